This is an optimization exercise on Yosys and OpenROAD, whose aim is small area, a short achievable clock period and few clock cycles, not a production implementation.
At most, simulation tests tie the RTL to the original design; equivalence was not proved.
Runs are listed by start time; runs that overlapped did not see each other's results, and the first one shown may already differ from the original design.
The series may have gaps, and a smaller design here may also do less where the tests do not look.
Function not checked in runs 5 to 7, 9, 10, 14 to 16 and 21: the RTL went through the layout flow alone.
Power and IR drop assume default switching activity.

==> flow/design.v <==
`timescale 1ns / 1ps
`default_nettype none
package iap_pkg;
	localparam int CHAR_W         = 8;
	localparam int ACC_W          = 40;
	localparam int FACTOR_W       = 17;
	localparam int SAT_W          = ACC_W + FACTOR_W;
	localparam int CNT_W          = 4;
	localparam int FLASH_W        = 5;
	localparam int MAX_DIGITS_DEF = 12;
	localparam logic [FACTOR_W-1:0] FACTOR_M   = FACTOR_W'(100000);
	localparam logic [FACTOR_W-1:0] FACTOR_U   = FACTOR_W'(100);
	localparam logic [FACTOR_W-1:0] FACTOR_ONE = FACTOR_W'(1);
	typedef enum logic [1:0] {
		ST_OK        = 2'd0,
		ST_NO_DIGITS = 2'd1,
		ST_UNIT_ERR  = 2'd2,
		ST_OVERFLOW  = 2'd3
	} status_t;
	typedef enum logic [1:0] {
		PH_SEEK_DIGIT = 2'd0,
		PH_DIGITS     = 2'd1,
		PH_SEEK_UNIT  = 2'd2,
		PH_DONE       = 2'd3
	} phase_t;
	typedef enum logic [1:0] {
		SC_ONE = 2'd0,
		SC_U   = 2'd1,
		SC_M   = 2'd2
	} scale_t;
	typedef struct packed {
		status_t             status;
		logic [ACC_W-1:0]    operand;
		scale_t              scale;
		logic [FLASH_W-1:0]  flash;
	} snap_t;
endpackage
`default_nettype wire
`timescale 1ns / 1ps
`default_nettype none
import iap_pkg::*;
module iap_parse #(
	parameter int MAX_DIGITS = MAX_DIGITS_DEF
) (
	input  logic              clk,
	input  logic              arst_n,
	input  logic              in_valid,
	output logic              in_stall,
	input  logic [CHAR_W-1:0] character,
	input  logic              last_char,
	input  logic              dn_ready,
	output logic              snap_valid,
	output iap_pkg::snap_t             snap
);
	typedef enum logic [2:0] {
		UNIT_NONE  = 3'd0,
		UNIT_M     = 3'd1,
		UNIT_U     = 3'd2,
		UNIT_N     = 3'd3,
		UNIT_P     = 3'd4,
		UNIT_OTHER = 3'd5
	} unit_t;
	localparam int HIST_N = 4;
	localparam logic [CHAR_W-1:0] CH_0  = 8'h30;
	localparam logic [CHAR_W-1:0] CH_9  = 8'h39;
	localparam logic [CHAR_W-1:0] CH_LA = 8'h61;
	localparam logic [CHAR_W-1:0] CH_LZ = 8'h7A;
	localparam logic [CHAR_W-1:0] CH_UA = 8'h41;
	localparam logic [CHAR_W-1:0] CH_UZ = 8'h5A;
	localparam logic [CHAR_W-1:0] CH_M  = 8'h6D;
	localparam logic [CHAR_W-1:0] CH_U  = 8'h75;
	localparam logic [CHAR_W-1:0] CH_N  = 8'h6E;
	localparam logic [CHAR_W-1:0] CH_P  = 8'h70;
	localparam logic [FLASH_W-1:0] EXP_M = FLASH_W'(5);
	localparam logic [FLASH_W-1:0] EXP_U = FLASH_W'(2);
	localparam logic [FLASH_W-1:0] EXP_N = FLASH_W'(1);
	localparam logic [FLASH_W-1:0] EXP_P = FLASH_W'(4);
	iap_pkg::phase_t             phase_q, phase_d;
	logic [ACC_W-1:0]   acc_q, acc_upd, acc_x10;
	logic [ACC_W-1:0]   hist_q [HIST_N];
	logic [ACC_W-1:0]   hist_upd [HIST_N];
	logic [CNT_W-1:0]   cnt_q, cnt_upd;
	logic [CNT_W-1:0]   sig_q, sig_upd;
	unit_t              unit_q, unit_upd, letter_unit;
	logic               ovf_q, ovf_upd;
	logic               is_digit, is_letter, take, unit_hit, room, in_fire;
	logic [3:0]         digit_val;
	logic [FLASH_W-1:0] sig_wide, sig_res;
	iap_pkg::snap_t              snap_d, snap_s1;
	logic               snap_valid_s1;
	assign in_stall   = snap_valid_s1 && !dn_ready;
	assign in_fire    = in_valid && !in_stall;
	assign snap_valid = snap_valid_s1;
	assign snap       = snap_s1;
	assign is_digit  = (character >= CH_0) && (character <= CH_9);
	assign is_letter = ((character >= CH_LA) && (character <= CH_LZ)) ||
	                   ((character >= CH_UA) && (character <= CH_UZ));
	assign digit_val = character[3:0];
	always_comb begin
		unique case (character)
			CH_M:    letter_unit = UNIT_M;
			CH_U:    letter_unit = UNIT_U;
			CH_N:    letter_unit = UNIT_N;
			CH_P:    letter_unit = UNIT_P;
			default: letter_unit = UNIT_OTHER;
		endcase
	end
	always_comb begin
		phase_d = phase_q;
		unique case (phase_q)
			PH_SEEK_DIGIT: begin
				if (is_digit) begin
					phase_d = PH_DIGITS;
				end
			end
			PH_DIGITS: begin
				if (is_letter) begin
					phase_d = PH_DONE;
				end else if (!is_digit) begin
					phase_d = PH_SEEK_UNIT;
				end
			end
			PH_SEEK_UNIT: begin
				if (is_letter) begin
					phase_d = PH_DONE;
				end
			end
			PH_DONE: begin
				phase_d = PH_DONE;
			end
			default: begin
				phase_d = PH_SEEK_DIGIT;
			end
		endcase
	end
	always_comb begin
		take     = 1'b0;
		unit_hit = 1'b0;
		unique case (phase_q)
			PH_SEEK_DIGIT: begin
				take = is_digit;
			end
			PH_DIGITS: begin
				take     = is_digit;
				unit_hit = !is_digit && is_letter;
			end
			PH_SEEK_UNIT: begin
				unit_hit = is_letter;
			end
			default: begin
				take     = 1'b0;
				unit_hit = 1'b0;
			end
		endcase
	end
	assign acc_x10 = {acc_q[ACC_W-4:0], 3'b000} + {acc_q[ACC_W-2:0], 1'b0};
	assign room    = cnt_q < CNT_W'(MAX_DIGITS);
	always_comb begin
		acc_upd  = acc_q;
		cnt_upd  = cnt_q;
		sig_upd  = sig_q;
		ovf_upd  = ovf_q;
		unit_upd = unit_q;
		for (int i = 0; i < HIST_N; i++) begin
			hist_upd[i] = hist_q[i];
		end
		if (take) begin
			if (room) begin
				acc_upd     = acc_x10 + ACC_W'(digit_val);
				cnt_upd     = cnt_q + CNT_W'(1);
				hist_upd[0] = acc_q;
				for (int i = 1; i < HIST_N; i++) begin
					hist_upd[i] = hist_q[i-1];
				end
				if (sig_q == '0) begin
					sig_upd = CNT_W'(digit_val != 4'd0);
				end else begin
					sig_upd = sig_q + CNT_W'(1);
				end
			end else begin
				ovf_upd = 1'b1;
			end
		end
		if (unit_hit) begin
			unit_upd = letter_unit;
		end
	end
	assign sig_wide = FLASH_W'(sig_upd);
	always_comb begin
		snap_d.status  = ST_OK;
		snap_d.operand = '0;
		snap_d.scale   = SC_ONE;
		sig_res        = '0;
		if (phase_d == PH_SEEK_DIGIT) begin
			snap_d.status = ST_NO_DIGITS;
		end else if (ovf_upd) begin
			snap_d.status = ST_OVERFLOW;
		end else begin
			case (unit_upd)
				UNIT_M: begin
					snap_d.operand = acc_upd;
					snap_d.scale   = SC_M;
					sig_res        = (sig_wide == '0) ? '0 : sig_wide + EXP_M;
				end
				UNIT_U: begin
					snap_d.operand = acc_upd;
					snap_d.scale   = SC_U;
					sig_res        = (sig_wide == '0) ? '0 : sig_wide + EXP_U;
				end
				UNIT_N: begin
					snap_d.operand = hist_upd[0];
					sig_res        = (sig_wide > EXP_N) ? sig_wide - EXP_N : '0;
				end
				UNIT_P: begin
					snap_d.operand = hist_upd[HIST_N-1];
					sig_res        = (sig_wide > EXP_P) ? sig_wide - EXP_P : '0;
				end
				default: begin
					snap_d.status = ST_UNIT_ERR;
				end
			endcase
		end
		snap_d.flash = (sig_res == '0) ? FLASH_W'(1) : sig_res;
	end
	always_ff @(posedge clk or negedge arst_n) begin
		if (!arst_n) begin
			phase_q <= PH_SEEK_DIGIT;
			acc_q   <= '0;
			cnt_q   <= '0;
			sig_q   <= '0;
			ovf_q   <= 1'b0;
			unit_q  <= UNIT_NONE;
			for (int i = 0; i < HIST_N; i++) begin
				hist_q[i] <= '0;
			end
		end else if (in_fire) begin
			if (last_char) begin
				phase_q <= PH_SEEK_DIGIT;
				acc_q   <= '0;
				cnt_q   <= '0;
				sig_q   <= '0;
				ovf_q   <= 1'b0;
				unit_q  <= UNIT_NONE;
				for (int i = 0; i < HIST_N; i++) begin
					hist_q[i] <= '0;
				end
			end else begin
				phase_q <= phase_d;
				acc_q   <= acc_upd;
				cnt_q   <= cnt_upd;
				sig_q   <= sig_upd;
				ovf_q   <= ovf_upd;
				unit_q  <= unit_upd;
				for (int i = 0; i < HIST_N; i++) begin
					hist_q[i] <= hist_upd[i];
				end
			end
		end
	end
	always_ff @(posedge clk or negedge arst_n) begin
		if (!arst_n) begin
			snap_valid_s1 <= 1'b0;
		end else if (in_fire && last_char) begin
			snap_valid_s1 <= 1'b1;
		end else if (dn_ready) begin
			snap_valid_s1 <= 1'b0;
		end
	end
	always_ff @(posedge clk) begin
		if (in_fire && last_char) begin
			snap_s1 <= snap_d;
		end
	end
endmodule
`default_nettype wire
`timescale 1ns / 1ps
`default_nettype none
import iap_pkg::*;
module iap_scale (
	input  logic               clk,
	input  logic               arst_n,
	input  logic               snap_valid,
	input  iap_pkg::snap_t              snap,
	output logic               up_ready,
	output logic               out_valid,
	input  logic               out_stall,
	output logic [1:0]         status,
	output logic [SAT_W-1:0]   satoshis,
	output logic [FLASH_W-1:0] flash_count
);
	logic [FACTOR_W-1:0] factor;
	logic [SAT_W-1:0]    prod;
	logic                out_valid_s2;
	iap_pkg::status_t             status_s2;
	logic [SAT_W-1:0]    sats_s2;
	logic [FLASH_W-1:0]  flash_s2;
	assign up_ready = !out_valid_s2 || !out_stall;
	always_comb begin
		unique case (snap.scale)
			SC_M:    factor = FACTOR_M;
			SC_U:    factor = FACTOR_U;
			default: factor = FACTOR_ONE;
		endcase
	end
	assign prod = SAT_W'(snap.operand) * SAT_W'(factor);
	always_ff @(posedge clk or negedge arst_n) begin
		if (!arst_n) begin
			out_valid_s2 <= 1'b0;
		end else if (up_ready) begin
			out_valid_s2 <= snap_valid;
		end
	end
	always_ff @(posedge clk) begin
		if (up_ready && snap_valid) begin
			status_s2 <= snap.status;
			sats_s2   <= prod;
			flash_s2  <= snap.flash;
		end
	end
	assign out_valid   = out_valid_s2;
	assign status      = status_s2;
	assign satoshis    = sats_s2;
	assign flash_count = flash_s2;
endmodule
`default_nettype wire
`timescale 1ns / 1ps
`default_nettype none
import iap_pkg::*;
module invoice_amount_parser #(
	parameter int MAX_DIGITS = MAX_DIGITS_DEF
) (
	input  logic               clk,
	input  logic               arst_n,
	input  logic               in_valid,
	output logic               in_stall,
	input  logic [CHAR_W-1:0]  character,
	input  logic               last_char,
	output logic               out_valid,
	input  logic               out_stall,
	output logic [1:0]         status,
	output logic [SAT_W-1:0]   satoshis,
	output logic [FLASH_W-1:0] flash_count
);
	logic  snap_valid;
	logic  scale_ready;
	iap_pkg::snap_t snap;
	iap_parse #(
		.MAX_DIGITS(MAX_DIGITS)
	) u_parse (
		.clk        (clk),
		.arst_n     (arst_n),
		.in_valid   (in_valid),
		.in_stall   (in_stall),
		.character  (character),
		.last_char  (last_char),
		.dn_ready   (scale_ready),
		.snap_valid (snap_valid),
		.snap       (snap)
	);
	iap_scale u_scale (
		.clk         (clk),
		.arst_n      (arst_n),
		.snap_valid  (snap_valid),
		.snap        (snap),
		.up_ready    (scale_ready),
		.out_valid   (out_valid),
		.out_stall   (out_stall),
		.status      (status),
		.satoshis    (satoshis),
		.flash_count (flash_count)
	);
endmodule
`default_nettype wire
==> flow/run.sh <==
#!/bin/bash
# synth_recipe.tcl (not shown) runs the flow's synth.tcl, then flattens the netlist and writes it again
# the make line also repeats each setting of config.mk as NAME=value (left out here)
make -C /OpenROAD-flow-scripts/flow DESIGN_CONFIG=/design/flow/config.mk WORK_HOME=/design/flow/orfs CLKGATE_MAP_FILE= SYNTH_SCRIPT=/design/flow/synth_recipe.tcl finish
==> flow/config.mk <==
export PLATFORM = sky130hd
export DESIGN_NAME = invoice_amount_parser
export DESIGN_NICKNAME = invoice_amount_parser
export VERILOG_FILES = /design/flow/design.v
export SDC_FILE = /design/flow/constraint.sdc
export NUM_CORES = 4
export LEC_CHECK = 0
export CAP_MARGIN = 20
export CORE_MARGIN = 2
export CORE_UTILIZATION = 40
export SLEW_MARGIN = 20
==> flow/constraint.sdc <==
create_clock -name core_clock -period 9.0 [get_ports {clk}]
set_input_delay 1.8000 -clock core_clock [delete_from_list [all_inputs] [get_ports {clk}]]
set_output_delay 1.8000 -clock core_clock [all_outputs]
set_load 0.01 [all_outputs]
==> summary.txt, run 1 <==
The worst setup path is captured at a flip-flop. Counting every sink on the clock net gives 329. The number of design rule violations left after detail routing is 0. The detailed-route wire length per cell came out at 18.7 um. The aggregate routed wire length is 73500 um. The critical-path maximum fanout came out at 63.

The final count of pins violating max slew came out at 0. The setup TNS is 0 ps. The number of top-level pins came out at 79. The number of nets in the layout came out at 3518.

The number of cells upsized or downsized after cts came out at 0. Cells with a size suffix above 1 make up 4.28% of the layout. The worst setup path is of the flip-flop to flip-flop kind. In this design, the critical path's most frequently occurring cell is fa_1. The master of the slowest instance on the critical path is ha_2. The diode insertion count for antenna repair is 0.

The number of distinct library cells after synthesis came out at 87. The number of cells on the worst reg-to-reg path came out at 24. The number of global-route vias before repair came to 21900. After clock tree synthesis, the clock-pin slew on the worst setup and hold paths is 60 ps. The area overhead of the layout relative to synthesis came out at 10.2%.

The count of yosys warnings during synthesis came out at 4. The final cell count without fillers is 3929. The number of instances in the placed design is 3857.

The final period demand of the worst path is 7750 ps. Walking the worst path, the cells encountered are inv_1 -> ha_2 -> and2_1 -> xnor2_1 -> ha_1 -> a31oi_1 -> fa_1 -> inv_1 -> fa_1 -> inv_1 -> fa_1 -> inv_1 -> fa_1 -> fa_1 -> ha_1 -> and3_1 -> and3_1 -> and4bb_2 -> nor3_2 -> a21oi_2 -> a311o_1 -> a31oi_2 -> o21ai_0 -> a2bb2oi_1. Per report_power, the clock group accounts for 30.4% of the total.

Setup repair after global routing left no endpoint under its margin. The share of total power dissipated in combinational logic is 37.2%. Clock tree synthesis selected as its root buffer the cell clkbuf_16. The min-delay analysis places its worst path in the category flip-flop to flip-flop. TritonCTS built the clock tree.

The post-synthesis instance area came out at 29300 sq um. In this run the post-CTS setup repair buffer count came out at 0. The sequential share of the synthesized area came out at 30.0%.

The core occupancy in the finished layout came out at 44.4%. The cell row count came out at 99. The die area is 75500 sq um. The number of I/O port buffers is 78. The number of instances on the worst hold path came out at 0.

The vias per cell came out at 5.42. The static leakage power came out at 15.4 nW. Summing all placed instances gives a cell area of 31000 sq um. The width of the die is 275 um. The worst stage delay on the critical path is 820 ps.

The flow ran to the end and the layout has no timing, DRC or antenna violations. The synthesized design contains 329 register bits. The wire length of the first global-routing pass came out at 119000 um.

The count of endpoints failing hold in the final timing report is 0. The final weighted congestion in routability-driven placement is 0.917. The latest clock arrival within the worst-skew pair came out at 570 ps. The largest buffer count on any clock path came out at 3. The worst setup path is launched from a flip-flop. The setup slack on the worst flop-to-flop path is 1250 ps. The switching power came out at 1.92 mW. The final number of setup-violating endpoints came out at 0. The synthesized instance count came out at 2931. The iteration count of the initial detailed-routing pass is 7.

The standard cell core area came out at 72800 sq um. The total CTS buffers came out at 39. Detailed placement finished with a half-perimeter wire length of 55300 um.

Among all flip-flop cells after synthesis, the most frequent one is dfrtp_1. The power per cell area came out at 167 nW/um^2. From bottom edge to top edge, the die measures 275 um.

Derived from the worst setup path, the maximum achievable clock frequency is 129 MHz. The actual transition at the worst max-transition pin is 1070 ps. The largest voltage drop on the vdd net came out at 0.131 mV. After clock tree synthesis, the flow added hold-fix buffers numbering 0. The switching share of total power is 35.5%. The net count after synthesis came out at 3510. The average cell area after synthesis came out at 10.0 sq um. The worst-case headroom to the max-slew limit is 28.4%. After routing the design area is 32300 sq um.

The combined global-route utilization of all metal layers is 19.5%. Of the total power, registers draw 32.4%. The design internal power is 3.49 mW. Summed over all layers, the global routing overflow is 0. The number of antenna violations at the first check in global routing was 0.

STA puts the critical path data arrival time at 8060 ps. The number of flops mapped to enable cells by yosys is 113. For this block, the initial DRC count from the detailed router was 1687. Max-cap violations in this run came to 0. The design draws 5.41 mW. The clock skew is 20.6 ps. The routed layout has 21300 vias.

The count of H-tree levels built during CTS is 2. The layout has 6893 filler cells. The post-detailed-route count of antenna-violating nets came out at 0.

The worst endpoint required time is 9320 ps. After synthesis, the share of flip-flops with an asynchronous set or reset is 65.7%. Entering global routing, the biggest net connects 88 pins. The starting density of the core is 40.3%.

The share of the cycle needed by the critical path after routing came out at 86.1%.
area by class of cell:
cell class                 count  area, sq um  share of cell area, %
inverter                     441         1660                   5.12
clock inverter                12          135                  0.418
sequential                   329         8800                   27.2
timing repair buffer          96          945                   2.92
tap                          959         1200                   3.71
clock buffer                  60         1200                   3.70
multi-input combinational   2032        18400                   56.9
final timing paths:
kind / to / startpoint
max: u_scale.sats_s2[55] / u_parse.snap_s1[5]
min: u_scale.flash_s2[4] / u_parse.snap_s1[4]
max in group asynchronous: u_parse.hist_q[3][14] / arst_n
min in group asynchronous: u_parse.sig_q[3] / arst_n
min reg2reg: u_scale.flash_s2[4] / u_parse.snap_s1[4]
max reg2reg: u_scale.sats_s2[55] / u_parse.snap_s1[5]
worst max-delay path, delay by kind of cell (launching register included):
kind                       cells  cell delay (ps)
AOI/OAI and AO/OA              6             1320
xor gates and xnor gates       1              150
adders and majority gates      8             3880
buffers and inverters          4              230
DFF                            1              400
and+or+nand+nor                5             1480
cells in the final DEF, fill, tap and decap left out, types with 13 or more instances in the layout:
cell,synthesis,routed
xnor2_1,62,62
dfrtp_1,216,216
mux2i_1,75,75
a22o_1,161,161
o211ai_1,13,13
nor3_1,22,22
edfxtp_1,113,113
clkbuf_16,0,41
a31oi_1,17,17
fa_1,235,235
and3_1,19,18
and2_1,105,105
buf_4,0,16
ha_1,331,330
clkdlybuf4s50_1,0,77
o21bai_1,14,14
nor2b_1,47,47
o21ai_0,118,117
xor2_1,40,40
a21oi_1,139,139
nand4_1,18,18
a21o_1,31,31
nand2b_1,20,20
o21a_1,19,19
nand3_1,33,32
o22ai_1,48,48
inv_1,438,437
a211oi_1,20,20
nor2_1,118,116
nand2_1,177,177
sequential cells by signal (all words and copies together), names as in the netlist:
name / count
u_parse.hist_q: 160
u_scale.sats_s2: 57
u_parse.snap_s1: 49
u_parse.acc_q: 40
u_scale.flash_s2: 5
u_parse.cnt_q: 4
u_parse.sig_q: 4
u_parse.unit_q: 3
u_parse.phase_q: 2
u_scale.status_s2: 2
u_parse.ovf_q: 1
u_parse.snap_valid_s1: 1
u_scale.out_valid_s2: 1
per-stage QoR:
stage / hold WS [ps] / setup slack, ps
3_3_place_gp: 407 / 1380
6_report: 419 / 1250
2_1_floorplan: 400 / 1980
5_1_grt: 429 / 734
4_1_cts: 420 / 1210
3_5_place_dp: 405 / 1220
synthesized netlist by cell type (all sizes together), types with 23 or more instances:
cell type	number	area, sq um
xnor2	62	543
inv	441	1660
o22ai	49	313
clkbuf	104	390
nand3	33	165
fa	235	4700
a22o	161	1410
o21ai	120	604
mux2i	77	796
and2	106	663
a21o	31	233
dfrtp	216	5410
nor3	23	120
a21oi	141	713
edfxtp	113	3390
nand2	178	671
ha	331	4140
nor2b	47	294
buf	25	130
xor2	40	350
nor2	119	449
power by group through the flow:
stage               logic (mW)  registers [mW]  clock network, mW
finish                    2.01            1.75               1.64
global route              2.28            1.76               1.74
CTS                       2.02            1.75               1.69
detailed placement        2.00            1.78                  0
global placement          1.96            1.78                  0
floorplan                 1.41            1.81                  0
logic make-up (layout without fill, tap and decap cells):
family	Yosys count	after routing	share of synthesized area, %
compound gates	674	674	16.1
simple gates	612	612	10.6
buf+inv	570	609	7.41
fa+ha+maj	566	566	30.1
flops	329	329	30.0
xor+xnor	102	102	3.04
mux	78	78	2.75
per-layer routing:
layer,share of wire [%],up-vias,global-route usage [%]
li1,-,10100,-
met1,47,10600,27.4
met2,46,471,31.8
met3,4.1,103,2.40
met4,2.5,0,5.31
met5,0,-,0
Testbench counts, summed over its fixed seeds: cycles 32,521.
==> run 2: changes to the inputs <==
==> flow/design.v (replaced) <==
`timescale 1ns / 1ps
`default_nettype none
package iap_pkg;
	localparam int CHAR_W         = 8;
	localparam int SAT_W          = 57;
	localparam int FLASH_W        = 5;
	localparam int MAX_DIGITS_DEF = 12;
	localparam logic [1:0] ST_OK        = 2'd0;
	localparam logic [1:0] ST_NO_DIGITS = 2'd1;
	localparam logic [1:0] ST_UNIT_ERR  = 2'd2;
	localparam logic [1:0] ST_OVERFLOW  = 2'd3;
endpackage
`default_nettype wire
`timescale 1ns / 1ps
`default_nettype none
import iap_pkg::*;
module invoice_amount_parser #(
	parameter int MAX_DIGITS = MAX_DIGITS_DEF
) (
	input  logic               clk,
	input  logic               arst_n,
	input  logic               in_valid,
	output logic               in_stall,
	input  logic [CHAR_W-1:0]  character,
	input  logic               last_char,
	output logic               out_valid,
	input  logic               out_stall,
	output logic [1:0]         status,
	output logic [SAT_W-1:0]   satoshis,
	output logic [FLASH_W-1:0] flash_count
);
	localparam logic [1:0] PH_SEEK  = 2'd0;
	localparam logic [1:0] PH_DIG   = 2'd1;
	localparam logic [1:0] PH_UNIT  = 2'd2;
	localparam logic [1:0] PH_DONE  = 2'd3;
	localparam logic [1:0] U_M = 2'd0;
	localparam logic [1:0] U_U = 2'd1;
	localparam logic [1:0] U_N = 2'd2;
	localparam logic [1:0] U_P = 2'd3;
	logic [1:0]  ph_q;
	logic [3:0]  cnt_q;       
	logic [3:0]  sig_q;       
	logic [1:0]  uk_q;        
	logic        ug_q;        
	logic [26:0] b_q;
	logic [15:0] l_q;
	logic        ended_q;     
	logic        loaded_q;    
	logic        stall_q;
	logic [56:0] acc_q;
	logic [15:0] el_q;
	logic [3:0]  rem_q;
	logic        active_q;
	logic        eended_q;
	logic        ov_q;
	logic [1:0]  st_q;
	logic [4:0]  fl_q;
	logic is_dig, is_let, is_mnup;
	logic [1:0] kind;
	assign is_dig = (character >= 8'h30) && (character <= 8'h39);
	assign is_let = ((character >= 8'h61) && (character <= 8'h7a)) ||
	                ((character >= 8'h41) && (character <= 8'h5a));
	always_comb begin
		is_mnup = 1'b1;
		kind    = U_M;
		unique case (character)
			8'h6d:   kind = U_M;
			8'h75:   kind = U_U;
			8'h6e:   kind = U_N;
			8'h70:   kind = U_P;
			default: is_mnup = 1'b0;
		endcase
	end
	logic dec, pending, can_load, load, proc, fresh;
	assign dec      = ended_q || (ph_q == PH_DONE);
	assign pending  = dec && !loaded_q;
	assign can_load = !active_q && (!ov_q || !out_stall);
	assign load     = pending && can_load;
	assign proc     = in_valid && !stall_q;
	assign fresh    = ended_q && (loaded_q || load);
	logic [1:0]  ph_b, ph_n;
	logic [3:0]  cnt_b, sig_b;
	logic        ug_b;
	logic        in_run, take, ovf_set, unit_hit;
	logic        ended_n, loaded_n;
	assign ph_b   = fresh ? PH_SEEK : ph_q;
	assign cnt_b  = fresh ? 4'd0 : cnt_q;
	assign sig_b  = fresh ? 4'd0 : sig_q;
	assign ug_b   = fresh ? 1'b0 : ug_q;
	assign in_run   = proc && is_dig && ((ph_b == PH_SEEK) || (ph_b == PH_DIG));
	assign take     = in_run && (cnt_b < 4'(MAX_DIGITS));
	assign ovf_set  = in_run && !(cnt_b < 4'(MAX_DIGITS));
	assign unit_hit = proc && is_let && ((ph_b == PH_DIG) || (ph_b == PH_UNIT));
	always_comb begin
		ph_n = ph_b;
		unique case (ph_b)
			PH_SEEK: if (is_dig) ph_n = PH_DIG;
			PH_DIG:  if (is_let) ph_n = PH_DONE; else if (!is_dig) ph_n = PH_UNIT;
			PH_UNIT: if (is_let) ph_n = PH_DONE;
			default: ph_n = PH_DONE;
		endcase
	end
	assign ended_n  = proc ? last_char : ended_q;
	assign loaded_n = (proc && fresh) ? 1'b0 : (loaded_q || load);
	always_ff @(posedge clk or negedge arst_n) begin
		if (!arst_n) begin
			ended_q  <= 1'b1;
			loaded_q <= 1'b1;
		end else begin
			ended_q  <= ended_n;
			loaded_q <= loaded_n;
		end
	end
	always_ff @(posedge clk) begin
		if (proc) begin
			ph_q  <= ph_n;
			ug_q  <= unit_hit ? is_mnup : ug_b;
			if (unit_hit) uk_q <= kind;
			if (take) begin
				cnt_q <= cnt_b + 4'd1;
				sig_q <= (sig_b == 4'd0) ? {3'd0, character[3:0] != 4'd0} : sig_b + 4'd1;
			end else begin
				cnt_q <= ovf_set ? 4'd13 : cnt_b;
				sig_q <= sig_b;
			end
		end
	end
	always_ff @(posedge clk) begin
		if (proc && fresh && !take) begin
			b_q <= '0;
			l_q <= '0;
		end else if (take) begin
			b_q <= fresh ? 27'd0 : ({b_q[23:0], 3'b000} + {b_q[25:0], 1'b0} + {23'd0, l_q[15:12]});
			l_q <= fresh ? {12'd0, character[3:0]} : {l_q[11:0], character[3:0]};
		end
	end
	logic [1:0] st_ld;
	logic [3:0] steps_ld;
	logic [4:0] fl_ld;
	logic       ok_ld;
	always_comb begin
		if (ph_q == PH_SEEK)             st_ld = ST_NO_DIGITS;
		else if (cnt_q == 4'd13)         st_ld = ST_OVERFLOW;
		else if (ph_q != PH_DONE || !ug_q) st_ld = ST_UNIT_ERR;
		else                             st_ld = ST_OK;
	end
	assign ok_ld = (st_ld == ST_OK);
	always_comb begin
		steps_ld = 4'd0;
		fl_ld    = 5'd1;
		if (ok_ld) begin
			unique case (uk_q)
				U_M: begin steps_ld = 4'd9; if (sig_q != 4'd0) fl_ld = {1'b0, sig_q} + 5'd5; end
				U_U: begin steps_ld = 4'd6; if (sig_q != 4'd0) fl_ld = {1'b0, sig_q} + 5'd2; end
				U_N: begin steps_ld = 4'd3; if (sig_q > 4'd1)  fl_ld = {1'b0, sig_q} - 5'd1; end
				default: begin steps_ld = 4'd0; if (sig_q > 4'd4) fl_ld = {1'b0, sig_q} - 5'd4; end
			endcase
		end
	end
	logic        step, eend_now, eended_n, fin;
	logic [3:0]  rem_n;
	logic        active_n, ov_n;
	assign step     = active_q && (rem_q != 4'd0);
	assign eend_now = proc && last_char && !ended_q && (loaded_q || load);
	assign eended_n = load ? (ended_q || eend_now) : (eended_q || eend_now);
	assign rem_n    = load ? steps_ld : (step ? rem_q - 4'd1 : rem_q);
	assign fin      = (load || active_q) && (rem_n == 4'd0) && eended_n;
	assign active_n = (load || active_q) && !fin;
	assign ov_n     = fin || (ov_q && out_stall);
	always_ff @(posedge clk or negedge arst_n) begin
		if (!arst_n) begin
			active_q <= 1'b0;
			ov_q     <= 1'b0;
			stall_q  <= 1'b0;
		end else begin
			active_q <= active_n;
			ov_q     <= ov_n;
			stall_q  <= ended_n && !loaded_n && (active_n || ov_n);
		end
	end
	always_ff @(posedge clk) begin
		eended_q <= eended_n;
		rem_q    <= rem_n;
		el_q     <= load ? l_q : {el_q[11:0], 4'd0};
		if (load) begin
			st_q  <= st_ld;
			fl_q  <= fl_ld;
			acc_q <= ok_ld ? {30'd0, b_q} : 57'd0;
		end else if (step) begin
			acc_q <= {acc_q[53:0], 3'b000} + {acc_q[55:0], 1'b0} + {53'd0, el_q[15:12]};
		end
	end
	assign in_stall    = stall_q;
	assign out_valid   = ov_q;
	assign status      = st_q;
	assign satoshis    = acc_q;
	assign flash_count = fl_q;
endmodule
`default_nettype wire
==> summary.txt, run 2 <==
The run finished with no timing, DRC or antenna violations. In the synthesized netlist, the number of instances is 1222. Once the floorplan was initialized, standard cells occupied 40.5% of the core.

The clock skew is 11.9 ps. The number of distinct library cells after synthesis came out at 74. The number of I/O port buffers is 78. The flop and latch count out of synthesis is 146. The longest clock path from root to sink contains 2 buffers. The final period demand of the worst path is 4640 ps.

The flip-flop count of the largest register, all copies and words added came out at 57. Data arrives at the worst endpoint at 5010 ps. The most common library cell in the layout ignoring fill and taps is ha_1. The proportion of layout cells with a drive suffix above 1 came out at 4.83%. The wire length of the first global-routing pass is 42900 um. The clock drives 146 sinks. The latest clock arrival within the worst-skew pair came out at 420 ps.

The number of global-route vias before repair is 8602. The synthesized design spends more area on one cell type than any other, namely edfxtp_1. The clock transition time at the flip-flop clock pins of the worst setup and hold paths came out at 70 ps. By count the netlist is led by 177 x ha_1, 119 x nand2_1, 89 x a21oi_1. The critical register-to-register path startpoint is acc_q[0]. At the end of routability-driven placement, the weighted congestion stood at 0.875. The iteration count of the initial detailed-routing pass came out at 5. The sequential share of the synthesized area is 33.2%. At the end of the flow, the number of nets in the layout was 1465. Setup repair after global routing left no endpoint under its margin. Routed signal wires occupy layers up through met4. The number of flops mapped to enable cells by yosys came out at 77.

The net count after synthesis is 1416. The height of the die is 171 um. After clock tree synthesis, the setup repair step added 0 buffers.

Entering global routing, the biggest net connects 58 pins. For this block, wires on met1 add up to 13100 um. The worst setup path is launched from an input port.

The aggregate routed wire length came out at 25900 um. The post-synthesis instance area is 11200 sq um. In this run, post-CTS hold repair placed 0 buffers. The category of the worst setup path capture point is a flip-flop.

The top cell types in the final layout, fill and taps aside, are 177 x ha_1, 118 x nand2_1, 88 x a21oi_1, 78 x clkdlybuf4s50_1. The maximum clock frequency is 215 MHz. Fill cells in the final layout number 2635. The count of endpoints failing hold in the final timing report is 0. The total area of multi-input combinational cells is 7130 sq um. The share of the cycle needed by the critical path after routing came out at 51.6%. The core occupancy in the finished layout came out at 46.8%. For the pin with the worst max-slew slack, the measured transition is 795 ps. The standard cell core area came out at 27700 sq um.

The routed layout has 8911 vias. In the routed design, unresolved DRC markers number 0. The number of top-level pins is 79. The cell row count is 61. After synthesis, the mean cell area works out to 9.17 sq um.

The area growth from synthesis to layout is 15.6%. The startpoint of the worst setup timing path is out_stall. The wire-length estimate of the detail-placed layout is 19500 um. The portion of synthesized cell area occupied by the leading cell type is 20.6%.

In the final timing run, aggregate negative setup slack is 0 ps. The met3 wire length is 521 um. Registers take 3720 sq um. The number of cells upsized or downsized after cts came out at 0. The final count of pins violating max slew came out at 0.

The worst-case headroom to the max-slew limit came out at 47.0%. The number of antenna violations at the first check in global routing is 0. The floorplan step defined a die boundary enclosing 29400 sq um. The width of the die is 171 um.

The most instantiated library cell after synthesis is ha_1. Clock tree synthesis inserted a total of 17 buffers. The buffer cell driving the clock tree root is clkbuf_16. The met2 wire length is 12000 um. The count of yosys warnings during synthesis came out at 1. In this run the most critical hold path is launched from el_q[0]. In the synthesized netlist the dominant register cell turns out to be edfxtp_1. The total congestion overflow came out at 0.

The register with the most flip-flops in the final layout is acc_q. In the post-synthesis netlist, the biggest area contributors are edfxtp_1 21%, ha_1 20%, dfxtp_1 11%. The count of H-tree levels built during CTS is 4.

For the worst setup path, the data required time is 9360 ps. Across every metal layer, demand over resource in global routing totals 18.0%. The detailed-route wire length per cell came out at 15.6 um. The detail route stage leaves a number of antenna-violating nets equal to 0. In this run the worst path has a maximum fanout of 39.

The tool flagged a number of max-cap violations equal to 0. The worst hold path belongs to the class flip-flop to flip-flop. The final number of setup-violating endpoints is 0. The async set-or-reset flop fraction in the synthesized netlist is 3.42%. The kind of critical path is input port to flip-flop. The repair_antennas step left the layout with diodes totalling 0. TritonCTS built the clock tree. The first-iteration detailed-routing DRC count came out at 499. The largest registers in the layout are acc_q: 57 flops, b_q: 27 flops.

Using the TritonRoute via totals, the vias-per-cell ratio works out to 5.36.
-- run 2: cells by family after synthesis --
| logic type | after synthesis | synth area share (%) |
|---|---|---|
| AOI/OAI and AO/OA | 370 | 22.0 |
| buffers and inverters | 97 | 3.31 |
| and+or+nand+nor | 351 | 14.9 |
| DFF | 146 | 33.2 |
| adders and majority gates | 181 | 20.5 |
| muxes | 5 | 0.458 |
| xor gates and xnor gates | 72 | 5.62 |
-- run 2: cell type report --
cell class | instances | area share (%)
Clock inverter | 15 | 1.68
Inverter | 42 | 1.23
Multi-Input combinational cell | 979 | 55.0
Clock buffer | 17 | 3.28
Tap cell | 378 | 3.65
Timing Repair Buffer | 85 | 6.43
Sequential cell | 146 | 28.7
-- run 2: worst max-delay path, cell delays in order --
cell             delay (ps)
clkdlybuf4s50_1         420
a21oi_1                 170
o21ai_1                 260
nand2_1                 230
inv_1                   100
nor3b_1                 380
inv_1                   130
a31oi_2                 650
and2_1                  230
buf_4                   390
a32o_1                  230
-- run 2: metal layers --
layer	GRT usage (%)	vias to the layer above
met5	0	-
met4	3.94	0
met3	2.25	19
met2	30.0	102
met1	25.1	4169
li1	-	4621
-- run 2: worst paths after layout --
check	endpoint	slack [ps]	depth (start not counted)
max	b_q[24]	4360	11
min	el_q[4]	420	2
max reg2reg	acc_q[55]	5020	14
min reg2reg	el_q[4]	420	2
max in group asynchronous	loaded_q	7150	1
min in group asynchronous	ov_q	1590	1
-- run 2: per-stage QoR --
step	cells	hold slack (ps)	area [sq um]	setup WS [ps]
floorplan	1222	399	11200	4550
global placement	1630	405	12300	3990
detailed placement	1630	406	12300	3950
CTS	1662	417	13000	4380
global route	1662	441	13000	4030
finish	1662	418	13000	4360
Testbench counts for the RTL of run 2, summed over its fixed seeds: cycles 33,298.
Power of run 2 is not shown: the default activity estimate is doubtful for this run.
==> run 3: changes to the inputs <==
--- a/flow/config.mk
+++ b/flow/config.mk
@@ -6,6 +6,8 @@
 export NUM_CORES = 4
 export LEC_CHECK = 0
+export ABC_CLOCK_PERIOD_IN_PS = 3000
 export CAP_MARGIN = 20
 export CORE_MARGIN = 2
-export CORE_UTILIZATION = 40
+export CORE_UTILIZATION = 60
+export SETUP_SLACK_MARGIN = 5
 export SLEW_MARGIN = 20
==> summary.txt, run 3 <==
The region available for standard cell placement spans 18100 sq um. The tree is rooted in a clkbuf_16. The multiplexer share of the synthesized area came out at 0.458%. The worst endpoint data arrival time came out at 4070 ps. After the last flow step, the layout net total stands at 1472. The largest buffer count on any clock path is 2. The clock drives 146 sinks. The average instance in the mapped netlist occupies 9.17 sq um.

Once detail routing completed, the nets flagged for antenna violations numbered 0. The number of flops mapped to enable cells by yosys came out at 77. Once the floorplan was initialized, standard cells occupied 61.8% of the core. The cell family contributing the most delay on the critical path is compound AO/OA/AOI/OAI gates. Across the run, the number of max-cap violations was 0. TritonCTS built the clock tree. The library cells used most frequently in the layout, excluding fill and tap cells, are 177 x ha_1, 118 x nand2_1, 87 x a21oi_1, 78 x clkdlybuf4s50_1, 77 x edfxtp_1. The proportion of layout cells with a drive suffix above 1 came out at 5.73%. Of all flip-flops after synthesis, the portion carrying an async set or reset was 3.42%.

The detailed router placed 9083 vias in this run. The clock skew came out at 11.7 ps. The most instantiated library cell after synthesis is ha_1. The number of distinct library cells after synthesis is 74. STA puts the critical path data required time at 9180 ps.

The top register by number of flip-flops is acc_q. The number of nets in the synthesized netlist is 1416. The number of top-level pins came out at 79. The adder-cell area share of the yosys netlist is 20.5%.

The final period demand of the worst path came out at 3890 ps. Relative to the synthesized area, the layout overhead comes to 14.8%. The vias per cell came out at 5.98. The maximum number of pins on one net before global-route repair is 75. Global routing used 25.4% of the available tracks across all layers. In this run, the number of DRC markers left after iteration 0 of detailed routing was 457. After synthesis, the largest family of logic cells by area is compound AO/OA/AOI/OAI gates. Dividing the detail-routed wire length by the instance count gives 16.4 um. The final weighted congestion in routability-driven placement is 0.885.

The number of buffers and inverters on the critical path is 1. The width of the die came out at 141 um. The type of the worst min-delay path is flip-flop to flip-flop. The slowest stage of the critical path belongs to the cell fa_1. The worst hold slack came out at 423 ps. The aggregate routed wire length is 25000 um. Walking the worst path, the cells encountered are inv_1 -> fa_1 -> fa_1 -> nand2b_1 -> a21oi_1 -> o21a_1 -> a221o_1 -> a31oi_4 -> o21ai_2 -> o211ai_2 -> a211oi_1 -> o21a_1 -> nor3_1. The library cell used most frequently in the layout, excluding fill and tap cells, is ha_1.

Setup repair after global routing could not meet its margin everywhere. Summed over all failing endpoints, the final setup total negative slack is 0 ps. Fill cells in the final layout number 1498.

The worst-case headroom to the max-slew limit is 64.7%. Summing the sequential cell areas from Yosys gives 33.2% of the chip area. The number of design rule violations left after detail routing came out at 0. The fraction of the mapped netlist area in simple logic gates came out at 14.9%. The flip-flop count of the largest register, all copies and words added came out at 57. The number of global-route vias before repair came out at 8548. The diode insertion count for antenna repair came out at 0.

The iteration count of the initial detailed-routing pass is 4. Synthesis handed over a netlist of 1222 instances. Sorting the synthesized cells by area gives the leading types as edfxtp_1 21%, ha_1 20%, dfxtp_1 11%.

By count the netlist is led by 177 x ha_1, 119 x nand2_1, 89 x a21oi_1. After Yosys synthesis, XOR and XNOR cells account for 5.62% of the synthesized area. The clock transition time at the flip-flop clock pins of the worst setup and hold paths is 70 ps.

The critical-path maximum fanout came out at 6. The total congestion overflow is 0. The maximum clock frequency is 257 MHz. The kind of critical path is flip-flop to flip-flop.

Summed over all instances, the cell type with the most area after synthesis is edfxtp_1. The flop and latch count out of synthesis is 146. For this run, the leading register cell type out of synthesis is edfxtp_1.

The setup slack on the worst flop-to-flop path is 5110 ps. The post-synthesis instance area came out at 11200 sq um. The count of endpoints failing hold in the final timing report came to 0. The latest clock arrival within the worst-skew pair came out at 430 ps. The number of antenna violations at the first check in global routing is 0. The portion of synthesized cell area occupied by the leading cell type is 20.6%. The compound-cell area share of the yosys netlist came out at 22.0%. The count of H-tree levels built during CTS came out at 4. For the pin with the worst max-slew slack, the measured transition is 527 ps. The wire length of the first global-routing pass is 41200 um. Measured along the y axis, the die boundary spans 141 um. The number of I/O port buffers came out at 78. The final number of setup-violating endpoints came out at 0.

The count of yosys warnings during synthesis is 1. The final critical path takes up 43.2% of the cycle. In the final layout, the registers with the most flip-flops are acc_q: 57 flops, b_q: 27 flops. The total CTS buffers came out at 17. STA classifies the critical path startpoint as a flip-flop. The die area is 19800 sq um.

The cell row count is 49. The worst setup path is captured at a flip-flop. The worst stage delay on the critical path is 490 ps.

The flow ran to the end and the layout has no timing, DRC or antenna violations. The half-perimeter wire length after detailed placement came out at 18800 um. The final count of pins violating max slew was 0.
run 3: cell counts after synthesis:
No cell type changed its count.
run 3: final cells by class:
cell class	instances	area (sq um)	area share (%)
Clock inverter	12	119	0.924
Clock buffer	20	500	3.89
Timing Repair Buffer	92	893	6.94
Sequential cell	146	3720	28.9
Multi-Input combinational cell	979	7180	55.8
Tap cell	229	287	2.23
Inverter	42	165	1.28
run 3: path summary, 6_finish.rpt:
kind | start | endpoint | cells past startpoint
min | el_q[7] | el_q[11] | 2
max | acc_q[2] | acc_q[56] | 13
max in group asynchronous | arst_n | ended_q | 1
max reg2reg | acc_q[2] | acc_q[56] | 13
min reg2reg | el_q[7] | el_q[11] | 2
min in group asynchronous | arst_n | stall_q | 1
run 3: kinds of logic (layout without fill, tap and decap cells):
logic type / Yosys count / count (layout)
xor+xnor: 72 / 72
compound gates: 370 / 370
simple gates: 351 / 351
mux: 5 / 5
fa+ha+maj: 181 / 181
buf+inv: 97 / 166
flops: 146 / 146
run 3: worst min-delay path, stage by stage (launching register included):
cell and delay, ps:
dfxtp_1 310, nand2_1 40, nand2_1 50
run 3: timing repair:
item,CTS,global route
gates resized for setup,4,11
pin swaps,0,3
gates cloned,0,0
setup buffers,3,4
setup endpoints to repair,118,105
hold buffers,0,0
run 3: through the flow:
step	worst slack, ps	utilization (%)	cell area (sq um)	cells
2_1_floorplan	5040	-	11200	1222
3_3_place_gp	4040	66.8	12100	1481
3_5_place_dp	3960	66.8	12100	1481
4_1_cts	4940	70.5	12800	1516
5_1_grt	4960	70.9	12900	1520
6_report	5110	70.9	12900	1520
run 3: per-layer routing:
metal | vias to the layer above | share of wire, % | GRT usage (%)
li1 | 4635 | - | -
met1 | 4255 | 49 | 36.2
met2 | 174 | 47 | 41.8
met3 | 19 | 3.8 | 3.63
met4 | 0 | 0.78 | 4.63
met5 | - | 0 | 0
Power of run 3 is not shown: the default activity estimate is doubtful for this run.
==> run 4: changes to the inputs <==
--- a/flow/design.v
+++ b/flow/design.v
@@ -11,4 +11,44 @@
 	localparam logic [1:0] ST_OVERFLOW  = 2'd3;
 endpackage
+`default_nettype wire
+`timescale 1ns / 1ps
+`default_nettype none
+module iap_mul10_add #(
+	parameter int W = 57
+) (
+	input  wire [W-1:0] a,
+	input  wire [3:0]   d,
+	output wire [W-1:0] s
+);
+	localparam int N  = W - 4;      
+	localparam int NP = N + 1;      
+	localparam int LV = (NP > 64) ? 7 : (NP > 32) ? 6 : (NP > 16) ? 5 : (NP > 8) ? 4 : 3;
+	wire [4:0] lo = {1'b0, a[2:0], 1'b0} + {1'b0, d} + {1'b0, a[0], 3'b000};
+	wire [N-1:0] x = a[W-4:1];      
+	wire [N-1:0] y = a[W-2:3];      
+	wire [NP-1:0] g0 = {x & y, lo[4]};
+	wire [NP-1:0] p0 = {x ^ y, 1'b0};
+	wire [NP-1:0] gl [LV+1];
+	wire [NP-1:0] pl [LV+1];
+	assign gl[0] = g0;
+	assign pl[0] = p0;
+	genvar l, i;
+	generate
+		for (l = 0; l < LV; l++) begin : g_lv
+			for (i = 0; i < NP; i++) begin : g_pos
+				if (((i >> l) & 1) == 1) begin : g_node
+					localparam int J = ((i >> l) << l) - 1;
+					assign gl[l+1][i] = gl[l][i] | (pl[l][i] & gl[l][J]);
+					assign pl[l+1][i] = pl[l][i] & pl[l][J];
+				end else begin : g_pass
+					assign gl[l+1][i] = gl[l][i];
+					assign pl[l+1][i] = pl[l][i];
+				end
+			end
+		end
+	endgenerate
+	wire [N-1:0] hi = (x ^ y) ^ gl[LV][N-1:0];
+	assign s = {hi, lo[3:0]};
+endmodule
 `default_nettype wire
 `timescale 1ns / 1ps
@@ -43,6 +83,6 @@
 	logic [1:0]  uk_q;        
 	logic        ug_q;        
-	logic [26:0] b_q;
 	logic [15:0] l_q;
+	logic        accj_q;      
 	logic        ended_q;     
 	logic        loaded_q;    
@@ -80,7 +120,7 @@
 	assign fresh    = ended_q && (loaded_q || load);
 	logic [1:0]  ph_b, ph_n;
-	logic [3:0]  cnt_b, sig_b;
+	logic [3:0]  cnt_b, sig_b, cnt_n;
 	logic        ug_b;
-	logic        in_run, take, ovf_set, unit_hit;
+	logic        in_run, take, ovf_set, unit_hit, pop;
 	logic        ended_n, loaded_n;
 	assign ph_b   = fresh ? PH_SEEK : ph_q;
@@ -92,4 +132,5 @@
 	assign ovf_set  = in_run && !(cnt_b < 4'(MAX_DIGITS));
 	assign unit_hit = proc && is_let && ((ph_b == PH_DIG) || (ph_b == PH_UNIT));
+	assign pop      = take && (cnt_b >= 4'd4);
 	always_comb begin
 		ph_n = ph_b;
@@ -103,4 +144,5 @@
 	assign ended_n  = proc ? last_char : ended_q;
 	assign loaded_n = (proc && fresh) ? 1'b0 : (loaded_q || load);
+	assign cnt_n    = proc ? (take ? cnt_b + 4'd1 : (ovf_set ? 4'd13 : cnt_b)) : cnt_q;
 	always_ff @(posedge clk or negedge arst_n) begin
 		if (!arst_n) begin
@@ -114,12 +156,12 @@
 	always_ff @(posedge clk) begin
 		if (proc) begin
-			ph_q  <= ph_n;
-			ug_q  <= unit_hit ? is_mnup : ug_b;
+			ph_q   <= ph_n;
+			ug_q   <= unit_hit ? is_mnup : ug_b;
+			cnt_q  <= cnt_n;
+			accj_q <= (fresh ? 1'b0 : accj_q) || pop;
 			if (unit_hit) uk_q <= kind;
 			if (take) begin
-				cnt_q <= cnt_b + 4'd1;
 				sig_q <= (sig_b == 4'd0) ? {3'd0, character[3:0] != 4'd0} : sig_b + 4'd1;
 			end else begin
-				cnt_q <= ovf_set ? 4'd13 : cnt_b;
 				sig_q <= sig_b;
 			end
@@ -127,10 +169,8 @@
 	end
 	always_ff @(posedge clk) begin
-		if (proc && fresh && !take) begin
-			b_q <= '0;
+		if (take) begin
+			l_q <= {fresh ? 12'd0 : l_q[11:0], character[3:0]};
+		end else if (proc && fresh) begin
 			l_q <= '0;
-		end else if (take) begin
-			b_q <= fresh ? 27'd0 : ({b_q[23:0], 3'b000} + {b_q[25:0], 1'b0} + {23'd0, l_q[15:12]});
-			l_q <= fresh ? {12'd0, character[3:0]} : {l_q[11:0], character[3:0]};
 		end
 	end
@@ -140,8 +180,8 @@
 	logic       ok_ld;
 	always_comb begin
-		if (ph_q == PH_SEEK)             st_ld = ST_NO_DIGITS;
-		else if (cnt_q == 4'd13)         st_ld = ST_OVERFLOW;
+		if (ph_q == PH_SEEK)               st_ld = ST_NO_DIGITS;
+		else if (cnt_q == 4'd13)           st_ld = ST_OVERFLOW;
 		else if (ph_q != PH_DONE || !ug_q) st_ld = ST_UNIT_ERR;
-		else                             st_ld = ST_OK;
+		else                               st_ld = ST_OK;
 	end
 	assign ok_ld = (st_ld == ST_OK);
@@ -168,4 +208,6 @@
 	assign active_n = (load || active_q) && !fin;
 	assign ov_n     = fin || (ov_q && out_stall);
+	logic busy_n;
+	assign busy_n = active_n || ov_n;
 	always_ff @(posedge clk or negedge arst_n) begin
 		if (!arst_n) begin
@@ -176,7 +218,13 @@
 			active_q <= active_n;
 			ov_q     <= ov_n;
-			stall_q  <= ended_n && !loaded_n && (active_n || ov_n);
-		end
-	end
+			stall_q  <= busy_n && !loaded_n &&
+			            (ended_n || (cnt_n >= 4'd4 && cnt_n < 4'(MAX_DIGITS) && (proc ? ph_n : ph_q) == PH_DIG));
+		end
+	end
+	logic [56:0] h_a, h_s;
+	logic [3:0]  h_d;
+	assign h_a = (step || accj_q) ? acc_q : 57'd0;
+	assign h_d = step ? el_q[15:12] : l_q[15:12];
+	iap_mul10_add #(.W(57)) u_h (.a(h_a), .d(h_d), .s(h_s));
 	always_ff @(posedge clk) begin
 		eended_q <= eended_n;
@@ -186,7 +234,9 @@
 			st_q  <= st_ld;
 			fl_q  <= fl_ld;
-			acc_q <= ok_ld ? {30'd0, b_q} : 57'd0;
-		end else if (step) begin
-			acc_q <= {acc_q[53:0], 3'b000} + {acc_q[55:0], 1'b0} + {53'd0, el_q[15:12]};
+		end
+		if (load) begin
+			acc_q <= (ok_ld && accj_q) ? acc_q : 57'd0;
+		end else if (step || pop) begin
+			acc_q <= h_s;
 		end
 	end
==> summary.txt, run 4 <==
The flow ran to the end and the layout has no timing, DRC or antenna violations. Summed over all instances, the cell type with the most area after synthesis is edfxtp_1. At the worst endpoint, the required time is 9150 ps. The clock transition time at the flip-flop clock pins of the worst setup and hold paths came out at 60 ps. The number of maximum-capacitance violations is 0. In this run the vertical extent of the chip is 119 um.

The final number of setup-violating endpoints came out at 0. In this run the deepest clock path goes through 2 buffers. The most common library cell in the layout ignoring fill and taps is edfxtp_1. The worst stage delay on the critical path is 500 ps. The proportion of layout cells with a drive suffix above 1 came out at 18.9%. The cell count after synthesis came out at 806. The number of antenna violations at the first check in global routing is 0. The largest registers in the layout are acc_q: 57 flops, el_q: 16 flops, l_q: 16 flops.

Clock tree synthesis selected as its root buffer the cell clkbuf_16. The most instantiated library cell after synthesis is edfxtp_1. By area the synthesized netlist is led by edfxtp_1 35%, ha_1 12%, dfxtp_1 5.8%. The post-detailed-route count of antenna-violating nets came out at 0. The total congestion overflow came out at 0. The final count of pins violating max slew came out at 0.

STA classifies the critical path endpoint as a flip-flop. The worst-case headroom to the max-slew limit is 50.8%. The setup TNS is 0 ps. Setup repair after global routing could not meet its margin everywhere. More flip-flops sit in one register than any other, and that register is acc_q. The post-synthesis instance area is 7890 sq um.

In this run the critical register-to-register path is captured at acc_q[34]. The setup slack on the worst flop-to-flop path is 4450 ps. The register with the most flip-flops in the layout has 57 of them. The startpoint of the worst hold path is el_q[5]. The maximum number of pins on one net before global-route repair came out at 44.

The detailed-route wire length per cell came out at 17.9 um. For this design, the CTS-stage hold fixing added 0 buffers. The total area inside the core boundary comes to 12700 sq um.

By startpoint and endpoint, the worst setup path is classified as flip-flop to flip-flop. The worst register-to-register path begins at rem_q[0]. The number of distinct library cells after synthesis is 68. The latest clock arrival within the worst-skew pair came out at 420 ps.

The number of global-route vias before repair is 6569. The count of endpoints failing hold in the final timing report came to 0. The final period demand of the worst path came out at 4550 ps. The routed design has 20200 um of wire.

The total CTS buffers is 17. Detailed placement finished with a half-perimeter wire length of 12500 um. The average cell area after synthesis is 9.79 sq um. The iteration count of the initial detailed-routing pass came out at 5.

The share of the Yosys chip area taken by registers is 42.5%. The final weighted congestion in routability-driven placement is 0.899. The number of instances on the worst hold path came out at 2.

The vias per cell is 5.95. The diode insertion count for antenna repair came out at 0. The via count came out at 6715. The number of cells on the worst reg-to-reg path is 22. The worst endpoint data arrival time came out at 4700 ps. From synthesis to final layout, the design area changed by 31.6%. The kind of start point of the critical path is a flip-flop.

The number of sinks on the clock net is 120. The wire length of the first global-routing pass is 31900 um. Of the available clock period, the critical path in the final layout requires 50.5%.

At the pin with the least slew margin, the transition time is 736 ps. In the synthesized netlist the dominant register cell turns out to be edfxtp_1. The first-iteration detailed-routing DRC count is 401. The net count after synthesis came out at 901. The floorplan step set the die width to 119 um. The library cells used most frequently in the layout, excluding fill and tap cells, are 92 x edfxtp_1, 86 x nand2_1, 78 x nor2_1, 75 x clkdlybuf4s50_1, 71 x ha_1. The portion of synthesized cell area occupied by the leading cell type came out at 35.0%. For hold timing, the worst endpoint is el_q[9].

Derived from the worst setup path, the maximum achievable clock frequency is 220 MHz. TritonCTS built the clock tree. The die covers 14100 sq um. The number of design rule violations left after detail routing came out at 0. The number of I/O port buffers came out at 78. The clock arrives with 9.61 ps of skew.

After synthesis, the most frequently instantiated cells are 92 x edfxtp_1, 90 x nand2_1, 82 x nor2_1. For this configuration, the core starts out at a cell density of 62.0%. The signal on the critical path passes through inv_2 -> ha_4 -> nand2_8 -> a21oi_4 -> buf_6 -> nor2b_4 -> inv_2 -> fa_1 -> inv_1 -> fa_2 -> xnor2_2 -> fa_2 -> a211o_1 -> a21oi_2 -> o21ba_4 -> a211oi_4 -> buf_4 -> nand2b_4 -> a221o_1 -> a21oi_2 -> xor2_1 -> nor2_1. The count of yosys warnings during synthesis came out at 2. The combined global-route utilization of all metal layers came out at 28.2%. The H-tree was split into 4 levels. For this run, asynchronously set or reset flops after synthesis account for 4.17%. The cell row count came out at 41.

The master of the slowest instance on the critical path is fa_1. The number of top-level pins is 79. The type of the worst min-delay path is flip-flop to flip-flop. The flop and latch count out of synthesis came out at 120. The number of flops mapped to enable cells by yosys is 92. The critical-path maximum fanout is 4.

The number of nets in the layout is 1038.
==> run 4: changes by cell type in the layout (fill, tap and decap cells not counted), sizes merged, moves of 11 or more <==
cell    delta
xnor2     -17
nand2     -29
a21oi     -46
nand4     -11
a22o      -36
a21o      -35
o21ai     -55
edfxtp    +15
nand3     -33
dfxtp     -41
buf       +45
nor2b     +51
nor3      -14
ha       -103
==> run 4: repair_timing <==
item | in CTS | in global routing
setup endpoints to repair | 121 | 105
gates cloned | 3 | 1
setup buffers | 30 | 22
gates resized for setup | 46 | 32
pin swaps | 39 | 33
==> run 4: final cells by class <==
type / instances / area [sq um]
fill: 787 / 2340
tap: 172 / 215
timing repair buffer: 137 / 1300
inverter: 41 / 156
clock buffer: 19 / 475
clock inverter: 13 / 131
multi-input combinational: 626 / 4750
sequential: 120 / 3350
==> run 4: cell families (layout without fill, tap and decap cells) <==
group           Yosys count  after routing  share of synthesized area, %
fa+ha+maj                82             82                          13.8
mux                       6              6                         0.793
compound gates          165            168                          14.5
buf+inv                  63            210                          3.00
xor+xnor                 47             47                          5.22
flops                   120            120                          42.5
simple gates            323            323                          20.2
==> run 4: worst max-delay path by stage <==
stage	from	to	slack, ps
6_report	rem_q[0]	acc_q[34]	4450
3_5_place_dp	character[1]	acc_q[41]	3210
2_1_floorplan	rem_q[1]	acc_q[56]	4670
5_1_grt	rem_q[0]	acc_q[55]	4340
4_1_cts	rem_q[0]	acc_q[56]	4530
3_3_place_gp	character[1]	acc_q[40]	3410
==> run 4: worst max-delay path: cells and delay by family, from the launching register on <==
| kind | cells | cell delay, ps |
|---|---|---|
| AO/OA/AOI/OAI | 7 | 1350 |
| AND/OR/NAND/NOR | 4 | 410 |
| flip-flops | 1 | 340 |
| XOR/XNOR | 2 | 320 |
| buffers and inverters | 5 | 480 |
| adder cells (fa/ha/maj) | 4 | 1360 |
==> run 4: metrics by stage <==
step	setup WS, ps	std cells	hold slack [ps]	utilization, %	instance area, sq um
floorplan	4670	806	399	-	8040
global placement	3410	1040	401	70.6	8990
detailed placement	3210	1040	414	70.6	8990
CTS	4530	1105	428	79.3	10100
global route	4340	1128	458	81.6	10400
finish	4450	1128	425	81.6	10400
==> run 4: layer usage <==
layer  vias to the layer above  track usage, %  part of all wire (%)
met4                         0            11.3                   3.2
met1                      3255            34.5                    41
met3                        65            5.26                   4.8
met2                       234            49.2                    51
met5                         -               0                     0
li1                       3161               -                     -
Testbench counts for the RTL of run 4, summed over its fixed seeds: cycles 33,938.
Power of run 4 is not shown: the default activity estimate is doubtful for this run.
==> run 5: changes to the inputs <==
--- a/flow/design.v
+++ b/flow/design.v
@@ -21,11 +21,13 @@
 	output wire [W-1:0] s
 );
-	localparam int N  = W - 4;      
+	localparam int N  = W;          
 	localparam int NP = N + 1;      
 	localparam int LV = (NP > 64) ? 7 : (NP > 32) ? 6 : (NP > 16) ? 5 : (NP > 8) ? 4 : 3;
-	wire [4:0] lo = {1'b0, a[2:0], 1'b0} + {1'b0, d} + {1'b0, a[0], 3'b000};
-	wire [N-1:0] x = a[W-4:1];      
-	wire [N-1:0] y = a[W-2:3];      
-	wire [NP-1:0] g0 = {x & y, lo[4]};
+	wire [2:0] xl = d[3] ? 3'b111 : d[2:0];
+	wire       y0 = d[3];
+	wire       ci = d[3] & d[0];
+	wire [N-1:0] x = {a[W-4:0], xl};       
+	wire [N-1:0] y = {a[W-2:0], y0};       
+	wire [NP-1:0] g0 = {x & y, ci};
 	wire [NP-1:0] p0 = {x ^ y, 1'b0};
 	wire [NP-1:0] gl [LV+1];
@@ -48,6 +50,5 @@
 		end
 	endgenerate
-	wire [N-1:0] hi = (x ^ y) ^ gl[LV][N-1:0];
-	assign s = {hi, lo[3:0]};
+	assign s = (x ^ y) ^ gl[LV][N-1:0];
 endmodule
 `default_nettype wire
@@ -88,7 +89,9 @@
 	logic        loaded_q;    
 	logic        stall_q;
+	logic        g_q;         
+	logic        dz_q;        
 	logic [56:0] acc_q;
-	logic [15:0] el_q;
-	logic [3:0]  rem_q;
+	logic [2:0]  k_q;         
+	logic [2:0]  z_q;         
 	logic        active_q;
 	logic        eended_q;
@@ -154,11 +157,17 @@
 		end
 	end
+	logic [1:0] ph_x, uk_x;
+	logic       ug_x, accj_x;
+	assign ph_x   = proc ? ph_n : ph_q;
+	assign ug_x   = proc ? (unit_hit ? is_mnup : ug_b) : ug_q;
+	assign uk_x   = unit_hit ? kind : uk_q;
+	assign accj_x = proc ? ((fresh ? 1'b0 : accj_q) || pop) : accj_q;
 	always_ff @(posedge clk) begin
+		ph_q   <= ph_x;
+		ug_q   <= ug_x;
+		cnt_q  <= cnt_n;
+		accj_q <= accj_x;
+		uk_q   <= uk_x;
 		if (proc) begin
-			ph_q   <= ph_n;
-			ug_q   <= unit_hit ? is_mnup : ug_b;
-			cnt_q  <= cnt_n;
-			accj_q <= (fresh ? 1'b0 : accj_q) || pop;
-			if (unit_hit) uk_q <= kind;
 			if (take) begin
 				sig_q <= (sig_b == 4'd0) ? {3'd0, character[3:0] != 4'd0} : sig_b + 4'd1;
@@ -168,42 +177,65 @@
 		end
 	end
+	logic       shift;
+	logic [2:0] occ, wpos;
+	logic [2:0] k_cur;
+	assign k_cur = load ? k_ld : (active_q ? k_q : 3'd0);
+	assign shift = epop || pop;
+	assign occ   = k_cur + ((cnt_b >= 4'd4) ? 3'd4 : cnt_b[2:0]);
+	assign wpos  = shift ? occ - 3'd1 : occ;
 	always_ff @(posedge clk) begin
-		if (take) begin
-			l_q <= {fresh ? 12'd0 : l_q[11:0], character[3:0]};
-		end else if (proc && fresh) begin
-			l_q <= '0;
+		for (int i = 0; i < 4; i++) begin
+			if (take && wpos == 3'(i)) begin
+				l_q[15-4*i -: 4] <= character[3:0];
+			end else if (shift) begin
+				l_q[15-4*i -: 4] <= (i == 3) ? 4'd0 : l_q[11-4*i -: 4];
+			end
 		end
 	end
 	logic [1:0] st_ld;
-	logic [3:0] steps_ld;
+	logic [2:0] k_ld, z_ld;
 	logic [4:0] fl_ld;
 	logic       ok_ld;
+	function automatic logic [1:0] f_status(input logic [1:0] ph, input logic [3:0] cnt, input logic ug);
+		if (ph == PH_SEEK)             f_status = ST_NO_DIGITS;
+		else if (cnt == 4'd13)         f_status = ST_OVERFLOW;
+		else if (ph != PH_DONE || !ug) f_status = ST_UNIT_ERR;
+		else                           f_status = ST_OK;
+	endfunction
+	function automatic logic [2:0] f_pops(input logic ok, input logic [1:0] uk, input logic [3:0] cnt);
+		logic [2:0] c;
+		c = (cnt >= 4'd4) ? 3'd4 : cnt[2:0];
+		if (!ok)            f_pops = 3'd0;
+		else if (uk == U_N) f_pops = c - 3'd1;
+		else if (uk == U_P) f_pops = 3'd0;
+		else                f_pops = c;
+	endfunction
+	assign st_ld = f_status(ph_q, cnt_q, ug_q);
+	assign ok_ld = (st_ld == ST_OK);
+	assign k_ld  = f_pops(ok_ld, uk_q, cnt_q);
 	always_comb begin
-		if (ph_q == PH_SEEK)               st_ld = ST_NO_DIGITS;
-		else if (cnt_q == 4'd13)           st_ld = ST_OVERFLOW;
-		else if (ph_q != PH_DONE || !ug_q) st_ld = ST_UNIT_ERR;
-		else                               st_ld = ST_OK;
-	end
-	assign ok_ld = (st_ld == ST_OK);
-	always_comb begin
-		steps_ld = 4'd0;
-		fl_ld    = 5'd1;
+		z_ld  = 3'd0;
+		fl_ld = 5'd1;
 		if (ok_ld) begin
 			unique case (uk_q)
-				U_M: begin steps_ld = 4'd9; if (sig_q != 4'd0) fl_ld = {1'b0, sig_q} + 5'd5; end
-				U_U: begin steps_ld = 4'd6; if (sig_q != 4'd0) fl_ld = {1'b0, sig_q} + 5'd2; end
-				U_N: begin steps_ld = 4'd3; if (sig_q > 4'd1)  fl_ld = {1'b0, sig_q} - 5'd1; end
-				default: begin steps_ld = 4'd0; if (sig_q > 4'd4) fl_ld = {1'b0, sig_q} - 5'd4; end
+				U_M: begin z_ld = 3'd5; if (sig_q != 4'd0) fl_ld = {1'b0, sig_q} + 5'd5; end
+				U_U: begin z_ld = 3'd2; if (sig_q != 4'd0) fl_ld = {1'b0, sig_q} + 5'd2; end
+				U_N: begin              if (sig_q > 4'd1)  fl_ld = {1'b0, sig_q} - 5'd1; end
+				default: begin          if (sig_q > 4'd4)  fl_ld = {1'b0, sig_q} - 5'd4; end
 			endcase
 		end
 	end
-	logic        step, eend_now, eended_n, fin;
-	logic [3:0]  rem_n;
+	logic        step, epop, eend_now, eended_n, fin;
+	logic [2:0]  k_n, z_n;
 	logic        active_n, ov_n;
-	assign step     = active_q && (rem_q != 4'd0);
+	logic lpop;
+	assign lpop     = load && (k_ld != 3'd0);
+	assign epop     = (active_q && (k_q != 3'd0)) || lpop;
+	assign step     = active_q && ((k_q != 3'd0) || (z_q != 3'd0));
 	assign eend_now = proc && last_char && !ended_q && (loaded_q || load);
 	assign eended_n = load ? (ended_q || eend_now) : (eended_q || eend_now);
-	assign rem_n    = load ? steps_ld : (step ? rem_q - 4'd1 : rem_q);
-	assign fin      = (load || active_q) && (rem_n == 4'd0) && eended_n;
+	assign k_n      = load ? (k_ld - {2'd0, lpop}) : ((active_q && (k_q != 3'd0)) ? k_q - 3'd1 : k_q);
+	assign z_n      = load ? z_ld : ((step && !epop) ? z_q - 3'd1 : z_q);
+	assign fin      = (load || active_q) && (k_n == 3'd0) && (z_n == 3'd0) && eended_n;
 	assign active_n = (load || active_q) && !fin;
 	assign ov_n     = fin || (ov_q && out_stall);
@@ -224,18 +256,33 @@
 	logic [56:0] h_a, h_s;
 	logic [3:0]  h_d;
-	assign h_a = (step || accj_q) ? acc_q : 57'd0;
-	assign h_d = step ? el_q[15:12] : l_q[15:12];
+	logic step_x, pending_x, ok_x, g_x, dz_x;
+	logic [2:0] kld_x;
+	assign step_x    = active_n && ((k_n != 3'd0) || (z_n != 3'd0));
+	assign pending_x = (ended_n || (ph_x == PH_DONE)) && !loaded_n;
+	assign ok_x      = (f_status(ph_x, cnt_n, ug_x) == ST_OK);
+	assign kld_x     = f_pops(ok_x, uk_x, cnt_n);
+	assign g_x       = step_x || (pending_x ? (ok_x && accj_x) : accj_x);
+	assign dz_x      = step_x ? (k_n == 3'd0) : (pending_x && (kld_x == 3'd0));
+	assign h_a = g_q ? acc_q : 57'd0;
+	assign h_d = dz_q ? 4'd0 : l_q[15:12];
 	iap_mul10_add #(.W(57)) u_h (.a(h_a), .d(h_d), .s(h_s));
+	always_ff @(posedge clk or negedge arst_n) begin
+		if (!arst_n) begin
+			g_q  <= 1'b0;
+			dz_q <= 1'b0;
+		end else begin
+			g_q  <= g_x;
+			dz_q <= dz_x;
+		end
+	end
 	always_ff @(posedge clk) begin
 		eended_q <= eended_n;
-		rem_q    <= rem_n;
-		el_q     <= load ? l_q : {el_q[11:0], 4'd0};
+		k_q      <= k_n;
+		z_q      <= z_n;
 		if (load) begin
 			st_q  <= st_ld;
 			fl_q  <= fl_ld;
 		end
-		if (load) begin
-			acc_q <= (ok_ld && accj_q) ? acc_q : 57'd0;
-		end else if (step || pop) begin
+		if (step || pop || (load && ((k_ld != 3'd0) || !(ok_ld && accj_q)))) begin
 			acc_q <= h_s;
 		end
==> summary.txt, run 5 <==
The final layout contains 1028 nets. The half-perimeter wire length after detailed placement came out at 13900 um. In the final timing run, aggregate negative setup slack is 0 ps.

Dividing the detail-routed wire length by the instance count gives 17.1 um. The number of design rule violations left after detail routing came out at 0. Along the worst hold path, the cell count comes to 2. The worst register-to-register path begins at g_q. Ranked by flip-flop count, first place goes to acc_q. The most common library cell in the layout ignoring fill and taps is edfxtp_1. The number of antenna violations at the first check in global routing is 0.

The total non-filler cell area in the finished layout is 9880 sq um. Global routing finished with a remaining overflow of 0. In this run, the number of DRC markers left after iteration 0 of detailed routing was 515. TritonCTS built the clock tree. STA puts the critical path data required time at 9110 ps. The flip-flop count of the largest register, all copies and words added came out at 57. The width of the die came out at 121 um. The area overhead of the layout relative to synthesis came out at 21.1%. The startpoint identified for the worst hold timing path is eended_q. Leaving out fill and tap cells, the most frequent cells in the layout are 84 x edfxtp_1, 75 x ha_1, 69 x clkdlybuf4s50_1, 64 x a21oi_1, 64 x and2_1. The most instantiated library cell after synthesis is edfxtp_1. CTS placed an instance of clkbuf_16 at the clock tree root.

The number of flops mapped to enable cells by yosys came out at 84. The pre-antenna-repair detailed-routing pass consisted of 5 iterations. The master of the slowest instance on the critical path is fa_2.

The H-tree generated during clock tree synthesis spans 3 levels. The critical-path maximum fanout came out at 5. The latest clock arrival within the worst-skew pair is 350 ps. On the worst path, the slowest cell contributes a delay of 450 ps.

The combined global-route utilization of all metal layers is 27.0%. In this run the cell area of the synthesized design comes to 8160 sq um. The worst endpoint data arrival time came out at 4340 ps. The actual transition at the worst max-transition pin is 847 ps.

The commonest register cell after synthesis is edfxtp_1. The via count is 6755. The aggregate routed wire length is 19000 um. For this run, asynchronously set or reset flops after synthesis account for 6.48%. Final hold analysis gives a worst-case slack of 476 ps.

Of all cell types, the one taking the most synthesized area is edfxtp_1. The final number of setup-violating endpoints came out at 0. The synthesized design contains 108 register bits. The path with the worst hold slack has its endpoint at eended_q.

The tree built by TritonCTS fans out to 108 sinks. The synthesized instance count is 838. The total CTS buffers is 9.

The sequential share of the synthesized area came out at 37.2%. The net count after synthesis is 938. 0 antenna diodes ended up in the layout.

The largest buffer count on any clock path came out at 2. The maximum number of pins on one net before global-route repair came out at 58. The final count of pins violating max slew is 0. At the end of the flow the core is filled with cells to 74.6%. Setup repair after global routing could not meet its margin everywhere. The final period demand of the worst path is 4230 ps.

The number of global-route vias before repair came out at 6698. The type of the worst min-delay path is flip-flop to flip-flop. Measured in cells, the most critical reg-to-reg path has a length of 12.

The worst-case headroom to the max-slew limit came out at 43.2%. The critical path goes through buf_6 -> a21oi_4 -> nand2b_1 -> nor2_2 -> a22o_1 -> ha_2 -> fa_2 -> inv_2 -> ha_4 -> o22ai_1 -> and3_4 -> mux2_4. The final weighted congestion in routability-driven placement came out at 0.954.

The average cell area after synthesis is 9.74 sq um. The vias per cell came out at 6.09. The share of the cycle needed by the critical path after routing is 47.0%. The number of top-level pins is 79. The die area is 14600 sq um. The clock transition time at the flip-flop clock pins of the worst setup and hold paths is 70 ps. The number of maximum-capacitance violations is 0. Synthesis instantiated 90 different standard cells from the library. The number of I/O port buffers came out at 78. In the final layout, the registers with the most flip-flops are acc_q: 57 flops, l_q: 16 flops, fl_q: 5 flops. The cell row count is 42.

The clock skew is 7.65 ps. The standard cell core area came out at 13200 sq um. The number of hold buffers added after CTS was 0. The gate family responsible for the most delay along the worst path is adder cells. The flow ran to the end and the layout has no timing, DRC or antenna violations. The portion of synthesized cell area occupied by the leading cell type is 30.9%.

The worst setup path is captured at a flip-flop. The count of yosys warnings during synthesis is 2. By startpoint and endpoint, the worst setup path is classified as input port to flip-flop. The wire length of the first global-routing pass is 31600 um. The height of the die came out at 121 um. Ranked by total cell area, the synthesized netlist is headed by edfxtp_1 31%, ha_1 13%, and2_1 5.0%. The endpoint identified for the worst register-to-register timing path is acc_q[27]. Counting instances in the post-synthesis netlist gives the leading cell types as 84 x edfxtp_1, 82 x ha_1, 65 x and2_1.

The proportion of layout cells with a drive suffix above 1 came out at 13.9%. The post-detailed-route count of antenna-violating nets is 0. The maximum clock frequency is 236 MHz. The setup slack on the worst flop-to-flop path came out at 5390 ps. The count of endpoints failing hold in the final timing report is 0. Together, buffers and inverters on the worst path number 2. The kind of start point of the critical path is an input port. Once the floorplan was initialized, standard cells occupied 61.6% of the core.

The instance area at placement came out at 9260 sq um.
[run 5: cell count changes after synthesis, moves of 10 or more]
cell | previous run | this run
and2_1 | 19 | 65
nor2_1 | 82 | 62
inv_1 | 40 | 50
nand2_1 | 90 | 59
mux2_1 | 0 | 12
nor2b_1 | 61 | 6
a21oi_1 | 43 | 64
[run 5: worst max-delay path by stage]
stage	startpoint	to	slack, ps	depth (start not counted)
floorplan	out_stall	dz_q	4420	19
global placement	out_stall	l_q[6]	3550	13
detailed placement	out_stall	l_q[4]	3420	13
CTS	out_stall	l_q[15]	4820	13
global route	out_stall	l_q[15]	4690	13
finish	out_stall	l_q[4]	4770	12
[run 5: through the flow]
step,setup WS [ps],cells
global placement,3550,1070
global route,4690,1109
finish,4770,1109
detailed placement,3420,1070
floorplan,4420,838
CTS,4820,1107
[run 5: final cells by class]
type / instances / area [sq um]
clock buffers: 11 / 258
well taps: 176 / 220
inverters: 52 / 200
multi-input cells: 654 / 5150
fillers: 975 / 3360
repair buffers: 103 / 985
flip-flops and latches: 108 / 3040
clock inverters: 5 / 31.3
[run 5: what timing repair did]
action / 4_1_cts / 5_1_grt
gates cloned: 0 / 0
resized for setup: 42 / 7
setup buffers: 21 / 2
setup endpoints to repair: 97 / 43
pin swaps: 27 / 4
[run 5: worst register-to-register path: stages (launching register included)]
cell and delay (ps):
dfrtp_1 350, buf_4 400, nand2_1 220, inv_1 130
ha_1 300, a21o_1 240, a2111oi_4 410, a2bb2oi_4 250
a21oi_1 120, nor2_1 190, o21ai_1 150, a2111oi_0 550
nand3b_1 180
[run 5: kinds of logic after synthesis]
family,count (synthesis),synth area share [%]
DFF,108,37.2
buffers and inverters,76,3.66
adders and majority gates,87,13.8
muxes,18,2.47
AOI/OAI and AO/OA,206,18.3
xor gates and xnor gates,55,6.08
and+or+nand+nor,288,18.5
[run 5: layer usage]
metal / routed length (um) / track usage [%]
met1: 8000 / 32.8
met2: 9530 / 47.2
met3: 738 / 3.44
met4: 719 / 12.7
met5: 0 / 0
Power of run 5 is not shown: the default activity estimate is doubtful for this run.
==> run 6: changes to the inputs <==
--- a/flow/design.v
+++ b/flow/design.v
@@ -118,5 +118,5 @@
 	assign dec      = ended_q || (ph_q == PH_DONE);
 	assign pending  = dec && !loaded_q;
-	assign can_load = !active_q && (!ov_q || !out_stall);
+	assign can_load = !active_q && !ov_q;
 	assign load     = pending && can_load;
 	assign proc     = in_valid && !stall_q;
@@ -178,10 +178,9 @@
 	end
 	logic       shift;
-	logic [2:0] occ, wpos;
+	logic [2:0] wpos;
 	logic [2:0] k_cur;
 	assign k_cur = load ? k_ld : (active_q ? k_q : 3'd0);
 	assign shift = epop || pop;
-	assign occ   = k_cur + ((cnt_b >= 4'd4) ? 3'd4 : cnt_b[2:0]);
-	assign wpos  = shift ? occ - 3'd1 : occ;
+	assign wpos  = (cnt_b >= 4'd4) ? 3'd3 : k_cur + cnt_b[2:0] - {2'd0, epop};
 	always_ff @(posedge clk) begin
 		for (int i = 0; i < 4; i++) begin
==> summary.txt, run 6 <==
The vias per cell came out at 6.08. The number of nets in the layout came out at 1003. The die area is 14300 sq um. The flip-flop count of the largest register, all copies and words added came out at 57. By area the synthesized netlist is led by edfxtp_1 32%, ha_1 13%, and2_1 4.7%. The final count of pins violating max slew is 0. The post-detailed-route count of antenna-violating nets is 0. In the routed design, unresolved DRC markers number 0.

The number of clock buffers added by TritonCTS is 9. The kind of start point of the critical path is an input port. Summed over all layers, the routed wires come to 18500 um. The flop and latch count out of synthesis is 108.

The TritonCTS clock tree is built. The starting density of the core is 60.9%. The die is 119 um tall.

The portion of synthesized cell area occupied by the leading cell type is 31.5%. CTS saw 108 sinks. The congestion estimate from routability-driven global placement came to 0.953. The count of yosys warnings during synthesis is 2. The total congestion overflow is 0. The width of the die came out at 119 um. Counting flops per register, the top entry is acc_q. After routing, the total negative slack on setup checks comes to 0 ps. The most used flip-flop cell after synthesis is edfxtp_1. In the synthesized netlist the async set-or-reset flop fraction comes to 6.48%. The number of antenna violations at the first check in global routing is 0.

The category of the worst setup path capture point is a flip-flop. The number of distinct library cells after synthesis is 81. The run finished with no timing, DRC or antenna violations. The total non-filler cell area in the finished layout is 9510 sq um. The number of I/O port buffers is 78.

At the pin with the least slew margin, the transition time is 886 ps. Summing all placed instances gives a cell area of 8960 sq um. The via count is 6586. The cell row count is 42. After synthesis, the most frequently instantiated cells are 84 x edfxtp_1, 82 x ha_1, 69 x nand2_1. The number of maximum-capacitance violations is 0. The type of the worst min-delay path is flip-flop to flip-flop.

The worst endpoint data arrival time came out at 4160 ps. The post-synthesis instance area came out at 8000 sq um. The latest clock arrival within the worst-skew pair is 360 ps. After synthesis, flip-flops and latches occupy 38.0% of the total area.

The average cell area after synthesis is 9.73 sq um. The maximum clock frequency came out at 255 MHz. The library cell used most frequently in the layout, excluding fill and tap cells, is edfxtp_1. The share of the cycle needed by the critical path after routing is 43.5%. On the final layout, the worst clock skew is 6.30 ps. The standard cell core area came out at 13100 sq um. The maximum number of pins on one net before global-route repair came out at 57.

The number of top-level pins came out at 79. The clock transition time at the flip-flop clock pins of the worst setup and hold paths is 70 ps. The half-perimeter wire length after detailed placement is 13500 um.

The count of H-tree levels built during CTS is 3. The wire length of the first global-routing pass is 29900 um. Setup repair after global routing left no endpoint under its margin. The number of flops mapped to enable cells by yosys came out at 84. The largest buffer count on any clock path came out at 2. For the worst setup path, the data required time is 9250 ps.

The cell count after synthesis came out at 822. The count of endpoints failing hold in the final timing report is 0. The number of fillers in the final layout is 954.

Before antenna repair, the detailed router went through 5 iterations. The final number of setup-violating endpoints came out at 0. The detailed-route wire length per cell came out at 17.0 um.

In this run the worst path has a maximum fanout of 10. The detailed router finished its first iteration with 416 violations. The net count after synthesis came out at 922. Leaving out fill and tap cells, the most frequent cells in the layout are 84 x edfxtp_1, 80 x ha_1, 71 x clkdlybuf4s50_1, 64 x nand2_1, 60 x nor2_1. In the final layout, the registers with the most flip-flops are acc_q: 57 flops, l_q: 16 flops, fl_q: 5 flops. The proportion of layout cells with a drive suffix above 1 is 11.5%. The biggest area consumer among synthesized cells is edfxtp_1. Clock tree synthesis selected as its root buffer the cell clkbuf_16. In this run the tightest slew margin relative to its limit is 41.0%. The area growth from synthesis to layout is 19.0%. The number of antenna diodes in the final layout is 0. The kind of critical path is input port to flip-flop. The final period demand of the worst path came out at 3910 ps. Global routing consumed, over all layers together, 25.9% of the routing resources. The number of global-route vias before repair came out at 6195. The most instantiated library cell after synthesis is edfxtp_1.
[run 6: cell type report]
cell class	count	area (sq um)	share of cell area (%)
repair buffers	90	866	9.10
clock inverters	7	53.8	0.566
flip-flops and latches	108	3050	32.1
clock buffers	9	225	2.37
multi-input cells	650	4930	51.8
well taps	176	220	2.31
inverters	44	170	1.79
[run 6: logic make-up after synthesis]
kind of cell	count (synthesis)	share of synthesized area, %
mux	23	3.13
flops	108	38.0
simple gates	294	19.1
compound gates	192	16.8
buf+inv	65	3.07
xor+xnor	53	5.80
fa+ha+maj	87	14.1
[run 6: timing repair]
action	CTS	global route
pin swaps	5	6
hold buffers	0	0
setup buffers	4	6
gates resized for setup	23	36
gates cloned	1	0
endpoints found under the setup margin	92	96
[run 6: per-stage QoR]
step           utilization, %  setup WS, ps  instances  hold WS [ps]
6_report                 72.4          5090       1084           548
5_1_grt                  72.4          4980       1084           570
4_1_cts                  71.3          5000       1078           534
3_5_place_dp             68.2          4020       1057           517
3_3_place_gp             68.2          4140       1057           501
2_1_floorplan               -          5020        822           464
[run 6: path summary, 6_finish.rpt]
kind,start,to,slack [ps],cells past startpoint
max in group asynchronous,arst_n,loaded_q,6990,1
setup / recovery,character[2],dz_q,5090,9
hold / removal,accj_q,accj_q,550,1
min in group asynchronous,arst_n,g_q,1710,1
setup reg to reg,cnt_q[3],l_q[7],5100,19
hold reg to reg,accj_q,accj_q,550,1
[run 6: routing by layer]
| layer | GRT usage [%] | part of all wire, % | vias up |
|---|---|---|---|
| li1 | - | - | 3184 |
| met1 | 31.9 | 42 | 3141 |
| met2 | 45.6 | 51 | 212 |
| met3 | 3.21 | 4.4 | 49 |
| met4 | 11.3 | 3.4 | 0 |
| met5 | 0 | 0 | - |
[run 6: worst max-delay path, stage by stage]
cell	delay, ps
dlygate4sd2_1	350
or4_4	560
o221ai_2	240
o21ai_0	130
a2111o_1	410
nand3b_1	160
a21oi_1	100
o2bb2a_1	300
o21a_1	110
Power of run 6 is not shown: the default activity estimate is doubtful for this run.
==> run 7: changes to the inputs <==
==> flow/flow/run.sh (new file) <==
#!/bin/bash
set -euo pipefail
bash standard.sh SETUP_SLACK_MARGIN=6 "BUFFER_PORTS_ARGS=-buffer_cell sky130_fd_sc_hd__buf_2" finish > make_finish.log 2>&1
==> flow/standard.sh (new file) <==
#!/bin/bash
# synth_recipe.tcl (not shown) runs the flow's synth.tcl, then flattens the netlist and writes it again
# the make line also repeats each setting of config.mk as NAME=value (left out here)
make -C /OpenROAD-flow-scripts/flow DESIGN_CONFIG=/design/flow/config.mk WORK_HOME=/design/flow/orfs CLKGATE_MAP_FILE= SYNTH_SCRIPT=/design/flow/synth_recipe.tcl "${@:-finish}"
removed: flow/run.sh
==> summary.txt, run 7 <==
The compound-cell area share of the yosys netlist is 16.8%. After synthesis, the mean cell area works out to 9.73 sq um. For this run, the detailed router's first-pass iteration total came to 5. The post-synthesis instance area came out at 8000 sq um. The count of yosys warnings during synthesis is 2. The critical-path maximum fanout is 5.

The number of instances on the worst hold path came out at 1. The instance area at placement is 9030 sq um. The width of the die came out at 119 um. The worst endpoint required time came out at 9130 ps. The startpoint of the worst hold path is l_q[3]. The largest registers in the layout are acc_q: 57 flops, l_q: 16 flops, fl_q: 5 flops. After routing the design area is 11400 sq um.

The latest clock arrival within the worst-skew pair is 380 ps. The final count of pins violating max slew was 0. Of all flip-flops after synthesis, the portion carrying an async set or reset was 6.48%.

The worst setup path is captured at a flip-flop. The starting density of the core is 60.9%. The vias per cell is 6.68. The number of design rule violations left after detail routing came out at 0. By area, the combinational part of the netlist is dominated by simple AND/OR/NAND/NOR gates. The maximum number of pins on one net before global-route repair came out at 20.

The run finished with no timing, DRC or antenna violations. The critical path is of the flip-flop to flip-flop type. The number of global-route vias before repair was 7505. Synthesis handed over a netlist of 822 instances. The number of nets in the layout came out at 1097. The count of H-tree levels built during CTS came out at 3. The number of maximum-capacitance violations is 0. In this run the critical register-to-register path is captured at l_q[7].

The number of flops mapped to enable cells by yosys came out at 84. The worst endpoint data arrival time is 3980 ps. The first global-routing pass estimated 38100 um of wire. The floorplan has 42 rows. The flip-flop count of the largest register, all copies and words added came out at 57. The setup slack on the worst flop-to-flop path is 5150 ps. In the synthesized netlist, the cells that appear most often are 84 x edfxtp_1, 82 x ha_1, 69 x nand2_1. The biggest area consumer among synthesized cells is edfxtp_1.

The number of antenna violations at the first check in global routing came out at 0. In the global route stage, overall resource usage came out at 33.8%. The number of cells on the worst reg-to-reg path came out at 18. The post-detailed-route count of antenna-violating nets came out at 0. The most instantiated library cell after synthesis is edfxtp_1. The largest buffer count on any clock path came out at 2. The fraction of the mapped netlist area in simple logic gates came out at 19.1%. The portion of synthesized cell area occupied by the leading cell type came out at 31.5%. The critical register-to-register path startpoint is cnt_q[3].

Leaving out fill and tap cells, the most frequent cell in the layout is edfxtp_1. The clock transition time at the flip-flop clock pins of the worst setup and hold paths is 80 ps. Measured along the y axis, the die boundary spans 119 um. Walking the worst path, the cells encountered are nor2_4 -> nand2_2 -> ha_4 -> o22ai_4 -> a21oi_2 -> nor3_2 -> nand2b_4 -> ha_4 -> inv_2 -> ha_4 -> inv_2 -> fa_2 -> xnor2_2 -> xnor2_2 -> xnor2_2 -> nand4b_1 -> or2_4 -> mux2_2. Detailed routing inserted a total of 7873 vias.

The proportion of layout cells with a drive suffix above 1 came out at 42.7%. The flop and latch count out of synthesis came out at 108. By area the synthesized netlist is led by edfxtp_1 32%, ha_1 13%, and2_1 4.7%. The number of I/O port buffers came out at 78. The detailed-route wire length per cell is 24.3 um. After the first detailed-routing iteration, the DRC count stood at 808. The number of sinks on the clock net is 108. The commonest register cell after synthesis is edfxtp_1. The number of distinct library cells after synthesis is 81.

The core occupancy in the finished layout came out at 86.9%. Routability-driven placement finished with a final weighted congestion of 0.900. The number of top-level pins came out at 79.

The top register by number of flip-flops is acc_q. Once detailed placement completed, the half-perimeter wirelength came to 13900 um. TritonCTS built the clock tree. The net count after synthesis came out at 922.

Setup violations remaining at the end of the flow were counted as 0. At the pin with the least slew margin, the transition time is 877 ps. The final period demand of the worst path came out at 3850 ps. Setup repair after global routing could not meet its margin everywhere. Leaving out fill and tap cells, the most frequent cells in the layout are 84 x edfxtp_1, 72 x buf_2, 62 x buf_4, 53 x nand2_1, 50 x nor2_1. The synthesized netlist devotes 5.81% of its cell area to XOR and XNOR gates. The type of the worst min-delay path is flip-flop to flip-flop. The maximum clock frequency came out at 260 MHz.

The setup TNS came out at 0 ps. The die covers 14300 sq um. The buffer cell driving the clock tree root is clkbuf_16. The largest individual stage delay along the critical path comes from the cell dfxtp_4.

The total CTS buffers came out at 9. The share of the cycle needed by the critical path after routing came out at 42.8%. The worst pin sits at a relative slew slack of 41.4%. The sequential share of the synthesized area came out at 38.0%.

The multiplexer share of the synthesized area is 3.13%. The number of antenna diodes in the final layout is 0. The count of endpoints failing hold in the final timing report came out at 0. The standard cell core area is 13100 sq um. The total congestion overflow came out at 0. Wires add up to 28600 um. Compared with the post-synthesis result, the final layout area differs by 42.8%. The worst setup path is launched from a flip-flop. The end of the worst hold path is l_q[7].

The clock skew is 11.3 ps. The worst stage delay on the critical path came out at 360 ps. The worst hold slack is 557 ps. The adder-cell area share of the yosys netlist is 14.1%.
==> run 7: final cells by class <==
cell class              instances  area (sq um)
inverters                      44           173
repair buffers                179          1540
well taps                     176           220
clock buffers                   9           225
fillers                       619          1720
multi-input cells             655          6160
flip-flops and latches        108          3050
clock inverters                 7          52.6
==> run 7: worst max-delay path: cells and delay by family, from the launching register on <==
family	cells	cell delay [ps]
simple gates	6	1140
fa+ha+maj	4	940
xor+xnor	3	610
flops	1	360
mux	1	270
compound gates	2	160
buf+inv	2	90
==> run 7: logic make-up after synthesis <==
family,after synthesis
AO/OA/AOI/OAI,192
XOR/XNOR,53
adder cells (fa/ha/maj),87
buffers and inverters,65
flip-flops,108
multiplexers,23
AND/OR/NAND/NOR,294
==> run 7: worst max path at each step <==
stage	start	to	slack [ps]
CTS	cnt_q[3]	l_q[7]	5320
global placement	character[7]	acc_q[20]	4710
finish	cnt_q[3]	l_q[7]	5150
detailed placement	in_valid	acc_q[21]	4590
floorplan	character[2]	dz_q	5220
global route	cnt_q[3]	l_q[5]	5040
==> run 7: repair_timing <==
item	in CTS	in global routing
hold buffers	0	0
gates resized for setup	160	77
gates cloned	13	0
setup buffers	67	26
pin swaps	61	41
endpoints found under the setup margin	140	144
==> run 7: per-stage QoR <==
stage | cells | setup slack, ps
2_1_floorplan | 822 | 5220
3_3_place_gp | 1056 | 4710
3_5_place_dp | 1056 | 4590
4_1_cts | 1152 | 5320
5_1_grt | 1178 | 5040
6_report | 1178 | 5150
==> run 7: metal layers <==
metal	routed length, um	GRT usage, %
met5	0	0
met4	2220	17.6
met3	2190	4.12
met2	14100	60.8
met1	10000	39.2
Power of run 7 is not shown: the default activity estimate is doubtful for this run.
==> run 8: changes to the inputs <==
--- a/flow/design.v
+++ b/flow/design.v
@@ -89,4 +89,7 @@
 	logic        loaded_q;    
 	logic        stall_q;
+	logic [1:0]  std_q;       
+	logic [2:0]  kd_q;        
+	logic [2:0]  occ_q;       
 	logic        g_q;         
 	logic        dz_q;        
@@ -179,8 +182,9 @@
 	logic       shift;
 	logic [2:0] wpos;
-	logic [2:0] k_cur;
-	assign k_cur = load ? k_ld : (active_q ? k_q : 3'd0);
 	assign shift = epop || pop;
-	assign wpos  = (cnt_b >= 4'd4) ? 3'd3 : k_cur + cnt_b[2:0] - {2'd0, epop};
+	logic [2:0] occ_cur, occ_n;
+	assign occ_cur = load ? kd_q : occ_q;
+	assign wpos    = (occ_cur == 3'd4) ? 3'd3 : occ_cur - {2'd0, epop};
+	assign occ_n   = occ_cur - {2'd0, epop} + {2'd0, take && !pop};
 	always_ff @(posedge clk) begin
 		for (int i = 0; i < 4; i++) begin
@@ -210,7 +214,7 @@
 		else                f_pops = c;
 	endfunction
-	assign st_ld = f_status(ph_q, cnt_q, ug_q);
-	assign ok_ld = (st_ld == ST_OK);
-	assign k_ld  = f_pops(ok_ld, uk_q, cnt_q);
+	assign st_ld = std_q;
+	assign ok_ld = (std_q == ST_OK);
+	assign k_ld  = kd_q;
 	always_comb begin
 		z_ld  = 3'd0;
@@ -259,5 +263,7 @@
 	assign step_x    = active_n && ((k_n != 3'd0) || (z_n != 3'd0));
 	assign pending_x = (ended_n || (ph_x == PH_DONE)) && !loaded_n;
-	assign ok_x      = (f_status(ph_x, cnt_n, ug_x) == ST_OK);
+	logic [1:0] st_x;
+	assign st_x      = f_status(ph_x, cnt_n, ug_x);
+	assign ok_x      = (st_x == ST_OK);
 	assign kld_x     = f_pops(ok_x, uk_x, cnt_n);
 	assign g_x       = step_x || (pending_x ? (ok_x && accj_x) : accj_x);
@@ -270,10 +276,14 @@
 			g_q  <= 1'b0;
 			dz_q <= 1'b0;
+			occ_q <= 3'd0;
 		end else begin
 			g_q  <= g_x;
 			dz_q <= dz_x;
+			occ_q <= occ_n;
 		end
 	end
 	always_ff @(posedge clk) begin
+		std_q    <= st_x;
+		kd_q     <= kld_x;
 		eended_q <= eended_n;
 		k_q      <= k_n;
==> flow/run.sh (new file) <==
#!/bin/bash
# synth_recipe.tcl (not shown) runs the flow's synth.tcl, then flattens the netlist and writes it again
# the make line also repeats each setting of config.mk as NAME=value (left out here)
make -C /OpenROAD-flow-scripts/flow DESIGN_CONFIG=/design/flow/config.mk WORK_HOME=/design/flow/orfs CLKGATE_MAP_FILE= SYNTH_SCRIPT=/design/flow/synth_recipe.tcl finish
removed: flow/flow/run.sh
removed: flow/standard.sh
==> summary.txt, run 8 <==
Entering global routing, the biggest net connects 58 pins. Max-cap violations in this run came to 0. The setup TNS is 0 ps. The worst endpoint required time is 9300 ps. Across every metal layer, demand over resource in global routing totals 25.5%. The most common cell in the synthesized netlist is edfxtp_1. The worst hold path terminates at accj_q. The half-perimeter wire length after detailed placement is 13000 um. The worst path in the final design needs a cycle of 3890 ps, including I/O delays and setup. Of all cell types, the one taking the most synthesized area is edfxtp_1. The number of global-route vias before repair is 6480. The detailed-route wire length per cell came out at 16.4 um. The total CTS buffers came out at 17. The highest metal layer used by the detailed router is met4. In the final layout, the registers with the most flip-flops are acc_q: 57 flops, l_q: 16 flops, fl_q: 5 flops. The diode insertion count for antenna repair came out at 0. The setup slack on the worst flop-to-flop path is 5420 ps. The count of yosys warnings during synthesis is 2. CTS placed an instance of clkbuf_16 at the clock tree root. The wire length of the first global-routing pass came out at 30200 um. The worst setup path is launched from an input port. The sequential share of the synthesized area is 39.5%. The number of I/O port buffers came out at 78. After filler insertion, the fill cell instance count of the layout stands at 939. The initial utilization of the core area, before any placement, comes to 61.5%. The number of antenna violations at the first check in global routing came out at 0. The via count came out at 6494. Routability-driven placement finished with a final weighted congestion of 0.899.

The post-synthesis instance area is 8150 sq um. The pre-antenna-repair detailed-routing pass consisted of 5 iterations. The clock skew is 7.60 ps. The startpoint of the worst setup timing path is character[7].

The synthesized instance count came out at 823. The die is 121 um wide. The number of cells on the worst reg-to-reg path is 18. The proportion of layout cells with a drive suffix above 1 is 10.6%. The async set-or-reset flop fraction in the synthesized netlist came out at 8.62%. Setup repair after global routing left no endpoint under its margin. In the synthesized netlist, the cells that appear most often are 84 x edfxtp_1, 83 x ha_1, 67 x and2_1. The die area is 14500 sq um. At the later pin of the worst-skew pair, clock insertion delay measures 420 ps. More flip-flops sit in one register than any other, and that register is acc_q. The average cell area after synthesis is 9.90 sq um.

The commonest register cell after synthesis is edfxtp_1. The number of top-level pins is 79. The category of the worst setup path capture point is a flip-flop.

In the detailed route, the total length drawn on met3 is 690 um. The path class of the tightest hold or removal check is flip-flop to flip-flop. Of the post-synthesis cell area, the dominant cell type holds 31.0%. The met2 wire length is 9210 um.

The maximum clock frequency is 257 MHz. In the final routing, the length of wire on met1 measures 7770 um. TritonCTS built the clock tree. Compared with the post-synthesis result, the final layout area differs by 20.7%.

In this run the core area contains 42 standard-cell rows. Leaving out fill and tap cells, the most frequent cells in the layout are 84 x edfxtp_1, 81 x ha_1, 69 x clkdlybuf4s50_1, 65 x and2_1, 53 x nor2_1. The standard cell core area is 13200 sq um. The clock passes through at most 2 buffers.

The clock transition time at the flip-flop clock pins of the worst setup and hold paths is 60 ps. The vias per cell came out at 5.90. The number of instances on the worst hold path came out at 1. The number of distinct library cells after synthesis is 87. The flow ran to the end and the layout has no timing, DRC or antenna violations. The worst register-to-register path ends at dz_q.

By startpoint and endpoint, the worst setup path is classified as input port to flip-flop. The total congestion overflow is 0. The aggregate routed wire length came out at 18000 um. The worst-case headroom to the max-slew limit came out at 57.8%. The height of the die is 121 um. The worst register-to-register path begins at active_q.

At the pin with the least slew margin, the transition time is 632 ps. The register with the most flip-flops in the layout has 57 of them. The first-iteration detailed-routing DRC count came out at 427. Setup violations remaining at the end of the flow were counted as 0.

The number of sinks on the clock net came out at 116. Ranked by total cell area, the synthesized netlist is headed by edfxtp_1 31%, ha_1 13%, dfxtp_1 5.4%. The library cell used most frequently in the layout, excluding fill and tap cells, is edfxtp_1. The count of endpoints failing hold in the final timing report came out at 0. The detail route stage leaves a number of antenna-violating nets equal to 0. The net count after synthesis came out at 923. The tightest hold path in the finished design has a slack of 484 ps.

The final count of pins violating max slew is 0. The count of H-tree levels built during CTS is 4. The critical-path maximum fanout is 4. The net count of the finished layout is 1012. For the worst setup path, the data arrival time is 4200 ps.

Dividing the final minimum period by the clock period gives 43.3%. The startpoint of the worst hold path is accj_q. The number of flops mapped to enable cells by yosys is 84. The flop and latch count out of synthesis is 116. After detailed routing, the number of remaining DRC violations is 0.
[run 8: worst max path at each step]
stage / slack [ps] / to
floorplan: 4690 / dz_q
global placement: 3390 / dz_q
detailed placement: 3270 / dz_q
CTS: 4920 / dz_q
global route: 4990 / dz_q
finish: 5110 / dz_q
[run 8: layer usage]
metal / vias to the layer above / track usage, %
met2: 159 / 44.2
met1: 3082 / 31.9
met5: - / 0
met4: 0 / 8.79
met3: 31 / 5.00
li1: 3222 / -
[run 8: cell families after synthesis]
logic type                 after synthesis  share of synthesized area (%)
xor gates and xnor gates                52                           5.59
DFF                                    116                           39.5
buffers and inverters                   75                           3.65
muxes                                   20                           2.79
AOI/OAI and AO/OA                      206                           17.3
adders and majority gates               87                           13.7
and+or+nand+nor                        267                           17.5
[run 8: worst max-delay path, stage by stage]
cell,delay [ps]
clkdlybuf4s15_1,170
and4bb_2,330
o2111ai_4,150
a31oi_4,190
nand2_2,80
xor2_2,160
inv_2,80
ha_4,150
and2_4,140
inv_2,50
ha_4,150
a41o_1,220
a221oi_2,230
o21ai_1,80
a31o_1,210
[run 8: repair_timing]
item / in CTS / in global routing
pin swaps: 9 / 7
gates resized for setup: 16 / 11
hold buffers: 0 / 0
setup buffers: 10 / 3
endpoints found under the setup margin: 101 / 66
cloned: 0 / 0
[run 8: layout make-up]
| cell class | instances | area (sq um) | share of cell area [%] |
|---|---|---|---|
| Clock inverter | 14 | 161 | 1.64 |
| Sequential cell | 116 | 3220 | 32.7 |
| Tap cell | 176 | 220 | 2.24 |
| Timing Repair Buffer | 93 | 883 | 8.98 |
| Multi-Input combinational cell | 632 | 4730 | 48.1 |
| Inverter | 52 | 199 | 2.02 |
| Clock buffer | 18 | 429 | 4.36 |
[run 8: through the flow]
| step | cell area [sq um] | cells | util, % | worst slack, ps |
|---|---|---|---|---|
| final | 9840 | 1101 | 74.3 | 5110 |
| after global routing | 9840 | 1101 | 74.3 | 4990 |
| after CTS | 9810 | 1098 | 74.1 | 4920 |
| after detailed placement | 9100 | 1056 | 68.8 | 3270 |
| after global placement | 9100 | 1056 | 68.8 | 3390 |
| after floorplan | 8200 | 823 | - | 4690 |
Testbench counts for the RTL of run 8, summed over its fixed seeds: cycles 33,205.
Power of run 8 is not shown: the default activity estimate is doubtful for this run.
==> run 9: changes to the inputs <==
--- a/flow/design.v
+++ b/flow/design.v
@@ -118,4 +118,9 @@
 		endcase
 	end
+	logic       ir_v, ir_dig, ir_let, ir_mnup, ir_last;
+	logic [1:0] ir_kind;
+	logic [3:0] ir_d;
+	logic       accept, ir_v_n, ir_dig_n;
+	assign accept   = in_valid && !stall_q;
 	logic dec, pending, can_load, load, proc, fresh;
 	assign dec      = ended_q || (ph_q == PH_DONE);
@@ -123,6 +128,10 @@
 	assign can_load = !active_q && !ov_q;
 	assign load     = pending && can_load;
-	assign proc     = in_valid && !stall_q;
 	assign fresh    = ended_q && (loaded_q || load);
+	logic blocked;
+	assign blocked  = (ended_q && !loaded_q && !load) ||
+	                  (ir_dig && !fresh && (ph_q == PH_DIG) && (cnt_q >= 4'd4) &&
+	                   (cnt_q < 4'(MAX_DIGITS)) && (active_q || ov_q));
+	assign proc     = ir_v && !blocked;
 	logic [1:0]  ph_b, ph_n;
 	logic [3:0]  cnt_b, sig_b, cnt_n;
@@ -134,19 +143,19 @@
 	assign sig_b  = fresh ? 4'd0 : sig_q;
 	assign ug_b   = fresh ? 1'b0 : ug_q;
-	assign in_run   = proc && is_dig && ((ph_b == PH_SEEK) || (ph_b == PH_DIG));
+	assign in_run   = proc && ir_dig && ((ph_b == PH_SEEK) || (ph_b == PH_DIG));
 	assign take     = in_run && (cnt_b < 4'(MAX_DIGITS));
 	assign ovf_set  = in_run && !(cnt_b < 4'(MAX_DIGITS));
-	assign unit_hit = proc && is_let && ((ph_b == PH_DIG) || (ph_b == PH_UNIT));
+	assign unit_hit = proc && ir_let && ((ph_b == PH_DIG) || (ph_b == PH_UNIT));
 	assign pop      = take && (cnt_b >= 4'd4);
 	always_comb begin
 		ph_n = ph_b;
 		unique case (ph_b)
-			PH_SEEK: if (is_dig) ph_n = PH_DIG;
-			PH_DIG:  if (is_let) ph_n = PH_DONE; else if (!is_dig) ph_n = PH_UNIT;
-			PH_UNIT: if (is_let) ph_n = PH_DONE;
+			PH_SEEK: if (ir_dig) ph_n = PH_DIG;
+			PH_DIG:  if (ir_let) ph_n = PH_DONE; else if (!ir_dig) ph_n = PH_UNIT;
+			PH_UNIT: if (ir_let) ph_n = PH_DONE;
 			default: ph_n = PH_DONE;
 		endcase
 	end
-	assign ended_n  = proc ? last_char : ended_q;
+	assign ended_n  = proc ? ir_last : ended_q;
 	assign loaded_n = (proc && fresh) ? 1'b0 : (loaded_q || load);
 	assign cnt_n    = proc ? (take ? cnt_b + 4'd1 : (ovf_set ? 4'd13 : cnt_b)) : cnt_q;
@@ -163,6 +172,6 @@
 	logic       ug_x, accj_x;
 	assign ph_x   = proc ? ph_n : ph_q;
-	assign ug_x   = proc ? (unit_hit ? is_mnup : ug_b) : ug_q;
-	assign uk_x   = unit_hit ? kind : uk_q;
+	assign ug_x   = proc ? (unit_hit ? ir_mnup : ug_b) : ug_q;
+	assign uk_x   = unit_hit ? ir_kind : uk_q;
 	assign accj_x = proc ? ((fresh ? 1'b0 : accj_q) || pop) : accj_q;
 	always_ff @(posedge clk) begin
@@ -174,5 +183,5 @@
 		if (proc) begin
 			if (take) begin
-				sig_q <= (sig_b == 4'd0) ? {3'd0, character[3:0] != 4'd0} : sig_b + 4'd1;
+				sig_q <= (sig_b == 4'd0) ? {3'd0, ir_d != 4'd0} : sig_b + 4'd1;
 			end else begin
 				sig_q <= sig_b;
@@ -190,5 +199,5 @@
 		for (int i = 0; i < 4; i++) begin
 			if (take && wpos == 3'(i)) begin
-				l_q[15-4*i -: 4] <= character[3:0];
+				l_q[15-4*i -: 4] <= ir_d;
 			end else if (shift) begin
 				l_q[15-4*i -: 4] <= (i == 3) ? 4'd0 : l_q[11-4*i -: 4];
@@ -236,5 +245,5 @@
 	assign epop     = (active_q && (k_q != 3'd0)) || lpop;
 	assign step     = active_q && ((k_q != 3'd0) || (z_q != 3'd0));
-	assign eend_now = proc && last_char && !ended_q && (loaded_q || load);
+	assign eend_now = proc && ir_last && !ended_q && (loaded_q || load);
 	assign eended_n = load ? (ended_q || eend_now) : (eended_q || eend_now);
 	assign k_n      = load ? (k_ld - {2'd0, lpop}) : ((active_q && (k_q != 3'd0)) ? k_q - 3'd1 : k_q);
@@ -243,6 +252,30 @@
 	assign active_n = (load || active_q) && !fin;
 	assign ov_n     = fin || (ov_q && out_stall);
-	logic busy_n;
-	assign busy_n = active_n || ov_n;
+	logic busy_n, load_n, fresh_n, blocked_n, pending_x;
+	assign busy_n    = active_n || ov_n;
+	assign load_n    = pending_x && !busy_n;
+	assign fresh_n   = ended_n && (loaded_n || load_n);
+	assign blocked_n = (ended_n && !loaded_n && !load_n) ||
+	                   (ir_dig_n && !fresh_n && (ph_x == PH_DIG) && (cnt_n >= 4'd4) &&
+	                    (cnt_n < 4'(MAX_DIGITS)) && busy_n);
+	assign ir_v_n    = accept || (ir_v && !proc);
+	assign ir_dig_n  = accept ? is_dig : ir_dig;
+	always_ff @(posedge clk or negedge arst_n) begin
+		if (!arst_n) begin
+			ir_v <= 1'b0;
+		end else begin
+			ir_v <= ir_v_n;
+		end
+	end
+	always_ff @(posedge clk) begin
+		if (accept) begin
+			ir_dig  <= is_dig;
+			ir_let  <= is_let;
+			ir_mnup <= is_mnup;
+			ir_kind <= kind;
+			ir_d    <= character[3:0];
+			ir_last <= last_char;
+		end
+	end
 	always_ff @(posedge clk or negedge arst_n) begin
 		if (!arst_n) begin
@@ -253,11 +286,10 @@
 			active_q <= active_n;
 			ov_q     <= ov_n;
-			stall_q  <= busy_n && !loaded_n &&
-			            (ended_n || (cnt_n >= 4'd4 && cnt_n < 4'(MAX_DIGITS) && (proc ? ph_n : ph_q) == PH_DIG));
+			stall_q  <= ir_v_n && blocked_n;
 		end
 	end
 	logic [56:0] h_a, h_s;
 	logic [3:0]  h_d;
-	logic step_x, pending_x, ok_x, g_x, dz_x;
+	logic step_x, ok_x, g_x, dz_x;
 	logic [2:0] kld_x;
 	assign step_x    = active_n && ((k_n != 3'd0) || (z_n != 3'd0));
==> flow/flow/run.sh (new file) <==
#!/bin/bash
set -euo pipefail
bash standard.sh SETUP_SLACK_MARGIN=6 "BUFFER_PORTS_ARGS=-buffer_cell sky130_fd_sc_hd__buf_2" finish > make_finish.log 2>&1
==> flow/standard.sh (new file) <==
#!/bin/bash
# synth_recipe.tcl (not shown) runs the flow's synth.tcl, then flattens the netlist and writes it again
# the make line also repeats each setting of config.mk as NAME=value (left out here)
make -C /OpenROAD-flow-scripts/flow DESIGN_CONFIG=/design/flow/config.mk WORK_HOME=/design/flow/orfs CLKGATE_MAP_FILE= SYNTH_SCRIPT=/design/flow/synth_recipe.tcl "${@:-finish}"
removed: flow/run.sh
==> summary.txt, run 9 <==
The run finished with no timing, DRC or antenna violations. The half-perimeter wire length after detailed placement is 14500 um. After detailed routing, the average wire length per cell comes to 19.3 um. For this configuration, the core starts out at a cell density of 60.6%. The final layout contains 1140 nets. The net count after synthesis came out at 997.

The number of top-level pins came out at 79. The kind of start point of the critical path is a flip-flop. The critical path is of the flip-flop to flip-flop type. The top register by number of flip-flops is acc_q. The synthesized instance count came out at 900. The clock skew is 9.90 ps. Input and output buffers added on the ports amount to 78. The most instantiated library cell after synthesis is edfxtp_1. The number of antenna violations at the first check in global routing is 0. Of the available clock period, the critical path in the final layout requires 38.0%. In the layout the commonest cells are 93 x edfxtp_1, 78 x buf_2, 70 x nor2_1, 60 x nand2_1. The diode insertion count for antenna repair is 0. The critical-path maximum fanout came out at 7.

The actual transition at the worst max-transition pin came out at 813 ps. The maximum number of pins on one net before global-route repair is 58. The first-iteration detailed-routing DRC count is 742. The height of the die is 124 um.

The latest clock arrival within the worst-skew pair is 430 ps. The synthesized design contains 93 enable-type register cells. In this run the tightest slew margin relative to its limit is 45.8%.

The die is 124 um wide. By area the synthesized netlist is led by edfxtp_1 32%, ha_1 11%, dfxtp_1 5.3%. TritonCTS built the clock tree. The instance area at placement is 9440 sq um. The total CTS buffers is 17. Static timing analysis puts the maximum clock frequency at 292 MHz.

The category of the worst setup path capture point is a flip-flop. The slowest stage of the critical path is the or4b_4 cell. The post-synthesis instance area is 8710 sq um. The largest registers in the layout are acc_q: 57 flops, l_q: 16 flops, fl_q: 5 flops. The final count of pins violating max slew is 0. The tree is rooted in a clkbuf_16. The wire length of the first global-routing pass came out at 35800 um. The flip-flop count of the largest register, all copies and words added came out at 57. Setup repair after global routing could not meet its margin everywhere.

The commonest register cell after synthesis is edfxtp_1. The sequential share of the synthesized area came out at 40.6%. The post-detailed-route count of antenna-violating nets is 0. The signal on the critical path passes through buf_12 -> and2_4 -> ha_4 -> nand2_4 -> or3_4 -> or4b_4 -> a21oi_4 -> o21a_4 -> nor2_4 -> and2_4 -> fa_1 -> inv_1.

The synthesized design contains 127 register bits. Of all flip-flops after synthesis, the portion carrying an async set or reset was 8.66%. Summed over all layers, the global routing overflow is 0. The cell row count came out at 44. The routed layout has 7791 vias.

Setup violations remaining at the end of the flow were counted as 0. The most numerous cell on the critical path is and2_4. The core occupancy in the finished layout came out at 81.6%. Wires add up to 23900 um. The number of global-route vias before repair came to 7513. The most common library cell in the layout ignoring fill and taps is edfxtp_1. The proportion of layout cells with a drive suffix above 1 is 35.5%. After clock tree synthesis, the clock-pin slew on the worst setup and hold paths is 60 ps.

The number of sinks on the clock net is 127. The biggest area consumer among synthesized cells is edfxtp_1. Averaged over all synthesized cells, the footprint is 9.67 sq um.

The count of H-tree levels built during CTS came out at 4. The total non-filler cell area in the finished layout came out at 11700 sq um. The setup TNS is 0 ps. The iteration count of the initial detailed-routing pass came out at 5. The worst endpoint required time is 9190 ps. The worst endpoint data arrival time came out at 3610 ps. The area overhead of the layout relative to synthesis is 34.6%. The count of endpoints failing hold in the final timing report was 0. The number of distinct library cells after synthesis is 76. The worst path in the final design needs a cycle of 3420 ps, including I/O delays and setup. The number of design rule violations left after detail routing is 0. The number of maximum-capacitance violations came out at 0. At the end of routability-driven placement, the weighted congestion stood at 0.903.

The worst stage delay on the critical path is 510 ps. The worst hold path belongs to the class flip-flop to flip-flop. In this run the biggest area consumer among cell types represents 32.1% of the synthesized area.

In the routed layout, each cell is associated on average with a via count of 6.28. The die area came out at 15500 sq um. The largest buffer count on any clock path is 2. The standard cell core area is 14400 sq um. The count of yosys warnings during synthesis came out at 2. The commonest cells after synthesis are 93 x edfxtp_1, 80 x ha_1, 78 x nor2_1. The combined global-route utilization of all metal layers is 28.2%.
## run 9: cell types whose count changed after synthesis, moves of 6 or more
| cell | change |
|---|---|
| nor2_1 | +25 |
| nor3_1 | +14 |
| edfxtp_1 | +9 |
| mux2_2 | +6 |
| mux2i_1 | +6 |
| nor2b_1 | +7 |
| a311oi_1 | +6 |
| xnor2_1 | -10 |
| mux2_1 | -6 |
| o311ai_1 | +6 |
| nand2_1 | +23 |
## run 9: final timing paths
check,depth (start not counted),slack [ps],from,endpoint
setup / recovery,12,5580,g_q,acc_q[31]
hold / removal,0,460,std_q[1],st_q[1]
setup reg to reg,12,5580,g_q,acc_q[31]
hold reg to reg,0,460,std_q[1],st_q[1]
max in group asynchronous,1,7480,arst_n,loaded_q
min in group asynchronous,1,1250,arst_n,ir_v
## run 9: cells by family after synthesis
logic type                 share of synthesized area [%]
muxes                                               2.98
adders and majority gates                           12.4
AOI/OAI and AO/OA                                   15.8
buffers and inverters                               3.49
and+or+nand+nor                                     20.5
xor gates and xnor gates                            4.23
DFF                                                 40.6
## run 9: area by class of cell
type                    instances  area [sq um]
clock buffers                  17           425
clock inverters                15           221
fillers                       823          2650
inverters                      54           233
multi-input cells             694          5940
flip-flops and latches        127          3540
well taps                     184           230
repair buffers                149          1130
## run 9: layer usage
metal  part of all wire [%]  track usage, %  vias to the layer above
met1                     39            33.1                     3766
met5                      0               0                        -
met4                    3.9            12.8                        0
met2                     52            49.8                      318
met3                    5.6            5.76                       88
li1                       -               -                     3619
## run 9: critical path, delay by kind of cell, from the launching register on
kind / cells / cell delay (ps)
AO/OA/AOI/OAI: 2 / 370
adder cells (fa/ha/maj): 2 / 760
AND/OR/NAND/NOR: 6 / 1330
buffers and inverters: 2 / 230
flip-flops: 1 / 500
## run 9: per-stage QoR
step	hold WS (ps)	instances	setup WS, ps
after detailed placement	452	1139	5290
final	457	1240	5580
after floorplan	422	900	5710
after CTS	466	1219	5640
after global routing	483	1240	5510
after global placement	434	1139	5430
## run 9: repair_timing
item	4_1_cts	5_1_grt
setup buffers	44	20
cloned	4	1
endpoints found under the setup margin	84	80
hold buffers	0	0
pin swaps	52	57
resized for setup	113	93
Power of run 9 is left out: the tool's default activity adds up to more than one toggle a clock period on the data nets, which glitch-free logic cannot reach.
==> run 10: changes to the inputs <==
--- a/flow/design.v
+++ b/flow/design.v
@@ -118,9 +118,4 @@
 		endcase
 	end
-	logic       ir_v, ir_dig, ir_let, ir_mnup, ir_last;
-	logic [1:0] ir_kind;
-	logic [3:0] ir_d;
-	logic       accept, ir_v_n, ir_dig_n;
-	assign accept   = in_valid && !stall_q;
 	logic dec, pending, can_load, load, proc, fresh;
 	assign dec      = ended_q || (ph_q == PH_DONE);
@@ -128,10 +123,6 @@
 	assign can_load = !active_q && !ov_q;
 	assign load     = pending && can_load;
+	assign proc     = in_valid && !stall_q;
 	assign fresh    = ended_q && (loaded_q || load);
-	logic blocked;
-	assign blocked  = (ended_q && !loaded_q && !load) ||
-	                  (ir_dig && !fresh && (ph_q == PH_DIG) && (cnt_q >= 4'd4) &&
-	                   (cnt_q < 4'(MAX_DIGITS)) && (active_q || ov_q));
-	assign proc     = ir_v && !blocked;
 	logic [1:0]  ph_b, ph_n;
 	logic [3:0]  cnt_b, sig_b, cnt_n;
@@ -143,19 +134,19 @@
 	assign sig_b  = fresh ? 4'd0 : sig_q;
 	assign ug_b   = fresh ? 1'b0 : ug_q;
-	assign in_run   = proc && ir_dig && ((ph_b == PH_SEEK) || (ph_b == PH_DIG));
+	assign in_run   = proc && is_dig && ((ph_b == PH_SEEK) || (ph_b == PH_DIG));
 	assign take     = in_run && (cnt_b < 4'(MAX_DIGITS));
 	assign ovf_set  = in_run && !(cnt_b < 4'(MAX_DIGITS));
-	assign unit_hit = proc && ir_let && ((ph_b == PH_DIG) || (ph_b == PH_UNIT));
+	assign unit_hit = proc && is_let && ((ph_b == PH_DIG) || (ph_b == PH_UNIT));
 	assign pop      = take && (cnt_b >= 4'd4);
 	always_comb begin
 		ph_n = ph_b;
 		unique case (ph_b)
-			PH_SEEK: if (ir_dig) ph_n = PH_DIG;
-			PH_DIG:  if (ir_let) ph_n = PH_DONE; else if (!ir_dig) ph_n = PH_UNIT;
-			PH_UNIT: if (ir_let) ph_n = PH_DONE;
+			PH_SEEK: if (is_dig) ph_n = PH_DIG;
+			PH_DIG:  if (is_let) ph_n = PH_DONE; else if (!is_dig) ph_n = PH_UNIT;
+			PH_UNIT: if (is_let) ph_n = PH_DONE;
 			default: ph_n = PH_DONE;
 		endcase
 	end
-	assign ended_n  = proc ? ir_last : ended_q;
+	assign ended_n  = proc ? last_char : ended_q;
 	assign loaded_n = (proc && fresh) ? 1'b0 : (loaded_q || load);
 	assign cnt_n    = proc ? (take ? cnt_b + 4'd1 : (ovf_set ? 4'd13 : cnt_b)) : cnt_q;
@@ -172,6 +163,6 @@
 	logic       ug_x, accj_x;
 	assign ph_x   = proc ? ph_n : ph_q;
-	assign ug_x   = proc ? (unit_hit ? ir_mnup : ug_b) : ug_q;
-	assign uk_x   = unit_hit ? ir_kind : uk_q;
+	assign ug_x   = proc ? (unit_hit ? is_mnup : ug_b) : ug_q;
+	assign uk_x   = unit_hit ? kind : uk_q;
 	assign accj_x = proc ? ((fresh ? 1'b0 : accj_q) || pop) : accj_q;
 	always_ff @(posedge clk) begin
@@ -183,5 +174,5 @@
 		if (proc) begin
 			if (take) begin
-				sig_q <= (sig_b == 4'd0) ? {3'd0, ir_d != 4'd0} : sig_b + 4'd1;
+				sig_q <= (sig_b == 4'd0) ? {3'd0, character[3:0] != 4'd0} : sig_b + 4'd1;
 			end else begin
 				sig_q <= sig_b;
@@ -199,5 +190,5 @@
 		for (int i = 0; i < 4; i++) begin
 			if (take && wpos == 3'(i)) begin
-				l_q[15-4*i -: 4] <= ir_d;
+				l_q[15-4*i -: 4] <= character[3:0];
 			end else if (shift) begin
 				l_q[15-4*i -: 4] <= (i == 3) ? 4'd0 : l_q[11-4*i -: 4];
@@ -245,5 +236,5 @@
 	assign epop     = (active_q && (k_q != 3'd0)) || lpop;
 	assign step     = active_q && ((k_q != 3'd0) || (z_q != 3'd0));
-	assign eend_now = proc && ir_last && !ended_q && (loaded_q || load);
+	assign eend_now = proc && last_char && !ended_q && (loaded_q || load);
 	assign eended_n = load ? (ended_q || eend_now) : (eended_q || eend_now);
 	assign k_n      = load ? (k_ld - {2'd0, lpop}) : ((active_q && (k_q != 3'd0)) ? k_q - 3'd1 : k_q);
@@ -252,30 +243,6 @@
 	assign active_n = (load || active_q) && !fin;
 	assign ov_n     = fin || (ov_q && out_stall);
-	logic busy_n, load_n, fresh_n, blocked_n, pending_x;
-	assign busy_n    = active_n || ov_n;
-	assign load_n    = pending_x && !busy_n;
-	assign fresh_n   = ended_n && (loaded_n || load_n);
-	assign blocked_n = (ended_n && !loaded_n && !load_n) ||
-	                   (ir_dig_n && !fresh_n && (ph_x == PH_DIG) && (cnt_n >= 4'd4) &&
-	                    (cnt_n < 4'(MAX_DIGITS)) && busy_n);
-	assign ir_v_n    = accept || (ir_v && !proc);
-	assign ir_dig_n  = accept ? is_dig : ir_dig;
-	always_ff @(posedge clk or negedge arst_n) begin
-		if (!arst_n) begin
-			ir_v <= 1'b0;
-		end else begin
-			ir_v <= ir_v_n;
-		end
-	end
-	always_ff @(posedge clk) begin
-		if (accept) begin
-			ir_dig  <= is_dig;
-			ir_let  <= is_let;
-			ir_mnup <= is_mnup;
-			ir_kind <= kind;
-			ir_d    <= character[3:0];
-			ir_last <= last_char;
-		end
-	end
+	logic busy_n;
+	assign busy_n = active_n || ov_n;
 	always_ff @(posedge clk or negedge arst_n) begin
 		if (!arst_n) begin
@@ -286,10 +253,11 @@
 			active_q <= active_n;
 			ov_q     <= ov_n;
-			stall_q  <= ir_v_n && blocked_n;
+			stall_q  <= busy_n && !loaded_n &&
+			            (ended_n || (cnt_n >= 4'd4 && cnt_n < 4'(MAX_DIGITS) && (proc ? ph_n : ph_q) == PH_DIG));
 		end
 	end
 	logic [56:0] h_a, h_s;
 	logic [3:0]  h_d;
-	logic step_x, ok_x, g_x, dz_x;
+	logic step_x, pending_x, ok_x, g_x, dz_x;
 	logic [2:0] kld_x;
 	assign step_x    = active_n && ((k_n != 3'd0) || (z_n != 3'd0));
@@ -306,14 +274,14 @@
 	always_ff @(posedge clk or negedge arst_n) begin
 		if (!arst_n) begin
-			g_q  <= 1'b0;
-			dz_q <= 1'b0;
 			occ_q <= 3'd0;
 		end else begin
-			g_q  <= g_x;
-			dz_q <= dz_x;
 			occ_q <= occ_n;
 		end
 	end
 	always_ff @(posedge clk) begin
+		g_q  <= g_x;
+		dz_q <= dz_x;
+	end
+	always_ff @(posedge clk) begin
 		std_q    <= st_x;
 		kd_q     <= kld_x;
==> flow/flow/run.sh (replaced) <==
#!/bin/bash
set -euo pipefail
M=5.2
bash standard.sh "SETUP_SLACK_MARGIN=$M" \
  "BUFFER_PORTS_ARGS=-buffer_cell sky130_fd_sc_hd__buf_1" \
  "CTS_ARGS=-sink_clustering_enable -repair_clock_nets -dont_use_dummy_load -buf_list {sky130_fd_sc_hd__clkbuf_4 sky130_fd_sc_hd__clkbuf_8}" \
  finish > make_finish.log 2>&1
--- a/flow/config.mk
+++ b/flow/config.mk
@@ -6,8 +6,7 @@
 export NUM_CORES = 4
 export LEC_CHECK = 0
-export ABC_CLOCK_PERIOD_IN_PS = 3000
 export CAP_MARGIN = 20
 export CORE_MARGIN = 2
 export CORE_UTILIZATION = 60
-export SETUP_SLACK_MARGIN = 5
+export CTS_BUF_LIST = sky130_fd_sc_hd__clkbuf_4 sky130_fd_sc_hd__clkbuf_8
 export SLEW_MARGIN = 20
==> summary.txt, run 10 <==
The total CTS buffers is 17. The clock skew is 28.3 ps. In this run the mean area of a mapped cell was 9.89 sq um.

The combined global-route utilization of all metal layers is 24.4%. The number of buffers added to fix hold violations after cts is 0. The commonest register cell after synthesis is edfxtp_1. The final number of setup-violating endpoints came out at 0. The synthesized instance count came out at 823.

The half-perimeter wire length after detailed placement is 12800 um. By count the netlist is led by 84 x edfxtp_1, 83 x ha_1, 67 x and2_1. The capturing point of the worst reg2reg path is dz_q.

Summed over all failing endpoints, the final setup total negative slack is 0 ps. The first-iteration detailed-routing DRC count came out at 385. The most common library cell in the layout ignoring fill and taps is edfxtp_1. On the final layout, the worst hold slack is 489 ps.

Yosys mapped a number of flops with a built-in enable equal to 84. The cell row count came out at 42. The count of buffers added on input and output ports is 78.

The kind of start point of the critical path is an input port. The worst stage delay on the critical path is 250 ps. Dividing the final minimum period by the clock period gives 41.7%. The count of yosys warnings during synthesis came out at 2. After global routing the overflow that remains totals 0.

The clock transition time at the flip-flop clock pins of the worst setup and hold paths is 70 ps. The actual transition at the worst max-transition pin came out at 622 ps. The aggregate routed wire length is 17100 um. The net count after synthesis came out at 923. The largest registers in the layout are acc_q: 57 flops, l_q: 16 flops, fl_q: 5 flops. The via count came out at 6416. The largest buffer count on any clock path is 2. The later pin in the worst-skew pair is clocked with a latency of 440 ps. The biggest area contributor in the post-synthesis netlist is edfxtp_1. Data arrives at the worst endpoint at 4100 ps. The detailed-route wire length per cell came out at 15.7 um. The starting density of the core is 61.5%. The die area is 14500 sq um.

The number of design rule violations left after detail routing is 0. The first detailed-routing pass took 5 iterations. Leaving out fill and tap cells, the most frequent cells in the layout are 84 x edfxtp_1, 81 x ha_1, 74 x buf_1, 65 x and2_1, 53 x nor2_1. The maximum number of pins on one net before global-route repair came out at 58. The maximum clock frequency is 266 MHz.

The type of the worst min-delay path is flip-flop to flip-flop. The post-detailed-route count of antenna-violating nets came out at 0. The critical path ends at dz_q. The worst-case headroom to the max-slew limit is 58.5%. In this run the critical register-to-register path is launched from loaded_q. The first global-routing pass estimated 28700 um of wire. TritonCTS built the clock tree.

The number of global-route vias before repair is 6310. Along the worst hold path, the cell count comes to 1. The sequential share of the synthesized area came out at 39.4%. In this run, distinct cell masters in the synthesized netlist total 87. The diode insertion count for antenna repair is 0. The count of endpoints failing hold in the final timing report is 0. The register with the most flip-flops in the layout has 57 of them.

The region available for standard cell placement spans 13200 sq um. The number of cells on the worst reg-to-reg path is 17. The register with the most flip-flops in the final layout is acc_q. The buffer cell driving the clock tree root is clkbuf_8.

The portion of synthesized cell area occupied by the leading cell type came out at 31.0%. The congestion estimate from routability-driven global placement came to 0.929. The number of top-level pins is 79. Sorting the synthesized cells by area gives the leading types as edfxtp_1 31%, ha_1 13%, dfxtp_1 5.9%. The width of the die came out at 120 um.

The slowest stage of the critical path is the nand3_1 cell. The kind of critical path is input port to flip-flop. Counting flops with an async set or reset pin after synthesis yields a share of 6.90%. In the final design database the tool counted 1009 nets. The worst setup path is captured at a flip-flop.

Along the worst path, the maximum fanout reaches 5. The clock tree synthesis step divided the H-tree into 4 levels. The setup slack on the worst flop-to-flop path is 5500 ps.

The worst endpoint required time came out at 9350 ps. Setup repair after global routing could not meet its margin everywhere. The final count of pins violating max slew is 0.

For this design, the sink count on the clock tree is 116. The number of antenna violations at the first check in global routing came to 0. Traced cell by cell, the critical path runs through buf_1 -> nand2b_1 -> clkinvlp_4 -> nand3_1 -> nand2_1 -> xor2_2 -> inv_2 -> ha_4 -> and2_4 -> inv_2 -> ha_4 -> a41o_1 -> a221oi_2 -> o21ai_1 -> a31o_1.

By instance count, the leading cell after synthesis is edfxtp_1. The post-route netlist has 9.37% of its cells at a drive strength greater than 1. The vias per cell came out at 5.92. The flow ran to the end and the layout has no timing, DRC or antenna violations. The cell area that synthesis handed to floorplanning was 8140 sq um. In this run the worst setup path begins at in_valid. From synthesis to final layout, the design area changed by 10.5%. The height of the die is 120 um. Synthesis inferred 116 register bits. The number of maximum-capacitance violations is 0. The final period demand of the worst path is 3750 ps.
==> run 10: metal layers <==
layer  track usage [%]  up-vias  part of all wire, %
li1                  -     3188                    -
met1              29.2     3038                   43
met2              42.5      158                   50
met3              5.61       32                  4.7
met4              9.59        0                  2.5
met5                 0        -                    0
==> run 10: worst max-delay path, delay by kind of cell <==
| kind | cells | cell delay, ps |
|---|---|---|
| xor+xnor | 1 | 210 |
| fa+ha+maj | 2 | 320 |
| buf+inv | 4 | 400 |
| simple gates | 4 | 710 |
| compound gates | 4 | 670 |
==> run 10: kinds of logic after synthesis <==
family,Yosys count,share of synthesized area (%)
AND/OR/NAND/NOR,267,17.5
AO/OA/AOI/OAI,206,17.3
flip-flops,116,39.4
adder cells (fa/ha/maj),87,13.7
buffers and inverters,75,3.66
XOR/XNOR,52,5.60
multiplexers,20,2.80
==> run 10: per-stage QoR <==
stage	setup WS (ps)	cell area (sq um)	util [%]	std cells
global route	5130	8990	67.9	1083
floorplan	4720	8190	-	823
finish	5250	8990	67.9	1083
CTS	5230	8930	67.5	1079
detailed placement	3780	8610	65.0	1056
global placement	3910	8610	65.0	1056
==> run 10: final cells by class <==
class,instances,area (sq um)
multi-input cells,632,4740
fillers,1041,4250
flip-flops and latches,116,3210
repair buffers,90,394
clock buffers,17,234
well taps,176,220
inverters,52,199
==> run 10: what timing repair did <==
item | CTS | global route
hold endpoints to repair | 0 | 0
setup buffers | 6 | 4
pin swaps | 2 | 6
setup endpoints to repair | 93 | 59
resized for setup | 10 | 8
==> run 10: worst min path at each step <==
stage / startpoint / endpoint
finish: accj_q / accj_q
global route: std_q[0] / st_q[0]
CTS: accj_q / accj_q
detailed placement: std_q[0] / st_q[0]
global placement: accj_q / accj_q
floorplan: std_q[0] / st_q[0]
Power of run 10 is not shown: the default activity estimate is doubtful for this run.
==> run 11: changes to the inputs <==
--- a/flow/design.v
+++ b/flow/design.v
@@ -118,4 +118,9 @@
 		endcase
 	end
+	logic       ir_v, ir_dig, ir_let, ir_mnup, ir_last;
+	logic [1:0] ir_kind;
+	logic [3:0] ir_d;
+	logic       accept, ir_v_n, ir_dig_n;
+	assign accept   = in_valid && !stall_q;
 	logic dec, pending, can_load, load, proc, fresh;
 	assign dec      = ended_q || (ph_q == PH_DONE);
@@ -123,6 +128,10 @@
 	assign can_load = !active_q && !ov_q;
 	assign load     = pending && can_load;
-	assign proc     = in_valid && !stall_q;
 	assign fresh    = ended_q && (loaded_q || load);
+	logic blocked;
+	assign blocked  = (ended_q && !loaded_q && !load) ||
+	                  (ir_dig && !fresh && (ph_q == PH_DIG) && (cnt_q >= 4'd4) &&
+	                   (cnt_q < 4'(MAX_DIGITS)) && (active_q || ov_q));
+	assign proc     = ir_v && !blocked;
 	logic [1:0]  ph_b, ph_n;
 	logic [3:0]  cnt_b, sig_b, cnt_n;
@@ -134,19 +143,19 @@
 	assign sig_b  = fresh ? 4'd0 : sig_q;
 	assign ug_b   = fresh ? 1'b0 : ug_q;
-	assign in_run   = proc && is_dig && ((ph_b == PH_SEEK) || (ph_b == PH_DIG));
+	assign in_run   = proc && ir_dig && ((ph_b == PH_SEEK) || (ph_b == PH_DIG));
 	assign take     = in_run && (cnt_b < 4'(MAX_DIGITS));
 	assign ovf_set  = in_run && !(cnt_b < 4'(MAX_DIGITS));
-	assign unit_hit = proc && is_let && ((ph_b == PH_DIG) || (ph_b == PH_UNIT));
+	assign unit_hit = proc && ir_let && ((ph_b == PH_DIG) || (ph_b == PH_UNIT));
 	assign pop      = take && (cnt_b >= 4'd4);
 	always_comb begin
 		ph_n = ph_b;
 		unique case (ph_b)
-			PH_SEEK: if (is_dig) ph_n = PH_DIG;
-			PH_DIG:  if (is_let) ph_n = PH_DONE; else if (!is_dig) ph_n = PH_UNIT;
-			PH_UNIT: if (is_let) ph_n = PH_DONE;
+			PH_SEEK: if (ir_dig) ph_n = PH_DIG;
+			PH_DIG:  if (ir_let) ph_n = PH_DONE; else if (!ir_dig) ph_n = PH_UNIT;
+			PH_UNIT: if (ir_let) ph_n = PH_DONE;
 			default: ph_n = PH_DONE;
 		endcase
 	end
-	assign ended_n  = proc ? last_char : ended_q;
+	assign ended_n  = proc ? ir_last : ended_q;
 	assign loaded_n = (proc && fresh) ? 1'b0 : (loaded_q || load);
 	assign cnt_n    = proc ? (take ? cnt_b + 4'd1 : (ovf_set ? 4'd13 : cnt_b)) : cnt_q;
@@ -163,6 +172,6 @@
 	logic       ug_x, accj_x;
 	assign ph_x   = proc ? ph_n : ph_q;
-	assign ug_x   = proc ? (unit_hit ? is_mnup : ug_b) : ug_q;
-	assign uk_x   = unit_hit ? kind : uk_q;
+	assign ug_x   = proc ? (unit_hit ? ir_mnup : ug_b) : ug_q;
+	assign uk_x   = unit_hit ? ir_kind : uk_q;
 	assign accj_x = proc ? ((fresh ? 1'b0 : accj_q) || pop) : accj_q;
 	always_ff @(posedge clk) begin
@@ -174,5 +183,5 @@
 		if (proc) begin
 			if (take) begin
-				sig_q <= (sig_b == 4'd0) ? {3'd0, character[3:0] != 4'd0} : sig_b + 4'd1;
+				sig_q <= (sig_b == 4'd0) ? {3'd0, ir_d != 4'd0} : sig_b + 4'd1;
 			end else begin
 				sig_q <= sig_b;
@@ -190,5 +199,5 @@
 		for (int i = 0; i < 4; i++) begin
 			if (take && wpos == 3'(i)) begin
-				l_q[15-4*i -: 4] <= character[3:0];
+				l_q[15-4*i -: 4] <= ir_d;
 			end else if (shift) begin
 				l_q[15-4*i -: 4] <= (i == 3) ? 4'd0 : l_q[11-4*i -: 4];
@@ -236,5 +245,5 @@
 	assign epop     = (active_q && (k_q != 3'd0)) || lpop;
 	assign step     = active_q && ((k_q != 3'd0) || (z_q != 3'd0));
-	assign eend_now = proc && last_char && !ended_q && (loaded_q || load);
+	assign eend_now = proc && ir_last && !ended_q && (loaded_q || load);
 	assign eended_n = load ? (ended_q || eend_now) : (eended_q || eend_now);
 	assign k_n      = load ? (k_ld - {2'd0, lpop}) : ((active_q && (k_q != 3'd0)) ? k_q - 3'd1 : k_q);
@@ -243,6 +252,30 @@
 	assign active_n = (load || active_q) && !fin;
 	assign ov_n     = fin || (ov_q && out_stall);
-	logic busy_n;
-	assign busy_n = active_n || ov_n;
+	logic busy_n, load_n, fresh_n, blocked_n, pending_x;
+	assign busy_n    = active_n || ov_n;
+	assign load_n    = pending_x && !busy_n;
+	assign fresh_n   = ended_n && (loaded_n || load_n);
+	assign blocked_n = (ended_n && !loaded_n && !load_n) ||
+	                   (ir_dig_n && !fresh_n && (ph_x == PH_DIG) && (cnt_n >= 4'd4) &&
+	                    (cnt_n < 4'(MAX_DIGITS)) && busy_n);
+	assign ir_v_n    = accept || (ir_v && !proc);
+	assign ir_dig_n  = accept ? is_dig : ir_dig;
+	always_ff @(posedge clk or negedge arst_n) begin
+		if (!arst_n) begin
+			ir_v <= 1'b0;
+		end else begin
+			ir_v <= ir_v_n;
+		end
+	end
+	always_ff @(posedge clk) begin
+		if (accept) begin
+			ir_dig  <= is_dig;
+			ir_let  <= is_let;
+			ir_mnup <= is_mnup;
+			ir_kind <= kind;
+			ir_d    <= character[3:0];
+			ir_last <= last_char;
+		end
+	end
 	always_ff @(posedge clk or negedge arst_n) begin
 		if (!arst_n) begin
@@ -253,11 +286,10 @@
 			active_q <= active_n;
 			ov_q     <= ov_n;
-			stall_q  <= busy_n && !loaded_n &&
-			            (ended_n || (cnt_n >= 4'd4 && cnt_n < 4'(MAX_DIGITS) && (proc ? ph_n : ph_q) == PH_DIG));
+			stall_q  <= ir_v_n && blocked_n;
 		end
 	end
 	logic [56:0] h_a, h_s;
 	logic [3:0]  h_d;
-	logic step_x, pending_x, ok_x, g_x, dz_x;
+	logic step_x, ok_x, g_x, dz_x;
 	logic [2:0] kld_x;
 	assign step_x    = active_n && ((k_n != 3'd0) || (z_n != 3'd0));
--- a/flow/flow/run.sh
+++ b/flow/flow/run.sh
@@ -1,5 +1,5 @@
 #!/bin/bash
 set -euo pipefail
-M=5.2
+M=5.4
 bash standard.sh "SETUP_SLACK_MARGIN=$M" \
   "BUFFER_PORTS_ARGS=-buffer_cell sky130_fd_sc_hd__buf_1" \
==> summary.txt, run 11 <==
The run finished with no timing, DRC or antenna violations. Clock tree synthesis selected as its root buffer the cell clkbuf_8. The count of H-tree levels built during CTS came out at 4. The library cell used most frequently in the layout, excluding fill and tap cells, is edfxtp_1.

The number of antenna violations at the first check in global routing came out at 0. The HPWL after detailed placement is 13900 um. Port buffering added 78 buffers.

The final number of setup-violating endpoints came out at 0. The worst hold path belongs to the class flip-flop to flip-flop. The iteration count of the initial detailed-routing pass came out at 5. The final weighted congestion in routability-driven placement is 0.876. The worst stage delay on the critical path is 510 ps. The actual transition at the worst max-transition pin is 880 ps.

The kind of cell with the highest combined delay along the critical path is simple AND/OR/NAND/NOR gates. Based on the critical path, the design can be clocked at up to 289 MHz. The critical path in this run is classified as flip-flop to flip-flop. The area overhead of the layout relative to synthesis is 10.5%. The clock reaches the later pin of the worst-skew pair after 450 ps.

The combined global-route utilization of all metal layers came out at 24.0%. Buffers inserted during clock tree synthesis total 17. Among all stages on the critical path, the largest delay is contributed by or4b_4. The number of design rule violations left after detail routing came out at 0.

After synthesis, the largest family of logic cells by area is simple AND/OR/NAND/NOR gates. The post-synthesis instance area is 8700 sq um. Of the post-synthesis cell area, the part taken by muxes is 2.98%. The total congestion overflow came out at 0. The final period demand of the worst path came out at 3460 ps. Among all cell types in the netlist, the one instantiated most often is edfxtp_1. The net count after synthesis came out at 997. The average cell area after synthesis came out at 9.66 sq um. TritonCTS built the clock tree.

Ranked by total cell area, the synthesized netlist is headed by edfxtp_1 32%, ha_1 12%, dfxtp_1 5.8%. The number of maximum-capacitance violations is 0. In the final layout, the share of cells above drive strength 1 is 8.27%.

The post-detailed-route count of antenna-violating nets came out at 0. The number of nets in the layout is 1079. Traced cell by cell, the critical path runs through buf_12 -> nand2_1 -> inv_1 -> ha_1 -> nand2_1 -> or3_1 -> or4b_4 -> a21oi_4 -> o21a_1 -> nor2_1 -> and2_1 -> fa_1 -> xnor2_1. After the first detailed-routing iteration, the DRC count stood at 366.

For this run, the leading register cell type out of synthesis is edfxtp_1. Counting flops with a built-in enable in the synthesized netlist gives 93. The count of buffering cells on the critical path with inverters included came out at 2. The number of top-level pins came out at 79. For this run, the number of Yosys warnings is 2. Synthesis instantiated 76 different standard cells from the library. The worst endpoint data arrival time is 3630 ps. In this run, post-CTS hold repair placed 0 buffers. The compound-cell area share of the yosys netlist came out at 15.8%. The final layout contains routed wiring with a total length of 18900 um.

Setup repair after global routing could not meet its margin everywhere. The final count of pins violating max slew is 0. Dividing the detail-routed wire length by the instance count gives 16.3 um. The largest registers in the layout are acc_q: 57 flops, l_q: 16 flops, fl_q: 5 flops. The number of fillers in the final layout came out at 1130. The die covers 15500 sq um. The routed layout has 6998 vias. The wire length of the first global-routing pass is 31100 um. The biggest area consumer among synthesized cells is edfxtp_1. The standard cell core area is 14000 sq um.

Sorting the synthesized cells by how often they occur yields 93 x edfxtp_1, 80 x ha_1, 78 x nor2_1. The count of endpoints failing hold in the final timing report is 0. Using the TritonRoute via totals, the vias-per-cell ratio works out to 6.03. Summing the areas of all fa, ha and maj instances in the mapped netlist gives 12.4% of the synthesized area. The sequential share of the synthesized area is 40.5%. Of the available clock period, the critical path in the final layout requires 38.4%. The diode insertion count for antenna repair came out at 0.

The number of sinks on the clock net is 127. The setup TNS came out at 0 ps. The cell row count is 43.

Entering global routing, the biggest net connects 58 pins. Headroom to the max-slew limit came out at 41.1%. The portion of synthesized cell area occupied by the leading cell type is 32.1%. The synthesized instance count is 900. The worst setup path is launched from a flip-flop. The starting density of the core came out at 61.9%. The number of global-route vias before repair is 6776.

The width of the die came out at 124 um. acc_q holds more flip-flops than any other register. Clock-pin slew was measured on the worst setup and hold paths at 60 ps.

In this design, the critical path's most frequently occurring cell is nand2_1. The worst endpoint required time is 9180 ps. The flip-flop count of the largest register, all copies and words added came out at 57. The category of the worst setup path capture point is a flip-flop. The critical-path maximum fanout came out at 28. The fraction of the mapped netlist area in simple logic gates is 20.5%. The async set-or-reset flop fraction in the synthesized netlist came out at 7.09%.

The clock skew is 22.2 ps. In the layout the commonest cells are 93 x edfxtp_1, 78 x nor2_1, 78 x buf_1, 77 x ha_1, 69 x nand2_1. The largest buffer count on any clock path came out at 2. Of the total synthesized cell area, the portion taken by XOR and XNOR cells is 4.23%. The flop and latch count out of synthesis came out at 127.

The height of the die is 124 um.
-- run 11: changes by cell type in the layout (fill, tap and decap cells not counted), sizes merged, moves of 6 or more --
cell	before	now
xnor2	34	24
o311ai	4	10
edfxtp	84	93
a311oi	2	9
nor3	14	27
nor2b	5	12
nand2	47	70
nor2	54	78
-- run 11: path summary, 6_finish.rpt --
| check | endpoint | start | slack, ps | depth (start not counted) |
|---|---|---|---|---|
| max in group asynchronous | loaded_q | arst_n | 7340 | 1 |
| min reg2reg | st_q[1] | std_q[1] | 470 | 0 |
| max reg2reg | acc_q[32] | g_q | 5540 | 13 |
| min in group asynchronous | active_q | arst_n | 1290 | 1 |
| max | acc_q[32] | g_q | 5540 | 13 |
| min | st_q[1] | std_q[1] | 470 | 0 |
-- run 11: cell families (layout without fill, tap and decap cells) --
logic type,after synthesis,in the layout
AO/OA/AOI/OAI,198,198
AND/OR/NAND/NOR,346,346
multiplexers,24,24
buffers and inverters,79,159
XOR/XNOR,42,42
flip-flops,127,127
adder cells (fa/ha/maj),84,84
-- run 11: repair_timing --
item                                    in CTS  in global routing
gates resized for setup                      7                 27
gates cloned                                 0                  1
endpoints found under the setup margin      24                 59
pin swaps                                    0                  5
setup buffers                                0                  7
-- run 11: final cells by class --
cell class                      count  area (sq um)  share of cell area (%)
Clock buffer                       17           234                    2.44
Multi-Input combinational cell    694          5020                    52.3
Tap cell                          180           225                    2.34
Timing Repair Buffer               88           398                    4.14
Sequential cell                   127          3520                    36.7
Inverter                           54           208                    2.16
-- run 11: stage by stage --
stage          setup WS (ps)  hold WS (ps)  util (%)  area, sq um  instances
2_1_floorplan           5660           422         -         8700        900
4_1_cts                 5410           463      66.9         9390       1152
6_report                5540           467      68.4         9610       1160
3_5_place_dp            5160           451      65.0         9130       1135
3_3_place_gp            5370           445      65.0         9130       1135
5_1_grt                 5330           475      68.4         9610       1160
-- run 11: routing by layer --
layer / part of all wire [%] / track usage [%] / wire length [um]
met2: 50 / 41.9 / 9510
met4: 2.4 / 9.45 / 461
met5: 0 / 0 / 0
met3: 3.8 / 3.82 / 714
met1: 44 / 29.8 / 8230
Testbench counts for the RTL of run 11, summed over its fixed seeds: cycles 33,131.
Power of run 11 is not shown: the default activity estimate is doubtful for this run.
==> run 12: changes to the inputs <==
--- a/flow/flow/run.sh
+++ b/flow/flow/run.sh
@@ -1,5 +1,5 @@
 #!/bin/bash
 set -euo pipefail
-M=5.4
+M=5.7
 bash standard.sh "SETUP_SLACK_MARGIN=$M" \
   "BUFFER_PORTS_ARGS=-buffer_cell sky130_fd_sc_hd__buf_1" \
--- a/flow/config.mk
+++ b/flow/config.mk
@@ -8,5 +8,5 @@
 export CAP_MARGIN = 20
 export CORE_MARGIN = 2
-export CORE_UTILIZATION = 60
+export CORE_UTILIZATION = 70
 export CTS_BUF_LIST = sky130_fd_sc_hd__clkbuf_4 sky130_fd_sc_hd__clkbuf_8
 export SLEW_MARGIN = 20
==> summary.txt, run 12 <==
The run finished with no timing, DRC or antenna violations. The path class of the tightest hold or removal check is flip-flop to flip-flop. The clock skew came out at 30.6 ps.

The detailed-route wire length per cell came out at 17.7 um. Subtracting the final worst setup slack from the clock period gives 3310 ps. TritonCTS built the clock tree. STA classifies the critical path endpoint as a flip-flop.

The setup TNS came out at 0 ps. After the first detailed-routing iteration, the DRC count stood at 508. The area overhead of the layout relative to synthesis came out at 14.6%. The top cell types in the final layout, fill and taps aside, are 93 x edfxtp_1, 78 x buf_1, 76 x nor2_1, 73 x ha_1, 66 x nand2_1.

Setup repair after global routing could not meet its margin everywhere. The initial utilization of the core area, before any placement, comes to 72.1%. The number of antenna diodes in the final layout is 0. The kind of critical path is flip-flop to flip-flop. The die area is 13300 sq um. The actual transition at the worst max-transition pin is 854 ps. The critical-path maximum fanout came out at 14. The average cell area after synthesis came out at 9.66 sq um.

The post-synthesis instance area came out at 8700 sq um. The count of yosys warnings during synthesis is 2. In this run the worst setup path begins at g_q. In the final layout, the registers with the most flip-flops are acc_q: 57 flops, l_q: 16 flops, fl_q: 5 flops.

The async set-or-reset flop fraction in the synthesized netlist is 7.09%. The share of the Yosys chip area taken by registers is 40.5%. The number of top-level pins came out at 79.

In the final layout, the share of cells above drive strength 1 is 13.7%. Clock tree synthesis inserted a total of 17 buffers. The flip-flop count of the largest register, all copies and words added is 57. Row generation in the floorplan step produced 40 rows. Ranked by instance count, the synthesized netlist is headed by 93 x edfxtp_1, 80 x ha_1, 78 x nor2_1. The most instantiated library cell after synthesis is edfxtp_1. The clock tree synthesis step divided the H-tree into 4 levels.

Counting the fill cells in the layout gives 727. The final number of setup-violating endpoints came out at 0. The clock transition time at the flip-flop clock pins of the worst setup and hold paths came out at 70 ps. The post-detailed-route count of antenna-violating nets is 0.

The setup slack on the worst flop-to-flop path is 5690 ps. Sorting the synthesized cells by area gives the leading types as edfxtp_1 32%, ha_1 12%, dfxtp_1 5.8%. No sink is reached through more buffers than the 2 on the longest clock path. The share of the cycle needed by the critical path after routing came out at 36.7%.

Counting every net in the synthesized netlist gives 997. The area taken by flip-flops and latches is 3530 sq um. At the worst endpoint, the arrival time is 3550 ps.

The floorplan step set the die height to 115 um. The worst register-to-register path ends at acc_q[45]. The combined global-route utilization of all metal layers is 29.7%. Summed over all instances, the cell type with the most area after synthesis is edfxtp_1. The final count of pins violating max slew came out at 0. The portion of synthesized cell area occupied by the leading cell type is 32.1%. The total congestion overflow came out at 0.

The iteration count of the initial detailed-routing pass is 9. The commonest register cell after synthesis is edfxtp_1. The maximum clock frequency came out at 302 MHz. The number of flops mapped to enable cells by yosys is 93. The synthesized instance count came out at 900. The top register by number of flip-flops is acc_q. The number of distinct library cells after synthesis is 76. The half-perimeter wire length after detailed placement came out at 14100 um. The final weighted congestion in routability-driven placement is 0.853. The standard cell core area is 12100 sq um.

The worst endpoint required time is 9240 ps. The maximum number of pins on one net before global-route repair is 58. In this run the critical register-to-register path is launched from g_q. The number of maximum-capacitance violations is 0. The aggregate routed wire length came out at 20600 um. The termination of the worst setup path is acc_q[45]. The count of endpoints failing hold in the final timing report came to 0. The number of global-route vias before repair came to 6932. The buffer cell driving the clock tree root is clkbuf_8. The number of sinks on the clock net is 127. The vias per cell came out at 6.39. Summing over every cut layer, the via total after detailed routing is 7460. Counting cells, the worst reg-to-reg path comes to 12. STA classifies the critical path startpoint as a flip-flop. In the routed design, unresolved DRC markers number 0.

The total area of multi-input combinational cells is 5210 sq um. The most common library cell in the layout ignoring fill and taps is edfxtp_1. The flop and latch count out of synthesis came out at 127. The number of antenna violations at the first check in global routing came out at 0. Headroom to the max-slew limit came out at 42.8%. The number of nets in the layout is 1098.

The number of I/O port buffers is 78. The latest clock arrival within the worst-skew pair came out at 450 ps. The width of the die came out at 115 um.

The wire length of the first global-routing pass came out at 31400 um.
-- run 12: cell counts after synthesis --
No cell type changed its count.
-- run 12: cell families after synthesis --
kind of cell / synth area share (%)
AOI/OAI and AO/OA: 15.8
xor gates and xnor gates: 4.23
adders and majority gates: 12.4
buffers and inverters: 3.50
DFF: 40.5
muxes: 2.98
and+or+nand+nor: 20.5
-- run 12: stage by stage --
stage	worst slack, ps	instance area [sq um]	hold slack [ps]	instances	utilization [%]
after detailed placement	5320	9130	450	1123	75.7
after global routing	5530	9960	484	1167	82.6
after floorplan	5710	8710	422	900	-
after global placement	5480	9130	431	1123	75.7
after CTS	5690	9580	460	1146	79.4
final	5690	9960	453	1167	82.6
-- run 12: worst max-delay path, stage by stage, from the launching register on --
cell and delay [ps]:
dfxtp_4 370, buf_12 150, and2_4 160, ha_4 300
nand2_1 90, or3_4 380, or4b_4 500, a21oi_4 160
o21a_4 170, nor2_4 50, a21o_1 240, and2_4 230
a311oi_1 310
-- run 12: metal layers --
metal	vias to the layer above	GRT usage [%]	wire length [um]
li1	3513	-	-
met1	3570	34.3	8150
met2	316	54.1	10800
met3	61	4.86	1070
met4	0	13.3	625
met5	-	0	0
-- run 12: area by class of cell --
class | instances | share of cell area, %
Multi-Input combinational cell | 694 | 52.3
Sequential cell | 127 | 35.4
Timing Repair Buffer | 107 | 5.75
Clock buffer | 17 | 2.35
Tap cell | 168 | 2.11
Inverter | 54 | 2.08
-- run 12: worst min path at each step --
stage,start,endpoint,slack [ps],cells after the start
3_3_place_gp,std_q[1],st_q[1],430,0
2_1_floorplan,ug_q,ug_q,420,2
4_1_cts,std_q[0],st_q[0],460,0
3_5_place_dp,std_q[0],st_q[0],450,0
5_1_grt,std_q[1],st_q[1],480,0
6_report,std_q[0],st_q[0],450,0
-- run 12: timing repair --
item | CTS | global route
pin swaps | 1 | 12
endpoints found under the hold margin | 0 | 0
hold buffers | 0 | 0
cloned | 1 | 1
resized for setup | 33 | 48
setup buffers | 5 | 20
endpoints found under the setup margin | 70 | 67
Power of run 12 is not shown: default switching activity piles up to over one toggle a cycle in this logic, so the estimate is an artifact.
==> run 13: changes to the inputs <==
--- a/flow/design.v
+++ b/flow/design.v
@@ -249,5 +249,10 @@
 	assign k_n      = load ? (k_ld - {2'd0, lpop}) : ((active_q && (k_q != 3'd0)) ? k_q - 3'd1 : k_q);
 	assign z_n      = load ? z_ld : ((step && !epop) ? z_q - 3'd1 : z_q);
-	assign fin      = (load || active_q) && (k_n == 3'd0) && (z_n == 3'd0) && eended_n;
+	logic kz_n, zz_n;
+	assign kz_n     = load ? (k_ld[2:1] == 2'd0) :
+	                  ((k_q[2:1] == 2'd0) && (!k_q[0] || active_q));
+	assign zz_n     = load ? (z_ld == 3'd0) :
+	                  ((z_q[2:1] == 2'd0) && (!z_q[0] || (active_q && (k_q == 3'd0))));
+	assign fin      = (load || active_q) && kz_n && zz_n && eended_n;
 	assign active_n = (load || active_q) && !fin;
 	assign ov_n     = fin || (ov_q && out_stall);
@@ -293,5 +298,5 @@
 	logic step_x, ok_x, g_x, dz_x;
 	logic [2:0] kld_x;
-	assign step_x    = active_n && ((k_n != 3'd0) || (z_n != 3'd0));
+	assign step_x    = active_n && !(kz_n && zz_n);
 	assign pending_x = (ended_n || (ph_x == PH_DONE)) && !loaded_n;
 	logic [1:0] st_x;
@@ -300,6 +305,6 @@
 	assign kld_x     = f_pops(ok_x, uk_x, cnt_n);
 	assign g_x       = step_x || (pending_x ? (ok_x && accj_x) : accj_x);
-	assign dz_x      = step_x ? (k_n == 3'd0) : (pending_x && (kld_x == 3'd0));
-	assign h_a = g_q ? acc_q : 57'd0;
+	assign dz_x      = step_x ? kz_n : (pending_x && (kld_x == 3'd0));
+	assign h_a = acc_q;
 	assign h_d = dz_q ? 4'd0 : l_q[15:12];
 	iap_mul10_add #(.W(57)) u_h (.a(h_a), .d(h_d), .s(h_s));
@@ -326,5 +331,5 @@
 		end
 		if (step || pop || (load && ((k_ld != 3'd0) || !(ok_ld && accj_q)))) begin
-			acc_q <= h_s;
+			acc_q <= g_q ? h_s : {53'd0, h_d};
 		end
 	end
--- a/flow/flow/run.sh
+++ b/flow/flow/run.sh
@@ -1,5 +1,5 @@
 #!/bin/bash
 set -euo pipefail
-M=5.7
+M=5.6
 bash standard.sh "SETUP_SLACK_MARGIN=$M" \
   "BUFFER_PORTS_ARGS=-buffer_cell sky130_fd_sc_hd__buf_1" \
--- a/flow/config.mk
+++ b/flow/config.mk
@@ -8,5 +8,5 @@
 export CAP_MARGIN = 20
 export CORE_MARGIN = 2
-export CORE_UTILIZATION = 70
+export CORE_UTILIZATION = 60
 export CTS_BUF_LIST = sky130_fd_sc_hd__clkbuf_4 sky130_fd_sc_hd__clkbuf_8
 export SLEW_MARGIN = 20
==> summary.txt, run 13 <==
The run finished with no timing, DRC or antenna violations. The average cell area after synthesis is 9.85 sq um. Among cell families on the critical path, the largest total delay comes from simple AND/OR/NAND/NOR gates. The critical-path maximum fanout is 11.

The top cell types in the final layout, fill and taps aside, are 99 x edfxtp_1, 81 x nor2_1, 80 x ha_1, 78 x buf_1, 69 x nand2_1. Entering global routing, the biggest net connects 58 pins. The width of the die came out at 123 um. Counting every net in the synthesized netlist gives 955.

The number of design rule violations left after detail routing is 0. In this run the tool buffered the top-level ports with 78 buffer cells. Cells with a size suffix above 1 make up 7.40% of the layout. The via count is 6709. Counting along the longest clock path gives a buffer depth of 2. Setup repair after global routing could not meet its margin everywhere.

The standard cell core area came out at 13800 sq um. The number of sinks on the clock net is 127. The number of buffers added to fix hold violations after cts is 0.

The iteration count of the initial detailed-routing pass is 4. The worst endpoint data arrival time is 3470 ps. The synthesized instance count came out at 858. The flip-flop count of the largest register, all copies and words added came out at 57. The detailed-route wire length per cell came out at 16.8 um. The sequential share of the synthesized area is 42.4%. Of the available clock period, the critical path in the final layout requires 36.6%. The worst-case headroom to the max-slew limit came out at 53.4%. The number of antenna violations at the first check in global routing is 0. The initialized floorplan defines 43 standard-cell rows.

The H-tree was split into 4 levels. The synthesized design spends more area on one cell type than any other, namely edfxtp_1. The clock skew came out at 14.8 ps. The async set-or-reset flop fraction in the synthesized netlist came out at 7.09%.

The cell that appears most often on the critical path is ha_1. Leaving out fill and tap cells, the most frequent cell in the layout is edfxtp_1. Among all cell types in the netlist, the one instantiated most often is edfxtp_1. The height of the die is 123 um. The actual transition at the worst max-transition pin is 698 ps. The count of endpoints failing hold in the final timing report is 0. The number of top-level pins is 79. The kind of critical path is flip-flop to flip-flop.

The setup TNS came out at 0 ps. Tracing the worst setup path back leads to its startpoint at active_q. By area the synthesized netlist is led by edfxtp_1 35%, ha_1 12%, dfxtp_1 4.5%. Counting flops per register, the top entry is acc_q. The share of synthesized area in the top cell type comes to 35.2%.

The final period demand of the worst path came out at 3300 ps. Across the run, the number of max-cap violations was 0. The worst stage delay on the critical path came out at 470 ps. The post-synthesis instance area came out at 8450 sq um. The startpoint identified for the worst hold timing path is std_q[0]. The master of the slowest instance on the critical path is or3_4. The flop and latch count out of synthesis came out at 127.

The latest clock arrival within the worst-skew pair is 430 ps. Among all flip-flop cells after synthesis, the most frequent one is edfxtp_1. The worst setup path is captured at a flip-flop. The wire length of the first global-routing pass came out at 30300 um. The area overhead of the layout relative to synthesis came out at 8.66%. The TritonCTS clock tree is built. The number of nets in the layout is 1031. For this block, the initial DRC count from the detailed router was 380. The floorplan step defined a die boundary enclosing 15100 sq um. The number of global-route vias before repair is 6562. The startpoint identified for the worst register-to-register timing path is active_q.

The clock transition time at the flip-flop clock pins of the worst setup and hold paths is 70 ps. The combined global-route utilization of all metal layers is 25.3%. The commonest cells after synthesis are 99 x edfxtp_1, 81 x nor2_1, 80 x ha_1.

The total congestion overflow came out at 0. For this configuration, the core starts out at a cell density of 61.1%. The number of flops mapped to enable cells by yosys came out at 99. The congestion estimate from routability-driven global placement came to 0.954.

The tree is rooted in a clkbuf_8. Dividing the detail-routed via count by the number of cells gives 6.03. The half-perimeter wire length after detailed placement is 14200 um. Walking the worst path, the cells encountered are or2_1 -> or3_4 -> mux2i_1 -> ha_1 -> ha_1 -> xor2_1 -> a311oi_1 -> nand2_1 -> nor2_4 -> mux2_2. In the final layout, the registers with the most flip-flops are acc_q: 57 flops, l_q: 16 flops, fl_q: 5 flops. The count of yosys warnings during synthesis came out at 2. Timing would allow up to 303 MHz. Setup violations remaining at the end of the flow were counted as 0. STA classifies the critical path startpoint as a flip-flop. The final count of pins violating max slew is 0. The post-detailed-route count of antenna-violating nets is 0. The critical path contains buffers and inverters numbering 0 combined.

The aggregate routed wire length is 18700 um. The total CTS buffers came out at 17. The tightest min-delay check is of the flip-flop to flip-flop type. The number of distinct library cells after synthesis is 81. The diode insertion count for antenna repair came out at 0.

STA puts the critical path data required time at 9170 ps.
-- run 13: cell count changes in the layout (fill, tap and decap cells not counted), sizes merged, moves of 8 or more --
| cell | previous run | this run |
|---|---|---|
| and3 | 6 | 14 |
| buf | 105 | 83 |
| o21ai | 37 | 47 |
| a21oi | 49 | 60 |
| and2 | 66 | 15 |
| nor3 | 27 | 37 |
| o311ai | 10 | 0 |
| o21a | 7 | 17 |
-- run 13: area by class of cell --
| cell class | instances | area, sq um |
|---|---|---|
| flip-flops and latches | 127 | 3580 |
| fillers | 1126 | 4640 |
| well taps | 180 | 225 |
| multi-input cells | 654 | 4620 |
| repair buffers | 83 | 334 |
| clock buffers | 17 | 234 |
| inverters | 51 | 194 |
-- run 13: layer usage --
layer	wire (um)	up-vias	GRT usage, %
met5	0	-	0
met3	702	34	4.37
met2	9640	173	46.3
met4	408	0	8.98
met1	7950	3227	29.5
li1	-	3275	-
-- run 13: logic make-up (layout without fill, tap and decap cells) --
group | after synthesis | in the layout | synth area share, %
xor+xnor | 36 | 36 | 3.73
flops | 127 | 127 | 42.4
mux | 26 | 26 | 3.31
compound gates | 206 | 206 | 16.7
fa+ha+maj | 84 | 84 | 12.8
buf+inv | 77 | 151 | 3.70
simple gates | 302 | 302 | 17.4
-- run 13: repair_timing --
item,in CTS,in global routing
gates resized for setup,3,11
setup endpoints to repair,24,89
endpoints found under the hold margin,0,0
pin swaps,0,4
setup buffers,0,3
-- run 13: through the flow --
| step | cells | hold slack [ps] | area (sq um) | worst slack (ps) | util, % |
|---|---|---|---|---|---|
| floorplan | 858 | 423 | 8460 | 5730 | - |
| global placement | 1092 | 438 | 8870 | 5630 | 64.1 |
| detailed placement | 1092 | 450 | 8870 | 5460 | 64.1 |
| CTS | 1109 | 475 | 9110 | 5660 | 65.9 |
| global route | 1112 | 498 | 9190 | 5510 | 66.4 |
| finish | 1112 | 474 | 9190 | 5700 | 66.4 |
-- run 13: final timing paths --
check / end / slack (ps) / cells after the start
min in group asynchronous: ir_v / 1320 / 1
max reg2reg: l_q[12] / 5700 / 10
max: l_q[12] / 5700 / 10
max in group asynchronous: active_q / 7280 / 1
min reg2reg: st_q[0] / 470 / 0
min: st_q[0] / 470 / 0
Testbench counts for the RTL of run 13, summed over its fixed seeds: cycles 33,131.
Power of run 13 is not shown: the default activity estimate is doubtful for this run.
==> run 14: changes to the inputs <==
--- a/flow/design.v
+++ b/flow/design.v
@@ -91,5 +91,6 @@
 	logic [1:0]  std_q;       
 	logic [2:0]  kd_q;        
-	logic [2:0]  occ_q;       
+	logic [4:0]  oh_q;        
+	logic [4:0]  kdh_q;       
 	logic        g_q;         
 	logic        dz_q;        
@@ -190,13 +191,19 @@
 	end
 	logic       shift;
-	logic [2:0] wpos;
+	logic [3:0] wsel;
 	assign shift = epop || pop;
-	logic [2:0] occ_cur, occ_n;
-	assign occ_cur = load ? kd_q : occ_q;
-	assign wpos    = (occ_cur == 3'd4) ? 3'd3 : occ_cur - {2'd0, epop};
-	assign occ_n   = occ_cur - {2'd0, epop} + {2'd0, take && !pop};
+	logic [4:0] ohc, oh_n;
+	assign ohc  = load ? kdh_q : oh_q;
+	assign wsel = epop ? ohc[4:1] : {ohc[4] | ohc[3], ohc[2:0]};
+	always_comb begin
+		unique case ({epop, take && !pop})
+			2'b10:   oh_n = {1'b0, ohc[4:1]};
+			2'b01:   oh_n = {ohc[3:0], 1'b0};
+			default: oh_n = ohc;
+		endcase
+	end
 	always_ff @(posedge clk) begin
 		for (int i = 0; i < 4; i++) begin
-			if (take && wpos == 3'(i)) begin
+			if (take && wsel[i]) begin
 				l_q[15-4*i -: 4] <= ir_d;
 			end else if (shift) begin
@@ -311,7 +318,7 @@
 	always_ff @(posedge clk or negedge arst_n) begin
 		if (!arst_n) begin
-			occ_q <= 3'd0;
+			oh_q  <= 5'b00001;
 		end else begin
-			occ_q <= occ_n;
+			oh_q  <= oh_n;
 		end
 	end
@@ -323,4 +330,5 @@
 		std_q    <= st_x;
 		kd_q     <= kld_x;
+		kdh_q    <= 5'b00001 << kld_x;
 		eended_q <= eended_n;
 		k_q      <= k_n;
--- a/flow/flow/run.sh
+++ b/flow/flow/run.sh
@@ -1,5 +1,5 @@
 #!/bin/bash
 set -euo pipefail
-M=5.6
+M=5.75
 bash standard.sh "SETUP_SLACK_MARGIN=$M" \
   "BUFFER_PORTS_ARGS=-buffer_cell sky130_fd_sc_hd__buf_1" \
==> summary.txt, run 14 <==
The flow ran to the end and the layout has no timing, DRC or antenna violations. The standard cell core area came out at 15000 sq um. The number of instances in the placed design is 1151. In this run, synthesis produced a sequential element count of 134. The number of fillers in the final layout is 1199. The synthesized design devotes to its leading area cell type 32.6% of total area. The total non-filler cell area in the finished layout came out at 10100 sq um.

The clock skew came out at 27.3 ps. The number of distinct library cells after synthesis came out at 93. The number of buffers added to fix hold violations after cts came out at 0.

At the worst endpoint, the arrival time is 3320 ps. Ranked by flip-flop count, first place goes to acc_q. In this run the worst hold path is classified as flip-flop to flip-flop. The number of I/O port buffers came out at 78. The vias per cell is 6.12. Among all flip-flop cells after synthesis, the most frequent one is edfxtp_1. The average cell area after synthesis came out at 10.0 sq um. The buffer cell driving the clock tree root is clkbuf_8. The worst setup path is of the flip-flop to flip-flop kind. The area overhead of the layout relative to synthesis is 10.4%. The number of maximum-capacitance violations came out at 0. Derived from the worst setup path, the maximum achievable clock frequency is 316 MHz. The final period demand of the worst path came out at 3160 ps. The share of the cycle needed by the critical path after routing came out at 35.1%. The largest buffer count on any clock path is 2. The synthesized design contains 99 enable-type register cells. The instance area at placement came out at 9560 sq um. The final count of pins violating max slew is 0. The actual transition at the worst max-transition pin is 765 ps. The cell row count is 45. The half-perimeter wire length after detailed placement is 15200 um. The clock transition time at the flip-flop clock pins of the worst setup and hold paths came out at 60 ps. The worst endpoint required time is 9160 ps. The total congestion overflow came out at 0. The worst-case headroom to the max-slew limit is 48.6%. The total CTS buffers came out at 17. The TritonCTS clock tree is built. Leaving out fill and tap cells, the most frequent cell in the layout is edfxtp_1. The aggregate routed wire length came out at 20800 um.

The number of cells on the worst reg-to-reg path is 13. The category of the worst setup path capture point is a flip-flop. The floorplan step defined a die boundary enclosing 16200 sq um. The first-iteration detailed-routing DRC count came out at 502. The final weighted congestion in routability-driven placement is 0.907. Global routing consumed, over all layers together, 25.3% of the routing resources. The final cell count without fillers came out at 1190. The count of yosys warnings during synthesis came out at 2. The async set-or-reset flop fraction in the synthesized netlist came out at 8.21%. The critical-path maximum fanout came out at 4. The number of instances on the worst hold path is 2. The detail route stage leaves a number of antenna-violating nets equal to 0. The setup TNS came out at 0 ps. The synthesized design spends more area on one cell type than any other, namely edfxtp_1. From left edge to right edge, the die measures 127 um. Yosys attributes the largest share of cell area to edfxtp_1 33%, ha_1 11%, dfxtp_1 5.3%. The cell area that synthesis handed to floorplanning was 9120 sq um.

The diode insertion count for antenna repair came out at 0. Of the cells placed in the final design, the portion with a size suffix greater than 1 is 12.3%. The first global-routing pass estimated 32800 um of wire. Setup repair after global routing could not meet its margin everywhere.

The number of nets in the layout came out at 1099. Pin placement for this block handled 79 I/O pins. After synthesis, the most frequently instantiated cells are 99 x edfxtp_1, 79 x nand2_1, 78 x ha_1. In the routed design, unresolved DRC markers number 0. In the final layout, the registers with the most flip-flops are acc_q: 57 flops, l_q: 16 flops. The register with the most flip-flops in the layout has 57 of them. Counting every sink on the clock net gives 134. The later pin in the worst-skew pair is clocked with a latency of 440 ps.

The via count is 7283. The starting density of the core is 60.7%. The height of the die came out at 127 um. Setup violations remaining at the end of the flow were counted as 0. In this run the number of H-tree levels came out at 4. The worst hold slack is 498 ps. The number of antenna violations at the first check in global routing is 0. STA classifies the critical path startpoint as a flip-flop. The top cell types in the final layout, fill and taps aside, are 99 x edfxtp_1, 79 x nand2_1, 78 x ha_1, 78 x buf_1, 74 x nor2_1. The first detailed-routing pass ran for 5 iterations. Entering global routing, the biggest net connects 58 pins. After technology mapping, the gate count stands at 909.

After detailed routing, the average wire length per cell comes to 17.5 um. The sequential share of the synthesized area came out at 40.9%. The number of global-route vias before repair was 6899. The net count after synthesis is 1004. The count of endpoints failing hold in the final timing report came to 0. The most common cell in the synthesized netlist is edfxtp_1.
run 14: changes by cell type after synthesis, sizes merged, moves of 6 or more:
| cell | delta |
|---|---|
| a211oi | +9 |
| o31ai | +6 |
| a221oi | +7 |
| a21oi | -8 |
| o21ai | +9 |
| o21a | -7 |
| nand2 | +10 |
| xnor2 | +7 |
run 14: critical path: stages, from the launching register on:
cell	delay, ps
edfxtp_1	410
nor2_2	120
nor2_1	50
ha_1	380
nand4b_1	230
a21oi_2	230
o41a_1	210
o21ai_2	90
a21oi_2	260
nor2_1	80
o211a_1	240
fa_1	380
xor2_1	150
nor2_1	50
run 14: per-layer routing:
layer	vias up	track usage (%)	routed length, um
li1	3568	-	-
met1	3430	31.8	8900
met2	246	42.8	10200
met3	39	5.82	1130
met4	0	9.37	513
met5	-	0	0
run 14: worst paths after layout:
| kind | startpoint | slack (ps) | to |
|---|---|---|---|
| max reg2reg | l_q[14] | 5840 | acc_q[16] |
| min reg2reg | accj_q | 500 | accj_q |
| min | accj_q | 500 | accj_q |
| max in group asynchronous | arst_n | 7060 | active_q |
| min in group asynchronous | arst_n | 1400 | oh_q[1] |
| max | l_q[14] | 5840 | acc_q[16] |
run 14: cells by family (layout without fill, tap and decap cells):
logic type	Yosys count	after routing	share of synthesized area (%)
and+or+nand+nor	300	300	16.7
AOI/OAI and AO/OA	242	242	19.6
DFF	134	134	40.9
buffers and inverters	84	177	3.87
adders and majority gates	82	82	11.6
xor gates and xnor gates	40	40	3.92
muxes	27	27	3.42
run 14: cell type report:
type / count / area, sq um / share of cell area, %
Multi-Input combinational cell: 691 / 5150 / 51.1
Sequential cell: 134 / 3730 / 37.1
Timing Repair Buffer: 105 / 505 / 5.02
Tap cell: 188 / 235 / 2.34
Clock buffer: 17 / 234 / 2.32
Inverter: 55 / 210 / 2.09
run 14: what timing repair did:
item	in CTS	in global routing
gates cloned	0	1
resized for setup	3	21
setup buffers	9	12
pin swaps	3	18
endpoints found under the setup margin	71	31
endpoints found under the hold margin	0	0
run 14: per-stage QoR:
step	setup WS, ps	util, %
floorplan	5770	-
global placement	5520	63.6
detailed placement	5370	63.6
CTS	5750	65.7
global route	5640	67.0
finish	5840	67.0
Power of run 14 is not shown: the default activity estimate is doubtful for this run.
==> run 15: changes to the inputs <==
--- a/flow/flow/run.sh
+++ b/flow/flow/run.sh
@@ -1,5 +1,5 @@
 #!/bin/bash
 set -euo pipefail
-M=5.75
+M=5.6
 bash standard.sh "SETUP_SLACK_MARGIN=$M" \
   "BUFFER_PORTS_ARGS=-buffer_cell sky130_fd_sc_hd__buf_1" \
==> summary.txt, run 15 <==
The number of flops mapped to enable cells by yosys is 99. The area overhead of the layout relative to synthesis is 8.90%. The compound-cell area share of the yosys netlist is 19.6%. During I/O placement, the number of pins put on the boundary was 79. At the worst endpoint, the required time is 9200 ps. Setup repair after global routing left no endpoint under its margin. For the final database, setup skew stands at 18.1 ps.

Among all cell types in the netlist, the one instantiated most often is edfxtp_1. The master of the slowest instance on the critical path is edfxtp_1. The total non-filler cell area in the finished layout came out at 9930 sq um. The combined global-route utilization of all metal layers is 25.5%. The library cell used most frequently in the layout, excluding fill and tap cells, is edfxtp_1. The count of buffering cells on the critical path with inverters included came out at 1. Detailed placement ended at an HPWL of 15200 um. The detailed-route wire length per cell is 17.3 um. In this run the clock root is driven by a clkbuf_8. STA puts the critical path data arrival time at 3450 ps. The maximum clock frequency came out at 308 MHz. The height of the die is 127 um.

The commonest cells after synthesis are 99 x edfxtp_1, 79 x nand2_1, 78 x ha_1. The aggregate routed wire length came out at 20400 um. The number of distinct library cells after synthesis came out at 93. In the final layout, the registers with the most flip-flops are acc_q: 57 flops, l_q: 16 flops. The standard cell core area is 15000 sq um. The critical path starts at l_q[15]. For the worst-skew pair, the clock arrives at the later sink with an insertion delay of 440 ps. By area the synthesized netlist is led by edfxtp_1 33%, ha_1 11%, dfxtp_1 5.3%.

The starting density of the core came out at 60.7%. The kind of start point of the critical path is a flip-flop. The first detailed-routing pass ran for 5 iterations. The die area is 16200 sq um. The startpoint of the worst hold path is ug_q. The number of I/O port buffers is 78. The instance area at placement came out at 9560 sq um.

Setup violations remaining at the end of the flow were counted as 0. The cell row count is 45. The number of buffers added to fix hold violations after cts is 0. Of the post-synthesis cell area, the part taken by muxes is 3.42%. The net count after synthesis is 1004. Once layout is complete, the cells apart from fillers number 1183.

The count of H-tree levels built during CTS came out at 4. The synthesized netlist devotes 3.92% of its cell area to XOR and XNOR gates. The number of design rule violations left after detail routing came out at 0. The number of global-route vias before repair came out at 6917. The average cell area after synthesis is 10.0 sq um. Headroom to the max-slew limit came out at 48.3%. Clock tree synthesis inserted a total of 17 buffers. For the pin with the worst max-slew slack, the measured transition is 769 ps. The cell area that synthesis handed to floorplanning was 9120 sq um. Ranked by flip-flop count, first place goes to acc_q.

The final count of pins violating max slew is 0. The share of the cycle needed by the critical path after routing came out at 36.1%. The critical path goes through nor2_1 -> nor2_1 -> ha_1 -> a21oi_2 -> a211oi_1 -> a211oi_2 -> a21oi_1 -> buf_4 -> a311oi_4 -> nor2_1 -> a2111o_1 -> and3_1. The TritonCTS clock tree is built. Entering global routing, the biggest net connects 58 pins. The wire length of the first global-routing pass came out at 33300 um. The worst register-to-register path begins at l_q[15]. Summing the areas of all and, or, nand and nor instances in the mapped netlist gives 16.7% of the synthesized area. The cell that appears most often on the critical path is nor2_1. The proportion of layout cells with a drive suffix above 1 is 10.5%. The top cell types in the final layout, fill and taps aside, are 99 x edfxtp_1, 79 x nand2_1, 78 x ha_1, 78 x buf_1, 76 x nor2_1. The count of yosys warnings during synthesis came out at 2. The number of antenna violations at the first check in global routing came to 0. The commonest register cell after synthesis is edfxtp_1. The tightest min-delay check is of the flip-flop to flip-flop type. The vias per cell is 6.16.

The total congestion overflow came out at 0. Synthesis handed over a netlist of 909 instances. Adding up every negative setup slack in the final design gives 0 ps. The flop and latch count out of synthesis came out at 134.

Among cell families on the critical path, the largest total delay comes from compound AO/OA/AOI/OAI gates. The core occupancy in the finished layout is 66.1%. The largest buffer count on any clock path came out at 2.

Routability-driven placement finished with a final weighted congestion of 0.909. Once detail routing completed, the nets flagged for antenna violations numbered 0. Of all cell types, the one taking the most synthesized area is edfxtp_1. Max-cap violations in this run came to 0.

The number of instances in the placed design is 1151. The flow ran to the end and the layout has no timing, DRC or antenna violations. After layout, the minimum clock period comes to 3250 ps. The diode insertion count for antenna repair is 0. The worst setup path is of the flip-flop to flip-flop kind.

The count of endpoints failing hold in the final timing report came out at 0. The async set-or-reset flop fraction in the synthesized netlist came out at 8.21%. The flip-flop count of the largest register, all copies and words added came out at 57. The worst stage delay on the critical path came out at 430 ps. After Yosys synthesis, full adders, half adders and majority gates account for 11.6% of the synthesized area.

After synthesis, the largest family of logic cells by area is compound AO/OA/AOI/OAI gates. The number of nets in the layout is 1092. The first-iteration detailed-routing DRC count is 387. The clock transition time at the flip-flop clock pins of the worst setup and hold paths came out at 70 ps. The critical-path maximum fanout is 11. The final route contains 7285 vias. The width of the die came out at 127 um. The worst setup path is captured at a flip-flop. The number of sinks on the clock net came out at 134. The share of synthesized area in the top cell type comes to 32.6%. The share of the Yosys chip area taken by registers is 40.9%.
==> run 15: cell counts after synthesis <==
Identical to the previous run, type by type.
==> run 15: final timing paths <==
path                             end  slack, ps  depth (start not counted)
hold reg to reg                 ug_q        500                          1
setup / recovery           acc_q[43]       5750                         12
setup reg to reg           acc_q[43]       5750                         12
min in group asynchronous    oh_q[3]       1380                          1
max in group asynchronous   active_q       7090                          1
hold / removal                  ug_q        500                          1
==> run 15: final cells by class <==
class	instances	area [sq um]
fill	1205	5100
multi-input combinational	691	5080
sequential	134	3730
timing repair buffer	98	443
tap	188	235
clock buffer	17	234
inverter	55	210
==> run 15: cells by family (layout without fill, tap and decap cells) <==
logic type | count (synthesis) | in the layout
AOI/OAI and AO/OA | 242 | 242
xor gates and xnor gates | 40 | 40
DFF | 134 | 134
buffers and inverters | 84 | 170
adders and majority gates | 82 | 82
and+or+nand+nor | 300 | 300
muxes | 27 | 27
==> run 15: per-stage QoR <==
stage                     hold slack (ps)  setup slack [ps]
after CTS                             508              5610
after global routing                  537              5590
after detailed placement              488              5240
after floorplan                       446              5660
final                                 503              5750
after global placement                486              5460
==> run 15: routing by layer <==
layer	track usage [%]	wire length (um)	vias to the layer above
met5	0	0	-
met4	10.1	556	0
met3	5.23	1010	44
met2	42.8	9950	219
met1	32.4	8900	3469
li1	-	-	3553
==> run 15: what timing repair did <==
action / in CTS / in global routing
resized for setup: 3 / 6
endpoints found under the hold margin: 0 / 0
setup endpoints to repair: 7 / 72
setup buffers: 5 / 10
pin swaps: 2 / 4
Power of run 15 is not shown: the default activity estimate is doubtful for this run.
==> run 16: changes to the inputs <==
--- a/flow/config.mk
+++ b/flow/config.mk
@@ -8,5 +8,5 @@
 export CAP_MARGIN = 20
 export CORE_MARGIN = 2
-export CORE_UTILIZATION = 60
+export CORE_UTILIZATION = 75
 export CTS_BUF_LIST = sky130_fd_sc_hd__clkbuf_4 sky130_fd_sc_hd__clkbuf_8
 export SLEW_MARGIN = 20
==> summary.txt, run 16 <==
The run finished with no timing, DRC or antenna violations. The worst endpoint data arrival time came out at 3480 ps. Of all cell types, the one taking the most synthesized area is edfxtp_1. After detailed routing, the average wire length per cell comes to 18.6 um. The flip-flop count of the largest register, all copies and words added is 57. The number of sinks on the clock net is 134. The number of fillers in the final layout is 709. The worst-case headroom to the max-slew limit came out at 51.0%. The setup TNS came out at 0 ps. STA classifies the critical path endpoint as a flip-flop.

The number of buffers added to fix hold violations after cts is 0. The total congestion overflow is 0. The largest registers in the layout are acc_q: 57 flops, l_q: 16 flops.

In this run the critical register-to-register path is launched from l_q[15]. The number of distinct library cells after synthesis came out at 93. The share of the cycle needed by the critical path after routing is 36.4%. In the routed design, unresolved DRC markers number 0.

The height of the die is 114 um. The number of nets in the layout came out at 1087. Sorting the synthesized cells by how often they occur yields 99 x edfxtp_1, 79 x nand2_1, 78 x ha_1.

The maximum clock frequency is 305 MHz. TritonCTS built the clock tree. The area overhead of the layout relative to synthesis is 8.44%. Sorting the synthesized cells by area gives the leading types as edfxtp_1 33%, ha_1 11%, dfxtp_1 5.3%.

CTS placed an instance of clkbuf_8 at the clock tree root. The library cell used most frequently in the layout, excluding fill and tap cells, is edfxtp_1. The synthesized instance count came out at 909. Among all flip-flop cells after synthesis, the most frequent one is edfxtp_1.

The number of I/O port buffers came out at 78. The final route contains 7534 vias. The cell row count is 40. The top cell types in the final layout, fill and taps aside, are 99 x edfxtp_1, 79 x nand2_1, 78 x ha_1, 78 x buf_1, 76 x nor2_1. The most critical setup path has its startpoint at l_q[15]. The maximum number of pins on one net before global-route repair came out at 58. At the pin with the least slew margin, the transition time is 729 ps. In this run the count of I/O pins placed on the die edge is 79. The worst hold path begins at eended_q. The wire length of the first global-routing pass came out at 34000 um. The aggregate routed wire length is 21100 um. After synthesis, the share of flip-flops with an asynchronous set or reset is 8.21%. The number of global-route vias before repair is 7267. For the final database, setup skew stands at 13.8 ps. The post-detailed-route count of antenna-violating nets is 0. The standard cell core area is 12000 sq um. The total area of multi-input combinational cells is 5090 sq um. The type of the worst min-delay path is flip-flop to flip-flop.

The die area is 13100 sq um. The largest buffer count on any clock path came out at 2. edfxtp_1 is the most common cell in the netlist.

The vias per cell came out at 6.63. Of the cells placed in the final design, the portion with a size suffix greater than 1 is 10.2%. The final period demand of the worst path came out at 3280 ps.

The final count of pins violating max slew came out at 0. Yosys printed 2 warnings. The half-perimeter wire length after detailed placement came out at 15500 um.

The latest clock arrival within the worst-skew pair is 450 ps. Yosys mapped a number of flops with a built-in enable equal to 99. In this run the biggest area consumer among cell types represents 32.6% of the synthesized area. A synthesized cell averages 10.0 sq um. The setup path with the least slack is of type flip-flop to flip-flop. The net count after synthesis is 1004.

The critical-path maximum fanout is 11. The combined global-route utilization of all metal layers came out at 33.0%. The area taken by flip-flops and latches came out at 3730 sq um. The post-synthesis instance area came out at 9120 sq um. The final weighted congestion in routability-driven placement is 0.880. Setup violations remaining at the end of the flow were counted as 0. The worst setup path is launched from a flip-flop. The sequential share of the synthesized area came out at 40.9%.

acc_q holds more flip-flops than any other register. The count of endpoints failing hold in the final timing report came out at 0. Clock-pin slew was measured on the worst setup and hold paths at 70 ps. The flop and latch count out of synthesis came out at 134. The number of antenna violations at the first check in global routing is 0. The count of H-tree levels built during CTS came out at 4. The number of antenna diodes in the final layout is 0. Setup repair after global routing could not meet its margin everywhere. The number of maximum-capacitance violations is 0. Buffers inserted during clock tree synthesis total 17.

The first-iteration detailed-routing DRC count came out at 703. From left edge to right edge, the die measures 114 um. The worst endpoint required time came out at 9200 ps. The iteration count of the initial detailed-routing pass is 6. For this configuration, the core starts out at a cell density of 76.3%.
-- run 16: final timing paths --
| check | cells past startpoint | slack, ps | endpoint |
|---|---|---|---|
| worst max register to register | 11 | 5720 | acc_q[43] |
| worst min-delay path | 2 | 500 | eended_q |
| min in group asynchronous | 1 | 1360 | oh_q[1] |
| worst max-delay path | 11 | 5720 | acc_q[43] |
| worst min register to register | 2 | 500 | eended_q |
| max in group asynchronous | 1 | 7170 | active_q |
-- run 16: cell type report --
cell class | instances | share of cell area (%)
repair buffers | 93 | 4.39
well taps | 147 | 1.86
clock buffers | 17 | 2.37
flip-flops and latches | 134 | 37.8
multi-input cells | 691 | 51.5
inverters | 55 | 2.13
-- run 16: per-stage QoR --
step	hold slack [ps]	std cells	util, %	instance area (sq um)	setup slack (ps)
floorplan	446	909	-	9140	5660
global placement	476	1109	79.4	9500	5430
detailed placement	482	1109	79.4	9500	5200
CTS	498	1132	82.2	9830	5680
global route	528	1137	82.7	9890	5550
finish	496	1137	82.7	9890	5720
-- run 16: layer usage --
metal	vias up	routed length, um	track usage [%]
li1	3557	-	-
met1	3596	8460	40.2
met2	323	10700	57.2
met3	58	1260	5.88
met4	0	706	15.1
met5	-	0	0
-- run 16: timing repair --
item / 4_1_cts / 5_1_grt
setup buffers: 6 / 5
setup endpoints to repair: 93 / 33
pin swaps: 3 / 4
gates resized for setup: 7 / 8
gates cloned: 0 / 0
-- run 16: cell families (layout without fill, tap and decap cells) --
group | count (synthesis) | count (layout) | share of synthesized area (%)
xor+xnor | 40 | 40 | 3.92
compound gates | 242 | 242 | 19.6
fa+ha+maj | 82 | 82 | 11.6
flops | 134 | 134 | 40.9
buf+inv | 84 | 165 | 3.87
mux | 27 | 27 | 3.42
simple gates | 300 | 300 | 16.7
-- run 16: critical path, cell delays in order, from the launching register on --
cell	delay, ps
edfxtp_1	430
nor2_1	120
nor2_1	60
ha_1	340
a21oi_1	270
a211oi_1	140
a211oi_2	290
a21oi_4	190
a311oi_4	440
nor2_1	140
a2111o_1	430
and3_1	180
Power of run 16 is not shown: the default activity estimate is doubtful for this run.
==> run 17: changes to the inputs <==
--- a/flow/design.v
+++ b/flow/design.v
@@ -91,6 +91,5 @@
 	logic [1:0]  std_q;       
 	logic [2:0]  kd_q;        
-	logic [4:0]  oh_q;        
-	logic [4:0]  kdh_q;       
+	logic [2:0]  occ_q;       
 	logic        g_q;         
 	logic        dz_q;        
@@ -191,19 +190,13 @@
 	end
 	logic       shift;
-	logic [3:0] wsel;
+	logic [2:0] wpos;
 	assign shift = epop || pop;
-	logic [4:0] ohc, oh_n;
-	assign ohc  = load ? kdh_q : oh_q;
-	assign wsel = epop ? ohc[4:1] : {ohc[4] | ohc[3], ohc[2:0]};
-	always_comb begin
-		unique case ({epop, take && !pop})
-			2'b10:   oh_n = {1'b0, ohc[4:1]};
-			2'b01:   oh_n = {ohc[3:0], 1'b0};
-			default: oh_n = ohc;
-		endcase
-	end
+	logic [2:0] occ_cur, occ_n;
+	assign occ_cur = load ? kd_q : occ_q;
+	assign wpos    = (occ_cur == 3'd4) ? 3'd3 : occ_cur - {2'd0, epop};
+	assign occ_n   = occ_cur - {2'd0, epop} + {2'd0, take && !pop};
 	always_ff @(posedge clk) begin
 		for (int i = 0; i < 4; i++) begin
-			if (take && wsel[i]) begin
+			if (take && wpos == 3'(i)) begin
 				l_q[15-4*i -: 4] <= ir_d;
 			end else if (shift) begin
@@ -318,7 +311,7 @@
 	always_ff @(posedge clk or negedge arst_n) begin
 		if (!arst_n) begin
-			oh_q  <= 5'b00001;
+			occ_q <= 3'd0;
 		end else begin
-			oh_q  <= oh_n;
+			occ_q <= occ_n;
 		end
 	end
@@ -330,5 +323,4 @@
 		std_q    <= st_x;
 		kd_q     <= kld_x;
-		kdh_q    <= 5'b00001 << kld_x;
 		eended_q <= eended_n;
 		k_q      <= k_n;
==> flow/flow/run.sh (replaced) <==
#!/bin/bash
set -euo pipefail
M=5.65
bash standard.sh "SETUP_SLACK_MARGIN=$M" \
  "BUFFER_PORTS_ARGS=-buffer_cell sky130_fd_sc_hd__buf_1" \
  "CTS_ARGS=-sink_clustering_enable -repair_clock_nets -dont_use_dummy_load -buf_list {sky130_fd_sc_hd__clkbuf_2 sky130_fd_sc_hd__clkbuf_4}" \
  finish > make_finish.log 2>&1
--- a/flow/config.mk
+++ b/flow/config.mk
@@ -8,5 +8,5 @@
 export CAP_MARGIN = 20
 export CORE_MARGIN = 2
-export CORE_UTILIZATION = 75
-export CTS_BUF_LIST = sky130_fd_sc_hd__clkbuf_4 sky130_fd_sc_hd__clkbuf_8
+export CORE_UTILIZATION = 60
+export CTS_BUF_LIST = sky130_fd_sc_hd__clkbuf_2 sky130_fd_sc_hd__clkbuf_4
 export SLEW_MARGIN = 20
==> summary.txt, run 17 <==
The startpoint of the worst hold path is std_q[0]. The number of instances on the worst hold path is 0. The number of I/O port buffers came out at 78. The count of yosys warnings during synthesis came out at 2.

The post-detailed-route count of antenna-violating nets is 0. The number of cells on the worst reg-to-reg path came out at 10. By instance count, the cell type seen most on the critical path is ha_1. The diode insertion count for antenna repair came out at 0. Sorting the synthesized cells by area gives the leading types as edfxtp_1 35%, ha_1 12%, dfxtp_1 4.5%.

Synthesis handed over a netlist of 858 instances. The maximum number of pins on one net before global-route repair came out at 58. The number of distinct library cells after synthesis is 81. The largest registers in the layout are acc_q: 57 flops, l_q: 16 flops, fl_q: 5 flops. The kind of critical path is flip-flop to flip-flop. The wire length of the first global-routing pass came out at 30100 um. CTS placed an instance of clkbuf_4 at the clock tree root. The sequential share of the synthesized area is 42.4%. In this run the worst path has a maximum fanout of 6.

The portion of synthesized cell area occupied by the leading cell type is 35.2%. When the netlist entered floorplanning its net count stood at 955. The final count of pins violating max slew came to 0. STA classifies the critical path endpoint as a flip-flop. For this run, the leading register cell type out of synthesis is edfxtp_1. The path with the worst hold slack has its endpoint at st_q[0]. The critical path starts at active_q. The count of H-tree levels built during CTS is 4. Data arrives at the worst endpoint at 3550 ps. The register with the most flip-flops in the layout has 57 of them. At the end of routability-driven placement, the weighted congestion stood at 0.954. The number of global-route vias before repair came out at 6532. The net count of the finished layout is 1041.

In this design, the stage delay of the slowest critical-path cell is 450 ps. By instance count, the leading cell after synthesis is edfxtp_1. The largest total area in the synthesized netlist belongs to edfxtp_1. The aggregate routed wire length came out at 18900 um. The setup slack on the worst flop-to-flop path is 5700 ps. The initialized floorplan defines 43 standard-cell rows. The number of sinks on the clock net came out at 127.

The worst path in the final design needs a cycle of 3300 ps, including I/O delays and setup. The worst-case headroom to the max-slew limit came out at 54.1%. At the worst endpoint, the required time is 9250 ps. The width of the die came out at 123 um. The final number of setup-violating endpoints is 0. The floorplan step defined a die boundary enclosing 15100 sq um.

In the final layout, the share of cells above drive strength 1 is 9.34%. The latest clock arrival within the worst-skew pair came out at 530 ps. The final critical path takes up 36.6% of the cycle. The min-delay analysis places its worst path in the category flip-flop to flip-flop. The async set-or-reset flop fraction in the synthesized netlist is 7.09%. The endpoint identified for the worst register-to-register timing path is l_q[14]. The number of design rule violations left after detail routing is 0. The clock skew came out at 32.5 ps.

The master of the slowest instance on the critical path is or3_4. The count of endpoints failing hold in the final timing report is 0. The height of the die came out at 123 um. The flop and latch count out of synthesis is 127.

The maximum clock frequency is 303 MHz. The commonest cells after synthesis are 99 x edfxtp_1, 81 x nor2_1, 80 x ha_1. For this design the top-level I/O count stands at 79. Leaving out fill and tap cells, the most frequent cells in the layout are 99 x edfxtp_1, 81 x nor2_1, 78 x ha_1, 78 x buf_1, 69 x nand2_1. The setup TNS came out at 0 ps. The iteration count of the initial detailed-routing pass is 5.

In this run the critical register-to-register path is launched from active_q. For this run the aggregate overflow at the end of global routing stands at 0. The run finished with no timing, DRC or antenna violations. The combined global-route utilization of all metal layers came out at 25.2%. The most common library cell in the layout ignoring fill and taps is edfxtp_1. The kind of start point of the critical path is a flip-flop.

The number of flops mapped to enable cells by yosys came out at 99. Traced cell by cell, the critical path runs through or2_4 -> or3_4 -> mux2i_4 -> ha_1 -> ha_1 -> xor2_2 -> a311oi_2 -> nand2_1 -> nor2_4 -> mux2_2. The total CTS buffers came out at 17. The vias per cell came out at 6.02.

After detailed routing, the average wire length per cell comes to 16.9 um. The number of antenna violations at the first check in global routing is 0. The actual transition at the worst max-transition pin is 687 ps. The average cell area after synthesis came out at 9.85 sq um. The first-iteration detailed-routing DRC count came out at 381. The core region is 13800 sq um. From synthesis to final layout, the design area changed by 8.95%. The via count came out at 6760. Setup repair after global routing could not meet its margin everywhere. The number of maximum-capacitance violations is 0. The mapped netlist covers 8450 sq um. The register with the most flip-flops in the final layout is acc_q. The half-perimeter wire length after detailed placement is 14200 um. The largest buffer count on any clock path came out at 2.

After clock tree synthesis, the clock-pin slew on the worst setup and hold paths is 100 ps. The TritonCTS clock tree is built. The starting density of the core is 61.1%.
==> run 17: repair_timing <==
item | in CTS | in global routing
pin swaps | 0 | 8
gates resized for setup | 2 | 22
cloned | 0 | 1
setup buffers | 0 | 12
hold endpoints to repair | 0 | 0
setup endpoints to repair | 24 | 101
hold buffers | 0 | 0
==> run 17: cells by family (layout without fill, tap and decap cells) <==
family,Yosys count,in the layout,share of synthesized area [%]
fa+ha+maj,84,84,12.8
flops,127,127,42.4
compound gates,206,206,16.7
mux,26,26,3.31
xor+xnor,36,36,3.73
buf+inv,77,160,3.70
simple gates,302,303,17.4
==> run 17: layout make-up <==
type	instances	area, sq um
multi-input combinational	655	4680
fill	1125	4620
sequential	127	3580
timing repair buffer	92	402
tap	180	225
inverter	51	194
clock buffer	17	128
==> run 17: how the worst max path moves through the flow <==
stage	endpoint	slack [ps]	cells after the start
2_1_floorplan	l_q[4]	5730	13
3_3_place_gp	l_q[15]	5630	10
3_5_place_dp	l_q[12]	5460	9
4_1_cts	l_q[14]	5650	10
5_1_grt	l_q[13]	5600	10
6_report	l_q[14]	5700	10
==> run 17: metrics by stage <==
step | worst slack [ps] | instances | hold slack [ps] | utilization (%) | area [sq um]
after global routing | 5600 | 1122 | 513 | 66.6 | 9210
after detailed placement | 5460 | 1092 | 450 | 64.1 | 8870
final | 5700 | 1122 | 494 | 66.6 | 9210
after global placement | 5630 | 1092 | 438 | 64.1 | 8870
after floorplan | 5730 | 858 | 423 | - | 8460
after CTS | 5650 | 1109 | 490 | 65.1 | 9000
==> run 17: worst max-delay path, delay by kind of cell (launching register included) <==
kind	cells	cell delay, ps
simple gates	4	1120
fa+ha+maj	2	440
xor+xnor	1	210
flops	1	430
mux	2	570
compound gates	1	260
==> run 17: metal layers <==
layer	GRT usage (%)	vias up	part of all wire (%)
met4	8.69	0	2.4
li1	-	3306	-
met2	46.2	179	52
met3	4.74	37	3.8
met1	29.3	3238	42
met5	0	-	0
Testbench counts for the RTL of run 17, summed over its fixed seeds: cycles 33,131.
Power of run 17 is not shown: the default activity estimate is doubtful for this run.
==> run 18: changes to the inputs <==
==> flow/flow/run.sh (replaced) <==
#!/bin/bash
set -euo pipefail
M=5.6
bash standard.sh "SETUP_SLACK_MARGIN=$M" \
  "BUFFER_PORTS_ARGS=-buffer_cell sky130_fd_sc_hd__buf_1" \
  "CTS_ARGS=-sink_clustering_enable -repair_clock_nets -dont_use_dummy_load -buf_list {sky130_fd_sc_hd__clkbuf_4 sky130_fd_sc_hd__clkbuf_8}" \
  finish > make_finish.log 2>&1
--- a/flow/config.mk
+++ b/flow/config.mk
@@ -8,5 +8,6 @@
 export CAP_MARGIN = 20
 export CORE_MARGIN = 2
-export CORE_UTILIZATION = 60
-export CTS_BUF_LIST = sky130_fd_sc_hd__clkbuf_2 sky130_fd_sc_hd__clkbuf_4
+export CORE_UTILIZATION = 70
+export CTS_BUF_LIST = sky130_fd_sc_hd__clkbuf_4 sky130_fd_sc_hd__clkbuf_8
+export PLACE_DENSITY = 0.75
 export SLEW_MARGIN = 20
==> summary.txt, run 18 <==
The run finished with no timing, DRC or antenna violations. The count of endpoints failing hold in the final timing report is 0. The critical-path maximum fanout came out at 15. The via count came out at 6704.

The core occupancy in the finished layout came out at 76.7%. The cell area that synthesis handed to floorplanning was 8450 sq um. The commonest cells after synthesis are 99 x edfxtp_1, 81 x nor2_1, 80 x ha_1. The share of the cycle needed by the critical path after routing came out at 37.2%. In this run, synthesis produced a sequential element count of 127. The count of H-tree levels built during CTS came out at 4. The number of maximum-capacitance violations is 0.

The async set-or-reset flop fraction in the synthesized netlist is 7.09%. The number of design rule violations left after detail routing came out at 0. The multi-input combinational cells in the finished layout cover a total of 4630 sq um. The actual transition at the worst max-transition pin is 807 ps. The number of sinks on the clock net came out at 127.

After detailed routing, the number of vias per cell comes to 6.23. The final number of setup-violating endpoints came out at 0. The startpoint identified for the worst register-to-register timing path is active_q. The number of clock buffers added by TritonCTS is 17.

Grouping stages by cell kind, the critical path spends the most delay in simple AND/OR/NAND/NOR gates. The worst register-to-register path has a depth of 10. The final count of pins violating max slew is 0. The first global-routing pass estimated 29800 um of wire. The number of I/O port buffers is 78. The first detailed-routing pass took 5 iterations.

During synthesis, Yosys emitted a total of 2 warnings. The maximum clock frequency came out at 298 MHz. The library cells used most frequently in the layout, excluding fill and tap cells, are 99 x edfxtp_1, 81 x nor2_1, 80 x ha_1, 78 x buf_1, 67 x nand2_1. TritonCTS built the clock tree.

The number of instances on the worst hold path came out at 0. Setup repair after global routing could not meet its margin everywhere. The first-iteration detailed-routing DRC count came out at 458. Data arrives at the worst endpoint at 3510 ps. The kind of start point of the critical path is a flip-flop. The number of nets in the layout is 1028.

After floorplanning, the core was sized to cover 11900 sq um. The library cell used most frequently in the layout, excluding fill and tap cells, is edfxtp_1. The post-detailed-route count of antenna-violating nets came out at 0. The number of antenna violations at the first check in global routing is 0. The portion of synthesized cell area occupied by the leading cell type came out at 35.2%.

The latest clock arrival within the worst-skew pair is 440 ps. The floorplan has 40 rows. Among all cell types in the netlist, the one instantiated most often is edfxtp_1.

The critical path is of the flip-flop to flip-flop type. The number of global-route vias before repair came out at 6570. The largest total area in the synthesized netlist belongs to edfxtp_1. In this run the worst setup path begins at active_q. The number of buffers added to fix hold violations after cts is 0. The number of distinct library cells after synthesis came out at 81. The number of top-level pins is 79. Ranked by flip-flop count, first place goes to acc_q. The proportion of layout cells with a drive suffix above 1 came out at 7.32%.

The congestion estimate from routability-driven global placement came to 0.997. The worst setup path is captured at a flip-flop. The root buffer cell chosen for the clock tree is clkbuf_8. The largest buffer count on any clock path came out at 2. The detailed-route wire length per cell came out at 17.0 um. The type of the worst min-delay path is flip-flop to flip-flop. The number of buffers and inverters on the critical path is 0. Counting I/O delays and the setup requirement, the final critical path takes 3350 ps. The area overhead of the layout relative to synthesis is 8.01%. In this run the register-to-register setup slack is 5650 ps.

The signal on the critical path passes through or2_1 -> or3_4 -> mux2i_2 -> ha_1 -> ha_1 -> xor2_1 -> a311oi_2 -> nand2_2 -> nor2_4 -> mux2_2. The worst stage delay on the critical path is 480 ps. The flip-flop count of the largest register, all copies and words added came out at 57.

The synthesized instance count is 858. The average cell area after synthesis is 9.85 sq um. The number of fillers in the final layout is 838. The termination of the worst setup path is l_q[14]. The half-perimeter wire length after detailed placement came out at 13700 um.

The aggregate routed wire length came out at 18300 um. Summed over all layers, the global routing overflow is 0. Once the floorplan was initialized, standard cells occupied 71.0% of the core. The post-CTS setup buffer count came out at 0.

The worst register-to-register path ends at l_q[14]. The worst endpoint required time came out at 9160 ps. Global routing used 28.9% of the available tracks. By instance count, the cell type seen most on the critical path is ha_1. The area taken by flip-flops and latches is 3580 sq um. The number of nets handed over by synthesis was 955. The largest registers in the layout are acc_q: 57 flops, l_q: 16 flops, fl_q: 5 flops. The master of the slowest instance on the critical path is or3_4.

The width of the die is 114 um. The critical path crosses 10 cells after its start point. Summed over all failing endpoints, the final setup total negative slack is 0 ps. The number of flops mapped to enable cells by yosys came out at 99. The clock transition time at the flip-flop clock pins of the worst setup and hold paths is 70 ps. The sequential share of the synthesized area came out at 42.4%. Summing all placed instances gives a cell area of 8830 sq um. Summing all non-filler instances in the final layout gives an area of 9130 sq um. Entering global routing, the biggest net connects 58 pins. By area the synthesized netlist is led by edfxtp_1 35%, ha_1 12%, dfxtp_1 4.5%. The clock skew came out at 25.0 ps. The worst-case headroom to the max-slew limit came out at 46.1%. The height of the die is 114 um. The number of antenna diodes in the final layout is 0.

The commonest register cell after synthesis is edfxtp_1. The die area came out at 13000 sq um. The number of cells upsized or downsized after cts is 1.
[run 18: cell counts after synthesis]
No cell type changed its count.
[run 18: worst min path at each step]
stage	from	endpoint	slack, ps
6_report	std_q[1]	st_q[1]	460
5_1_grt	std_q[1]	st_q[1]	480
4_1_cts	std_q[1]	st_q[1]	460
3_5_place_dp	std_q[1]	st_q[1]	440
3_3_place_gp	std_q[0]	st_q[0]	440
2_1_floorplan	std_q[0]	st_q[0]	420
[run 18: kinds of logic (layout without fill, tap and decap cells)]
| logic type | count (synthesis) | in the layout | synth area share (%) |
|---|---|---|---|
| muxes | 26 | 26 | 3.31 |
| and+or+nand+nor | 302 | 302 | 17.4 |
| buffers and inverters | 77 | 148 | 3.70 |
| xor gates and xnor gates | 36 | 36 | 3.73 |
| DFF | 127 | 127 | 42.4 |
| AOI/OAI and AO/OA | 206 | 206 | 16.7 |
| adders and majority gates | 84 | 84 | 12.8 |
[run 18: metrics by stage]
step	hold slack [ps]	setup WS, ps	cells
after floorplan	423	5730	858
after global placement	439	5650	1059
after detailed placement	440	5480	1059
after CTS	458	5640	1076
after global routing	478	5470	1076
final	457	5650	1076
[run 18: final cells by class]
class / count / area share, %
Clock buffer: 17 / 2.56
Inverter: 51 / 2.12
Multi-Input combinational cell: 654 / 50.7
Sequential cell: 127 / 39.2
Tap cell: 147 / 2.01
Timing Repair Buffer: 80 / 3.37
[run 18: metal layers]
layer	global-route usage, %	part of all wire (%)
met5	0	0
met4	13.5	2.5
met3	6.06	5.0
met2	51.3	51
met1	33.5	41
Power of run 18 is not shown: the default activity estimate is doubtful for this run.
==> run 19: changes to the inputs <==
--- a/flow/design.v
+++ b/flow/design.v
@@ -127,11 +127,8 @@
 	assign pending  = dec && !loaded_q;
 	assign can_load = !active_q && !ov_q;
-	assign load     = pending && can_load;
-	assign fresh    = ended_q && (loaded_q || load);
-	logic blocked;
-	assign blocked  = (ended_q && !loaded_q && !load) ||
-	                  (ir_dig && !fresh && (ph_q == PH_DIG) && (cnt_q >= 4'd4) &&
-	                   (cnt_q < 4'(MAX_DIGITS)) && (active_q || ov_q));
-	assign proc     = ir_v && !blocked;
+	logic load_q, fresh_q, blocked_q;
+	assign load     = load_q;
+	assign fresh    = fresh_q;
+	assign proc     = ir_v && !blocked_q;
 	logic [1:0]  ph_b, ph_n;
 	logic [3:0]  cnt_b, sig_b, cnt_n;
@@ -288,8 +285,14 @@
 			ov_q     <= 1'b0;
 			stall_q  <= 1'b0;
+			load_q   <= 1'b0;
+			fresh_q  <= 1'b1;
+			blocked_q <= 1'b0;
 		end else begin
 			active_q <= active_n;
 			ov_q     <= ov_n;
 			stall_q  <= ir_v_n && blocked_n;
+			load_q   <= load_n;
+			fresh_q  <= fresh_n;
+			blocked_q <= blocked_n;
 		end
 	end
@@ -303,5 +306,5 @@
 	assign st_x      = f_status(ph_x, cnt_n, ug_x);
 	assign ok_x      = (st_x == ST_OK);
-	assign kld_x     = f_pops(ok_x, uk_x, cnt_n);
+	assign kld_x     = f_pops(ok_x, uk_x, proc ? cnt_b : cnt_q);
 	assign g_x       = step_x || (pending_x ? (ok_x && accj_x) : accj_x);
 	assign dz_x      = step_x ? kz_n : (pending_x && (kld_x == 3'd0));
--- a/flow/flow/run.sh
+++ b/flow/flow/run.sh
@@ -1,5 +1,5 @@
 #!/bin/bash
 set -euo pipefail
-M=5.6
+M=5.8
 bash standard.sh "SETUP_SLACK_MARGIN=$M" \
   "BUFFER_PORTS_ARGS=-buffer_cell sky130_fd_sc_hd__buf_1" \
--- a/flow/config.mk
+++ b/flow/config.mk
@@ -8,6 +8,5 @@
 export CAP_MARGIN = 20
 export CORE_MARGIN = 2
-export CORE_UTILIZATION = 70
+export CORE_UTILIZATION = 60
 export CTS_BUF_LIST = sky130_fd_sc_hd__clkbuf_4 sky130_fd_sc_hd__clkbuf_8
-export PLACE_DENSITY = 0.75
 export SLEW_MARGIN = 20
==> summary.txt, run 19 <==
The aggregate routed wire length came out at 17400 um. The clock skew is 24.0 ps. The critical-path maximum fanout is 4.

The initial utilization of the core area, before any placement, comes to 61.7%. The largest buffer count on any clock path is 2. Max-cap violations in this run came to 0.

The diode insertion count for antenna repair came out at 0. The flop and latch count out of synthesis came out at 130. The post-detailed-route count of antenna-violating nets is 0. The clock transition time at the flip-flop clock pins of the worst setup and hold paths is 70 ps.

Yosys attributes the largest share of cell area to edfxtp_1 36%, ha_1 12%, dfxtp_1 4.6%. The total CTS buffers is 17. In the final layout, the registers with the most flip-flops are acc_q: 57 flops, l_q: 16 flops, fl_q: 5 flops. Together, buffers and inverters on the worst path number 1. The latest clock arrival within the worst-skew pair came out at 440 ps. The clock period could shrink to 3260 ps. The height of the die came out at 121 um. The worst setup path is of the flip-flop to flip-flop kind.

The worst stage delay on the critical path is 440 ps. The wire length of the first global-routing pass is 28000 um. The iteration count of the initial detailed-routing pass is 5. Static timing analysis puts the maximum clock frequency at 307 MHz. After detailed routing, no signal wire sits above met4. The number of nets in the synthesized netlist is 884.

At the end of routability-driven placement, the weighted congestion stood at 0.890. The average cell area after synthesis came out at 10.4 sq um. Among cell families on the critical path, the largest total delay comes from compound AO/OA/AOI/OAI gates.

The startpoint of the worst setup timing path is l_q[15]. The number of distinct library cells after synthesis came out at 76. The number of fillers in the final layout is 1051. The number of antenna violations at the first check in global routing came out at 0. The number of I/O port buffers came out at 78.

The startpoint of the worst hold path is std_q[0]. The cell row count is 42. For this design, the sink count on the clock tree is 130. For this block, the via count after detailed routing is 6282. The worst-case headroom to the max-slew limit came out at 34.4%. The first-iteration detailed-routing DRC count is 394.

The TritonCTS clock tree is built. In the finished design, the share of the clock period the worst path needs comes to 36.2%. The final count of pins violating max slew is 0.

The total congestion overflow came out at 0. Walking the worst path, the cells encountered are nor2_1 -> nor2_1 -> ha_1 -> nand4b_4 -> a21oi_4 -> o2111ai_4 -> a2111oi_4 -> buf_4 -> o211ai_4 -> a2111oi_4 -> o31a_2 -> o21a_2 -> nor3_2. After detailed routing, the number of vias per cell comes to 5.90. The synthesized instance count is 791. Entering global routing, the biggest net connects 58 pins. The floorplan step defined a die boundary enclosing 14700 sq um.

The half-perimeter wire length after detailed placement came out at 12500 um. The number of design rule violations left after detail routing came out at 0. The top cell types in the final layout, fill and taps aside, are 99 x edfxtp_1, 78 x buf_1, 76 x nor2_1, 69 x ha_1, 55 x nand2_1.

The post-route netlist has 11.5% of its cells at a drive strength greater than 1. The standard cell core area came out at 13300 sq um. The actual transition at the worst max-transition pin came out at 982 ps.

The width of the die came out at 121 um. The number of global-route vias before repair came out at 6008. The worst endpoint data arrival time came out at 3420 ps. The number of nets in the layout is 984.

The count of endpoints failing hold in the final timing report came out at 0. The flow ran to the end and the layout has no timing, DRC or antenna violations. The async set-or-reset flop fraction in the synthesized netlist is 9.23%.

The biggest area consumer among synthesized cells is edfxtp_1. The top register by number of flip-flops is acc_q. Leaving out fill and tap cells, the most frequent cell in the layout is edfxtp_1. The number of hold buffers added after CTS was 0. The detailed-route wire length per cell came out at 16.4 um. The kind of start point of the critical path is a flip-flop. The area overhead of the layout relative to synthesis came out at 12.2%.

The combined global-route utilization of all metal layers is 23.9%. The post-synthesis instance area is 8240 sq um. Setup repair after global routing could not meet its margin everywhere.

Pin placement for this block handled 79 I/O pins. The synthesized design devotes to its leading area cell type 36.1% of total area. On the critical path, the stage with the largest delay is an instance of edfxtp_1.

The clock tree synthesis step divided the H-tree into 4 levels. The flip-flop count of the largest register, all copies and words added came out at 57. The detailed-route wire length on metal 1 came out at 7730 um. The number of flops mapped to enable cells by yosys came out at 99. The share of the Yosys chip area taken by registers is 44.4%. STA classifies the critical path endpoint as a flip-flop.

The final number of setup-violating endpoints is 0. The most used flip-flop cell after synthesis is edfxtp_1. Among all cell types in the netlist, the one instantiated most often is edfxtp_1. The critical register-to-register path startpoint is l_q[15].

The buffer cell driving the clock tree root is clkbuf_8. The worst hold path belongs to the class flip-flop to flip-flop. The met3 wire length is 566 um.

Sorting the synthesized cells by how often they occur yields 99 x edfxtp_1, 77 x nor2_1, 76 x ha_1. The worst endpoint required time came out at 9160 ps. Summed over all failing endpoints, the final setup total negative slack is 0 ps.

Wire segments on met2 add up to 8890 um in the final route. The Yosys step of the flow raised 2 warnings.
[run 19: cell count changes in the layout (fill, tap and decap cells not counted), sizes merged, moves of 8 or more]
| cell | delta |
|---|---|
| nor3 | -13 |
| a21oi | -8 |
| nand2b | +8 |
| nand2 | -14 |
| inv | -16 |
| o21ai | -9 |
| xor2 | +9 |
| buf | +21 |
[run 19: cells by family (layout without fill, tap and decap cells)]
logic type	count (synthesis)	in the layout	synth area share, %
AOI/OAI and AO/OA	183	183	15.5
xor gates and xnor gates	46	46	4.89
adders and majority gates	80	80	12.5
buffers and inverters	56	154	2.55
DFF	130	130	44.4
muxes	28	28	3.62
and+or+nand+nor	268	268	16.5
[run 19: metal layers]
layer,GRT usage [%],up-vias
met1,29.5,3013
met4,8.84,0
met3,4.09,17
met5,0,-
met2,42.2,138
li1,-,3114
[run 19: timing repair]
action                     CTS  global route
gates resized for setup      4            23
gates cloned                 0             0
setup endpoints to repair   16            49
pin swaps                    7             9
setup buffers                4            16
[run 19: final timing paths]
| path | endpoint | slack (ps) | cells past startpoint |
|---|---|---|---|
| worst max-delay path | acc_q[55] | 5740 | 13 |
| worst min-delay path | st_q[0] | 470 | 0 |
| worst max register to register | acc_q[55] | 5740 | 13 |
| worst min register to register | st_q[0] | 470 | 0 |
| max in group asynchronous | load_q | 7190 | 1 |
| min in group asynchronous | ov_q | 1350 | 1 |
[run 19: layout make-up]
type                       instances  area [sq um]  share of cell area, %
multi-input combinational        605          4530                   49.0
sequential                       130          3660                   39.6
timing repair buffer             101           465                   5.04
clock buffer                      17           234                   2.53
tap                              176           220                   2.38
inverter                          36           135                   1.46
[run 19: metrics by stage]
| stage | hold WS (ps) | util (%) | setup WS, ps | std cells | area, sq um |
|---|---|---|---|---|---|
| 2_1_floorplan | 423 | - | 5910 | 791 | 8240 |
| 3_3_place_gp | 438 | 65.2 | 5620 | 1028 | 8700 |
| 3_5_place_dp | 438 | 65.2 | 5540 | 1028 | 8700 |
| 4_1_cts | 470 | 67.3 | 5790 | 1049 | 8990 |
| 5_1_grt | 487 | 69.3 | 5570 | 1065 | 9240 |
| 6_report | 466 | 69.3 | 5740 | 1065 | 9240 |
[run 19: worst register-to-register path, cell delays in order, from the launching register on]
cell,delay [ps]
edfxtp_1,440
nor2_1,160
nor2_1,60
ha_1,380
nand4b_4,140
a21oi_4,220
o2111ai_4,170
a2111oi_4,320
buf_4,190
o211ai_4,110
a2111oi_4,430
o31a_2,230
o21a_2,120
nor3_2,30
Testbench counts for the RTL of run 19, summed over its fixed seeds: cycles 33,131.
Power of run 19 is not shown: the default activity estimate is doubtful for this run.
==> run 20: changes to the inputs <==
--- a/flow/flow/run.sh
+++ b/flow/flow/run.sh
@@ -1,5 +1,5 @@
 #!/bin/bash
 set -euo pipefail
-M=5.8
+M=5.6
 bash standard.sh "SETUP_SLACK_MARGIN=$M" \
   "BUFFER_PORTS_ARGS=-buffer_cell sky130_fd_sc_hd__buf_1" \
==> summary.txt, run 20 <==
In this run, the number of DRC markers left after iteration 0 of detailed routing was 352. The die covers 14700 sq um. The setup TNS came out at 0 ps.

The total congestion overflow is 0. The tightest hold path in the finished design has a slack of 469 ps. The worst-case headroom to the max-slew limit came out at 37.3%. The share of the cycle needed by the critical path after routing came out at 36.0%. Setup repair after global routing could not meet its margin everywhere. The biggest area consumer among synthesized cells is edfxtp_1. Global routing used 23.8% of the available tracks across all layers. In the synthesized netlist the dominant register cell turns out to be edfxtp_1.

The kind of critical path is flip-flop to flip-flop. The number of design rule violations left after detail routing is 0. In the final layout, the registers with the most flip-flops are acc_q: 57 flops, l_q: 16 flops, fl_q: 5 flops. The end of the worst hold path is st_q[0]. The endpoint identified for the worst register-to-register timing path is acc_q[56]. In this run the cell area measured after placement is 8700 sq um. The actual transition at the worst max-transition pin came out at 939 ps. The final count of pins violating max slew is 0. Counting flops with a built-in enable in the synthesized netlist gives 99. After clock tree synthesis, the clock-pin slew on the worst setup and hold paths is 80 ps. The proportion of layout cells with a drive suffix above 1 is 8.22%. The type of the worst min-delay path is flip-flop to flip-flop. The number of antenna violations at the first check in global routing is 0. The register with the most flip-flops in the layout has 57 of them. The worst register-to-register path begins at l_q[15]. In this run the deepest clock path goes through 2 buffers. The critical path goes through nor2_1 -> nor2_1 -> ha_1 -> nand4b_4 -> a21oi_4 -> o2111ai_4 -> a2111oi_4 -> buf_4 -> o211ai_4 -> a2111oi_4 -> nor3_2 -> nor3_2 -> nor3b_2. The number of sinks on the clock net is 130.

The most instantiated library cell after synthesis is edfxtp_1. The total CTS buffers came out at 17. The worst stage delay on the critical path came out at 440 ps.

The final period demand of the worst path is 3240 ps. The area growth from synthesis to layout is 9.51%. The net count after synthesis came out at 884. The top cell types in the final layout, fill and taps aside, are 99 x edfxtp_1, 78 x buf_1, 76 x nor2_1, 76 x ha_1, 55 x nand2_1.

The number of maximum-capacitance violations is 0. The portion of synthesized cell area occupied by the leading cell type came out at 36.1%. The final number of setup-violating endpoints is 0. Data on the critical path arrives at its endpoint at 3430 ps. The run finished with no timing, DRC or antenna violations. After synthesis the cells add up to 8240 sq um. TritonCTS built the clock tree. The half-perimeter wire length after detailed placement came out at 12500 um. The number of global-route vias before repair was 6009.

For this run, global-route usage on met2 was measured as 41.7%. Of the synthesized area, sequential elements account for 44.4%. The setup slack on the worst flop-to-flop path is 5760 ps. The synthesized instance count came out at 791. Together, buffers and inverters on the worst path number 1. The met3 usage is 4.09%. The vias per cell is 5.88. The number of top-level pins is 79.

The gate family responsible for the most delay along the worst path is compound AO/OA/AOI/OAI gates. Derived from the worst setup path, the maximum achievable clock frequency is 309 MHz. Wires add up to 17000 um. The maximum number of pins on one net before global-route repair is 58.

In this run the most critical hold path is launched from std_q[0]. The average cell area after synthesis came out at 10.4 sq um. The repair_antennas step left the layout with diodes totalling 0. The number of nets in the layout is 971. The floorplan has 42 rows.

The number of I/O port buffers is 78. The count of endpoints failing hold in the final timing report is 0. The detailed-route wire length per cell came out at 16.1 um. For this run, global-route usage on met1 was measured as 29.3%. During synthesis, Yosys emitted a total of 2 warnings. The most used routing layer in global routing is met2. The number of buffers added to fix hold violations after cts is 0. The top register by number of flip-flops is acc_q. The wire length of the first global-routing pass came out at 27800 um. The number of different library cells used by synthesis comes to 76. The tree is rooted in a clkbuf_8. The post-detailed-route count of antenna-violating nets is 0. The count of H-tree levels built during CTS is 4.

The kind of start point of the critical path is a flip-flop. Sorting the synthesized cells by area gives the leading types as edfxtp_1 36%, ha_1 12%, dfxtp_1 4.6%. The total non-filler cell area in the finished layout came out at 9020 sq um. The async set-or-reset flop fraction in the synthesized netlist came out at 9.23%. The master of the slowest instance on the critical path is edfxtp_1. The layout has 1073 filler cells.

The starting density of the core came out at 61.7%. Routability-driven placement finished with a final weighted congestion of 0.890. The worst setup path is captured at a flip-flop. The number of instances on the worst hold path is 0. The iteration count of the initial detailed-routing pass is 4. The width of the die came out at 121 um. The standard cell core area came out at 13300 sq um. The latest clock arrival within the worst-skew pair came out at 440 ps.

On the final layout, the worst clock skew is 24.1 ps. Ranked by instance count, the synthesized netlist is headed by 99 x edfxtp_1, 77 x nor2_1, 76 x ha_1. Data on the critical path is required at its endpoint by 9190 ps.

The critical-path maximum fanout is 5. The via count came out at 6184. The number of cells on the worst reg-to-reg path is 13. The core occupancy in the finished layout is 67.6%.

The library cell used most frequently in the layout, excluding fill and tap cells, is edfxtp_1. The height of the die is 121 um. The synthesized design contains 130 register bits.
==> run 20: per-layer routing <==
metal / vias up / share of wire (%)
li1: 3087 / -
met1: 2948 / 44
met2: 128 / 50
met3: 21 / 3.5
met4: 0 / 1.8
met5: - / 0
==> run 20: cell type report <==
class                      instances  area, sq um  share of cell area [%]
timing repair buffer              88          368                    4.08
multi-input combinational        605         4400                    48.8
sequential                       130         3660                    40.6
inverter                          36          135                    1.50
clock buffer                      17          234                    2.59
tap                              176          220                    2.44
==> run 20: metrics by stage <==
step | instances | worst slack, ps
floorplan | 791 | 5910
global placement | 1028 | 5620
detailed placement | 1028 | 5540
CTS | 1046 | 5610
global route | 1052 | 5530
finish | 1052 | 5760
==> run 20: cell families (layout without fill, tap and decap cells) <==
kind of cell | count (synthesis) | count (layout) | synth area share [%]
AOI/OAI and AO/OA | 183 | 183 | 15.5
xor gates and xnor gates | 46 | 46 | 4.89
adders and majority gates | 80 | 80 | 12.5
buffers and inverters | 56 | 141 | 2.55
DFF | 130 | 130 | 44.4
muxes | 28 | 28 | 3.62
and+or+nand+nor | 268 | 268 | 16.5
==> run 20: repair_timing <==
item | in CTS | in global routing
endpoints found under the setup margin | 2 | 17
resized for setup | 0 | 8
pin swaps | 1 | 6
setup buffers | 1 | 6
==> run 20: how the worst max path moves through the flow <==
stage,from,to,slack [ps],cells after the start
after floorplan,l_q[15],acc_q[56],5910,12
after global placement,l_q[15],acc_q[56],5620,12
after detailed placement,l_q[15],acc_q[56],5540,12
after CTS,l_q[15],acc_q[56],5610,12
after global routing,l_q[15],acc_q[56],5530,13
final,l_q[15],acc_q[56],5760,13
==> run 20: worst register-to-register path: stages, from the launching register on <==
cell,delay [ps]
edfxtp_1,440
nor2_1,120
nor2_1,50
ha_1,360
nand4b_4,130
a21oi_4,210
o2111ai_4,170
a2111oi_4,370
buf_4,190
o211ai_4,110
a2111oi_4,420
nor3_2,110
nor3_2,240
nor3b_2,70
Power of run 20 is not shown: the default activity estimate is doubtful for this run.
==> run 21: changes to the inputs <==
--- a/flow/design.v
+++ b/flow/design.v
@@ -85,5 +85,4 @@
 	logic        ug_q;        
 	logic [15:0] l_q;
-	logic        accj_q;      
 	logic        ended_q;     
 	logic        loaded_q;    
@@ -157,11 +156,14 @@
 	assign loaded_n = (proc && fresh) ? 1'b0 : (loaded_q || load);
 	assign cnt_n    = proc ? (take ? cnt_b + 4'd1 : (ovf_set ? 4'd13 : cnt_b)) : cnt_q;
+	logic ne_q, nl_q;
+	assign ended_q  = !ne_q;
+	assign loaded_q = !nl_q;
 	always_ff @(posedge clk or negedge arst_n) begin
 		if (!arst_n) begin
-			ended_q  <= 1'b1;
-			loaded_q <= 1'b1;
+			ne_q <= 1'b0;
+			nl_q <= 1'b0;
 		end else begin
-			ended_q  <= ended_n;
-			loaded_q <= loaded_n;
+			ne_q <= !ended_n;
+			nl_q <= !loaded_n;
 		end
 	end
@@ -171,10 +173,11 @@
 	assign ug_x   = proc ? (unit_hit ? ir_mnup : ug_b) : ug_q;
 	assign uk_x   = unit_hit ? ir_kind : uk_q;
-	assign accj_x = proc ? ((fresh ? 1'b0 : accj_q) || pop) : accj_q;
+	logic accj_q;
+	assign accj_q = (cnt_q >= 4'd5);
+	assign accj_x = (cnt_n >= 4'd5);
 	always_ff @(posedge clk) begin
 		ph_q   <= ph_x;
 		ug_q   <= ug_x;
 		cnt_q  <= cnt_n;
-		accj_q <= accj_x;
 		uk_q   <= uk_x;
 		if (proc) begin
==> summary.txt, run 21 <==
The run finished with no timing, DRC or antenna violations. In the global route stage, overall resource usage came out at 25.2%. The number of sinks on the clock net is 129. The worst hold slack is 451 ps.

Once the floorplan was initialized, standard cells occupied 61.1% of the core. Headroom to the max-slew limit came out at 40.8%. The commonest register cell after synthesis is edfxtp_1. The width of the die came out at 122 um. The height of the die came out at 122 um. In the layout the commonest cells are 99 x edfxtp_1, 87 x nor2_1, 78 x buf_1, 76 x ha_1, 63 x nand2_1. The most instantiated library cell after synthesis is edfxtp_1.

The gate family responsible for the most delay along the worst path is compound AO/OA/AOI/OAI gates. The synthesized design spends more area on one cell type than any other, namely edfxtp_1. Global routing finished with a remaining overflow of 0.

Of the available clock period, the critical path in the final layout requires 36.9%. The clock passes through at most 2 buffers. Setup repair after global routing could not meet its margin everywhere. Along the worst path, the maximum fanout reaches 4. The number of flops mapped to enable cells by yosys is 99. The half-perimeter wire length after detailed placement came out at 13500 um.

The worst endpoint data arrival time is 3510 ps. The portion of synthesized cell area occupied by the leading cell type came out at 35.3%. In the final layout, the registers with the most flip-flops are acc_q: 57 flops, l_q: 16 flops, fl_q: 5 flops. The proportion of layout cells with a drive suffix above 1 is 7.50%. Synthesis produced 841 cells. The cell row count is 43. The number of global-route vias before repair came out at 6457.

The register with the most flip-flops in the layout has 57 of them. The area overhead of the layout relative to synthesis is 9.16%. The post-detailed-route count of antenna-violating nets is 0. The number of top-level pins came out at 79. The first-iteration detailed-routing DRC count came out at 419.

The worst endpoint required time is 9180 ps. The TritonCTS clock tree is built. The die area came out at 15000 sq um. The latest clock arrival within the worst-skew pair came out at 450 ps. The signal on the critical path passes through ha_1 -> a21o_1 -> a221oi_2 -> o21ai_1 -> a221o_1 -> a221oi_4 -> a21oi_4 -> buf_4 -> o31ai_2 -> nand3_1 -> nor3b_2. The net count after synthesis came out at 934. The wire length of the first global-routing pass came out at 29900 um. The number of antenna violations at the first check in global routing is 0. The worst setup path is launched from a flip-flop. The diode insertion count for antenna repair came out at 0.

For this run, the top clock speed supported by timing is 301 MHz. In the post-synthesis netlist, the biggest area contributors are edfxtp_1 35%, ha_1 11%, dfxtp_1 4.3%. Together, buffers and inverters on the worst path number 1. Ranked by flip-flop count, first place goes to acc_q.

Leaving out fill and tap cells, the most frequent cell in the layout is edfxtp_1. The critical path is of the flip-flop to flip-flop type. The detailed-route wire length per cell came out at 16.6 um. Averaged over all synthesized cells, the footprint is 10.0 sq um. The final period demand of the worst path came out at 3320 ps.

The count of yosys warnings during synthesis came out at 2. The maximum number of pins on one net before global-route repair is 58. By count the netlist is led by 99 x edfxtp_1, 87 x nor2_1, 76 x ha_1. The final cell count without fillers came out at 1100.

The setup TNS came out at 0 ps. The number of I/O port buffers came out at 78. The async set-or-reset flop fraction in the synthesized netlist is 9.30%.

The standard cell core area came out at 13800 sq um. In this run, CTS created clock tree buffers numbering 17. The share of the Yosys chip area taken by registers is 43.2%. The type of the worst min-delay path is flip-flop to flip-flop. For the final database, setup skew stands at 33.2 ps. The aggregate routed wire length came out at 18200 um. The number of design rule violations left after detail routing is 0. The via count came out at 6575. The final weighted congestion in routability-driven placement is 0.856. The final count of pins violating max slew is 0. After synthesis, the netlist uses 83 different library cells. The number of nets in the layout came out at 1015. The vias per cell came out at 5.98. The flop and latch count out of synthesis is 129. The cell sitting at the root of the clock tree is a clkbuf_8.

The tool flagged a number of max-cap violations equal to 0. The worst stage delay on the critical path came out at 440 ps. The count of endpoints failing hold in the final timing report is 0. The post-synthesis instance area is 8420 sq um. The worst setup path is captured at a flip-flop. The number of placed instances, taps included, is 1079. The largest individual stage delay along the critical path comes from the cell a221o_1. The first detailed-routing pass took 5 iterations. The actual transition at the worst max-transition pin came out at 886 ps. The final number of setup-violating endpoints is 0. The clock transition time at the flip-flop clock pins of the worst setup and hold paths came out at 80 ps.

The core occupancy in the finished layout came out at 66.7%. The clock tree synthesis step divided the H-tree into 4 levels.
[run 21: what timing repair did]
item	in CTS	in global routing
setup endpoints to repair	1	27
resized for setup	0	6
setup buffers	2	2
hold buffers	0	0
pin swaps	1	1
[run 21: kinds of logic (layout without fill, tap and decap cells)]
logic type,Yosys count,in the layout,share of synthesized area [%]
AOI/OAI and AO/OA,202,202,16.8
buffers and inverters,77,156,3.45
adders and majority gates,80,80,12.2
xor gates and xnor gates,39,39,4.06
muxes,25,25,3.17
DFF,129,129,43.2
and+or+nand+nor,289,289,17.1
[run 21: worst paths after layout]
kind	cells after the start	endpoint	startpoint	slack (ps)
max in group asynchronous	1	load_q	arst_n	7150
min	0	st_q[1]	std_q[1]	450
max	11	acc_q[49]	acc_q[21]	5680
min in group asynchronous	1	ir_v	arst_n	1360
max reg2reg	11	acc_q[49]	acc_q[21]	5680
min reg2reg	0	st_q[1]	std_q[1]	450
[run 21: through the flow]
stage | area, sq um | worst slack [ps]
floorplan | 8430 | 5820
global placement | 8890 | 5580
detailed placement | 8890 | 5430
CTS | 9140 | 5600
global route | 9190 | 5550
finish | 9190 | 5680
[run 21: layer usage]
layer | vias up | part of all wire [%] | GRT usage, % | wire, um
li1 | 3229 | - | - | -
met4 | 0 | 2.0 | 9.99 | 365
met1 | 3164 | 43 | 31.0 | 7860
met2 | 148 | 51 | 44.5 | 9360
met5 | - | 0 | 0 | 0
met3 | 34 | 3.6 | 3.72 | 656
[run 21: cell type report]
type	count	area, sq um
fillers	1143	4590
inverters	54	203
flip-flops and latches	129	3640
clock buffers	17	234
multi-input cells	635	4540
well taps	180	225
repair buffers	85	345
Power of run 21 is not shown: the default activity estimate is doubtful for this run.
==> run 22: changes to the inputs <==
--- a/flow/design.v
+++ b/flow/design.v
@@ -85,4 +85,5 @@
 	logic        ug_q;        
 	logic [15:0] l_q;
+	logic        accj_q;      
 	logic        ended_q;     
 	logic        loaded_q;    
@@ -156,14 +157,11 @@
 	assign loaded_n = (proc && fresh) ? 1'b0 : (loaded_q || load);
 	assign cnt_n    = proc ? (take ? cnt_b + 4'd1 : (ovf_set ? 4'd13 : cnt_b)) : cnt_q;
-	logic ne_q, nl_q;
-	assign ended_q  = !ne_q;
-	assign loaded_q = !nl_q;
 	always_ff @(posedge clk or negedge arst_n) begin
 		if (!arst_n) begin
-			ne_q <= 1'b0;
-			nl_q <= 1'b0;
+			ended_q  <= 1'b1;
+			loaded_q <= 1'b1;
 		end else begin
-			ne_q <= !ended_n;
-			nl_q <= !loaded_n;
+			ended_q  <= ended_n;
+			loaded_q <= loaded_n;
 		end
 	end
@@ -173,11 +171,10 @@
 	assign ug_x   = proc ? (unit_hit ? ir_mnup : ug_b) : ug_q;
 	assign uk_x   = unit_hit ? ir_kind : uk_q;
-	logic accj_q;
-	assign accj_q = (cnt_q >= 4'd5);
-	assign accj_x = (cnt_n >= 4'd5);
+	assign accj_x = proc ? ((fresh ? 1'b0 : accj_q) || pop) : accj_q;
 	always_ff @(posedge clk) begin
 		ph_q   <= ph_x;
 		ug_q   <= ug_x;
 		cnt_q  <= cnt_n;
+		accj_q <= accj_x;
 		uk_q   <= uk_x;
 		if (proc) begin
--- a/flow/flow/run.sh
+++ b/flow/flow/run.sh
@@ -1,5 +1,5 @@
 #!/bin/bash
 set -euo pipefail
-M=5.6
+M=5.7
 bash standard.sh "SETUP_SLACK_MARGIN=$M" \
   "BUFFER_PORTS_ARGS=-buffer_cell sky130_fd_sc_hd__buf_1" \
==> summary.txt, run 22 <==
The run finished with no timing, DRC or antenna violations. The largest buffer count on any clock path came out at 2. The final count of pins violating max slew came out at 0.

The vias per cell came out at 5.89. The aggregate routed wire length is 17100 um. The number of distinct library cells after synthesis is 76. The width of the die came out at 121 um. The clock transition time at the flip-flop clock pins of the worst setup and hold paths is 60 ps. The post-placement setup slack came out at 5540 ps.

After the first detailed-routing iteration, the DRC count stood at 355. The final weighted congestion in routability-driven placement is 0.890. The synthesized instance count came out at 791. The category of the worst setup path capture point is a flip-flop. Summed over all instances, the cell type with the most area after synthesis is edfxtp_1. The starting density of the core came out at 61.7%. The number of maximum-capacitance violations came out at 0. The gate family responsible for the most delay along the worst path is compound AO/OA/AOI/OAI gates. On the critical path, the stage with the largest delay is an instance of edfxtp_1. The height of the die came out at 121 um. Of the post-synthesis cell area, the dominant cell type holds 36.1%. The most common library cell in the layout ignoring fill and taps is edfxtp_1. After synthesis, the cell types taking the most area are edfxtp_1 36%, ha_1 12%, dfxtp_1 4.6%. The iteration count of the initial detailed-routing pass came out at 4.

The net count after synthesis is 884. The worst stage delay on the critical path came out at 430 ps. The area overhead of the layout relative to synthesis came out at 10.3%. Summing the areas of all compound-gate instances in the mapped netlist gives 15.5% of the synthesized area. The half-perimeter wire length after detailed placement came out at 12500 um. The number of antenna violations at the first check in global routing came to 0.

TritonCTS built the clock tree. For the pin with the worst max-slew slack, the measured transition is 944 ps. The share of the synthesized netlist area taken by xor and xnor gates came out at 4.89%. The count of yosys warnings during synthesis came out at 2. Leaving out fill and tap cells, the most frequent cells in the layout are 99 x edfxtp_1, 78 x buf_1, 76 x nor2_1, 74 x ha_1, 55 x nand2_1. The number of sinks on the clock net came out at 130. The count of H-tree levels built during CTS is 4. Based on the critical path, the design can be clocked at up to 302 MHz.

The kind of start point of the critical path is a flip-flop. The maximum number of pins on one net before global-route repair came out at 58. The standard cell core area came out at 13300 sq um. The critical path contains buffers and inverters numbering 0 combined. The detailed-route wire length per cell came out at 16.2 um. The total CTS buffers came out at 17. The worst endpoint required time came out at 9160 ps.

The critical path goes through ha_1 -> a21o_1 -> a221o_1 -> o31ai_1 -> o21ai_0 -> a21oi_2 -> a2111oi_4 -> o31a_2 -> nor3_1 -> nor3_2. Of all nets on the critical path, the largest fanout is 5. The largest registers in the layout are acc_q: 57 flops, l_q: 16 flops, fl_q: 5 flops. For the final routed database, the setup TNS stands at 0 ps. The average cell area after synthesis came out at 10.4 sq um. The fraction of the mapped netlist area in simple logic gates is 16.5%. Counting flops and latches in the post-synthesis netlist gives 130. The total congestion overflow is 0. The latest clock arrival within the worst-skew pair came out at 440 ps. The detail route stage leaves a number of antenna-violating nets equal to 0.

The number of flops mapped to enable cells by yosys is 99. The proportion of layout cells with a drive suffix above 1 is 9.20%. After synthesis, the share of cell area in mux cells is 3.62%. The diode insertion count for antenna repair is 0. The number of global-route vias before repair was 6013. The top register by number of flip-flops is acc_q. The register with the most flip-flops in the layout has 57 of them.

The global routing stage identified its most utilized layer as met2. The final period demand of the worst path came out at 3310 ps. The die area came out at 14700 sq um. The met3 usage is 4.09%.

By area, the combinational part of the netlist is dominated by simple AND/OR/NAND/NOR gates. The routing usage on met2 is 41.7%. The total area of multi-input combinational cells is 4440 sq um. The combined global-route utilization of all metal layers is 23.8%. The mapped netlist covers 8240 sq um. The adder-cell area share of the yosys netlist came out at 12.5%. In the synthesized netlist the async set-or-reset flop fraction comes to 9.23%. In the post-synthesis netlist, the cell with the most instances is edfxtp_1. The worst setup slack after layout came out at 5690 ps. The critical path in this run is classified as flip-flop to flip-flop. The cell row count is 42. For this run, the leading register cell type out of synthesis is edfxtp_1. Across the whole layout, storage elements account for 3660 sq um.

The filler cells instantiated in the layout total 1069. The share of the cycle needed by the critical path after routing came out at 36.8%. The met1 routing resource usage after global routing came out at 29.4%.

The number of nets in the layout came out at 975. The worst-case headroom to the max-slew limit is 37.0%. Setup repair after global routing could not meet its margin everywhere. The clock skew is 24.8 ps. The number of top-level pins came out at 79. The via count is 6225. The wire length of the first global-routing pass came out at 27800 um. The number of design rule violations left after detail routing came out at 0. The final number of setup-violating endpoints is 0. During placement, the flow inserted port buffers numbering 78.

The setup slack on the worst flop-to-flop path is 5690 ps. The count of endpoints failing hold in the final timing report was 0. The tree is rooted in a clkbuf_8. By count the netlist is led by 99 x edfxtp_1, 77 x nor2_1, 76 x ha_1. The number of buffers added to fix hold violations after cts came out at 0. In this run the worst hold path is classified as flip-flop to flip-flop. After synthesis, flip-flops and latches occupy 44.4% of the total area.

The worst endpoint data arrival time is 3470 ps.
[run 22: per-stage QoR]
stage               hold slack [ps]  std cells  utilization (%)  cell area, sq um
finish                          465       1056             68.1              9090
global route                    487       1056             68.1              9090
CTS                             470       1047             67.0              8950
detailed placement              438       1028             65.2              8700
global placement                438       1028             65.2              8700
floorplan                       423        791                -              8240
[run 22: cell type report]
cell class              instances  share of cell area (%)
flip-flops and latches        130                    40.3
multi-input cells             605                    48.9
clock buffers                  17                    2.58
well taps                     176                    2.42
repair buffers                 92                    4.38
inverters                      36                    1.49
[run 22: logic make-up after synthesis]
kind of cell               after synthesis
AOI/OAI and AO/OA                      183
xor gates and xnor gates                46
muxes                                   28
buffers and inverters                   56
and+or+nand+nor                        268
DFF                                    130
adders and majority gates               80
[run 22: path summary, 6_finish.rpt]
kind                             end  cells after the start      start
max in group asynchronous     load_q                      1     arst_n
max reg2reg                acc_q[55]                     10  acc_q[39]
max                        acc_q[55]                     10  acc_q[39]
min reg2reg                  st_q[0]                      0   std_q[0]
min in group asynchronous       ov_q                      1     arst_n
min                          st_q[0]                      0   std_q[0]
[run 22: timing repair]
| action | CTS | global route |
|---|---|---|
| resized for setup | 0 | 14 |
| endpoints found under the hold margin | 0 | 0 |
| setup endpoints to repair | 5 | 31 |
| pin swaps | 2 | 7 |
| setup buffers | 2 | 9 |
[run 22: layer usage]
layer / routed length (um) / part of all wire [%]
met1: 7600 / 44
met2: 8680 / 51
met3: 596 / 3.5
met4: 271 / 1.6
met5: 0 / 0
[run 22: worst register-to-register path: cells and delay by family (launching register included)]
kind                     cells  cell delay [ps]
adder cells (fa/ha/maj)      1              390
flip-flops                   1              430
AND/OR/NAND/NOR              2              250
AO/OA/AOI/OAI                7             1990
Testbench counts for the RTL of run 22, summed over its fixed seeds: cycles 33,131.
Power of run 22 is not shown: the default activity estimate is doubtful for this run.
==> run 23: changes to the inputs <==
--- a/flow/flow/run.sh
+++ b/flow/flow/run.sh
@@ -1,5 +1,5 @@
 #!/bin/bash
 set -euo pipefail
-M=5.7
+M=5.5
 bash standard.sh "SETUP_SLACK_MARGIN=$M" \
   "BUFFER_PORTS_ARGS=-buffer_cell sky130_fd_sc_hd__buf_1" \
==> summary.txt, run 23 <==
The min-delay analysis places its worst path in the category flip-flop to flip-flop. The H-tree generated during clock tree synthesis spans 4 levels. The worst-case headroom to the max-slew limit came out at 32.3%.

Synthesis handed over a netlist of 791 instances. The number of I/O port buffers came out at 78. STA puts the critical path data required time at 9180 ps. The flip-flop count of the largest register, all copies and words added came out at 57. The width of the die came out at 121 um. The die covers 14700 sq um. Yosys printed 2 warnings. The clock skew is 24.6 ps. The final count of pins violating max slew came out at 0. Summed over all layers, the routed wires come to 16900 um.

The post-synthesis instance area is 8240 sq um. The via count came out at 6193. The number of antenna violations at the first check in global routing came to 0.

Setup repair after global routing could not meet its margin everywhere. The most common library cell in the layout ignoring fill and taps is edfxtp_1. The first-iteration detailed-routing DRC count came out at 380. TritonCTS built the clock tree. The diode insertion count for antenna repair came out at 0.

The portion of synthesized cell area occupied by the leading cell type is 36.1%. In this run the worst path has a maximum fanout of 4. The net count after synthesis is 884. By area the synthesized netlist is led by edfxtp_1 36%, ha_1 12%, dfxtp_1 4.6%.

The actual transition at the worst max-transition pin is 1020 ps. The total CTS buffers is 17. In the layout the commonest cells are 99 x edfxtp_1, 78 x buf_1, 77 x nor2_1, 76 x ha_1, 55 x nand2_1. The count of endpoints failing hold in the final timing report was 0. The run finished with no timing, DRC or antenna violations. The iteration count of the initial detailed-routing pass came out at 4.

The clock drives 130 sinks. Counting along the longest clock path gives a buffer depth of 2. The maximum clock frequency is 297 MHz. The number of nets in the layout came out at 970. The biggest area contributor in the post-synthesis netlist is edfxtp_1. Summed over all nets, the half-perimeter wirelength after detailed placement is 12500 um. Across the run, the number of max-cap violations was 0. The sequential share of the synthesized area came out at 44.4%. During I/O placement, the number of pins put on the boundary was 79. Setup violations remaining at the end of the flow were counted as 0. The setup TNS is 0 ps.

STA classifies the critical path startpoint as a flip-flop. The worst setup path is captured at a flip-flop. The latest clock arrival within the worst-skew pair came out at 440 ps.

The starting density of the core is 61.7%. A synthesized cell averages 10.4 sq um. Entering global routing, the biggest net connects 58 pins. Global routing used 23.8% of the available tracks across all layers. The first global-routing pass estimated 27800 um of wire. The height of the die came out at 121 um. The standard cell core area came out at 13300 sq um. Among all cell types in the netlist, the one instantiated most often is edfxtp_1.

The cell row count came out at 42. Counting flops with an async set or reset pin after synthesis yields a share of 9.23%. The root buffer cell chosen for the clock tree is clkbuf_8. After clock tree synthesis, the clock-pin slew on the worst setup and hold paths is 80 ps.

The final weighted congestion in routability-driven placement came out at 0.890. The number of distinct library cells after synthesis came out at 76. Subtracting the final worst setup slack from the clock period gives 3370 ps.

The detailed-route wire length per cell is 16.1 um. In the final layout, the registers with the most flip-flops are acc_q: 57 flops, l_q: 16 flops, fl_q: 5 flops. The number of flops mapped to enable cells by yosys came out at 99. The number of global-route vias before repair came out at 6017. Counting flops and latches in the post-synthesis netlist gives 130. Of the cells placed in the final design, the portion with a size suffix greater than 1 is 7.66%. The share of the cycle needed by the critical path after routing is 37.5%. The number of design rule violations left after detail routing came out at 0.

In this run the remaining antenna-violating nets after routing total 0. The total congestion overflow came out at 0. In the synthesized netlist the dominant register cell turns out to be edfxtp_1. The worst endpoint data arrival time came out at 3560 ps. Dividing the detail-routed via count by the number of cells gives 5.89.

The area overhead of the layout relative to synthesis came out at 9.16%. By startpoint and endpoint, the worst setup path is classified as flip-flop to flip-flop. The top register by number of flip-flops is acc_q. Counting instances in the post-synthesis netlist gives the leading cell types as 99 x edfxtp_1, 77 x nor2_1, 76 x ha_1.
[run 23: cell counts after synthesis]
Identical to the previous run, type by type.
[run 23: critical path: stages, from the launching register on]
cell       delay, ps
edfxtp_1         440
ha_1             390
and4_1           300
and3_1           220
a2111oi_4         40
buf_4            170
a2111oi_4        330
buf_4            190
o211ai_4         110
a2111oi_4        460
nor3_1           140
nor3_1           250
nor3b_2           70
[run 23: kinds of logic (layout without fill, tap and decap cells)]
family                     count (synthesis)  after routing  share of synthesized area, %
DFF                                      130            130                          44.4
xor gates and xnor gates                  46             46                          4.89
adders and majority gates                 80             80                          12.5
buffers and inverters                     56            140                          2.55
and+or+nand+nor                          268            268                          16.5
AOI/OAI and AO/OA                        183            183                          15.5
muxes                                     28             28                          3.62
[run 23: what timing repair did]
action / 4_1_cts / 5_1_grt
setup buffers: 0 / 6
endpoints found under the setup margin: 0 / 9
hold buffers: 0 / 0
endpoints found under the hold margin: 0 / 0
resized for setup: 0 / 2
[run 23: metrics by stage]
step / hold WS [ps] / area (sq um) / utilization, % / setup WS [ps] / cells
floorplan: 423 / 8240 / - / 5910 / 791
finish: 466 / 8990 / 67.4 / 5630 / 1051
CTS: 470 / 8930 / 66.9 / 5520 / 1045
detailed placement: 438 / 8700 / 65.2 / 5540 / 1028
global placement: 438 / 8700 / 65.2 / 5620 / 1028
global route: 487 / 8990 / 67.4 / 5480 / 1051
[run 23: layout make-up]
cell class | instances | area (sq um)
fill | 1070 | 4360
sequential | 130 | 3660
multi-input combinational | 605 | 4380
clock buffer | 17 | 234
inverter | 36 | 135
tap | 176 | 220
timing repair buffer | 87 | 360
[run 23: layer usage]
metal  GRT usage, %  routed length, um
met5              0                  0
met4           8.84                302
met3           4.09                584
met2           41.7               8490
met1           29.3               7560
[run 23: path summary, 6_finish.rpt]
| path | startpoint | to | slack, ps | depth (start not counted) |
|---|---|---|---|---|
| worst min register to register | std_q[0] | st_q[0] | 470 | 0 |
| worst max register to register | acc_q[7] | acc_q[56] | 5630 | 12 |
| worst max-delay path | acc_q[7] | acc_q[56] | 5630 | 12 |
| min in group asynchronous | arst_n | ov_q | 1350 | 1 |
| worst min-delay path | std_q[0] | st_q[0] | 470 | 0 |
| max in group asynchronous | arst_n | blocked_q | 7200 | 1 |
Power of run 23 is not shown: the default activity estimate is doubtful for this run.
==> run 24: changes to the inputs <==
--- a/flow/flow/run.sh
+++ b/flow/flow/run.sh
@@ -1,5 +1,5 @@
 #!/bin/bash
 set -euo pipefail
-M=5.5
+M=5.6
 bash standard.sh "SETUP_SLACK_MARGIN=$M" \
   "BUFFER_PORTS_ARGS=-buffer_cell sky130_fd_sc_hd__buf_1" \
--- a/flow/config.mk
+++ b/flow/config.mk
@@ -10,3 +10,4 @@
 export CORE_UTILIZATION = 60
 export CTS_BUF_LIST = sky130_fd_sc_hd__clkbuf_4 sky130_fd_sc_hd__clkbuf_8
+export PLACE_DENSITY = 0.7
 export SLEW_MARGIN = 20
==> summary.txt, run 24 <==
The via count came out at 6190. Summed over all nets, the half-perimeter wirelength after detailed placement is 12700 um. After detailed routing, the average wire length per cell comes to 16.4 um. The latest clock arrival within the worst-skew pair came out at 440 ps. Traced cell by cell, the critical path runs through ha_1 -> and4_1 -> and3_1 -> a2111oi_4 -> buf_4 -> a2111oi_4 -> buf_4 -> o211ai_1 -> nand2_2 -> a221o_1 -> a21oi_1 -> mux2i_1. The number of cells on the worst reg-to-reg path came out at 12. The worst-case headroom to the max-slew limit is 38.3%. The final cell count without fillers is 1053.

By area, the combinational part of the netlist is dominated by simple AND/OR/NAND/NOR gates. The critical-path maximum fanout is 7. Dividing the final minimum period by the clock period gives 36.3%. The count of yosys warnings during synthesis is 2. The top register by number of flip-flops is acc_q. The post-route netlist has 8.44% of its cells at a drive strength greater than 1. The worst path needs 3260 ps of the cycle, external delays included. The worst setup path is launched from a flip-flop.

The tree is rooted in a clkbuf_8. The share of the synthesized netlist area taken by xor and xnor gates came out at 4.89%. Sorting the synthesized cells by how often they occur yields 99 x edfxtp_1, 77 x nor2_1, 76 x ha_1. The number of fillers in the final layout came out at 1069. Of the total synthesized cell area, the portion taken by AND, OR, NAND and NOR gates is 16.5%. The register with the most flip-flops in the layout has 57 of them. The adder-cell area share of the yosys netlist came out at 12.5%. The number of nets in the layout is 972. The iteration count of the initial detailed-routing pass came out at 5. The detailed router finished its first iteration with 361 violations.

Yosys instantiated no cell more often than edfxtp_1. The type of the worst min-delay path is flip-flop to flip-flop. The multiplexer share of the synthesized area is 3.62%. The aggregate routed wire length came out at 17300 um. The number of design rule violations left after detail routing is 0. The actual transition at the worst max-transition pin came out at 925 ps. The cell depth of the worst setup path came out at 12. In the synthesized netlist the dominant register cell turns out to be edfxtp_1.

The diode insertion count for antenna repair came out at 0. The number of instances on the worst hold path came out at 0. Grouping stages by cell kind, the critical path spends the most delay in compound AO/OA/AOI/OAI gates.

The share of the Yosys chip area taken by registers is 44.4%. The post-synthesis instance area came out at 8240 sq um. The library cell used most frequently in the layout, excluding fill and tap cells, is edfxtp_1. The portion of synthesized cell area occupied by the leading cell type came out at 36.1%. The vias per cell is 5.88. The clock skew came out at 23.2 ps. The final number of setup-violating endpoints came out at 0. The kind of critical path is flip-flop to flip-flop.

The category of the worst setup path capture point is a flip-flop. The congestion estimate from routability-driven global placement came to 0.861. The count of endpoints failing hold in the final timing report came out at 0. The number of hold buffers added after CTS was 0. Counting every instance in the synthesized netlist gives 791.

During placement, the flow inserted port buffers numbering 78. The starting density of the core came out at 61.7%. The compound-cell area share of the yosys netlist came out at 15.5%. The total area of multi-input combinational cells is 4410 sq um. The average cell area after synthesis came out at 10.4 sq um.

Setup repair after global routing could not meet its margin everywhere. The synthesized design spends more area on one cell type than any other, namely edfxtp_1. The number of sinks on the clock net is 130.

Counting tap cells, the placed design contains a total of 1028 instances. Sorting the synthesized cells by area gives the leading types as edfxtp_1 36%, ha_1 12%, dfxtp_1 4.6%. Entering global routing, the biggest net connects 58 pins.

The combined global-route utilization of all metal layers is 24.7%. The total overflow left after global routing is 0. The maximum clock frequency is 306 MHz. TritonCTS built the clock tree. The die area came out at 14700 sq um. The worst endpoint required time is 9190 ps. The sequential cells in the finished layout cover a total of 3660 sq um. The total CTS buffers came out at 17. The wire length of the first global-routing pass is 28800 um. The number of maximum-capacitance violations came out at 0. The setup TNS is 0 ps. The count of buffering cells on the critical path with inverters included is 2.

The worst stage delay on the critical path came out at 460 ps. In the final layout, the registers with the most flip-flops are acc_q: 57 flops, l_q: 16 flops, fl_q: 5 flops. The worst hold slack is 449 ps. Counting distinct cell types in the post-synthesis netlist gives 76. The synthesized design contains 130 register bits. The count of H-tree levels built during CTS is 4. The run finished with no timing, DRC or antenna violations. The async set-or-reset flop fraction in the synthesized netlist is 9.23%.

The number of global-route vias before repair came out at 6144. The final count of pins violating max slew is 0. The net count after synthesis is 884. The number of antenna violations at the first check in global routing is 0. The largest individual stage delay along the critical path comes from the cell edfxtp_1. After floorplanning, the core was sized to cover 13300 sq um. The die is 121 um tall.

The post-detailed-route count of antenna-violating nets came out at 0. The area overhead of the layout relative to synthesis came out at 9.74%. The clock passes through at most 2 buffers.

The clock transition time at the flip-flop clock pins of the worst setup and hold paths came out at 60 ps. In the layout the commonest cells are 99 x edfxtp_1, 78 x buf_1, 77 x nor2_1, 74 x ha_1, 55 x nand2_1. The number of top-level pins came out at 79. The width of the die came out at 121 um. Yosys mapped a number of flops with a built-in enable equal to 99. The cell row count came out at 42.

Data arrives at the worst endpoint at 3450 ps.
[run 24: changes by cell type in the layout (fill, tap and decap cells not counted)]
cell     delta
dfrtp_2     +1
ha_4        +1
o31ai_1     -1
o31ai_2     +1
dfrtp_1     -1
ha_1        -2
a21oi_1     -1
buf_4       +2
a21oi_4     +1
ha_2        +1
[run 24: path summary, 6_finish.rpt]
kind / startpoint / to / slack (ps)
max in group asynchronous: arst_n / load_q / 7220
worst max-delay path: acc_q[9] / acc_q[43] / 5740
worst max register to register: acc_q[9] / acc_q[43] / 5740
worst min register to register: std_q[1] / st_q[1] / 450
worst min-delay path: std_q[1] / st_q[1] / 450
min in group asynchronous: arst_n / blocked_q / 1340
[run 24: metrics by stage]
step	area, sq um	setup WS [ps]	utilization [%]
finish	9040	5740	67.7
global route	9040	5570	67.7
CTS	8940	5580	67.0
detailed placement	8700	5500	65.2
global placement	8700	5610	65.2
floorplan	8240	5910	-
[run 24: routing by layer]
layer | track usage (%) | part of all wire, %
met2 | 43.1 | 51
met4 | 10.1 | 2.6
met1 | 29.9 | 43
met5 | 0 | 0
met3 | 4.70 | 3.5
[run 24: kinds of logic (layout without fill, tap and decap cells)]
family | Yosys count | after routing
and+or+nand+nor | 268 | 268
AOI/OAI and AO/OA | 183 | 183
DFF | 130 | 130
adders and majority gates | 80 | 80
buffers and inverters | 56 | 142
xor gates and xnor gates | 46 | 46
muxes | 28 | 28
[run 24: final cells by class]
class | instances | area share, %
Multi-Input combinational cell | 605 | 48.8
Sequential cell | 130 | 40.5
Timing Repair Buffer | 89 | 4.15
Clock buffer | 17 | 2.59
Tap cell | 176 | 2.44
Inverter | 36 | 1.50
[run 24: timing repair]
action / 4_1_cts / 5_1_grt
hold endpoints to repair: 0 / 0
setup endpoints to repair: 2 / 25
resized for setup: 0 / 7
pin swaps: 1 / 5
setup buffers: 1 / 7
Power of run 24 is not shown: the default activity estimate is doubtful for this run.
==> run 25: changes to the inputs <==
--- a/flow/config.mk
+++ b/flow/config.mk
@@ -10,4 +10,4 @@
 export CORE_UTILIZATION = 60
 export CTS_BUF_LIST = sky130_fd_sc_hd__clkbuf_4 sky130_fd_sc_hd__clkbuf_8
-export PLACE_DENSITY = 0.7
+export GPL_ROUTABILITY_DRIVEN = 0
 export SLEW_MARGIN = 20
==> summary.txt, run 25 <==
The worst setup path is captured at a flip-flop. The actual transition at the worst max-transition pin is 939 ps. The post-synthesis instance area is 8240 sq um. The end of the worst hold path is st_q[0]. The path class of the tightest hold or removal check is flip-flop to flip-flop. 79 I/O pins were placed. The portion of synthesized cell area occupied by the leading cell type came out at 36.1%. The die is 121 um tall. The number of antenna violations at the first check in global routing is 0. STA classifies the critical path startpoint as a flip-flop. The diode insertion count for antenna repair is 0. The worst stage delay on the critical path came out at 440 ps.

TritonCTS built the clock tree. The region available for standard cell placement spans 13300 sq um. Ranked by instance count, the synthesized netlist is headed by 99 x edfxtp_1, 77 x nor2_1, 76 x ha_1. The maximum clock frequency came out at 309 MHz. During synthesis, Yosys emitted a total of 2 warnings. The die area came out at 14700 sq um.

The number of global-route vias before repair is 6009. The number of sinks on the clock net came out at 130. The most common cell in the synthesized netlist is edfxtp_1. The clock skew is 24.1 ps.

The largest registers in the layout are acc_q: 57 flops, l_q: 16 flops, fl_q: 5 flops. The signal on the critical path passes through nor2_1 -> nor2_1 -> ha_1 -> nand4b_4 -> a21oi_4 -> o2111ai_4 -> a2111oi_4 -> buf_4 -> o211ai_4 -> a2111oi_4 -> nor3_2 -> nor3_2 -> nor3b_2. The library cells used most frequently in the layout, excluding fill and tap cells, are 99 x edfxtp_1, 78 x buf_1, 76 x nor2_1, 76 x ha_1, 55 x nand2_1. The width of the die came out at 121 um. The vias per cell is 5.88. The number of fillers in the final layout came out at 1073. The buffer cell driving the clock tree root is clkbuf_8.

In this run the remaining antenna-violating nets after routing total 0. In this run the tightest slew margin relative to its limit is 37.3%. The async set-or-reset flop fraction in the synthesized netlist came out at 9.23%. On the critical path, the stage with the largest delay is an instance of edfxtp_1.

The flop and latch count out of synthesis is 130. STA puts the critical path data required time at 9190 ps. The startpoint of the worst setup timing path is l_q[15]. The net count after synthesis came out at 884. The final period demand of the worst path is 3240 ps. For this design, the CTS-stage hold fixing added 0 buffers. The final route contains 6184 vias. The number of maximum-capacitance violations is 0. The register with the most flip-flops in the final layout is acc_q. The number of distinct library cells after synthesis is 76. The half-perimeter wire length after detailed placement came out at 12500 um. The worst hold path passes through 0 cells.

The post-route netlist has 8.22% of its cells at a drive strength greater than 1. The commonest register cell after synthesis is edfxtp_1. Setup repair after global routing could not meet its margin everywhere.

The floorplan has 42 rows. The setup check on the worst reg-to-reg path leaves a slack of 5760 ps. The register with the most flip-flops in the layout has 57 of them. In the post-synthesis netlist, the biggest area contributors are edfxtp_1 36%, ha_1 12%, dfxtp_1 4.6%. Global routing consumed, over all layers together, 23.8% of the routing resources.

The total congestion overflow is 0. The critical-path maximum fanout is 5. The worst endpoint data arrival time is 3430 ps. Averaged over all synthesized cells, the footprint is 10.4 sq um. The library cell used most frequently in the layout, excluding fill and tap cells, is edfxtp_1. The number of design rule violations left after detail routing came out at 0.

The run finished with no timing, DRC or antenna violations. The maximum number of pins on one net before global-route repair is 58. The number of cells on the worst reg-to-reg path is 13.

The first routing iteration left 352 violations. After clock tree synthesis, the clock-pin slew on the worst setup and hold paths is 80 ps. Counting the buffers created by CTS gives 17.

The share of the cycle needed by the critical path after routing is 36.0%. The number of nets in the layout is 971. For this configuration, the core starts out at a cell density of 61.7%. In this run the critical register-to-register path is launched from l_q[15]. The startpoint of the worst hold path is std_q[0]. The detailed-route wire length per cell is 16.1 um. The setup TNS is 0 ps. For the worst-skew pair, the clock arrives at the later sink with an insertion delay of 440 ps.

The count of buffers added on input and output ports is 78. The sequential share of the synthesized area is 44.4%. The count of endpoints failing hold in the final timing report is 0.

The aggregate routed wire length is 17000 um. The kind of critical path is flip-flop to flip-flop. In this run the critical register-to-register path is captured at acc_q[56]. The wire length of the first global-routing pass is 27800 um. The largest buffer count on any clock path came out at 2. The count of H-tree levels built during CTS is 4. The final count of pins violating max slew came out at 0. The area taken by flip-flops and latches is 3660 sq um.

Counting flops with a built-in enable in the synthesized netlist gives 99. The area growth from synthesis to layout is 9.51%. The synthesized instance count is 791. The multi-input combinational cells in the finished layout cover a total of 4400 sq um. Of all cell types, the one taking the most synthesized area is edfxtp_1. The final number of setup-violating endpoints is 0. The first detailed-routing pass took 4 iterations.
run 25: cell counts after synthesis:
No cell type changed its count.
run 25: logic make-up (layout without fill, tap and decap cells):
family,count (synthesis),after routing,share of synthesized area [%]
simple gates,268,268,16.5
buf+inv,56,141,2.55
flops,130,130,44.4
mux,28,28,3.62
compound gates,183,183,15.5
xor+xnor,46,46,4.89
fa+ha+maj,80,80,12.5
run 25: through the flow:
stage | utilization (%) | std cells | hold slack [ps] | setup WS (ps) | instance area (sq um)
final | 67.6 | 1052 | 469 | 5760 | 9020
after global routing | 67.6 | 1052 | 487 | 5530 | 9020
after CTS | 67.0 | 1046 | 470 | 5610 | 8940
after detailed placement | 65.2 | 1028 | 438 | 5540 | 8700
after global placement | 65.2 | 1028 | 438 | 5620 | 8700
after floorplan | - | 791 | 423 | 5910 | 8240
run 25: critical path: cells and delay by family, from the launching register on:
kind | cells | cell delay, ps
buf+inv | 1 | 190
compound gates | 5 | 1280
simple gates | 6 | 720
flops | 1 | 440
fa+ha+maj | 1 | 350
run 25: layout make-up:
cell class                 count  area share [%]
clock buffer                  17            2.59
inverter                      36            1.50
multi-input combinational    605            48.8
sequential                   130            40.6
tap                          176            2.44
timing repair buffer          88            4.08
run 25: per-layer routing:
layer	vias to the layer above	global-route usage, %	part of all wire [%]
li1	3087	-	-
met1	2948	29.3	44
met2	128	41.7	50
met3	21	4.09	3.5
met4	0	8.84	1.8
met5	-	0	0
run 25: worst max path at each step:
stage | endpoint | depth (start not counted)
after detailed placement | acc_q[56] | 12
after floorplan | acc_q[56] | 12
after global routing | acc_q[56] | 13
after CTS | acc_q[56] | 12
after global placement | acc_q[56] | 12
final | acc_q[56] | 13
run 25: timing repair:
action	4_1_cts	5_1_grt
gates resized for setup	0	8
setup buffers	1	6
endpoints found under the setup margin	2	17
pin swaps	1	6
Power of run 25 is not shown: the default activity estimate is doubtful for this run.
==> run 26: changes to the inputs <==
--- a/flow/config.mk
+++ b/flow/config.mk
@@ -6,8 +6,7 @@
 export NUM_CORES = 4
 export LEC_CHECK = 0
-export CAP_MARGIN = 20
+export CAP_MARGIN = 10
 export CORE_MARGIN = 2
 export CORE_UTILIZATION = 60
 export CTS_BUF_LIST = sky130_fd_sc_hd__clkbuf_4 sky130_fd_sc_hd__clkbuf_8
-export GPL_ROUTABILITY_DRIVEN = 0
-export SLEW_MARGIN = 20
+export SLEW_MARGIN = 10
==> summary.txt, run 26 <==
The worst endpoint data arrival time came out at 3430 ps. For this run, the leading register cell type out of synthesis is edfxtp_1. For this run the aggregate overflow at the end of global routing stands at 0. The count of endpoints failing hold in the final timing report came out at 0. The final weighted congestion in routability-driven placement came out at 0.890. The final period demand of the worst path came out at 3240 ps.

By instance count, the leading cell after synthesis is edfxtp_1. The setup slack on the worst flop-to-flop path came out at 5760 ps. The top register by number of flip-flops is acc_q. The aggregate routed wire length is 17000 um. The setup TNS came out at 0 ps. The critical path runs through a total of 13 cells. The proportion of layout cells with a drive suffix above 1 is 8.22%. Detailed placement ended at an HPWL of 12500 um.

Leaving out fill and tap cells, the most frequent cells in the layout are 99 x edfxtp_1, 78 x buf_1, 76 x nor2_1, 76 x ha_1, 55 x nand2_1. At the later pin of the worst-skew pair, clock insertion delay measures 440 ps. The combined global-route utilization of all metal layers is 23.8%.

The startpoint identified for the worst hold timing path is std_q[0]. Setup violations remaining at the end of the flow were counted as 0. The average cell area after synthesis is 10.4 sq um.

The startpoint of the worst setup timing path is l_q[15]. Buffers inserted during clock tree synthesis total 17. After clock tree synthesis, the clock-pin slew on the worst setup and hold paths is 80 ps. In this design, the stage delay of the slowest critical-path cell is 440 ps.

The number of buffers and inverters on the critical path is 1. The critical register-to-register path startpoint is l_q[15]. Ranked by total cell area, the synthesized netlist is headed by edfxtp_1 36%, ha_1 12%, dfxtp_1 4.6%.

The number of antenna violations at the first check in global routing came out at 0. For this design, the slowest cell found on the critical path is edfxtp_1. The mapped netlist covers 8240 sq um. The worst hold path passes through 0 cells. The maximum clock frequency is 309 MHz. The post-detailed-route count of antenna-violating nets came out at 0. The flop and latch count out of synthesis came out at 130. Buffers inserted to repair hold after CTS numbered 0.

The cell row count came out at 42. The via count is 6184. The number of I/O port buffers came out at 78.

Pin placement for this block handled 79 I/O pins. Broken down by cell family, the worst path's largest delay share belongs to compound AO/OA/AOI/OAI gates. The worst endpoint required time came out at 9190 ps.

By startpoint and endpoint, the worst setup path is classified as flip-flop to flip-flop. The final count of pins violating max slew came out at 0. Walking the worst path, the cells encountered are nor2_1 -> nor2_1 -> ha_1 -> nand4b_4 -> a21oi_4 -> o2111ai_4 -> a2111oi_4 -> buf_4 -> o211ai_4 -> a2111oi_4 -> nor3_2 -> nor3_2 -> nor3b_2. The buffer cell driving the clock tree root is clkbuf_8. Across the run, the number of max-cap violations was 0. The flow ran to the end and the layout has no timing, DRC or antenna violations. The end of the worst hold path is st_q[0]. The number of distinct library cells after synthesis came out at 76. The number of design rule violations left after detail routing came out at 0. The register with the most flip-flops in the layout has 57 of them. The first-iteration detailed-routing DRC count is 352.

The worst-case headroom to the max-slew limit came out at 37.3%. Counting cells, the worst reg-to-reg path comes to 13. The count of yosys warnings during synthesis came out at 2. The area overhead of the layout relative to synthesis is 9.51%. Dividing the final minimum period by the clock period gives 36.0%. STA classifies the critical path endpoint as a flip-flop. The library cell used most frequently in the layout, excluding fill and tap cells, is edfxtp_1. The wire length of the first global-routing pass is 27800 um. The diode insertion count for antenna repair came out at 0. The die area is 14700 sq um.

The H-tree generated during clock tree synthesis spans 4 levels. The number of global-route vias before repair is 6009. Of the synthesized area, sequential elements account for 44.4%. The largest buffer count on any clock path came out at 2. The clock drives 130 sinks. Ranked by instance count, the synthesized netlist is headed by 99 x edfxtp_1, 77 x nor2_1, 76 x ha_1.

Entering global routing, the biggest net connects 58 pins. The net count of the finished layout is 971. Once the floorplan was initialized, standard cells occupied 61.7% of the core.

The path class of the tightest hold or removal check is flip-flop to flip-flop. The biggest area consumer among synthesized cells is edfxtp_1. The iteration count of the initial detailed-routing pass is 4. After detailed routing, the average wire length per cell comes to 16.1 um. The net count after synthesis came out at 884. The number of flops mapped to enable cells by yosys is 99.

The standard cell core area came out at 13300 sq um. The worst register-to-register path ends at acc_q[56]. In the final layout, the registers with the most flip-flops are acc_q: 57 flops, l_q: 16 flops, fl_q: 5 flops. The core occupancy in the finished layout is 67.6%. From left edge to right edge, the die measures 121 um. STA classifies the critical path startpoint as a flip-flop.

The die is 121 um tall. The worst hold slack is 469 ps. After synthesis, the share of flip-flops with an asynchronous set or reset is 9.23%. TritonCTS built the clock tree.

Setup repair after global routing could not meet its margin everywhere. After detailed routing, the number of vias per cell comes to 5.88. The portion of synthesized cell area occupied by the leading cell type is 36.1%. In this run the worst path has a maximum fanout of 5. The clock skew is 24.1 ps. At the pin with the least slew margin, the transition time is 939 ps. The synthesized instance count is 791.
==> run 26: cell counts in the layout (fill, tap and decap cells not counted) <==
Identical to the previous run, type by type.
==> run 26: how the worst max path moves through the flow <==
| stage | to | slack, ps |
|---|---|---|
| finish | acc_q[56] | 5760 |
| global route | acc_q[56] | 5530 |
| CTS | acc_q[56] | 5610 |
| detailed placement | acc_q[56] | 5540 |
| global placement | acc_q[56] | 5620 |
| floorplan | acc_q[56] | 5910 |
==> run 26: repair_timing <==
item,4_1_cts,5_1_grt
setup endpoints to repair,2,17
gates resized for setup,0,8
setup buffers,1,6
pin swaps,1,6
==> run 26: final cells by class <==
type | instances | area [sq um]
Sequential cell | 130 | 3660
Tap cell | 176 | 220
Inverter | 36 | 135
Timing Repair Buffer | 88 | 368
Multi-Input combinational cell | 605 | 4400
Clock buffer | 17 | 234
Fill cell | 1073 | 4330
==> run 26: kinds of logic after synthesis <==
logic type                 count (synthesis)  share of synthesized area (%)
xor gates and xnor gates                  46                           4.89
buffers and inverters                     56                           2.55
AOI/OAI and AO/OA                        183                           15.5
and+or+nand+nor                          268                           16.5
muxes                                     28                           3.62
DFF                                      130                           44.4
adders and majority gates                 80                           12.5
==> run 26: worst reg2reg max path: stages (launching register included) <==
cell       delay [ps]
edfxtp_1          440
nor2_1            120
nor2_1             50
ha_1              360
nand4b_4          130
a21oi_4           210
o2111ai_4         170
a2111oi_4         370
buf_4             190
o211ai_4          110
a2111oi_4         420
nor3_2            110
nor3_2            240
nor3b_2            70
==> run 26: stage by stage <==
| stage | setup slack (ps) | cells | cell area [sq um] |
|---|---|---|---|
| detailed placement | 5540 | 1028 | 8700 |
| finish | 5760 | 1052 | 9020 |
| global route | 5530 | 1052 | 9020 |
| floorplan | 5910 | 791 | 8240 |
| CTS | 5610 | 1046 | 8940 |
| global placement | 5620 | 1028 | 8700 |
==> run 26: metal layers <==
metal | vias up | share of wire [%] | track usage [%] | routed length, um
li1 | 3087 | - | - | -
met1 | 2948 | 44 | 29.3 | 7550
met2 | 128 | 50 | 41.7 | 8520
met3 | 21 | 3.5 | 4.09 | 600
met4 | 0 | 1.8 | 8.84 | 306
met5 | - | 0 | 0 | 0
Power of run 26 is not shown: the default activity estimate is doubtful for this run.
==> run 27: changes to the inputs <==
==> flow/flow/run.sh (replaced) <==
#!/bin/bash
set -euo pipefail
M=6.1
bash standard.sh "SETUP_SLACK_MARGIN=$M" \
  "BUFFER_PORTS_ARGS=-buffer_cell sky130_fd_sc_hd__buf_2" \
  "CTS_ARGS=-sink_clustering_enable -repair_clock_nets -dont_use_dummy_load -buf_list {sky130_fd_sc_hd__clkbuf_4 sky130_fd_sc_hd__clkbuf_8}" \
  finish > make_finish.log 2>&1
--- a/flow/config.mk
+++ b/flow/config.mk
@@ -6,7 +6,8 @@
 export NUM_CORES = 4
 export LEC_CHECK = 0
-export CAP_MARGIN = 10
+export ABC_AREA = 1
+export CAP_MARGIN = 20
 export CORE_MARGIN = 2
 export CORE_UTILIZATION = 60
 export CTS_BUF_LIST = sky130_fd_sc_hd__clkbuf_4 sky130_fd_sc_hd__clkbuf_8
-export SLEW_MARGIN = 10
+export SLEW_MARGIN = 20
==> summary.txt, run 27 <==
The clock skew is 27.1 ps. At the pin with the least slew margin, the transition time is 780 ps. The async set-or-reset flop fraction in the synthesized netlist came out at 9.23%. The top cell types in the final layout, fill and taps aside, are 277 x nand2_1, 159 x inv_1, 152 x nor2_1, 99 x edfxtp_1, 79 x a21oi_1.

The number of instances on the worst hold path came out at 0. The commonest cells after synthesis are 277 x nand2_1, 159 x inv_1, 153 x nor2_1. The number of buffers added to fix hold violations after cts is 0.

The run finished with no timing, DRC or antenna violations. The share of the Yosys chip area taken by registers is 40.2%. The count of H-tree levels built during CTS is 4. The worst setup path is launched from a flip-flop. The fraction of the mapped netlist area in simple logic gates is 28.3%. The worst hold path begins at std_q[0]. The maximum number of pins on one net before global-route repair came out at 58.

The worst stage delay on the critical path came out at 450 ps. The count of buffering cells on the critical path with inverters included is 1. The count of yosys warnings during synthesis came out at 2. The commonest register cell after synthesis is edfxtp_1.

The first-iteration detailed-routing DRC count is 443. Yosys instantiated no cell more often than nand2_1. The number of I/O port buffers is 78. The tree is rooted in a clkbuf_8. The flop and latch count out of synthesis is 130. The number of global-route vias before repair came to 7003.

Of the cells placed in the final design, the portion with a size suffix greater than 1 is 16.0%. The clock transition time at the flip-flop clock pins of the worst setup and hold paths is 70 ps. The die covers 16100 sq um. The worst endpoint required time came out at 7200 ps.

The total CTS buffers came out at 17. The area overhead of the layout relative to synthesis came out at 10.5%. In this run the vertical extent of the chip is 127 um.

The number of sinks on the clock net came out at 130. The worst register-to-register path has a depth of 16. The register with the most flip-flops in the layout has 57 of them. Setup repair after global routing left no endpoint under its margin. 79 I/O pins were placed. By startpoint and endpoint, the worst setup path is classified as flip-flop to output pin. The maximum clock frequency came out at 349 MHz. The total congestion overflow came out at 0. In the final design database the tool counted 1358 nets. The gate family responsible for the most delay along the worst path is flip-flops. The wire length of the first global-routing pass is 31500 um. The share of the cycle needed by the critical path after routing is 31.9%. The final period demand of the worst path is 2870 ps.

The starting density of the core is 62.1%. The signal on the critical path passes through buf_2. The tool flagged a number of max-cap violations equal to 0. The first TritonRoute pass finished after 6 iterations. Summed over all failing endpoints, the final setup total negative slack is 0 ps. The master of the slowest instance on the critical path is edfxtp_1. The startpoint of the worst setup timing path is acc_q[7]. The synthesized instance count came out at 1158. Across every metal layer, demand over resource in global routing totals 23.9%. The biggest area consumer among synthesized cells is edfxtp_1. In the routed design, unresolved DRC markers number 0. Cells fill 68.6% of the core in the end. The synthesized netlist occupies a cell area of 9090 sq um. Wires add up to 18900 um.

The cell row count is 44. The detailed-route wire length per cell is 13.0 um. The vias per cell came out at 5.30. The worst setup path is captured at an output pin. The worst-case headroom to the max-slew limit came out at 48.0%. The top register by number of flip-flops is acc_q.

0 antenna diodes ended up in the layout. Data on the critical path arrives at its endpoint at 1070 ps. The largest registers in the layout are acc_q: 57 flops, l_q: 16 flops, fl_q: 5 flops.

After Yosys synthesis, XOR and XNOR cells account for 1.45% of the synthesized area. The setup slack on the worst flop-to-flop path is 6310 ps. After synthesis, the share of cell area in mux cells is 0.262%. The portion of synthesized cell area occupied by the leading cell type is 32.7%. The synthesized design contains 99 enable-type register cells. After synthesis, the cell types taking the most area are edfxtp_1 33%, nand2_1 11%, ha_1 10%.

After synthesis, the largest family of logic cells by area is simple AND/OR/NAND/NOR gates. TritonCTS built the clock tree. Dividing the synthesized area by the synthesized cell count gives 7.85 sq um. The worst register-to-register path begins at dz_q. In this run the number of cells on the critical path is 1.

The compound-cell area share of the yosys netlist came out at 10.3%. The number of nets handed over by synthesis was 1251. The latest clock arrival within the worst-skew pair came out at 440 ps. The number of fillers in the final layout came out at 1308. The library cell used most frequently in the layout, excluding fill and tap cells, is nand2_1. The count of endpoints failing hold in the final timing report was 0.

The adder-cell area share of the yosys netlist came out at 11.3%. The type of the worst min-delay path is flip-flop to flip-flop. The count of nets left with antenna violations once routing finished came out at 0. The core region is 14600 sq um. The largest buffer count on any clock path came out at 2. In this run the worst path has a maximum fanout of 3. The number of antenna violations at the first check in global routing came out at 0. The congestion estimate from routability-driven global placement came to 0.869.

Registers take 3660 sq um. In this run the horizontal extent of the chip is 127 um. The half-perimeter wire length after detailed placement is 13900 um. The final count of pins violating max slew came out at 0. Across all layers, the routed design uses 7674 vias. Summing all multi-input logic gate instances after layout gives 4720 sq um. The netlist uses 60 different library cells. The final number of setup-violating endpoints came out at 0.
-- run 27: cell count changes in the layout (fill, tap and decap cells not counted), moves of 16 or more --
cell,previous run,this run
a21o_1,19,3
buf_1,78,0
xor2_1,24,7
inv_1,35,159
buf_2,0,78
nand3_1,19,57
nor2_1,76,152
o21ai_1,3,19
nand2_1,55,277
nand2b_1,21,0
nand2_2,1,33
a21oi_1,50,79
-- run 27: area by class of cell --
cell class	count	share of cell area, %
Multi-Input combinational cell	845	47.0
Tap cell	184	2.29
Inverter	172	6.44
Sequential cell	130	36.4
Clock buffer	17	2.33
Timing Repair Buffer	99	5.46
-- run 27: logic make-up (layout without fill, tap and decap cells) --
family / Yosys count / count (layout)
xor+xnor: 15 / 15
compound gates: 170 / 170
flops: 130 / 130
mux: 2 / 2
buf+inv: 184 / 288
simple gates: 577 / 578
fa+ha+maj: 80 / 80
-- run 27: path summary, 6_finish.rpt --
check	endpoint
max in group asynchronous	ended_q
setup / recovery	satoshis[7]
hold reg to reg	st_q[0]
hold / removal	st_q[0]
min in group asynchronous	ir_v
setup reg to reg	acc_q[32]
-- run 27: per-stage QoR --
step	area [sq um]	cells	setup slack (ps)	hold slack, ps
floorplan	9090	1158	6190	409
global placement	9650	1410	5950	426
global route	10000	1447	6100	451
detailed placement	9650	1410	5920	422
CTS	9930	1432	6100	435
finish	10000	1447	6130	434
-- run 27: routing by layer --
layer,track usage (%),wire length (um),vias up
met5,0,0,-
met4,6.53,293,0
met3,4.82,712,23
met2,40.6,9100,159
met1,31.3,8770,3474
li1,-,-,4018
-- run 27: timing repair --
| action | 4_1_cts | 5_1_grt |
|---|---|---|
| setup buffers | 5 | 14 |
| cloned | 0 | 1 |
| hold endpoints to repair | 0 | 0 |
| pin swaps | 0 | 1 |
| setup endpoints to repair | 6 | 38 |
| resized for setup | 1 | 1 |
Power of run 27 is not shown: the default activity estimate is doubtful for this run.
==> run 28: changes to the inputs <==
==> flow/flow/run.sh (replaced) <==
#!/bin/bash
set -euo pipefail
M=5.6
bash standard.sh "SETUP_SLACK_MARGIN=$M" \
  "BUFFER_PORTS_ARGS=-buffer_cell sky130_fd_sc_hd__buf_1" \
  "CTS_ARGS=-sink_clustering_enable -repair_clock_nets -dont_use_dummy_load -buf_list {sky130_fd_sc_hd__clkbuf_4 sky130_fd_sc_hd__clkbuf_8}" \
  finish > make_finish.log 2>&1
==> summary.txt, run 28 <==
The flow ran to the end and the layout has no timing, DRC or antenna violations. Sorting the synthesized cells by how often they occur yields 277 x nand2_1, 159 x inv_1, 153 x nor2_1. The most common library cell in the layout ignoring fill and taps is nand2_1. The worst setup path is of the flip-flop to output pin kind.

The number of instances on the worst hold path came out at 0. The end of the worst hold path is st_q[0]. During I/O placement, the number of pins put on the boundary was 79.

On the critical path, the stage with the largest delay is an instance of edfxtp_1. The setup slack on the worst flop-to-flop path came out at 6110 ps. The synthesized instance count is 1158. On the critical path the largest part of the delay comes from flip-flops. Setup violations remaining at the end of the flow were counted as 0. Max-cap violations in this run came to 0. The setup TNS is 0 ps. The die covers 16100 sq um. Counting flops with a built-in enable in the synthesized netlist gives 99. The buffer cell driving the clock tree root is clkbuf_8. The width of the die is 127 um.

The floorplan step set the die height to 127 um. The largest single stage delay on the critical path is 470 ps. The number of antenna violations at the first check in global routing came to 0. The flip-flop count of the largest register, all copies and words added came out at 57. The number of nets in the layout is 1338.

The maximum number of pins on one net before global-route repair came out at 58. In the synthesized netlist the async set-or-reset flop fraction comes to 9.23%. The number of sinks on the clock net is 130.

The count of yosys warnings during synthesis came out at 2. The post-synthesis instance area is 9090 sq um. The via count came out at 7523. The iteration count of the initial detailed-routing pass came out at 5.

In the final layout, the share of cells above drive strength 1 is 8.21%. Derived from the worst setup path, the maximum achievable clock frequency is 339 MHz. The number of global-route vias before repair is 6913.

Fill cells in the final layout number 1306. The number of cells upsized or downsized after cts came out at 0. Along the worst path, the maximum fanout reaches 5. Setup repair after global routing left no endpoint under its margin. The count of H-tree levels built during CTS is 4.

The net count after synthesis is 1251. The standard cell core area came out at 14600 sq um. The count of buffering cells on the critical path with inverters included is 1. At the worst endpoint, the required time is 7200 ps. The post-CTS setup buffer count came out at 0.

The biggest area contributor in the post-synthesis netlist is edfxtp_1. In the layout the commonest cells are 277 x nand2_1, 159 x inv_1, 153 x nor2_1, 99 x edfxtp_1, 79 x a21oi_1. Synthesis instantiated 60 different standard cells from the library. The area overhead of the layout relative to synthesis came out at 7.61%. By area the synthesized netlist is led by edfxtp_1 33%, nand2_1 11%, ha_1 10%. The floorplan has 44 rows. The clock skew is 30.0 ps. For this run, design rule violations remaining after detail routing come to 0.

At the pin with the least slew margin, the transition time is 936 ps. The startpoint of the worst hold path is std_q[0]. The half-perimeter wire length after detailed placement is 13900 um. The final count of pins violating max slew came out at 0. The clock transition time at the flip-flop clock pins of the worst setup and hold paths is 70 ps. The largest buffer count on any clock path came out at 2.

The worst-case headroom to the max-slew limit came out at 37.6%. In this run the worst hold path is classified as flip-flop to flip-flop. The number of antenna diodes in the final layout is 0. The kind of start point of the critical path is a flip-flop.

Walking the worst path, the cells encountered are buf_1. The count of endpoints failing hold in the final timing report is 0. The final period demand of the worst path is 2950 ps. The startpoint identified for the worst register-to-register timing path is dz_q. The flop and latch count out of synthesis came out at 130. The sequential share of the synthesized area came out at 40.2%. The vias per cell is 5.27.

The average cell area after synthesis came out at 7.85 sq um. The TritonCTS clock tree is built. The share of the cycle needed by the critical path after routing is 32.7%.

STA puts the critical path data arrival time at 1150 ps. For this configuration, the core starts out at a cell density of 62.1%. The latest clock arrival within the worst-skew pair is 460 ps. During placement, the flow inserted port buffers numbering 78.

The number of cells on the worst reg-to-reg path is 16. The first-iteration detailed-routing DRC count came out at 454. The total congestion overflow came out at 0. The worst register-to-register path ends at acc_q[32]. The portion of synthesized cell area occupied by the leading cell type is 32.7%. The aggregate routed wire length came out at 18600 um. The total CTS buffers came out at 17.

The worst setup path is captured at an output pin. The number of buffers added to fix hold violations after cts is 0. The final weighted congestion in routability-driven placement is 0.841.

The most instantiated library cell after synthesis is nand2_1. Counting flops per register, the top entry is acc_q. The wire length of the first global-routing pass is 31100 um. The detailed-route wire length per cell is 13.0 um. The largest registers in the layout are acc_q: 57 flops, l_q: 16 flops, fl_q: 5 flops. The count of nets left with antenna violations once routing finished came out at 0.

The commonest register cell after synthesis is edfxtp_1. Global routing used 23.8% of the available tracks.
## run 28: routing by layer
metal	wire (um)	share of wire (%)	up-vias	GRT usage, %
met4	279	1.5	0	7.50
met3	651	3.5	24	3.77
met2	9030	49	154	41.8
li1	-	-	3970	-
met1	8590	46	3375	30.2
met5	0	0	-	0
## run 28: layout make-up
| cell class | instances | area [sq um] | area share (%) |
|---|---|---|---|
| Clock buffer | 17 | 234 | 2.39 |
| Inverter | 172 | 647 | 6.61 |
| Multi-Input combinational cell | 844 | 4700 | 48.1 |
| Sequential cell | 130 | 3660 | 37.4 |
| Tap cell | 184 | 230 | 2.35 |
| Timing Repair Buffer | 80 | 308 | 3.15 |
## run 28: logic make-up after synthesis
group	synth area share [%]
buffers and inverters	8.07
and+or+nand+nor	28.3
xor gates and xnor gates	1.45
DFF	40.2
adders and majority gates	11.3
AOI/OAI and AO/OA	10.3
muxes	0.262
## run 28: per-stage QoR
stage          hold WS [ps]  std cells  setup slack (ps)  util [%]  instance area, sq um
2_1_floorplan           409       1158              5950         -                  9090
3_3_place_gp            424       1410              5740      65.2                  9550
3_5_place_dp            422       1410              5630      65.2                  9550
4_1_cts                 439       1427              6020      66.8                  9780
5_1_grt                 448       1427              5860      66.8                  9780
6_report                433       1427              6050      66.8                  9780
## run 28: worst max-delay path by stage
| stage | startpoint | endpoint | slack [ps] | cells past startpoint |
|---|---|---|---|---|
| 2_1_floorplan | fresh_q | acc_q[0] | 5950 | 7 |
| 6_report | acc_q[0] | satoshis[0] | 6050 | 1 |
| 3_5_place_dp | in_valid | stall_q | 5630 | 11 |
| 5_1_grt | dz_q | acc_q[32] | 5860 | 16 |
| 4_1_cts | acc_q[0] | satoshis[0] | 6020 | 1 |
| 3_3_place_gp | in_valid | stall_q | 5740 | 11 |
Power of run 28 is not shown: the default activity estimate is doubtful for this run.
==> run 29: changes to the inputs <==
--- a/flow/flow/run.sh
+++ b/flow/flow/run.sh
@@ -1,5 +1,5 @@
 #!/bin/bash
 set -euo pipefail
-M=5.6
+M=5.9
 bash standard.sh "SETUP_SLACK_MARGIN=$M" \
   "BUFFER_PORTS_ARGS=-buffer_cell sky130_fd_sc_hd__buf_1" \
==> summary.txt, run 29 <==
The run finished with no timing, DRC or antenna violations. The final number of setup-violating endpoints is 0. The width of the die came out at 127 um. In the layout the commonest cells are 277 x nand2_1, 159 x inv_1, 152 x nor2_1, 99 x edfxtp_1, 79 x a21oi_1. The combined global-route utilization of all metal layers came out at 23.8%. By count the netlist is led by 277 x nand2_1, 159 x inv_1, 153 x nor2_1. The largest buffer count on any clock path came out at 2. The root buffer cell chosen for the clock tree is clkbuf_8.

The critical path in this run is classified as flip-flop to output pin. For this block, the initial DRC count from the detailed router was 452. The count of buffering cells on the critical path with inverters included came out at 1. The synthesized instance count came out at 1158. The sequential share of the synthesized area came out at 40.2%. The total overflow left after global routing is 0. The commonest register cell after synthesis is edfxtp_1. Counting I/O delays and the setup requirement, the final critical path takes 2950 ps.

The starting density of the core came out at 62.1%. The post-detailed-route count of antenna-violating nets came out at 0. By instance count, the leading cell after synthesis is nand2_1. The category of the worst setup path capture point is an output pin.

The flip-flop count of the largest register, all copies and words added is 57. The clock transition time at the flip-flop clock pins of the worst setup and hold paths came out at 70 ps. Dividing the detail-routed via count by the number of cells gives 5.27.

After the last flow step, the layout net total stands at 1338. The die is 127 um tall. The proportion of layout cells with a drive suffix above 1 came out at 8.37%.

For this run, the number of Yosys warnings is 2. The gate family responsible for the most delay along the worst path is flip-flops. After layout, the worst path uses 32.7% of the clock period. Routability-driven placement finished with a final weighted congestion of 0.841. The worst setup path is launched from a flip-flop. The via count is 7519. The diode insertion count for antenna repair came out at 0. The tool flagged a number of max-cap violations equal to 0. The largest individual stage delay along the critical path comes from the cell edfxtp_1.

Derived from the worst setup path, the maximum achievable clock frequency is 340 MHz. Of all cell types, the one taking the most synthesized area is edfxtp_1. The worst stage delay on the critical path came out at 460 ps. Leaving out fill and tap cells, the most frequent cell in the layout is nand2_1.

TritonCTS built the clock tree. CTS saw 130 sinks. For the final routed database, the setup TNS stands at 0 ps. The number of flops mapped to enable cells by yosys came out at 99. Averaged over all synthesized cells, the footprint is 7.85 sq um. Setup repair after global routing left no endpoint under its margin. The net count after synthesis came out at 1251. The maximum number of pins on one net before global-route repair is 58. The core region is 14600 sq um. The number of top-level pins came out at 79. The clock skew is 30.1 ps. At the pin with the least slew margin, the transition time is 803 ps. The cell area that synthesis handed to floorplanning was 9090 sq um. The count of H-tree levels built during CTS came out at 4. The number of design rule violations left after detail routing is 0. The first detailed-routing pass ran for 5 iterations.

The flop and latch count out of synthesis came out at 130. The latest clock arrival within the worst-skew pair is 460 ps. The number of global-route vias before repair came out at 6913.

The detailed-route wire length per cell is 13.0 um. More flip-flops sit in one register than any other, and that register is acc_q. The area overhead of the layout relative to synthesis came out at 7.75%. The final count of pins violating max slew came out at 0.

The wire length of the first global-routing pass came out at 31100 um. Summed over all layers, the routed wires come to 18500 um. The number of different library cells used by synthesis comes to 60.

In this run the worst hold path is classified as flip-flop to flip-flop. The worst-case headroom to the max-slew limit came out at 46.4%. In the final layout, the registers with the most flip-flops are acc_q: 57 flops, l_q: 16 flops, fl_q: 5 flops. The die covers 16100 sq um.

Along the worst path, the maximum fanout reaches 5. Traced cell by cell, the critical path runs through buf_1. The number of antenna violations at the first check in global routing is 0.

The total CTS buffers came out at 17. Summed over all nets, the half-perimeter wirelength after detailed placement is 13900 um. The cell row count is 44. By area the synthesized netlist is led by edfxtp_1 33%, nand2_1 11%, ha_1 10%. The portion of synthesized cell area occupied by the leading cell type is 32.7%. The worst endpoint required time came out at 7200 ps. After synthesis, the share of flip-flops with an asynchronous set or reset is 9.23%. The count of endpoints failing hold in the final timing report is 0. The number of I/O port buffers is 78. The post-CTS setup buffer count came out at 0. The worst endpoint data arrival time came out at 1150 ps.
==> run 29: cell counts after synthesis <==
No cell type changed its count.
==> run 29: layer usage <==
metal  wire (um)  vias to the layer above  track usage [%]  part of all wire [%]
li1            -                     3971                -                     -
met5           0                        -                0                     0
met4         279                        0             7.50                   1.5
met1        8570                     3370             30.2                    46
met2        9010                      154             41.8                    49
met3         673                       24             3.77                   3.6
==> run 29: metrics by stage <==
| stage | setup WS [ps] | hold slack (ps) | area [sq um] | instances | util, % |
|---|---|---|---|---|---|
| after floorplan | 5950 | 409 | 9090 | 1158 | - |
| after global placement | 5740 | 424 | 9550 | 1410 | 65.2 |
| after detailed placement | 5630 | 422 | 9550 | 1410 | 65.2 |
| after CTS | 6020 | 439 | 9780 | 1427 | 66.8 |
| after global routing | 5990 | 448 | 9790 | 1427 | 66.9 |
| final | 6050 | 433 | 9790 | 1427 | 66.9 |
==> run 29: cells by family after synthesis <==
logic type	synth area share, %
AO/OA/AOI/OAI	10.3
XOR/XNOR	1.45
adder cells (fa/ha/maj)	11.3
buffers and inverters	8.07
flip-flops	40.2
multiplexers	0.262
AND/OR/NAND/NOR	28.3
==> run 29: final timing paths <==
kind,cells past startpoint,slack [ps],start,to
setup reg to reg,16,6220,dz_q,acc_q[32]
hold reg to reg,0,430,std_q[0],st_q[0]
max in group asynchronous,1,7140,arst_n,load_q
hold / removal,0,430,std_q[0],st_q[0]
min in group asynchronous,1,1360,arst_n,ov_q
setup / recovery,1,6050,acc_q[0],satoshis[0]
==> run 29: area by class of cell <==
| class | count | area (sq um) |
|---|---|---|
| clock buffers | 17 | 234 |
| fillers | 1303 | 4850 |
| inverters | 172 | 647 |
| multi-input cells | 844 | 4710 |
| flip-flops and latches | 130 | 3660 |
| well taps | 184 | 230 |
| repair buffers | 80 | 308 |
==> run 29: timing repair <==
action / 4_1_cts / 5_1_grt
resized for setup: 0 / 3
hold buffers: 0 / 0
endpoints found under the setup margin: 0 / 6
Power of run 29 is not shown: the default activity estimate is doubtful for this run.
==> run 30: changes to the inputs <==
--- a/flow/flow/run.sh
+++ b/flow/flow/run.sh
@@ -1,5 +1,5 @@
 #!/bin/bash
 set -euo pipefail
-M=5.9
+M=6.0
 bash standard.sh "SETUP_SLACK_MARGIN=$M" \
   "BUFFER_PORTS_ARGS=-buffer_cell sky130_fd_sc_hd__buf_1" \
==> summary.txt, run 30 <==
The run finished with no timing, DRC or antenna violations. The cell depth of the worst setup path came out at 1. The count of yosys warnings during synthesis came out at 2. The core occupancy in the finished layout is 66.9%. The number of top-level pins is 79. The worst path needs 2910 ps of the cycle, external delays included.

The termination of the worst setup path is satoshis[2]. The capturing point of the worst reg2reg path is acc_q[32]. In the post-synthesis netlist, the biggest area contributors are edfxtp_1 33%, nand2_1 11%, ha_1 10%. The synthesized design contains 130 register bits. After Yosys synthesis, XOR and XNOR cells account for 1.45% of the synthesized area. STA classifies the critical path startpoint as a flip-flop. By area, the combinational part of the netlist is dominated by simple AND/OR/NAND/NOR gates. The actual transition at the worst max-transition pin came out at 785 ps. The worst setup slack after layout came out at 6090 ps. The number of nets in the layout is 1339. The count of buffering cells on the critical path with inverters included came out at 1. The worst hold path begins at std_q[1]. For the worst setup path, the data required time is 7200 ps. The cell sitting at the root of the clock tree is a clkbuf_8.

Buffers inserted during clock tree synthesis total 17. The clock transition time at the flip-flop clock pins of the worst setup and hold paths came out at 60 ps. The type of the worst min-delay path is flip-flop to flip-flop. The worst-case headroom to the max-slew limit is 47.7%.

The setup slack on the worst flop-to-flop path came out at 6180 ps. The combined global-route utilization of all metal layers came out at 23.6%. Dividing the detail-routed wire length by the instance count gives 13.0 um. Summing the areas of all compound-gate instances in the mapped netlist gives 10.3% of the synthesized area. The count of endpoints failing hold in the final timing report is 0. The number of fillers in the final layout is 1296. The height of the die is 127 um.

The worst endpoint data arrival time is 1110 ps. Of all flip-flops after synthesis, the portion carrying an async set or reset was 9.23%. The clock skew is 30.6 ps.

The width of the die came out at 127 um. The die area is 16100 sq um. The final count of pins violating max slew was 0.

The synthesized instance count came out at 1158. acc_q holds more flip-flops than any other register. The final route contains 7621 vias. The number of global-route vias before repair came out at 6818. Relative to the synthesized area, the layout overhead comes to 7.83%. The largest buffer count on any clock path came out at 2. The share of the cycle needed by the critical path after routing came out at 32.4%. For the final routed database, the setup TNS stands at 0 ps. The sequential share of the synthesized area is 40.2%. The number of sinks on the clock net is 130.

The post-detailed-route count of antenna-violating nets is 0. Yosys mapped the design onto 60 distinct sky130hd cell types. The number of maximum-capacitance violations is 0.

The post-synthesis instance area came out at 9090 sq um. For this configuration, the core starts out at a cell density of 62.1%. The number of antenna violations at the first check in global routing is 0. The number of design rule violations left after detail routing is 0. The synthesized design spends more area on one cell type than any other, namely edfxtp_1.

The latest clock arrival within the worst-skew pair is 450 ps. The adder-cell area share of the yosys netlist is 11.3%. The category of the worst setup path capture point is an output pin. After floorplanning, the core was divided into 44 placement rows. The library cells used most frequently in the layout, excluding fill and tap cells, are 277 x nand2_1, 159 x inv_1, 152 x nor2_1, 99 x edfxtp_1, 79 x a21oi_1.

The worst stage delay on the critical path came out at 430 ps. The final cell count without fillers is 1428. At the end of routability-driven placement, the weighted congestion stood at 0.837. The gate family responsible for the most delay along the worst path is flip-flops. The multiplexer share of the synthesized area is 0.262%. The number of instances in the placed design came out at 1410. The half-perimeter wire length after detailed placement came out at 14000 um. The signal on the critical path passes through buf_1. The post-placement setup slack is 5910 ps.

The largest registers in the layout are acc_q: 57 flops, l_q: 16 flops, fl_q: 5 flops. Yosys mapped a number of flops with a built-in enable equal to 99. The maximum clock frequency is 343 MHz. 0 antenna diodes ended up in the layout. Setup violations remaining at the end of the flow were counted as 0. The critical register-to-register path startpoint is l_q[15]. Entering global routing, the biggest net connects 58 pins. The average cell area after synthesis came out at 7.85 sq um. In this run, the number of DRC markers left after iteration 0 of detailed routing was 442.

For this run, the detailed router's first-pass iteration total came to 5. The fraction of the mapped netlist area in simple logic gates came out at 28.3%. The first global-routing pass estimated 30900 um of wire. The portion of synthesized cell area occupied by the leading cell type is 32.7%. After synthesis, the most frequently instantiated cells are 277 x nand2_1, 159 x inv_1, 153 x nor2_1. The critical-path maximum fanout came out at 4. The total congestion overflow came out at 0. Tracing the worst setup path back leads to its startpoint at acc_q[2]. The commonest register cell after synthesis is edfxtp_1.

The register with the most flip-flops in the layout has 57 of them. The vias per cell came out at 5.34. The routed design has 18500 um of wire. The critical path in this run is classified as flip-flop to output pin.

Leaving out fill and tap cells, the most frequent cell in the layout is nand2_1. The total area inside the core boundary comes to 14600 sq um. TritonCTS built the clock tree. The number of nets handed over by synthesis was 1251. The number of cells on the worst reg-to-reg path came out at 15. The most instantiated library cell after synthesis is nand2_1. The master of the slowest instance on the critical path is edfxtp_1. Cells with a size suffix above 1 make up 8.44% of the layout. Setup repair after global routing could not meet its margin everywhere.

The number of I/O port buffers came out at 78. The count of H-tree levels built during CTS is 4.
-- run 30: cell counts after synthesis --
Identical to the previous run, type by type.
-- run 30: worst min-delay path by stage --
| stage | to | slack [ps] | cells after the start |
|---|---|---|---|
| after detailed placement | st_q[1] | 420 | 0 |
| after global placement | st_q[0] | 430 | 0 |
| after CTS | st_q[1] | 450 | 0 |
| after global routing | st_q[1] | 470 | 0 |
| after floorplan | st_q[1] | 410 | 0 |
| final | st_q[1] | 440 | 0 |
-- run 30: routing by layer --
layer,track usage [%],routed length [um]
met2,40.4,9000
met4,7.30,303
met3,4.06,519
met5,0,0
met1,30.9,8720
-- run 30: cell type report --
class | count | area (sq um) | area share, %
multi-input cells | 844 | 4710 | 48.1
flip-flops and latches | 130 | 3660 | 37.3
inverters | 172 | 647 | 6.60
repair buffers | 81 | 315 | 3.22
clock buffers | 17 | 234 | 2.39
well taps | 184 | 230 | 2.35
-- run 30: what timing repair did --
action | 4_1_cts | 5_1_grt
hold buffers | 0 | 0
setup buffers | 0 | 1
endpoints found under the setup margin | 0 | 7
gates resized for setup | 0 | 2
-- run 30: through the flow --
step,cell area (sq um),hold WS [ps]
3_3_place_gp,9550,427
6_report,9800,442
3_5_place_dp,9550,422
2_1_floorplan,9090,409
5_1_grt,9800,474
4_1_cts,9780,448
-- run 30: cell families (layout without fill, tap and decap cells) --
family,Yosys count,count (layout)
mux,2,2
simple gates,577,577
buf+inv,184,270
compound gates,170,170
xor+xnor,15,15
fa+ha+maj,80,80
flops,130,130
Power of run 30 is not shown: the default activity estimate is doubtful for this run.
==> run 31: changes to the inputs <==
--- a/flow/flow/run.sh
+++ b/flow/flow/run.sh
@@ -1,5 +1,5 @@
 #!/bin/bash
 set -euo pipefail
-M=6.0
+M=6.3
 bash standard.sh "SETUP_SLACK_MARGIN=$M" \
   "BUFFER_PORTS_ARGS=-buffer_cell sky130_fd_sc_hd__buf_1" \
==> summary.txt, run 31 <==
The master of the slowest instance on the critical path is edfxtp_1. Relative to the synthesized area, the layout overhead comes to 16.4%. The worst register-to-register path begins at acc_q[8]. The number of maximum-capacitance violations is 0. TritonCTS built the clock tree.

Setup repair after global routing could not meet its margin everywhere. After the first detailed-routing iteration, the DRC count stood at 523. The met3 usage is 5.07%.

The half-perimeter wire length after detailed placement is 14100 um. The library cell used most frequently in the layout, excluding fill and tap cells, is nand2_1. The number of sinks on the clock net came out at 130. The standard cell core area came out at 14600 sq um. The met1 routing resource usage after global routing is 32.2%. The post-route netlist has 18.7% of its cells at a drive strength greater than 1.

The number of instances on the worst hold path came out at 0. Dividing the detail-routed wire length by the instance count gives 13.3 um. TritonCTS created 17 clock buffers. 0 antenna diodes ended up in the layout.

The actual transition at the worst max-transition pin is 706 ps. The width of the die came out at 127 um. The count of endpoints failing hold in the final timing report is 0. Derived from the worst setup path, the maximum achievable clock frequency is 352 MHz. The share of the synthesized netlist area taken by xor and xnor gates is 1.45%. The worst endpoint data arrival time is 1040 ps. The number of design rule violations left after detail routing came out at 0.

By instance count, the leading cell after synthesis is nand2_1. During synthesis, Yosys emitted a total of 2 warnings. met2 is the most crowded layer. Once the floorplan was initialized, standard cells occupied 62.1% of the core. The iteration count of the initial detailed-routing pass is 5. For this run, global-route usage on met2 was measured as 44.3%. The aggregate routed wire length came out at 20100 um. The final count of pins violating max slew came out at 0. The worst-case headroom to the max-slew limit is 53.0%.

The final period demand of the worst path is 2840 ps. The wire length of the first global-routing pass came out at 33200 um. The compound-cell area share of the yosys netlist came out at 10.3%. The largest buffer count on any clock path came out at 2. The number of antenna violations at the first check in global routing is 0. The startpoint of the worst hold path is std_q[1]. The sequential share of the synthesized area is 40.2%.

The setup slack on the worst flop-to-flop path came out at 6330 ps. The count of nets left with antenna violations once routing finished came out at 0. The count of H-tree levels built during CTS is 4. Together, buffers and inverters on the worst path number 1. The die covers 16100 sq um.

Of all nets on the critical path, the largest fanout is 2. The synthesized netlist contains 60 unique library cells. By area, the combinational part of the netlist is dominated by simple AND/OR/NAND/NOR gates. The flop and latch count out of synthesis is 130. After clock tree synthesis, the clock-pin slew on the worst setup and hold paths is 70 ps.

The net count after synthesis came out at 1251. In this run the mean area of a mapped cell was 7.85 sq um. The gate family responsible for the most delay along the worst path is flip-flops.

Measured against the total synthesized area, the mux share comes to 0.262%. For this run, the leading register cell type out of synthesis is edfxtp_1. For hold timing, the worst endpoint is st_q[1]. The final number of setup-violating endpoints came out at 0. The latest clock arrival within the worst-skew pair is 460 ps.

Timing analysis after detailed placement gives a worst setup slack of 6060 ps. The run finished with no timing, DRC or antenna violations. The register with the most flip-flops in the final layout is acc_q. The share of the cycle needed by the critical path after routing came out at 31.6%. The final weighted congestion in routability-driven placement is 0.848.

The largest registers in the layout are acc_q: 57 flops, l_q: 16 flops, fl_q: 5 flops. After synthesis, the most frequently instantiated cells are 277 x nand2_1, 159 x inv_1, 153 x nor2_1. The setup TNS came out at 0 ps.

The tree is rooted in a clkbuf_8. The vias per cell came out at 5.29. The critical path goes through buf_6.

The number of hold buffers added after CTS was 0. For this run, the total global-route usage over all layers was measured as 25.5%. The number of global-route vias before repair came out at 7371. The height of the die came out at 127 um.

The capturing point of the worst reg2reg path is acc_q[32]. The synthesized instance count is 1158. The number of cells on the worst reg-to-reg path came out at 15.

The maximum number of pins on one net before global-route repair came out at 55. By area the synthesized netlist is led by edfxtp_1 33%, nand2_1 11%, ha_1 10%. In the layout the commonest cells are 274 x nand2_1, 158 x inv_1, 152 x nor2_1, 99 x edfxtp_1, 80 x buf_4. The synthesized netlist devotes 11.3% of its cell area to adder and majority cells. The fraction of the mapped netlist area in simple logic gates is 28.3%. The clock skew came out at 24.4 ps. The type of the worst min-delay path is flip-flop to flip-flop. Of all flip-flops after synthesis, the portion carrying an async set or reset was 9.23%. Summed over all layers, the global routing overflow is 0. Summed over all instances, the cell type with the most area after synthesis is edfxtp_1. The worst setup path is launched from a flip-flop. The critical path is of the flip-flop to output pin type. The worst endpoint required time came out at 7200 ps. The register with the most flip-flops in the layout has 57 of them.

The via count is 7977. The portion of synthesized cell area occupied by the leading cell type is 32.7%. The worst stage delay on the critical path came out at 440 ps. The category of the worst setup path capture point is an output pin.

In the final design database the tool counted 1419 nets. The post-synthesis instance area is 9090 sq um. Pin placement for this block handled 79 I/O pins. In the post-route analysis, the smallest setup slack over all paths is 6160 ps. The number of I/O port buffers is 78. After floorplanning, the core was divided into 44 placement rows. The synthesized design contains 99 enable-type register cells.
==> run 31: cell counts after synthesis <==
Identical to the previous run, type by type.
==> run 31: final cells by class <==
cell class / count / area (sq um)
multi-input combinational: 845 / 4810
sequential: 130 / 3660
timing repair buffer: 160 / 1000
tap: 184 / 230
clock buffer: 17 / 234
fill: 1228 / 4060
inverter: 172 / 647
==> run 31: stage by stage <==
| stage | utilization, % | hold WS (ps) | instances | instance area, sq um |
|---|---|---|---|---|
| 2_1_floorplan | - | 409 | 1158 | 9100 |
| 3_3_place_gp | 65.2 | 424 | 1410 | 9550 |
| 3_5_place_dp | 65.2 | 427 | 1410 | 9550 |
| 4_1_cts | 70.2 | 452 | 1488 | 10300 |
| 5_1_grt | 72.3 | 468 | 1508 | 10600 |
| 6_report | 72.3 | 452 | 1508 | 10600 |
==> run 31: repair_timing <==
| action | CTS | global route |
|---|---|---|
| gates cloned | 1 | 0 |
| pin swaps | 1 | 2 |
| setup buffers | 60 | 20 |
| resized for setup | 11 | 63 |
| endpoints found under the setup margin | 80 | 99 |
==> run 31: worst max path at each step <==
| stage | end | cells past startpoint | slack (ps) | startpoint |
|---|---|---|---|---|
| after floorplan | stall_q | 10 | 6300 | in_valid |
| after global placement | stall_q | 11 | 6070 | in_valid |
| after detailed placement | stall_q | 11 | 6060 | in_valid |
| after CTS | satoshis[7] | 1 | 6130 | acc_q[7] |
| after global routing | satoshis[7] | 1 | 6110 | acc_q[7] |
| final | satoshis[7] | 1 | 6160 | acc_q[7] |
==> run 31: logic make-up after synthesis <==
logic type | after synthesis
flip-flops | 130
XOR/XNOR | 15
adder cells (fa/ha/maj) | 80
AND/OR/NAND/NOR | 577
multiplexers | 2
buffers and inverters | 184
AO/OA/AOI/OAI | 170
==> run 31: worst reg2reg max path, delay by kind of cell, from the launching register on <==
kind / cells / cell delay, ps
XOR/XNOR: 1 / 180
adder cells (fa/ha/maj): 2 / 650
buffers and inverters: 4 / 410
flip-flops: 1 / 420
AND/OR/NAND/NOR: 8 / 740
==> run 31: routing by layer <==
layer / vias up / wire length, um
met5: - / 0
met1: 3628 / 8990
met4: 0 / 473
met2: 176 / 9800
met3: 33 / 801
li1: 4140 / -
Power of run 31 is not shown: the default activity estimate is doubtful for this run.
==> run 32: changes to the inputs <==
--- a/flow/flow/run.sh
+++ b/flow/flow/run.sh
@@ -1,5 +1,5 @@
 #!/bin/bash
 set -euo pipefail
-M=6.3
+M=6.2
 bash standard.sh "SETUP_SLACK_MARGIN=$M" \
   "BUFFER_PORTS_ARGS=-buffer_cell sky130_fd_sc_hd__buf_1" \
==> summary.txt, run 32 <==
The width of the die came out at 127 um. The cell family contributing the most delay on the critical path is flip-flops. The async set-or-reset flop fraction in the synthesized netlist is 9.23%. The number of maximum-capacitance violations came out at 0. The vias per cell is 5.27. The total area of multi-input combinational cells is 4730 sq um. The worst endpoint data arrival time came out at 1040 ps. Summed over all layers, the global routing overflow is 0. The clock tree synthesis step divided the H-tree into 4 levels. The latest clock arrival within the worst-skew pair came out at 460 ps.

The worst register-to-register path ends at acc_q[32]. The clock transition time at the flip-flop clock pins of the worst setup and hold paths came out at 70 ps. The cell depth of the worst setup path came out at 1. The number of flops mapped to enable cells by yosys is 99. The half-perimeter wire length after detailed placement came out at 13900 um. The post-detailed-route count of antenna-violating nets is 0. The clock passes through at most 2 buffers.

The combined global-route utilization of all metal layers is 24.9%. The number of buffers and inverters on the critical path is 1. The diode insertion count for antenna repair is 0. The critical-path maximum fanout is 2. The setup path with the least slack is of type flip-flop to output pin. The top register by number of flip-flops is acc_q.

The number of antenna violations at the first check in global routing came out at 0. The synthesized instance count came out at 1158. The most critical setup path has its endpoint at satoshis[7]. In this run the mean area of a mapped cell was 7.85 sq um. Sorting the synthesized cells by how often they occur yields 277 x nand2_1, 159 x inv_1, 153 x nor2_1. The number of buffers added to fix hold violations after cts is 0. The most used routing layer in global routing is met2.

The clock drives 130 sinks. Setup repair after global routing could not meet its margin everywhere. The worst-case headroom to the max-slew limit came out at 49.1%. The count of buffers added on input and output ports is 78. Counting distinct cell types in the post-synthesis netlist gives 60. The maximum number of pins on one net before global-route repair is 55.

The register with the most flip-flops in the layout has 57 of them. The clock skew came out at 32.0 ps. The starting density of the core is 62.1%. After detailed routing, the average wire length per cell comes to 13.2 um. The largest registers in the layout are acc_q: 57 flops, l_q: 16 flops, fl_q: 5 flops. For the pin with the worst max-slew slack, the measured transition is 763 ps. The startpoint identified for the worst register-to-register timing path is acc_q[2]. The setup slack on the worst flop-to-flop path came out at 6330 ps. The library cells used most frequently in the layout, excluding fill and tap cells, are 276 x nand2_1, 159 x inv_1, 152 x nor2_1, 99 x edfxtp_1, 79 x a21oi_1. The via count is 7877. CTS placed an instance of clkbuf_8 at the clock tree root. The number of top-level pins came out at 79. The synthesized design contains 130 register bits.

The first global-routing pass estimated 32700 um of wire. The first-iteration detailed-routing DRC count is 560. The count of yosys warnings during synthesis came out at 2. For this run, design rule violations remaining after detail routing come to 0. The area overhead of the layout relative to synthesis came out at 14.4%. The setup TNS came out at 0 ps. Among all flip-flop cells after synthesis, the most frequent one is edfxtp_1.

The flow ran to the end and the layout has no timing, DRC or antenna violations. Setup violations remaining at the end of the flow were counted as 0. The sequential share of the synthesized area came out at 40.2%.

The number of cells on the worst reg-to-reg path is 15. The final weighted congestion in routability-driven placement is 0.831. The worst setup path is launched from a flip-flop. After synthesis the cells add up to 9090 sq um. The category of the worst setup path capture point is an output pin. TritonCTS built the clock tree. After the last flow step, the layout net total stands at 1406. For this run, the slowest stage of the critical path takes 450 ps. The die area came out at 16100 sq um. The met3 usage came out at 4.40%.

The number of global-route vias before repair is 7233. After synthesis, the cell types taking the most area are edfxtp_1 33%, nand2_1 11%, ha_1 10%. The final period demand of the worst path is 2840 ps. The standard cell core area came out at 14600 sq um. Traced cell by cell, the critical path runs through buf_6.

For met2 alone, demand over resource in global routing was 42.6%. In this run the worst setup path begins at acc_q[7]. The count of endpoints failing hold in the final timing report is 0. The cell row count is 44.

The worst endpoint required time is 7200 ps. The most instantiated library cell after synthesis is nand2_1. Cells with a size suffix above 1 make up 16.6% of the layout.

The net count after synthesis is 1251. The met1 routing resource usage after global routing came out at 31.7%. The area taken by flip-flops and latches is 3660 sq um. For this run, the detailed router's first-pass iteration total came to 5. Counting the fill cells in the layout gives 1221. The height of the die is 127 um. Leaving out fill and tap cells, the most frequent cell in the layout is nand2_1. The maximum clock frequency is 352 MHz. Counting the buffers created by CTS gives 17. The type of the worst min-delay path is flip-flop to flip-flop.

The final layout contains routed wiring with a total length of 19700 um. The share of the cycle needed by the critical path after routing came out at 31.6%. The master of the slowest instance on the critical path is edfxtp_1. The final count of pins violating max slew came out at 0. The biggest area consumer among synthesized cells is edfxtp_1. The top cell type by area accounts for 32.7% of the synthesized area.
==> run 32: how the worst min path moves through the flow <==
stage / from / to / slack [ps] / cells past startpoint
after floorplan: std_q[1] / st_q[1] / 410 / 0
after global placement: std_q[0] / st_q[0] / 430 / 0
after detailed placement: std_q[1] / st_q[1] / 430 / 0
after CTS: std_q[1] / st_q[1] / 430 / 0
after global routing: std_q[1] / st_q[1] / 450 / 0
final: std_q[1] / st_q[1] / 430 / 0
==> run 32: area by class of cell <==
| class | instances | share of cell area (%) |
|---|---|---|
| flip-flops and latches | 130 | 35.2 |
| multi-input cells | 845 | 45.5 |
| clock buffers | 17 | 2.25 |
| well taps | 184 | 2.21 |
| inverters | 172 | 6.22 |
| repair buffers | 147 | 8.63 |
==> run 32: routing by layer <==
layer	wire length [um]	up-vias
met3	814	39
li1	-	4107
met4	497	0
met1	9000	3556
met2	9410	175
met5	0	-
==> run 32: cell families (layout without fill, tap and decap cells) <==
logic type               after synthesis  after routing  share of synthesized area [%]
XOR/XNOR                              15             15                           1.45
flip-flops                           130            130                           40.2
multiplexers                           2              2                          0.262
adder cells (fa/ha/maj)               80             80                           11.3
AND/OR/NAND/NOR                      577            578                           28.3
AO/OA/AOI/OAI                        170            170                           10.3
buffers and inverters                184            336                           8.07
==> run 32: worst register-to-register path, cell delays in order (launching register included) <==
cell      delay, ps
edfxtp_1        390
buf_4           140
buf_4           140
ha_1            300
nand2_1          70
nor2_1          130
nand2_2          80
nand2_4          90
nand2_2          70
nand2_4         120
nand2_2         120
nand2_8         100
inv_1            50
fa_1            380
xor2_1          170
nor2_1           50
==> run 32: through the flow <==
stage / hold slack [ps] / setup slack [ps] / instances / cell area, sq um / util (%)
after global placement: 428 / 6090 / 1410 / 9550 / 65.2
after floorplan: 409 / 6300 / 1158 / 9100 / -
after detailed placement: 433 / 6050 / 1410 / 9550 / 65.2
final: 433 / 6160 / 1495 / 10400 / 71.0
after CTS: 435 / 6150 / 1484 / 10200 / 70.0
after global routing: 446 / 6130 / 1495 / 10400 / 71.0
==> run 32: timing repair <==
item	in CTS	in global routing
hold endpoints to repair	0	0
resized for setup	10	44
setup buffers	56	11
endpoints found under the setup margin	59	83
cloned	1	0
pin swaps	1	1
Power of run 32 is not shown: the default activity estimate is doubtful for this run.
==> run 33: changes to the inputs <==
--- a/flow/flow/run.sh
+++ b/flow/flow/run.sh
@@ -1,5 +1,5 @@
 #!/bin/bash
 set -euo pipefail
-M=6.2
+M=6.1
 bash standard.sh "SETUP_SLACK_MARGIN=$M" \
   "BUFFER_PORTS_ARGS=-buffer_cell sky130_fd_sc_hd__buf_1" \
==> summary.txt, run 33 <==
The first-iteration detailed-routing DRC count came out at 439. The net count after synthesis came out at 1251. The standard cell core area is 14600 sq um. For this run, the leading register cell type out of synthesis is edfxtp_1. Input and output buffers added on the ports amount to 78. The starting density of the core came out at 62.1%.

The final count of pins violating max slew is 0. The top register by number of flip-flops is acc_q. The category of the worst setup path capture point is an output pin. In this design, the stage delay of the slowest critical-path cell is 450 ps. The most instantiated library cell after synthesis is nand2_1. The count of buffering cells on the critical path with inverters included is 1. The number of antenna violations at the first check in global routing is 0. The sequential share of the synthesized area is 40.2%. The worst hold path belongs to the class flip-flop to flip-flop. The final number of setup-violating endpoints is 0. The smallest clock period supported by the final layout is computed as 2870 ps. The compound-cell area share of the yosys netlist is 10.3%. The adder-cell area share of the yosys netlist is 11.3%. The via count came out at 7679. In this run, CTS created clock tree buffers numbering 17. The die area is 16100 sq um. The total congestion overflow is 0. Relative to the synthesized area, the layout overhead comes to 8.83%. The half-perimeter wire length after detailed placement is 14000 um. The biggest area consumer among synthesized cells is edfxtp_1.

The wire length of the first global-routing pass is 31100 um. The average cell area after synthesis is 7.85 sq um. In the routed design, unresolved DRC markers number 0. In the layout the commonest cells are 276 x nand2_1, 159 x inv_1, 152 x nor2_1, 99 x edfxtp_1, 79 x a21oi_1. The post-detailed-route count of antenna-violating nets is 0. The maximum clock frequency came out at 349 MHz. The flop and latch count out of synthesis is 130. For this run, the number of Yosys warnings is 2.

Setup repair after global routing left no endpoint under its margin. The portion of synthesized cell area occupied by the leading cell type is 32.7%. In the final design database the tool counted 1350 nets. After Yosys synthesis, XOR and XNOR cells account for 1.45% of the synthesized area.

The fraction of the mapped netlist area in simple logic gates came out at 28.3%. The setup TNS came out at 0 ps. The kind of start point of the critical path is a flip-flop. The count of endpoints failing hold in the final timing report is 0. By area, the combinational part of the netlist is dominated by simple AND/OR/NAND/NOR gates.

Once placement finished, the instance area stood at 9550 sq um. The largest buffer count on any clock path is 2. Synthesis handed over a netlist of 1158 instances. Registers take 3660 sq um. The tree is rooted in a clkbuf_8. Clock skew on the completed layout was measured at 30.3 ps. The total non-filler cell area in the finished layout is 9890 sq um.

The H-tree was split into 4 levels. The number of fillers in the final layout came out at 1286. TritonCTS built the clock tree. The proportion of layout cells with a drive suffix above 1 is 9.40%. The worst endpoint required time is 7200 ps. The final weighted congestion in routability-driven placement came out at 0.837. In this run the tightest slew margin relative to its limit is 47.1%. The run finished with no timing, DRC or antenna violations. Entering global routing, the biggest net connects 58 pins. The number of top-level pins is 79.

Along the worst path, the maximum fanout reaches 3. The gate family responsible for the most delay along the worst path is flip-flops. The number of sinks on the clock net is 130. The number of antenna diodes in the final layout is 0. Global routing used 23.7% of the available tracks. The detailed-route wire length per cell came out at 13.1 um. The cell row count came out at 44. The multiplexer share of the synthesized area came out at 0.262%. The clock reaches the later pin of the worst-skew pair after 450 ps.

The worst endpoint data arrival time came out at 1070 ps. The flip-flop count of the largest register, all copies and words added came out at 57. After synthesis, the most frequently instantiated cells are 277 x nand2_1, 159 x inv_1, 153 x nor2_1. The number of distinct library cells after synthesis is 60.

The aggregate routed wire length is 18800 um. Among all stages on the critical path, the largest delay is contributed by edfxtp_1. The share of the cycle needed by the critical path after routing is 31.9%. The largest registers in the layout are acc_q: 57 flops, l_q: 16 flops, fl_q: 5 flops. The width of the die is 127 um.

The height of the die is 127 um. The iteration count of the initial detailed-routing pass is 5. The post-synthesis instance area is 9090 sq um. The actual transition at the worst max-transition pin came out at 794 ps. The number of flops mapped to enable cells by yosys is 99.

The number of buffers added to fix hold violations after cts came out at 0. The critical path goes through buf_1. The clock transition time at the flip-flop clock pins of the worst setup and hold paths came out at 80 ps. The number of maximum-capacitance violations is 0. The number of global-route vias before repair came out at 6848. The worst hold slack came out at 443 ps. Summing all multi-input logic gate instances after layout gives 4730 sq um. The vias per cell is 5.34. By area the synthesized netlist is led by edfxtp_1 33%, nand2_1 11%, ha_1 10%. The critical path is of the flip-flop to output pin type. The async set-or-reset flop fraction in the synthesized netlist is 9.23%. The most common library cell in the layout ignoring fill and taps is nand2_1.
==> run 33: cell types whose count changed in the layout (fill, tap and decap cells not counted) <==
cell,before,now
buf_1,34,77
buf_6,5,0
nor2_4,5,4
nor2_2,4,5
clkbuf_2,36,0
buf_2,3,1
buf_4,69,13
==> run 33: path summary, 6_finish.rpt <==
kind	startpoint	cells after the start	slack, ps	to
worst max-delay path	acc_q[51]	1	6130	satoshis[51]
worst max register to register	l_q[15]	15	6340	acc_q[32]
worst min register to register	std_q[1]	0	440	st_q[1]
min in group asynchronous	arst_n	1	1350	ov_q
max in group asynchronous	arst_n	1	7170	load_q
worst min-delay path	std_q[1]	0	440	st_q[1]
==> run 33: cell families (layout without fill, tap and decap cells) <==
logic type	count (synthesis)	count (layout)
AOI/OAI and AO/OA	170	170
xor gates and xnor gates	15	15
adders and majority gates	80	80
buffers and inverters	184	280
DFF	130	130
muxes	2	2
and+or+nand+nor	577	578
==> run 33: what timing repair did <==
action | 4_1_cts | 5_1_grt
endpoints found under the setup margin | 5 | 22
gates resized for setup | 2 | 2
pin swaps | 0 | 1
setup buffers | 4 | 7
cloned | 0 | 1
==> run 33: cell type report <==
class                      instances  share of cell area, %
tap                              184                   2.33
timing repair buffer              91                   3.96
clock buffer                      17                   2.37
multi-input combinational        845                   47.8
sequential                       130                   37.0
inverter                         172                   6.54
==> run 33: through the flow <==
stage / utilization, % / setup slack (ps) / std cells
after floorplan: - / 6190 / 1158
after global placement: 65.2 / 5950 / 1410
after detailed placement: 65.2 / 5910 / 1410
after CTS: 67.1 / 6100 / 1431
after global routing: 67.5 / 6100 / 1439
final: 67.5 / 6130 / 1439
==> run 33: metal layers <==
metal / global-route usage (%) / up-vias / wire length (um)
met3: 4.06 / 23 / 609
met1: 31.1 / 3523 / 8750
met2: 40.6 / 129 / 9150
li1: - / 4004 / -
met5: 0 / - / 0
met4: 7.30 / 0 / 304
Power of run 33 is not shown: the default activity estimate is doubtful for this run.
==> run 34: changes to the inputs <==
==> flow/flow/run.sh (replaced) <==
#!/bin/bash
set -euo pipefail
M=6.1
bash standard.sh "SETUP_SLACK_MARGIN=$M" \
  "BUFFER_PORTS_ARGS=-buffer_cell sky130_fd_sc_hd__buf_1" \
  "CTS_ARGS=-sink_clustering_enable -repair_clock_nets -dont_use_dummy_load -buf_list {sky130_fd_sc_hd__clkbuf_8 sky130_fd_sc_hd__clkbuf_16}" \
  finish > make_finish.log 2>&1
--- a/flow/config.mk
+++ b/flow/config.mk
@@ -10,4 +10,4 @@
 export CORE_MARGIN = 2
 export CORE_UTILIZATION = 60
-export CTS_BUF_LIST = sky130_fd_sc_hd__clkbuf_4 sky130_fd_sc_hd__clkbuf_8
+export CTS_BUF_LIST = sky130_fd_sc_hd__clkbuf_8 sky130_fd_sc_hd__clkbuf_16
 export SLEW_MARGIN = 20
==> summary.txt, run 34 <==
The flow ran to the end and the layout has no timing, DRC or antenna violations. The iteration count of the initial detailed-routing pass came out at 5. The final period demand of the worst path is 2860 ps. The flip-flop count of the largest register, all copies and words added came out at 57. The number of antenna violations at the first check in global routing was 0.

The number of sinks on the clock net is 130. Once layout is complete, the cells apart from fillers number 1431. The clock skew came out at 22.0 ps. The area overhead of the layout relative to synthesis came out at 10.3%.

The TritonCTS clock tree is built. Counting flops with an async set or reset pin after synthesis yields a share of 9.23%. For this run, the leading register cell type out of synthesis is edfxtp_1. Among all stages on the critical path, the largest delay is contributed by edfxtp_1. The post-detailed-route count of antenna-violating nets came out at 0. The floorplan has 44 rows. The floorplan step set the die width to 127 um. The sequential share of the synthesized area came out at 40.2%. Timing would allow up to 350 MHz. The height of the die came out at 127 um. The post-route netlist has 8.90% of its cells at a drive strength greater than 1.

On the critical path the largest part of the delay comes from flip-flops. The number of nets in the layout came out at 1342. The type of the worst min-delay path is flip-flop to flip-flop.

acc_q holds more flip-flops than any other register. The total congestion overflow is 0. edfxtp_1 takes more of the synthesized area than any other cell. The number of buffers and inverters on the critical path is 1. Dividing the final minimum period by the clock period gives 31.7%. The kind of start point of the critical path is a flip-flop.

In the final layout, the registers with the most flip-flops are acc_q: 57 flops, l_q: 16 flops, fl_q: 5 flops. The count of H-tree levels built during CTS is 4. The half-perimeter wire length after detailed placement is 14000 um. The flop and latch count out of synthesis is 130. The standard cell core area is 14600 sq um. The worst endpoint data arrival time came out at 1060 ps. The number of distinct library cells after synthesis came out at 60. STA puts the critical path data required time at 7200 ps. Leaving out fill and tap cells, the most frequent cells in the layout are 276 x nand2_1, 159 x inv_1, 152 x nor2_1, 99 x edfxtp_1, 79 x a21oi_1.

The combined global-route utilization of all metal layers came out at 23.9%. The count of yosys warnings during synthesis is 2. The net count after synthesis is 1251. The starting density of the core is 62.1%. The worst setup path is captured at an output pin. Measured against its own limit, the worst slew margin works out to 46.3%. The setup TNS is 0 ps. Ranked by total cell area, the synthesized netlist is headed by edfxtp_1 33%, nand2_1 11%, ha_1 10%. The number of top-level pins came out at 79. Using the TritonRoute via totals, the vias-per-cell ratio works out to 5.39. Clock tree synthesis selected as its root buffer the cell clkbuf_16. The final weighted congestion in routability-driven placement is 0.837. Counting instances in the post-synthesis netlist gives the leading cell types as 277 x nand2_1, 159 x inv_1, 153 x nor2_1. The actual transition at the worst max-transition pin came out at 805 ps. In this run the cell area of the synthesized design comes to 9090 sq um. The kind of critical path is flip-flop to output pin. The first-iteration detailed-routing DRC count came out at 478.

The final number of setup-violating endpoints came out at 0. The synthesized design contains 99 enable-type register cells. The number of global-route vias before repair is 6865. In this run the tool buffered the top-level ports with 78 buffer cells. The setup slack on the worst flop-to-flop path is 6350 ps. Of all nets on the critical path, the largest fanout is 4. After detailed routing, the total wire length is 19000 um.

In the routed design, unresolved DRC markers number 0. The via count is 7714. The wire length of the first global-routing pass is 31200 um.

Buffers inserted during clock tree synthesis total 17. The tool flagged a number of max-cap violations equal to 0. The number of instances in the placed design came out at 1410.

Setup repair after global routing left no endpoint under its margin. The latest clock arrival within the worst-skew pair is 420 ps. The detailed-route wire length per cell is 13.3 um. The count of endpoints failing hold in the final timing report came out at 0. The maximum number of pins on one net before global-route repair is 58. Clock-pin slew was measured on the worst setup and hold paths at 50 ps. Leaving out fill and tap cells, the most frequent cell in the layout is nand2_1. The longest clock path from root to sink contains 2 buffers. The die covers 16100 sq um.

Synthesis produced 1158 cells. 0 antenna diodes ended up in the layout. The worst stage delay on the critical path came out at 480 ps. The average cell area after synthesis came out at 7.85 sq um.

The most instantiated library cell after synthesis is nand2_1. Walking the worst path, the cells encountered are buf_1. Cells fill 68.5% of the core in the end.

The final count of pins violating max slew is 0. The portion of synthesized cell area occupied by the leading cell type is 32.7%.
[run 34: cell counts after synthesis]
No cell type changed its count.
[run 34: repair_timing]
| action | 4_1_cts | 5_1_grt |
|---|---|---|
| gates resized for setup | 2 | 4 |
| pin swaps | 0 | 1 |
| setup buffers | 1 | 2 |
| hold buffers | 0 | 0 |
| gates cloned | 0 | 1 |
| setup endpoints to repair | 2 | 20 |
[run 34: metal layers]
layer  global-route usage (%)  wire (um)
met1                     30.8       8640
met2                     41.5       9310
met4                     6.66        282
met3                     4.36        775
met5                        0          0
[run 34: logic make-up (layout without fill, tap and decap cells)]
| family | after synthesis | in the layout | synth area share [%] |
|---|---|---|---|
| AO/OA/AOI/OAI | 170 | 170 | 10.3 |
| XOR/XNOR | 15 | 15 | 1.45 |
| adder cells (fa/ha/maj) | 80 | 80 | 11.3 |
| buffers and inverters | 184 | 272 | 8.07 |
| flip-flops | 130 | 130 | 40.2 |
| multiplexers | 2 | 2 | 0.262 |
| AND/OR/NAND/NOR | 577 | 578 | 28.3 |
[run 34: cell type report]
| cell class | instances | area, sq um |
|---|---|---|
| Clock buffer | 17 | 425 |
| Fill cell | 1260 | 4620 |
| Inverter | 172 | 647 |
| Multi-Input combinational cell | 845 | 4730 |
| Sequential cell | 130 | 3660 |
| Tap cell | 184 | 230 |
| Timing Repair Buffer | 83 | 333 |
[run 34: metrics by stage]
stage	hold WS (ps)	setup slack, ps	area, sq um
final	440	6140	10000
after global routing	463	6110	10000
after CTS	443	6110	9990
after detailed placement	422	5910	9550
after global placement	427	5950	9550
after floorplan	409	6190	9090
[run 34: worst paths after layout]
check | start | to | cells past startpoint
max | acc_q[6] | satoshis[6] | 1
min | std_q[1] | st_q[1] | 0
max reg2reg | l_q[15] | acc_q[32] | 15
min reg2reg | std_q[1] | st_q[1] | 0
max in group asynchronous | arst_n | load_q | 1
min in group asynchronous | arst_n | ov_q | 1
Power of run 34 is not shown: the default activity estimate is doubtful for this run.
==> run 35: changes to the inputs <==
==> flow/flow/run.sh (replaced) <==
#!/bin/bash
set -euo pipefail
M=6.1
bash standard.sh "SETUP_SLACK_MARGIN=$M" \
  "BUFFER_PORTS_ARGS=-buffer_cell sky130_fd_sc_hd__buf_1" \
  "CTS_ARGS=-sink_clustering_enable -repair_clock_nets -dont_use_dummy_load -buf_list {sky130_fd_sc_hd__clkbuf_16}" \
  finish > make_finish.log 2>&1
--- a/flow/config.mk
+++ b/flow/config.mk
@@ -10,4 +10,4 @@
 export CORE_MARGIN = 2
 export CORE_UTILIZATION = 60
-export CTS_BUF_LIST = sky130_fd_sc_hd__clkbuf_8 sky130_fd_sc_hd__clkbuf_16
+export CTS_BUF_LIST = sky130_fd_sc_hd__clkbuf_16
 export SLEW_MARGIN = 20
==> summary.txt, run 35 <==
In the final layout, the share of cells above drive strength 1 is 8.90%. The count of yosys warnings during synthesis came out at 2. The aggregate routed wire length came out at 19000 um. At the end of the flow, the number of nets in the layout was 1342. The clock skew is 22.0 ps.

For this design, the sink count on the clock tree is 130. The share of synthesized area in the top cell type comes to 32.7%. The final weighted congestion in routability-driven placement is 0.837.

The total congestion overflow came out at 0. In the final timing run, aggregate negative setup slack is 0 ps. The layout has 1260 filler cells. The worst setup path is of the flip-flop to output pin kind. The synthesized instance count is 1158. The number of flops mapped to enable cells by yosys is 99.

For the pin with the worst max-slew slack, the measured transition is 805 ps. The root buffer cell chosen for the clock tree is clkbuf_16. 79 I/O pins were placed. The H-tree was split into 4 levels. Setup repair after global routing left no endpoint under its margin. The number of design rule violations left after detail routing is 0. The worst stage delay on the critical path is 480 ps. The detailed-route wire length per cell came out at 13.3 um. The average cell area after synthesis is 7.85 sq um. The via count is 7714. After synthesis the cells add up to 9090 sq um. The flop and latch count out of synthesis came out at 130. The post-placement setup slack is 5910 ps. The clock transition time at the flip-flop clock pins of the worst setup and hold paths came out at 50 ps. TritonCTS built the clock tree. The area taken by flip-flops and latches came out at 3660 sq um. The flip-flop count of the largest register, all copies and words added came out at 57. The number of distinct library cells after synthesis came out at 60.

In the finished design, the share of the clock period the worst path needs comes to 31.7%. The worst-case headroom to the max-slew limit is 46.3%. In the final layout, the registers with the most flip-flops are acc_q: 57 flops, l_q: 16 flops, fl_q: 5 flops. The number of global-route vias before repair is 6865.

The final count of pins violating max slew came out at 0. The diode insertion count for antenna repair is 0. The most common library cell in the layout ignoring fill and taps is nand2_1. Walking the worst path, the cells encountered are buf_1.

The multi-input combinational cells in the finished layout cover a total of 4730 sq um. The most used flip-flop cell after synthesis is edfxtp_1. The standard cell core area is 14600 sq um. Counting along the longest clock path gives a buffer depth of 2. The number of placed instances, taps included, is 1410.

The maximum number of pins on one net before global-route repair came out at 58. The total CTS buffers came out at 17. The flow ran to the end and the layout has no timing, DRC or antenna violations. The biggest area contributor in the post-synthesis netlist is edfxtp_1. The iteration count of the initial detailed-routing pass came out at 5.

The width of the die is 127 um. For the worst setup path, the data arrival time is 1060 ps. The tool flagged a number of max-cap violations equal to 0. Buffers placed on the I/O ports in this run total 78. The final number of setup-violating endpoints is 0. In the layout the commonest cells are 276 x nand2_1, 159 x inv_1, 152 x nor2_1, 99 x edfxtp_1, 79 x a21oi_1. The worst setup path is captured at an output pin.

The count of buffering cells on the critical path with inverters included is 1. By count the netlist is led by 277 x nand2_1, 159 x inv_1, 153 x nor2_1. The first-iteration detailed-routing DRC count came out at 478. The die area is 16100 sq um.

The combined global-route utilization of all metal layers came out at 23.9%. The number of antenna violations at the first check in global routing is 0. The kind of cell with the highest combined delay along the critical path is flip-flops.

The net count after synthesis came out at 1251. Summing the sequential cell areas from Yosys gives 40.2% of the chip area. STA puts the critical path data required time at 7200 ps.

The async set-or-reset flop fraction in the synthesized netlist is 9.23%. The largest individual stage delay along the critical path comes from the cell edfxtp_1. The finished cells cover 10000 sq um.

The latest clock arrival within the worst-skew pair is 420 ps. The setup slack on the worst flop-to-flop path came out at 6350 ps. After floorplanning, the core was divided into 44 placement rows. Excluding fillers, the count of instances in the completed layout stands at 1431. The wire length of the first global-routing pass is 31200 um. By area the synthesized netlist is led by edfxtp_1 33%, nand2_1 11%, ha_1 10%. The vias per cell is 5.39. The final period demand of the worst path came out at 2860 ps.

The area overhead of the layout relative to synthesis came out at 10.3%. The height of the die is 127 um. More flip-flops sit in one register than any other, and that register is acc_q.

The worst setup slack after layout came out at 6140 ps. The half-perimeter wire length after detailed placement is 14000 um. The instance area at placement is 9550 sq um.

The critical-path maximum fanout came out at 4. The kind of start point of the critical path is a flip-flop. In the post-synthesis netlist, the cell with the most instances is nand2_1.

The count of endpoints failing hold in the final timing report came to 0. Timing would allow up to 350 MHz. For this configuration, the core starts out at a cell density of 62.1%.

The path class of the tightest hold or removal check is flip-flop to flip-flop. The detail route stage leaves a number of antenna-violating nets equal to 0.
## run 35: kinds of logic after synthesis
group,Yosys count,share of synthesized area (%)
adder cells (fa/ha/maj),80,11.3
buffers and inverters,184,8.07
AND/OR/NAND/NOR,577,28.3
flip-flops,130,40.2
XOR/XNOR,15,1.45
AO/OA/AOI/OAI,170,10.3
multiplexers,2,0.262
## run 35: cell type report
cell class                 count  share of cell area [%]
clock buffer                  17                    4.24
inverter                     172                    6.45
multi-input combinational    845                    47.2
timing repair buffer          83                    3.32
sequential                   130                    36.5
tap                          184                    2.30
## run 35: worst register-to-register path: stages (launching register included)
cell,delay [ps]
edfxtp_1,400
nand2_2,130
nand2_1,70
ha_1,320
nand4_1,120
nand2_2,110
nand2_2,70
nand2_4,90
nand2_2,70
nand2_4,110
nand2_2,160
nand2_8,120
inv_1,50
fa_1,370
xor2_1,160
nor2_1,50
## run 35: final timing paths
| check | endpoint | start | cells past startpoint |
|---|---|---|---|
| max | satoshis[6] | acc_q[6] | 1 |
| min | st_q[1] | std_q[1] | 0 |
| max reg2reg | acc_q[32] | l_q[15] | 15 |
| min reg2reg | st_q[1] | std_q[1] | 0 |
| max in group asynchronous | load_q | arst_n | 1 |
| min in group asynchronous | ov_q | arst_n | 1 |
## run 35: stage by stage
stage	util, %	hold slack [ps]
detailed placement	65.2	422
CTS	68.2	443
floorplan	-	409
global route	68.5	463
finish	68.5	440
global placement	65.2	427
## run 35: metal layers
| layer | routed length, um | vias up | global-route usage, % |
|---|---|---|---|
| met5 | 0 | - | 0 |
| met4 | 282 | 0 | 6.66 |
| met3 | 775 | 23 | 4.36 |
| met2 | 9310 | 155 | 41.5 |
| met1 | 8640 | 3537 | 30.8 |
| li1 | - | 3999 | - |
## run 35: timing repair
item | in CTS | in global routing
setup buffers | 1 | 2
gates resized for setup | 2 | 4
hold buffers | 0 | 0
setup endpoints to repair | 2 | 20
cloned | 0 | 1
pin swaps | 0 | 1
Power of run 35 is not shown: the default activity estimate is doubtful for this run.
==> run 36: changes to the inputs <==
==> flow/flow/run.sh (replaced) <==
#!/bin/bash
set -euo pipefail
M=6.1
bash standard.sh "SETUP_SLACK_MARGIN=$M" \
  "BUFFER_PORTS_ARGS=-buffer_cell sky130_fd_sc_hd__buf_1" \
  "CTS_ARGS=-sink_clustering_enable -repair_clock_nets -dont_use_dummy_load -buf_list {sky130_fd_sc_hd__clkbuf_4 sky130_fd_sc_hd__clkbuf_8}" \
  finish > make_finish.log 2>&1
--- a/flow/config.mk
+++ b/flow/config.mk
@@ -9,5 +9,5 @@
 export CAP_MARGIN = 20
 export CORE_MARGIN = 2
-export CORE_UTILIZATION = 60
-export CTS_BUF_LIST = sky130_fd_sc_hd__clkbuf_16
+export CORE_UTILIZATION = 66
+export CTS_BUF_LIST = sky130_fd_sc_hd__clkbuf_4 sky130_fd_sc_hd__clkbuf_8
 export SLEW_MARGIN = 20
==> summary.txt, run 36 <==
The TritonCTS clock tree is built. The first global-routing pass estimated 31300 um of wire. The total area of multi-input combinational cells came out at 4730 sq um. The synthesized instance count is 1158.

The critical-path maximum fanout is 5. The width of the die is 121 um. The biggest area consumer among synthesized cells is edfxtp_1. The most common library cell in the layout ignoring fill and taps is nand2_1. The count of buffering cells on the critical path with inverters included is 1. The setup path with the least slack is of type flip-flop to output pin. The sequential share of the synthesized area is 40.2%. The number of antenna violations at the first check in global routing was 0.

The post-detailed-route count of antenna-violating nets is 0. The cell depth of the worst setup path is 1. The total congestion overflow came out at 0. The worst endpoint required time is 7200 ps. The category of the worst setup path capture point is an output pin. The number of global-route vias before repair is 7066. The combined global-route utilization of all metal layers is 26.5%. The largest registers in the layout are acc_q: 57 flops, l_q: 16 flops, fl_q: 5 flops. The actual transition at the worst max-transition pin is 779 ps. The count of endpoints failing hold in the final timing report is 0. Yosys printed 2 warnings. The largest single stage delay on the critical path is 500 ps. The count of H-tree levels built during CTS came out at 4. Among all cell types in the netlist, the one instantiated most often is nand2_1. The clock transition time at the flip-flop clock pins of the worst setup and hold paths is 70 ps. In this run, the number of DRC markers left after iteration 0 of detailed routing was 506.

The number of flops mapped to enable cells by yosys is 99. The standard cell core area came out at 13300 sq um. The diode insertion count for antenna repair is 0. The worst-case headroom to the max-slew limit came out at 48.1%. The die area came out at 14700 sq um. Summing over every cut layer, the via total after detailed routing is 7720.

Broken down by cell family, the worst path's largest delay share belongs to flip-flops. The slowest stage of the critical path is the edfxtp_1 cell. The average cell area after synthesis is 7.85 sq um. The number of instances on the worst hold path came out at 0. The signal on the critical path passes through buf_6.

In the synthesized netlist the dominant register cell turns out to be edfxtp_1. The number of buffers added to fix hold violations after cts came out at 0. The portion of synthesized cell area occupied by the leading cell type is 32.7%. STA classifies the critical path startpoint as a flip-flop.

The post-synthesis instance area is 9090 sq um. Counting the fill cells in the layout gives 1087. Port buffering added 78 buffers.

By area the synthesized netlist is led by edfxtp_1 33%, nand2_1 11%, ha_1 10%. STA puts the critical path data arrival time at 1120 ps. Setup repair after global routing could not meet its margin everywhere. The net count after synthesis came out at 1251. The largest buffer count on any clock path is 2. Setup violations remaining at the end of the flow were counted as 0.

Counting instances in the post-synthesis netlist gives the leading cell types as 277 x nand2_1, 159 x inv_1, 153 x nor2_1. The top cell types in the final layout, fill and taps aside, are 276 x nand2_1, 159 x inv_1, 152 x nor2_1, 99 x edfxtp_1, 79 x a21oi_1. The height of the die is 121 um.

The maximum number of pins on one net before global-route repair is 58. The number of distinct library cells after synthesis is 60. The detailed-route wire length per cell came out at 13.3 um. The buffer cell driving the clock tree root is clkbuf_8. The proportion of layout cells with a drive suffix above 1 is 9.27%. Counting cells, the worst reg-to-reg path comes to 14. The iteration count of the initial detailed-routing pass is 5. The area overhead of the layout relative to synthesis is 8.55%.

Detailed placement ended at an HPWL of 14000 um. The async set-or-reset flop fraction in the synthesized netlist is 9.23%. The number of sinks on the clock net is 130. Of the available clock period, the critical path in the final layout requires 32.4%. Ranked by flip-flop count, first place goes to acc_q.

After detailed routing, the total wire length is 18900 um. The number of instances in the placed design is 1402. Across all register-to-register paths, the minimum setup slack is 6230 ps. At the later pin of the worst-skew pair, clock insertion delay measures 450 ps. The number of maximum-capacitance violations came out at 0.

The cell row count came out at 42. The run finished with no timing, DRC or antenna violations. The final count of pins violating max slew is 0.

The final period demand of the worst path came out at 2920 ps. The register with the most flip-flops in the layout has 57 of them. 79 I/O pins were placed. The number of design rule violations left after detail routing is 0. The flop and latch count out of synthesis is 130.

The worst hold path belongs to the class flip-flop to flip-flop. The final weighted congestion in routability-driven placement came out at 0.830. After the last flow step, the layout net total stands at 1347. The area taken by flip-flops and latches is 3660 sq um. Based on the critical path, the design can be clocked at up to 343 MHz. The starting density of the core is 68.1%. The clock skew came out at 26.0 ps. For the final routed database, the setup TNS stands at 0 ps.

The total CTS buffers is 17. For this run, the number of standard cells in the final layout without fillers is 1428. The vias per cell is 5.41.
[run 36: cell counts after synthesis]
Identical to the previous run, type by type.
[run 36: cell type report]
class	count	share of cell area, %
repair buffers	88	3.83
inverters	172	6.56
multi-input cells	845	47.9
flip-flops and latches	130	37.1
clock buffers	17	2.37
well taps	176	2.23
[run 36: worst paths after layout]
kind	start	end
max	acc_q[0]	satoshis[0]
min reg2reg	std_q[1]	st_q[1]
min in group asynchronous	arst_n	active_q
max reg2reg	acc_q[0]	acc_q[32]
max in group asynchronous	arst_n	load_q
min	std_q[1]	st_q[1]
[run 36: kinds of logic (layout without fill, tap and decap cells)]
kind of cell,after synthesis,after routing,synth area share (%)
AO/OA/AOI/OAI,170,170,10.3
buffers and inverters,184,277,8.07
multiplexers,2,2,0.262
XOR/XNOR,15,15,1.45
flip-flops,130,130,40.2
AND/OR/NAND/NOR,577,578,28.3
adder cells (fa/ha/maj),80,80,11.3
[run 36: stage by stage]
stage	utilization, %	worst slack, ps	hold WS (ps)	area (sq um)
after global routing	73.9	6050	455	9860
final	73.9	6080	439	9860
after floorplan	-	6190	409	9090
after global placement	71.4	5980	422	9540
after CTS	73.4	6050	439	9800
after detailed placement	71.4	5930	426	9540
[run 36: what timing repair did]
item                                    in CTS  in global routing
cloned                                       0                  1
resized for setup                            3                  5
pin swaps                                    0                  1
setup buffers                                2                  6
endpoints found under the setup margin       4                 33
[run 36: routing by layer]
layer / track usage (%) / part of all wire, % / vias to the layer above
met5: 0 / 0 / -
met4: 9.48 / 2.0 / 0
met3: 3.99 / 3.9 / 31
met2: 47.4 / 51 / 190
met1: 32.5 / 43 / 3506
li1: - / - / 3993
[run 36: worst reg2reg max path, stage by stage (launching register included)]
cell and delay (ps):
edfxtp_1 500, buf_4 190, ha_1 310, nand4_1 120, nand2_2 120, nand2_2 80, nand2_4 100, nand2_2 70
nand2_4 110, nand2_2 150, nand2_8 120, inv_1 50, fa_1 370, xor2_1 160, nor2_1 50
Power of run 36 is not shown: the default activity estimate is doubtful for this run.
==> run 37: changes to the inputs <==
--- a/flow/config.mk
+++ b/flow/config.mk
@@ -9,5 +9,5 @@
 export CAP_MARGIN = 20
 export CORE_MARGIN = 2
-export CORE_UTILIZATION = 66
+export CORE_UTILIZATION = 50
 export CTS_BUF_LIST = sky130_fd_sc_hd__clkbuf_4 sky130_fd_sc_hd__clkbuf_8
 export SLEW_MARGIN = 20
==> summary.txt, run 37 <==
The run finished with no timing, DRC or antenna violations. The total congestion overflow came out at 0. The number of buffers added to fix hold violations after cts came out at 0. The flip-flop count of the largest register, all copies and words added came out at 57.

After clock tree synthesis, the clock-pin slew on the worst setup and hold paths is 60 ps. The path class of the tightest hold or removal check is flip-flop to flip-flop. The flop and latch count out of synthesis came out at 130. The most common library cell in the layout ignoring fill and taps is nand2_1. The critical path is of the flip-flop to output pin type.

The cell row count came out at 49. The number of top-level pins came out at 79. After the last flow step, the layout net total stands at 1350. The portion of synthesized cell area occupied by the leading cell type came out at 32.7%. After synthesis the cells add up to 9090 sq um. The clock skew came out at 23.9 ps. Based on the critical path, the design can be clocked at up to 350 MHz. The critical-path maximum fanout is 3. The signal on the critical path passes through buf_1.

The final count of pins violating max slew is 0. The worst stage delay on the critical path came out at 470 ps. The number of flops mapped to enable cells by yosys is 99. Ranked by instance count, the synthesized netlist is headed by 277 x nand2_1, 159 x inv_1, 153 x nor2_1. The die covers 19300 sq um. The count of nets left with antenna violations once routing finished came out at 0. The core occupancy in the finished layout is 55.6%.

In the post-synthesis netlist, the biggest area contributors are edfxtp_1 33%, nand2_1 11%, ha_1 10%. Among all flip-flop cells after synthesis, the most frequent one is edfxtp_1. The aggregate routed wire length came out at 19300 um. At the pin with the least slew margin, the transition time is 783 ps. The Yosys step of the flow raised 2 warnings. The maximum number of pins on one net before global-route repair is 58. The combined global-route utilization of all metal layers came out at 20.4%.

After filler insertion, the fill cell instance count of the layout stands at 1714. The count of endpoints failing hold in the final timing report is 0. The later pin in the worst-skew pair is clocked with a latency of 430 ps. The first TritonRoute pass finished after 5 iterations. TritonCTS built the clock tree. The worst hold slack came out at 435 ps. The number of sinks on the clock net came out at 130.

The clock period could shrink to 2860 ps. The routed layout has 7547 vias. Together, buffers and inverters on the worst path number 1.

On the critical path, the stage with the largest delay is an instance of edfxtp_1. The buffer cell driving the clock tree root is clkbuf_8. The first global-routing pass estimated 32500 um of wire. The sequential share of the synthesized area came out at 40.2%. The share of the cycle needed by the critical path after routing is 31.7%. The number of maximum-capacitance violations came out at 0. The setup TNS came out at 0 ps. The height of the die is 139 um. Setup violations remaining at the end of the flow were counted as 0.

The final weighted congestion in routability-driven placement came out at 0.851. CTS built an H-tree with a depth of 4. The biggest area consumer among synthesized cells is edfxtp_1. STA classifies the critical path endpoint as an output pin. The standard cell core area is 17900 sq um. From left edge to right edge, the die measures 139 um. The number of antenna diodes in the final layout is 0. The proportion of layout cells with a drive suffix above 1 is 9.56%. The startpoint of the worst setup timing path is acc_q[53]. The startpoint of the worst hold path is std_q[1]. Data arrives at the worst endpoint at 1060 ps. The kind of start point of the critical path is a flip-flop. After detailed routing, the average wire length per cell comes to 13.0 um. The total CTS buffers came out at 17.

The vias per cell is 5.09. The worst register-to-register path begins at dz_q. In the synthesized netlist the async set-or-reset flop fraction comes to 9.23%.

In this run the tightest slew margin relative to its limit is 47.8%. The largest registers in the layout are acc_q: 57 flops, l_q: 16 flops, fl_q: 5 flops. The half-perimeter wire length after detailed placement is 14400 um.

The number of design rule violations left after detail routing came out at 0. The number of global-route vias before repair came out at 7004. The number of antenna violations at the first check in global routing is 0.

The area growth from synthesis to layout is 9.51%. Among cell families on the critical path, the largest total delay comes from flip-flops. The synthesized instance count is 1158.

The net count after synthesis is 1251. The number of distinct library cells after synthesis came out at 60. The worst endpoint required time came out at 7200 ps. The first-iteration detailed-routing DRC count is 327.

The most instantiated library cell after synthesis is nand2_1. The number of I/O port buffers came out at 78. The starting density of the core came out at 50.8%.

In the layout the commonest cells are 277 x nand2_1, 159 x inv_1, 152 x nor2_1, 99 x edfxtp_1, 79 x a21oi_1. Each instance of the synthesized netlist takes up on average 7.85 sq um. Setup repair after global routing could not meet its margin everywhere.

The area taken by flip-flops and latches is 3660 sq um. Summing all multi-input logic gate instances after layout gives 4730 sq um. The largest buffer count on any clock path is 2. The top register by number of flip-flops is acc_q.
run 37: cell counts after synthesis:
Identical to the previous run, type by type.
run 37: layout make-up:
class                           count  area share (%)
Inverter                          172            6.50
Timing Repair Buffer               91            3.97
Sequential cell                   130            36.8
Tap cell                          229            2.88
Multi-Input combinational cell    845            47.5
Clock buffer                       17            2.35
run 37: path summary, 6_finish.rpt:
kind / slack (ps) / to / cells after the start
setup / recovery: 6140 / satoshis[53] / 1
hold / removal: 440 / st_q[1] / 0
setup reg to reg: 6290 / acc_q[32] / 16
hold reg to reg: 440 / st_q[1] / 0
max in group asynchronous: 7170 / load_q / 1
min in group asynchronous: 1370 / stall_q / 1
run 37: cell families (layout without fill, tap and decap cells):
logic type / Yosys count / in the layout / synth area share, %
xor+xnor: 15 / 15 / 1.45
fa+ha+maj: 80 / 80 / 11.3
mux: 2 / 2 / 0.262
simple gates: 577 / 578 / 28.3
flops: 130 / 130 / 40.2
compound gates: 170 / 170 / 10.3
buf+inv: 184 / 280 / 8.07
run 37: stage by stage:
stage	instance area, sq um	cells	worst slack [ps]
after floorplan	9090	1158	6190
after global placement	9600	1455	5950
after detailed placement	9600	1455	5930
after CTS	9900	1479	6100
after global routing	9950	1484	6070
final	9950	1484	6140
run 37: layer usage:
layer	track usage (%)	part of all wire (%)	vias to the layer above
met5	0	0	-
met4	6.11	1.9	0
met3	2.97	2.9	23
met2	35.9	50	138
met1	26.0	46	3392
li1	-	-	3994
run 37: timing repair:
item | CTS | global route
gates cloned | 0 | 1
pin swaps | 0 | 1
resized for setup | 4 | 3
setup endpoints to repair | 6 | 22
setup buffers | 7 | 4
Power of run 37 is not shown: the default activity estimate is doubtful for this run.

separate check: timing with driven ports:
The results above use ideal ports. As a check the final layouts listed here were re-extracted and re-timed, cells and wires unchanged. Step 1 (the two cells are an assumption about what drives the block):
set clk [get_ports {clk}]
set_driving_cell -lib_cell sky130_fd_sc_hd__clkbuf_16 $clk
set_driving_cell -lib_cell sky130_fd_sc_hd__buf_2 [delete_from_list [all_inputs] $clk]
Step 2, shift: input delay + t, output delay - t, t = (earliest + latest rising clock arrival at the registers) / 2. This alone moves slack from input paths to output paths. Three values: ideal ports, drivers, drivers and shift; two values: the first two.
run	shift t [ns]	setup WS [ns]	worst hold slack (ns)
run 1	0.619	1.252 / 1.252 / 1.252	0.419 / 0.419 / 0.419
run 2	0.464	4.356 / 4.380 / 3.916	0.418 / 0.418 / 0.418
run 3	0.471	5.111 / 5.111 / 4.701	0.423 / 0.423 / 0.423
run 4	0.459	4.454 / 4.454 / 4.454	0.425 / 0.425 / 0.425
run 5	0.393	4.769 / 4.780 / 4.387	0.476 / 0.476 / 0.476
run 6	0.398	5.085 / 5.096 / 4.708	0.548 / 0.548 / 0.548
run 7	0.412	5.151 / 5.151 / 4.941	0.557 / 0.557 / 0.557
run 8	0.451	5.107 / 5.125 / 4.674	0.484 / 0.484 / 0.484
run 9	0.465	5.577 / 5.577 / 5.577	0.457 / 0.457 / 0.457
run 10	0.469	5.246 / 5.261 / 4.793	0.489 / 0.489 / 0.489
run 11	0.476	5.544 / 5.544 / 5.544	0.467 / 0.467 / 0.467
run 12	0.473	5.693 / 5.693 / 5.693	0.453 / 0.453 / 0.453
run 13	0.454	5.702 / 5.702 / 5.702	0.474 / 0.474 / 0.474
run 14	0.470	5.837 / 5.837 / 5.837	0.498 / 0.498 / 0.498
run 15	0.469	5.752 / 5.752 / 5.752	0.503 / 0.503 / 0.503
run 16	0.476	5.723 / 5.723 / 5.723	0.496 / 0.496 / 0.496
run 17	0.547	5.703 / 5.703 / 5.703	0.494 / 0.494 / 0.494
run 18	0.465	5.649 / 5.649 / 5.649	0.457 / 0.457 / 0.457
run 19	0.467	5.738 / 5.738 / 5.738	0.466 / 0.466 / 0.466
run 20	0.465	5.759 / 5.759 / 5.750	0.469 / 0.469 / 0.469
run 21	0.471	5.677 / 5.677 / 5.472	0.451 / 0.451 / 0.451
run 22	0.466	5.688 / 5.688 / 5.688	0.465 / 0.465 / 0.465
run 23	0.465	5.629 / 5.629 / 5.629	0.466 / 0.466 / 0.466
run 24	0.468	5.736 / 5.736 / 5.736	0.449 / 0.449 / 0.449
run 25	0.465	5.759 / 5.759 / 5.750	0.469 / 0.469 / 0.469
run 26	0.465	5.759 / 5.759 / 5.750	0.469 / 0.469 / 0.469
run 27	0.471	6.132 / 6.093 / 5.946	0.434 / 0.434 / 0.434
run 28	0.484	6.054 / 6.016 / 5.660	0.433 / 0.433 / 0.433
run 29	0.484	6.055 / 6.017 / 5.892	0.433 / 0.433 / 0.433
run 30	0.477	6.085 / 6.047 / 5.920	0.442 / 0.442 / 0.442
run 31	0.483	6.160 / 6.119 / 6.039	0.452 / 0.452 / 0.452
run 32	0.477	6.156 / 6.119 / 6.076	0.433 / 0.433 / 0.433
run 33	0.476	6.133 / 6.095 / 5.922	0.443 / 0.443 / 0.443
run 34	0.453	6.144 / 6.101 / 6.056	0.440 / 0.440 / 0.440
run 35	0.453	6.144 / 6.101 / 6.056	0.440 / 0.440 / 0.440
run 36	0.473	6.084 / 6.049 / 5.924	0.439 / 0.439 / 0.439
run 37	0.462	6.143 / 6.106 / 6.078	0.435 / 0.435 / 0.435
After both steps every run listed still meets setup and hold. The setup slack of run 10, which loses most, moves by +0.015 ns with the drivers and by -0.453 ns with both steps.
